What follows belongs to an exercise in optimizing a design on an open flow for small area, a short achievable clock period and few clock cycles per item; a production flow would make more cautious choices.
Function was checked by simulation only, so behaviour that the tests miss may differ from the original.
Order is by start time. A run may have started before the one above it ended, and the first run may already hold edits.
Not every run is shown, and edits may drop behaviour that the tests do not exercise.

**flow/run.sh**
```bash
#!/bin/bash
# synth_recipe.tcl (not shown) runs the flow's synth.tcl, then flattens the netlist and writes it again
# the make line also repeats each setting of config.mk as NAME=value (left out here)
make -C /OpenROAD-flow-scripts/flow DESIGN_CONFIG=/design/flow/config.mk WORK_HOME=/design/flow/orfs CLKGATE_MAP_FILE= SYNTH_SCRIPT=/design/flow/synth_recipe.tcl finish
```
**flow/config.mk**
```make
export PLATFORM = sky130hd
export DESIGN_NAME = hsb_to_rgb_converter
export DESIGN_NICKNAME = hsb_to_rgb_converter
export VERILOG_FILES = /design/flow/design.v
export SDC_FILE = /design/flow/constraint.sdc
export NUM_CORES = 4
export LEC_CHECK = 0
export CAP_MARGIN = 20
export CORE_MARGIN = 2
export CORE_UTILIZATION = 40
export SLEW_MARGIN = 20
```
**flow/constraint.sdc**
```tcl
create_clock -name core_clock -period 10.0 [get_ports {clk}]
set_input_delay 2.0000 -clock core_clock [delete_from_list [all_inputs] [get_ports {clk}]]
set_output_delay 2.0000 -clock core_clock [all_outputs]
set_load 0.01 [all_outputs]
```
**flow/design.v**
```verilog
    localparam int HUE_W       = 9;
    localparam int PCT_W       = 7;
    localparam int LEVEL_W     = 8;
    localparam int REM_W       = 6;
    localparam int X_W         = 13;
    localparam int BP_W        = 20;
    localparam int PROD_W      = 28;
    localparam int RECIP_W     = 21;
    localparam int RECIP_SHIFT = 40;
    localparam int WIDE_W      = PROD_W + RECIP_W;
    localparam int NUM_LANES   = 3;
    localparam int ITEM_W      = 1 + 3 + REM_W + PCT_W + PCT_W;
    localparam int FULL_CIRCLE   = 360;
    localparam int SECTOR_SPAN   = 60;
    localparam int PERCENT_FULL  = 100;
    localparam int X_FULL        = SECTOR_SPAN * PERCENT_FULL;
    localparam int LEVEL_DIVISOR = X_FULL * PERCENT_FULL;
    localparam int RECIP_MULT    = 1832519;
    localparam int LANE_RED   = 0;
    localparam int LANE_GREEN = 1;
    localparam int LANE_BLUE  = 2;
    localparam int HSBRGB_QUEUE_DEPTH = 4;
    typedef enum logic [2:0] {
        SECTOR_0 = 3'd0,
        SECTOR_1 = 3'd1,
        SECTOR_2 = 3'd2,
        SECTOR_3 = 3'd3,
        SECTOR_4 = 3'd4,
        SECTOR_5 = 3'd5
    } sector_t;
    typedef struct packed {
        logic             black;
        sector_t          sector;
        logic [REM_W-1:0] rem;
        logic [PCT_W-1:0] sat;
        logic [PCT_W-1:0] bri;
    } item_t;
    typedef struct packed {
        logic full;
        logic empty;
    } queue_status_t;
    typedef struct packed {
        logic advance;
        logic s1_valid;
    } back_status_t;
module hsbrgb_front
(
    input  logic [HUE_W-1:0] hue_degrees,
    input  logic [PCT_W-1:0] saturation_pct,
    input  logic [PCT_W-1:0] brightness_pct,
    input  logic             in_valid,
    output logic             in_ready,
    input  queue_status_t    q_status,
    output logic             push,
    output item_t            push_item
);
    logic [HUE_W-1:0] hue_eff;
    logic [HUE_W-1:0] hue_base;
    assign in_ready = !q_status.full;
    assign push     = in_valid && !q_status.full;
    always_comb
    begin
        hue_eff = (hue_degrees == HUE_W'(FULL_CIRCLE)) ? '0 : hue_degrees;
        push_item.black = (hue_degrees > HUE_W'(FULL_CIRCLE));
        push_item.sat = (saturation_pct > PCT_W'(PERCENT_FULL)) ?
                        PCT_W'(PERCENT_FULL) : saturation_pct;
        push_item.bri = (brightness_pct > PCT_W'(PERCENT_FULL)) ?
                        PCT_W'(PERCENT_FULL) : brightness_pct;
        priority if (hue_eff < HUE_W'(SECTOR_SPAN))
        begin
            push_item.sector = SECTOR_0;
            hue_base         = '0;
        end
        else if (hue_eff < HUE_W'(2 * SECTOR_SPAN))
        begin
            push_item.sector = SECTOR_1;
            hue_base         = HUE_W'(SECTOR_SPAN);
        end
        else if (hue_eff < HUE_W'(3 * SECTOR_SPAN))
        begin
            push_item.sector = SECTOR_2;
            hue_base         = HUE_W'(2 * SECTOR_SPAN);
        end
        else if (hue_eff < HUE_W'(4 * SECTOR_SPAN))
        begin
            push_item.sector = SECTOR_3;
            hue_base         = HUE_W'(3 * SECTOR_SPAN);
        end
        else if (hue_eff < HUE_W'(5 * SECTOR_SPAN))
        begin
            push_item.sector = SECTOR_4;
            hue_base         = HUE_W'(4 * SECTOR_SPAN);
        end
        else
        begin
            push_item.sector = SECTOR_5;
            hue_base         = HUE_W'(5 * SECTOR_SPAN);
        end
        push_item.rem = REM_W'(hue_eff - hue_base);
    end
endmodule
module hsbrgb_queue
#(
    parameter int DEPTH = HSBRGB_QUEUE_DEPTH
)
(
    input  logic          clk,
    input  logic          rst_n,
    input  logic          push,
    input  item_t         push_item,
    input  logic          pop,
    output item_t         pop_item,
    output queue_status_t status
);
    localparam int PTR_W = $clog2(DEPTH);
    localparam int CNT_W = $clog2(DEPTH + 1);
    logic [ITEM_W-1:0] mem_reg [DEPTH];
    logic [PTR_W-1:0]  wr_ptr_reg;
    logic [PTR_W-1:0]  wr_ptr_next;
    logic [PTR_W-1:0]  rd_ptr_reg;
    logic [PTR_W-1:0]  rd_ptr_next;
    logic [CNT_W-1:0]  count_reg;
    logic [CNT_W-1:0]  count_next;
    assign status.full  = (count_reg == CNT_W'(DEPTH));
    assign status.empty = (count_reg == '0);
    assign pop_item     = mem_reg[rd_ptr_reg];
    always_comb
    begin
        wr_ptr_next = wr_ptr_reg;
        rd_ptr_next = rd_ptr_reg;
        count_next  = count_reg;
        if (push)
        begin
            wr_ptr_next = (wr_ptr_reg == PTR_W'(DEPTH - 1)) ? '0 : wr_ptr_reg + 1'b1;
        end
        if (pop)
        begin
            rd_ptr_next = (rd_ptr_reg == PTR_W'(DEPTH - 1)) ? '0 : rd_ptr_reg + 1'b1;
        end
        if (push && !pop)
        begin
            count_next = count_reg + 1'b1;
        end
        else if (pop && !push)
        begin
            count_next = count_reg - 1'b1;
        end
    end
    always_ff @(posedge clk or negedge rst_n)
    begin
        if (!rst_n)
        begin
            wr_ptr_reg <= '0;
            rd_ptr_reg <= '0;
            count_reg  <= '0;
        end
        else
        begin
            wr_ptr_reg <= wr_ptr_next;
            rd_ptr_reg <= rd_ptr_next;
            count_reg  <= count_next;
        end
    end
    always_ff @(posedge clk)
    begin
        if (push)
        begin
            mem_reg[wr_ptr_reg] <= push_item;
        end
    end
endmodule
module hsbrgb_back
(
    input  logic               clk,
    input  logic               rst_n,
    input  item_t              q_item,
    input  logic               q_valid,
    output logic               pop,
    output logic               out_valid,
    input  logic               out_ready,
    output logic [LEVEL_W-1:0] red_level,
    output logic [LEVEL_W-1:0] green_level,
    output logic [LEVEL_W-1:0] blue_level,
    output back_status_t       status
);
    logic advance;
    logic s1_valid_reg;
    logic s2_valid_reg;
    logic s3_valid_reg;
    logic s4_valid_reg;
    logic [X_W-1:0]     x_next     [NUM_LANES];
    logic [X_W-1:0]     x_reg      [NUM_LANES];
    logic [PCT_W-1:0]   bri_reg;
    logic [PROD_W-1:0]  prod_next  [NUM_LANES];
    logic [PROD_W-1:0]  prod2_reg  [NUM_LANES];
    logic [PROD_W-1:0]  prod3_reg  [NUM_LANES];
    logic [LEVEL_W-1:0] qa_next    [NUM_LANES];
    logic [LEVEL_W-1:0] qa_reg     [NUM_LANES];
    logic [LEVEL_W-1:0] level_next [NUM_LANES];
    logic [LEVEL_W-1:0] level_reg  [NUM_LANES];
    logic [X_W-1:0]   sat_rem;
    logic [X_W-1:0]   sat_comp;
    logic [X_W-1:0]   xb;
    logic [X_W-1:0]   xp;
    logic [X_W-1:0]   xq;
    logic [X_W-1:0]   xt;
    logic [REM_W-1:0] rem_comp;
    logic [PCT_W-1:0] sat_inv;
    assign advance        = !s4_valid_reg || out_ready;
    assign pop            = advance && q_valid;
    assign out_valid      = s4_valid_reg;
    assign status.advance  = advance;
    assign status.s1_valid = s1_valid_reg;
    assign red_level      = level_reg[LANE_RED];
    assign green_level    = level_reg[LANE_GREEN];
    assign blue_level     = level_reg[LANE_BLUE];
    always_comb
    begin
        rem_comp = REM_W'(SECTOR_SPAN) - q_item.rem;
        sat_inv  = PCT_W'(PERCENT_FULL) - q_item.sat;
        sat_rem  = X_W'(q_item.sat) * X_W'(q_item.rem);
        sat_comp = X_W'(q_item.sat) * X_W'(rem_comp);
        xb       = X_W'(X_FULL);
        xp       = X_W'(sat_inv) * X_W'(SECTOR_SPAN);
        xq       = xb - sat_rem;
        xt       = xb - sat_comp;
        unique case (q_item.sector)
            SECTOR_0:
            begin
                x_next[LANE_RED] = xb; x_next[LANE_GREEN] = xt; x_next[LANE_BLUE] = xp;
            end
            SECTOR_1:
            begin
                x_next[LANE_RED] = xq; x_next[LANE_GREEN] = xb; x_next[LANE_BLUE] = xp;
            end
            SECTOR_2:
            begin
                x_next[LANE_RED] = xp; x_next[LANE_GREEN] = xb; x_next[LANE_BLUE] = xt;
            end
            SECTOR_3:
            begin
                x_next[LANE_RED] = xp; x_next[LANE_GREEN] = xq; x_next[LANE_BLUE] = xb;
            end
            SECTOR_4:
            begin
                x_next[LANE_RED] = xt; x_next[LANE_GREEN] = xp; x_next[LANE_BLUE] = xb;
            end
            default:
            begin
                x_next[LANE_RED] = xb; x_next[LANE_GREEN] = xp; x_next[LANE_BLUE] = xq;
            end
        endcase
        if (q_item.black)
        begin
            for (int i = 0; i < NUM_LANES; i++)
            begin
                x_next[i] = '0;
            end
        end
    end
    always_comb
    begin
        logic [BP_W-1:0]   bp;
        logic [WIDE_W-1:0] wide;
        logic [PROD_W-1:0] diff;
        for (int i = 0; i < NUM_LANES; i++)
        begin
            bp            = BP_W'(bri_reg) * BP_W'(x_reg[i]);
            prod_next[i]  = {bp, 8'b0} - PROD_W'(bp);
            wide          = WIDE_W'(prod2_reg[i]) * WIDE_W'(RECIP_MULT);
            qa_next[i]    = LEVEL_W'(wide >> RECIP_SHIFT);
            diff          = prod3_reg[i] - PROD_W'(qa_reg[i]) * PROD_W'(LEVEL_DIVISOR);
            level_next[i] = (diff >= PROD_W'(LEVEL_DIVISOR)) ? qa_reg[i] + 1'b1 : qa_reg[i];
        end
    end
    always_ff @(posedge clk or negedge rst_n)
    begin
        if (!rst_n)
        begin
            s1_valid_reg <= 1'b0;
            s2_valid_reg <= 1'b0;
            s3_valid_reg <= 1'b0;
            s4_valid_reg <= 1'b0;
        end
        else if (advance)
        begin
            s1_valid_reg <= q_valid;
            s2_valid_reg <= s1_valid_reg;
            s3_valid_reg <= s2_valid_reg;
            s4_valid_reg <= s3_valid_reg;
        end
    end
    always_ff @(posedge clk)
    begin
        if (advance)
        begin
            bri_reg <= q_item.bri;
            for (int i = 0; i < NUM_LANES; i++)
            begin
                x_reg[i]     <= x_next[i];
                prod2_reg[i] <= prod_next[i];
                prod3_reg[i] <= prod2_reg[i];
                qa_reg[i]    <= qa_next[i];
                level_reg[i] <= level_next[i];
            end
        end
    end
endmodule
module hsb_to_rgb_converter
#(
    parameter int QUEUE_DEPTH = HSBRGB_QUEUE_DEPTH
)
(
    input  logic               clk,
    input  logic               rst_n,
    input  logic               in_valid,
    output logic               in_ready,
    input  logic [HUE_W-1:0]   hue_degrees,
    input  logic [PCT_W-1:0]   saturation_pct,
    input  logic [PCT_W-1:0]   brightness_pct,
    output logic               out_valid,
    input  logic               out_ready,
    output logic [LEVEL_W-1:0] red_level,
    output logic [LEVEL_W-1:0] green_level,
    output logic [LEVEL_W-1:0] blue_level
);
    queue_status_t q_status;
    back_status_t  b_status;
    logic          q_push;
    logic          q_pop;
    item_t         push_item;
    item_t         pop_item;
    hsbrgb_front u_front
    (
        .hue_degrees    (hue_degrees),
        .saturation_pct (saturation_pct),
        .brightness_pct (brightness_pct),
        .in_valid       (in_valid),
        .in_ready       (in_ready),
        .q_status       (q_status),
        .push           (q_push),
        .push_item      (push_item)
    );
    hsbrgb_queue #(.DEPTH(QUEUE_DEPTH)) u_queue
    (
        .clk       (clk),
        .rst_n     (rst_n),
        .push      (q_push),
        .push_item (push_item),
        .pop       (q_pop),
        .pop_item  (pop_item),
        .status    (q_status)
    );
    hsbrgb_back u_back
    (
        .clk         (clk),
        .rst_n       (rst_n),
        .q_item      (pop_item),
        .q_valid     (!q_status.empty),
        .pop         (q_pop),
        .out_valid   (out_valid),
        .out_ready   (out_ready),
        .red_level   (red_level),
        .green_level (green_level),
        .blue_level  (blue_level),
        .status      (b_status)
    );
endmodule
```
==> PnR_summary.wiki, run 1 <==
{| class="wikitable"
! Metric !! Value
|-
| Run status || finished clean
|-
| Total of max-cap violations || 0
|-
| Nets in the synthesized netlist || 8440
|-
| Skew final || 0.0251 ns
|-
| Total vias in the final route || 43400
|-
| Total count of max-transition violations in the final report || 0
|-
| Layout net count || 8477
|-
| Hold Vio Cnt, Final || 0
|-
| Async S/R FF share, synth || 0.0313
|-
| Dominant combinational cell family by area after synthesis || adder cells
|-
| Final ANT Viol Nets || 0
|-
| Cell count after synthesis || approximately 6400
|-
| Clock buffers created by TritonCTS || 48
|-
| Synth-to-layout area growth || 7.04%
|-
| DRC violations left || 0
|-
| Count of different cell masters after synthesis || 98
|-
| Height of the chip || 404 um
|-
| Buffers inserted by post-CTS timing repair || 0
|-
| Setup repair after global routing missed its margin || no
|-
| Maximum clock frequency || 136 MHz
|-
| Count of flip-flops with a built-in enable after synthesis || 340
|-
| Worst Hold Class || register to register
|-
| Cell chosen for the clock root || clkbuf_16
|-
| Worst Path Required || ~10 ns
|-
| Number of antenna violations at the first check in global routing || 0
|-
| Total GRT Usage || 0.188
|-
| Count of clock tree sinks || 351
|-
| Final wirelength || about 150000 um
|-
| Clock slew seen by the registers of the worst setup and hold paths || 0.06 ns
|-
| Sequential fraction of the synthesis area || 0.163
|-
| Endpoint kind of the worst setup timing path || register
|-
| Most frequently used flop master after synthesis || edfxtp_1
|-
| First-pass iteration count of the detailed router || 5
|-
| Final-report setup violation count || 0
|-
| Flip-flop count of the largest register after layout || between 90 and 100
|-
| Count of buffers inserted at the top-level ports || 52
|-
| Largest net degree at the start of global routing || 147
|-
| Total of cells resized after clock tree synthesis || 0
|-
| Antenna diode count || 0
|-
| Number of flip-flops and latches in the synthesized netlist || 351
|-
| Area of the core || 159000 um^2
|-
| Clock latency on the worst-skew pair || 0.66 ns
|-
| DRC violation total after the first TritonRoute iteration || approximately 2300
|-
| First-pass GRT wire length || 247000 um
|-
| CTS tree || done
|-
| Headroom to the max-slew limit || 0.289
|-
| Arrival time worst endpoint || ~7.8 ns
|-
| Mux contribution to synthesized area || 0.0108
|-
| Fraction of the cycle the final worst path needs || 0.738
|-
| Rows || between 100 and 150
|-
| Average wire length per cell after detail routing || 17.3 um
|-
| Simple-gate area share of the yosys netlist || 0.0857
|-
| Minimum period implied by the final worst setup slack || 7.38 ns
|-
| Ratio of routed vias to standard cells || 5.07
|-
| Yosys warning count || 12
|-
| Fraction of the mapped netlist area in adder cells || 0.508
|-
| Starting density of the core || 0.404
|-
| Die Area || 164000 um^2
|-
| FF-to-FF setup slack || 2.62 ns
|-
| Transition time at the pin with the least slew margin || 1.07 ns
|-
| Largest buffer count on any clock path || 3
|-
| CTS H-tree lvls || 2
|-
| XOR/XNOR Fraction of Synth Area || 0.0391
|-
| Fraction of layout cells with a size suffix above 1 || 0.0288
|-
| Maximum fanout along the worst path || 7
|-
| Sum of negative setup slack || 0 ns
|-
| Number of I/O pins || 53
|-
| Hpwl dp || 127000 um
|-
| Die X || slightly above 400 um
|-
| Final weighted congestion of routability-driven global placement || 0.955
|-
| Total congestion overflow after global routing || 0
|-
| Type of origin of the critical path || register
|-
| Post-synthesis cell area || 64100 um^2
|-
| Hold Buf Count CTS || 0
|-
| Compound-Gate Fraction of Synth Area || 0.0911
|-
| Type of the worst setup path || register to register
|-
| Via count of the first global-routing pass || 46400
|-
| Synthesized area divided by synthesized cell count || 10.0 um^2
|}
[final cells by class]
cell class | instances | area [um^2]
clock buffer | 54 | 1220
clock inverter | 32 | 342
fill | 15300 | 90100
inverter | 1664 | 6250
multi-input combinational | 4315 | 47100
sequential | 351 | 10500
tap | 2072 | 2590
timing repair buffer | 70 | 668
[layer usage]
layer  track usage  up-vias  wire length, um
li1              -    20800                -
met4        0.0316        0             2270
met1         0.264    21800            69400
met2         0.319      711            71000
met5             0        -                0
met3        0.0171      120             5530
[path summary, 6_finish.rpt]
kind / from / endpoint / cells after the start
min reg2reg: u_back.s3_valid_reg / u_back.s4_valid_reg / 1
max reg2reg: u_back.prod2_reg[2][9] / u_back.qa_reg[2][7] / 22
max: u_back.prod2_reg[2][9] / u_back.qa_reg[2][7] / 22
min in group asynchronous: rst_n / u_back.s4_valid_reg / 1
max in group asynchronous: rst_n / u_queue.count_reg[0] / 1
min: u_back.s3_valid_reg / u_back.s4_valid_reg / 1
[synthesized netlist by cell type (10+ instances only)]
cell type / count / area [um^2]
nor2_1: 237 / 890
inv_1: 1660 / 6230
dfrtp_1: 11 / 275
o21ai_0: 142 / 711
a211oi_1: 56 / 420
xnor2_1: 176 / 1540
nand2b_1: 39 / 244
or3_1: 20 / 125
nor3b_1: 10 / 75.1
nand3_1: 65 / 325
a221oi_1: 15 / 131
mux4_2: 22 / 495
edfxtp_1: 340 / 10200
clkbuf_1: 77 / 289
a21o_1: 99 / 743
ha_1: 997 / 12500
nor2b_1: 43 / 269
a311oi_1: 10 / 87.6
nor4_1: 12 / 75.1
a31oi_1: 32 / 200
o31ai_1: 10 / 75.1
and3_1: 27 / 169
o21bai_1: 32 / 240
and2_1: 128 / 801
o21a_1: 52 / 390
nand2_1: 364 / 1370
nand4_1: 31 / 194
or2_2: 23 / 144
o211ai_1: 38 / 285
a211o_1: 18 / 158
mux2i_1: 11 / 110
o22ai_1: 13 / 81.3
a2111oi_0: 10 / 87.6
fa_1: 1003 / 20100
a21oi_1: 226 / 1130
nor3_1: 73 / 365
xor2_1: 105 / 920
[cells by family after synthesis]
group	Yosys count
fa+ha+maj	2000
buf+inv	1747
simple gates	1121
compound gates	870
flops	351
xor+xnor	283
mux	41
[through the flow]
stage | setup WS (ns) | std cells | util | hold WS (ns) | instance area, um^2
2_1_floorplan | 0.249 | 6413 | - | 0.430 | 64100
3_3_place_gp | 2.83 | 8472 | 0.423 | 0.481 | 67100
3_5_place_dp | 2.75 | 8472 | 0.423 | 0.488 | 67100
4_1_cts | 2.71 | 8558 | 0.433 | 0.497 | 68700
5_1_grt | 2.38 | 8558 | 0.433 | 0.515 | 68700
6_report | 2.62 | 8558 | 0.433 | 0.479 | 68700
[critical path: stages, from the launching register on]
cell	delay, ns
edfxtp_1	0.56
fa_1	0.68
inv_1	0.08
fa_1	0.48
fa_1	0.57
fa_1	0.43
fa_1	0.49
inv_1	0.05
fa_1	0.47
inv_1	0.05
fa_1	0.50
inv_1	0.05
ha_1	0.31
a21o_1	0.18
a21o_1	0.17
a2111oi_0	0.57
o21ai_0	0.18
a221o_1	0.37
a21oi_1	0.24
o21ai_0	0.23
nor4_1	0.21
nor3_1	0.11
xnor2_1	0.13
[cells in the final DEF (no fill, tap or decap), types with 22 or more instances in the layout]
master,instances
and3_1,27
nor2b_1,43
xor2_1,105
fa_1,1003
clkdlybuf4s50_1,52
ha_1,997
inv_1,1660
nor3_1,73
xnor2_1,176
a21oi_1,226
nand4_1,31
mux4_2,22
clkbuf_16,48
nand2_1,364
and2_1,128
edfxtp_1,340
o21bai_1,32
o21ai_0,142
nor2_1,237
o211ai_1,38
o21a_1,52
a21o_1,99
a31oi_1,32
nand3_1,65
a211oi_1,56
or2_2,23
nand2b_1,38
Testbench counts, summed over its fixed seeds: cycles 24,030, items 24,000.
Power of run 1 is left out: the tool's default activity adds up to more than one toggle a clock period on the data nets, which glitch-free logic cannot reach.
==> run 2: changes to the inputs <==
==> flow/design.v (replaced) <==
    localparam int HUE_W   = 9;
    localparam int PCT_W   = 7;
    localparam int LEVEL_W = 8;
    localparam int RAW_W   = HUE_W + 2 * PCT_W;
module hsbrgb_s1
(
    input  logic [8:0]  h,
    input  logic [6:0]  s_in,
    input  logic [6:0]  b_in,
    output logic [13:0] bs,
    output logic [6:0]  b,
    output logic [5:0]  rp,
    output logic [2:0]  sec
);
    logic [6:0] s;
    logic [6:0] u;
    assign s = (s_in > 7'd100) ? 7'd100 : s_in;
    assign b = (h > 9'd360) ? 7'd0 : (b_in > 7'd100) ? 7'd100 : b_in;
    always_comb
    begin
        if (h < 9'd60)       sec = 3'd0;
        else if (h < 9'd120) sec = 3'd1;
        else if (h < 9'd180) sec = 3'd2;
        else if (h < 9'd240) sec = 3'd3;
        else if (h < 9'd300) sec = 3'd4;
        else                 sec = 3'd5;
        if (h < 9'd120)      u = h[6:0];
        else if (h < 9'd240) u = 7'(h - 9'd120);
        else                 u = 7'(h - 9'd240);
        rp = (u < 7'd60) ? 6'(7'd60 - u) : 6'(u - 7'd60);
    end
    wire a0 = (b[6] & s[0]) ^ (b[5] & s[1]);
    wire a1 = (b[6] & s[0]) & (b[5] & s[1]);
    wire a2 = (b[6] & s[1]) ^ (b[5] & s[2]);
    wire a3 = (b[6] & s[1]) & (b[5] & s[2]);
    wire a4 = (b[4] & s[0]) ^ (b[3] & s[1]);
    wire a5 = (b[4] & s[0]) & (b[3] & s[1]);
    wire a6 = (b[5] & s[0]) ^ (b[4] & s[1]) ^ (b[3] & s[2]);
    wire a7 = ((b[5] & s[0]) & (b[4] & s[1])) | ((b[5] & s[0]) & (b[3] & s[2])) | ((b[4] & s[1]) & (b[3] & s[2]));
    wire a8 = (b[2] & s[3]) ^ (b[1] & s[4]);
    wire a9 = (b[2] & s[3]) & (b[1] & s[4]);
    wire a10 = a0 ^ (b[4] & s[2]) ^ (b[3] & s[3]);
    wire a11 = (a0 & (b[4] & s[2])) | (a0 & (b[3] & s[3])) | ((b[4] & s[2]) & (b[3] & s[3]));
    wire a12 = (b[2] & s[4]) ^ (b[1] & s[5]) ^ (b[0] & s[6]);
    wire a13 = ((b[2] & s[4]) & (b[1] & s[5])) | ((b[2] & s[4]) & (b[0] & s[6])) | ((b[1] & s[5]) & (b[0] & s[6]));
    wire a14 = a1 ^ a2 ^ (b[4] & s[3]);
    wire a15 = (a1 & a2) | (a1 & (b[4] & s[3])) | (a2 & (b[4] & s[3]));
    wire a16 = (b[3] & s[4]) ^ (b[2] & s[5]) ^ (b[1] & s[6]);
    wire a17 = ((b[3] & s[4]) & (b[2] & s[5])) | ((b[3] & s[4]) & (b[1] & s[6])) | ((b[2] & s[5]) & (b[1] & s[6]));
    wire a18 = a3 ^ (b[6] & s[2]) ^ (b[5] & s[3]);
    wire a19 = (a3 & (b[6] & s[2])) | (a3 & (b[5] & s[3])) | ((b[6] & s[2]) & (b[5] & s[3]));
    wire a20 = (b[4] & s[4]) ^ (b[3] & s[5]) ^ (b[2] & s[6]);
    wire a21 = ((b[4] & s[4]) & (b[3] & s[5])) | ((b[4] & s[4]) & (b[2] & s[6])) | ((b[3] & s[5]) & (b[2] & s[6]));
    wire a22 = (b[6] & s[3]) ^ (b[5] & s[4]) ^ (b[4] & s[5]);
    wire a23 = ((b[6] & s[3]) & (b[5] & s[4])) | ((b[6] & s[3]) & (b[4] & s[5])) | ((b[5] & s[4]) & (b[4] & s[5]));
    wire a24 = (b[3] & s[0]) ^ (b[2] & s[1]);
    wire a25 = (b[3] & s[0]) & (b[2] & s[1]);
    wire a26 = a4 ^ (b[2] & s[2]) ^ (b[1] & s[3]);
    wire a27 = (a4 & (b[2] & s[2])) | (a4 & (b[1] & s[3])) | ((b[2] & s[2]) & (b[1] & s[3]));
    wire a28 = a5 ^ a6 ^ a8;
    wire a29 = (a5 & a6) | (a5 & a8) | (a6 & a8);
    wire a30 = a7 ^ a9 ^ a10;
    wire a31 = (a7 & a9) | (a7 & a10) | (a9 & a10);
    wire a32 = a11 ^ a13 ^ a14;
    wire a33 = (a11 & a13) | (a11 & a14) | (a13 & a14);
    wire a34 = a15 ^ a17 ^ a18;
    wire a35 = (a15 & a17) | (a15 & a18) | (a17 & a18);
    wire a36 = a19 ^ a21 ^ a22;
    wire a37 = (a19 & a21) | (a19 & a22) | (a21 & a22);
    wire a38 = a23 ^ (b[6] & s[4]) ^ (b[5] & s[5]);
    wire a39 = (a23 & (b[6] & s[4])) | (a23 & (b[5] & s[5])) | ((b[6] & s[4]) & (b[5] & s[5]));
    wire a40 = (b[2] & s[0]) ^ (b[1] & s[1]);
    wire a41 = (b[2] & s[0]) & (b[1] & s[1]);
    wire a42 = a24 ^ (b[1] & s[2]) ^ (b[0] & s[3]);
    wire a43 = (a24 & (b[1] & s[2])) | (a24 & (b[0] & s[3])) | ((b[1] & s[2]) & (b[0] & s[3]));
    wire a44 = a25 ^ a26 ^ (b[0] & s[4]);
    wire a45 = (a25 & a26) | (a25 & (b[0] & s[4])) | (a26 & (b[0] & s[4]));
    wire a46 = a27 ^ a28 ^ (b[0] & s[5]);
    wire a47 = (a27 & a28) | (a27 & (b[0] & s[5])) | (a28 & (b[0] & s[5]));
    wire a48 = a29 ^ a30 ^ a12;
    wire a49 = (a29 & a30) | (a29 & a12) | (a30 & a12);
    wire a50 = a31 ^ a32 ^ a16;
    wire a51 = (a31 & a32) | (a31 & a16) | (a32 & a16);
    wire a52 = a33 ^ a34 ^ a20;
    wire a53 = (a33 & a34) | (a33 & a20) | (a34 & a20);
    wire a54 = a35 ^ a36 ^ (b[3] & s[6]);
    wire a55 = (a35 & a36) | (a35 & (b[3] & s[6])) | (a36 & (b[3] & s[6]));
    wire a56 = a37 ^ a38 ^ (b[4] & s[6]);
    wire a57 = (a37 & a38) | (a37 & (b[4] & s[6])) | (a38 & (b[4] & s[6]));
    wire a58 = a39 ^ (b[6] & s[5]) ^ (b[5] & s[6]);
    wire a59 = (a39 & (b[6] & s[5])) | (a39 & (b[5] & s[6])) | ((b[6] & s[5]) & (b[5] & s[6]));
    wire [13:0] bs_w;
    assign bs_w = {1'b0, a59, a57, a55, a53, a51, a49, a47, a45, a43, a41, a40, (b[1] & s[0]), (b[0] & s[0])} + {1'b0, (b[6] & s[6]), a58, a56, a54, a52, a50, a48, a46, a44, a42, (b[0] & s[2]), (b[0] & s[1]), 1'b0};
    assign bs = bs_w;
endmodule
module hsbrgb_s2
(
    input  logic [13:0] bs,
    input  logic [6:0]  b,
    input  logic [5:0]  rp,
    output logic [19:0] q,
    output logic [13:0] bc,
    output logic [7:0]  vb
);
    wire c0 = ~b[1] ^ ~(bs[5] & rp[0]);
    wire c1 = ~b[1] & ~(bs[5] & rp[0]);
    wire c2 = ~b[2] ^ ~(bs[6] & rp[0]) ^ ~(bs[5] & rp[1]);
    wire c3 = (~b[2] & ~(bs[6] & rp[0])) | (~b[2] & ~(bs[5] & rp[1])) | (~(bs[6] & rp[0]) & ~(bs[5] & rp[1]));
    wire c4 = ~(bs[4] & rp[2]) ^ ~(bs[3] & rp[3]);
    wire c5 = ~(bs[4] & rp[2]) & ~(bs[3] & rp[3]);
    wire c6 = ~b[3] ^ ~b[0] ^ ~(bs[7] & rp[0]);
    wire c7 = (~b[3] & ~b[0]) | (~b[3] & ~(bs[7] & rp[0])) | (~b[0] & ~(bs[7] & rp[0]));
    wire c8 = ~(bs[6] & rp[1]) ^ ~(bs[5] & rp[2]) ^ ~(bs[4] & rp[3]);
    wire c9 = (~(bs[6] & rp[1]) & ~(bs[5] & rp[2])) | (~(bs[6] & rp[1]) & ~(bs[4] & rp[3])) | (~(bs[5] & rp[2]) & ~(bs[4] & rp[3]));
    wire c10 = ~(bs[3] & rp[4]) ^ ~(bs[2] & rp[5]);
    wire c11 = ~(bs[3] & rp[4]) & ~(bs[2] & rp[5]);
    wire c12 = ~b[4] ^ ~b[1] ^ ~(bs[8] & rp[0]);
    wire c13 = (~b[4] & ~b[1]) | (~b[4] & ~(bs[8] & rp[0])) | (~b[1] & ~(bs[8] & rp[0]));
    wire c14 = ~(bs[7] & rp[1]) ^ ~(bs[6] & rp[2]) ^ ~(bs[5] & rp[3]);
    wire c15 = (~(bs[7] & rp[1]) & ~(bs[6] & rp[2])) | (~(bs[7] & rp[1]) & ~(bs[5] & rp[3])) | (~(bs[6] & rp[2]) & ~(bs[5] & rp[3]));
    wire c16 = ~(bs[4] & rp[4]) ^ ~(bs[3] & rp[5]);
    wire c17 = ~(bs[4] & rp[4]) & ~(bs[3] & rp[5]);
    wire c18 = ~b[5] ^ ~b[2] ^ ~(bs[9] & rp[0]);
    wire c19 = (~b[5] & ~b[2]) | (~b[5] & ~(bs[9] & rp[0])) | (~b[2] & ~(bs[9] & rp[0]));
    wire c20 = ~(bs[8] & rp[1]) ^ ~(bs[7] & rp[2]) ^ ~(bs[6] & rp[3]);
    wire c21 = (~(bs[8] & rp[1]) & ~(bs[7] & rp[2])) | (~(bs[8] & rp[1]) & ~(bs[6] & rp[3])) | (~(bs[7] & rp[2]) & ~(bs[6] & rp[3]));
    wire c22 = ~(bs[5] & rp[4]) ^ ~(bs[4] & rp[5]);
    wire c23 = ~(bs[5] & rp[4]) & ~(bs[4] & rp[5]);
    wire c24 = ~b[6] ^ ~b[3] ^ ~(bs[10] & rp[0]);
    wire c25 = (~b[6] & ~b[3]) | (~b[6] & ~(bs[10] & rp[0])) | (~b[3] & ~(bs[10] & rp[0]));
    wire c26 = ~(bs[9] & rp[1]) ^ ~(bs[8] & rp[2]) ^ ~(bs[7] & rp[3]);
    wire c27 = (~(bs[9] & rp[1]) & ~(bs[8] & rp[2])) | (~(bs[9] & rp[1]) & ~(bs[7] & rp[3])) | (~(bs[8] & rp[2]) & ~(bs[7] & rp[3]));
    wire c28 = ~(bs[6] & rp[4]) ^ ~(bs[5] & rp[5]);
    wire c29 = ~(bs[6] & rp[4]) & ~(bs[5] & rp[5]);
    wire c30 = ~b[4] ^ ~b[0] ^ ~(bs[11] & rp[0]);
    wire c31 = (~b[4] & ~b[0]) | (~b[4] & ~(bs[11] & rp[0])) | (~b[0] & ~(bs[11] & rp[0]));
    wire c32 = ~(bs[10] & rp[1]) ^ ~(bs[9] & rp[2]) ^ ~(bs[8] & rp[3]);
    wire c33 = (~(bs[10] & rp[1]) & ~(bs[9] & rp[2])) | (~(bs[10] & rp[1]) & ~(bs[8] & rp[3])) | (~(bs[9] & rp[2]) & ~(bs[8] & rp[3]));
    wire c34 = ~(bs[7] & rp[4]) ^ ~(bs[6] & rp[5]);
    wire c35 = ~(bs[7] & rp[4]) & ~(bs[6] & rp[5]);
    wire c36 = ~b[5] ^ ~b[1] ^ ~(bs[12] & rp[0]);
    wire c37 = (~b[5] & ~b[1]) | (~b[5] & ~(bs[12] & rp[0])) | (~b[1] & ~(bs[12] & rp[0]));
    wire c38 = ~(bs[11] & rp[1]) ^ ~(bs[10] & rp[2]) ^ ~(bs[9] & rp[3]);
    wire c39 = (~(bs[11] & rp[1]) & ~(bs[10] & rp[2])) | (~(bs[11] & rp[1]) & ~(bs[9] & rp[3])) | (~(bs[10] & rp[2]) & ~(bs[9] & rp[3]));
    wire c40 = ~(bs[8] & rp[4]) ^ ~(bs[7] & rp[5]);
    wire c41 = ~(bs[8] & rp[4]) & ~(bs[7] & rp[5]);
    wire c42 = ~b[6] ^ ~b[2] ^ b[0];
    wire c43 = (~b[6] & ~b[2]) | (~b[6] & b[0]) | (~b[2] & b[0]);
    wire c44 = ~(bs[13] & rp[0]) ^ ~(bs[12] & rp[1]) ^ ~(bs[11] & rp[2]);
    wire c45 = (~(bs[13] & rp[0]) & ~(bs[12] & rp[1])) | (~(bs[13] & rp[0]) & ~(bs[11] & rp[2])) | (~(bs[12] & rp[1]) & ~(bs[11] & rp[2]));
    wire c46 = ~(bs[10] & rp[3]) ^ ~(bs[9] & rp[4]) ^ ~(bs[8] & rp[5]);
    wire c47 = (~(bs[10] & rp[3]) & ~(bs[9] & rp[4])) | (~(bs[10] & rp[3]) & ~(bs[8] & rp[5])) | (~(bs[9] & rp[4]) & ~(bs[8] & rp[5]));
    wire c48 = ~b[3] ^ b[1] ^ ~(bs[13] & rp[1]);
    wire c49 = (~b[3] & b[1]) | (~b[3] & ~(bs[13] & rp[1])) | (b[1] & ~(bs[13] & rp[1]));
    wire c50 = ~(bs[12] & rp[2]) ^ ~(bs[11] & rp[3]) ^ ~(bs[10] & rp[4]);
    wire c51 = (~(bs[12] & rp[2]) & ~(bs[11] & rp[3])) | (~(bs[12] & rp[2]) & ~(bs[10] & rp[4])) | (~(bs[11] & rp[3]) & ~(bs[10] & rp[4]));
    wire c52 = ~b[4] ^ b[2] ^ ~(bs[13] & rp[2]);
    wire c53 = (~b[4] & b[2]) | (~b[4] & ~(bs[13] & rp[2])) | (b[2] & ~(bs[13] & rp[2]));
    wire c54 = ~(bs[3] & rp[0]) ^ ~(bs[2] & rp[1]);
    wire c55 = ~(bs[3] & rp[0]) & ~(bs[2] & rp[1]);
    wire c56 = ~b[0] ^ ~(bs[4] & rp[0]) ^ ~(bs[3] & rp[1]);
    wire c57 = (~b[0] & ~(bs[4] & rp[0])) | (~b[0] & ~(bs[3] & rp[1])) | (~(bs[4] & rp[0]) & ~(bs[3] & rp[1]));
    wire c58 = ~(bs[2] & rp[2]) ^ ~(bs[1] & rp[3]);
    wire c59 = ~(bs[2] & rp[2]) & ~(bs[1] & rp[3]);
    wire c60 = c0 ^ ~(bs[4] & rp[1]) ^ ~(bs[3] & rp[2]);
    wire c61 = (c0 & ~(bs[4] & rp[1])) | (c0 & ~(bs[3] & rp[2])) | (~(bs[4] & rp[1]) & ~(bs[3] & rp[2]));
    wire c62 = ~(bs[2] & rp[3]) ^ ~(bs[1] & rp[4]) ^ ~(bs[0] & rp[5]);
    wire c63 = (~(bs[2] & rp[3]) & ~(bs[1] & rp[4])) | (~(bs[2] & rp[3]) & ~(bs[0] & rp[5])) | (~(bs[1] & rp[4]) & ~(bs[0] & rp[5]));
    wire c64 = c1 ^ c2 ^ c4;
    wire c65 = (c1 & c2) | (c1 & c4) | (c2 & c4);
    wire c66 = ~(bs[2] & rp[4]) ^ ~(bs[1] & rp[5]) ^ 1'b1;
    wire c67 = (~(bs[2] & rp[4]) & ~(bs[1] & rp[5])) | (~(bs[2] & rp[4]) & 1'b1) | (~(bs[1] & rp[5]) & 1'b1);
    wire c68 = c3 ^ c5 ^ c6;
    wire c69 = (c3 & c5) | (c3 & c6) | (c5 & c6);
    wire c70 = c8 ^ c10 ^ 1'b1;
    wire c71 = (c8 & c10) | (c8 & 1'b1) | (c10 & 1'b1);
    wire c72 = c7 ^ c9 ^ c11;
    wire c73 = (c7 & c9) | (c7 & c11) | (c9 & c11);
    wire c74 = c12 ^ c14 ^ c16;
    wire c75 = (c12 & c14) | (c12 & c16) | (c14 & c16);
    wire c76 = c13 ^ c15 ^ c17;
    wire c77 = (c13 & c15) | (c13 & c17) | (c15 & c17);
    wire c78 = c18 ^ c20 ^ c22;
    wire c79 = (c18 & c20) | (c18 & c22) | (c20 & c22);
    wire c80 = c19 ^ c21 ^ c23;
    wire c81 = (c19 & c21) | (c19 & c23) | (c21 & c23);
    wire c82 = c24 ^ c26 ^ c28;
    wire c83 = (c24 & c26) | (c24 & c28) | (c26 & c28);
    wire c84 = c25 ^ c27 ^ c29;
    wire c85 = (c25 & c27) | (c25 & c29) | (c27 & c29);
    wire c86 = c30 ^ c32 ^ c34;
    wire c87 = (c30 & c32) | (c30 & c34) | (c32 & c34);
    wire c88 = c31 ^ c33 ^ c35;
    wire c89 = (c31 & c33) | (c31 & c35) | (c33 & c35);
    wire c90 = c36 ^ c38 ^ c40;
    wire c91 = (c36 & c38) | (c36 & c40) | (c38 & c40);
    wire c92 = c37 ^ c39 ^ c41;
    wire c93 = (c37 & c39) | (c37 & c41) | (c39 & c41);
    wire c94 = c42 ^ c44 ^ c46;
    wire c95 = (c42 & c44) | (c42 & c46) | (c44 & c46);
    wire c96 = c43 ^ c45 ^ c47;
    wire c97 = (c43 & c45) | (c43 & c47) | (c45 & c47);
    wire c98 = c48 ^ c50 ^ ~(bs[9] & rp[5]);
    wire c99 = (c48 & c50) | (c48 & ~(bs[9] & rp[5])) | (c50 & ~(bs[9] & rp[5]));
    wire c100 = c49 ^ c51 ^ c52;
    wire c101 = (c49 & c51) | (c49 & c52) | (c51 & c52);
    wire c102 = ~(bs[12] & rp[3]) ^ ~(bs[11] & rp[4]) ^ ~(bs[10] & rp[5]);
    wire c103 = (~(bs[12] & rp[3]) & ~(bs[11] & rp[4])) | (~(bs[12] & rp[3]) & ~(bs[10] & rp[5])) | (~(bs[11] & rp[4]) & ~(bs[10] & rp[5]));
    wire c104 = c53 ^ ~b[5] ^ b[3];
    wire c105 = (c53 & ~b[5]) | (c53 & b[3]) | (~b[5] & b[3]);
    wire c106 = ~(bs[13] & rp[3]) ^ ~(bs[12] & rp[4]) ^ ~(bs[11] & rp[5]);
    wire c107 = (~(bs[13] & rp[3]) & ~(bs[12] & rp[4])) | (~(bs[13] & rp[3]) & ~(bs[11] & rp[5])) | (~(bs[12] & rp[4]) & ~(bs[11] & rp[5]));
    wire c108 = ~b[6] ^ b[4] ^ ~(bs[13] & rp[4]);
    wire c109 = (~b[6] & b[4]) | (~b[6] & ~(bs[13] & rp[4])) | (b[4] & ~(bs[13] & rp[4]));
    wire c110 = ~(bs[2] & rp[0]) ^ ~(bs[1] & rp[1]);
    wire c111 = ~(bs[2] & rp[0]) & ~(bs[1] & rp[1]);
    wire c112 = c54 ^ ~(bs[1] & rp[2]) ^ ~(bs[0] & rp[3]);
    wire c113 = (c54 & ~(bs[1] & rp[2])) | (c54 & ~(bs[0] & rp[3])) | (~(bs[1] & rp[2]) & ~(bs[0] & rp[3]));
    wire c114 = c55 ^ c56 ^ c58;
    wire c115 = (c55 & c56) | (c55 & c58) | (c56 & c58);
    wire c116 = c57 ^ c59 ^ c60;
    wire c117 = (c57 & c59) | (c57 & c60) | (c59 & c60);
    wire c118 = c61 ^ c63 ^ c64;
    wire c119 = (c61 & c63) | (c61 & c64) | (c63 & c64);
    wire c120 = c65 ^ c67 ^ c68;
    wire c121 = (c65 & c67) | (c65 & c68) | (c67 & c68);
    wire c122 = c69 ^ c71 ^ c72;
    wire c123 = (c69 & c71) | (c69 & c72) | (c71 & c72);
    wire c124 = c73 ^ c75 ^ c76;
    wire c125 = (c73 & c75) | (c73 & c76) | (c75 & c76);
    wire c126 = c77 ^ c79 ^ c80;
    wire c127 = (c77 & c79) | (c77 & c80) | (c79 & c80);
    wire c128 = c81 ^ c83 ^ c84;
    wire c129 = (c81 & c83) | (c81 & c84) | (c83 & c84);
    wire c130 = c85 ^ c87 ^ c88;
    wire c131 = (c85 & c87) | (c85 & c88) | (c87 & c88);
    wire c132 = c89 ^ c91 ^ c92;
    wire c133 = (c89 & c91) | (c89 & c92) | (c91 & c92);
    wire c134 = c93 ^ c95 ^ c96;
    wire c135 = (c93 & c95) | (c93 & c96) | (c95 & c96);
    wire c136 = c97 ^ c99 ^ c100;
    wire c137 = (c97 & c99) | (c97 & c100) | (c99 & c100);
    wire c138 = c101 ^ c103 ^ c104;
    wire c139 = (c101 & c103) | (c101 & c104) | (c103 & c104);
    wire c140 = c105 ^ c107 ^ c108;
    wire c141 = (c105 & c107) | (c105 & c108) | (c107 & c108);
    wire c142 = c109 ^ b[5] ^ ~(bs[13] & rp[5]);
    wire c143 = (c109 & b[5]) | (c109 & ~(bs[13] & rp[5])) | (b[5] & ~(bs[13] & rp[5]));
    wire c144 = ~(bs[1] & rp[0]) ^ ~(bs[0] & rp[1]);
    wire c145 = ~(bs[1] & rp[0]) & ~(bs[0] & rp[1]);
    wire c146 = c110 ^ ~(bs[0] & rp[2]) ^ 1'b1;
    wire c147 = (c110 & ~(bs[0] & rp[2])) | (c110 & 1'b1) | (~(bs[0] & rp[2]) & 1'b1);
    wire c148 = c111 ^ c112 ^ 1'b1;
    wire c149 = (c111 & c112) | (c111 & 1'b1) | (c112 & 1'b1);
    wire c150 = c113 ^ c114 ^ ~(bs[0] & rp[4]);
    wire c151 = (c113 & c114) | (c113 & ~(bs[0] & rp[4])) | (c114 & ~(bs[0] & rp[4]));
    wire c152 = c115 ^ c116 ^ c62;
    wire c153 = (c115 & c116) | (c115 & c62) | (c116 & c62);
    wire c154 = c117 ^ c118 ^ c66;
    wire c155 = (c117 & c118) | (c117 & c66) | (c118 & c66);
    wire c156 = c119 ^ c120 ^ c70;
    wire c157 = (c119 & c120) | (c119 & c70) | (c120 & c70);
    wire c158 = c121 ^ c122 ^ c74;
    wire c159 = (c121 & c122) | (c121 & c74) | (c122 & c74);
    wire c160 = c123 ^ c124 ^ c78;
    wire c161 = (c123 & c124) | (c123 & c78) | (c124 & c78);
    wire c162 = c125 ^ c126 ^ c82;
    wire c163 = (c125 & c126) | (c125 & c82) | (c126 & c82);
    wire c164 = c127 ^ c128 ^ c86;
    wire c165 = (c127 & c128) | (c127 & c86) | (c128 & c86);
    wire c166 = c129 ^ c130 ^ c90;
    wire c167 = (c129 & c130) | (c129 & c90) | (c130 & c90);
    wire c168 = c131 ^ c132 ^ c94;
    wire c169 = (c131 & c132) | (c131 & c94) | (c132 & c94);
    wire c170 = c133 ^ c134 ^ c98;
    wire c171 = (c133 & c134) | (c133 & c98) | (c134 & c98);
    wire c172 = c135 ^ c136 ^ c102;
    wire c173 = (c135 & c136) | (c135 & c102) | (c136 & c102);
    wire c174 = c137 ^ c138 ^ c106;
    wire c175 = (c137 & c138) | (c137 & c106) | (c138 & c106);
    wire c176 = c139 ^ c140 ^ ~(bs[12] & rp[5]);
    wire c177 = (c139 & c140) | (c139 & ~(bs[12] & rp[5])) | (c140 & ~(bs[12] & rp[5]));
    wire c178 = c141 ^ c142 ^ 1'b1;
    wire c179 = (c141 & c142) | (c141 & 1'b1) | (c142 & 1'b1);
    wire c180 = c143 ^ b[6] ^ 1'b1;
    wire c181 = (c143 & b[6]) | (c143 & 1'b1) | (b[6] & 1'b1);
    wire [19:0] q_w;
    assign q_w = {c179, c177, c175, c173, c171, c169, c167, c165, c163, c161, c159, c157, c155, c153, c151, c149, c147, c145, c144, ~(bs[0] & rp[0])} + {c180, c178, c176, c174, c172, c170, c168, c166, c164, c162, c160, c158, c156, c154, c152, c150, c148, c146, 1'b1, 1'b1};
    wire c182 = b[3] ^ ~b[0];
    wire c183 = b[3] & ~b[0];
    wire c184 = b[4] ^ ~b[1];
    wire c185 = b[4] & ~b[1];
    wire c186 = b[5] ^ ~b[2] ^ b[0];
    wire c187 = (b[5] & ~b[2]) | (b[5] & b[0]) | (~b[2] & b[0]);
    wire c188 = b[6] ^ ~b[3] ^ b[1];
    wire c189 = (b[6] & ~b[3]) | (b[6] & b[1]) | (~b[3] & b[1]);
    wire c190 = ~b[4] ^ b[2];
    wire c191 = ~b[4] & b[2];
    wire c192 = ~b[5] ^ b[3];
    wire c193 = ~b[5] & b[3];
    wire c194 = ~b[6] ^ b[4];
    wire c195 = ~b[6] & b[4];
    wire c196 = b[5] ^ ~bs[12];
    wire c197 = b[5] & ~bs[12];
    wire c198 = b[6] ^ ~bs[13];
    wire c199 = b[6] & ~bs[13];
    wire c200 = c182 ^ ~bs[5];
    wire c201 = c182 & ~bs[5];
    wire c202 = c183 ^ c184 ^ ~bs[6];
    wire c203 = (c183 & c184) | (c183 & ~bs[6]) | (c184 & ~bs[6]);
    wire c204 = c185 ^ c186 ^ ~bs[7];
    wire c205 = (c185 & c186) | (c185 & ~bs[7]) | (c186 & ~bs[7]);
    wire c206 = c187 ^ c188 ^ ~bs[8];
    wire c207 = (c187 & c188) | (c187 & ~bs[8]) | (c188 & ~bs[8]);
    wire c208 = c189 ^ c190 ^ ~bs[9];
    wire c209 = (c189 & c190) | (c189 & ~bs[9]) | (c190 & ~bs[9]);
    wire c210 = c191 ^ c192 ^ ~bs[10];
    wire c211 = (c191 & c192) | (c191 & ~bs[10]) | (c192 & ~bs[10]);
    wire c212 = c193 ^ c194 ^ ~bs[11];
    wire c213 = (c193 & c194) | (c193 & ~bs[11]) | (c194 & ~bs[11]);
    wire c214 = c195 ^ c196 ^ 1'b1;
    wire c215 = (c195 & c196) | (c195 & 1'b1) | (c196 & 1'b1);
    wire c216 = c197 ^ c198 ^ 1'b1;
    wire c217 = (c197 & c198) | (c197 & 1'b1) | (c198 & 1'b1);
    wire [13:0] bc_w;
    assign bc_w = {c215, c213, c211, c209, c207, c205, c203, c201, c200, b[2], b[1], b[0], ~bs[1], ~bs[0]} + {c216, c214, c212, c210, c208, c206, c204, c202, 1'b1, ~bs[4], ~bs[3], ~bs[2], 1'b0, 1'b1};
    wire c218 = ~b[5] ^ b[2];
    wire c219 = ~b[5] & b[2];
    wire c220 = ~b[6] ^ b[3];
    wire c221 = ~b[6] & b[3];
    wire c222 = b[4] ^ ~b[2] ^ b[0];
    wire c223 = (b[4] & ~b[2]) | (b[4] & b[0]) | (~b[2] & b[0]);
    wire c224 = b[5] ^ ~b[3] ^ b[1];
    wire c225 = (b[5] & ~b[3]) | (b[5] & b[1]) | (~b[3] & b[1]);
    wire c226 = b[6] ^ ~b[4] ^ b[2];
    wire c227 = (b[6] & ~b[4]) | (b[6] & b[2]) | (~b[4] & b[2]);
    wire c228 = ~b[5] ^ b[3] ^ b[0];
    wire c229 = (~b[5] & b[3]) | (~b[5] & b[0]) | (b[3] & b[0]);
    wire c230 = ~b[6] ^ b[4] ^ b[1];
    wire c231 = (~b[6] & b[4]) | (~b[6] & b[1]) | (b[4] & b[1]);
    wire c232 = b[5] ^ b[2];
    wire c233 = b[5] & b[2];
    wire c234 = b[6] ^ b[3] ^ b[1];
    wire c235 = (b[6] & b[3]) | (b[6] & b[1]) | (b[3] & b[1]);
    wire c236 = b[4] ^ b[2];
    wire c237 = b[4] & b[2];
    wire c238 = b[5] ^ b[3];
    wire c239 = b[5] & b[3];
    wire c240 = b[6] ^ b[4];
    wire c241 = b[6] & b[4];
    wire c242 = c218 ^ ~b[0];
    wire c243 = c218 & ~b[0];
    wire c244 = c219 ^ c220 ^ ~b[1];
    wire c245 = (c219 & c220) | (c219 & ~b[1]) | (c220 & ~b[1]);
    wire c246 = c221 ^ c222 ^ 1'b1;
    wire c247 = (c221 & c222) | (c221 & 1'b1) | (c222 & 1'b1);
    wire c248 = c223 ^ c224 ^ 1'b1;
    wire c249 = (c223 & c224) | (c223 & 1'b1) | (c224 & 1'b1);
    wire c250 = c225 ^ c226 ^ 1'b1;
    wire c251 = (c225 & c226) | (c225 & 1'b1) | (c226 & 1'b1);
    wire c252 = c227 ^ c228 ^ 1'b1;
    wire c253 = (c227 & c228) | (c227 & 1'b1) | (c228 & 1'b1);
    wire c254 = c229 ^ c230 ^ 1'b1;
    wire c255 = (c229 & c230) | (c229 & 1'b1) | (c230 & 1'b1);
    wire c256 = c231 ^ c232 ^ b[0];
    wire c257 = (c231 & c232) | (c231 & b[0]) | (c232 & b[0]);
    wire c258 = c233 ^ c234 ^ 1'b1;
    wire c259 = (c233 & c234) | (c233 & 1'b1) | (c234 & 1'b1);
    wire c260 = c235 ^ c236 ^ 1'b1;
    wire c261 = (c235 & c236) | (c235 & 1'b1) | (c236 & 1'b1);
    wire c262 = c237 ^ c238 ^ 1'b1;
    wire c263 = (c237 & c238) | (c237 & 1'b1) | (c238 & 1'b1);
    wire c264 = c239 ^ c240 ^ 1'b1;
    wire c265 = (c239 & c240) | (c239 & 1'b1) | (c240 & 1'b1);
    wire c266 = c241 ^ b[5] ^ 1'b1;
    wire c267 = (c241 & b[5]) | (c241 & 1'b1) | (b[5] & 1'b1);
    wire c268 = b[6] ^ 1'b1;
    wire c269 = b[6] & 1'b1;
    wire [18:0] vb_w;
    assign vb_w = {c267, c265, c263, c261, c259, c257, c255, c253, c251, c249, c247, c245, c243, c242, ~b[4], ~b[3], ~b[2], ~b[1], ~b[0]} + {c268, c266, c264, c262, c260, c258, c256, c254, c252, c250, c248, c246, c244, 1'b1, b[1], b[0], 1'b0, 1'b0, 1'b1};
    assign q = q_w;
    assign bc = bc_w;
    assign vb = vb_w[18:11];
endmodule
module hsbrgb_s3
(
    input  logic [19:0] q,
    input  logic [13:0] bc,
    input  logic [7:0]  vb,
    input  logic [2:0]  sec,
    output logic [7:0]  red,
    output logic [7:0]  green,
    output logic [7:0]  blue
);
    logic [7:0] vm;
    logic [7:0] vp;
    wire e0 = q[17] ^ q[13];
    wire e1 = q[17] & q[13];
    wire e2 = q[18] ^ q[14] ^ q[12];
    wire e3 = (q[18] & q[14]) | (q[18] & q[12]) | (q[14] & q[12]);
    wire e4 = q[9] ^ ~q[7];
    wire e5 = q[9] & ~q[7];
    wire e6 = q[19] ^ q[15] ^ q[13];
    wire e7 = (q[19] & q[15]) | (q[19] & q[13]) | (q[15] & q[13]);
    wire e8 = q[10] ^ ~q[8];
    wire e9 = q[10] & ~q[8];
    wire e10 = q[16] ^ q[14] ^ q[11];
    wire e11 = (q[16] & q[14]) | (q[16] & q[11]) | (q[14] & q[11]);
    wire e12 = q[17] ^ q[15] ^ q[12];
    wire e13 = (q[17] & q[15]) | (q[17] & q[12]) | (q[15] & q[12]);
    wire e14 = q[18] ^ q[16] ^ q[13];
    wire e15 = (q[18] & q[16]) | (q[18] & q[13]) | (q[16] & q[13]);
    wire e16 = q[19] ^ q[17] ^ q[14];
    wire e17 = (q[19] & q[17]) | (q[19] & q[14]) | (q[17] & q[14]);
    wire e18 = q[18] ^ q[15];
    wire e19 = q[18] & q[15];
    wire e20 = q[19] ^ q[16];
    wire e21 = q[19] & q[16];
    wire e22 = q[14] ^ q[10] ^ q[8];
    wire e23 = (q[14] & q[10]) | (q[14] & q[8]) | (q[10] & q[8]);
    wire e24 = q[15] ^ q[11] ^ q[9];
    wire e25 = (q[15] & q[11]) | (q[15] & q[9]) | (q[11] & q[9]);
    wire e26 = q[6] ^ ~q[4];
    wire e27 = q[6] & ~q[4];
    wire e28 = q[16] ^ q[12] ^ q[10];
    wire e29 = (q[16] & q[12]) | (q[16] & q[10]) | (q[12] & q[10]);
    wire e30 = q[7] ^ ~q[5] ^ ~q[3];
    wire e31 = (q[7] & ~q[5]) | (q[7] & ~q[3]) | (~q[5] & ~q[3]);
    wire e32 = e0 ^ q[11] ^ q[8];
    wire e33 = (e0 & q[11]) | (e0 & q[8]) | (q[11] & q[8]);
    wire e34 = ~q[6] ^ ~q[4] ^ 1'b1;
    wire e35 = (~q[6] & ~q[4]) | (~q[6] & 1'b1) | (~q[4] & 1'b1);
    wire e36 = e1 ^ e2 ^ e4;
    wire e37 = (e1 & e2) | (e1 & e4) | (e2 & e4);
    wire e38 = ~q[5] ^ ~q[0] ^ 1'b1;
    wire e39 = (~q[5] & ~q[0]) | (~q[5] & 1'b1) | (~q[0] & 1'b1);
    wire e40 = e3 ^ e5 ^ e6;
    wire e41 = (e3 & e5) | (e3 & e6) | (e5 & e6);
    wire e42 = e8 ^ ~q[6] ^ ~q[1];
    wire e43 = (e8 & ~q[6]) | (e8 & ~q[1]) | (~q[6] & ~q[1]);
    wire e44 = e7 ^ e9 ^ e10;
    wire e45 = (e7 & e9) | (e7 & e10) | (e9 & e10);
    wire e46 = ~q[9] ^ ~q[7] ^ ~q[2];
    wire e47 = (~q[9] & ~q[7]) | (~q[9] & ~q[2]) | (~q[7] & ~q[2]);
    wire e48 = e11 ^ e12 ^ ~q[10];
    wire e49 = (e11 & e12) | (e11 & ~q[10]) | (e12 & ~q[10]);
    wire e50 = ~q[8] ^ ~q[3] ^ q[0];
    wire e51 = (~q[8] & ~q[3]) | (~q[8] & q[0]) | (~q[3] & q[0]);
    wire e52 = e13 ^ e14 ^ ~q[11];
    wire e53 = (e13 & e14) | (e13 & ~q[11]) | (e14 & ~q[11]);
    wire e54 = ~q[9] ^ ~q[4] ^ q[1];
    wire e55 = (~q[9] & ~q[4]) | (~q[9] & q[1]) | (~q[4] & q[1]);
    wire e56 = e15 ^ e16 ^ ~q[12];
    wire e57 = (e15 & e16) | (e15 & ~q[12]) | (e16 & ~q[12]);
    wire e58 = ~q[10] ^ ~q[5] ^ q[2];
    wire e59 = (~q[10] & ~q[5]) | (~q[10] & q[2]) | (~q[5] & q[2]);
    wire e60 = e17 ^ e18 ^ ~q[13];
    wire e61 = (e17 & e18) | (e17 & ~q[13]) | (e18 & ~q[13]);
    wire e62 = ~q[11] ^ ~q[6] ^ q[3];
    wire e63 = (~q[11] & ~q[6]) | (~q[11] & q[3]) | (~q[6] & q[3]);
    wire e64 = e19 ^ e20 ^ ~q[14];
    wire e65 = (e19 & e20) | (e19 & ~q[14]) | (e20 & ~q[14]);
    wire e66 = ~q[12] ^ ~q[7] ^ q[4];
    wire e67 = (~q[12] & ~q[7]) | (~q[12] & q[4]) | (~q[7] & q[4]);
    wire e68 = e21 ^ q[17] ^ ~q[15];
    wire e69 = (e21 & q[17]) | (e21 & ~q[15]) | (q[17] & ~q[15]);
    wire e70 = ~q[13] ^ ~q[8] ^ q[5];
    wire e71 = (~q[13] & ~q[8]) | (~q[13] & q[5]) | (~q[8] & q[5]);
    wire e72 = q[18] ^ ~q[16] ^ ~q[14];
    wire e73 = (q[18] & ~q[16]) | (q[18] & ~q[14]) | (~q[16] & ~q[14]);
    wire e74 = ~q[9] ^ q[6];
    wire e75 = ~q[9] & q[6];
    wire e76 = q[19] ^ ~q[17] ^ ~q[15];
    wire e77 = (q[19] & ~q[17]) | (q[19] & ~q[15]) | (~q[17] & ~q[15]);
    wire e78 = ~q[10] ^ q[7];
    wire e79 = ~q[10] & q[7];
    wire e80 = ~q[18] ^ ~q[16] ^ ~q[11];
    wire e81 = (~q[18] & ~q[16]) | (~q[18] & ~q[11]) | (~q[16] & ~q[11]);
    wire e82 = ~q[19] ^ ~q[17];
    wire e83 = ~q[19] & ~q[17];
    wire e84 = ~q[18] ^ ~q[13];
    wire e85 = ~q[18] & ~q[13];
    wire e86 = ~q[19] ^ ~q[14];
    wire e87 = ~q[19] & ~q[14];
    wire e88 = e22 ^ q[5];
    wire e89 = e22 & q[5];
    wire e90 = e23 ^ e24 ^ e26;
    wire e91 = (e23 & e24) | (e23 & e26) | (e24 & e26);
    wire e92 = e25 ^ e27 ^ e28;
    wire e93 = (e25 & e27) | (e25 & e28) | (e27 & e28);
    wire e94 = e29 ^ e31 ^ e32;
    wire e95 = (e29 & e31) | (e29 & e32) | (e31 & e32);
    wire e96 = e33 ^ e35 ^ e36;
    wire e97 = (e33 & e35) | (e33 & e36) | (e35 & e36);
    wire e98 = e37 ^ e39 ^ e40;
    wire e99 = (e37 & e39) | (e37 & e40) | (e39 & e40);
    wire e100 = e41 ^ e43 ^ e44;
    wire e101 = (e41 & e43) | (e41 & e44) | (e43 & e44);
    wire e102 = e45 ^ e47 ^ e48;
    wire e103 = (e45 & e47) | (e45 & e48) | (e47 & e48);
    wire e104 = e49 ^ e51 ^ e52;
    wire e105 = (e49 & e51) | (e49 & e52) | (e51 & e52);
    wire e106 = e53 ^ e55 ^ e56;
    wire e107 = (e53 & e55) | (e53 & e56) | (e55 & e56);
    wire e108 = e57 ^ e59 ^ e60;
    wire e109 = (e57 & e59) | (e57 & e60) | (e59 & e60);
    wire e110 = e61 ^ e63 ^ e64;
    wire e111 = (e61 & e63) | (e61 & e64) | (e63 & e64);
    wire e112 = e65 ^ e67 ^ e68;
    wire e113 = (e65 & e67) | (e65 & e68) | (e67 & e68);
    wire e114 = e69 ^ e71 ^ e72;
    wire e115 = (e69 & e71) | (e69 & e72) | (e71 & e72);
    wire e116 = e73 ^ e75 ^ e76;
    wire e117 = (e73 & e75) | (e73 & e76) | (e75 & e76);
    wire e118 = e77 ^ e79 ^ e80;
    wire e119 = (e77 & e79) | (e77 & e80) | (e79 & e80);
    wire e120 = e81 ^ e82 ^ ~q[12];
    wire e121 = (e81 & e82) | (e81 & ~q[12]) | (e82 & ~q[12]);
    wire e122 = e83 ^ e84 ^ q[10];
    wire e123 = (e83 & e84) | (e83 & q[10]) | (e84 & q[10]);
    wire e124 = e85 ^ e86 ^ q[11];
    wire e125 = (e85 & e86) | (e85 & q[11]) | (e86 & q[11]);
    wire e126 = e87 ^ ~q[15];
    wire e127 = e87 & ~q[15];
    wire e128 = ~q[16] ^ q[13];
    wire e129 = ~q[16] & q[13];
    wire e130 = ~q[17] ^ q[14];
    wire e131 = ~q[17] & q[14];
    wire e132 = ~q[18] ^ q[15];
    wire e133 = ~q[18] & q[15];
    wire e134 = ~q[19] ^ q[16];
    wire e135 = ~q[19] & q[16];
    wire e136 = e88 ^ ~q[3];
    wire e137 = e88 & ~q[3];
    wire e138 = e89 ^ e90 ^ ~q[2];
    wire e139 = (e89 & e90) | (e89 & ~q[2]) | (e90 & ~q[2]);
    wire e140 = e91 ^ e92 ^ e30;
    wire e141 = (e91 & e92) | (e91 & e30) | (e92 & e30);
    wire e142 = e93 ^ e94 ^ e34;
    wire e143 = (e93 & e94) | (e93 & e34) | (e94 & e34);
    wire e144 = e95 ^ e96 ^ e38;
    wire e145 = (e95 & e96) | (e95 & e38) | (e96 & e38);
    wire e146 = e97 ^ e98 ^ e42;
    wire e147 = (e97 & e98) | (e97 & e42) | (e98 & e42);
    wire e148 = e99 ^ e100 ^ e46;
    wire e149 = (e99 & e100) | (e99 & e46) | (e100 & e46);
    wire e150 = e101 ^ e102 ^ e50;
    wire e151 = (e101 & e102) | (e101 & e50) | (e102 & e50);
    wire e152 = e103 ^ e104 ^ e54;
    wire e153 = (e103 & e104) | (e103 & e54) | (e104 & e54);
    wire e154 = e105 ^ e106 ^ e58;
    wire e155 = (e105 & e106) | (e105 & e58) | (e106 & e58);
    wire e156 = e107 ^ e108 ^ e62;
    wire e157 = (e107 & e108) | (e107 & e62) | (e108 & e62);
    wire e158 = e109 ^ e110 ^ e66;
    wire e159 = (e109 & e110) | (e109 & e66) | (e110 & e66);
    wire e160 = e111 ^ e112 ^ e70;
    wire e161 = (e111 & e112) | (e111 & e70) | (e112 & e70);
    wire e162 = e113 ^ e114 ^ e74;
    wire e163 = (e113 & e114) | (e113 & e74) | (e114 & e74);
    wire e164 = e115 ^ e116 ^ e78;
    wire e165 = (e115 & e116) | (e115 & e78) | (e116 & e78);
    wire e166 = e117 ^ e118 ^ q[8];
    wire e167 = (e117 & e118) | (e117 & q[8]) | (e118 & q[8]);
    wire e168 = e119 ^ e120 ^ q[9];
    wire e169 = (e119 & e120) | (e119 & q[9]) | (e120 & q[9]);
    wire e170 = e121 ^ e122 ^ 1'b1;
    wire e171 = (e121 & e122) | (e121 & 1'b1) | (e122 & 1'b1);
    wire e172 = e123 ^ e124 ^ 1'b1;
    wire e173 = (e123 & e124) | (e123 & 1'b1) | (e124 & 1'b1);
    wire e174 = e125 ^ e126 ^ q[12];
    wire e175 = (e125 & e126) | (e125 & q[12]) | (e126 & q[12]);
    wire e176 = e127 ^ e128 ^ 1'b1;
    wire e177 = (e127 & e128) | (e127 & 1'b1) | (e128 & 1'b1);
    wire e178 = e129 ^ e130 ^ 1'b1;
    wire e179 = (e129 & e130) | (e129 & 1'b1) | (e130 & 1'b1);
    wire e180 = e131 ^ e132 ^ 1'b1;
    wire e181 = (e131 & e132) | (e131 & 1'b1) | (e132 & 1'b1);
    wire e182 = e133 ^ e134 ^ 1'b1;
    wire e183 = (e133 & e134) | (e133 & 1'b1) | (e134 & 1'b1);
    wire e184 = e135 ^ q[17];
    wire e185 = e135 & q[17];
    wire e186 = q[18] ^ 1'b1;
    wire e187 = q[18] & 1'b1;
    wire [25:0] vm_w;
    assign vm_w = {e185, e183, e181, e179, e177, e175, e173, e171, e169, e167, e165, e163, e161, e159, e157, e155, e153, e151, e149, e147, e145, e143, e141, e139, e137, e136} + {e186, e184, e182, e180, e178, e176, e174, e172, e170, e168, e166, e164, e162, e160, e158, e156, e154, e152, e150, e148, e146, e144, e142, e140, e138, ~q[1]};
    wire e188 = bc[13] ^ ~bc[11];
    wire e189 = bc[13] & ~bc[11];
    wire e190 = ~bc[12] ^ bc[9];
    wire e191 = ~bc[12] & bc[9];
    wire e192 = ~bc[13] ^ bc[10];
    wire e193 = ~bc[13] & bc[10];
    wire e194 = ~bc[10] ^ ~bc[8] ^ bc[6];
    wire e195 = (~bc[10] & ~bc[8]) | (~bc[10] & bc[6]) | (~bc[8] & bc[6]);
    wire e196 = ~bc[11] ^ ~bc[9] ^ bc[7];
    wire e197 = (~bc[11] & ~bc[9]) | (~bc[11] & bc[7]) | (~bc[9] & bc[7]);
    wire e198 = ~bc[5] ^ bc[2];
    wire e199 = ~bc[5] & bc[2];
    wire e200 = ~bc[12] ^ ~bc[10] ^ bc[8];
    wire e201 = (~bc[12] & ~bc[10]) | (~bc[12] & bc[8]) | (~bc[10] & bc[8]);
    wire e202 = ~bc[6] ^ bc[3];
    wire e203 = ~bc[6] & bc[3];
    wire e204 = ~bc[13] ^ ~bc[11] ^ bc[9];
    wire e205 = (~bc[13] & ~bc[11]) | (~bc[13] & bc[9]) | (~bc[11] & bc[9]);
    wire e206 = ~bc[7] ^ bc[4] ^ bc[0];
    wire e207 = (~bc[7] & bc[4]) | (~bc[7] & bc[0]) | (bc[4] & bc[0]);
    wire e208 = ~bc[12] ^ bc[10] ^ ~bc[8];
    wire e209 = (~bc[12] & bc[10]) | (~bc[12] & ~bc[8]) | (bc[10] & ~bc[8]);
    wire e210 = bc[5] ^ bc[1] ^ 1'b1;
    wire e211 = (bc[5] & bc[1]) | (bc[5] & 1'b1) | (bc[1] & 1'b1);
    wire e212 = ~bc[13] ^ bc[11] ^ ~bc[9];
    wire e213 = (~bc[13] & bc[11]) | (~bc[13] & ~bc[9]) | (bc[11] & ~bc[9]);
    wire e214 = bc[6] ^ bc[2] ^ ~bc[0];
    wire e215 = (bc[6] & bc[2]) | (bc[6] & ~bc[0]) | (bc[2] & ~bc[0]);
    wire e216 = bc[12] ^ ~bc[10] ^ bc[7];
    wire e217 = (bc[12] & ~bc[10]) | (bc[12] & bc[7]) | (~bc[10] & bc[7]);
    wire e218 = bc[3] ^ ~bc[1] ^ 1'b1;
    wire e219 = (bc[3] & ~bc[1]) | (bc[3] & 1'b1) | (~bc[1] & 1'b1);
    wire e220 = e188 ^ bc[8] ^ bc[4];
    wire e221 = (e188 & bc[8]) | (e188 & bc[4]) | (bc[8] & bc[4]);
    wire e222 = ~bc[2] ^ bc[0] ^ 1'b1;
    wire e223 = (~bc[2] & bc[0]) | (~bc[2] & 1'b1) | (bc[0] & 1'b1);
    wire e224 = e189 ^ e190 ^ bc[5];
    wire e225 = (e189 & e190) | (e189 & bc[5]) | (e190 & bc[5]);
    wire e226 = ~bc[3] ^ bc[1] ^ 1'b1;
    wire e227 = (~bc[3] & bc[1]) | (~bc[3] & 1'b1) | (bc[1] & 1'b1);
    wire e228 = e191 ^ e192 ^ bc[6];
    wire e229 = (e191 & e192) | (e191 & bc[6]) | (e192 & bc[6]);
    wire e230 = ~bc[4] ^ bc[2] ^ 1'b1;
    wire e231 = (~bc[4] & bc[2]) | (~bc[4] & 1'b1) | (bc[2] & 1'b1);
    wire e232 = e193 ^ bc[11] ^ bc[7];
    wire e233 = (e193 & bc[11]) | (e193 & bc[7]) | (bc[11] & bc[7]);
    wire e234 = ~bc[5] ^ bc[3];
    wire e235 = ~bc[5] & bc[3];
    wire e236 = bc[12] ^ bc[8] ^ ~bc[6];
    wire e237 = (bc[12] & bc[8]) | (bc[12] & ~bc[6]) | (bc[8] & ~bc[6]);
    wire e238 = bc[4] ^ 1'b1;
    wire e239 = bc[4] & 1'b1;
    wire e240 = bc[13] ^ bc[9] ^ ~bc[7];
    wire e241 = (bc[13] & bc[9]) | (bc[13] & ~bc[7]) | (bc[9] & ~bc[7]);
    wire e242 = bc[5] ^ 1'b1;
    wire e243 = bc[5] & 1'b1;
    wire e244 = bc[10] ^ ~bc[8] ^ bc[6];
    wire e245 = (bc[10] & ~bc[8]) | (bc[10] & bc[6]) | (~bc[8] & bc[6]);
    wire e246 = bc[11] ^ ~bc[9];
    wire e247 = bc[11] & ~bc[9];
    wire e248 = bc[12] ^ ~bc[10];
    wire e249 = bc[12] & ~bc[10];
    wire e250 = bc[13] ^ ~bc[11];
    wire e251 = bc[13] & ~bc[11];
    wire e252 = e194 ^ ~bc[4];
    wire e253 = e194 & ~bc[4];
    wire e254 = e195 ^ e196 ^ e198;
    wire e255 = (e195 & e196) | (e195 & e198) | (e196 & e198);
    wire e256 = e197 ^ e199 ^ e200;
    wire e257 = (e197 & e199) | (e197 & e200) | (e199 & e200);
    wire e258 = e201 ^ e203 ^ e204;
    wire e259 = (e201 & e203) | (e201 & e204) | (e203 & e204);
    wire e260 = e205 ^ e207 ^ e208;
    wire e261 = (e205 & e207) | (e205 & e208) | (e207 & e208);
    wire e262 = e209 ^ e211 ^ e212;
    wire e263 = (e209 & e211) | (e209 & e212) | (e211 & e212);
    wire e264 = e213 ^ e215 ^ e216;
    wire e265 = (e213 & e215) | (e213 & e216) | (e215 & e216);
    wire e266 = e217 ^ e219 ^ e220;
    wire e267 = (e217 & e219) | (e217 & e220) | (e219 & e220);
    wire e268 = e221 ^ e223 ^ e224;
    wire e269 = (e221 & e223) | (e221 & e224) | (e223 & e224);
    wire e270 = e225 ^ e227 ^ e228;
    wire e271 = (e225 & e227) | (e225 & e228) | (e227 & e228);
    wire e272 = e229 ^ e231 ^ e232;
    wire e273 = (e229 & e231) | (e229 & e232) | (e231 & e232);
    wire e274 = e233 ^ e235 ^ e236;
    wire e275 = (e233 & e235) | (e233 & e236) | (e235 & e236);
    wire e276 = e237 ^ e239 ^ e240;
    wire e277 = (e237 & e239) | (e237 & e240) | (e239 & e240);
    wire e278 = e241 ^ e243 ^ e244;
    wire e279 = (e241 & e243) | (e241 & e244) | (e243 & e244);
    wire e280 = e245 ^ e246 ^ bc[7];
    wire e281 = (e245 & e246) | (e245 & bc[7]) | (e246 & bc[7]);
    wire e282 = e247 ^ e248 ^ bc[8];
    wire e283 = (e247 & e248) | (e247 & bc[8]) | (e248 & bc[8]);
    wire e284 = e249 ^ e250 ^ bc[9];
    wire e285 = (e249 & e250) | (e249 & bc[9]) | (e250 & bc[9]);
    wire e286 = e251 ^ ~bc[12] ^ bc[10];
    wire e287 = (e251 & ~bc[12]) | (e251 & bc[10]) | (~bc[12] & bc[10]);
    wire e288 = ~bc[13] ^ bc[11];
    wire e289 = ~bc[13] & bc[11];
    wire e290 = e252 ^ bc[1];
    wire e291 = e252 & bc[1];
    wire e292 = e253 ^ e254 ^ 1'b1;
    wire e293 = (e253 & e254) | (e253 & 1'b1) | (e254 & 1'b1);
    wire e294 = e255 ^ e256 ^ e202;
    wire e295 = (e255 & e256) | (e255 & e202) | (e256 & e202);
    wire e296 = e257 ^ e258 ^ e206;
    wire e297 = (e257 & e258) | (e257 & e206) | (e258 & e206);
    wire e298 = e259 ^ e260 ^ e210;
    wire e299 = (e259 & e260) | (e259 & e210) | (e260 & e210);
    wire e300 = e261 ^ e262 ^ e214;
    wire e301 = (e261 & e262) | (e261 & e214) | (e262 & e214);
    wire e302 = e263 ^ e264 ^ e218;
    wire e303 = (e263 & e264) | (e263 & e218) | (e264 & e218);
    wire e304 = e265 ^ e266 ^ e222;
    wire e305 = (e265 & e266) | (e265 & e222) | (e266 & e222);
    wire e306 = e267 ^ e268 ^ e226;
    wire e307 = (e267 & e268) | (e267 & e226) | (e268 & e226);
    wire e308 = e269 ^ e270 ^ e230;
    wire e309 = (e269 & e270) | (e269 & e230) | (e270 & e230);
    wire e310 = e271 ^ e272 ^ e234;
    wire e311 = (e271 & e272) | (e271 & e234) | (e272 & e234);
    wire e312 = e273 ^ e274 ^ e238;
    wire e313 = (e273 & e274) | (e273 & e238) | (e274 & e238);
    wire e314 = e275 ^ e276 ^ e242;
    wire e315 = (e275 & e276) | (e275 & e242) | (e276 & e242);
    wire e316 = e277 ^ e278 ^ 1'b1;
    wire e317 = (e277 & e278) | (e277 & 1'b1) | (e278 & 1'b1);
    wire e318 = e279 ^ e280 ^ 1'b1;
    wire e319 = (e279 & e280) | (e279 & 1'b1) | (e280 & 1'b1);
    wire e320 = e281 ^ e282 ^ 1'b1;
    wire e321 = (e281 & e282) | (e281 & 1'b1) | (e282 & 1'b1);
    wire e322 = e283 ^ e284 ^ 1'b1;
    wire e323 = (e283 & e284) | (e283 & 1'b1) | (e284 & 1'b1);
    wire e324 = e285 ^ e286 ^ 1'b1;
    wire e325 = (e285 & e286) | (e285 & 1'b1) | (e286 & 1'b1);
    wire e326 = e287 ^ e288 ^ 1'b1;
    wire e327 = (e287 & e288) | (e287 & 1'b1) | (e288 & 1'b1);
    wire e328 = e289 ^ bc[12];
    wire e329 = e289 & bc[12];
    wire [19:0] vp_w;
    assign vp_w = {e327, e325, e323, e321, e319, e317, e315, e313, e311, e309, e307, e305, e303, e301, e299, e297, e295, e293, e291, e290} + {e328, e326, e324, e322, e320, e318, e316, e314, e312, e310, e308, e306, e304, e302, e300, e298, e296, e294, e292, 1'b1};
    assign vm = vm_w[25:18];
    assign vp = vp_w[19:12];
    always_comb
    begin
        case (sec)
            3'd0:    {red, green, blue} = {vb, vm, vp};
            3'd1:    {red, green, blue} = {vm, vb, vp};
            3'd2:    {red, green, blue} = {vp, vb, vm};
            3'd3:    {red, green, blue} = {vp, vm, vb};
            3'd4:    {red, green, blue} = {vm, vp, vb};
            default: {red, green, blue} = {vb, vp, vm};
        endcase
    end
endmodule
module hsb_to_rgb_converter
(
    input  logic               clk,
    input  logic               rst_n,
    input  logic               in_valid,
    output logic               in_ready,
    input  logic [HUE_W-1:0]   hue_degrees,
    input  logic [PCT_W-1:0]   saturation_pct,
    input  logic [PCT_W-1:0]   brightness_pct,
    output logic               out_valid,
    input  logic               out_ready,
    output logic [LEVEL_W-1:0] red_level,
    output logic [LEVEL_W-1:0] green_level,
    output logic [LEVEL_W-1:0] blue_level
);
    logic advance;
    logic accept;
    logic skid_valid_reg;
    logic s1_valid_reg;
    logic s2_valid_reg;
    logic s3_valid_reg;
    logic out_valid_reg;
    logic [RAW_W-1:0] skid_reg;
    logic [RAW_W-1:0] s1_reg;
    logic [RAW_W-1:0] raw_in;
    logic [13:0] s1_bs;
    logic [6:0]  s1_b;
    logic [5:0]  s1_rp;
    logic [2:0]  s1_sec;
    logic [13:0] bs_reg;
    logic [6:0]  b_reg;
    logic [5:0]  rp_reg;
    logic [2:0]  sec2_reg;
    logic [19:0] s2_q;
    logic [13:0] s2_bc;
    logic [7:0]  s2_vb;
    logic [19:0] q_reg;
    logic [13:0] bc_reg;
    logic [7:0]  vb_reg;
    logic [2:0]  sec3_reg;
    logic [LEVEL_W-1:0] s3_red;
    logic [LEVEL_W-1:0] s3_green;
    logic [LEVEL_W-1:0] s3_blue;
    assign raw_in    = {hue_degrees, saturation_pct, brightness_pct};
    assign advance   = !out_valid_reg || out_ready;
    assign in_ready  = !skid_valid_reg;
    assign accept    = in_valid && !skid_valid_reg;
    assign out_valid = out_valid_reg;
    always_ff @(posedge clk or negedge rst_n)
    begin
        if (!rst_n)
        begin
            skid_valid_reg <= 1'b0;
            s1_valid_reg   <= 1'b0;
            s2_valid_reg   <= 1'b0;
            s3_valid_reg   <= 1'b0;
            out_valid_reg  <= 1'b0;
        end
        else if (advance)
        begin
            skid_valid_reg <= 1'b0;
            s1_valid_reg   <= accept || skid_valid_reg;
            s2_valid_reg   <= s1_valid_reg;
            s3_valid_reg   <= s2_valid_reg;
            out_valid_reg  <= s3_valid_reg;
        end
        else if (accept)
        begin
            skid_valid_reg <= 1'b1;
        end
    end
    always_ff @(posedge clk)
    begin
        if (accept && !advance)
        begin
            skid_reg <= raw_in;
        end
        if (advance)
        begin
            s1_reg      <= skid_valid_reg ? skid_reg : raw_in;
            bs_reg      <= s1_bs;
            b_reg       <= s1_b;
            rp_reg      <= s1_rp;
            sec2_reg    <= s1_sec;
            q_reg       <= s2_q;
            bc_reg      <= s2_bc;
            vb_reg      <= s2_vb;
            sec3_reg    <= sec2_reg;
            red_level   <= s3_red;
            green_level <= s3_green;
            blue_level  <= s3_blue;
        end
    end
    hsbrgb_s1 u_s1
    (
        .h    (s1_reg[RAW_W-1 -: HUE_W]),
        .s_in (s1_reg[2*PCT_W-1 -: PCT_W]),
        .b_in (s1_reg[PCT_W-1:0]),
        .bs   (s1_bs),
        .b    (s1_b),
        .rp   (s1_rp),
        .sec  (s1_sec)
    );
    hsbrgb_s2 u_s2
    (
        .bs (bs_reg),
        .b  (b_reg),
        .rp (rp_reg),
        .q  (s2_q),
        .bc (s2_bc),
        .vb (s2_vb)
    );
    hsbrgb_s3 u_s3
    (
        .q     (q_reg),
        .bc    (bc_reg),
        .vb    (vb_reg),
        .sec   (sec3_reg),
        .red   (s3_red),
        .green (s3_green),
        .blue  (s3_blue)
    );
endmodule
==> run 2 against run 1 <==
Effect of this change:
- sequential share of layout area rose by 8.0 points
- critical path type unchanged
- clock skew is 0.015 ns lower
- non-clock buffer count decreased by 13
- hold slack worse by 0.058 ns
- register-to-register slack gained 1.7 ns
- utilization up 1.5 points
- wire length is 74% lower
- global-route usage decreased by 0.91 points
- setup slack better by 1.7 ns
- synthesized cell count fell by 73%
==> PnR_summary.wiki, run 2 <==
{| class="wikitable"
! Metric !! Value
|-
| Run status || finished clean
|-
| Largest net degree at the start of global routing || 70 (-52%)
|-
| Nets in the synthesized netlist || 2170 (-74%)
|-
| Total count of max-transition violations in the final report || 0 (unchanged)
|-
| Die X || 213 um (-47%)
|-
| R2R Path End || bs_reg[13]
|-
| Yosys warning count || 3 (-9)
|-
| Die Area || 45400 um^2 (-72%)
|-
| Ratio of routed vias to standard cells || 4.95 (-2.5%)
|-
| Post-synth top cells || inv_1 (415), fa_1 (224), ha_1 (213), edfxtp_1 (145), nand2_1 (98)
|-
| Worst R2R Start || s1_reg[18]
|-
| Transition time at the pin with the least slew margin || 1.05 ns (-0.0163 ns)
|-
| Async S/R FF share, synth || 0.0333 (+0.00199)
|-
| Hpwl dp || 31000 um (-75%)
|-
| First-pass iteration count of the detailed router || 5 (unchanged)
|-
| Antenna diode count || 0 (unchanged)
|-
| Worst Path Required || 10.20 ns (-0.18 ns)
|-
| Design area || 19300 um^2 (-72%)
|-
| Post-synthesis cell area || 17500 um^2 (-73%)
|-
| Skew final || 0.0101 ns (-0.0150 ns)
|-
| Minimum period implied by the final worst setup slack || 5.68 ns (-1.69 ns)
|-
| Count of different cell masters after synthesis || 72 (-27%)
|-
| Clock slew seen by the registers of the worst setup and hold paths || 0.07 ns (about the same)
|-
| Cell chosen for the clock root || clkbuf_16
|-
| Height of the chip || 213 um (-47%)
|-
| Type of the worst setup path || register to register
|-
| Arrival time worst endpoint || 5.88 ns (-1.88 ns)
|-
| Most instantiated library cell after synthesis || inv_1
|-
| Min Hold Slack || 0.421 ns (-0.0580 ns)
|-
| DRC violations left || 0 (unchanged)
|-
| Largest buffer count on any clock path || 2 (-1)
|-
| Total of max-cap violations || 0 (unchanged)
|-
| DRC violation total after the first TritonRoute iteration || 445 (-81%)
|-
| First-pass GRT wire length || 63300 um (-74%)
|-
| Hold Vio Cnt, Final || 0 (unchanged)
|-
| Cell taking the most area after synthesis || fa_1
|-
| Area after DPL || 18700 um^2 (-72%)
|-
| FF-to-FF setup slack || 4.32 ns (+1.69 ns)
|-
| Non-filler cells, final || 2351 (-73%)
|-
| Clock buffers created by TritonCTS || 17 (-65%)
|-
| Fraction of layout cells with a size suffix above 1 || 0.0459 (+0.0170)
|-
| Final-report setup violation count || 0 (unchanged)
|-
| Number of antenna violations at the first check in global routing || 0 (unchanged)
|-
| Synthesized area divided by synthesized cell count || 10.3 um^2 (+2.5%)
|-
| Most frequently used flop master after synthesis || edfxtp_1
|-
| Rows || 76 (-48%)
|-
| Count of clock tree sinks || 150 (-57%)
|-
| Sequential fraction of the synthesis area || 0.256 (+0.0927)
|-
| Total of cells resized after clock tree synthesis || 0 (unchanged)
|-
| Maximum clock frequency || 176 MHz (+30%)
|-
| Synth-to-layout area growth || 10.2%
|-
| Headroom to the max-slew limit || 0.300 (+0.0109)
|-
| Destination of the worst hold path || sec3_reg[2]
|-
| Area of the core || 43100 um^2 (-73%)
|-
| Type of origin of the critical path || register
|-
| Slowest Stage Delay on Critical Path || 0.52 ns (-0.16 ns)
|-
| Setup repair after global routing missed its margin || no
|-
| Area share of the largest cell type after synthesis || 0.256 (-0.0566)
|-
| Cell repeated most along the worst path || inv_1
|-
| Average wire length per cell after detail routing || 16.1 um (-6.9%)
|-
| Fraction of the cycle the final worst path needs || 0.568 (-0.169)
|-
| Total vias in the final route || 11600 (-73%)
|-
| Clock latency on the worst-skew pair || 0.45 ns (-0.21 ns)
|-
| Endpoint kind of the worst setup timing path || register
|-
| Count of buffers inserted at the top-level ports || 52 (unchanged)
|-
| Worst Hold Class || register to register
|-
| Number of placed cells counting well taps || 2319 (-73%)
|-
| Total congestion overflow after global routing || 0 (unchanged)
|-
| Layout net count || 2217 (-74%)
|-
| Sum of negative setup slack || 0 ns (unchanged)
|-
| Kind of cell with the highest combined delay on the critical path || adder cells
|-
| Count of flip-flops with a built-in enable after synthesis || 145 (-57%)
|-
| Most common cell after layout, fill and taps aside || inv_1
|-
| CTS tree || done
|-
| Buffers inserted by post-CTS timing repair || 0 (unchanged)
|-
| Top post-synthesis cells by area || fa_1 (26%), edfxtp_1 (25%), ha_1 (15%), inv_1 (8.9%), xnor2_1 (2.6%)
|-
| Final ANT Viol Nets || 0 (unchanged)
|-
| Number of flip-flops and latches in the synthesized netlist || 150 (-57%)
|-
| Final weighted congestion of routability-driven global placement || 0.910 (-4.7%)
|-
| Start point of the worst min-delay path || sec2_reg[2]
|-
| Hold Buf Count CTS || 0 (unchanged)
|-
| Worst Reg-to-Reg Cells || 21 (-4.5%)
|-
| Maximum fanout along the worst path || 8 (+1)
|-
| Critical-path cell with the highest stage delay || o21ai_1
|-
| Cell count after synthesis || 1706 (-73%)
|-
| Crit path cell chain || inv_1 -> ha_1 -> nor4b_1 -> nor3_1 -> o21ai_1 -> nand3_1 -> inv_1 -> o21ai_0 -> fa_1 -> fa_1 -> fa_1 -> inv_1 -> ha_1 -> inv_1 -> o21bai_1 -> a21oi_1 -> o21bai_1 -> a21oi_1 -> o21bai_1 -> a2111oi_0 -> nor3_1
|-
| CTS H-tree lvls || 4 (+2)
|-
| Via count of the first global-routing pass || 12600 (-73%)
|-
| Highest-count cells in the layout ignoring fill and taps || inv_1 (415), fa_1 (224), ha_1 (213)
|-
| Final wirelength || 37900 um (-74%)
|-
| Total GRT Usage || 0.179 (-0.00912)
|-
| Starting density of the core || 0.406 (+0.00189)
|-
| Hold path cells || 0 (-1)
|-
| Number of I/O pins || 53 (unchanged)
|-
| Worst path bufs/invs || 4 (unchanged)
|}
==> run 2: changes by cell type after synthesis, sizes merged, moves of 82 or more <==
cell    before  now
a21o        99   17
a21oi      227   63
and2       132   50
edfxtp     340  145
fa        1003  224
ha         997  213
inv       1660  415
nand2      364   98
nor2       237   86
o21ai      151   50
xnor2      176   52
xor2       105   20
==> run 2: layout make-up <==
type / instances / area, um^2
repair buffers: 57 / 558
multi-input cells: 1112 / 11400
clock inverters: 15 / 160
clock buffers: 17 / 425
inverters: 415 / 1560
flip-flops and latches: 150 / 4480
well taps: 585 / 732
fillers: 4084 / 23800
==> run 2: how the worst max path moves through the flow <==
stage	cells after the start	to	startpoint	slack [ns]
detailed placement	21	bs_reg[13]	s1_reg[18]	4.28
finish	21	bs_reg[13]	s1_reg[18]	4.32
floorplan	3	skid_reg[0]	out_ready	1.98
global placement	21	bs_reg[13]	s1_reg[18]	4.41
global route	21	bs_reg[13]	s1_reg[18]	3.80
CTS	21	bs_reg[13]	s1_reg[18]	4.27
==> run 2: kinds of logic after synthesis <==
kind of cell               share of synthesized area
muxes                                         0.0239
and+or+nand+nor                               0.0930
adders and majority gates                      0.409
AOI/OAI and AO/OA                             0.0862
buffers and inverters                         0.0954
DFF                                            0.256
xor gates and xnor gates                      0.0365
==> run 2: per-layer routing <==
metal  GRT usage  vias up  routed length [um]
met5           0        -                   0
met4      0.0444        0                 591
met3      0.0350       45                1620
met2       0.313      201               18600
met1       0.227     5793               17100
li1            -     5597                   -
==> run 2: through the flow <==
step                      setup slack (ns)   util
after floorplan                       1.98      -
after global placement                4.41  0.434
after detailed placement              4.28  0.434
after CTS                             4.27  0.447
after global routing                  3.80  0.447
final                                 4.32  0.447
Testbench counts for the RTL of run 2, summed over its fixed seeds: cycles 24,024, items 24,000.
Power of run 2 is left out for the same reason.
==> run 3: changes to the inputs <==
--- a/flow/config.mk
+++ b/flow/config.mk
@@ -6,6 +6,8 @@
 export NUM_CORES = 4
 export LEC_CHECK = 0
+export ABC_CLOCK_PERIOD_IN_PS = 3000
 export CAP_MARGIN = 20
 export CORE_MARGIN = 2
-export CORE_UTILIZATION = 40
+export CORE_UTILIZATION = 60
+export SETUP_SLACK_MARGIN = 5
 export SLEW_MARGIN = 20
==> run 3 against run 2 <==
Effect of this change:
- cell area rose by 5.0%
- critical path depth down 3
- flip-flop and latch count is the same
- wire length rose by 5.9%
==> PnR_summary.wiki, run 3 <==
{| class="wikitable"
! Metric !! Value
|-
| Run status || finished clean
|-
| Kind of cell with the highest combined delay on the critical path || adder cells
|-
| Non-filler cells, final || 2227 (-5.3%)
|-
| CTS tree || done
|-
| Count of clock tree sinks || 150 (unchanged)
|-
| Most instantiated library cell after synthesis || inv_1
|-
| Multi-input gate area || 11800 um^2 (+4.2%)
|-
| Total congestion overflow after global routing || 0 (unchanged)
|-
| Sequential fraction of the synthesis area || 0.256 (unchanged)
|-
| Area share of the largest cell type after synthesis || 0.256 (unchanged)
|-
| Transition time at the pin with the least slew margin || 1.02 ns (-0.0350 ns)
|-
| Final weighted congestion of routability-driven global placement || 0.882 (-3.1%)
|-
| Final worst-path setup slack || 4.85 ns (+0.538 ns)
|-
| Count of flip-flops with a built-in enable after synthesis || 145 (unchanged)
|-
| Critical-path cell with the highest stage delay || fa_1
|-
| First-pass GRT wire length || 66600 um (+5.2%)
|-
| Cell count after synthesis || 1706 (unchanged)
|-
| Post-synth top cells || inv_1 (415), fa_1 (224), ha_1 (213), edfxtp_1 (145), nand2_1 (98)
|-
| Type of the worst setup path || register to register
|-
| Synthesized area divided by synthesized cell count || 10.3 um^2 (unchanged)
|-
| Layout net count || 2294 (+3.5%)
|-
| Sum of negative setup slack || 0 ns (unchanged)
|-
| Synth-to-layout area growth || 15.6%
|-
| Top post-synthesis cells by area || fa_1 (26%), edfxtp_1 (25%), ha_1 (15%), inv_1 (8.9%), xnor2_1 (2.6%)
|-
| Worst path bufs/invs || 4 (unchanged)
|-
| Rows || 62 (-18%)
|-
| Most frequently used flop master after synthesis || edfxtp_1
|-
| Cell chosen for the clock root || clkbuf_16
|-
| Type of origin of the critical path || register
|-
| Number of antenna violations at the first check in global routing || 0 (unchanged)
|-
| CTS H-tree lvls || 4 (unchanged)
|-
| Average wire length per cell after detail routing || 18.0 um (+12%)
|-
| Post-synthesis cell area || 17500 um^2 (unchanged)
|-
| Worst setup slack after placement || 4.45 ns (+0.161 ns)
|-
| Height of the chip || 175 um (-18%)
|-
| Die X || 175 um (-18%)
|-
| Starting density of the core || 0.609 (+0.203)
|-
| Cell repeated most along the worst path || fa_1
|-
| Area of the core || 28700 um^2 (-33%)
|-
| Ratio of routed vias to standard cells || 5.50 (+11%)
|-
| Fraction of layout cells with a size suffix above 1 || 0.133 (+0.0876)
|-
| Clock latency on the worst-skew pair || 0.43 ns (-0.02 ns)
|-
| Number of I/O pins || 53 (unchanged)
|-
| Highest-count cells in the layout ignoring fill and taps || inv_1 (395), fa_1 (222), ha_1 (204)
|-
| Minimum period implied by the final worst setup slack || 5.15 ns (-0.538 ns)
|-
| Largest net degree at the start of global routing || 67 (-4.3%)
|-
| Hold Vio Cnt, Final || 0 (unchanged)
|-
| Maximum clock frequency || 194 MHz (+10%)
|-
| Die Area || 30500 um^2 (-33%)
|-
| Cell taking the most area after synthesis || fa_1
|-
| Clock slew seen by the registers of the worst setup and hold paths || 0.07 ns (about the same)
|-
| Nets in the synthesized netlist || 2170 (unchanged)
|-
| Total of max-cap violations || 0 (unchanged)
|-
| Setup repair after global routing missed its margin || yes
|-
| Total count of max-transition violations in the final report || 0 (unchanged)
|-
| Yosys warning count || 3 (unchanged)
|-
| Antenna diode count || 0 (unchanged)
|-
| Skew final || 0.00961 ns (-0.000477 ns)
|-
| DRC violations left || 0 (unchanged)
|-
| Final ANT Viol Nets || 0 (unchanged)
|-
| Number of placed cells counting well taps || 2118 (-8.7%)
|-
| Fraction of the cycle the final worst path needs || 0.515 (-0.0538)
|-
| Arrival time worst endpoint || 5.34 ns (-0.54 ns)
|-
| First-pass iteration count of the detailed router || 6 (+1)
|-
| Crit path cell chain || inv_4 -> fa_1 -> fa_1 -> inv_1 -> fa_1 -> inv_1 -> fa_1 -> inv_2 -> ha_4 -> nand4_1 -> or3_4 -> o211ai_4 -> a22oi_2 -> a211oi_4 -> nor3_4 -> xnor2_2 -> a221o_1 -> a22o_1
|-
| Maximum fanout along the worst path || 6 (-2)
|-
| Worst Path Required || 10.19 ns (about the same)
|-
| Endpoint kind of the worst setup timing path || register
|-
| Slowest Stage Delay on Critical Path || 0.51 ns (about the same)
|-
| Count of buffers inserted at the top-level ports || 52 (unchanged)
|-
| Number of flip-flops and latches in the synthesized netlist || 150 (unchanged)
|-
| Clock buffers created by TritonCTS || 17 (unchanged)
|-
| Largest buffer count on any clock path || 2 (unchanged)
|-
| DRC violation total after the first TritonRoute iteration || 877 (+97%)
|-
| Total GRT Usage || 0.279 (+0.100)
|-
| Total vias in the final route || 12200 (+5.2%)
|-
| Final-report setup violation count || 0 (unchanged)
|-
| Post-route core utilization || 0.705 (+0.257)
|-
| Final wirelength || 40100 um (+5.9%)
|-
| Worst Hold Class || register to register
|-
| Most common cell after layout, fill and taps aside || inv_1
|-
| Fillers || 2165 (-47%)
|-
| Via count of the first global-routing pass || 13000 (+3.0%)
|-
| Async S/R FF share, synth || 0.0333 (unchanged)
|-
| Hold Buf Count CTS || 0 (unchanged)
|-
| Count of different cell masters after synthesis || 72 (unchanged)
|-
| Headroom to the max-slew limit || 0.323 (+0.0233)
|-
| FF+latch area || 4480 um^2 (unchanged)
|-
| Hpwl dp || 30200 um (-2.7%)
|}
[run 3: changes by cell type in the layout (fill, tap and decap cells not counted), sizes merged]
cell	previous run	this run
inv	425	415
bufinv	1	3
clkinvlp	2	7
clkinv	2	4
clkbuf	17	18
buf	5	82
[run 3: worst paths after layout]
path                        startpoint        endpoint  slack [ns]  depth (start not counted)
max                          q_reg[17]   blue_level[6]        4.85                         18
min                        sec2_reg[2]     sec3_reg[2]        0.42                          0
max in group asynchronous        rst_n   out_valid_reg        8.04                          1
min reg2reg                sec2_reg[2]     sec3_reg[2]        0.42                          0
min in group asynchronous        rst_n  skid_valid_reg        1.78                          1
max reg2reg                  q_reg[17]   blue_level[6]        4.85                         18
[run 3: timing repair]
item,in CTS,in global routing
resized for setup,53,70
setup endpoints to repair,36,33
setup buffers,44,33
pin swaps,29,56
[run 3: worst register-to-register path: cells and delay by family, from the launching register on]
| kind | cells | cell delay [ns] |
|---|---|---|
| adder cells (fa/ha/maj) | 5 | 2.17 |
| AND/OR/NAND/NOR | 3 | 0.62 |
| XOR/XNOR | 1 | 0.16 |
| flip-flops | 1 | 0.47 |
| AO/OA/AOI/OAI | 5 | 1.19 |
| buffers and inverters | 4 | 0.30 |
[run 3: logic make-up after synthesis]
logic type	count (synthesis)	synth area share
AND/OR/NAND/NOR	338	0.0930
buffers and inverters	444	0.0954
adder cells (fa/ha/maj)	437	0.409
flip-flops	150	0.256
multiplexers	37	0.0239
AO/OA/AOI/OAI	228	0.0862
XOR/XNOR	72	0.0365
[run 3: layer usage]
layer,global-route usage,vias up,share of wire
met2,0.462,344,0.48
li1,-,5754,-
met1,0.387,6070,0.45
met5,0,-,0
met3,0.0394,70,0.049
met4,0.0771,0,0.023
[run 3: final cells by class]
type | count | area share
Multi-Input combinational cell | 1112 | 0.585
Sequential cell | 150 | 0.221
Inverter | 415 | 0.0789
Timing Repair Buffer | 134 | 0.0593
Tap cell | 384 | 0.0238
Clock buffer | 18 | 0.0212
Clock inverter | 14 | 0.0105
[run 3: per-stage QoR]
step	hold slack [ns]	instance area (um^2)
2_1_floorplan	0.400	17500
3_3_place_gp	0.401	18400
3_5_place_dp	0.406	18400
4_1_cts	0.423	19600
5_1_grt	0.440	20200
6_report	0.423	20200
Power of run 3 is left out for the same reason.
==> run 4: changes to the inputs <==
==> flow/design.v (replaced) <==
    localparam int HUE_W   = 9;
    localparam int PCT_W   = 7;
    localparam int LEVEL_W = 8;
    localparam int RAW_W   = HUE_W + 2 * PCT_W;
module hsbrgb_front
(
    input  logic [HUE_W-1:0] h,
    input  logic [PCT_W-1:0] s_in,
    input  logic [PCT_W-1:0] b_in,
    output logic [PCT_W-1:0] b,
    output logic [PCT_W-1:0] s,
    output logic [PCT_W-1:0] c,
    output logic [5:0]       rp,
    output logic [2:0]       sec
);
    logic [6:0] u;
    assign s = (s_in > 7'd100) ? 7'd100 : s_in;
    assign c = (s_in > 7'd100) ? 7'd0 : 7'(7'd100 - s_in);
    assign b = (h > 9'd360) ? 7'd0 : (b_in > 7'd100) ? 7'd100 : b_in;
    always_comb
    begin
        if (h < 9'd60)       sec = 3'd0;
        else if (h < 9'd120) sec = 3'd1;
        else if (h < 9'd180) sec = 3'd2;
        else if (h < 9'd240) sec = 3'd3;
        else if (h < 9'd300) sec = 3'd4;
        else                 sec = 3'd5;
        if (h < 9'd120)      u = h[6:0];
        else if (h < 9'd240) u = 7'(h - 9'd120);
        else                 u = 7'(h - 9'd240);
        rp = (u < 7'd60) ? 6'(7'd60 - u) : 6'(u - 7'd60);
    end
endmodule
module hsbrgb_route
(
    input  logic [2:0] sec,
    output logic [8:0] sel
);
    always_comb
    begin
        case (sec)
            3'd0:    sel = {3'b100, 3'b010, 3'b001};
            3'd1:    sel = {3'b100, 3'b001, 3'b010};
            3'd2:    sel = {3'b010, 3'b001, 3'b100};
            3'd3:    sel = {3'b001, 3'b010, 3'b100};
            3'd4:    sel = {3'b001, 3'b100, 3'b010};
            default: sel = {3'b010, 3'b100, 3'b001};
        endcase
    end
endmodule
module hsbrgb_l2
(
    input  logic [6:0]  b,
    input  logic [6:0]  s,
    input  logic [6:0]  c,
    input  logic [5:0]  rp,
    output logic [12:0] x,
    output logic [13:0] bc,
    output logic [7:0]  vb
);
    wire l2_0 = ~(s[5] & rp[0]) ^ ~(s[4] & rp[1]);
    wire l2_1 = ~(s[5] & rp[0]) & ~(s[4] & rp[1]);
    wire l2_2 = ~(s[6] & rp[0]) ^ ~(s[5] & rp[1]);
    wire l2_3 = ~(s[6] & rp[0]) & ~(s[5] & rp[1]);
    wire l2_4 = ~(s[3] & rp[0]) ^ ~(s[2] & rp[1]);
    wire l2_5 = ~(s[3] & rp[0]) & ~(s[2] & rp[1]);
    wire l2_6 = ~(s[4] & rp[0]) ^ ~(s[3] & rp[1]) ^ ~(s[2] & rp[2]);
    wire l2_7 = (~(s[4] & rp[0]) & ~(s[3] & rp[1])) | (~(s[4] & rp[0]) & ~(s[2] & rp[2])) | (~(s[3] & rp[1]) & ~(s[2] & rp[2]));
    wire l2_8 = l2_0 ^ ~(s[3] & rp[2]) ^ ~(s[2] & rp[3]);
    wire l2_9 = (l2_0 & ~(s[3] & rp[2])) | (l2_0 & ~(s[2] & rp[3])) | (~(s[3] & rp[2]) & ~(s[2] & rp[3]));
    wire l2_10 = ~(s[1] & rp[4]) ^ ~(s[0] & rp[5]);
    wire l2_11 = ~(s[1] & rp[4]) & ~(s[0] & rp[5]);
    wire l2_12 = l2_1 ^ l2_2 ^ ~(s[4] & rp[2]);
    wire l2_13 = (l2_1 & l2_2) | (l2_1 & ~(s[4] & rp[2])) | (l2_2 & ~(s[4] & rp[2]));
    wire l2_14 = ~(s[3] & rp[3]) ^ ~(s[2] & rp[4]) ^ ~(s[1] & rp[5]);
    wire l2_15 = (~(s[3] & rp[3]) & ~(s[2] & rp[4])) | (~(s[3] & rp[3]) & ~(s[1] & rp[5])) | (~(s[2] & rp[4]) & ~(s[1] & rp[5]));
    wire l2_16 = l2_3 ^ ~(s[6] & rp[1]) ^ ~(s[5] & rp[2]);
    wire l2_17 = (l2_3 & ~(s[6] & rp[1])) | (l2_3 & ~(s[5] & rp[2])) | (~(s[6] & rp[1]) & ~(s[5] & rp[2]));
    wire l2_18 = ~(s[4] & rp[3]) ^ ~(s[3] & rp[4]) ^ ~(s[2] & rp[5]);
    wire l2_19 = (~(s[4] & rp[3]) & ~(s[3] & rp[4])) | (~(s[4] & rp[3]) & ~(s[2] & rp[5])) | (~(s[3] & rp[4]) & ~(s[2] & rp[5]));
    wire l2_20 = ~(s[6] & rp[2]) ^ ~(s[5] & rp[3]) ^ ~(s[4] & rp[4]);
    wire l2_21 = (~(s[6] & rp[2]) & ~(s[5] & rp[3])) | (~(s[6] & rp[2]) & ~(s[4] & rp[4])) | (~(s[5] & rp[3]) & ~(s[4] & rp[4]));
    wire l2_22 = ~(s[2] & rp[0]) ^ ~(s[1] & rp[1]);
    wire l2_23 = ~(s[2] & rp[0]) & ~(s[1] & rp[1]);
    wire l2_24 = l2_4 ^ ~(s[1] & rp[2]) ^ ~(s[0] & rp[3]);
    wire l2_25 = (l2_4 & ~(s[1] & rp[2])) | (l2_4 & ~(s[0] & rp[3])) | (~(s[1] & rp[2]) & ~(s[0] & rp[3]));
    wire l2_26 = l2_5 ^ l2_6 ^ ~(s[1] & rp[3]);
    wire l2_27 = (l2_5 & l2_6) | (l2_5 & ~(s[1] & rp[3])) | (l2_6 & ~(s[1] & rp[3]));
    wire l2_28 = l2_7 ^ l2_8 ^ l2_10;
    wire l2_29 = (l2_7 & l2_8) | (l2_7 & l2_10) | (l2_8 & l2_10);
    wire l2_30 = l2_9 ^ l2_11 ^ l2_12;
    wire l2_31 = (l2_9 & l2_11) | (l2_9 & l2_12) | (l2_11 & l2_12);
    wire l2_32 = l2_13 ^ l2_15 ^ l2_16;
    wire l2_33 = (l2_13 & l2_15) | (l2_13 & l2_16) | (l2_15 & l2_16);
    wire l2_34 = l2_17 ^ l2_19 ^ l2_20;
    wire l2_35 = (l2_17 & l2_19) | (l2_17 & l2_20) | (l2_19 & l2_20);
    wire l2_36 = l2_21 ^ ~(s[6] & rp[3]) ^ ~(s[5] & rp[4]);
    wire l2_37 = (l2_21 & ~(s[6] & rp[3])) | (l2_21 & ~(s[5] & rp[4])) | (~(s[6] & rp[3]) & ~(s[5] & rp[4]));
    wire l2_38 = ~(s[1] & rp[0]) ^ ~(s[0] & rp[1]);
    wire l2_39 = ~(s[1] & rp[0]) & ~(s[0] & rp[1]);
    wire l2_40 = l2_22 ^ ~(s[0] & rp[2]) ^ 1'b1;
    wire l2_41 = (l2_22 & ~(s[0] & rp[2])) | (l2_22 & 1'b1) | (~(s[0] & rp[2]) & 1'b1);
    wire l2_42 = l2_23 ^ l2_24 ^ 1'b1;
    wire l2_43 = (l2_23 & l2_24) | (l2_23 & 1'b1) | (l2_24 & 1'b1);
    wire l2_44 = l2_25 ^ l2_26 ^ ~(s[0] & rp[4]);
    wire l2_45 = (l2_25 & l2_26) | (l2_25 & ~(s[0] & rp[4])) | (l2_26 & ~(s[0] & rp[4]));
    wire l2_46 = l2_27 ^ l2_28 ^ 1'b1;
    wire l2_47 = (l2_27 & l2_28) | (l2_27 & 1'b1) | (l2_28 & 1'b1);
    wire l2_48 = l2_29 ^ l2_30 ^ l2_14;
    wire l2_49 = (l2_29 & l2_30) | (l2_29 & l2_14) | (l2_30 & l2_14);
    wire l2_50 = l2_31 ^ l2_32 ^ l2_18;
    wire l2_51 = (l2_31 & l2_32) | (l2_31 & l2_18) | (l2_32 & l2_18);
    wire l2_52 = l2_33 ^ l2_34 ^ ~(s[3] & rp[5]);
    wire l2_53 = (l2_33 & l2_34) | (l2_33 & ~(s[3] & rp[5])) | (l2_34 & ~(s[3] & rp[5]));
    wire l2_54 = l2_35 ^ l2_36 ^ ~(s[4] & rp[5]);
    wire l2_55 = (l2_35 & l2_36) | (l2_35 & ~(s[4] & rp[5])) | (l2_36 & ~(s[4] & rp[5]));
    wire l2_56 = l2_37 ^ ~(s[6] & rp[4]) ^ ~(s[5] & rp[5]);
    wire l2_57 = (l2_37 & ~(s[6] & rp[4])) | (l2_37 & ~(s[5] & rp[5])) | (~(s[6] & rp[4]) & ~(s[5] & rp[5]));
    wire l2_58 = ~(s[6] & rp[5]) ^ 1'b1;
    wire l2_59 = ~(s[6] & rp[5]) & 1'b1;
    wire [12:0] x_w;
    assign x_w = {l2_59, l2_57, l2_55, l2_53, l2_51, l2_49, l2_47, l2_45, l2_43, l2_41, l2_39, l2_38, ~(s[0] & rp[0])} + {1'b1, l2_58, l2_56, l2_54, l2_52, l2_50, l2_48, l2_46, l2_44, l2_42, l2_40, 1'b1, 1'b1};
    wire l2_60 = (b[6] & c[0]) ^ (b[5] & c[1]);
    wire l2_61 = (b[6] & c[0]) & (b[5] & c[1]);
    wire l2_62 = (b[6] & c[1]) ^ (b[5] & c[2]);
    wire l2_63 = (b[6] & c[1]) & (b[5] & c[2]);
    wire l2_64 = (b[4] & c[0]) ^ (b[3] & c[1]);
    wire l2_65 = (b[4] & c[0]) & (b[3] & c[1]);
    wire l2_66 = (b[5] & c[0]) ^ (b[4] & c[1]) ^ (b[3] & c[2]);
    wire l2_67 = ((b[5] & c[0]) & (b[4] & c[1])) | ((b[5] & c[0]) & (b[3] & c[2])) | ((b[4] & c[1]) & (b[3] & c[2]));
    wire l2_68 = (b[2] & c[3]) ^ (b[1] & c[4]);
    wire l2_69 = (b[2] & c[3]) & (b[1] & c[4]);
    wire l2_70 = l2_60 ^ (b[4] & c[2]) ^ (b[3] & c[3]);
    wire l2_71 = (l2_60 & (b[4] & c[2])) | (l2_60 & (b[3] & c[3])) | ((b[4] & c[2]) & (b[3] & c[3]));
    wire l2_72 = (b[2] & c[4]) ^ (b[1] & c[5]) ^ (b[0] & c[6]);
    wire l2_73 = ((b[2] & c[4]) & (b[1] & c[5])) | ((b[2] & c[4]) & (b[0] & c[6])) | ((b[1] & c[5]) & (b[0] & c[6]));
    wire l2_74 = l2_61 ^ l2_62 ^ (b[4] & c[3]);
    wire l2_75 = (l2_61 & l2_62) | (l2_61 & (b[4] & c[3])) | (l2_62 & (b[4] & c[3]));
    wire l2_76 = (b[3] & c[4]) ^ (b[2] & c[5]) ^ (b[1] & c[6]);
    wire l2_77 = ((b[3] & c[4]) & (b[2] & c[5])) | ((b[3] & c[4]) & (b[1] & c[6])) | ((b[2] & c[5]) & (b[1] & c[6]));
    wire l2_78 = l2_63 ^ (b[6] & c[2]) ^ (b[5] & c[3]);
    wire l2_79 = (l2_63 & (b[6] & c[2])) | (l2_63 & (b[5] & c[3])) | ((b[6] & c[2]) & (b[5] & c[3]));
    wire l2_80 = (b[4] & c[4]) ^ (b[3] & c[5]) ^ (b[2] & c[6]);
    wire l2_81 = ((b[4] & c[4]) & (b[3] & c[5])) | ((b[4] & c[4]) & (b[2] & c[6])) | ((b[3] & c[5]) & (b[2] & c[6]));
    wire l2_82 = (b[6] & c[3]) ^ (b[5] & c[4]) ^ (b[4] & c[5]);
    wire l2_83 = ((b[6] & c[3]) & (b[5] & c[4])) | ((b[6] & c[3]) & (b[4] & c[5])) | ((b[5] & c[4]) & (b[4] & c[5]));
    wire l2_84 = (b[3] & c[0]) ^ (b[2] & c[1]);
    wire l2_85 = (b[3] & c[0]) & (b[2] & c[1]);
    wire l2_86 = l2_64 ^ (b[2] & c[2]) ^ (b[1] & c[3]);
    wire l2_87 = (l2_64 & (b[2] & c[2])) | (l2_64 & (b[1] & c[3])) | ((b[2] & c[2]) & (b[1] & c[3]));
    wire l2_88 = l2_65 ^ l2_66 ^ l2_68;
    wire l2_89 = (l2_65 & l2_66) | (l2_65 & l2_68) | (l2_66 & l2_68);
    wire l2_90 = l2_67 ^ l2_69 ^ l2_70;
    wire l2_91 = (l2_67 & l2_69) | (l2_67 & l2_70) | (l2_69 & l2_70);
    wire l2_92 = l2_71 ^ l2_73 ^ l2_74;
    wire l2_93 = (l2_71 & l2_73) | (l2_71 & l2_74) | (l2_73 & l2_74);
    wire l2_94 = l2_75 ^ l2_77 ^ l2_78;
    wire l2_95 = (l2_75 & l2_77) | (l2_75 & l2_78) | (l2_77 & l2_78);
    wire l2_96 = l2_79 ^ l2_81 ^ l2_82;
    wire l2_97 = (l2_79 & l2_81) | (l2_79 & l2_82) | (l2_81 & l2_82);
    wire l2_98 = l2_83 ^ (b[6] & c[4]) ^ (b[5] & c[5]);
    wire l2_99 = (l2_83 & (b[6] & c[4])) | (l2_83 & (b[5] & c[5])) | ((b[6] & c[4]) & (b[5] & c[5]));
    wire l2_100 = (b[2] & c[0]) ^ (b[1] & c[1]);
    wire l2_101 = (b[2] & c[0]) & (b[1] & c[1]);
    wire l2_102 = l2_84 ^ (b[1] & c[2]) ^ (b[0] & c[3]);
    wire l2_103 = (l2_84 & (b[1] & c[2])) | (l2_84 & (b[0] & c[3])) | ((b[1] & c[2]) & (b[0] & c[3]));
    wire l2_104 = l2_85 ^ l2_86 ^ (b[0] & c[4]);
    wire l2_105 = (l2_85 & l2_86) | (l2_85 & (b[0] & c[4])) | (l2_86 & (b[0] & c[4]));
    wire l2_106 = l2_87 ^ l2_88 ^ (b[0] & c[5]);
    wire l2_107 = (l2_87 & l2_88) | (l2_87 & (b[0] & c[5])) | (l2_88 & (b[0] & c[5]));
    wire l2_108 = l2_89 ^ l2_90 ^ l2_72;
    wire l2_109 = (l2_89 & l2_90) | (l2_89 & l2_72) | (l2_90 & l2_72);
    wire l2_110 = l2_91 ^ l2_92 ^ l2_76;
    wire l2_111 = (l2_91 & l2_92) | (l2_91 & l2_76) | (l2_92 & l2_76);
    wire l2_112 = l2_93 ^ l2_94 ^ l2_80;
    wire l2_113 = (l2_93 & l2_94) | (l2_93 & l2_80) | (l2_94 & l2_80);
    wire l2_114 = l2_95 ^ l2_96 ^ (b[3] & c[6]);
    wire l2_115 = (l2_95 & l2_96) | (l2_95 & (b[3] & c[6])) | (l2_96 & (b[3] & c[6]));
    wire l2_116 = l2_97 ^ l2_98 ^ (b[4] & c[6]);
    wire l2_117 = (l2_97 & l2_98) | (l2_97 & (b[4] & c[6])) | (l2_98 & (b[4] & c[6]));
    wire l2_118 = l2_99 ^ (b[6] & c[5]) ^ (b[5] & c[6]);
    wire l2_119 = (l2_99 & (b[6] & c[5])) | (l2_99 & (b[5] & c[6])) | ((b[6] & c[5]) & (b[5] & c[6]));
    wire [13:0] bc_w;
    assign bc_w = {1'b0, l2_119, l2_117, l2_115, l2_113, l2_111, l2_109, l2_107, l2_105, l2_103, l2_101, l2_100, (b[1] & c[0]), (b[0] & c[0])} + {1'b0, (b[6] & c[6]), l2_118, l2_116, l2_114, l2_112, l2_110, l2_108, l2_106, l2_104, l2_102, (b[0] & c[2]), (b[0] & c[1]), 1'b0};
    wire l2_120 = ~b[5] ^ b[2];
    wire l2_121 = ~b[5] & b[2];
    wire l2_122 = ~b[6] ^ b[3];
    wire l2_123 = ~b[6] & b[3];
    wire l2_124 = b[4] ^ ~b[2] ^ b[0];
    wire l2_125 = (b[4] & ~b[2]) | (b[4] & b[0]) | (~b[2] & b[0]);
    wire l2_126 = b[5] ^ ~b[3] ^ b[1];
    wire l2_127 = (b[5] & ~b[3]) | (b[5] & b[1]) | (~b[3] & b[1]);
    wire l2_128 = b[6] ^ ~b[4] ^ b[2];
    wire l2_129 = (b[6] & ~b[4]) | (b[6] & b[2]) | (~b[4] & b[2]);
    wire l2_130 = ~b[5] ^ b[3] ^ b[0];
    wire l2_131 = (~b[5] & b[3]) | (~b[5] & b[0]) | (b[3] & b[0]);
    wire l2_132 = ~b[6] ^ b[4] ^ b[1];
    wire l2_133 = (~b[6] & b[4]) | (~b[6] & b[1]) | (b[4] & b[1]);
    wire l2_134 = b[5] ^ b[2];
    wire l2_135 = b[5] & b[2];
    wire l2_136 = b[6] ^ b[3] ^ b[1];
    wire l2_137 = (b[6] & b[3]) | (b[6] & b[1]) | (b[3] & b[1]);
    wire l2_138 = b[4] ^ b[2];
    wire l2_139 = b[4] & b[2];
    wire l2_140 = b[5] ^ b[3];
    wire l2_141 = b[5] & b[3];
    wire l2_142 = b[6] ^ b[4];
    wire l2_143 = b[6] & b[4];
    wire l2_144 = l2_120 ^ ~b[0];
    wire l2_145 = l2_120 & ~b[0];
    wire l2_146 = l2_121 ^ l2_122 ^ ~b[1];
    wire l2_147 = (l2_121 & l2_122) | (l2_121 & ~b[1]) | (l2_122 & ~b[1]);
    wire l2_148 = l2_123 ^ l2_124 ^ 1'b1;
    wire l2_149 = (l2_123 & l2_124) | (l2_123 & 1'b1) | (l2_124 & 1'b1);
    wire l2_150 = l2_125 ^ l2_126 ^ 1'b1;
    wire l2_151 = (l2_125 & l2_126) | (l2_125 & 1'b1) | (l2_126 & 1'b1);
    wire l2_152 = l2_127 ^ l2_128 ^ 1'b1;
    wire l2_153 = (l2_127 & l2_128) | (l2_127 & 1'b1) | (l2_128 & 1'b1);
    wire l2_154 = l2_129 ^ l2_130 ^ 1'b1;
    wire l2_155 = (l2_129 & l2_130) | (l2_129 & 1'b1) | (l2_130 & 1'b1);
    wire l2_156 = l2_131 ^ l2_132 ^ 1'b1;
    wire l2_157 = (l2_131 & l2_132) | (l2_131 & 1'b1) | (l2_132 & 1'b1);
    wire l2_158 = l2_133 ^ l2_134 ^ b[0];
    wire l2_159 = (l2_133 & l2_134) | (l2_133 & b[0]) | (l2_134 & b[0]);
    wire l2_160 = l2_135 ^ l2_136 ^ 1'b1;
    wire l2_161 = (l2_135 & l2_136) | (l2_135 & 1'b1) | (l2_136 & 1'b1);
    wire l2_162 = l2_137 ^ l2_138 ^ 1'b1;
    wire l2_163 = (l2_137 & l2_138) | (l2_137 & 1'b1) | (l2_138 & 1'b1);
    wire l2_164 = l2_139 ^ l2_140 ^ 1'b1;
    wire l2_165 = (l2_139 & l2_140) | (l2_139 & 1'b1) | (l2_140 & 1'b1);
    wire l2_166 = l2_141 ^ l2_142 ^ 1'b1;
    wire l2_167 = (l2_141 & l2_142) | (l2_141 & 1'b1) | (l2_142 & 1'b1);
    wire l2_168 = l2_143 ^ b[5] ^ 1'b1;
    wire l2_169 = (l2_143 & b[5]) | (l2_143 & 1'b1) | (b[5] & 1'b1);
    wire l2_170 = b[6] ^ 1'b1;
    wire l2_171 = b[6] & 1'b1;
    wire [18:0] vb_w;
    assign vb_w = {l2_169, l2_167, l2_165, l2_163, l2_161, l2_159, l2_157, l2_155, l2_153, l2_151, l2_149, l2_147, l2_145, l2_144, ~b[4], ~b[3], ~b[2], ~b[1], ~b[0]} + {l2_170, l2_168, l2_166, l2_164, l2_162, l2_160, l2_158, l2_156, l2_154, l2_152, l2_150, l2_148, l2_146, 1'b1, b[1], b[0], 1'b0, 1'b0, 1'b1};
    assign x = x_w;
    assign bc = bc_w;
    assign vb = vb_w[18:11];
endmodule
module hsbrgb_l3
(
    input  logic [6:0]  b,
    input  logic [12:0] x,
    input  logic [13:0] bc,
    output logic [19:0] q,
    output logic [7:0]  vp
);
    wire l3_0 = (x[6] & b[0]) ^ (x[5] & b[1]);
    wire l3_1 = (x[6] & b[0]) & (x[5] & b[1]);
    wire l3_2 = (x[7] & b[0]) ^ (x[6] & b[1]) ^ (x[5] & b[2]);
    wire l3_3 = ((x[7] & b[0]) & (x[6] & b[1])) | ((x[7] & b[0]) & (x[5] & b[2])) | ((x[6] & b[1]) & (x[5] & b[2]));
    wire l3_4 = (x[8] & b[0]) ^ (x[7] & b[1]) ^ (x[6] & b[2]);
    wire l3_5 = ((x[8] & b[0]) & (x[7] & b[1])) | ((x[8] & b[0]) & (x[6] & b[2])) | ((x[7] & b[1]) & (x[6] & b[2]));
    wire l3_6 = (x[9] & b[0]) ^ (x[8] & b[1]) ^ (x[7] & b[2]);
    wire l3_7 = ((x[9] & b[0]) & (x[8] & b[1])) | ((x[9] & b[0]) & (x[7] & b[2])) | ((x[8] & b[1]) & (x[7] & b[2]));
    wire l3_8 = (x[10] & b[0]) ^ (x[9] & b[1]) ^ (x[8] & b[2]);
    wire l3_9 = ((x[10] & b[0]) & (x[9] & b[1])) | ((x[10] & b[0]) & (x[8] & b[2])) | ((x[9] & b[1]) & (x[8] & b[2]));
    wire l3_10 = (x[11] & b[0]) ^ (x[10] & b[1]) ^ (x[9] & b[2]);
    wire l3_11 = ((x[11] & b[0]) & (x[10] & b[1])) | ((x[11] & b[0]) & (x[9] & b[2])) | ((x[10] & b[1]) & (x[9] & b[2]));
    wire l3_12 = (x[12] & b[0]) ^ (x[11] & b[1]) ^ (x[10] & b[2]);
    wire l3_13 = ((x[12] & b[0]) & (x[11] & b[1])) | ((x[12] & b[0]) & (x[10] & b[2])) | ((x[11] & b[1]) & (x[10] & b[2]));
    wire l3_14 = (x[12] & b[1]) ^ (x[11] & b[2]);
    wire l3_15 = (x[12] & b[1]) & (x[11] & b[2]);
    wire l3_16 = (x[4] & b[0]) ^ (x[3] & b[1]);
    wire l3_17 = (x[4] & b[0]) & (x[3] & b[1]);
    wire l3_18 = (x[5] & b[0]) ^ (x[4] & b[1]) ^ (x[3] & b[2]);
    wire l3_19 = ((x[5] & b[0]) & (x[4] & b[1])) | ((x[5] & b[0]) & (x[3] & b[2])) | ((x[4] & b[1]) & (x[3] & b[2]));
    wire l3_20 = (x[2] & b[3]) ^ (x[1] & b[4]);
    wire l3_21 = (x[2] & b[3]) & (x[1] & b[4]);
    wire l3_22 = l3_0 ^ (x[4] & b[2]) ^ (x[3] & b[3]);
    wire l3_23 = (l3_0 & (x[4] & b[2])) | (l3_0 & (x[3] & b[3])) | ((x[4] & b[2]) & (x[3] & b[3]));
    wire l3_24 = (x[2] & b[4]) ^ (x[1] & b[5]) ^ (x[0] & b[6]);
    wire l3_25 = ((x[2] & b[4]) & (x[1] & b[5])) | ((x[2] & b[4]) & (x[0] & b[6])) | ((x[1] & b[5]) & (x[0] & b[6]));
    wire l3_26 = l3_1 ^ l3_2 ^ (x[4] & b[3]);
    wire l3_27 = (l3_1 & l3_2) | (l3_1 & (x[4] & b[3])) | (l3_2 & (x[4] & b[3]));
    wire l3_28 = (x[3] & b[4]) ^ (x[2] & b[5]) ^ (x[1] & b[6]);
    wire l3_29 = ((x[3] & b[4]) & (x[2] & b[5])) | ((x[3] & b[4]) & (x[1] & b[6])) | ((x[2] & b[5]) & (x[1] & b[6]));
    wire l3_30 = l3_3 ^ l3_4 ^ (x[5] & b[3]);
    wire l3_31 = (l3_3 & l3_4) | (l3_3 & (x[5] & b[3])) | (l3_4 & (x[5] & b[3]));
    wire l3_32 = (x[4] & b[4]) ^ (x[3] & b[5]) ^ (x[2] & b[6]);
    wire l3_33 = ((x[4] & b[4]) & (x[3] & b[5])) | ((x[4] & b[4]) & (x[2] & b[6])) | ((x[3] & b[5]) & (x[2] & b[6]));
    wire l3_34 = l3_5 ^ l3_6 ^ (x[6] & b[3]);
    wire l3_35 = (l3_5 & l3_6) | (l3_5 & (x[6] & b[3])) | (l3_6 & (x[6] & b[3]));
    wire l3_36 = (x[5] & b[4]) ^ (x[4] & b[5]) ^ (x[3] & b[6]);
    wire l3_37 = ((x[5] & b[4]) & (x[4] & b[5])) | ((x[5] & b[4]) & (x[3] & b[6])) | ((x[4] & b[5]) & (x[3] & b[6]));
    wire l3_38 = l3_7 ^ l3_8 ^ (x[7] & b[3]);
    wire l3_39 = (l3_7 & l3_8) | (l3_7 & (x[7] & b[3])) | (l3_8 & (x[7] & b[3]));
    wire l3_40 = (x[6] & b[4]) ^ (x[5] & b[5]) ^ (x[4] & b[6]);
    wire l3_41 = ((x[6] & b[4]) & (x[5] & b[5])) | ((x[6] & b[4]) & (x[4] & b[6])) | ((x[5] & b[5]) & (x[4] & b[6]));
    wire l3_42 = l3_9 ^ l3_10 ^ (x[8] & b[3]);
    wire l3_43 = (l3_9 & l3_10) | (l3_9 & (x[8] & b[3])) | (l3_10 & (x[8] & b[3]));
    wire l3_44 = (x[7] & b[4]) ^ (x[6] & b[5]) ^ (x[5] & b[6]);
    wire l3_45 = ((x[7] & b[4]) & (x[6] & b[5])) | ((x[7] & b[4]) & (x[5] & b[6])) | ((x[6] & b[5]) & (x[5] & b[6]));
    wire l3_46 = l3_11 ^ l3_12 ^ (x[9] & b[3]);
    wire l3_47 = (l3_11 & l3_12) | (l3_11 & (x[9] & b[3])) | (l3_12 & (x[9] & b[3]));
    wire l3_48 = (x[8] & b[4]) ^ (x[7] & b[5]) ^ (x[6] & b[6]);
    wire l3_49 = ((x[8] & b[4]) & (x[7] & b[5])) | ((x[8] & b[4]) & (x[6] & b[6])) | ((x[7] & b[5]) & (x[6] & b[6]));
    wire l3_50 = l3_13 ^ l3_14 ^ (x[10] & b[3]);
    wire l3_51 = (l3_13 & l3_14) | (l3_13 & (x[10] & b[3])) | (l3_14 & (x[10] & b[3]));
    wire l3_52 = (x[9] & b[4]) ^ (x[8] & b[5]) ^ (x[7] & b[6]);
    wire l3_53 = ((x[9] & b[4]) & (x[8] & b[5])) | ((x[9] & b[4]) & (x[7] & b[6])) | ((x[8] & b[5]) & (x[7] & b[6]));
    wire l3_54 = l3_15 ^ (x[12] & b[2]) ^ (x[11] & b[3]);
    wire l3_55 = (l3_15 & (x[12] & b[2])) | (l3_15 & (x[11] & b[3])) | ((x[12] & b[2]) & (x[11] & b[3]));
    wire l3_56 = (x[10] & b[4]) ^ (x[9] & b[5]) ^ (x[8] & b[6]);
    wire l3_57 = ((x[10] & b[4]) & (x[9] & b[5])) | ((x[10] & b[4]) & (x[8] & b[6])) | ((x[9] & b[5]) & (x[8] & b[6]));
    wire l3_58 = (x[12] & b[3]) ^ (x[11] & b[4]) ^ (x[10] & b[5]);
    wire l3_59 = ((x[12] & b[3]) & (x[11] & b[4])) | ((x[12] & b[3]) & (x[10] & b[5])) | ((x[11] & b[4]) & (x[10] & b[5]));
    wire l3_60 = (x[3] & b[0]) ^ (x[2] & b[1]);
    wire l3_61 = (x[3] & b[0]) & (x[2] & b[1]);
    wire l3_62 = l3_16 ^ (x[2] & b[2]) ^ (x[1] & b[3]);
    wire l3_63 = (l3_16 & (x[2] & b[2])) | (l3_16 & (x[1] & b[3])) | ((x[2] & b[2]) & (x[1] & b[3]));
    wire l3_64 = l3_17 ^ l3_18 ^ l3_20;
    wire l3_65 = (l3_17 & l3_18) | (l3_17 & l3_20) | (l3_18 & l3_20);
    wire l3_66 = l3_19 ^ l3_21 ^ l3_22;
    wire l3_67 = (l3_19 & l3_21) | (l3_19 & l3_22) | (l3_21 & l3_22);
    wire l3_68 = l3_23 ^ l3_25 ^ l3_26;
    wire l3_69 = (l3_23 & l3_25) | (l3_23 & l3_26) | (l3_25 & l3_26);
    wire l3_70 = l3_27 ^ l3_29 ^ l3_30;
    wire l3_71 = (l3_27 & l3_29) | (l3_27 & l3_30) | (l3_29 & l3_30);
    wire l3_72 = l3_31 ^ l3_33 ^ l3_34;
    wire l3_73 = (l3_31 & l3_33) | (l3_31 & l3_34) | (l3_33 & l3_34);
    wire l3_74 = l3_35 ^ l3_37 ^ l3_38;
    wire l3_75 = (l3_35 & l3_37) | (l3_35 & l3_38) | (l3_37 & l3_38);
    wire l3_76 = l3_39 ^ l3_41 ^ l3_42;
    wire l3_77 = (l3_39 & l3_41) | (l3_39 & l3_42) | (l3_41 & l3_42);
    wire l3_78 = l3_43 ^ l3_45 ^ l3_46;
    wire l3_79 = (l3_43 & l3_45) | (l3_43 & l3_46) | (l3_45 & l3_46);
    wire l3_80 = l3_47 ^ l3_49 ^ l3_50;
    wire l3_81 = (l3_47 & l3_49) | (l3_47 & l3_50) | (l3_49 & l3_50);
    wire l3_82 = l3_51 ^ l3_53 ^ l3_54;
    wire l3_83 = (l3_51 & l3_53) | (l3_51 & l3_54) | (l3_53 & l3_54);
    wire l3_84 = l3_55 ^ l3_57 ^ l3_58;
    wire l3_85 = (l3_55 & l3_57) | (l3_55 & l3_58) | (l3_57 & l3_58);
    wire l3_86 = l3_59 ^ (x[12] & b[4]) ^ (x[11] & b[5]);
    wire l3_87 = (l3_59 & (x[12] & b[4])) | (l3_59 & (x[11] & b[5])) | ((x[12] & b[4]) & (x[11] & b[5]));
    wire l3_88 = (x[2] & b[0]) ^ (x[1] & b[1]);
    wire l3_89 = (x[2] & b[0]) & (x[1] & b[1]);
    wire l3_90 = l3_60 ^ (x[1] & b[2]) ^ (x[0] & b[3]);
    wire l3_91 = (l3_60 & (x[1] & b[2])) | (l3_60 & (x[0] & b[3])) | ((x[1] & b[2]) & (x[0] & b[3]));
    wire l3_92 = l3_61 ^ l3_62 ^ (x[0] & b[4]);
    wire l3_93 = (l3_61 & l3_62) | (l3_61 & (x[0] & b[4])) | (l3_62 & (x[0] & b[4]));
    wire l3_94 = l3_63 ^ l3_64 ^ (x[0] & b[5]);
    wire l3_95 = (l3_63 & l3_64) | (l3_63 & (x[0] & b[5])) | (l3_64 & (x[0] & b[5]));
    wire l3_96 = l3_65 ^ l3_66 ^ l3_24;
    wire l3_97 = (l3_65 & l3_66) | (l3_65 & l3_24) | (l3_66 & l3_24);
    wire l3_98 = l3_67 ^ l3_68 ^ l3_28;
    wire l3_99 = (l3_67 & l3_68) | (l3_67 & l3_28) | (l3_68 & l3_28);
    wire l3_100 = l3_69 ^ l3_70 ^ l3_32;
    wire l3_101 = (l3_69 & l3_70) | (l3_69 & l3_32) | (l3_70 & l3_32);
    wire l3_102 = l3_71 ^ l3_72 ^ l3_36;
    wire l3_103 = (l3_71 & l3_72) | (l3_71 & l3_36) | (l3_72 & l3_36);
    wire l3_104 = l3_73 ^ l3_74 ^ l3_40;
    wire l3_105 = (l3_73 & l3_74) | (l3_73 & l3_40) | (l3_74 & l3_40);
    wire l3_106 = l3_75 ^ l3_76 ^ l3_44;
    wire l3_107 = (l3_75 & l3_76) | (l3_75 & l3_44) | (l3_76 & l3_44);
    wire l3_108 = l3_77 ^ l3_78 ^ l3_48;
    wire l3_109 = (l3_77 & l3_78) | (l3_77 & l3_48) | (l3_78 & l3_48);
    wire l3_110 = l3_79 ^ l3_80 ^ l3_52;
    wire l3_111 = (l3_79 & l3_80) | (l3_79 & l3_52) | (l3_80 & l3_52);
    wire l3_112 = l3_81 ^ l3_82 ^ l3_56;
    wire l3_113 = (l3_81 & l3_82) | (l3_81 & l3_56) | (l3_82 & l3_56);
    wire l3_114 = l3_83 ^ l3_84 ^ (x[9] & b[6]);
    wire l3_115 = (l3_83 & l3_84) | (l3_83 & (x[9] & b[6])) | (l3_84 & (x[9] & b[6]));
    wire l3_116 = l3_85 ^ l3_86 ^ (x[10] & b[6]);
    wire l3_117 = (l3_85 & l3_86) | (l3_85 & (x[10] & b[6])) | (l3_86 & (x[10] & b[6]));
    wire l3_118 = l3_87 ^ (x[12] & b[5]) ^ (x[11] & b[6]);
    wire l3_119 = (l3_87 & (x[12] & b[5])) | (l3_87 & (x[11] & b[6])) | ((x[12] & b[5]) & (x[11] & b[6]));
    wire [19:0] q_w;
    assign q_w = {1'b0, l3_119, l3_117, l3_115, l3_113, l3_111, l3_109, l3_107, l3_105, l3_103, l3_101, l3_99, l3_97, l3_95, l3_93, l3_91, l3_89, l3_88, (x[1] & b[0]), (x[0] & b[0])} + {1'b0, (x[12] & b[6]), l3_118, l3_116, l3_114, l3_112, l3_110, l3_108, l3_106, l3_104, l3_102, l3_100, l3_98, l3_96, l3_94, l3_92, l3_90, (x[0] & b[2]), (x[0] & b[1]), 1'b0};
    wire l3_120 = bc[13] ^ ~bc[11];
    wire l3_121 = bc[13] & ~bc[11];
    wire l3_122 = ~bc[12] ^ bc[9];
    wire l3_123 = ~bc[12] & bc[9];
    wire l3_124 = ~bc[13] ^ bc[10];
    wire l3_125 = ~bc[13] & bc[10];
    wire l3_126 = ~bc[10] ^ ~bc[8] ^ bc[6];
    wire l3_127 = (~bc[10] & ~bc[8]) | (~bc[10] & bc[6]) | (~bc[8] & bc[6]);
    wire l3_128 = ~bc[11] ^ ~bc[9] ^ bc[7];
    wire l3_129 = (~bc[11] & ~bc[9]) | (~bc[11] & bc[7]) | (~bc[9] & bc[7]);
    wire l3_130 = ~bc[5] ^ bc[2];
    wire l3_131 = ~bc[5] & bc[2];
    wire l3_132 = ~bc[12] ^ ~bc[10] ^ bc[8];
    wire l3_133 = (~bc[12] & ~bc[10]) | (~bc[12] & bc[8]) | (~bc[10] & bc[8]);
    wire l3_134 = ~bc[6] ^ bc[3];
    wire l3_135 = ~bc[6] & bc[3];
    wire l3_136 = ~bc[13] ^ ~bc[11] ^ bc[9];
    wire l3_137 = (~bc[13] & ~bc[11]) | (~bc[13] & bc[9]) | (~bc[11] & bc[9]);
    wire l3_138 = ~bc[7] ^ bc[4] ^ bc[0];
    wire l3_139 = (~bc[7] & bc[4]) | (~bc[7] & bc[0]) | (bc[4] & bc[0]);
    wire l3_140 = ~bc[12] ^ bc[10] ^ ~bc[8];
    wire l3_141 = (~bc[12] & bc[10]) | (~bc[12] & ~bc[8]) | (bc[10] & ~bc[8]);
    wire l3_142 = bc[5] ^ bc[1] ^ 1'b1;
    wire l3_143 = (bc[5] & bc[1]) | (bc[5] & 1'b1) | (bc[1] & 1'b1);
    wire l3_144 = ~bc[13] ^ bc[11] ^ ~bc[9];
    wire l3_145 = (~bc[13] & bc[11]) | (~bc[13] & ~bc[9]) | (bc[11] & ~bc[9]);
    wire l3_146 = bc[6] ^ bc[2] ^ ~bc[0];
    wire l3_147 = (bc[6] & bc[2]) | (bc[6] & ~bc[0]) | (bc[2] & ~bc[0]);
    wire l3_148 = bc[12] ^ ~bc[10] ^ bc[7];
    wire l3_149 = (bc[12] & ~bc[10]) | (bc[12] & bc[7]) | (~bc[10] & bc[7]);
    wire l3_150 = bc[3] ^ ~bc[1] ^ 1'b1;
    wire l3_151 = (bc[3] & ~bc[1]) | (bc[3] & 1'b1) | (~bc[1] & 1'b1);
    wire l3_152 = l3_120 ^ bc[8] ^ bc[4];
    wire l3_153 = (l3_120 & bc[8]) | (l3_120 & bc[4]) | (bc[8] & bc[4]);
    wire l3_154 = ~bc[2] ^ bc[0] ^ 1'b1;
    wire l3_155 = (~bc[2] & bc[0]) | (~bc[2] & 1'b1) | (bc[0] & 1'b1);
    wire l3_156 = l3_121 ^ l3_122 ^ bc[5];
    wire l3_157 = (l3_121 & l3_122) | (l3_121 & bc[5]) | (l3_122 & bc[5]);
    wire l3_158 = ~bc[3] ^ bc[1] ^ 1'b1;
    wire l3_159 = (~bc[3] & bc[1]) | (~bc[3] & 1'b1) | (bc[1] & 1'b1);
    wire l3_160 = l3_123 ^ l3_124 ^ bc[6];
    wire l3_161 = (l3_123 & l3_124) | (l3_123 & bc[6]) | (l3_124 & bc[6]);
    wire l3_162 = ~bc[4] ^ bc[2] ^ 1'b1;
    wire l3_163 = (~bc[4] & bc[2]) | (~bc[4] & 1'b1) | (bc[2] & 1'b1);
    wire l3_164 = l3_125 ^ bc[11] ^ bc[7];
    wire l3_165 = (l3_125 & bc[11]) | (l3_125 & bc[7]) | (bc[11] & bc[7]);
    wire l3_166 = ~bc[5] ^ bc[3];
    wire l3_167 = ~bc[5] & bc[3];
    wire l3_168 = bc[12] ^ bc[8] ^ ~bc[6];
    wire l3_169 = (bc[12] & bc[8]) | (bc[12] & ~bc[6]) | (bc[8] & ~bc[6]);
    wire l3_170 = bc[4] ^ 1'b1;
    wire l3_171 = bc[4] & 1'b1;
    wire l3_172 = bc[13] ^ bc[9] ^ ~bc[7];
    wire l3_173 = (bc[13] & bc[9]) | (bc[13] & ~bc[7]) | (bc[9] & ~bc[7]);
    wire l3_174 = bc[5] ^ 1'b1;
    wire l3_175 = bc[5] & 1'b1;
    wire l3_176 = bc[10] ^ ~bc[8] ^ bc[6];
    wire l3_177 = (bc[10] & ~bc[8]) | (bc[10] & bc[6]) | (~bc[8] & bc[6]);
    wire l3_178 = bc[11] ^ ~bc[9];
    wire l3_179 = bc[11] & ~bc[9];
    wire l3_180 = bc[12] ^ ~bc[10];
    wire l3_181 = bc[12] & ~bc[10];
    wire l3_182 = bc[13] ^ ~bc[11];
    wire l3_183 = bc[13] & ~bc[11];
    wire l3_184 = l3_126 ^ ~bc[4];
    wire l3_185 = l3_126 & ~bc[4];
    wire l3_186 = l3_127 ^ l3_128 ^ l3_130;
    wire l3_187 = (l3_127 & l3_128) | (l3_127 & l3_130) | (l3_128 & l3_130);
    wire l3_188 = l3_129 ^ l3_131 ^ l3_132;
    wire l3_189 = (l3_129 & l3_131) | (l3_129 & l3_132) | (l3_131 & l3_132);
    wire l3_190 = l3_133 ^ l3_135 ^ l3_136;
    wire l3_191 = (l3_133 & l3_135) | (l3_133 & l3_136) | (l3_135 & l3_136);
    wire l3_192 = l3_137 ^ l3_139 ^ l3_140;
    wire l3_193 = (l3_137 & l3_139) | (l3_137 & l3_140) | (l3_139 & l3_140);
    wire l3_194 = l3_141 ^ l3_143 ^ l3_144;
    wire l3_195 = (l3_141 & l3_143) | (l3_141 & l3_144) | (l3_143 & l3_144);
    wire l3_196 = l3_145 ^ l3_147 ^ l3_148;
    wire l3_197 = (l3_145 & l3_147) | (l3_145 & l3_148) | (l3_147 & l3_148);
    wire l3_198 = l3_149 ^ l3_151 ^ l3_152;
    wire l3_199 = (l3_149 & l3_151) | (l3_149 & l3_152) | (l3_151 & l3_152);
    wire l3_200 = l3_153 ^ l3_155 ^ l3_156;
    wire l3_201 = (l3_153 & l3_155) | (l3_153 & l3_156) | (l3_155 & l3_156);
    wire l3_202 = l3_157 ^ l3_159 ^ l3_160;
    wire l3_203 = (l3_157 & l3_159) | (l3_157 & l3_160) | (l3_159 & l3_160);
    wire l3_204 = l3_161 ^ l3_163 ^ l3_164;
    wire l3_205 = (l3_161 & l3_163) | (l3_161 & l3_164) | (l3_163 & l3_164);
    wire l3_206 = l3_165 ^ l3_167 ^ l3_168;
    wire l3_207 = (l3_165 & l3_167) | (l3_165 & l3_168) | (l3_167 & l3_168);
    wire l3_208 = l3_169 ^ l3_171 ^ l3_172;
    wire l3_209 = (l3_169 & l3_171) | (l3_169 & l3_172) | (l3_171 & l3_172);
    wire l3_210 = l3_173 ^ l3_175 ^ l3_176;
    wire l3_211 = (l3_173 & l3_175) | (l3_173 & l3_176) | (l3_175 & l3_176);
    wire l3_212 = l3_177 ^ l3_178 ^ bc[7];
    wire l3_213 = (l3_177 & l3_178) | (l3_177 & bc[7]) | (l3_178 & bc[7]);
    wire l3_214 = l3_179 ^ l3_180 ^ bc[8];
    wire l3_215 = (l3_179 & l3_180) | (l3_179 & bc[8]) | (l3_180 & bc[8]);
    wire l3_216 = l3_181 ^ l3_182 ^ bc[9];
    wire l3_217 = (l3_181 & l3_182) | (l3_181 & bc[9]) | (l3_182 & bc[9]);
    wire l3_218 = l3_183 ^ ~bc[12] ^ bc[10];
    wire l3_219 = (l3_183 & ~bc[12]) | (l3_183 & bc[10]) | (~bc[12] & bc[10]);
    wire l3_220 = ~bc[13] ^ bc[11];
    wire l3_221 = ~bc[13] & bc[11];
    wire l3_222 = l3_184 ^ bc[1];
    wire l3_223 = l3_184 & bc[1];
    wire l3_224 = l3_185 ^ l3_186 ^ 1'b1;
    wire l3_225 = (l3_185 & l3_186) | (l3_185 & 1'b1) | (l3_186 & 1'b1);
    wire l3_226 = l3_187 ^ l3_188 ^ l3_134;
    wire l3_227 = (l3_187 & l3_188) | (l3_187 & l3_134) | (l3_188 & l3_134);
    wire l3_228 = l3_189 ^ l3_190 ^ l3_138;
    wire l3_229 = (l3_189 & l3_190) | (l3_189 & l3_138) | (l3_190 & l3_138);
    wire l3_230 = l3_191 ^ l3_192 ^ l3_142;
    wire l3_231 = (l3_191 & l3_192) | (l3_191 & l3_142) | (l3_192 & l3_142);
    wire l3_232 = l3_193 ^ l3_194 ^ l3_146;
    wire l3_233 = (l3_193 & l3_194) | (l3_193 & l3_146) | (l3_194 & l3_146);
    wire l3_234 = l3_195 ^ l3_196 ^ l3_150;
    wire l3_235 = (l3_195 & l3_196) | (l3_195 & l3_150) | (l3_196 & l3_150);
    wire l3_236 = l3_197 ^ l3_198 ^ l3_154;
    wire l3_237 = (l3_197 & l3_198) | (l3_197 & l3_154) | (l3_198 & l3_154);
    wire l3_238 = l3_199 ^ l3_200 ^ l3_158;
    wire l3_239 = (l3_199 & l3_200) | (l3_199 & l3_158) | (l3_200 & l3_158);
    wire l3_240 = l3_201 ^ l3_202 ^ l3_162;
    wire l3_241 = (l3_201 & l3_202) | (l3_201 & l3_162) | (l3_202 & l3_162);
    wire l3_242 = l3_203 ^ l3_204 ^ l3_166;
    wire l3_243 = (l3_203 & l3_204) | (l3_203 & l3_166) | (l3_204 & l3_166);
    wire l3_244 = l3_205 ^ l3_206 ^ l3_170;
    wire l3_245 = (l3_205 & l3_206) | (l3_205 & l3_170) | (l3_206 & l3_170);
    wire l3_246 = l3_207 ^ l3_208 ^ l3_174;
    wire l3_247 = (l3_207 & l3_208) | (l3_207 & l3_174) | (l3_208 & l3_174);
    wire l3_248 = l3_209 ^ l3_210 ^ 1'b1;
    wire l3_249 = (l3_209 & l3_210) | (l3_209 & 1'b1) | (l3_210 & 1'b1);
    wire l3_250 = l3_211 ^ l3_212 ^ 1'b1;
    wire l3_251 = (l3_211 & l3_212) | (l3_211 & 1'b1) | (l3_212 & 1'b1);
    wire l3_252 = l3_213 ^ l3_214 ^ 1'b1;
    wire l3_253 = (l3_213 & l3_214) | (l3_213 & 1'b1) | (l3_214 & 1'b1);
    wire l3_254 = l3_215 ^ l3_216 ^ 1'b1;
    wire l3_255 = (l3_215 & l3_216) | (l3_215 & 1'b1) | (l3_216 & 1'b1);
    wire l3_256 = l3_217 ^ l3_218 ^ 1'b1;
    wire l3_257 = (l3_217 & l3_218) | (l3_217 & 1'b1) | (l3_218 & 1'b1);
    wire l3_258 = l3_219 ^ l3_220 ^ 1'b1;
    wire l3_259 = (l3_219 & l3_220) | (l3_219 & 1'b1) | (l3_220 & 1'b1);
    wire l3_260 = l3_221 ^ bc[12];
    wire l3_261 = l3_221 & bc[12];
    wire [19:0] vp_w;
    assign vp_w = {l3_259, l3_257, l3_255, l3_253, l3_251, l3_249, l3_247, l3_245, l3_243, l3_241, l3_239, l3_237, l3_235, l3_233, l3_231, l3_229, l3_227, l3_225, l3_223, l3_222} + {l3_260, l3_258, l3_256, l3_254, l3_252, l3_250, l3_248, l3_246, l3_244, l3_242, l3_240, l3_238, l3_236, l3_234, l3_232, l3_230, l3_228, l3_226, l3_224, 1'b1};
    assign q = q_w;
    assign vp = vp_w[19:12];
endmodule
module hsbrgb_l4
(
    input  logic [19:0] q,
    input  logic [7:0]  vb,
    input  logic [7:0]  vp,
    input  logic [8:0]  sel,
    output logic [7:0]  red,
    output logic [7:0]  green,
    output logic [7:0]  blue
);
    logic [7:0] vm;
    wire l4_0 = q[17] ^ q[13];
    wire l4_1 = q[17] & q[13];
    wire l4_2 = q[18] ^ q[14] ^ q[12];
    wire l4_3 = (q[18] & q[14]) | (q[18] & q[12]) | (q[14] & q[12]);
    wire l4_4 = q[9] ^ ~q[7];
    wire l4_5 = q[9] & ~q[7];
    wire l4_6 = q[19] ^ q[15] ^ q[13];
    wire l4_7 = (q[19] & q[15]) | (q[19] & q[13]) | (q[15] & q[13]);
    wire l4_8 = q[10] ^ ~q[8];
    wire l4_9 = q[10] & ~q[8];
    wire l4_10 = q[16] ^ q[14] ^ q[11];
    wire l4_11 = (q[16] & q[14]) | (q[16] & q[11]) | (q[14] & q[11]);
    wire l4_12 = q[17] ^ q[15] ^ q[12];
    wire l4_13 = (q[17] & q[15]) | (q[17] & q[12]) | (q[15] & q[12]);
    wire l4_14 = q[18] ^ q[16] ^ q[13];
    wire l4_15 = (q[18] & q[16]) | (q[18] & q[13]) | (q[16] & q[13]);
    wire l4_16 = q[19] ^ q[17] ^ q[14];
    wire l4_17 = (q[19] & q[17]) | (q[19] & q[14]) | (q[17] & q[14]);
    wire l4_18 = q[18] ^ q[15];
    wire l4_19 = q[18] & q[15];
    wire l4_20 = q[19] ^ q[16];
    wire l4_21 = q[19] & q[16];
    wire l4_22 = q[14] ^ q[10] ^ q[8];
    wire l4_23 = (q[14] & q[10]) | (q[14] & q[8]) | (q[10] & q[8]);
    wire l4_24 = q[15] ^ q[11] ^ q[9];
    wire l4_25 = (q[15] & q[11]) | (q[15] & q[9]) | (q[11] & q[9]);
    wire l4_26 = q[6] ^ ~q[4];
    wire l4_27 = q[6] & ~q[4];
    wire l4_28 = q[16] ^ q[12] ^ q[10];
    wire l4_29 = (q[16] & q[12]) | (q[16] & q[10]) | (q[12] & q[10]);
    wire l4_30 = q[7] ^ ~q[5] ^ ~q[3];
    wire l4_31 = (q[7] & ~q[5]) | (q[7] & ~q[3]) | (~q[5] & ~q[3]);
    wire l4_32 = l4_0 ^ q[11] ^ q[8];
    wire l4_33 = (l4_0 & q[11]) | (l4_0 & q[8]) | (q[11] & q[8]);
    wire l4_34 = ~q[6] ^ ~q[4] ^ 1'b1;
    wire l4_35 = (~q[6] & ~q[4]) | (~q[6] & 1'b1) | (~q[4] & 1'b1);
    wire l4_36 = l4_1 ^ l4_2 ^ l4_4;
    wire l4_37 = (l4_1 & l4_2) | (l4_1 & l4_4) | (l4_2 & l4_4);
    wire l4_38 = ~q[5] ^ ~q[0] ^ 1'b1;
    wire l4_39 = (~q[5] & ~q[0]) | (~q[5] & 1'b1) | (~q[0] & 1'b1);
    wire l4_40 = l4_3 ^ l4_5 ^ l4_6;
    wire l4_41 = (l4_3 & l4_5) | (l4_3 & l4_6) | (l4_5 & l4_6);
    wire l4_42 = l4_8 ^ ~q[6] ^ ~q[1];
    wire l4_43 = (l4_8 & ~q[6]) | (l4_8 & ~q[1]) | (~q[6] & ~q[1]);
    wire l4_44 = l4_7 ^ l4_9 ^ l4_10;
    wire l4_45 = (l4_7 & l4_9) | (l4_7 & l4_10) | (l4_9 & l4_10);
    wire l4_46 = ~q[9] ^ ~q[7] ^ ~q[2];
    wire l4_47 = (~q[9] & ~q[7]) | (~q[9] & ~q[2]) | (~q[7] & ~q[2]);
    wire l4_48 = l4_11 ^ l4_12 ^ ~q[10];
    wire l4_49 = (l4_11 & l4_12) | (l4_11 & ~q[10]) | (l4_12 & ~q[10]);
    wire l4_50 = ~q[8] ^ ~q[3] ^ q[0];
    wire l4_51 = (~q[8] & ~q[3]) | (~q[8] & q[0]) | (~q[3] & q[0]);
    wire l4_52 = l4_13 ^ l4_14 ^ ~q[11];
    wire l4_53 = (l4_13 & l4_14) | (l4_13 & ~q[11]) | (l4_14 & ~q[11]);
    wire l4_54 = ~q[9] ^ ~q[4] ^ q[1];
    wire l4_55 = (~q[9] & ~q[4]) | (~q[9] & q[1]) | (~q[4] & q[1]);
    wire l4_56 = l4_15 ^ l4_16 ^ ~q[12];
    wire l4_57 = (l4_15 & l4_16) | (l4_15 & ~q[12]) | (l4_16 & ~q[12]);
    wire l4_58 = ~q[10] ^ ~q[5] ^ q[2];
    wire l4_59 = (~q[10] & ~q[5]) | (~q[10] & q[2]) | (~q[5] & q[2]);
    wire l4_60 = l4_17 ^ l4_18 ^ ~q[13];
    wire l4_61 = (l4_17 & l4_18) | (l4_17 & ~q[13]) | (l4_18 & ~q[13]);
    wire l4_62 = ~q[11] ^ ~q[6] ^ q[3];
    wire l4_63 = (~q[11] & ~q[6]) | (~q[11] & q[3]) | (~q[6] & q[3]);
    wire l4_64 = l4_19 ^ l4_20 ^ ~q[14];
    wire l4_65 = (l4_19 & l4_20) | (l4_19 & ~q[14]) | (l4_20 & ~q[14]);
    wire l4_66 = ~q[12] ^ ~q[7] ^ q[4];
    wire l4_67 = (~q[12] & ~q[7]) | (~q[12] & q[4]) | (~q[7] & q[4]);
    wire l4_68 = l4_21 ^ q[17] ^ ~q[15];
    wire l4_69 = (l4_21 & q[17]) | (l4_21 & ~q[15]) | (q[17] & ~q[15]);
    wire l4_70 = ~q[13] ^ ~q[8] ^ q[5];
    wire l4_71 = (~q[13] & ~q[8]) | (~q[13] & q[5]) | (~q[8] & q[5]);
    wire l4_72 = q[18] ^ ~q[16] ^ ~q[14];
    wire l4_73 = (q[18] & ~q[16]) | (q[18] & ~q[14]) | (~q[16] & ~q[14]);
    wire l4_74 = ~q[9] ^ q[6];
    wire l4_75 = ~q[9] & q[6];
    wire l4_76 = q[19] ^ ~q[17] ^ ~q[15];
    wire l4_77 = (q[19] & ~q[17]) | (q[19] & ~q[15]) | (~q[17] & ~q[15]);
    wire l4_78 = ~q[10] ^ q[7];
    wire l4_79 = ~q[10] & q[7];
    wire l4_80 = ~q[18] ^ ~q[16] ^ ~q[11];
    wire l4_81 = (~q[18] & ~q[16]) | (~q[18] & ~q[11]) | (~q[16] & ~q[11]);
    wire l4_82 = ~q[19] ^ ~q[17];
    wire l4_83 = ~q[19] & ~q[17];
    wire l4_84 = ~q[18] ^ ~q[13];
    wire l4_85 = ~q[18] & ~q[13];
    wire l4_86 = ~q[19] ^ ~q[14];
    wire l4_87 = ~q[19] & ~q[14];
    wire l4_88 = l4_22 ^ q[5];
    wire l4_89 = l4_22 & q[5];
    wire l4_90 = l4_23 ^ l4_24 ^ l4_26;
    wire l4_91 = (l4_23 & l4_24) | (l4_23 & l4_26) | (l4_24 & l4_26);
    wire l4_92 = l4_25 ^ l4_27 ^ l4_28;
    wire l4_93 = (l4_25 & l4_27) | (l4_25 & l4_28) | (l4_27 & l4_28);
    wire l4_94 = l4_29 ^ l4_31 ^ l4_32;
    wire l4_95 = (l4_29 & l4_31) | (l4_29 & l4_32) | (l4_31 & l4_32);
    wire l4_96 = l4_33 ^ l4_35 ^ l4_36;
    wire l4_97 = (l4_33 & l4_35) | (l4_33 & l4_36) | (l4_35 & l4_36);
    wire l4_98 = l4_37 ^ l4_39 ^ l4_40;
    wire l4_99 = (l4_37 & l4_39) | (l4_37 & l4_40) | (l4_39 & l4_40);
    wire l4_100 = l4_41 ^ l4_43 ^ l4_44;
    wire l4_101 = (l4_41 & l4_43) | (l4_41 & l4_44) | (l4_43 & l4_44);
    wire l4_102 = l4_45 ^ l4_47 ^ l4_48;
    wire l4_103 = (l4_45 & l4_47) | (l4_45 & l4_48) | (l4_47 & l4_48);
    wire l4_104 = l4_49 ^ l4_51 ^ l4_52;
    wire l4_105 = (l4_49 & l4_51) | (l4_49 & l4_52) | (l4_51 & l4_52);
    wire l4_106 = l4_53 ^ l4_55 ^ l4_56;
    wire l4_107 = (l4_53 & l4_55) | (l4_53 & l4_56) | (l4_55 & l4_56);
    wire l4_108 = l4_57 ^ l4_59 ^ l4_60;
    wire l4_109 = (l4_57 & l4_59) | (l4_57 & l4_60) | (l4_59 & l4_60);
    wire l4_110 = l4_61 ^ l4_63 ^ l4_64;
    wire l4_111 = (l4_61 & l4_63) | (l4_61 & l4_64) | (l4_63 & l4_64);
    wire l4_112 = l4_65 ^ l4_67 ^ l4_68;
    wire l4_113 = (l4_65 & l4_67) | (l4_65 & l4_68) | (l4_67 & l4_68);
    wire l4_114 = l4_69 ^ l4_71 ^ l4_72;
    wire l4_115 = (l4_69 & l4_71) | (l4_69 & l4_72) | (l4_71 & l4_72);
    wire l4_116 = l4_73 ^ l4_75 ^ l4_76;
    wire l4_117 = (l4_73 & l4_75) | (l4_73 & l4_76) | (l4_75 & l4_76);
    wire l4_118 = l4_77 ^ l4_79 ^ l4_80;
    wire l4_119 = (l4_77 & l4_79) | (l4_77 & l4_80) | (l4_79 & l4_80);
    wire l4_120 = l4_81 ^ l4_82 ^ ~q[12];
    wire l4_121 = (l4_81 & l4_82) | (l4_81 & ~q[12]) | (l4_82 & ~q[12]);
    wire l4_122 = l4_83 ^ l4_84 ^ q[10];
    wire l4_123 = (l4_83 & l4_84) | (l4_83 & q[10]) | (l4_84 & q[10]);
    wire l4_124 = l4_85 ^ l4_86 ^ q[11];
    wire l4_125 = (l4_85 & l4_86) | (l4_85 & q[11]) | (l4_86 & q[11]);
    wire l4_126 = l4_87 ^ ~q[15];
    wire l4_127 = l4_87 & ~q[15];
    wire l4_128 = ~q[16] ^ q[13];
    wire l4_129 = ~q[16] & q[13];
    wire l4_130 = ~q[17] ^ q[14];
    wire l4_131 = ~q[17] & q[14];
    wire l4_132 = ~q[18] ^ q[15];
    wire l4_133 = ~q[18] & q[15];
    wire l4_134 = ~q[19] ^ q[16];
    wire l4_135 = ~q[19] & q[16];
    wire l4_136 = l4_88 ^ ~q[3];
    wire l4_137 = l4_88 & ~q[3];
    wire l4_138 = l4_89 ^ l4_90 ^ ~q[2];
    wire l4_139 = (l4_89 & l4_90) | (l4_89 & ~q[2]) | (l4_90 & ~q[2]);
    wire l4_140 = l4_91 ^ l4_92 ^ l4_30;
    wire l4_141 = (l4_91 & l4_92) | (l4_91 & l4_30) | (l4_92 & l4_30);
    wire l4_142 = l4_93 ^ l4_94 ^ l4_34;
    wire l4_143 = (l4_93 & l4_94) | (l4_93 & l4_34) | (l4_94 & l4_34);
    wire l4_144 = l4_95 ^ l4_96 ^ l4_38;
    wire l4_145 = (l4_95 & l4_96) | (l4_95 & l4_38) | (l4_96 & l4_38);
    wire l4_146 = l4_97 ^ l4_98 ^ l4_42;
    wire l4_147 = (l4_97 & l4_98) | (l4_97 & l4_42) | (l4_98 & l4_42);
    wire l4_148 = l4_99 ^ l4_100 ^ l4_46;
    wire l4_149 = (l4_99 & l4_100) | (l4_99 & l4_46) | (l4_100 & l4_46);
    wire l4_150 = l4_101 ^ l4_102 ^ l4_50;
    wire l4_151 = (l4_101 & l4_102) | (l4_101 & l4_50) | (l4_102 & l4_50);
    wire l4_152 = l4_103 ^ l4_104 ^ l4_54;
    wire l4_153 = (l4_103 & l4_104) | (l4_103 & l4_54) | (l4_104 & l4_54);
    wire l4_154 = l4_105 ^ l4_106 ^ l4_58;
    wire l4_155 = (l4_105 & l4_106) | (l4_105 & l4_58) | (l4_106 & l4_58);
    wire l4_156 = l4_107 ^ l4_108 ^ l4_62;
    wire l4_157 = (l4_107 & l4_108) | (l4_107 & l4_62) | (l4_108 & l4_62);
    wire l4_158 = l4_109 ^ l4_110 ^ l4_66;
    wire l4_159 = (l4_109 & l4_110) | (l4_109 & l4_66) | (l4_110 & l4_66);
    wire l4_160 = l4_111 ^ l4_112 ^ l4_70;
    wire l4_161 = (l4_111 & l4_112) | (l4_111 & l4_70) | (l4_112 & l4_70);
    wire l4_162 = l4_113 ^ l4_114 ^ l4_74;
    wire l4_163 = (l4_113 & l4_114) | (l4_113 & l4_74) | (l4_114 & l4_74);
    wire l4_164 = l4_115 ^ l4_116 ^ l4_78;
    wire l4_165 = (l4_115 & l4_116) | (l4_115 & l4_78) | (l4_116 & l4_78);
    wire l4_166 = l4_117 ^ l4_118 ^ q[8];
    wire l4_167 = (l4_117 & l4_118) | (l4_117 & q[8]) | (l4_118 & q[8]);
    wire l4_168 = l4_119 ^ l4_120 ^ q[9];
    wire l4_169 = (l4_119 & l4_120) | (l4_119 & q[9]) | (l4_120 & q[9]);
    wire l4_170 = l4_121 ^ l4_122 ^ 1'b1;
    wire l4_171 = (l4_121 & l4_122) | (l4_121 & 1'b1) | (l4_122 & 1'b1);
    wire l4_172 = l4_123 ^ l4_124 ^ 1'b1;
    wire l4_173 = (l4_123 & l4_124) | (l4_123 & 1'b1) | (l4_124 & 1'b1);
    wire l4_174 = l4_125 ^ l4_126 ^ q[12];
    wire l4_175 = (l4_125 & l4_126) | (l4_125 & q[12]) | (l4_126 & q[12]);
    wire l4_176 = l4_127 ^ l4_128 ^ 1'b1;
    wire l4_177 = (l4_127 & l4_128) | (l4_127 & 1'b1) | (l4_128 & 1'b1);
    wire l4_178 = l4_129 ^ l4_130 ^ 1'b1;
    wire l4_179 = (l4_129 & l4_130) | (l4_129 & 1'b1) | (l4_130 & 1'b1);
    wire l4_180 = l4_131 ^ l4_132 ^ 1'b1;
    wire l4_181 = (l4_131 & l4_132) | (l4_131 & 1'b1) | (l4_132 & 1'b1);
    wire l4_182 = l4_133 ^ l4_134 ^ 1'b1;
    wire l4_183 = (l4_133 & l4_134) | (l4_133 & 1'b1) | (l4_134 & 1'b1);
    wire l4_184 = l4_135 ^ q[17];
    wire l4_185 = l4_135 & q[17];
    wire l4_186 = q[18] ^ 1'b1;
    wire l4_187 = q[18] & 1'b1;
    wire [25:0] vm_w;
    assign vm_w = {l4_185, l4_183, l4_181, l4_179, l4_177, l4_175, l4_173, l4_171, l4_169, l4_167, l4_165, l4_163, l4_161, l4_159, l4_157, l4_155, l4_153, l4_151, l4_149, l4_147, l4_145, l4_143, l4_141, l4_139, l4_137, l4_136} + {l4_186, l4_184, l4_182, l4_180, l4_178, l4_176, l4_174, l4_172, l4_170, l4_168, l4_166, l4_164, l4_162, l4_160, l4_158, l4_156, l4_154, l4_152, l4_150, l4_148, l4_146, l4_144, l4_142, l4_140, l4_138, ~q[1]};
    assign vm = vm_w[25:18];
    assign red   = ({8{sel[0]}} & vb) | ({8{sel[1]}} & vm) | ({8{sel[2]}} & vp);
    assign green = ({8{sel[3]}} & vb) | ({8{sel[4]}} & vm) | ({8{sel[5]}} & vp);
    assign blue  = ({8{sel[6]}} & vb) | ({8{sel[7]}} & vm) | ({8{sel[8]}} & vp);
endmodule
module hsb_to_rgb_converter
(
    input  logic               clk,
    input  logic               rst_n,
    input  logic               in_valid,
    output logic               in_ready,
    input  logic [HUE_W-1:0]   hue_degrees,
    input  logic [PCT_W-1:0]   saturation_pct,
    input  logic [PCT_W-1:0]   brightness_pct,
    output logic               out_valid,
    input  logic               out_ready,
    output logic [LEVEL_W-1:0] red_level,
    output logic [LEVEL_W-1:0] green_level,
    output logic [LEVEL_W-1:0] blue_level
);
    logic advance;
    logic accept;
    logic skid_valid_reg;
    logic s1_valid_reg;
    logic s2_valid_reg;
    logic s3_valid_reg;
    logic s4_valid_reg;
    logic out_valid_reg;
    logic [RAW_W-1:0] skid_reg;
    logic [RAW_W-1:0] s1_reg;
    logic [RAW_W-1:0] raw_in;
    logic [6:0] f_b, f_s, f_c;
    logic [5:0] f_rp;
    logic [2:0] f_sec;
    logic [6:0] b2_reg, s2_reg, c2_reg;
    logic [5:0] rp2_reg;
    logic [2:0] sec2_reg;
    logic [12:0] l2_x;
    logic [13:0] l2_bc;
    logic [7:0]  l2_vb;
    logic [12:0] x3_reg;
    logic [13:0] bc3_reg;
    logic [7:0]  vb3_reg;
    logic [6:0]  b3_reg;
    logic [2:0]  sec3_reg;
    logic [19:0] l3_q;
    logic [7:0]  l3_vp;
    logic [8:0]  l3_sel;
    logic [19:0] q4_reg;
    logic [7:0]  vp4_reg;
    logic [7:0]  vb4_reg;
    logic [8:0]  sel4_reg;
    logic [LEVEL_W-1:0] l4_red;
    logic [LEVEL_W-1:0] l4_green;
    logic [LEVEL_W-1:0] l4_blue;
    assign raw_in    = {hue_degrees, saturation_pct, brightness_pct};
    assign advance   = !out_valid_reg || out_ready;
    assign in_ready  = !skid_valid_reg;
    assign accept    = in_valid && !skid_valid_reg;
    assign out_valid = out_valid_reg;
    always_ff @(posedge clk or negedge rst_n)
    begin
        if (!rst_n)
        begin
            skid_valid_reg <= 1'b0;
            s1_valid_reg   <= 1'b0;
            s2_valid_reg   <= 1'b0;
            s3_valid_reg   <= 1'b0;
            s4_valid_reg   <= 1'b0;
            out_valid_reg  <= 1'b0;
        end
        else if (advance)
        begin
            skid_valid_reg <= 1'b0;
            s1_valid_reg   <= accept || skid_valid_reg;
            s2_valid_reg   <= s1_valid_reg;
            s3_valid_reg   <= s2_valid_reg;
            s4_valid_reg   <= s3_valid_reg;
            out_valid_reg  <= s4_valid_reg;
        end
        else if (accept)
        begin
            skid_valid_reg <= 1'b1;
        end
    end
    always_ff @(posedge clk)
    begin
        if (accept && !advance)
        begin
            skid_reg <= raw_in;
        end
        if (advance)
        begin
            s1_reg      <= skid_valid_reg ? skid_reg : raw_in;
            b2_reg      <= f_b;
            s2_reg      <= f_s;
            c2_reg      <= f_c;
            rp2_reg     <= f_rp;
            sec2_reg    <= f_sec;
            x3_reg      <= l2_x;
            bc3_reg     <= l2_bc;
            vb3_reg     <= l2_vb;
            b3_reg      <= b2_reg;
            sec3_reg    <= sec2_reg;
            q4_reg      <= l3_q;
            vp4_reg     <= l3_vp;
            vb4_reg     <= vb3_reg;
            sel4_reg    <= l3_sel;
            red_level   <= l4_red;
            green_level <= l4_green;
            blue_level  <= l4_blue;
        end
    end
    hsbrgb_front u_front
    (
        .h    (s1_reg[RAW_W-1 -: HUE_W]),
        .s_in (s1_reg[2*PCT_W-1 -: PCT_W]),
        .b_in (s1_reg[PCT_W-1:0]),
        .b    (f_b),
        .s    (f_s),
        .c    (f_c),
        .rp   (f_rp),
        .sec  (f_sec)
    );
    hsbrgb_l2 u_l2
    (
        .b  (b2_reg),
        .s  (s2_reg),
        .c  (c2_reg),
        .rp (rp2_reg),
        .x  (l2_x),
        .bc (l2_bc),
        .vb (l2_vb)
    );
    hsbrgb_l3 u_l3
    (
        .b  (b3_reg),
        .x  (x3_reg),
        .bc (bc3_reg),
        .q  (l3_q),
        .vp (l3_vp)
    );
    hsbrgb_route u_route
    (
        .sec (sec3_reg),
        .sel (l3_sel)
    );
    hsbrgb_l4 u_l4
    (
        .q     (q4_reg),
        .vb    (vb4_reg),
        .vp    (vp4_reg),
        .sel   (sel4_reg),
        .red   (l4_red),
        .green (l4_green),
        .blue  (l4_blue)
    );
endmodule
--- a/flow/config.mk
+++ b/flow/config.mk
@@ -9,5 +9,5 @@
 export CAP_MARGIN = 20
 export CORE_MARGIN = 2
-export CORE_UTILIZATION = 60
+export CORE_UTILIZATION = 50
 export SETUP_SLACK_MARGIN = 5
 export SLEW_MARGIN = 20
==> run 4 against run 3 <==
Effect of this change:
- via count shrank 6.7%
- wire length is 12% lower
- critical endpoint is now blue_level[0]
- register-to-register slack better by 0.32 ns
- hold slack got worse by 0.013 ns
- highest routed layer unchanged
- cell area rose by 0.73%
- synthesized cell count down 2.9%
- largest cell class unchanged
- critical path type unchanged
- die area up 26%
==> PnR_summary.wiki, run 4 <==
{| class="wikitable"
! Metric !! Value
|-
| Transition time at the pin with the least slew margin || 1.01 ns (-0.00713 ns)
|-
| Maximum fanout along the worst path || 5 (-1)
|-
| Number of I/O pins || 53 (unchanged)
|-
| Number of placed cells counting well taps || 2151 (+1.6%)
|-
| Most common cell after layout, fill and taps aside || inv_1
|-
| Arrival time worst endpoint || 5.03 ns (-0.31 ns)
|-
| Antenna diode count || 0 (unchanged)
|-
| Skew final || 0.0171 ns (+0.00751 ns)
|-
| Area share of the largest cell type after synthesis || 0.308 (+0.0519)
|-
| Final weighted congestion of routability-driven global placement || 0.855 (-3.1%)
|-
| Clock latency on the worst-skew pair || 0.46 ns (+0.03 ns)
|-
| Starting density of the core || 0.505 (-0.104)
|-
| Hold Buf Count CTS || 0 (unchanged)
|-
| Cell chosen for the clock root || clkbuf_16
|-
| Yosys warning count || 3 (unchanged)
|-
| Count of different cell masters after synthesis || 71 (-1.4%)
|-
| Highest-count cells in the layout ignoring fill and taps || inv_1 (359), fa_1 (218), ha_1 (198)
|-
| Number of antenna violations at the first check in global routing || 0 (unchanged)
|-
| DRC violations left || 0 (unchanged)
|-
| Worst Reg-to-Reg Cells || 18 (unchanged)
|-
| Nets in the synthesized netlist || 2102 (-3.1%)
|-
| R2R Path End || blue_level[0]
|-
| Top post-synthesis cells by area || edfxtp_1 (31%), fa_1 (24%), ha_1 (14%), inv_1 (7.4%), and2_1 (4.3%)
|-
| Worst R2R Start || q4_reg[17]
|-
| Sequential fraction of the synthesis area || 0.316 (+0.0603)
|-
| Height of the chip || 196 um (+12%)
|-
| Maximum clock frequency || 207 MHz (+6.6%)
|-
| Total GRT Usage || 0.198 (-0.0804)
|-
| Worst Path Required || 10.20 ns (about the same)
|-
| First-pass GRT wire length || 60500 um (-9.2%)
|-
| Area of the core || 36400 um^2 (+27%)
|-
| Average wire length per cell after detail routing || 16.0 um (-11%)
|-
| Layout net count || 2177 (-5.1%)
|-
| Cell count after synthesis || 1657 (-2.9%)
|-
| Synthesized area divided by synthesized cell count || 11.1 um^2 (+8.4%)
|-
| Largest buffer count on any clock path || 2 (unchanged)
|-
| Largest net degree at the start of global routing || 81 (+21%)
|-
| Headroom to the max-slew limit || 0.328 (+0.00475)
|-
| DRC violation total after the first TritonRoute iteration || 531 (-39%)
|-
| Die Area || 38400 um^2 (+26%)
|-
| Run status || finished clean
|-
| Sum of negative setup slack || 0 ns (unchanged)
|-
| Ratio of routed vias to standard cells || 5.16 (-6.1%)
|-
| Number of flip-flops and latches in the synthesized netlist || 195 (+30%)
|-
| Hpwl dp || 28800 um (-4.7%)
|-
| Total of max-cap violations || 0 (unchanged)
|-
| Worst Hold Class || register to register
|-
| Most frequently used flop master after synthesis || edfxtp_1
|-
| Fraction of layout cells with a size suffix above 1 || 0.0779 (-0.0555)
|-
| Count of buffers inserted at the top-level ports || 52 (unchanged)
|-
| Fraction of the cycle the final worst path needs || 0.483 (-0.0319)
|-
| Total count of max-transition violations in the final report || 0 (unchanged)
|-
| Start point of the worst min-delay path || vb3_reg[0]
|-
| Cell taking the most area after synthesis || edfxtp_1
|-
| Non-filler cells, final || 2213 (-0.63%)
|-
| Async S/R FF share, synth || 0.0308 (-0.00256)
|-
| Clock buffers created by TritonCTS || 17 (unchanged)
|-
| CTS H-tree lvls || 4 (unchanged)
|-
| Total vias in the final route || 11400 (-6.7%)
|-
| Synth-to-layout area growth || 10.7%
|-
| Total congestion overflow after global routing || 0 (unchanged)
|-
| Clock slew seen by the registers of the worst setup and hold paths || 0.09 ns (+0.02 ns)
|-
| Die X || 196 um (+12%)
|-
| Minimum period implied by the final worst setup slack || 4.83 ns (-0.319 ns)
|-
| FF-to-FF setup slack || 5.17 ns (+0.32 ns)
|-
| Destination of the worst hold path || vb4_reg[0]
|-
| Count of flip-flops with a built-in enable after synthesis || 189 (+30%)
|-
| Type of the worst setup path || register to register
|-
| Endpoint kind of the worst setup timing path || register
|-
| Via count of the first global-routing pass || 12300 (-5.1%)
|-
| Rows || 70 (+13%)
|-
| Post-synthesis cell area || 18400 um^2 (+5.3%)
|-
| Count of clock tree sinks || 195 (+30%)
|-
| Final wirelength || 35300 um (-12%)
|-
| Hold Vio Cnt, Final || 0 (unchanged)
|-
| Final-report setup violation count || 0 (unchanged)
|-
| Hold path cells || 0 (unchanged)
|-
| Final ANT Viol Nets || 0 (unchanged)
|-
| CTS tree || done
|-
| Type of origin of the critical path || register
|-
| Most instantiated library cell after synthesis || inv_1
|-
| First-pass iteration count of the detailed router || 5 (-1)
|-
| Setup repair after global routing missed its margin || no
|-
| Post-synth top cells || inv_1 (364), fa_1 (218), ha_1 (200), edfxtp_1 (189), and2_1 (127)
|}
run 4: cell count changes after synthesis, moves of 10 or more:
| cell | delta |
|---|---|
| a21o_1 | +14 |
| and2_1 | +77 |
| edfxtp_1 | +44 |
| ha_1 | -13 |
| inv_1 | -51 |
| nor2_1 | -31 |
| o21ai_0 | -16 |
| xnor2_1 | -10 |
run 4: layer usage:
metal | share of wire | GRT usage | vias to the layer above | routed length [um]
li1 | - | - | 5559 | -
met5 | 0 | 0 | - | 0
met3 | 0.024 | 0.0282 | 51 | 863
met2 | 0.50 | 0.348 | 153 | 17700
met1 | 0.45 | 0.253 | 5658 | 16000
met4 | 0.022 | 0.0665 | 0 | 782
run 4: layout make-up:
class	instances	area [um^2]
Inverter	364	1380
Clock inverter	15	185
Sequential cell	195	5830
Multi-Input combinational cell	1069	11200
Fill cell	3166	16100
Tap cell	468	586
Timing Repair Buffer	85	776
Clock buffer	17	425
run 4: cell families after synthesis:
logic type | Yosys count | synth area share
multiplexers | 28 | 0.0171
AO/OA/AOI/OAI | 217 | 0.0852
buffers and inverters | 393 | 0.0809
AND/OR/NAND/NOR | 345 | 0.0979
adder cells (fa/ha/maj) | 418 | 0.373
XOR/XNOR | 61 | 0.0294
flip-flops | 195 | 0.316
run 4: critical path, cell delays in order (launching register included):
cell and delay [ns]:
edfxtp_1 0.43, clkinvlp_4 0.20, fa_1 0.44, fa_1 0.52
inv_1 0.05, fa_1 0.47, inv_1 0.05, fa_1 0.49
inv_1 0.04, ha_1 0.27, and4_1 0.17, o211ai_1 0.12
a311oi_4 0.43, nor2_2 0.10, buf_4 0.15, nor2b_1 0.14
nor2_1 0.10, a222oi_1 0.34, inv_1 0.07
run 4: how the worst max path moves through the flow:
stage / cells after the start / endpoint / slack [ns] / start
2_1_floorplan: 17 / blue_level[2] / 5.36 / q4_reg[15]
3_3_place_gp: 17 / blue_level[6] / 5.04 / q4_reg[15]
3_5_place_dp: 17 / red_level[2] / 4.98 / q4_reg[15]
4_1_cts: 17 / red_level[2] / 5.03 / q4_reg[16]
5_1_grt: 17 / blue_level[6] / 5.01 / q4_reg[17]
6_report: 18 / blue_level[0] / 5.17 / q4_reg[17]
run 4: stage by stage:
stage	util	hold WS (ns)	setup WS, ns	cell area, um^2
after CTS	0.550	0.412	5.03	20100
after global placement	0.533	0.404	5.04	19400
final	0.559	0.410	5.17	20400
after global routing	0.559	0.426	5.01	20400
after floorplan	-	0.400	5.36	18400
after detailed placement	0.533	0.405	4.98	19400
run 4: what timing repair did:
item | CTS | global route
resized for setup | 1 | 17
endpoints found under the setup margin | 5 | 24
setup buffers | 1 | 28
pin swaps | 0 | 11
Testbench counts for the RTL of run 4, summed over its fixed seeds: cycles 24,030, items 24,000.
Power of run 4 is left out for the same reason.
==> run 5: too many edits to list; what changed since run 4 <==
flow/design.v: 878 -> 974 lines; modules unchanged: 2
  hsbrgb_l2: edited, 192 -> 202 lines
  hsbrgb_l3: edited, 277 -> 365 lines, shown in part
  hsbrgb_l4: edited, 206 -> 208 lines
  hsb_to_rgb_converter: edited, 153 -> 149 lines
==> module hsbrgb_l2 as of run 5 <==
module hsbrgb_l2
(
    input  logic [6:0]  b,
    input  logic [6:0]  s,
    input  logic [6:0]  c,
    input  logic [5:0]  rp,
    output logic [12:0] x,
    output logic [13:0] bc
);
    wire l2_0 = rp[0] ^ 1'b0;
    wire l2_1 = (rp[1] & ~rp[0] & ~1'b0) | (~rp[1] & rp[0] & 1'b0);
    wire l2_2 = ~rp[1];
    wire l2_3 = ((l2_0 & s[0]) | (l2_1 & 1'b0)) ^ l2_2;
    wire l2_4 = ((l2_0 & s[1]) | (l2_1 & s[0])) ^ l2_2;
    wire l2_5 = ((l2_0 & s[2]) | (l2_1 & s[1])) ^ l2_2;
    wire l2_6 = ((l2_0 & s[3]) | (l2_1 & s[2])) ^ l2_2;
    wire l2_7 = ((l2_0 & s[4]) | (l2_1 & s[3])) ^ l2_2;
    wire l2_8 = ((l2_0 & s[5]) | (l2_1 & s[4])) ^ l2_2;
    wire l2_9 = ((l2_0 & s[6]) | (l2_1 & s[5])) ^ l2_2;
    wire l2_10 = ((l2_0 & 1'b0) | (l2_1 & s[6])) ^ l2_2;
    wire l2_11 = rp[2] ^ rp[1];
    wire l2_12 = (rp[3] & ~rp[2] & ~rp[1]) | (~rp[3] & rp[2] & rp[1]);
    wire l2_13 = ~rp[3];
    wire l2_14 = ((l2_11 & s[0]) | (l2_12 & 1'b0)) ^ l2_13;
    wire l2_15 = ((l2_11 & s[1]) | (l2_12 & s[0])) ^ l2_13;
    wire l2_16 = ((l2_11 & s[2]) | (l2_12 & s[1])) ^ l2_13;
    wire l2_17 = ((l2_11 & s[3]) | (l2_12 & s[2])) ^ l2_13;
    wire l2_18 = ((l2_11 & s[4]) | (l2_12 & s[3])) ^ l2_13;
    wire l2_19 = ((l2_11 & s[5]) | (l2_12 & s[4])) ^ l2_13;
    wire l2_20 = ((l2_11 & s[6]) | (l2_12 & s[5])) ^ l2_13;
    wire l2_21 = ((l2_11 & 1'b0) | (l2_12 & s[6])) ^ l2_13;
    wire l2_22 = rp[4] ^ rp[3];
    wire l2_23 = (rp[5] & ~rp[4] & ~rp[3]) | (~rp[5] & rp[4] & rp[3]);
    wire l2_24 = ~rp[5];
    wire l2_25 = ((l2_22 & s[0]) | (l2_23 & 1'b0)) ^ l2_24;
    wire l2_26 = ((l2_22 & s[1]) | (l2_23 & s[0])) ^ l2_24;
    wire l2_27 = ((l2_22 & s[2]) | (l2_23 & s[1])) ^ l2_24;
    wire l2_28 = ((l2_22 & s[3]) | (l2_23 & s[2])) ^ l2_24;
    wire l2_29 = ((l2_22 & s[4]) | (l2_23 & s[3])) ^ l2_24;
    wire l2_30 = ((l2_22 & s[5]) | (l2_23 & s[4])) ^ l2_24;
    wire l2_31 = ((l2_22 & s[6]) | (l2_23 & s[5])) ^ l2_24;
    wire l2_32 = ((l2_22 & 1'b0) | (l2_23 & s[6])) ^ l2_24;
    wire l2_33 = 1'b0 ^ rp[5];
    wire l2_34 = (1'b0 & ~1'b0 & ~rp[5]) | (~1'b0 & 1'b0 & rp[5]);
    wire l2_35 = ~1'b0;
    wire l2_36 = ((l2_33 & s[0]) | (l2_34 & 1'b0)) ^ l2_35;
    wire l2_37 = ((l2_33 & s[1]) | (l2_34 & s[0])) ^ l2_35;
    wire l2_38 = ((l2_33 & s[2]) | (l2_34 & s[1])) ^ l2_35;
    wire l2_39 = ((l2_33 & s[3]) | (l2_34 & s[2])) ^ l2_35;
    wire l2_40 = ((l2_33 & s[4]) | (l2_34 & s[3])) ^ l2_35;
    wire l2_41 = ((l2_33 & s[5]) | (l2_34 & s[4])) ^ l2_35;
    wire l2_42 = ((l2_33 & s[6]) | (l2_34 & s[5])) ^ l2_35;
    wire l2_43 = ((l2_33 & 1'b0) | (l2_34 & s[6])) ^ l2_35;
    wire l2_44 = l2_7 ^ l2_16;
    wire l2_45 = l2_7 & l2_16;
    wire l2_46 = l2_8 ^ l2_17;
    wire l2_47 = l2_8 & l2_17;
    wire l2_48 = l2_9 ^ l2_18 ^ l2_27;
    wire l2_49 = (l2_9 & l2_18) | (l2_9 & l2_27) | (l2_18 & l2_27);
    wire l2_50 = l2_36 ^ l2_35;
    wire l2_51 = l2_36 & l2_35;
    wire l2_52 = l2_10 ^ l2_19 ^ l2_28;
    wire l2_53 = (l2_10 & l2_19) | (l2_10 & l2_28) | (l2_19 & l2_28);
    wire l2_54 = ~l2_2 ^ l2_20;
    wire l2_55 = ~l2_2 & l2_20;
    wire l2_56 = l2_21 ^ l2_30;
    wire l2_57 = l2_21 & l2_30;
    wire l2_58 = l2_44 ^ l2_25;
    wire l2_59 = l2_44 & l2_25;
    wire l2_60 = l2_45 ^ l2_46 ^ l2_26;
    wire l2_61 = (l2_45 & l2_46) | (l2_45 & l2_26) | (l2_46 & l2_26);
    wire l2_62 = l2_47 ^ l2_48 ^ l2_50;
    wire l2_63 = (l2_47 & l2_48) | (l2_47 & l2_50) | (l2_48 & l2_50);
    wire l2_64 = l2_49 ^ l2_51 ^ l2_52;
    wire l2_65 = (l2_49 & l2_51) | (l2_49 & l2_52) | (l2_51 & l2_52);
    wire l2_66 = l2_53 ^ l2_54 ^ l2_29;
    wire l2_67 = (l2_53 & l2_54) | (l2_53 & l2_29) | (l2_54 & l2_29);
    wire l2_68 = l2_55 ^ l2_56 ^ l2_39;
    wire l2_69 = (l2_55 & l2_56) | (l2_55 & l2_39) | (l2_56 & l2_39);
    wire l2_70 = l2_57 ^ ~l2_13 ^ l2_31;
    wire l2_71 = (l2_57 & ~l2_13) | (l2_57 & l2_31) | (~l2_13 & l2_31);
    wire l2_72 = l2_5 ^ l2_14;
    wire l2_73 = l2_5 & l2_14;
    wire l2_74 = l2_6 ^ l2_15;
    wire l2_75 = l2_6 & l2_15;
    wire l2_76 = l2_58 ^ l2_24 ^ 1'b1;
    wire l2_77 = (l2_58 & l2_24) | (l2_58 & 1'b1) | (l2_24 & 1'b1);
    wire l2_78 = l2_59 ^ l2_60 ^ 1'b1;
    wire l2_79 = (l2_59 & l2_60) | (l2_59 & 1'b1) | (l2_60 & 1'b1);
    wire l2_80 = l2_61 ^ l2_62 ^ 1'b1;
    wire l2_81 = (l2_61 & l2_62) | (l2_61 & 1'b1) | (l2_62 & 1'b1);
    wire l2_82 = l2_63 ^ l2_64 ^ l2_37;
    wire l2_83 = (l2_63 & l2_64) | (l2_63 & l2_37) | (l2_64 & l2_37);
    wire l2_84 = l2_65 ^ l2_66 ^ l2_38;
    wire l2_85 = (l2_65 & l2_66) | (l2_65 & l2_38) | (l2_66 & l2_38);
    wire l2_86 = l2_67 ^ l2_68 ^ 1'b1;
    wire l2_87 = (l2_67 & l2_68) | (l2_67 & 1'b1) | (l2_68 & 1'b1);
    wire l2_88 = l2_69 ^ l2_70 ^ l2_40;
    wire l2_89 = (l2_69 & l2_70) | (l2_69 & l2_40) | (l2_70 & l2_40);
    wire l2_90 = l2_71 ^ l2_32 ^ l2_41;
    wire l2_91 = (l2_71 & l2_32) | (l2_71 & l2_41) | (l2_32 & l2_41);
    wire l2_92 = ~l2_24 ^ l2_42;
    wire l2_93 = ~l2_24 & l2_42;
    wire [12:0] x_w;
    assign x_w = {l2_91, l2_89, l2_87, l2_85, l2_83, l2_81, l2_79, l2_77, l2_75, l2_73, l2_72, l2_4, l2_3} + {l2_92, l2_90, l2_88, l2_86, l2_84, l2_82, l2_80, l2_78, l2_76, l2_74, l2_13, 1'b0, l2_2};
    wire l2_94 = b[0] ^ 1'b0;
    wire l2_95 = (b[1] & ~b[0] & ~1'b0) | (~b[1] & b[0] & 1'b0);
    wire l2_96 = b[1];
    wire l2_97 = ((l2_94 & c[0]) | (l2_95 & 1'b0)) ^ l2_96;
    wire l2_98 = ((l2_94 & c[1]) | (l2_95 & c[0])) ^ l2_96;
    wire l2_99 = ((l2_94 & c[2]) | (l2_95 & c[1])) ^ l2_96;
    wire l2_100 = ((l2_94 & c[3]) | (l2_95 & c[2])) ^ l2_96;
    wire l2_101 = ((l2_94 & c[4]) | (l2_95 & c[3])) ^ l2_96;
    wire l2_102 = ((l2_94 & c[5]) | (l2_95 & c[4])) ^ l2_96;
    wire l2_103 = ((l2_94 & c[6]) | (l2_95 & c[5])) ^ l2_96;
    wire l2_104 = ((l2_94 & 1'b0) | (l2_95 & c[6])) ^ l2_96;
    wire l2_105 = b[2] ^ b[1];
    wire l2_106 = (b[3] & ~b[2] & ~b[1]) | (~b[3] & b[2] & b[1]);
    wire l2_107 = b[3];
    wire l2_108 = ((l2_105 & c[0]) | (l2_106 & 1'b0)) ^ l2_107;
    wire l2_109 = ((l2_105 & c[1]) | (l2_106 & c[0])) ^ l2_107;
    wire l2_110 = ((l2_105 & c[2]) | (l2_106 & c[1])) ^ l2_107;
    wire l2_111 = ((l2_105 & c[3]) | (l2_106 & c[2])) ^ l2_107;
    wire l2_112 = ((l2_105 & c[4]) | (l2_106 & c[3])) ^ l2_107;
    wire l2_113 = ((l2_105 & c[5]) | (l2_106 & c[4])) ^ l2_107;
    wire l2_114 = ((l2_105 & c[6]) | (l2_106 & c[5])) ^ l2_107;
    wire l2_115 = ((l2_105 & 1'b0) | (l2_106 & c[6])) ^ l2_107;
    wire l2_116 = b[4] ^ b[3];
    wire l2_117 = (b[5] & ~b[4] & ~b[3]) | (~b[5] & b[4] & b[3]);
    wire l2_118 = b[5];
    wire l2_119 = ((l2_116 & c[0]) | (l2_117 & 1'b0)) ^ l2_118;
    wire l2_120 = ((l2_116 & c[1]) | (l2_117 & c[0])) ^ l2_118;
    wire l2_121 = ((l2_116 & c[2]) | (l2_117 & c[1])) ^ l2_118;
    wire l2_122 = ((l2_116 & c[3]) | (l2_117 & c[2])) ^ l2_118;
    wire l2_123 = ((l2_116 & c[4]) | (l2_117 & c[3])) ^ l2_118;
    wire l2_124 = ((l2_116 & c[5]) | (l2_117 & c[4])) ^ l2_118;
    wire l2_125 = ((l2_116 & c[6]) | (l2_117 & c[5])) ^ l2_118;
    wire l2_126 = ((l2_116 & 1'b0) | (l2_117 & c[6])) ^ l2_118;
    wire l2_127 = b[6] ^ b[5];
    wire l2_128 = (1'b0 & ~b[6] & ~b[5]) | (~1'b0 & b[6] & b[5]);
    wire l2_129 = 1'b0;
    wire l2_130 = ((l2_127 & c[0]) | (l2_128 & 1'b0)) ^ l2_129;
    wire l2_131 = ((l2_127 & c[1]) | (l2_128 & c[0])) ^ l2_129;
    wire l2_132 = ((l2_127 & c[2]) | (l2_128 & c[1])) ^ l2_129;
    wire l2_133 = ((l2_127 & c[3]) | (l2_128 & c[2])) ^ l2_129;
    wire l2_134 = ((l2_127 & c[4]) | (l2_128 & c[3])) ^ l2_129;
    wire l2_135 = ((l2_127 & c[5]) | (l2_128 & c[4])) ^ l2_129;
    wire l2_136 = ((l2_127 & c[6]) | (l2_128 & c[5])) ^ l2_129;
    wire l2_137 = ((l2_127 & 1'b0) | (l2_128 & c[6])) ^ l2_129;
    wire l2_138 = l2_103 ^ l2_112;
    wire l2_139 = l2_103 & l2_112;
    wire l2_140 = l2_104 ^ l2_113;
    wire l2_141 = l2_104 & l2_113;
    wire l2_142 = ~l2_96 ^ l2_114 ^ l2_123;
    wire l2_143 = (~l2_96 & l2_114) | (~l2_96 & l2_123) | (l2_114 & l2_123);
    wire l2_144 = l2_115 ^ l2_124;
    wire l2_145 = l2_115 & l2_124;
    wire l2_146 = l2_101 ^ l2_110;
    wire l2_147 = l2_101 & l2_110;
    wire l2_148 = l2_102 ^ l2_111;
    wire l2_149 = l2_102 & l2_111;
    wire l2_150 = l2_138 ^ l2_121 ^ l2_130;
    wire l2_151 = (l2_138 & l2_121) | (l2_138 & l2_130) | (l2_121 & l2_130);
    wire l2_152 = l2_139 ^ l2_140 ^ l2_122;
    wire l2_153 = (l2_139 & l2_140) | (l2_139 & l2_122) | (l2_140 & l2_122);
    wire l2_154 = l2_141 ^ l2_142 ^ l2_132;
    wire l2_155 = (l2_141 & l2_142) | (l2_141 & l2_132) | (l2_142 & l2_132);
    wire l2_156 = l2_143 ^ l2_144 ^ l2_133;
    wire l2_157 = (l2_143 & l2_144) | (l2_143 & l2_133) | (l2_144 & l2_133);
    wire l2_158 = l2_145 ^ ~l2_107 ^ l2_125;
    wire l2_159 = (l2_145 & ~l2_107) | (l2_145 & l2_125) | (~l2_107 & l2_125);
    wire l2_160 = l2_126 ^ l2_135;
    wire l2_161 = l2_126 & l2_135;
    wire l2_162 = l2_99 ^ l2_108;
    wire l2_163 = l2_99 & l2_108;
    wire l2_164 = l2_100 ^ l2_109;
    wire l2_165 = l2_100 & l2_109;
    wire l2_166 = l2_146 ^ l2_119 ^ l2_118;
    wire l2_167 = (l2_146 & l2_119) | (l2_146 & l2_118) | (l2_119 & l2_118);
    wire l2_168 = l2_147 ^ l2_148 ^ l2_120;
    wire l2_169 = (l2_147 & l2_148) | (l2_147 & l2_120) | (l2_148 & l2_120);
    wire l2_170 = l2_149 ^ l2_150 ^ l2_129;
    wire l2_171 = (l2_149 & l2_150) | (l2_149 & l2_129) | (l2_150 & l2_129);
    wire l2_172 = l2_151 ^ l2_152 ^ l2_131;
    wire l2_173 = (l2_151 & l2_152) | (l2_151 & l2_131) | (l2_152 & l2_131);
    wire l2_174 = l2_153 ^ l2_154 ^ 1'b1;
    wire l2_175 = (l2_153 & l2_154) | (l2_153 & 1'b1) | (l2_154 & 1'b1);
    wire l2_176 = l2_155 ^ l2_156 ^ 1'b1;
    wire l2_177 = (l2_155 & l2_156) | (l2_155 & 1'b1) | (l2_156 & 1'b1);
    wire l2_178 = l2_157 ^ l2_158 ^ l2_134;
    wire l2_179 = (l2_157 & l2_158) | (l2_157 & l2_134) | (l2_158 & l2_134);
    wire l2_180 = l2_159 ^ l2_160 ^ 1'b1;
    wire l2_181 = (l2_159 & l2_160) | (l2_159 & 1'b1) | (l2_160 & 1'b1);
    wire l2_182 = l2_161 ^ ~l2_118 ^ l2_136;
    wire l2_183 = (l2_161 & ~l2_118) | (l2_161 & l2_136) | (~l2_118 & l2_136);
    wire l2_184 = l2_137 ^ 1'b1;
    wire l2_185 = l2_137 & 1'b1;
    wire [13:0] bc_w;
    assign bc_w = {l2_183, l2_181, l2_179, l2_177, l2_175, l2_173, l2_171, l2_169, l2_167, l2_165, l2_163, l2_162, l2_98, l2_97} + {l2_184, l2_182, l2_180, l2_178, l2_176, l2_174, l2_172, l2_170, l2_168, l2_166, l2_164, l2_107, 1'b0, l2_96};
    assign x = x_w;
    assign bc = bc_w;
endmodule
==> module hsbrgb_l3 as of run 5, first 38 of 365 lines <==
module hsbrgb_l3
(
    input  logic [6:0]  b,
    input  logic [12:0] x,
    input  logic [13:0] bc,
    output logic [19:0] q,
    output logic [7:0]  vp,
    output logic [7:0]  vb
);
    wire l3_0 = b[0] ^ 1'b0;
    wire l3_1 = (b[1] & ~b[0] & ~1'b0) | (~b[1] & b[0] & 1'b0);
    wire l3_2 = b[1];
    wire l3_3 = ((l3_0 & x[0]) | (l3_1 & 1'b0)) ^ l3_2;
    wire l3_4 = ((l3_0 & x[1]) | (l3_1 & x[0])) ^ l3_2;
    wire l3_5 = ((l3_0 & x[2]) | (l3_1 & x[1])) ^ l3_2;
    wire l3_6 = ((l3_0 & x[3]) | (l3_1 & x[2])) ^ l3_2;
    wire l3_7 = ((l3_0 & x[4]) | (l3_1 & x[3])) ^ l3_2;
    wire l3_8 = ((l3_0 & x[5]) | (l3_1 & x[4])) ^ l3_2;
    wire l3_9 = ((l3_0 & x[6]) | (l3_1 & x[5])) ^ l3_2;
    wire l3_10 = ((l3_0 & x[7]) | (l3_1 & x[6])) ^ l3_2;
    wire l3_11 = ((l3_0 & x[8]) | (l3_1 & x[7])) ^ l3_2;
    wire l3_12 = ((l3_0 & x[9]) | (l3_1 & x[8])) ^ l3_2;
    wire l3_13 = ((l3_0 & x[10]) | (l3_1 & x[9])) ^ l3_2;
    wire l3_14 = ((l3_0 & x[11]) | (l3_1 & x[10])) ^ l3_2;
    wire l3_15 = ((l3_0 & x[12]) | (l3_1 & x[11])) ^ l3_2;
    wire l3_16 = ((l3_0 & 1'b0) | (l3_1 & x[12])) ^ l3_2;
    wire l3_17 = b[2] ^ b[1];
    wire l3_18 = (b[3] & ~b[2] & ~b[1]) | (~b[3] & b[2] & b[1]);
    wire l3_19 = b[3];
    wire l3_20 = ((l3_17 & x[0]) | (l3_18 & 1'b0)) ^ l3_19;
    wire l3_21 = ((l3_17 & x[1]) | (l3_18 & x[0])) ^ l3_19;
    wire l3_22 = ((l3_17 & x[2]) | (l3_18 & x[1])) ^ l3_19;
    wire l3_23 = ((l3_17 & x[3]) | (l3_18 & x[2])) ^ l3_19;
    wire l3_24 = ((l3_17 & x[4]) | (l3_18 & x[3])) ^ l3_19;
    wire l3_25 = ((l3_17 & x[5]) | (l3_18 & x[4])) ^ l3_19;
    wire l3_26 = ((l3_17 & x[6]) | (l3_18 & x[5])) ^ l3_19;
    wire l3_27 = ((l3_17 & x[7]) | (l3_18 & x[6])) ^ l3_19;
    wire l3_28 = ((l3_17 & x[8]) | (l3_18 & x[7])) ^ l3_19;
==> module hsbrgb_l4, changes in run 5 <==
@@ -4,5 +4,5 @@
     input  logic [7:0]  vb,
     input  logic [7:0]  vp,
-    input  logic [8:0]  sel,
+    input  logic [2:0]  sec,
     output logic [7:0]  red,
     output logic [7:0]  green,
@@ -10,4 +10,5 @@
 );
     logic [7:0] vm;
+    logic [8:0] sel;
     wire l4_0 = q[17] ^ q[13];
     wire l4_1 = q[17] & q[13];
@@ -201,4 +202,5 @@
     assign vm_w = {l4_185, l4_183, l4_181, l4_179, l4_177, l4_175, l4_173, l4_171, l4_169, l4_167, l4_165, l4_163, l4_161, l4_159, l4_157, l4_155, l4_153, l4_151, l4_149, l4_147, l4_145, l4_143, l4_141, l4_139, l4_137, l4_136} + {l4_186, l4_184, l4_182, l4_180, l4_178, l4_176, l4_174, l4_172, l4_170, l4_168, l4_166, l4_164, l4_162, l4_160, l4_158, l4_156, l4_154, l4_152, l4_150, l4_148, l4_146, l4_144, l4_142, l4_140, l4_138, ~q[1]};
     assign vm = vm_w[25:18];
+    hsbrgb_route u_route (.sec (sec), .sel (sel));
     assign red   = ({8{sel[0]}} & vb) | ({8{sel[1]}} & vm) | ({8{sel[2]}} & vp);
     assign green = ({8{sel[3]}} & vb) | ({8{sel[4]}} & vm) | ({8{sel[5]}} & vp);
==> module hsb_to_rgb_converter, changes in run 5 <==
@@ -17,4 +17,5 @@
     logic accept;
     logic skid_valid_reg;
+    logic in_ready_reg;
     logic s1_valid_reg;
     logic s2_valid_reg;
@@ -33,17 +34,15 @@
     logic [12:0] l2_x;
     logic [13:0] l2_bc;
-    logic [7:0]  l2_vb;
     logic [12:0] x3_reg;
     logic [13:0] bc3_reg;
-    logic [7:0]  vb3_reg;
     logic [6:0]  b3_reg;
     logic [2:0]  sec3_reg;
     logic [19:0] l3_q;
     logic [7:0]  l3_vp;
-    logic [8:0]  l3_sel;
+    logic [7:0]  l3_vb;
     logic [19:0] q4_reg;
     logic [7:0]  vp4_reg;
     logic [7:0]  vb4_reg;
-    logic [8:0]  sel4_reg;
+    logic [2:0]  sec4_reg;
     logic [LEVEL_W-1:0] l4_red;
     logic [LEVEL_W-1:0] l4_green;
@@ -51,5 +50,5 @@
     assign raw_in    = {hue_degrees, saturation_pct, brightness_pct};
     assign advance   = !out_valid_reg || out_ready;
-    assign in_ready  = !skid_valid_reg;
+    assign in_ready  = in_ready_reg;
     assign accept    = in_valid && !skid_valid_reg;
     assign out_valid = out_valid_reg;
@@ -59,4 +58,5 @@
         begin
             skid_valid_reg <= 1'b0;
+            in_ready_reg   <= 1'b1;
             s1_valid_reg   <= 1'b0;
             s2_valid_reg   <= 1'b0;
@@ -68,4 +68,5 @@
         begin
             skid_valid_reg <= 1'b0;
+            in_ready_reg   <= 1'b1;
             s1_valid_reg   <= accept || skid_valid_reg;
             s2_valid_reg   <= s1_valid_reg;
@@ -77,4 +78,5 @@
         begin
             skid_valid_reg <= 1'b1;
+            in_ready_reg   <= 1'b0;
         end
     end
@@ -95,11 +97,10 @@
             x3_reg      <= l2_x;
             bc3_reg     <= l2_bc;
-            vb3_reg     <= l2_vb;
             b3_reg      <= b2_reg;
             sec3_reg    <= sec2_reg;
             q4_reg      <= l3_q;
             vp4_reg     <= l3_vp;
-            vb4_reg     <= vb3_reg;
-            sel4_reg    <= l3_sel;
+            vb4_reg     <= l3_vb;
+            sec4_reg    <= sec3_reg;
             red_level   <= l4_red;
             green_level <= l4_green;
@@ -125,6 +126,5 @@
         .rp (rp2_reg),
         .x  (l2_x),
-        .bc (l2_bc),
-        .vb (l2_vb)
+        .bc (l2_bc)
     );
     hsbrgb_l3 u_l3
@@ -134,10 +134,6 @@
         .bc (bc3_reg),
         .q  (l3_q),
-        .vp (l3_vp)
-    );
-    hsbrgb_route u_route
-    (
-        .sec (sec3_reg),
-        .sel (l3_sel)
+        .vp (l3_vp),
+        .vb (l3_vb)
     );
     hsbrgb_l4 u_l4
@@ -146,5 +142,5 @@
         .vb    (vb4_reg),
         .vp    (vp4_reg),
-        .sel   (sel4_reg),
+        .sec   (sec4_reg),
         .red   (l4_red),
         .green (l4_green),
==> run 5 against run 4 <==
Effect of this change:
- first-iteration DRC count up 44%
- global-route usage up 1.0 points
- flip-flop and latch count down 13
- via count up 26%
- setup slack worse by 0.22 ns
- cell area up 8.7%
- hold slack better by 0.019 ns
- utilization down 0.058 points
- register-to-register slack worse by 0.22 ns
- final cell count up 20%
- sequential share of layout area down 4.1 points
- clock skew down 0.0044 ns
==> PnR_summary.wiki, run 5 <==
{| class="wikitable"
! Metric !! Value
|-
| Transition time at the pin with the least slew margin || 1.14 ns (+0.133 ns)
|-
| Cell taking the most area after synthesis || edfxtp_1
|-
| Antenna diode count || 0 (unchanged)
|-
| Final weighted congestion of routability-driven global placement || 0.908 (+6.2%)
|-
| Most frequently used flop master after synthesis || edfxtp_1
|-
| Final wirelength || 42500 um (+20%)
|-
| Top post-synthesis cells by area || edfxtp_1 (26%), fa_1 (16%), ha_1 (14%), inv_1 (6.4%), xnor2_1 (3.4%)
|-
| Total GRT Usage || 0.209 (+0.0101)
|-
| Setup repair after global routing missed its margin || yes
|-
| Hpwl dp || 32100 um (+12%)
|-
| Synth-to-layout area growth || 10.7% (about the same)
|-
| Post-synthesis cell area || 20000 um^2 (+8.6%)
|-
| Grt peak-use layer || met2
|-
| Clock buffers created by TritonCTS || 17 (unchanged)
|-
| Height of the chip || 204 um (+4.1%)
|-
| Number of antenna violations at the first check in global routing || 0 (unchanged)
|-
| Destination of the worst hold path || sec3_reg[2]
|-
| Clock latency on the worst-skew pair || 0.46 ns (about the same)
|-
| Layout net count || 2521 (+16%)
|-
| Type of the worst setup path || register to register
|-
| Number of flip-flops and latches in the synthesized netlist || 182 (-6.7%)
|-
| Via count of the first global-routing pass || 14300 (+16%)
|-
| DRC violations left || 0 (unchanged)
|-
| Arrival time worst endpoint || 5.24 ns (+0.21 ns)
|-
| FF-to-FF setup slack || 4.95 ns (-0.22 ns)
|-
| Count of clock tree sinks || 182 (-6.7%)
|-
| Worst R2R Start || q4_reg[16]
|-
| First-pass GRT wire length || 70400 um (+16%)
|-
| Hold Vio Cnt, Final || 0 (unchanged)
|-
| Start point of the worst min-delay path || sec2_reg[2]
|-
| Final-report setup violation count || 0 (unchanged)
|-
| Met3 Use GR || 0.0311 (+0.00290)
|-
| Fraction of the cycle the final worst path needs || 0.505 (+0.0219)
|-
| Cell chosen for the clock root || clkbuf_16
|-
| Count of flip-flops with a built-in enable after synthesis || 175 (-7.4%)
|-
| Minimum period implied by the final worst setup slack || 5.05 ns (+0.219 ns)
|-
| Most common cell after layout, fill and taps aside || inv_1
|-
| CTS tree || done
|-
| Largest net degree at the start of global routing || 71 (-12%)
|-
| Yosys warning count || 3 (unchanged)
|-
| Clock slew seen by the registers of the worst setup and hold paths || 0.08 ns (about the same)
|-
| Type of origin of the critical path || register
|-
| Final ANT Viol Nets || 0 (unchanged)
|-
| Cell count after synthesis || 2085 (+26%)
|-
| Area of the core || 39600 um^2 (+8.8%)
|-
| Sum of negative setup slack || 0 ns (unchanged)
|-
| Ratio of routed vias to standard cells || 5.44 (+5.5%)
|-
| Hold Buf Count CTS || 0 (unchanged)
|-
| Highest-count cells in the layout ignoring fill and taps || inv_1 (326), ha_1 (221), edfxtp_1 (175)
|-
| Rows || 73 (+4.3%)
|-
| Die X || 204 um (+4.1%)
|-
| Number of I/O pins || 53 (unchanged)
|-
| Synthesized area divided by synthesized cell count || 9.59 um^2 (-14%)
|-
| DRC violation total after the first TritonRoute iteration || 762 (+44%)
|-
| Total vias in the final route || 14400 (+26%)
|-
| Maximum clock frequency || 198 MHz (-4.3%)
|-
| Total count of max-transition violations in the final report || 0 (unchanged)
|-
| Total of max-cap violations || 0 (unchanged)
|-
| Largest buffer count on any clock path || 2 (unchanged)
|-
| CTS H-tree lvls || 4 (unchanged)
|-
| Endpoint kind of the worst setup timing path || register
|-
| Worst Hold Class || register to register
|-
| Most instantiated library cell after synthesis || inv_1
|-
| Area share of the largest cell type after synthesis || 0.263 (-0.0454)
|-
| Worst Reg-to-Reg Cells || 17 (-1)
|-
| Sequential fraction of the synthesis area || 0.272 (-0.0448)
|-
| Maximum fanout along the worst path || 3 (-2)
|-
| Fraction of layout cells with a size suffix above 1 || 0.0880 (+0.0101)
|-
| Met1 track utilization from global routing || 0.287 (+0.0338)
|-
| Count of different cell masters after synthesis || 78 (+9.9%)
|-
| R2R Path End || blue_level[7]
|-
| Nets in the synthesized netlist || 2495 (+19%)
|-
| Die Area || 41600 um^2 (+8.4%)
|-
| Count of buffers inserted at the top-level ports || 52 (unchanged)
|-
| Worst Path Required || 10.19 ns (about the same)
|-
| Post-synth top cells || inv_1 (340), ha_1 (226), edfxtp_1 (175), fa_1 (157), nand2_1 (153)
|-
| Hold path cells || 0 (unchanged)
|-
| Average wire length per cell after detail routing || 16.0 um (+0.40%)
|-
| Headroom to the max-slew limit || 0.231 (-0.0968)
|-
| First-pass iteration count of the detailed router || 7 (+2)
|-
| Skew final || 0.0127 ns (-0.00437 ns)
|-
| Async S/R FF share, synth || 0.0385 (+0.00769)
|-
| Run status || finished clean
|-
| Min Hold Slack || 0.430 ns (+0.0193 ns)
|-
| GR met2 Demand/Resource || 0.343 (-0.00481)
|-
| Starting density of the core || 0.504 (-0.000930)
|-
| Total congestion overflow after global routing || 0 (unchanged)
|-
| Post-route core utilization || 0.559 (-0.000581)
|}
run 5: repair_timing:
| item | CTS | global route |
|---|---|---|
| resized for setup | 20 | 55 |
| pin swaps | 6 | 20 |
| gates cloned | 0 | 1 |
| endpoints found under the setup margin | 26 | 28 |
| setup buffers | 18 | 26 |
run 5: area by class of cell:
| cell class | instances | area, um^2 |
|---|---|---|
| clock buffer | 17 | 425 |
| multi-input combinational | 1463 | 13200 |
| sequential | 182 | 5430 |
| inverter | 340 | 1290 |
| tap | 525 | 657 |
| timing repair buffer | 107 | 988 |
| fill | 3506 | 17500 |
| clock inverter | 15 | 178 |
run 5: metrics by stage:
step / cell area (um^2) / std cells / setup slack [ns]
2_1_floorplan: 20000 / 2085 / 5.06
3_3_place_gp: 20900 / 2572 / 4.65
3_5_place_dp: 20900 / 2572 / 4.57
4_1_cts: 21600 / 2622 / 5.01
5_1_grt: 22100 / 2649 / 4.82
6_report: 22100 / 2649 / 4.95
run 5: kinds of logic (layout without fill, tap and decap cells):
logic type                 after synthesis  after routing  synth area share
buffers and inverters                  440            479            0.0837
DFF                                    182            182             0.272
xor gates and xnor gates               121            121            0.0534
and+or+nand+nor                        441            441             0.104
adders and majority gates              414            414             0.314
AOI/OAI and AO/OA                      436            436             0.145
muxes                                   51             51            0.0276
run 5: critical path, stage by stage (launching register included):
cell       delay [ns]
edfxtp_1         0.46
buf_6            0.16
fa_1             0.50
fa_2             0.45
fa_1             0.49
inv_1            0.06
fa_1             0.50
inv_1            0.07
ha_4             0.27
o2111ai_2        0.11
a21o_1           0.23
a2111oi_4        0.44
nor4b_2          0.10
buf_4            0.19
o31ai_4          0.21
xnor2_2          0.17
a21oi_2          0.05
or3_1            0.32
run 5: layer usage:
metal	wire (um)	part of all wire
met3	1540	0.036
met1	20100	0.47
met4	719	0.017
met2	20100	0.47
met5	0	0
run 5: worst max-delay path by stage:
stage | depth (start not counted) | start | endpoint | slack (ns)
floorplan | 20 | b3_reg[1] | q4_reg[18] | 5.06
global placement | 18 | b3_reg[1] | q4_reg[18] | 4.65
detailed placement | 17 | q4_reg[14] | blue_level[7] | 4.57
CTS | 17 | q4_reg[14] | red_level[2] | 5.01
global route | 18 | q4_reg[13] | blue_level[7] | 4.82
finish | 17 | q4_reg[16] | blue_level[7] | 4.95
Testbench counts for the RTL of run 5, summed over its fixed seeds: cycles 24,030, items 24,000.
Power of run 5 is left out for the same reason.
==> run 6: changes to the inputs <==
==> flow/design.v: back to that of run 4 <==
==> flow/flow/run.sh (new file) <==
#!/bin/bash
set -euo pipefail
bash standard.sh SETUP_SLACK_MARGIN=6.6 finish > layout.log 2>&1
==> flow/standard.sh (new file) <==
#!/bin/bash
# synth_recipe.tcl (not shown) runs the flow's synth.tcl, then flattens the netlist and writes it again
# the make line also repeats each setting of config.mk as NAME=value (left out here)
make -C /OpenROAD-flow-scripts/flow DESIGN_CONFIG=/design/flow/config.mk WORK_HOME=/design/flow/orfs CLKGATE_MAP_FILE= SYNTH_SCRIPT=/design/flow/synth_recipe.tcl "${@:-finish}"
--- a/flow/config.mk
+++ b/flow/config.mk
@@ -9,5 +9,5 @@
 export CAP_MARGIN = 20
 export CORE_MARGIN = 2
-export CORE_UTILIZATION = 50
+export CORE_UTILIZATION = 40
 export SETUP_SLACK_MARGIN = 5
 export SLEW_MARGIN = 20
removed: flow/run.sh
==> run 6 against run 5 <==
Effect of this change:
- clock skew down 0.00080 ns
- sequential share of layout area grew 1.1 points
- flip-flop and latch count up 13
- critical endpoint is now red_level[2]
- synthesized area fell by 7.9%
- still clean
- non-clock buffer count is 94 higher
==> PnR_summary.wiki, run 6 <==
{| class="wikitable"
! Metric !! Value
|-
| Hold Vio Cnt, Final || 0 (unchanged)
|-
| DRC violation total after the first TritonRoute iteration || 523 (-31%)
|-
| Nets in the synthesized netlist || 2102 (-16%)
|-
| Total of max-cap violations || 0 (unchanged)
|-
| Rows || 78 (+6.8%)
|-
| Total vias in the final route || 12000 (-17%)
|-
| Setup repair after global routing missed its margin || yes
|-
| Count of buffers inserted at the top-level ports || 52 (unchanged)
|-
| Skew final || 0.0119 ns (-0.000797 ns)
|-
| Fillers || 3976 (+13%)
|-
| Highest-count cells in the layout ignoring fill and taps || inv_1 (326), fa_1 (199), edfxtp_1 (189)
|-
| Worst Path Required || 10.21 ns (+0.02 ns)
|-
| Yosys warning count || 3 (unchanged)
|-
| Final ANT Viol Nets || 0 (unchanged)
|-
| Worst R2R Start || q4_reg[15]
|-
| Most common cell after layout, fill and taps aside || inv_1
|-
| First-pass iteration count of the detailed router || 5 (-2)
|-
| Number of flip-flops and latches in the synthesized netlist || 195 (+7.1%)
|-
| Ratio of routed vias to standard cells || 4.88 (-10%)
|-
| Type of the worst setup path || register to register
|-
| Most frequently used flop master after synthesis || edfxtp_1
|-
| Area of the core || 45400 um^2 (+14%)
|-
| XOR/XNOR Fraction of Synth Area || 0.0294 (-0.0240)
|-
| Area share of the largest cell type after synthesis || 0.308 (+0.0454)
|-
| Fraction of the cycle the final worst path needs || 0.473 (-0.0321)
|-
| Arrival time worst endpoint || 4.93 ns (-0.31 ns)
|-
| Final weighted congestion of routability-driven global placement || 0.857 (-5.6%)
|-
| Clock latency on the worst-skew pair || 0.46 ns (about the same)
|-
| Synthesized area divided by synthesized cell count || 11.1 um^2 (+16%)
|-
| Die X || 219 um (+7.1%)
|-
| Antenna diode count || 0 (unchanged)
|-
| Most instantiated library cell after synthesis || inv_1
|-
| Cell count after synthesis || 1657 (-21%)
|-
| Setup crit start || q4_reg[15]
|-
| Layout net count || 2295 (-9.0%)
|-
| Post-route core utilization || 0.501 (-0.0571)
|-
| Number of I/O pins || 53 (unchanged)
|-
| Mux contribution to synthesized area || 0.0171 (-0.0105)
|-
| Maximum clock frequency || 212 MHz (+6.8%)
|-
| Worst Hold Class || register to register
|-
| Die Area || 47800 um^2 (+15%)
|-
| Simple-gate area share of the yosys netlist || 0.0979 (-0.00640)
|-
| Largest buffer count on any clock path || 2 (unchanged)
|-
| CTS tree || done
|-
| Count of clock tree sinks || 195 (+7.1%)
|-
| Hold Buf Count CTS || 0 (unchanged)
|-
| Via count of the first global-routing pass || 12900 (-10%)
|-
| Dominant combinational cell family by area after synthesis || adder cells
|-
| Final-report setup violation count || 0 (unchanged)
|-
| Total count of max-transition violations in the final report || 0 (unchanged)
|-
| First-pass GRT wire length || 64700 um (-8.1%)
|-
| Cell chosen for the clock root || clkbuf_16
|-
| DRC violations left || 0 (unchanged)
|-
| Async S/R FF share, synth || 0.0308 (-0.00769)
|-
| FF-to-FF setup slack || 5.27 ns (+0.32 ns)
|-
| Hpwl dp || 28600 um (-11%)
|-
| Final wirelength || 38800 um (-8.6%)
|-
| Top post-synthesis cells by area || edfxtp_1 (31%), fa_1 (24%), ha_1 (14%), inv_1 (7.4%), and2_1 (4.3%)
|-
| Type of origin of the critical path || register
|-
| Height of the chip || 219 um (+7.1%)
|-
| Total GRT Usage || 0.172 (-0.0366)
|-
| Clock buffers created by TritonCTS || 17 (unchanged)
|-
| R2R Path End || red_level[2]
|-
| Starting density of the core || 0.406 (-0.0987)
|-
| Compound-Gate Fraction of Synth Area || 0.0852 (-0.0600)
|-
| Minimum period implied by the final worst setup slack || 4.73 ns (-0.321 ns)
|-
| Total congestion overflow after global routing || 0 (unchanged)
|-
| Fraction of the mapped netlist area in adder cells || 0.373 (+0.0588)
|-
| Timing endpoint of the critical path || red_level[2]
|-
| Sequential fraction of the synthesis area || 0.316 (+0.0448)
|-
| Transition time at the pin with the least slew margin || 0.901 ns (-0.241 ns)
|-
| Design area || 22800 um^2 (+2.8%)
|-
| Run status || finished clean
|-
| Headroom to the max-slew limit || 0.397 (+0.166)
|-
| Post-synthesis cell area || 18400 um^2 (-7.9%)
|-
| CTS H-tree lvls || 4 (unchanged)
|-
| Count of flip-flops with a built-in enable after synthesis || 189 (+8.0%)
|-
| Maximum fanout along the worst path || 3 (unchanged)
|-
| Synth-to-layout area growth || 23.6%
|-
| Hold path cells || 0 (unchanged)
|-
| Largest net degree at the start of global routing || 40 (-44%)
|-
| Cell taking the most area after synthesis || edfxtp_1
|-
| Endpoint kind of the worst setup timing path || register
|-
| Number of antenna violations at the first check in global routing || 0 (unchanged)
|-
| Average wire length per cell after detail routing || 15.8 um (-1.7%)
|-
| Sum of negative setup slack || 0 ns (unchanged)
|-
| Area after DPL || 20100 um^2 (-3.6%)
|-
| Worst Reg-to-Reg Cells || 18 (+1)
|-
| Fraction of layout cells with a size suffix above 1 || 0.240 (+0.152)
|-
| Clock slew seen by the registers of the worst setup and hold paths || 0.08 ns (about the same)
|-
| Count of different cell masters after synthesis || 71 (-9.0%)
|-
| Post-synth top cells || inv_1 (364), fa_1 (218), ha_1 (200), edfxtp_1 (189), and2_1 (127)
|}
## run 6: cell types whose count changed after synthesis, moves of 24 or more
cell / delta
a21oi_1: -61
a22oi_1: -26
and2_1: +108
clkbuf_1: -55
fa_1: +61
ha_1: -26
inv_1: +24
maj3_1: -31
nand2_1: -61
nor2_1: -43
nor2b_1: -26
o21ai_0: -58
xnor2_1: -36
xor2_1: -24
## run 6: kinds of logic (layout without fill, tap and decap cells)
family	after synthesis	in the layout
fa+ha+maj	418	418
buf+inv	393	596
simple gates	345	347
compound gates	217	217
flops	195	195
xor+xnor	61	61
mux	28	28
## run 6: how the worst min path moves through the flow
stage / startpoint / slack [ns] / endpoint
finish: sec2_reg[2] / 0.42 / sec3_reg[2]
global route: vb3_reg[5] / 0.43 / vb4_reg[5]
CTS: vb3_reg[5] / 0.42 / vb4_reg[5]
detailed placement: vb3_reg[2] / 0.41 / vb4_reg[2]
global placement: vb3_reg[5] / 0.40 / vb4_reg[5]
floorplan: sec2_reg[0] / 0.40 / sec3_reg[0]
## run 6: cell type report
class | count | area [um^2] | area share
Sequential cell | 195 | 5830 | 0.256
Tap cell | 600 | 751 | 0.0330
Clock inverter | 14 | 170 | 0.00748
Inverter | 364 | 1390 | 0.0611
Multi-Input combinational cell | 1071 | 12300 | 0.541
Clock buffer | 17 | 425 | 0.0187
Timing Repair Buffer | 201 | 1880 | 0.0825
## run 6: repair_timing
item,CTS,global route
pin swaps,98,94
gates cloned,4,0
endpoints found under the setup margin,237,95
resized for setup,100,101
endpoints found under the hold margin,0,0
setup buffers,105,39
## run 6: stage by stage
stage	hold WS, ns	std cells	worst slack, ns
after floorplan	0.400	1657	5.50
after detailed placement	0.405	2283	5.03
after CTS	0.422	2423	5.26
after global routing	0.432	2462	5.06
final	0.423	2462	5.27
after global placement	0.401	2283	5.08
## run 6: critical path, cell delays in order (launching register included)
cell and delay [ns]:
edfxtp_1 0.41, inv_4 0.06, buf_6 0.11, fa_1 0.52
inv_2 0.04, fa_2 0.44, fa_1 0.48, inv_1 0.05
fa_1 0.49, inv_1 0.04, ha_1 0.31, nand3_2 0.07
a21o_1 0.18, a311oi_4 0.42, nor2_2 0.10, a21oi_2 0.22
xor2_2 0.13, a222oi_1 0.31, inv_1 0.08
## run 6: per-layer routing
layer / part of all wire / global-route usage
met5: 0 / 0
met4: 0.011 / 0.0370
met2: 0.51 / 0.302
met1: 0.45 / 0.224
met3: 0.024 / 0.0253
Testbench counts for the RTL of run 6, summed over its fixed seeds: cycles 24,030, items 24,000.
Power of run 6 is left out for the same reason.
==> run 7: changes to the inputs <==
--- a/flow/design.v
+++ b/flow/design.v
@@ -56,6 +56,5 @@
     input  logic [5:0]  rp,
     output logic [12:0] x,
-    output logic [13:0] bc,
-    output logic [7:0]  vb
+    output logic [13:0] bc
 );
     wire l2_0 = ~(s[5] & rp[0]) ^ ~(s[4] & rp[1]);
@@ -183,61 +182,6 @@
     wire [13:0] bc_w;
     assign bc_w = {1'b0, l2_119, l2_117, l2_115, l2_113, l2_111, l2_109, l2_107, l2_105, l2_103, l2_101, l2_100, (b[1] & c[0]), (b[0] & c[0])} + {1'b0, (b[6] & c[6]), l2_118, l2_116, l2_114, l2_112, l2_110, l2_108, l2_106, l2_104, l2_102, (b[0] & c[2]), (b[0] & c[1]), 1'b0};
-    wire l2_120 = ~b[5] ^ b[2];
-    wire l2_121 = ~b[5] & b[2];
-    wire l2_122 = ~b[6] ^ b[3];
-    wire l2_123 = ~b[6] & b[3];
-    wire l2_124 = b[4] ^ ~b[2] ^ b[0];
-    wire l2_125 = (b[4] & ~b[2]) | (b[4] & b[0]) | (~b[2] & b[0]);
-    wire l2_126 = b[5] ^ ~b[3] ^ b[1];
-    wire l2_127 = (b[5] & ~b[3]) | (b[5] & b[1]) | (~b[3] & b[1]);
-    wire l2_128 = b[6] ^ ~b[4] ^ b[2];
-    wire l2_129 = (b[6] & ~b[4]) | (b[6] & b[2]) | (~b[4] & b[2]);
-    wire l2_130 = ~b[5] ^ b[3] ^ b[0];
-    wire l2_131 = (~b[5] & b[3]) | (~b[5] & b[0]) | (b[3] & b[0]);
-    wire l2_132 = ~b[6] ^ b[4] ^ b[1];
-    wire l2_133 = (~b[6] & b[4]) | (~b[6] & b[1]) | (b[4] & b[1]);
-    wire l2_134 = b[5] ^ b[2];
-    wire l2_135 = b[5] & b[2];
-    wire l2_136 = b[6] ^ b[3] ^ b[1];
-    wire l2_137 = (b[6] & b[3]) | (b[6] & b[1]) | (b[3] & b[1]);
-    wire l2_138 = b[4] ^ b[2];
-    wire l2_139 = b[4] & b[2];
-    wire l2_140 = b[5] ^ b[3];
-    wire l2_141 = b[5] & b[3];
-    wire l2_142 = b[6] ^ b[4];
-    wire l2_143 = b[6] & b[4];
-    wire l2_144 = l2_120 ^ ~b[0];
-    wire l2_145 = l2_120 & ~b[0];
-    wire l2_146 = l2_121 ^ l2_122 ^ ~b[1];
-    wire l2_147 = (l2_121 & l2_122) | (l2_121 & ~b[1]) | (l2_122 & ~b[1]);
-    wire l2_148 = l2_123 ^ l2_124 ^ 1'b1;
-    wire l2_149 = (l2_123 & l2_124) | (l2_123 & 1'b1) | (l2_124 & 1'b1);
-    wire l2_150 = l2_125 ^ l2_126 ^ 1'b1;
-    wire l2_151 = (l2_125 & l2_126) | (l2_125 & 1'b1) | (l2_126 & 1'b1);
-    wire l2_152 = l2_127 ^ l2_128 ^ 1'b1;
-    wire l2_153 = (l2_127 & l2_128) | (l2_127 & 1'b1) | (l2_128 & 1'b1);
-    wire l2_154 = l2_129 ^ l2_130 ^ 1'b1;
-    wire l2_155 = (l2_129 & l2_130) | (l2_129 & 1'b1) | (l2_130 & 1'b1);
-    wire l2_156 = l2_131 ^ l2_132 ^ 1'b1;
-    wire l2_157 = (l2_131 & l2_132) | (l2_131 & 1'b1) | (l2_132 & 1'b1);
-    wire l2_158 = l2_133 ^ l2_134 ^ b[0];
-    wire l2_159 = (l2_133 & l2_134) | (l2_133 & b[0]) | (l2_134 & b[0]);
-    wire l2_160 = l2_135 ^ l2_136 ^ 1'b1;
-    wire l2_161 = (l2_135 & l2_136) | (l2_135 & 1'b1) | (l2_136 & 1'b1);
-    wire l2_162 = l2_137 ^ l2_138 ^ 1'b1;
-    wire l2_163 = (l2_137 & l2_138) | (l2_137 & 1'b1) | (l2_138 & 1'b1);
-    wire l2_164 = l2_139 ^ l2_140 ^ 1'b1;
-    wire l2_165 = (l2_139 & l2_140) | (l2_139 & 1'b1) | (l2_140 & 1'b1);
-    wire l2_166 = l2_141 ^ l2_142 ^ 1'b1;
-    wire l2_167 = (l2_141 & l2_142) | (l2_141 & 1'b1) | (l2_142 & 1'b1);
-    wire l2_168 = l2_143 ^ b[5] ^ 1'b1;
-    wire l2_169 = (l2_143 & b[5]) | (l2_143 & 1'b1) | (b[5] & 1'b1);
-    wire l2_170 = b[6] ^ 1'b1;
-    wire l2_171 = b[6] & 1'b1;
-    wire [18:0] vb_w;
-    assign vb_w = {l2_169, l2_167, l2_165, l2_163, l2_161, l2_159, l2_157, l2_155, l2_153, l2_151, l2_149, l2_147, l2_145, l2_144, ~b[4], ~b[3], ~b[2], ~b[1], ~b[0]} + {l2_170, l2_168, l2_166, l2_164, l2_162, l2_160, l2_158, l2_156, l2_154, l2_152, l2_150, l2_148, l2_146, 1'b1, b[1], b[0], 1'b0, 1'b0, 1'b1};
     assign x = x_w;
     assign bc = bc_w;
-    assign vb = vb_w[18:11];
 endmodule
 module hsbrgb_l3
@@ -247,5 +191,6 @@
     input  logic [13:0] bc,
     output logic [19:0] q,
-    output logic [7:0]  vp
+    output logic [7:0]  vp,
+    output logic [7:0]  vb
 );
     wire l3_0 = (x[6] & b[0]) ^ (x[5] & b[1]);
@@ -515,6 +460,61 @@
     wire [19:0] vp_w;
     assign vp_w = {l3_259, l3_257, l3_255, l3_253, l3_251, l3_249, l3_247, l3_245, l3_243, l3_241, l3_239, l3_237, l3_235, l3_233, l3_231, l3_229, l3_227, l3_225, l3_223, l3_222} + {l3_260, l3_258, l3_256, l3_254, l3_252, l3_250, l3_248, l3_246, l3_244, l3_242, l3_240, l3_238, l3_236, l3_234, l3_232, l3_230, l3_228, l3_226, l3_224, 1'b1};
+    wire l3_262 = ~b[5] ^ b[2];
+    wire l3_263 = ~b[5] & b[2];
+    wire l3_264 = ~b[6] ^ b[3];
+    wire l3_265 = ~b[6] & b[3];
+    wire l3_266 = b[4] ^ ~b[2] ^ b[0];
+    wire l3_267 = (b[4] & ~b[2]) | (b[4] & b[0]) | (~b[2] & b[0]);
+    wire l3_268 = b[5] ^ ~b[3] ^ b[1];
+    wire l3_269 = (b[5] & ~b[3]) | (b[5] & b[1]) | (~b[3] & b[1]);
+    wire l3_270 = b[6] ^ ~b[4] ^ b[2];
+    wire l3_271 = (b[6] & ~b[4]) | (b[6] & b[2]) | (~b[4] & b[2]);
+    wire l3_272 = ~b[5] ^ b[3] ^ b[0];
+    wire l3_273 = (~b[5] & b[3]) | (~b[5] & b[0]) | (b[3] & b[0]);
+    wire l3_274 = ~b[6] ^ b[4] ^ b[1];
+    wire l3_275 = (~b[6] & b[4]) | (~b[6] & b[1]) | (b[4] & b[1]);
+    wire l3_276 = b[5] ^ b[2];
+    wire l3_277 = b[5] & b[2];
+    wire l3_278 = b[6] ^ b[3] ^ b[1];
+    wire l3_279 = (b[6] & b[3]) | (b[6] & b[1]) | (b[3] & b[1]);
+    wire l3_280 = b[4] ^ b[2];
+    wire l3_281 = b[4] & b[2];
+    wire l3_282 = b[5] ^ b[3];
+    wire l3_283 = b[5] & b[3];
+    wire l3_284 = b[6] ^ b[4];
+    wire l3_285 = b[6] & b[4];
+    wire l3_286 = l3_262 ^ ~b[0];
+    wire l3_287 = l3_262 & ~b[0];
+    wire l3_288 = l3_263 ^ l3_264 ^ ~b[1];
+    wire l3_289 = (l3_263 & l3_264) | (l3_263 & ~b[1]) | (l3_264 & ~b[1]);
+    wire l3_290 = l3_265 ^ l3_266 ^ 1'b1;
+    wire l3_291 = (l3_265 & l3_266) | (l3_265 & 1'b1) | (l3_266 & 1'b1);
+    wire l3_292 = l3_267 ^ l3_268 ^ 1'b1;
+    wire l3_293 = (l3_267 & l3_268) | (l3_267 & 1'b1) | (l3_268 & 1'b1);
+    wire l3_294 = l3_269 ^ l3_270 ^ 1'b1;
+    wire l3_295 = (l3_269 & l3_270) | (l3_269 & 1'b1) | (l3_270 & 1'b1);
+    wire l3_296 = l3_271 ^ l3_272 ^ 1'b1;
+    wire l3_297 = (l3_271 & l3_272) | (l3_271 & 1'b1) | (l3_272 & 1'b1);
+    wire l3_298 = l3_273 ^ l3_274 ^ 1'b1;
+    wire l3_299 = (l3_273 & l3_274) | (l3_273 & 1'b1) | (l3_274 & 1'b1);
+    wire l3_300 = l3_275 ^ l3_276 ^ b[0];
+    wire l3_301 = (l3_275 & l3_276) | (l3_275 & b[0]) | (l3_276 & b[0]);
+    wire l3_302 = l3_277 ^ l3_278 ^ 1'b1;
+    wire l3_303 = (l3_277 & l3_278) | (l3_277 & 1'b1) | (l3_278 & 1'b1);
+    wire l3_304 = l3_279 ^ l3_280 ^ 1'b1;
+    wire l3_305 = (l3_279 & l3_280) | (l3_279 & 1'b1) | (l3_280 & 1'b1);
+    wire l3_306 = l3_281 ^ l3_282 ^ 1'b1;
+    wire l3_307 = (l3_281 & l3_282) | (l3_281 & 1'b1) | (l3_282 & 1'b1);
+    wire l3_308 = l3_283 ^ l3_284 ^ 1'b1;
+    wire l3_309 = (l3_283 & l3_284) | (l3_283 & 1'b1) | (l3_284 & 1'b1);
+    wire l3_310 = l3_285 ^ b[5] ^ 1'b1;
+    wire l3_311 = (l3_285 & b[5]) | (l3_285 & 1'b1) | (b[5] & 1'b1);
+    wire l3_312 = b[6] ^ 1'b1;
+    wire l3_313 = b[6] & 1'b1;
+    wire [18:0] vb_w;
+    assign vb_w = {l3_311, l3_309, l3_307, l3_305, l3_303, l3_301, l3_299, l3_297, l3_295, l3_293, l3_291, l3_289, l3_287, l3_286, ~b[4], ~b[3], ~b[2], ~b[1], ~b[0]} + {l3_312, l3_310, l3_308, l3_306, l3_304, l3_302, l3_300, l3_298, l3_296, l3_294, l3_292, l3_290, l3_288, 1'b1, b[1], b[0], 1'b0, 1'b0, 1'b1};
     assign q = q_w;
     assign vp = vp_w[19:12];
+    assign vb = vb_w[18:11];
 endmodule
 module hsbrgb_l4
@@ -523,5 +523,5 @@
     input  logic [7:0]  vb,
     input  logic [7:0]  vp,
-    input  logic [8:0]  sel,
+    input  logic [2:0]  sec,
     output logic [7:0]  red,
     output logic [7:0]  green,
@@ -529,4 +529,5 @@
 );
     logic [7:0] vm;
+    logic [8:0] sel;
     wire l4_0 = q[17] ^ q[13];
     wire l4_1 = q[17] & q[13];
@@ -720,4 +721,5 @@
     assign vm_w = {l4_185, l4_183, l4_181, l4_179, l4_177, l4_175, l4_173, l4_171, l4_169, l4_167, l4_165, l4_163, l4_161, l4_159, l4_157, l4_155, l4_153, l4_151, l4_149, l4_147, l4_145, l4_143, l4_141, l4_139, l4_137, l4_136} + {l4_186, l4_184, l4_182, l4_180, l4_178, l4_176, l4_174, l4_172, l4_170, l4_168, l4_166, l4_164, l4_162, l4_160, l4_158, l4_156, l4_154, l4_152, l4_150, l4_148, l4_146, l4_144, l4_142, l4_140, l4_138, ~q[1]};
     assign vm = vm_w[25:18];
+    hsbrgb_route u_route (.sec (sec), .sel (sel));
     assign red   = ({8{sel[0]}} & vb) | ({8{sel[1]}} & vm) | ({8{sel[2]}} & vp);
     assign green = ({8{sel[3]}} & vb) | ({8{sel[4]}} & vm) | ({8{sel[5]}} & vp);
@@ -742,5 +744,5 @@
     logic accept;
     logic skid_valid_reg;
-    logic s1_valid_reg;
+    logic in_ready_reg;
     logic s2_valid_reg;
     logic s3_valid_reg;
@@ -748,5 +750,5 @@
     logic out_valid_reg;
     logic [RAW_W-1:0] skid_reg;
-    logic [RAW_W-1:0] s1_reg;
+    logic [RAW_W-1:0] s1_raw;
     logic [RAW_W-1:0] raw_in;
     logic [6:0] f_b, f_s, f_c;
@@ -758,17 +760,15 @@
     logic [12:0] l2_x;
     logic [13:0] l2_bc;
-    logic [7:0]  l2_vb;
     logic [12:0] x3_reg;
     logic [13:0] bc3_reg;
-    logic [7:0]  vb3_reg;
     logic [6:0]  b3_reg;
     logic [2:0]  sec3_reg;
     logic [19:0] l3_q;
     logic [7:0]  l3_vp;
-    logic [8:0]  l3_sel;
+    logic [7:0]  l3_vb;
     logic [19:0] q4_reg;
     logic [7:0]  vp4_reg;
     logic [7:0]  vb4_reg;
-    logic [8:0]  sel4_reg;
+    logic [2:0]  sec4_reg;
     logic [LEVEL_W-1:0] l4_red;
     logic [LEVEL_W-1:0] l4_green;
@@ -776,7 +776,8 @@
     assign raw_in    = {hue_degrees, saturation_pct, brightness_pct};
     assign advance   = !out_valid_reg || out_ready;
-    assign in_ready  = !skid_valid_reg;
+    assign in_ready  = in_ready_reg;
     assign accept    = in_valid && !skid_valid_reg;
     assign out_valid = out_valid_reg;
+    assign s1_raw    = skid_valid_reg ? skid_reg : raw_in;
     always_ff @(posedge clk or negedge rst_n)
     begin
@@ -784,5 +785,5 @@
         begin
             skid_valid_reg <= 1'b0;
-            s1_valid_reg   <= 1'b0;
+            in_ready_reg   <= 1'b1;
             s2_valid_reg   <= 1'b0;
             s3_valid_reg   <= 1'b0;
@@ -793,6 +794,6 @@
         begin
             skid_valid_reg <= 1'b0;
-            s1_valid_reg   <= accept || skid_valid_reg;
-            s2_valid_reg   <= s1_valid_reg;
+            in_ready_reg   <= 1'b1;
+            s2_valid_reg   <= accept || skid_valid_reg;
             s3_valid_reg   <= s2_valid_reg;
             s4_valid_reg   <= s3_valid_reg;
@@ -802,4 +803,5 @@
         begin
             skid_valid_reg <= 1'b1;
+            in_ready_reg   <= 1'b0;
         end
     end
@@ -812,5 +814,4 @@
         if (advance)
         begin
-            s1_reg      <= skid_valid_reg ? skid_reg : raw_in;
             b2_reg      <= f_b;
             s2_reg      <= f_s;
@@ -820,11 +821,10 @@
             x3_reg      <= l2_x;
             bc3_reg     <= l2_bc;
-            vb3_reg     <= l2_vb;
             b3_reg      <= b2_reg;
             sec3_reg    <= sec2_reg;
             q4_reg      <= l3_q;
             vp4_reg     <= l3_vp;
-            vb4_reg     <= vb3_reg;
-            sel4_reg    <= l3_sel;
+            vb4_reg     <= l3_vb;
+            sec4_reg    <= sec3_reg;
             red_level   <= l4_red;
             green_level <= l4_green;
@@ -834,7 +834,7 @@
     hsbrgb_front u_front
     (
-        .h    (s1_reg[RAW_W-1 -: HUE_W]),
-        .s_in (s1_reg[2*PCT_W-1 -: PCT_W]),
-        .b_in (s1_reg[PCT_W-1:0]),
+        .h    (s1_raw[RAW_W-1 -: HUE_W]),
+        .s_in (s1_raw[2*PCT_W-1 -: PCT_W]),
+        .b_in (s1_raw[PCT_W-1:0]),
         .b    (f_b),
         .s    (f_s),
@@ -850,6 +850,5 @@
         .rp (rp2_reg),
         .x  (l2_x),
-        .bc (l2_bc),
-        .vb (l2_vb)
+        .bc (l2_bc)
     );
     hsbrgb_l3 u_l3
@@ -859,10 +858,6 @@
         .bc (bc3_reg),
         .q  (l3_q),
-        .vp (l3_vp)
-    );
-    hsbrgb_route u_route
-    (
-        .sec (sec3_reg),
-        .sel (l3_sel)
+        .vp (l3_vp),
+        .vb (l3_vb)
     );
     hsbrgb_l4 u_l4
@@ -871,5 +866,5 @@
         .vb    (vb4_reg),
         .vp    (vp4_reg),
-        .sel   (sel4_reg),
+        .sec   (sec4_reg),
         .red   (l4_red),
         .green (l4_green),
==> flow/run.sh (new file) <==
#!/bin/bash
# synth_recipe.tcl (not shown) runs the flow's synth.tcl, then flattens the netlist and writes it again
# the make line also repeats each setting of config.mk as NAME=value (left out here)
make -C /OpenROAD-flow-scripts/flow DESIGN_CONFIG=/design/flow/config.mk WORK_HOME=/design/flow/orfs CLKGATE_MAP_FILE= SYNTH_SCRIPT=/design/flow/synth_recipe.tcl finish
removed: flow/flow/run.sh
removed: flow/standard.sh
==> run 7 against run 6 <==
Effect of this change:
- non-clock buffer count fell by 120
- global-route usage shrank 0.85 points
- utilization fell by 4.8 points
- count of clock-buffer cells in the layout is 5 higher
- synthesized area fell by 4.5%
==> PnR_summary.wiki, run 7 <==
{| class="wikitable"
! Metric !! Value
|-
| DRC violation total after the first TritonRoute iteration || 581 (+11%)
|-
| Flip-flop count of the largest register after layout || 23
|-
| Synth-to-layout area growth || 11.5%
|-
| Async S/R FF share, synth || 0.0380 (+0.00721)
|-
| Worst R2R Start || q4_reg[16]
|-
| Cell chosen for the clock root || clkbuf_16
|-
| Most frequently used flop master after synthesis || edfxtp_1
|-
| Largest net degree at the start of global routing || 72 (+80%)
|-
| Total vias in the final route || 11400 (-5.1%)
|-
| Most instantiated library cell after synthesis || inv_1
|-
| Minimum period implied by the final worst setup slack || 4.85 ns (+0.126 ns)
|-
| Headroom to the max-slew limit || 0.363 (-0.0337)
|-
| Layout net count || 2211 (-3.7%)
|-
| Number of flip-flops and latches in the synthesized netlist || 158 (-19%)
|-
| Arrival time worst endpoint || 5.04 ns (+0.11 ns)
|-
| Die Area || 45600 um^2 (-4.5%)
|-
| Count of clock tree sinks || 158 (-19%)
|-
| Endpoint kind of the worst setup timing path || register
|-
| Yosys warning count || 3 (unchanged)
|-
| Fraction of the cycle the final worst path needs || 0.485 (+0.0126)
|-
| Antenna diode count || 0 (unchanged)
|-
| Ratio of routed vias to standard cells || 4.83 (-1.2%)
|-
| FF-to-FF setup slack || 5.15 ns (-0.13 ns)
|-
| Largest buffer count on any clock path || 2 (unchanged)
|-
| Hpwl dp || 28500 um (-0.52%)
|-
| Area after DPL || 18700 um^2 (-6.8%)
|-
| Total GRT Usage || 0.163 (-0.00851)
|-
| Average wire length per cell after detail routing || 14.8 um (-6.3%)
|-
| Clock slew seen by the registers of the worst setup and hold paths || 0.07 ns (about the same)
|-
| Clock latency on the worst-skew pair || 0.45 ns (about the same)
|-
| Cell taking the most area after synthesis || edfxtp_1
|-
| Count of different cell masters after synthesis || 72 (+1.4%)
|-
| Post-synthesis cell area || 17600 um^2 (-4.5%)
|-
| Total congestion overflow after global routing || 0 (unchanged)
|-
| Sum of negative setup slack || 0 ns (unchanged)
|-
| Maximum fanout along the worst path || 5 (+2)
|-
| First-pass iteration count of the detailed router || 5 (unchanged)
|-
| Highest-count cells in the layout ignoring fill and taps || inv_1 (354), fa_1 (218), ha_1 (199)
|-
| Timing endpoint of the critical path || blue_level[5]
|-
| Nets in the synthesized netlist || 2138 (+1.7%)
|-
| First-pass GRT wire length || 59200 um (-8.6%)
|-
| Final-report setup violation count || 0 (unchanged)
|-
| Number of antenna violations at the first check in global routing || 0 (unchanged)
|-
| Area of the core || 43200 um^2 (-4.9%)
|-
| Type of the worst setup path || register to register
|-
| Run status || finished clean
|-
| Hold Buf Count CTS || 0 (unchanged)
|-
| Type of origin of the critical path || register
|-
| Skew final || 0.0142 ns (+0.00223 ns)
|-
| R2R Path End || blue_level[5]
|-
| Fraction of layout cells with a size suffix above 1 || 0.0646 (-0.175)
|-
| Total count of max-transition violations in the final report || 0 (unchanged)
|-
| Maximum clock frequency || 206 MHz (-2.6%)
|-
| Clock buffers created by TritonCTS || 17 (unchanged)
|-
| Rows || 76 (-2.6%)
|-
| Die X || 214 um (-2.3%)
|-
| Count of buffers inserted at the top-level ports || 52 (unchanged)
|-
| Area share of the largest cell type after synthesis || 0.260 (-0.0485)
|-
| CTS tree || done
|-
| Height of the chip || 214 um (-2.3%)
|-
| Starting density of the core || 0.407 (+0.00137)
|-
| Hold Vio Cnt, Final || 0 (unchanged)
|-
| Worst Path Required || 10.19 ns (-0.02 ns)
|-
| Worst Reg-to-Reg Cells || 17 (-1)
|-
| Total of max-cap violations || 0 (unchanged)
|-
| Transition time at the pin with the least slew margin || 0.955 ns (+0.0545 ns)
|-
| Non-filler cells, final || 2364 (-4.0%)
|-
| DRC violations left || 0 (unchanged)
|-
| Setup crit start || q4_reg[16]
|-
| Worst Hold Class || register to register
|-
| CTS H-tree lvls || 4 (unchanged)
|-
| Final ANT Viol Nets || 0 (unchanged)
|-
| Most common cell after layout, fill and taps aside || inv_1
|-
| Post-synth top cells || inv_1 (360), fa_1 (218), ha_1 (200), edfxtp_1 (152), and2_1 (127)
|-
| Top post-synthesis cells by area || edfxtp_1 (26%), fa_1 (25%), ha_1 (14%), inv_1 (7.7%), and2_1 (4.5%)
|-
| Setup repair after global routing missed its margin || yes
|-
| Final weighted congestion of routability-driven global placement || 0.880 (+2.8%)
|-
| Cell count after synthesis || 1693 (+2.2%)
|-
| Design area || 19600 um^2 (-14%)
|-
| Sequential fraction of the synthesis area || 0.268 (-0.0481)
|-
| Number of placed cells counting well taps || 2307 (+1.1%)
|-
| Via count of the first global-routing pass || 12000 (-6.9%)
|-
| Final wirelength || 34900 um (-10%)
|-
| Synthesized area divided by synthesized cell count || 10.4 um^2 (-6.6%)
|-
| Count of flip-flops with a built-in enable after synthesis || 152 (-20%)
|-
| Number of I/O pins || 53 (unchanged)
|}
[run 7: changes by cell type after synthesis, sizes merged, moves of 7 or more]
cell	before	now
edfxtp	189	152
a21oi	55	81
mux2i	0	26
mux2	28	10
nand2	92	108
o21ai	32	48
nor2	56	68
a21o	31	21
a22o	10	0
xnor2	42	49
[run 7: through the flow]
stage	util	setup WS [ns]	hold slack, ns
CTS	0.449	5.02	0.421
floorplan	-	5.18	0.400
global route	0.454	4.93	0.427
detailed placement	0.434	4.81	0.405
global placement	0.434	4.89	0.401
finish	0.454	5.15	0.420
[run 7: kinds of logic after synthesis]
| logic type | Yosys count | share of synthesized area |
|---|---|---|
| adders and majority gates | 418 | 0.391 |
| buffers and inverters | 389 | 0.0847 |
| and+or+nand+nor | 388 | 0.112 |
| AOI/OAI and AO/OA | 235 | 0.0867 |
| DFF | 158 | 0.268 |
| xor gates and xnor gates | 69 | 0.0352 |
| muxes | 36 | 0.0226 |
[run 7: layer usage]
layer,up-vias,track usage,wire [um]
met5,-,0,0
met1,5555,0.219,16200
met2,183,0.279,16900
met4,0,0.0369,467
met3,27,0.0255,1250
li1,5644,-,-
[run 7: what timing repair did]
action	in CTS	in global routing
endpoints found under the setup margin	15	25
setup buffers	10	15
pin swaps	0	4
resized for setup	2	22
hold endpoints to repair	0	0
[run 7: how the worst min path moves through the flow]
stage           startpoint           to  slack [ns]  cells after the start
2_1_floorplan  sec2_reg[0]  sec3_reg[0]        0.40                      0
3_3_place_gp   sec3_reg[2]  sec4_reg[2]        0.40                      0
3_5_place_dp   sec3_reg[0]  sec4_reg[0]        0.40                      0
4_1_cts        sec3_reg[0]  sec4_reg[0]        0.42                      0
5_1_grt        sec2_reg[2]  sec3_reg[2]        0.43                      0
6_report       sec3_reg[0]  sec4_reg[0]        0.42                      0
[run 7: area by class of cell]
class                   instances  area [um^2]
fillers                      4075        23600
multi-input cells            1146        11500
flip-flops and latches        158         4720
inverters                     362         1360
repair buffers                 81          738
well taps                     585          732
clock buffers                  22          484
clock inverters                10         77.6
[run 7: critical path, cell delays in order (launching register included)]
cell	delay (ns)
edfxtp_1	0.50
buf_4	0.19
fa_1	0.46
fa_1	0.43
fa_1	0.54
inv_1	0.05
fa_1	0.50
inv_1	0.04
ha_1	0.30
a21oi_1	0.16
o21ai_1	0.11
a21oi_2	0.24
a21oi_4	0.11
o211ai_1	0.27
nand3b_1	0.17
xor2_2	0.21
a211oi_2	0.25
a21oi_1	0.06
Testbench counts for the RTL of run 7, summed over its fixed seeds: cycles 24,024, items 24,000.
Power of run 7 is left out for the same reason.
==> run 8: changes to the inputs <==
--- a/flow/design.v
+++ b/flow/design.v
@@ -742,13 +742,8 @@
 );
     logic advance;
-    logic accept;
-    logic skid_valid_reg;
-    logic in_ready_reg;
     logic s2_valid_reg;
     logic s3_valid_reg;
     logic s4_valid_reg;
     logic out_valid_reg;
-    logic [RAW_W-1:0] skid_reg;
-    logic [RAW_W-1:0] s1_raw;
     logic [RAW_W-1:0] raw_in;
     logic [6:0] f_b, f_s, f_c;
@@ -776,40 +771,25 @@
     assign raw_in    = {hue_degrees, saturation_pct, brightness_pct};
     assign advance   = !out_valid_reg || out_ready;
-    assign in_ready  = in_ready_reg;
-    assign accept    = in_valid && !skid_valid_reg;
+    assign in_ready  = advance;
     assign out_valid = out_valid_reg;
-    assign s1_raw    = skid_valid_reg ? skid_reg : raw_in;
     always_ff @(posedge clk or negedge rst_n)
     begin
         if (!rst_n)
         begin
-            skid_valid_reg <= 1'b0;
-            in_ready_reg   <= 1'b1;
-            s2_valid_reg   <= 1'b0;
-            s3_valid_reg   <= 1'b0;
-            s4_valid_reg   <= 1'b0;
-            out_valid_reg  <= 1'b0;
+            s2_valid_reg  <= 1'b0;
+            s3_valid_reg  <= 1'b0;
+            s4_valid_reg  <= 1'b0;
+            out_valid_reg <= 1'b0;
         end
         else if (advance)
         begin
-            skid_valid_reg <= 1'b0;
-            in_ready_reg   <= 1'b1;
-            s2_valid_reg   <= accept || skid_valid_reg;
-            s3_valid_reg   <= s2_valid_reg;
-            s4_valid_reg   <= s3_valid_reg;
-            out_valid_reg  <= s4_valid_reg;
-        end
-        else if (accept)
-        begin
-            skid_valid_reg <= 1'b1;
-            in_ready_reg   <= 1'b0;
+            s2_valid_reg  <= in_valid;
+            s3_valid_reg  <= s2_valid_reg;
+            s4_valid_reg  <= s3_valid_reg;
+            out_valid_reg <= s4_valid_reg;
         end
     end
     always_ff @(posedge clk)
     begin
-        if (accept && !advance)
-        begin
-            skid_reg <= raw_in;
-        end
         if (advance)
         begin
@@ -834,7 +814,7 @@
     hsbrgb_front u_front
     (
-        .h    (s1_raw[RAW_W-1 -: HUE_W]),
-        .s_in (s1_raw[2*PCT_W-1 -: PCT_W]),
-        .b_in (s1_raw[PCT_W-1:0]),
+        .h    (raw_in[RAW_W-1 -: HUE_W]),
+        .s_in (raw_in[2*PCT_W-1 -: PCT_W]),
+        .b_in (raw_in[PCT_W-1:0]),
         .b    (f_b),
         .s    (f_s),
==> run 8 against run 7 <==
Effect of this change:
- sequential share of layout area fell by 3.3 points
- first-iteration DRC count fell by 10%
- synthesized cell count fell by 0.71%
- critical endpoint is now red_level[7]
- critical path depth did not move
- register-to-register slack got worse by 0.16 ns
- flip-flop and latch count fell by 25
- synthesized area fell by 4.9%
- clock skew fell by 0.0031 ns
- cell area fell by 2.3%
- critical path type unchanged
- still clean on timing, DRC and antenna
==> PnR_summary.wiki, run 8 <==
{| class="wikitable"
! Metric !! Value
|-
| Run status || finished clean
|-
| Post-synthesis cell area || 16700 um^2 (-4.9%)
|-
| Fraction of layout cells with a size suffix above 1 || 0.0862 (+0.0216)
|-
| Clock slew seen by the registers of the worst setup and hold paths || 0.06 ns (about the same)
|-
| DRC violations left || 0 (unchanged)
|-
| Fillers || 3793 (-6.9%)
|-
| GR met2 Demand/Resource || 0.276 (-0.00278)
|-
| Critical-path cell with the highest stage delay || fa_2
|-
| Fraction of the cycle the final worst path needs || 0.502 (+0.0165)
|-
| Flip-flop count of the largest register after layout || 20 (-13%)
|-
| Arrival time worst endpoint || 5.20 ns (+0.16 ns)
|-
| Final wirelength || 34000 um (-2.5%)
|-
| Compound-Gate Fraction of Synth Area || 0.0930 (+0.00631)
|-
| Post-synth top cells || inv_1 (365), fa_1 (218), ha_1 (200), and2_1 (129), edfxtp_1 (129)
|-
| Met3 Use GR || 0.0248 (-0.000729)
|-
| Final-report setup violation count || 0 (unchanged)
|-
| Grt peak-use layer || met2
|-
| Count of flip-flops with a built-in enable after synthesis || 129 (-15%)
|-
| Via count of the first global-routing pass || 12000 (-0.11%)
|-
| Count of clock tree sinks || 133 (-16%)
|-
| Highest-count cells in the layout ignoring fill and taps || inv_1 (353), fa_1 (214), ha_1 (196)
|-
| Type of the worst setup path || register to register
|-
| Ratio of routed vias to standard cells || 4.92 (+1.9%)
|-
| Hold Vio Cnt, Final || 0 (unchanged)
|-
| Most instantiated library cell after synthesis || inv_1
|-
| Mux contribution to synthesized area || 0.0106 (-0.0120)
|-
| Largest buffer count on any clock path || 2 (unchanged)
|-
| Rows || 74 (-2.6%)
|-
| Skew final || 0.0111 ns (-0.00311 ns)
|-
| Fraction of the mapped netlist area in adder cells || 0.411 (+0.0200)
|-
| Slowest Stage Delay on Critical Path || 0.54 ns (about the same)
|-
| Yosys warning count || 3 (unchanged)
|-
| Hpwl dp || 27100 um (-4.9%)
|-
| Top post-synthesis cells by area || fa_1 (26%), edfxtp_1 (23%), ha_1 (15%), inv_1 (8.2%), and2_1 (4.8%)
|-
| Area of the core || 41000 um^2 (-5.0%)
|-
| Total count of max-transition violations in the final report || 0 (unchanged)
|-
| Type of origin of the critical path || register
|-
| Final weighted congestion of routability-driven global placement || 0.888 (+0.83%)
|-
| Synth-to-layout area growth || 14.5%
|-
| Nets in the synthesized netlist || 2126 (-0.56%)
|-
| Antenna diode count || 0 (unchanged)
|-
| Worst Hold Class || register to register
|-
| Die Area || 43400 um^2 (-4.8%)
|-
| Total vias in the final route || 11400 (-0.13%)
|-
| Total of max-cap violations || 0 (unchanged)
|-
| Met1 track utilization from global routing || 0.220 (+0.000841)
|-
| Cell repeated most along the worst path || fa_2
|-
| CTS tree || done
|-
| Setup repair after global routing missed its margin || yes
|-
| Headroom to the max-slew limit || 0.361 (-0.00240)
|-
| Clock buffers created by TritonCTS || 17 (unchanged)
|-
| XOR/XNOR Fraction of Synth Area || 0.0309 (-0.00433)
|-
| Total GRT Usage || 0.164 (+0.000507)
|-
| Count of buffers inserted at the top-level ports || 52 (unchanged)
|-
| Die X || 208 um (-2.4%)
|-
| Starting density of the core || 0.408 (+0.000515)
|-
| Maximum fanout along the worst path || 4 (-1)
|-
| DRC violation total after the first TritonRoute iteration || 520 (-10%)
|-
| Dominant combinational cell family by area after synthesis || adder cells
|-
| Simple-gate area share of the yosys netlist || 0.128 (+0.0161)
|-
| Average wire length per cell after detail routing || 14.7 um (-0.60%)
|-
| Transition time at the pin with the least slew margin || 0.959 ns (+0.00361 ns)
|-
| Endpoint kind of the worst setup timing path || register
|-
| Clock latency on the worst-skew pair || 0.44 ns (about the same)
|-
| First-pass iteration count of the detailed router || 5 (unchanged)
|-
| Area share of the largest cell type after synthesis || 0.261 (+0.00132)
|-
| Number of I/O pins || 53 (unchanged)
|-
| Sequential fraction of the synthesis area || 0.238 (-0.0306)
|-
| Largest net degree at the start of global routing || 77 (+6.9%)
|-
| Total congestion overflow after global routing || 0 (unchanged)
|-
| Count of different cell masters after synthesis || 66 (-8.3%)
|-
| Most frequently used flop master after synthesis || edfxtp_1
|-
| Number of flip-flops and latches in the synthesized netlist || 133 (-16%)
|-
| First-pass GRT wire length || 57900 um (-2.1%)
|-
| Most common cell after layout, fill and taps aside || inv_1
|-
| Cell chosen for the clock root || clkbuf_16
|-
| Cell taking the most area after synthesis || fa_1
|-
| Number of antenna violations at the first check in global routing || 0 (unchanged)
|-
| Worst Path Required || 10.19 ns (about the same)
|-
| Cell count after synthesis || 1681 (-0.71%)
|-
| Height of the chip || 208 um (-2.4%)
|-
| Crit path cell chain || buf_6 -> fa_2 -> inv_2 -> fa_1 -> inv_2 -> fa_2 -> fa_2 -> ha_4 -> nand4_1 -> nor4_2 -> a22oi_2 -> a21oi_4 -> o31ai_4 -> mux2i_2 -> a2111oi_4 -> nand3_1 -> and3_1
|-
| Async S/R FF share, synth || 0.0301 (-0.00790)
|-
| Minimum period implied by the final worst setup slack || 5.02 ns (+0.165 ns)
|-
| CTS H-tree lvls || 4 (unchanged)
|-
| Layout net count || 2218 (+0.32%)
|-
| Final ANT Viol Nets || 0 (unchanged)
|-
| Synthesized area divided by synthesized cell count || 9.94 um^2 (-4.2%)
|-
| Sum of negative setup slack || 0 ns (unchanged)
|-
| Maximum clock frequency || 199 MHz (-3.3%)
|}
-- run 8: cell types whose count changed in the layout (fill, tap and decap cells not counted), sizes merged, moves of 5 or more --
cell	change
a21oi	-15
nor2	+11
and3	+5
buf	+20
edfxtp	-23
xor2	-8
nor3	+12
mux2i	-15
o21bai	+9
-- run 8: path summary, 6_finish.rpt --
check,startpoint,end,slack (ns),depth (start not counted)
worst min register to register,sec3_reg[0],sec4_reg[0],0.41,0
max in group asynchronous,rst_n,s2_valid_reg,8.07,1
min in group asynchronous,rst_n,out_valid_reg,1.76,1
worst max register to register,q4_reg[18],red_level[7],4.98,17
worst max-delay path,q4_reg[18],red_level[7],4.98,17
worst min-delay path,sec3_reg[0],sec4_reg[0],0.41,0
-- run 8: area by class of cell --
class                   instances  area [um^2]  share of cell area
clock buffers                  18          429              0.0224
clock inverters                14          175             0.00915
inverters                     366         1380              0.0721
multi-input cells            1152        11500               0.603
flip-flops and latches        133         3970               0.208
well taps                     532          666              0.0348
repair buffers                103          983              0.0514
-- run 8: critical path: cells and delay by family (launching register included) --
family          cells  cell delay, ns
flops               1            0.45
buf+inv             3            0.24
fa+ha+maj           5            2.30
compound gates      4            0.91
simple gates        4            0.69
mux                 1            0.18
-- run 8: stage by stage --
stage / worst slack [ns] / hold WS [ns] / utilization / area [um^2] / cells
final: 4.98 / 0.413 / 0.467 / 19100 / 2318
after global routing: 4.79 / 0.420 / 0.467 / 19100 / 2318
after CTS: 4.95 / 0.415 / 0.459 / 18800 / 2299
after detailed placement: 4.12 / 0.405 / 0.435 / 17800 / 2240
after global placement: 4.12 / 0.401 / 0.435 / 17800 / 2240
after floorplan: 5.01 / 0.400 / - / 16700 / 1681
-- run 8: logic make-up (layout without fill, tap and decap cells) --
group / Yosys count / in the layout
and+or+nand+nor: 422 / 422
adders and majority gates: 418 / 418
buffers and inverters: 396 / 501
AOI/OAI and AO/OA: 236 / 236
DFF: 133 / 133
xor gates and xnor gates: 59 / 59
muxes: 17 / 17
-- run 8: layer usage --
metal	vias up	share of wire
met5	-	0
met4	0	0.013
met3	29	0.037
met2	209	0.48
met1	5546	0.47
li1	5610	-
-- run 8: timing repair --
item | CTS | global route
hold buffers | 0 | 0
gates resized for setup | 33 | 38
setup buffers | 25 | 19
cloned | 2 | 0
endpoints found under the hold margin | 0 | 0
pin swaps | 9 | 25
endpoints found under the setup margin | 25 | 24
Testbench counts for the RTL of run 8, summed over its fixed seeds: cycles 24,024, items 24,000.
Power of run 8 is left out for the same reason.
==> run 9: changes to the inputs <==
--- a/flow/design.v
+++ b/flow/design.v
@@ -10,5 +10,4 @@
     output logic [PCT_W-1:0] b,
     output logic [PCT_W-1:0] s,
-    output logic [PCT_W-1:0] c,
     output logic [5:0]       rp,
     output logic [2:0]       sec
@@ -16,5 +15,4 @@
     logic [6:0] u;
     assign s = (s_in > 7'd100) ? 7'd100 : s_in;
-    assign c = (s_in > 7'd100) ? 7'd0 : 7'(7'd100 - s_in);
     assign b = (h > 9'd360) ? 7'd0 : (b_in > 7'd100) ? 7'd100 : b_in;
     always_comb
@@ -49,13 +47,30 @@
     end
 endmodule
+module hsbrgb_out
+(
+    input  logic [7:0] vb,
+    input  logic [7:0] vm,
+    input  logic [7:0] vp,
+    input  logic [2:0] sec,
+    output logic [7:0] red,
+    output logic [7:0] green,
+    output logic [7:0] blue
+);
+    logic [8:0] sel;
+    hsbrgb_route u_route (.sec (sec), .sel (sel));
+    assign red   = ({8{sel[0]}} & vb) | ({8{sel[1]}} & vm) | ({8{sel[2]}} & vp);
+    assign green = ({8{sel[3]}} & vb) | ({8{sel[4]}} & vm) | ({8{sel[5]}} & vp);
+    assign blue  = ({8{sel[6]}} & vb) | ({8{sel[7]}} & vm) | ({8{sel[8]}} & vp);
+endmodule
 module hsbrgb_l2
 (
     input  logic [6:0]  b,
     input  logic [6:0]  s,
-    input  logic [6:0]  c,
     input  logic [5:0]  rp,
     output logic [12:0] x,
     output logic [13:0] bc
 );
+    logic [6:0] c;
+    assign c = 7'd100 - s;
     wire l2_0 = ~(s[5] & rp[0]) ^ ~(s[4] & rp[1]);
     wire l2_1 = ~(s[5] & rp[0]) & ~(s[4] & rp[1]);
@@ -521,13 +536,6 @@
 (
     input  logic [19:0] q,
-    input  logic [7:0]  vb,
-    input  logic [7:0]  vp,
-    input  logic [2:0]  sec,
-    output logic [7:0]  red,
-    output logic [7:0]  green,
-    output logic [7:0]  blue
+    output logic [7:0]  vm
 );
-    logic [7:0] vm;
-    logic [8:0] sel;
     wire l4_0 = q[17] ^ q[13];
     wire l4_1 = q[17] & q[13];
@@ -721,8 +729,4 @@
     assign vm_w = {l4_185, l4_183, l4_181, l4_179, l4_177, l4_175, l4_173, l4_171, l4_169, l4_167, l4_165, l4_163, l4_161, l4_159, l4_157, l4_155, l4_153, l4_151, l4_149, l4_147, l4_145, l4_143, l4_141, l4_139, l4_137, l4_136} + {l4_186, l4_184, l4_182, l4_180, l4_178, l4_176, l4_174, l4_172, l4_170, l4_168, l4_166, l4_164, l4_162, l4_160, l4_158, l4_156, l4_154, l4_152, l4_150, l4_148, l4_146, l4_144, l4_142, l4_140, l4_138, ~q[1]};
     assign vm = vm_w[25:18];
-    hsbrgb_route u_route (.sec (sec), .sel (sel));
-    assign red   = ({8{sel[0]}} & vb) | ({8{sel[1]}} & vm) | ({8{sel[2]}} & vp);
-    assign green = ({8{sel[3]}} & vb) | ({8{sel[4]}} & vm) | ({8{sel[5]}} & vp);
-    assign blue  = ({8{sel[6]}} & vb) | ({8{sel[7]}} & vm) | ({8{sel[8]}} & vp);
 endmodule
 module hsb_to_rgb_converter
@@ -742,13 +746,18 @@
 );
     logic advance;
+    logic accept;
+    logic skid_valid_reg;
+    logic in_ready_reg;
     logic s2_valid_reg;
     logic s3_valid_reg;
     logic s4_valid_reg;
     logic out_valid_reg;
+    logic [RAW_W-1:0] skid_reg;
+    logic [RAW_W-1:0] s1_raw;
     logic [RAW_W-1:0] raw_in;
-    logic [6:0] f_b, f_s, f_c;
+    logic [6:0] f_b, f_s;
     logic [5:0] f_rp;
     logic [2:0] f_sec;
-    logic [6:0] b2_reg, s2_reg, c2_reg;
+    logic [6:0] b2_reg, s2_reg;
     logic [5:0] rp2_reg;
     logic [2:0] sec2_reg;
@@ -766,35 +775,51 @@
     logic [7:0]  vb4_reg;
     logic [2:0]  sec4_reg;
-    logic [LEVEL_W-1:0] l4_red;
-    logic [LEVEL_W-1:0] l4_green;
-    logic [LEVEL_W-1:0] l4_blue;
+    logic [7:0] l4_vm;
+    logic [7:0] vb_out_reg;
+    logic [7:0] vm_out_reg;
+    logic [7:0] vp_out_reg;
+    logic [2:0] sec_out_reg;
     assign raw_in    = {hue_degrees, saturation_pct, brightness_pct};
     assign advance   = !out_valid_reg || out_ready;
-    assign in_ready  = advance;
+    assign in_ready  = in_ready_reg;
+    assign accept    = in_valid && !skid_valid_reg;
     assign out_valid = out_valid_reg;
+    assign s1_raw    = skid_valid_reg ? skid_reg : raw_in;
     always_ff @(posedge clk or negedge rst_n)
     begin
         if (!rst_n)
         begin
-            s2_valid_reg  <= 1'b0;
-            s3_valid_reg  <= 1'b0;
-            s4_valid_reg  <= 1'b0;
-            out_valid_reg <= 1'b0;
+            skid_valid_reg <= 1'b0;
+            in_ready_reg   <= 1'b1;
+            s2_valid_reg   <= 1'b0;
+            s3_valid_reg   <= 1'b0;
+            s4_valid_reg   <= 1'b0;
+            out_valid_reg  <= 1'b0;
         end
         else if (advance)
         begin
-            s2_valid_reg  <= in_valid;
-            s3_valid_reg  <= s2_valid_reg;
-            s4_valid_reg  <= s3_valid_reg;
-            out_valid_reg <= s4_valid_reg;
+            skid_valid_reg <= 1'b0;
+            in_ready_reg   <= 1'b1;
+            s2_valid_reg   <= accept || skid_valid_reg;
+            s3_valid_reg   <= s2_valid_reg;
+            s4_valid_reg   <= s3_valid_reg;
+            out_valid_reg  <= s4_valid_reg;
+        end
+        else if (accept)
+        begin
+            skid_valid_reg <= 1'b1;
+            in_ready_reg   <= 1'b0;
         end
     end
     always_ff @(posedge clk)
     begin
+        if (accept && !advance)
+        begin
+            skid_reg <= raw_in;
+        end
         if (advance)
         begin
             b2_reg      <= f_b;
             s2_reg      <= f_s;
-            c2_reg      <= f_c;
             rp2_reg     <= f_rp;
             sec2_reg    <= f_sec;
@@ -807,17 +832,17 @@
             vb4_reg     <= l3_vb;
             sec4_reg    <= sec3_reg;
-            red_level   <= l4_red;
-            green_level <= l4_green;
-            blue_level  <= l4_blue;
+            vb_out_reg  <= vb4_reg;
+            vm_out_reg  <= l4_vm;
+            vp_out_reg  <= vp4_reg;
+            sec_out_reg <= sec4_reg;
         end
     end
     hsbrgb_front u_front
     (
-        .h    (raw_in[RAW_W-1 -: HUE_W]),
-        .s_in (raw_in[2*PCT_W-1 -: PCT_W]),
-        .b_in (raw_in[PCT_W-1:0]),
+        .h    (s1_raw[RAW_W-1 -: HUE_W]),
+        .s_in (s1_raw[2*PCT_W-1 -: PCT_W]),
+        .b_in (s1_raw[PCT_W-1:0]),
         .b    (f_b),
         .s    (f_s),
-        .c    (f_c),
         .rp   (f_rp),
         .sec  (f_sec)
@@ -827,5 +852,4 @@
         .b  (b2_reg),
         .s  (s2_reg),
-        .c  (c2_reg),
         .rp (rp2_reg),
         .x  (l2_x),
@@ -843,11 +867,16 @@
     hsbrgb_l4 u_l4
     (
-        .q     (q4_reg),
-        .vb    (vb4_reg),
-        .vp    (vp4_reg),
-        .sec   (sec4_reg),
-        .red   (l4_red),
-        .green (l4_green),
-        .blue  (l4_blue)
+        .q  (q4_reg),
+        .vm (l4_vm)
+    );
+    hsbrgb_out u_out
+    (
+        .vb    (vb_out_reg),
+        .vm    (vm_out_reg),
+        .vp    (vp_out_reg),
+        .sec   (sec_out_reg),
+        .red   (red_level),
+        .green (green_level),
+        .blue  (blue_level)
     );
 endmodule
==> run 9 against run 8 <==
Effect of this change:
- still clean
- sequential share of layout area is 2.5 points higher
- via count is 4.2% higher
- non-clock buffer count decreased by 23
- critical path type unchanged
- highest routed layer unchanged
==> PnR_summary.wiki, run 9 <==
{| class="wikitable"
! Metric !! Value
|-
| Run status || finished clean
|-
| Kind of cell with the highest combined delay on the critical path || adder cells
|-
| FF-to-FF setup slack || 5.20 ns (+0.22 ns)
|-
| Most instantiated library cell after synthesis || inv_1
|-
| Starting density of the core || 0.405 (-0.00228)
|-
| Largest buffer count on any clock path || 2 (unchanged)
|-
| Synth-to-layout area growth || 11.2%
|-
| Crit path cell chain || inv_2 -> fa_1 -> fa_1 -> inv_1 -> fa_1 -> inv_1 -> fa_1 -> inv_1 -> ha_1 -> a21oi_1 -> o221ai_1 -> a2111o_1 -> a211oi_2 -> o31a_1 -> nor3b_1 -> a211o_1
|-
| CTS tree || done
|-
| Highest-count cells in the layout ignoring fill and taps || inv_1 (425), fa_1 (218), ha_1 (200)
|-
| Worst Reg-to-Reg Cells || 16 (-1)
|-
| Height of the chip || 216 um (+3.5%)
|-
| Timing endpoint of the critical path || vm_out_reg[5]
|-
| Transition time at the pin with the least slew margin || 0.948 ns (-0.0110 ns)
|-
| Maximum clock frequency || 209 MHz (+4.6%)
|-
| Non-filler cells, final || 2466 (+6.4%)
|-
| Slowest Stage Delay on Critical Path || 0.51 ns (-0.03 ns)
|-
| Flip-flop count of the largest register after layout || 23 (+15%)
|-
| Nets in the synthesized netlist || 2242 (+5.5%)
|-
| Setup crit start || q4_reg[13]
|-
| Worst Path Required || 10.20 ns (about the same)
|-
| Sequential fraction of the synthesis area || 0.258 (+0.0204)
|-
| Number of placed cells counting well taps || 2408 (+7.5%)
|-
| Count of clock tree sinks || 155 (+17%)
|-
| Start point of the worst min-delay path || vp4_reg[0]
|-
| Fraction of layout cells with a size suffix above 1 || 0.0523 (-0.0339)
|-
| Most common cell after layout, fill and taps aside || inv_1
|-
| Cell count after synthesis || 1797 (+6.9%)
|-
| Top post-synthesis cells by area || edfxtp_1 (25%), fa_1 (24%), ha_1 (14%), inv_1 (9.0%), and2_1 (3.8%)
|-
| Hpwl dp || 29000 um (+7.1%)
|-
| Rows || 77 (+4.1%)
|-
| Post-synthesis cell area || 17900 um^2 (+7.2%)
|-
| Fraction of the cycle the final worst path needs || 0.480 (-0.0221)
|-
| Hold Vio Cnt, Final || 0 (unchanged)
|-
| Synthesized area divided by synthesized cell count || 9.97 um^2 (+0.29%)
|-
| Type of origin of the critical path || register
|-
| Maximum fanout along the worst path || 4 (unchanged)
|-
| Cell chosen for the clock root || clkbuf_16
|-
| Area share of the largest cell type after synthesis || 0.250 (-0.0114)
|-
| Number of antenna violations at the first check in global routing || 0 (unchanged)
|-
| Final weighted congestion of routability-driven global placement || 0.868 (-2.2%)
|-
| Number of logic stages on the critical path including buffering || 16 (-1)
|-
| Worst R2R Start || q4_reg[13]
|-
| Skew final || 0.0156 ns (+0.00450 ns)
|-
| Worst path bufs/invs || 4 (+1)
|-
| Critical-path cell with the highest stage delay || fa_1
|-
| Final wirelength || 35500 um (+4.4%)
|-
| Post-route core utilization || 0.450 (-0.0161)
|-
| First-pass GRT wire length || 60400 um (+4.3%)
|-
| DRC violations left || 0 (unchanged)
|-
| FF+latch area || 4630 um^2 (+16%)
|-
| Layout net count || 2306 (+4.0%)
|-
| Type of the worst setup path || register to register
|-
| Final-report setup violation count || 0 (unchanged)
|-
| Endpoint kind of the worst setup timing path || register
|-
| R2R Path End || vm_out_reg[5]
|-
| CTS H-tree lvls || 4 (unchanged)
|-
| Total vias in the final route || 11900 (+4.2%)
|-
| Die Area || 46500 um^2 (+7.1%)
|-
| Sum of negative setup slack || 0 ns (unchanged)
|-
| Worst Hold Class || register to register
|-
| Total of max-cap violations || 0 (unchanged)
|-
| Count of buffers inserted at the top-level ports || 52 (unchanged)
|-
| Largest net degree at the start of global routing || 77 (unchanged)
|-
| Number of flip-flops and latches in the synthesized netlist || 155 (+17%)
|-
| Fillers || 4135 (+9.0%)
|-
| Total congestion overflow after global routing || 0 (unchanged)
|-
| DRC violation total after the first TritonRoute iteration || 625 (+20%)
|-
| Clock latency on the worst-skew pair || 0.45 ns (about the same)
|-
| Post-synth top cells || inv_1 (429), fa_1 (218), ha_1 (200), edfxtp_1 (149), nand2_1 (117)
|-
| Ratio of routed vias to standard cells || 4.81 (-2.1%)
|-
| Clock slew seen by the registers of the worst setup and hold paths || 0.07 ns (about the same)
|-
| Final ANT Viol Nets || 0 (unchanged)
|-
| Antenna diode count || 0 (unchanged)
|-
| Average wire length per cell after detail routing || 14.4 um (-1.8%)
|-
| Setup repair after global routing missed its margin || no
|-
| Minimum period implied by the final worst setup slack || 4.80 ns (-0.221 ns)
|-
| Cell taking the most area after synthesis || edfxtp_1
|-
| Die X || 216 um (+3.5%)
|-
| Async S/R FF share, synth || 0.0387 (+0.00863)
|-
| Cell repeated most along the worst path || fa_1
|-
| Yosys warning count || 3 (unchanged)
|-
| Number of I/O pins || 53 (unchanged)
|-
| Headroom to the max-slew limit || 0.368 (+0.00731)
|-
| Hold Buf Count CTS || 0 (unchanged)
|-
| Count of different cell masters after synthesis || 76 (+15%)
|-
| Most frequently used flop master after synthesis || edfxtp_1
|-
| Total GRT Usage || 0.160 (-0.00407)
|-
| First-pass iteration count of the detailed router || 5 (unchanged)
|-
| Clock buffers created by TritonCTS || 17 (unchanged)
|-
| Via count of the first global-routing pass || 12100 (+1.1%)
|-
| Arrival time worst endpoint || 5.00 ns (-0.20 ns)
|-
| Area of the core || 44200 um^2 (+7.8%)
|-
| Total count of max-transition violations in the final report || 0 (unchanged)
|-
| Multi-input gate area || 11600 um^2 (+0.65%)
|-
| Count of flip-flops with a built-in enable after synthesis || 149 (+16%)
|}
run 9: cell count changes in the layout (fill, tap and decap cells not counted), sizes merged, moves of 8 or more:
cell	before	now
mux2i	11	30
o22a	0	8
buf	49	27
o21bai	17	2
and2	129	109
edfxtp	129	149
nor2	79	63
o21ai	50	71
nand2b	10	22
nand2	104	117
nor3	29	12
nand3	21	9
nor2b	14	25
inv	368	438
run 9: worst min path at each step:
stage                         end  cells after the start
finish              vp_out_reg[0]                      0
global route        vb_out_reg[3]                      0
CTS                 vp_out_reg[0]                      0
detailed placement    sec3_reg[1]                      0
global placement      sec3_reg[2]                      0
floorplan             sec3_reg[0]                      0
run 9: layout make-up:
| class | count | share of cell area |
|---|---|---|
| Sequential cell | 155 | 0.232 |
| Clock buffer | 17 | 0.0214 |
| Clock inverter | 15 | 0.00785 |
| Tap cell | 592 | 0.0372 |
| Timing Repair Buffer | 80 | 0.0372 |
| Inverter | 432 | 0.0816 |
| Multi-Input combinational cell | 1175 | 0.583 |
run 9: kinds of logic after synthesis:
logic type                 count (synthesis)  share of synthesized area
buffers and inverters                    467                     0.0988
adders and majority gates                418                      0.383
and+or+nand+nor                          401                      0.115
AOI/OAI and AO/OA                        253                     0.0911
DFF                                      155                      0.258
xor gates and xnor gates                  68                     0.0332
muxes                                     35                     0.0206
run 9: per-layer routing:
layer	global-route usage	part of all wire	up-vias
met5	0	0	-
met4	0.0370	0.013	0
met3	0.0242	0.030	27
met2	0.277	0.49	171
met1	0.211	0.47	5765
li1	-	-	5906
run 9: what timing repair did:
item / CTS / global route
setup buffers: 8 / 17
endpoints found under the setup margin: 7 / 17
gates resized for setup: 2 / 13
pin swaps: 0 / 1
run 9: per-stage QoR:
step / hold slack (ns) / cell area [um^2] / setup slack [ns]
2_1_floorplan: 0.400 / 17900 / 5.32
3_3_place_gp: 0.401 / 19100 / 5.02
3_5_place_dp: 0.405 / 19100 / 4.92
4_1_cts: 0.421 / 19700 / 5.00
5_1_grt: 0.425 / 19900 / 4.98
6_report: 0.419 / 19900 / 5.20
Testbench counts for the RTL of run 9, summed over its fixed seeds: cycles 24,024, items 24,000.
Power of run 9 is left out for the same reason.
==> run 10: changes to the inputs <==
==> flow/flow/run.sh (new file) <==
#!/bin/bash
# The standard layout (standard.sh, all steps), with one change: Yosys's
# synth runs without its early internal ABC pass (SYNTH_ARGS=-noabc), so the
# explicit full/half adders of the datapath reach extract_fa as written and
# map to adder cells without inverters between them. The flow's own ABC
# mapping after adder extraction, the registers, the constraints and every
# later step are unchanged.
set -euo pipefail
bash standard.sh SYNTH_ARGS=-noabc finish > layout.log 2>&1
==> flow/standard.sh (new file) <==
#!/bin/bash
# synth_recipe.tcl (not shown) runs the flow's synth.tcl, then flattens the netlist and writes it again
# the make line also repeats each setting of config.mk as NAME=value (left out here)
make -C /OpenROAD-flow-scripts/flow DESIGN_CONFIG=/design/flow/config.mk WORK_HOME=/design/flow/orfs CLKGATE_MAP_FILE= SYNTH_SCRIPT=/design/flow/synth_recipe.tcl "${@:-finish}"
removed: flow/run.sh
==> run 10 against run 9 <==
Effect of this change:
- setup slack worse by 0.038 ns
- die area down 3.2%
- utilization fell by 0.12 points
- clock skew decreased by 0.0021 ns
- critical path depth fell by 3
- cell area down 3.3%
- global-route usage fell by 0.22 points
- register-to-register slack worse by 0.04 ns
==> PnR_summary.wiki, run 10 <==
{| class="wikitable"
! Metric !! Value
|-
| Run status || finished clean
|-
| Type of the worst setup path || register to register
|-
| Count of flip-flops with a built-in enable after synthesis || 149 (unchanged)
|-
| Clock latency on the worst-skew pair || 0.45 ns (about the same)
|-
| FF+latch area || 4630 um^2 (unchanged)
|-
| Area after DPL || 18500 um^2 (-3.0%)
|-
| Arrival time worst endpoint || 5.02 ns (+0.02 ns)
|-
| Maximum clock frequency || 207 MHz (-0.79%)
|-
| Area of the core || 42900 um^2 (-3.0%)
|-
| Synthesized area divided by synthesized cell count || 10.8 um^2 (+8.5%)
|-
| Area share of the largest cell type after synthesis || 0.258 (+0.00855)
|-
| Nets in the synthesized netlist || 2054 (-8.4%)
|-
| Transition time at the pin with the least slew margin || 0.860 ns (-0.0882 ns)
|-
| Hpwl dp || 27100 um (-6.6%)
|-
| Count of clock tree sinks || 155 (unchanged)
|-
| Cell taking the most area after synthesis || edfxtp_1
|-
| Final ANT Viol Nets || 0 (unchanged)
|-
| Ratio of routed vias to standard cells || 4.90 (+1.8%)
|-
| Final weighted congestion of routability-driven global placement || 0.866 (-0.23%)
|-
| Total of max-cap violations || 0 (unchanged)
|-
| Async S/R FF share, synth || 0.0387 (unchanged)
|-
| Multi-input gate area || 11600 um^2 (about the same)
|-
| First-pass iteration count of the detailed router || 7 (+2)
|-
| Sequential fraction of the synthesis area || 0.267 (+0.00883)
|-
| Worst Hold Class || register to register
|-
| Maximum fanout along the worst path || 11 (+7)
|-
| Worst Path Required || 10.18 ns (-0.02 ns)
|-
| First-pass GRT wire length || 56700 um (-6.2%)
|-
| Most frequently used flop master after synthesis || edfxtp_1
|-
| Synth-to-layout area growth || 11.2% (about the same)
|-
| Die X || 212 um (-1.6%)
|-
| Endpoint kind of the worst setup timing path || register
|-
| Clock slew seen by the registers of the worst setup and hold paths || 0.07 ns (about the same)
|-
| DRC violation total after the first TritonRoute iteration || 581 (-7.0%)
|-
| Number of flip-flops and latches in the synthesized netlist || 155 (unchanged)
|-
| Via count of the first global-routing pass || 11600 (-4.0%)
|-
| Rows || 76 (-1.3%)
|-
| Starting density of the core || 0.404 (-0.00121)
|-
| Design area || 19300 um^2 (-3.3%)
|-
| Highest-count cells in the layout ignoring fill and taps || inv_1 (273), fa_1 (219), ha_1 (207)
|-
| Total congestion overflow after global routing || 0 (unchanged)
|-
| Total GRT Usage || 0.158 (-0.00223)
|-
| Total count of max-transition violations in the final report || 0 (unchanged)
|-
| Type of origin of the critical path || register
|-
| Most common cell after layout, fill and taps aside || inv_1
|-
| Sum of negative setup slack || 0 ns (unchanged)
|-
| DRC violations left || 0 (unchanged)
|-
| Largest net degree at the start of global routing || 70 (-9.1%)
|-
| Headroom to the max-slew limit || 0.427 (+0.0588)
|-
| Number of I/O pins || 53 (unchanged)
|-
| Cell chosen for the clock root || clkbuf_16
|-
| Count of buffers inserted at the top-level ports || 52 (unchanged)
|-
| Cell count after synthesis || 1601 (-11%)
|-
| Minimum period implied by the final worst setup slack || 4.83 ns (+0.0380 ns)
|-
| Height of the chip || 212 um (-1.6%)
|-
| Fraction of the cycle the final worst path needs || 0.483 (+0.00380)
|-
| CTS tree || done
|-
| Top post-synthesis cells by area || edfxtp_1 (26%), fa_1 (25%), ha_1 (15%), inv_1 (5.9%), and2_1 (5.5%)
|-
| Clock buffers created by TritonCTS || 17 (unchanged)
|-
| Average wire length per cell after detail routing || 14.8 um (+2.4%)
|-
| Fillers || 4005 (-3.1%)
|-
| Number of antenna violations at the first check in global routing || 0 (unchanged)
|-
| Total vias in the final route || 11100 (-6.3%)
|-
| Skew final || 0.0134 ns (-0.00214 ns)
|-
| Final wirelength || 33500 um (-5.8%)
|-
| Layout net count || 2123 (-7.9%)
|-
| Hold Vio Cnt, Final || 0 (unchanged)
|-
| Count of different cell masters after synthesis || 71 (-6.6%)
|-
| Post-synthesis cell area || 17300 um^2 (-3.3%)
|-
| Post-synth top cells || inv_1 (273), fa_1 (219), ha_1 (207), and2_1 (151), edfxtp_1 (149)
|-
| Setup repair after global routing missed its margin || yes
|-
| Largest buffer count on any clock path || 2 (unchanged)
|-
| Most instantiated library cell after synthesis || inv_1
|-
| Flip-flop count of the largest register after layout || 23 (unchanged)
|-
| Fraction of layout cells with a size suffix above 1 || 0.0517 (-0.000601)
|-
| Final-report setup violation count || 0 (unchanged)
|-
| Die Area || 45000 um^2 (-3.2%)
|-
| CTS H-tree lvls || 4 (unchanged)
|-
| Yosys warning count || 3 (unchanged)
|}
## run 10: cell count changes after synthesis, moves of 8 or more
cell and change:
o21ai_0 -15, clkbuf_1 -10, inv_1 -156, a22oi_1 +13, nand3_1 +8, a211oi_1 -11
nand2b_1 -13, nand2_1 -55, xor2_1 +11, and2_1 +43, a221oi_1 -8
## run 10: path summary, 6_finish.rpt
kind / slack, ns / cells past startpoint / from / end
max in group asynchronous: 7.95 / 1 / rst_n / in_ready_reg
worst min-delay path: 0.42 / 0 / sec3_reg[2] / sec4_reg[2]
min in group asynchronous: 1.79 / 1 / rst_n / out_valid_reg
worst max register to register: 5.17 / 13 / b3_reg[2] / q4_reg[18]
worst max-delay path: 5.17 / 13 / b3_reg[2] / q4_reg[18]
worst min register to register: 0.42 / 0 / sec3_reg[2] / sec4_reg[2]
## run 10: cells by family (layout without fill, tap and decap cells)
group,count (synthesis),after routing,share of synthesized area
buffers and inverters,298,380,0.0661
muxes,36,36,0.0228
and+or+nand+nor,382,382,0.119
DFF,155,155,0.267
AOI/OAI and AO/OA,228,228,0.0845
adders and majority gates,426,426,0.402
xor gates and xnor gates,76,76,0.0384
other,0,1,0
## run 10: area by class of cell
cell class | count | area share
diodes | 1 | 0.000130
clock buffers | 21 | 0.0255
clock inverters | 11 | 0.00513
inverters | 273 | 0.0532
multi-input cells | 1148 | 0.602
flip-flops and latches | 155 | 0.240
well taps | 585 | 0.0380
repair buffers | 75 | 0.0362
## run 10: critical path, cell delays in order, from the launching register on
cell      delay [ns]
edfxtp_1        0.54
and2_1          0.22
fa_1            0.56
fa_1            0.46
fa_1            0.52
fa_1            0.49
ha_1            0.35
o21ai_0         0.20
nand2b_1        0.09
and2_0          0.24
nor2b_1         0.18
a311o_1         0.36
a31o_1          0.22
xor2_1          0.14
## run 10: metrics by stage
| step | setup slack, ns | hold WS [ns] | util | instances |
|---|---|---|---|---|
| global route | 4.92 | 0.423 | 0.449 | 2268 |
| global placement | 5.05 | 0.402 | 0.431 | 2216 |
| detailed placement | 4.98 | 0.405 | 0.431 | 2216 |
| CTS | 4.98 | 0.420 | 0.445 | 2249 |
| finish | 5.17 | 0.419 | 0.449 | 2269 |
| floorplan | 5.28 | 0.400 | - | 1601 |
## run 10: repair_timing
action	in CTS	in global routing
setup buffers	1	19
endpoints found under the setup margin	2	23
hold buffers	0	0
resized for setup	1	2
## run 10: per-layer routing
| layer | up-vias | part of all wire | wire length [um] | GRT usage |
|---|---|---|---|---|
| li1 | 5454 | - | - | - |
| met1 | 5452 | 0.47 | 15900 | 0.213 |
| met2 | 170 | 0.48 | 16000 | 0.263 |
| met3 | 40 | 0.027 | 896 | 0.0219 |
| met4 | 0 | 0.020 | 682 | 0.0483 |
| met5 | - | 0 | 0 | 0 |
Power of run 10 is left out for the same reason.
==> run 11: changes to the inputs <==
--- a/flow/design.v
+++ b/flow/design.v
@@ -746,13 +746,8 @@
 );
     logic advance;
-    logic accept;
-    logic skid_valid_reg;
-    logic in_ready_reg;
     logic s2_valid_reg;
     logic s3_valid_reg;
     logic s4_valid_reg;
     logic out_valid_reg;
-    logic [RAW_W-1:0] skid_reg;
-    logic [RAW_W-1:0] s1_raw;
     logic [RAW_W-1:0] raw_in;
     logic [6:0] f_b, f_s;
@@ -782,40 +777,25 @@
     assign raw_in    = {hue_degrees, saturation_pct, brightness_pct};
     assign advance   = !out_valid_reg || out_ready;
-    assign in_ready  = in_ready_reg;
-    assign accept    = in_valid && !skid_valid_reg;
+    assign in_ready  = advance;
     assign out_valid = out_valid_reg;
-    assign s1_raw    = skid_valid_reg ? skid_reg : raw_in;
     always_ff @(posedge clk or negedge rst_n)
     begin
         if (!rst_n)
         begin
-            skid_valid_reg <= 1'b0;
-            in_ready_reg   <= 1'b1;
-            s2_valid_reg   <= 1'b0;
-            s3_valid_reg   <= 1'b0;
-            s4_valid_reg   <= 1'b0;
-            out_valid_reg  <= 1'b0;
+            s2_valid_reg  <= 1'b0;
+            s3_valid_reg  <= 1'b0;
+            s4_valid_reg  <= 1'b0;
+            out_valid_reg <= 1'b0;
         end
         else if (advance)
         begin
-            skid_valid_reg <= 1'b0;
-            in_ready_reg   <= 1'b1;
-            s2_valid_reg   <= accept || skid_valid_reg;
-            s3_valid_reg   <= s2_valid_reg;
-            s4_valid_reg   <= s3_valid_reg;
-            out_valid_reg  <= s4_valid_reg;
-        end
-        else if (accept)
-        begin
-            skid_valid_reg <= 1'b1;
-            in_ready_reg   <= 1'b0;
+            s2_valid_reg  <= in_valid;
+            s3_valid_reg  <= s2_valid_reg;
+            s4_valid_reg  <= s3_valid_reg;
+            out_valid_reg <= s4_valid_reg;
         end
     end
     always_ff @(posedge clk)
     begin
-        if (accept && !advance)
-        begin
-            skid_reg <= raw_in;
-        end
         if (advance)
         begin
@@ -840,7 +820,7 @@
     hsbrgb_front u_front
     (
-        .h    (s1_raw[RAW_W-1 -: HUE_W]),
-        .s_in (s1_raw[2*PCT_W-1 -: PCT_W]),
-        .b_in (s1_raw[PCT_W-1:0]),
+        .h    (raw_in[RAW_W-1 -: HUE_W]),
+        .s_in (raw_in[2*PCT_W-1 -: PCT_W]),
+        .b_in (raw_in[PCT_W-1:0]),
         .b    (f_b),
         .s    (f_s),
==> flow/flow/run.sh (replaced) <==
#!/bin/bash
# The standard layout (standard.sh, all steps), with two changes:
# - Yosys's synth runs without its early internal ABC pass (SYNTH_ARGS=-noabc),
#   so the explicit full/half adders of the datapath reach extract_fa as
#   written and map to adder cells without inverters between them; the
#   flow's own ABC mapping after adder extraction is unchanged;
# - every input and output port still gets a buffer, but a plain buf_2
#   (BUFFER_PORTS_ARGS) instead of the delay-cell buffer buffer_ports picks.
# The registers, the constraints and every other step are unchanged.
set -euo pipefail
bash standard.sh SYNTH_ARGS=-noabc "BUFFER_PORTS_ARGS=-buffer_cell sky130_fd_sc_hd__buf_2" finish > layout.log 2>&1
==> run 11 against run 10 <==
Effect of this change:
- still clean on timing, DRC and antenna
- synthesized cell count fell by 3.1%
- utilization fell by 0.58 points
- wire length fell by 1.8%
- flip-flop and latch count fell by 25
- synthesized area fell by 5.4%
- critical path depth did not move
- sequential share of layout area fell by 2.5 points
- hold slack barely moved
- global-route usage rose by 0.66 points
- setup slack improved by 0.091 ns
- critical path type unchanged
- critical endpoint is now q4_reg[19]
==> PnR_summary.wiki, run 11 <==
{| class="wikitable"
! Metric !! Value
|-
| Cell chosen for the clock root || clkbuf_16
|-
| Number of antenna violations at the first check in global routing || 0 (unchanged)
|-
| Largest net degree at the start of global routing || 64 (-8.6%)
|-
| Most instantiated library cell after synthesis || inv_1
|-
| Hold Buf Count CTS || 0 (unchanged)
|-
| Most common cell after layout, fill and taps aside || inv_1
|-
| Worst Hold Class || register to register
|-
| Die X || 206 um (-2.7%)
|-
| Ratio of routed vias to standard cells || 4.95 (+1.0%)
|-
| Cell repeated most along the worst path || fa_1
|-
| First-pass iteration count of the detailed router || 6 (-1)
|-
| Type of origin of the critical path || register
|-
| Layout net count || 2083 (-1.9%)
|-
| Final ANT Viol Nets || 0 (unchanged)
|-
| Total vias in the final route || 10800 (-3.2%)
|-
| CTS H-tree lvls || 4 (unchanged)
|-
| Total GRT Usage || 0.164 (+0.00655)
|-
| Top post-synthesis cells by area || fa_1 (27%), edfxtp_1 (23%), ha_1 (16%), inv_1 (6.3%), and2_1 (6.1%)
|-
| Post-synth top cells || inv_1 (277), fa_1 (219), ha_1 (207), and2_1 (159), edfxtp_1 (126)
|-
| DRC violation total after the first TritonRoute iteration || 607 (+4.5%)
|-
| Minimum period implied by the final worst setup slack || 4.74 ns (-0.0907 ns)
|-
| Average wire length per cell after detail routing || 15.1 um (+2.4%)
|-
| Number of I/O pins || 53 (unchanged)
|-
| Total count of max-transition violations in the final report || 0 (unchanged)
|-
| Maximum fanout along the worst path || 7 (-4)
|-
| Final weighted congestion of routability-driven global placement || 0.849 (-1.9%)
|-
| Most frequently used flop master after synthesis || edfxtp_1
|-
| Final-report setup violation count || 0 (unchanged)
|-
| Skew final || 0.0103 ns (-0.00313 ns)
|-
| Critical-path cell with the highest stage delay || fa_1
|-
| Sum of negative setup slack || 0 ns (unchanged)
|-
| DRC violations left || 0 (unchanged)
|-
| Worst Path Required || 10.19 ns (about the same)
|-
| Cell count after synthesis || 1552 (-3.1%)
|-
| Hpwl dp || 26700 um (-1.5%)
|-
| Cell taking the most area after synthesis || fa_1
|-
| Slowest Stage Delay on Critical Path || 0.56 ns (about the same)
|-
| Nets in the synthesized netlist || 2005 (-2.4%)
|-
| Total of max-cap violations || 0 (unchanged)
|-
| Crit path cell chain || and2_1 -> fa_1 -> fa_1 -> fa_1 -> fa_1 -> ha_1 -> a21o_1 -> nor3_1 -> o21ai_1 -> a41oi_2 -> o21ai_1 -> a221o_1 -> a21o_1
|-
| Number of flip-flops and latches in the synthesized netlist || 130 (-16%)
|-
| Height of the chip || 206 um (-2.7%)
|-
| Type of the worst setup path || register to register
|-
| Hold Vio Cnt, Final || 0 (unchanged)
|-
| Area share of the largest cell type after synthesis || 0.268 (+0.00933)
|-
| Yosys warning count || 3 (unchanged)
|-
| Fillers || 3798 (-5.2%)
|-
| Fraction of the cycle the final worst path needs || 0.474 (-0.00907)
|-
| Synth-to-layout area growth || 9.99%
|-
| Async S/R FF share, synth || 0.0308 (-0.00794)
|-
| Headroom to the max-slew limit || 0.426 (-0.000682)
|-
| Clock latency on the worst-skew pair || 0.44 ns (about the same)
|-
| Antenna diode count || 0 (-1)
|-
| Clock buffers created by TritonCTS || 17 (unchanged)
|-
| Total congestion overflow after global routing || 0 (unchanged)
|-
| Transition time at the pin with the least slew margin || 0.861 ns (+0.00102 ns)
|-
| FF+latch area || 3880 um^2 (-16%)
|-
| Die Area || 42600 um^2 (-5.3%)
|-
| Maximum clock frequency || 211 MHz (+1.9%)
|-
| Via count of the first global-routing pass || 11100 (-4.2%)
|-
| Largest buffer count on any clock path || 2 (unchanged)
|-
| Fraction of layout cells with a size suffix above 1 || 0.0834 (+0.0317)
|-
| Highest-count cells in the layout ignoring fill and taps || inv_1 (277), fa_1 (219), ha_1 (207)
|-
| Count of different cell masters after synthesis || 71 (unchanged)
|-
| Count of flip-flops with a built-in enable after synthesis || 126 (-15%)
|-
| Synthesized area divided by synthesized cell count || 10.6 um^2 (-2.4%)
|-
| Flip-flop count of the largest register after layout || 20 (-13%)
|-
| Sequential fraction of the synthesis area || 0.237 (-0.0299)
|-
| Arrival time worst endpoint || 4.93 ns (-0.09 ns)
|-
| Multi-input gate area || 11400 um^2 (-2.1%)
|-
| Count of buffers inserted at the top-level ports || 52 (unchanged)
|-
| First-pass GRT wire length || 55600 um (-2.0%)
|-
| Area of the core || 40600 um^2 (-5.2%)
|-
| Clock slew seen by the registers of the worst setup and hold paths || 0.06 ns (about the same)
|-
| Count of clock tree sinks || 130 (-16%)
|-
| Rows || 74 (-2.6%)
|-
| Setup repair after global routing missed its margin || yes
|-
| CTS tree || done
|-
| Endpoint kind of the worst setup timing path || register
|-
| Post-synthesis cell area || 16400 um^2 (-5.4%)
|-
| Run status || finished clean
|-
| Starting density of the core || 0.403 (-0.000885)
|-
| Final wirelength || 32900 um (-1.8%)
|}
-- run 11: changes by cell type after synthesis, sizes merged, moves of 4 or more --
cell | previous run | this run
edfxtp | 149 | 126
mux2i | 27 | 10
nand2 | 63 | 55
and2 | 152 | 159
nor2b | 23 | 29
o21a | 7 | 13
a21o | 19 | 24
inv | 273 | 278
mux2 | 9 | 4
nand3 | 17 | 12
o211ai | 11 | 6
o21ai | 57 | 52
xor2 | 30 | 25
o21bai | 6 | 2
-- run 11: path summary, 6_finish.rpt --
check                             from       endpoint  slack [ns]  cells past startpoint
setup reg to reg             x3_reg[6]     q4_reg[19]        5.26                     13
max in group asynchronous        rst_n   s2_valid_reg        8.53                      1
setup / recovery             x3_reg[6]     q4_reg[19]        5.26                     13
hold / removal             sec3_reg[2]    sec4_reg[2]        0.42                      0
hold reg to reg            sec3_reg[2]    sec4_reg[2]        0.42                      0
min in group asynchronous        rst_n  out_valid_reg        1.36                      1
-- run 11: critical path, delay by kind of cell, from the launching register on --
family                     cells  cell delay (ns)
AOI/OAI and AO/OA              6             1.26
adders and majority gates      5             2.38
DFF                            1             0.49
and+or+nand+nor                2             0.37
-- run 11: area by class of cell --
type / count / share of cell area
inverters: 278 / 0.0579
clock inverters: 14 / 0.00861
well taps: 532 / 0.0369
flip-flops and latches: 130 / 0.215
clock buffers: 18 / 0.0238
repair buffers: 83 / 0.0273
multi-input cells: 1120 / 0.630
-- run 11: routing by layer --
metal  vias to the layer above  global-route usage  share of wire
met3                        32              0.0265          0.031
met2                       180               0.267           0.47
met1                      5289               0.228           0.49
met4                         0              0.0426          0.013
met5                         -                   0              0
li1                       5261                   -              -
-- run 11: per-stage QoR --
| step | std cells | util | hold slack, ns | area (um^2) | setup WS, ns |
|---|---|---|---|---|---|
| finish | 2175 | 0.443 | 0.419 | 18000 | 5.26 |
| global route | 2175 | 0.443 | 0.427 | 18000 | 4.97 |
| floorplan | 1552 | - | 0.400 | 16400 | 5.03 |
| detailed placement | 2115 | 0.424 | 0.405 | 17200 | 5.01 |
| CTS | 2148 | 0.438 | 0.419 | 17800 | 5.02 |
| global placement | 2115 | 0.424 | 0.404 | 17200 | 5.10 |
-- run 11: logic make-up after synthesis --
| logic type | count (synthesis) | share of synthesized area |
|---|---|---|
| adder cells (fa/ha/maj) | 426 | 0.426 |
| AO/OA/AOI/OAI | 233 | 0.0948 |
| flip-flops | 130 | 0.237 |
| AND/OR/NAND/NOR | 376 | 0.125 |
| buffers and inverters | 302 | 0.0705 |
| XOR/XNOR | 71 | 0.0384 |
| multiplexers | 14 | 0.00886 |
-- run 11: what timing repair did --
item                                    CTS  global route
setup buffers                             1            27
resized for setup                         0             1
endpoints found under the setup margin    1            11
Testbench counts for the RTL of run 11, summed over its fixed seeds: cycles 24,024, items 24,000.
Power of run 11 is left out for the same reason.
==> run 12: changes to the inputs <==
--- a/flow/design.v
+++ b/flow/design.v
@@ -209,324 +209,356 @@
     output logic [7:0]  vb
 );
-    wire l3_0 = (x[6] & b[0]) ^ (x[5] & b[1]);
-    wire l3_1 = (x[6] & b[0]) & (x[5] & b[1]);
-    wire l3_2 = (x[7] & b[0]) ^ (x[6] & b[1]) ^ (x[5] & b[2]);
-    wire l3_3 = ((x[7] & b[0]) & (x[6] & b[1])) | ((x[7] & b[0]) & (x[5] & b[2])) | ((x[6] & b[1]) & (x[5] & b[2]));
-    wire l3_4 = (x[8] & b[0]) ^ (x[7] & b[1]) ^ (x[6] & b[2]);
-    wire l3_5 = ((x[8] & b[0]) & (x[7] & b[1])) | ((x[8] & b[0]) & (x[6] & b[2])) | ((x[7] & b[1]) & (x[6] & b[2]));
-    wire l3_6 = (x[9] & b[0]) ^ (x[8] & b[1]) ^ (x[7] & b[2]);
-    wire l3_7 = ((x[9] & b[0]) & (x[8] & b[1])) | ((x[9] & b[0]) & (x[7] & b[2])) | ((x[8] & b[1]) & (x[7] & b[2]));
-    wire l3_8 = (x[10] & b[0]) ^ (x[9] & b[1]) ^ (x[8] & b[2]);
-    wire l3_9 = ((x[10] & b[0]) & (x[9] & b[1])) | ((x[10] & b[0]) & (x[8] & b[2])) | ((x[9] & b[1]) & (x[8] & b[2]));
-    wire l3_10 = (x[11] & b[0]) ^ (x[10] & b[1]) ^ (x[9] & b[2]);
-    wire l3_11 = ((x[11] & b[0]) & (x[10] & b[1])) | ((x[11] & b[0]) & (x[9] & b[2])) | ((x[10] & b[1]) & (x[9] & b[2]));
-    wire l3_12 = (x[12] & b[0]) ^ (x[11] & b[1]) ^ (x[10] & b[2]);
-    wire l3_13 = ((x[12] & b[0]) & (x[11] & b[1])) | ((x[12] & b[0]) & (x[10] & b[2])) | ((x[11] & b[1]) & (x[10] & b[2]));
-    wire l3_14 = (x[12] & b[1]) ^ (x[11] & b[2]);
-    wire l3_15 = (x[12] & b[1]) & (x[11] & b[2]);
-    wire l3_16 = (x[4] & b[0]) ^ (x[3] & b[1]);
-    wire l3_17 = (x[4] & b[0]) & (x[3] & b[1]);
-    wire l3_18 = (x[5] & b[0]) ^ (x[4] & b[1]) ^ (x[3] & b[2]);
-    wire l3_19 = ((x[5] & b[0]) & (x[4] & b[1])) | ((x[5] & b[0]) & (x[3] & b[2])) | ((x[4] & b[1]) & (x[3] & b[2]));
-    wire l3_20 = (x[2] & b[3]) ^ (x[1] & b[4]);
-    wire l3_21 = (x[2] & b[3]) & (x[1] & b[4]);
-    wire l3_22 = l3_0 ^ (x[4] & b[2]) ^ (x[3] & b[3]);
-    wire l3_23 = (l3_0 & (x[4] & b[2])) | (l3_0 & (x[3] & b[3])) | ((x[4] & b[2]) & (x[3] & b[3]));
-    wire l3_24 = (x[2] & b[4]) ^ (x[1] & b[5]) ^ (x[0] & b[6]);
-    wire l3_25 = ((x[2] & b[4]) & (x[1] & b[5])) | ((x[2] & b[4]) & (x[0] & b[6])) | ((x[1] & b[5]) & (x[0] & b[6]));
-    wire l3_26 = l3_1 ^ l3_2 ^ (x[4] & b[3]);
-    wire l3_27 = (l3_1 & l3_2) | (l3_1 & (x[4] & b[3])) | (l3_2 & (x[4] & b[3]));
-    wire l3_28 = (x[3] & b[4]) ^ (x[2] & b[5]) ^ (x[1] & b[6]);
-    wire l3_29 = ((x[3] & b[4]) & (x[2] & b[5])) | ((x[3] & b[4]) & (x[1] & b[6])) | ((x[2] & b[5]) & (x[1] & b[6]));
-    wire l3_30 = l3_3 ^ l3_4 ^ (x[5] & b[3]);
-    wire l3_31 = (l3_3 & l3_4) | (l3_3 & (x[5] & b[3])) | (l3_4 & (x[5] & b[3]));
-    wire l3_32 = (x[4] & b[4]) ^ (x[3] & b[5]) ^ (x[2] & b[6]);
-    wire l3_33 = ((x[4] & b[4]) & (x[3] & b[5])) | ((x[4] & b[4]) & (x[2] & b[6])) | ((x[3] & b[5]) & (x[2] & b[6]));
-    wire l3_34 = l3_5 ^ l3_6 ^ (x[6] & b[3]);
-    wire l3_35 = (l3_5 & l3_6) | (l3_5 & (x[6] & b[3])) | (l3_6 & (x[6] & b[3]));
-    wire l3_36 = (x[5] & b[4]) ^ (x[4] & b[5]) ^ (x[3] & b[6]);
-    wire l3_37 = ((x[5] & b[4]) & (x[4] & b[5])) | ((x[5] & b[4]) & (x[3] & b[6])) | ((x[4] & b[5]) & (x[3] & b[6]));
-    wire l3_38 = l3_7 ^ l3_8 ^ (x[7] & b[3]);
-    wire l3_39 = (l3_7 & l3_8) | (l3_7 & (x[7] & b[3])) | (l3_8 & (x[7] & b[3]));
-    wire l3_40 = (x[6] & b[4]) ^ (x[5] & b[5]) ^ (x[4] & b[6]);
-    wire l3_41 = ((x[6] & b[4]) & (x[5] & b[5])) | ((x[6] & b[4]) & (x[4] & b[6])) | ((x[5] & b[5]) & (x[4] & b[6]));
-    wire l3_42 = l3_9 ^ l3_10 ^ (x[8] & b[3]);
-    wire l3_43 = (l3_9 & l3_10) | (l3_9 & (x[8] & b[3])) | (l3_10 & (x[8] & b[3]));
-    wire l3_44 = (x[7] & b[4]) ^ (x[6] & b[5]) ^ (x[5] & b[6]);
-    wire l3_45 = ((x[7] & b[4]) & (x[6] & b[5])) | ((x[7] & b[4]) & (x[5] & b[6])) | ((x[6] & b[5]) & (x[5] & b[6]));
-    wire l3_46 = l3_11 ^ l3_12 ^ (x[9] & b[3]);
-    wire l3_47 = (l3_11 & l3_12) | (l3_11 & (x[9] & b[3])) | (l3_12 & (x[9] & b[3]));
-    wire l3_48 = (x[8] & b[4]) ^ (x[7] & b[5]) ^ (x[6] & b[6]);
-    wire l3_49 = ((x[8] & b[4]) & (x[7] & b[5])) | ((x[8] & b[4]) & (x[6] & b[6])) | ((x[7] & b[5]) & (x[6] & b[6]));
-    wire l3_50 = l3_13 ^ l3_14 ^ (x[10] & b[3]);
-    wire l3_51 = (l3_13 & l3_14) | (l3_13 & (x[10] & b[3])) | (l3_14 & (x[10] & b[3]));
-    wire l3_52 = (x[9] & b[4]) ^ (x[8] & b[5]) ^ (x[7] & b[6]);
-    wire l3_53 = ((x[9] & b[4]) & (x[8] & b[5])) | ((x[9] & b[4]) & (x[7] & b[6])) | ((x[8] & b[5]) & (x[7] & b[6]));
-    wire l3_54 = l3_15 ^ (x[12] & b[2]) ^ (x[11] & b[3]);
-    wire l3_55 = (l3_15 & (x[12] & b[2])) | (l3_15 & (x[11] & b[3])) | ((x[12] & b[2]) & (x[11] & b[3]));
-    wire l3_56 = (x[10] & b[4]) ^ (x[9] & b[5]) ^ (x[8] & b[6]);
-    wire l3_57 = ((x[10] & b[4]) & (x[9] & b[5])) | ((x[10] & b[4]) & (x[8] & b[6])) | ((x[9] & b[5]) & (x[8] & b[6]));
-    wire l3_58 = (x[12] & b[3]) ^ (x[11] & b[4]) ^ (x[10] & b[5]);
-    wire l3_59 = ((x[12] & b[3]) & (x[11] & b[4])) | ((x[12] & b[3]) & (x[10] & b[5])) | ((x[11] & b[4]) & (x[10] & b[5]));
-    wire l3_60 = (x[3] & b[0]) ^ (x[2] & b[1]);
-    wire l3_61 = (x[3] & b[0]) & (x[2] & b[1]);
-    wire l3_62 = l3_16 ^ (x[2] & b[2]) ^ (x[1] & b[3]);
-    wire l3_63 = (l3_16 & (x[2] & b[2])) | (l3_16 & (x[1] & b[3])) | ((x[2] & b[2]) & (x[1] & b[3]));
-    wire l3_64 = l3_17 ^ l3_18 ^ l3_20;
-    wire l3_65 = (l3_17 & l3_18) | (l3_17 & l3_20) | (l3_18 & l3_20);
-    wire l3_66 = l3_19 ^ l3_21 ^ l3_22;
-    wire l3_67 = (l3_19 & l3_21) | (l3_19 & l3_22) | (l3_21 & l3_22);
-    wire l3_68 = l3_23 ^ l3_25 ^ l3_26;
-    wire l3_69 = (l3_23 & l3_25) | (l3_23 & l3_26) | (l3_25 & l3_26);
-    wire l3_70 = l3_27 ^ l3_29 ^ l3_30;
-    wire l3_71 = (l3_27 & l3_29) | (l3_27 & l3_30) | (l3_29 & l3_30);
-    wire l3_72 = l3_31 ^ l3_33 ^ l3_34;
-    wire l3_73 = (l3_31 & l3_33) | (l3_31 & l3_34) | (l3_33 & l3_34);
-    wire l3_74 = l3_35 ^ l3_37 ^ l3_38;
-    wire l3_75 = (l3_35 & l3_37) | (l3_35 & l3_38) | (l3_37 & l3_38);
-    wire l3_76 = l3_39 ^ l3_41 ^ l3_42;
-    wire l3_77 = (l3_39 & l3_41) | (l3_39 & l3_42) | (l3_41 & l3_42);
-    wire l3_78 = l3_43 ^ l3_45 ^ l3_46;
-    wire l3_79 = (l3_43 & l3_45) | (l3_43 & l3_46) | (l3_45 & l3_46);
-    wire l3_80 = l3_47 ^ l3_49 ^ l3_50;
-    wire l3_81 = (l3_47 & l3_49) | (l3_47 & l3_50) | (l3_49 & l3_50);
-    wire l3_82 = l3_51 ^ l3_53 ^ l3_54;
-    wire l3_83 = (l3_51 & l3_53) | (l3_51 & l3_54) | (l3_53 & l3_54);
-    wire l3_84 = l3_55 ^ l3_57 ^ l3_58;
-    wire l3_85 = (l3_55 & l3_57) | (l3_55 & l3_58) | (l3_57 & l3_58);
-    wire l3_86 = l3_59 ^ (x[12] & b[4]) ^ (x[11] & b[5]);
-    wire l3_87 = (l3_59 & (x[12] & b[4])) | (l3_59 & (x[11] & b[5])) | ((x[12] & b[4]) & (x[11] & b[5]));
-    wire l3_88 = (x[2] & b[0]) ^ (x[1] & b[1]);
-    wire l3_89 = (x[2] & b[0]) & (x[1] & b[1]);
-    wire l3_90 = l3_60 ^ (x[1] & b[2]) ^ (x[0] & b[3]);
-    wire l3_91 = (l3_60 & (x[1] & b[2])) | (l3_60 & (x[0] & b[3])) | ((x[1] & b[2]) & (x[0] & b[3]));
-    wire l3_92 = l3_61 ^ l3_62 ^ (x[0] & b[4]);
-    wire l3_93 = (l3_61 & l3_62) | (l3_61 & (x[0] & b[4])) | (l3_62 & (x[0] & b[4]));
-    wire l3_94 = l3_63 ^ l3_64 ^ (x[0] & b[5]);
-    wire l3_95 = (l3_63 & l3_64) | (l3_63 & (x[0] & b[5])) | (l3_64 & (x[0] & b[5]));
-    wire l3_96 = l3_65 ^ l3_66 ^ l3_24;
-    wire l3_97 = (l3_65 & l3_66) | (l3_65 & l3_24) | (l3_66 & l3_24);
-    wire l3_98 = l3_67 ^ l3_68 ^ l3_28;
-    wire l3_99 = (l3_67 & l3_68) | (l3_67 & l3_28) | (l3_68 & l3_28);
-    wire l3_100 = l3_69 ^ l3_70 ^ l3_32;
-    wire l3_101 = (l3_69 & l3_70) | (l3_69 & l3_32) | (l3_70 & l3_32);
-    wire l3_102 = l3_71 ^ l3_72 ^ l3_36;
-    wire l3_103 = (l3_71 & l3_72) | (l3_71 & l3_36) | (l3_72 & l3_36);
-    wire l3_104 = l3_73 ^ l3_74 ^ l3_40;
-    wire l3_105 = (l3_73 & l3_74) | (l3_73 & l3_40) | (l3_74 & l3_40);
-    wire l3_106 = l3_75 ^ l3_76 ^ l3_44;
-    wire l3_107 = (l3_75 & l3_76) | (l3_75 & l3_44) | (l3_76 & l3_44);
-    wire l3_108 = l3_77 ^ l3_78 ^ l3_48;
-    wire l3_109 = (l3_77 & l3_78) | (l3_77 & l3_48) | (l3_78 & l3_48);
-    wire l3_110 = l3_79 ^ l3_80 ^ l3_52;
-    wire l3_111 = (l3_79 & l3_80) | (l3_79 & l3_52) | (l3_80 & l3_52);
-    wire l3_112 = l3_81 ^ l3_82 ^ l3_56;
-    wire l3_113 = (l3_81 & l3_82) | (l3_81 & l3_56) | (l3_82 & l3_56);
-    wire l3_114 = l3_83 ^ l3_84 ^ (x[9] & b[6]);
-    wire l3_115 = (l3_83 & l3_84) | (l3_83 & (x[9] & b[6])) | (l3_84 & (x[9] & b[6]));
-    wire l3_116 = l3_85 ^ l3_86 ^ (x[10] & b[6]);
-    wire l3_117 = (l3_85 & l3_86) | (l3_85 & (x[10] & b[6])) | (l3_86 & (x[10] & b[6]));
-    wire l3_118 = l3_87 ^ (x[12] & b[5]) ^ (x[11] & b[6]);
-    wire l3_119 = (l3_87 & (x[12] & b[5])) | (l3_87 & (x[11] & b[6])) | ((x[12] & b[5]) & (x[11] & b[6]));
+    wire l3_0 = b[0] ^ 1'b0;
+    wire l3_1 = (b[1] & ~b[0] & ~1'b0) | (~b[1] & b[0] & 1'b0);
+    wire l3_2 = b[1];
+    wire l3_3 = ((l3_0 & x[0]) | (l3_1 & 1'b0)) ^ l3_2;
+    wire l3_4 = ((l3_0 & x[1]) | (l3_1 & x[0])) ^ l3_2;
+    wire l3_5 = ((l3_0 & x[2]) | (l3_1 & x[1])) ^ l3_2;
+    wire l3_6 = ((l3_0 & x[3]) | (l3_1 & x[2])) ^ l3_2;
+    wire l3_7 = ((l3_0 & x[4]) | (l3_1 & x[3])) ^ l3_2;
+    wire l3_8 = ((l3_0 & x[5]) | (l3_1 & x[4])) ^ l3_2;
+    wire l3_9 = ((l3_0 & x[6]) | (l3_1 & x[5])) ^ l3_2;
+    wire l3_10 = ((l3_0 & x[7]) | (l3_1 & x[6])) ^ l3_2;
+    wire l3_11 = ((l3_0 & x[8]) | (l3_1 & x[7])) ^ l3_2;
+    wire l3_12 = ((l3_0 & x[9]) | (l3_1 & x[8])) ^ l3_2;
+    wire l3_13 = ((l3_0 & x[10]) | (l3_1 & x[9])) ^ l3_2;
+    wire l3_14 = ((l3_0 & x[11]) | (l3_1 & x[10])) ^ l3_2;
+    wire l3_15 = ((l3_0 & x[12]) | (l3_1 & x[11])) ^ l3_2;
+    wire l3_16 = ((l3_0 & 1'b0) | (l3_1 & x[12])) ^ l3_2;
+    wire l3_17 = b[2] ^ b[1];
+    wire l3_18 = (b[3] & ~b[2] & ~b[1]) | (~b[3] & b[2] & b[1]);
+    wire l3_19 = b[3];
+    wire l3_20 = ((l3_17 & x[0]) | (l3_18 & 1'b0)) ^ l3_19;
+    wire l3_21 = ((l3_17 & x[1]) | (l3_18 & x[0])) ^ l3_19;
+    wire l3_22 = ((l3_17 & x[2]) | (l3_18 & x[1])) ^ l3_19;
+    wire l3_23 = ((l3_17 & x[3]) | (l3_18 & x[2])) ^ l3_19;
+    wire l3_24 = ((l3_17 & x[4]) | (l3_18 & x[3])) ^ l3_19;
+    wire l3_25 = ((l3_17 & x[5]) | (l3_18 & x[4])) ^ l3_19;
+    wire l3_26 = ((l3_17 & x[6]) | (l3_18 & x[5])) ^ l3_19;
+    wire l3_27 = ((l3_17 & x[7]) | (l3_18 & x[6])) ^ l3_19;
+    wire l3_28 = ((l3_17 & x[8]) | (l3_18 & x[7])) ^ l3_19;
+    wire l3_29 = ((l3_17 & x[9]) | (l3_18 & x[8])) ^ l3_19;
+    wire l3_30 = ((l3_17 & x[10]) | (l3_18 & x[9])) ^ l3_19;
+    wire l3_31 = ((l3_17 & x[11]) | (l3_18 & x[10])) ^ l3_19;
+    wire l3_32 = ((l3_17 & x[12]) | (l3_18 & x[11])) ^ l3_19;
+    wire l3_33 = ((l3_17 & 1'b0) | (l3_18 & x[12])) ^ l3_19;
+    wire l3_34 = b[4] ^ b[3];
+    wire l3_35 = (b[5] & ~b[4] & ~b[3]) | (~b[5] & b[4] & b[3]);
+    wire l3_36 = b[5];
+    wire l3_37 = ((l3_34 & x[0]) | (l3_35 & 1'b0)) ^ l3_36;
+    wire l3_38 = ((l3_34 & x[1]) | (l3_35 & x[0])) ^ l3_36;
+    wire l3_39 = ((l3_34 & x[2]) | (l3_35 & x[1])) ^ l3_36;
+    wire l3_40 = ((l3_34 & x[3]) | (l3_35 & x[2])) ^ l3_36;
+    wire l3_41 = ((l3_34 & x[4]) | (l3_35 & x[3])) ^ l3_36;
+    wire l3_42 = ((l3_34 & x[5]) | (l3_35 & x[4])) ^ l3_36;
+    wire l3_43 = ((l3_34 & x[6]) | (l3_35 & x[5])) ^ l3_36;
+    wire l3_44 = ((l3_34 & x[7]) | (l3_35 & x[6])) ^ l3_36;
+    wire l3_45 = ((l3_34 & x[8]) | (l3_35 & x[7])) ^ l3_36;
+    wire l3_46 = ((l3_34 & x[9]) | (l3_35 & x[8])) ^ l3_36;
+    wire l3_47 = ((l3_34 & x[10]) | (l3_35 & x[9])) ^ l3_36;
+    wire l3_48 = ((l3_34 & x[11]) | (l3_35 & x[10])) ^ l3_36;
+    wire l3_49 = ((l3_34 & x[12]) | (l3_35 & x[11])) ^ l3_36;
+    wire l3_50 = ((l3_34 & 1'b0) | (l3_35 & x[12])) ^ l3_36;
+    wire l3_51 = b[6] ^ b[5];
+    wire l3_52 = (1'b0 & ~b[6] & ~b[5]) | (~1'b0 & b[6] & b[5]);
+    wire l3_53 = 1'b0;
+    wire l3_54 = ((l3_51 & x[0]) | (l3_52 & 1'b0)) ^ l3_53;
+    wire l3_55 = ((l3_51 & x[1]) | (l3_52 & x[0])) ^ l3_53;
+    wire l3_56 = ((l3_51 & x[2]) | (l3_52 & x[1])) ^ l3_53;
+    wire l3_57 = ((l3_51 & x[3]) | (l3_52 & x[2])) ^ l3_53;
+    wire l3_58 = ((l3_51 & x[4]) | (l3_52 & x[3])) ^ l3_53;
+    wire l3_59 = ((l3_51 & x[5]) | (l3_52 & x[4])) ^ l3_53;
+    wire l3_60 = ((l3_51 & x[6]) | (l3_52 & x[5])) ^ l3_53;
+    wire l3_61 = ((l3_51 & x[7]) | (l3_52 & x[6])) ^ l3_53;
+    wire l3_62 = ((l3_51 & x[8]) | (l3_52 & x[7])) ^ l3_53;
+    wire l3_63 = ((l3_51 & x[9]) | (l3_52 & x[8])) ^ l3_53;
+    wire l3_64 = ((l3_51 & x[10]) | (l3_52 & x[9])) ^ l3_53;
+    wire l3_65 = ((l3_51 & x[11]) | (l3_52 & x[10])) ^ l3_53;
+    wire l3_66 = ((l3_51 & x[12]) | (l3_52 & x[11])) ^ l3_53;
+    wire l3_67 = ((l3_51 & 1'b0) | (l3_52 & x[12])) ^ l3_53;
+    wire l3_68 = l3_9 ^ l3_24;
+    wire l3_69 = l3_9 & l3_24;
+    wire l3_70 = l3_10 ^ l3_25;
+    wire l3_71 = l3_10 & l3_25;
+    wire l3_72 = l3_11 ^ l3_26;
+    wire l3_73 = l3_11 & l3_26;
+    wire l3_74 = l3_12 ^ l3_27;
+    wire l3_75 = l3_12 & l3_27;
+    wire l3_76 = l3_13 ^ l3_28;
+    wire l3_77 = l3_13 & l3_28;
+    wire l3_78 = l3_14 ^ l3_29;
+    wire l3_79 = l3_14 & l3_29;
+    wire l3_80 = l3_15 ^ l3_30;
+    wire l3_81 = l3_15 & l3_30;
+    wire l3_82 = l3_16 ^ l3_31;
+    wire l3_83 = l3_16 & l3_31;
+    wire l3_84 = ~l3_2 ^ l3_32 ^ l3_47;
+    wire l3_85 = (~l3_2 & l3_32) | (~l3_2 & l3_47) | (l3_32 & l3_47);
+    wire l3_86 = l3_33 ^ l3_48;
+    wire l3_87 = l3_33 & l3_48;
+    wire l3_88 = l3_7 ^ l3_22;
+    wire l3_89 = l3_7 & l3_22;
+    wire l3_90 = l3_8 ^ l3_23;
+    wire l3_91 = l3_8 & l3_23;
+    wire l3_92 = l3_68 ^ l3_39 ^ l3_54;
+    wire l3_93 = (l3_68 & l3_39) | (l3_68 & l3_54) | (l3_39 & l3_54);
+    wire l3_94 = l3_69 ^ l3_70 ^ l3_40;
+    wire l3_95 = (l3_69 & l3_70) | (l3_69 & l3_40) | (l3_70 & l3_40);
+    wire l3_96 = l3_71 ^ l3_72 ^ l3_41;
+    wire l3_97 = (l3_71 & l3_72) | (l3_71 & l3_41) | (l3_72 & l3_41);
+    wire l3_98 = l3_73 ^ l3_74 ^ l3_42;
+    wire l3_99 = (l3_73 & l3_74) | (l3_73 & l3_42) | (l3_74 & l3_42);
+    wire l3_100 = l3_75 ^ l3_76 ^ l3_43;
+    wire l3_101 = (l3_75 & l3_76) | (l3_75 & l3_43) | (l3_76 & l3_43);
+    wire l3_102 = l3_77 ^ l3_78 ^ l3_44;
+    wire l3_103 = (l3_77 & l3_78) | (l3_77 & l3_44) | (l3_78 & l3_44);
+    wire l3_104 = l3_79 ^ l3_80 ^ l3_45;
+    wire l3_105 = (l3_79 & l3_80) | (l3_79 & l3_45) | (l3_80 & l3_45);
+    wire l3_106 = l3_81 ^ l3_82 ^ l3_46;
+    wire l3_107 = (l3_81 & l3_82) | (l3_81 & l3_46) | (l3_82 & l3_46);
+    wire l3_108 = l3_83 ^ l3_84 ^ l3_62;
+    wire l3_109 = (l3_83 & l3_84) | (l3_83 & l3_62) | (l3_84 & l3_62);
+    wire l3_110 = l3_85 ^ l3_86 ^ l3_63;
+    wire l3_111 = (l3_85 & l3_86) | (l3_85 & l3_63) | (l3_86 & l3_63);
+    wire l3_112 = l3_87 ^ ~l3_19 ^ l3_49;
+    wire l3_113 = (l3_87 & ~l3_19) | (l3_87 & l3_49) | (~l3_19 & l3_49);
+    wire l3_114 = l3_50 ^ l3_65;
+    wire l3_115 = l3_50 & l3_65;
+    wire l3_116 = l3_5 ^ l3_20;
+    wire l3_117 = l3_5 & l3_20;
+    wire l3_118 = l3_6 ^ l3_21;
+    wire l3_119 = l3_6 & l3_21;
+    wire l3_120 = l3_88 ^ l3_37 ^ l3_36;
+    wire l3_121 = (l3_88 & l3_37) | (l3_88 & l3_36) | (l3_37 & l3_36);
+    wire l3_122 = l3_89 ^ l3_90 ^ l3_38;
+    wire l3_123 = (l3_89 & l3_90) | (l3_89 & l3_38) | (l3_90 & l3_38);
+    wire l3_124 = l3_91 ^ l3_92 ^ l3_53;
+    wire l3_125 = (l3_91 & l3_92) | (l3_91 & l3_53) | (l3_92 & l3_53);
+    wire l3_126 = l3_93 ^ l3_94 ^ l3_55;
+    wire l3_127 = (l3_93 & l3_94) | (l3_93 & l3_55) | (l3_94 & l3_55);
+    wire l3_128 = l3_95 ^ l3_96 ^ l3_56;
+    wire l3_129 = (l3_95 & l3_96) | (l3_95 & l3_56) | (l3_96 & l3_56);
+    wire l3_130 = l3_97 ^ l3_98 ^ l3_57;
+    wire l3_131 = (l3_97 & l3_98) | (l3_97 & l3_57) | (l3_98 & l3_57);
+    wire l3_132 = l3_99 ^ l3_100 ^ l3_58;
+    wire l3_133 = (l3_99 & l3_100) | (l3_99 & l3_58) | (l3_100 & l3_58);
+    wire l3_134 = l3_101 ^ l3_102 ^ l3_59;
+    wire l3_135 = (l3_101 & l3_102) | (l3_101 & l3_59) | (l3_102 & l3_59);
+    wire l3_136 = l3_103 ^ l3_104 ^ l3_60;
+    wire l3_137 = (l3_103 & l3_104) | (l3_103 & l3_60) | (l3_104 & l3_60);
+    wire l3_138 = l3_105 ^ l3_106 ^ l3_61;
+    wire l3_139 = (l3_105 & l3_106) | (l3_105 & l3_61) | (l3_106 & l3_61);
+    wire l3_140 = l3_107 ^ l3_108 ^ 1'b1;
+    wire l3_141 = (l3_107 & l3_108) | (l3_107 & 1'b1) | (l3_108 & 1'b1);
+    wire l3_142 = l3_109 ^ l3_110 ^ 1'b1;
+    wire l3_143 = (l3_109 & l3_110) | (l3_109 & 1'b1) | (l3_110 & 1'b1);
+    wire l3_144 = l3_111 ^ l3_112 ^ l3_64;
+    wire l3_145 = (l3_111 & l3_112) | (l3_111 & l3_64) | (l3_112 & l3_64);
+    wire l3_146 = l3_113 ^ l3_114 ^ 1'b1;
+    wire l3_147 = (l3_113 & l3_114) | (l3_113 & 1'b1) | (l3_114 & 1'b1);
+    wire l3_148 = l3_115 ^ ~l3_36 ^ l3_66;
+    wire l3_149 = (l3_115 & ~l3_36) | (l3_115 & l3_66) | (~l3_36 & l3_66);
+    wire l3_150 = l3_67 ^ 1'b1;
+    wire l3_151 = l3_67 & 1'b1;
     wire [19:0] q_w;
-    assign q_w = {1'b0, l3_119, l3_117, l3_115, l3_113, l3_111, l3_109, l3_107, l3_105, l3_103, l3_101, l3_99, l3_97, l3_95, l3_93, l3_91, l3_89, l3_88, (x[1] & b[0]), (x[0] & b[0])} + {1'b0, (x[12] & b[6]), l3_118, l3_116, l3_114, l3_112, l3_110, l3_108, l3_106, l3_104, l3_102, l3_100, l3_98, l3_96, l3_94, l3_92, l3_90, (x[0] & b[2]), (x[0] & b[1]), 1'b0};
-    wire l3_120 = bc[13] ^ ~bc[11];
-    wire l3_121 = bc[13] & ~bc[11];
-    wire l3_122 = ~bc[12] ^ bc[9];
-    wire l3_123 = ~bc[12] & bc[9];
-    wire l3_124 = ~bc[13] ^ bc[10];
-    wire l3_125 = ~bc[13] & bc[10];
-    wire l3_126 = ~bc[10] ^ ~bc[8] ^ bc[6];
-    wire l3_127 = (~bc[10] & ~bc[8]) | (~bc[10] & bc[6]) | (~bc[8] & bc[6]);
-    wire l3_128 = ~bc[11] ^ ~bc[9] ^ bc[7];
-    wire l3_129 = (~bc[11] & ~bc[9]) | (~bc[11] & bc[7]) | (~bc[9] & bc[7]);
-    wire l3_130 = ~bc[5] ^ bc[2];
-    wire l3_131 = ~bc[5] & bc[2];
-    wire l3_132 = ~bc[12] ^ ~bc[10] ^ bc[8];
-    wire l3_133 = (~bc[12] & ~bc[10]) | (~bc[12] & bc[8]) | (~bc[10] & bc[8]);
-    wire l3_134 = ~bc[6] ^ bc[3];
-    wire l3_135 = ~bc[6] & bc[3];
-    wire l3_136 = ~bc[13] ^ ~bc[11] ^ bc[9];
-    wire l3_137 = (~bc[13] & ~bc[11]) | (~bc[13] & bc[9]) | (~bc[11] & bc[9]);
-    wire l3_138 = ~bc[7] ^ bc[4] ^ bc[0];
-    wire l3_139 = (~bc[7] & bc[4]) | (~bc[7] & bc[0]) | (bc[4] & bc[0]);
-    wire l3_140 = ~bc[12] ^ bc[10] ^ ~bc[8];
-    wire l3_141 = (~bc[12] & bc[10]) | (~bc[12] & ~bc[8]) | (bc[10] & ~bc[8]);
-    wire l3_142 = bc[5] ^ bc[1] ^ 1'b1;
-    wire l3_143 = (bc[5] & bc[1]) | (bc[5] & 1'b1) | (bc[1] & 1'b1);
-    wire l3_144 = ~bc[13] ^ bc[11] ^ ~bc[9];
-    wire l3_145 = (~bc[13] & bc[11]) | (~bc[13] & ~bc[9]) | (bc[11] & ~bc[9]);
-    wire l3_146 = bc[6] ^ bc[2] ^ ~bc[0];
-    wire l3_147 = (bc[6] & bc[2]) | (bc[6] & ~bc[0]) | (bc[2] & ~bc[0]);
-    wire l3_148 = bc[12] ^ ~bc[10] ^ bc[7];
-    wire l3_149 = (bc[12] & ~bc[10]) | (bc[12] & bc[7]) | (~bc[10] & bc[7]);
-    wire l3_150 = bc[3] ^ ~bc[1] ^ 1'b1;
-    wire l3_151 = (bc[3] & ~bc[1]) | (bc[3] & 1'b1) | (~bc[1] & 1'b1);
-    wire l3_152 = l3_120 ^ bc[8] ^ bc[4];
-    wire l3_153 = (l3_120 & bc[8]) | (l3_120 & bc[4]) | (bc[8] & bc[4]);
-    wire l3_154 = ~bc[2] ^ bc[0] ^ 1'b1;
-    wire l3_155 = (~bc[2] & bc[0]) | (~bc[2] & 1'b1) | (bc[0] & 1'b1);
-    wire l3_156 = l3_121 ^ l3_122 ^ bc[5];
-    wire l3_157 = (l3_121 & l3_122) | (l3_121 & bc[5]) | (l3_122 & bc[5]);
-    wire l3_158 = ~bc[3] ^ bc[1] ^ 1'b1;
-    wire l3_159 = (~bc[3] & bc[1]) | (~bc[3] & 1'b1) | (bc[1] & 1'b1);
-    wire l3_160 = l3_123 ^ l3_124 ^ bc[6];
-    wire l3_161 = (l3_123 & l3_124) | (l3_123 & bc[6]) | (l3_124 & bc[6]);
-    wire l3_162 = ~bc[4] ^ bc[2] ^ 1'b1;
-    wire l3_163 = (~bc[4] & bc[2]) | (~bc[4] & 1'b1) | (bc[2] & 1'b1);
-    wire l3_164 = l3_125 ^ bc[11] ^ bc[7];
-    wire l3_165 = (l3_125 & bc[11]) | (l3_125 & bc[7]) | (bc[11] & bc[7]);
-    wire l3_166 = ~bc[5] ^ bc[3];
-    wire l3_167 = ~bc[5] & bc[3];
-    wire l3_168 = bc[12] ^ bc[8] ^ ~bc[6];
-    wire l3_169 = (bc[12] & bc[8]) | (bc[12] & ~bc[6]) | (bc[8] & ~bc[6]);
-    wire l3_170 = bc[4] ^ 1'b1;
-    wire l3_171 = bc[4] & 1'b1;
-    wire l3_172 = bc[13] ^ bc[9] ^ ~bc[7];
-    wire l3_173 = (bc[13] & bc[9]) | (bc[13] & ~bc[7]) | (bc[9] & ~bc[7]);
-    wire l3_174 = bc[5] ^ 1'b1;
-    wire l3_175 = bc[5] & 1'b1;
-    wire l3_176 = bc[10] ^ ~bc[8] ^ bc[6];
-    wire l3_177 = (bc[10] & ~bc[8]) | (bc[10] & bc[6]) | (~bc[8] & bc[6]);
-    wire l3_178 = bc[11] ^ ~bc[9];
-    wire l3_179 = bc[11] & ~bc[9];
-    wire l3_180 = bc[12] ^ ~bc[10];
-    wire l3_181 = bc[12] & ~bc[10];
-    wire l3_182 = bc[13] ^ ~bc[11];
-    wire l3_183 = bc[13] & ~bc[11];
-    wire l3_184 = l3_126 ^ ~bc[4];
-    wire l3_185 = l3_126 & ~bc[4];
-    wire l3_186 = l3_127 ^ l3_128 ^ l3_130;
-    wire l3_187 = (l3_127 & l3_128) | (l3_127 & l3_130) | (l3_128 & l3_130);
-    wire l3_188 = l3_129 ^ l3_131 ^ l3_132;
-    wire l3_189 = (l3_129 & l3_131) | (l3_129 & l3_132) | (l3_131 & l3_132);
-    wire l3_190 = l3_133 ^ l3_135 ^ l3_136;
-    wire l3_191 = (l3_133 & l3_135) | (l3_133 & l3_136) | (l3_135 & l3_136);
-    wire l3_192 = l3_137 ^ l3_139 ^ l3_140;
-    wire l3_193 = (l3_137 & l3_139) | (l3_137 & l3_140) | (l3_139 & l3_140);
-    wire l3_194 = l3_141 ^ l3_143 ^ l3_144;
-    wire l3_195 = (l3_141 & l3_143) | (l3_141 & l3_144) | (l3_143 & l3_144);
-    wire l3_196 = l3_145 ^ l3_147 ^ l3_148;
-    wire l3_197 = (l3_145 & l3_147) | (l3_145 & l3_148) | (l3_147 & l3_148);
-    wire l3_198 = l3_149 ^ l3_151 ^ l3_152;
-    wire l3_199 = (l3_149 & l3_151) | (l3_149 & l3_152) | (l3_151 & l3_152);
-    wire l3_200 = l3_153 ^ l3_155 ^ l3_156;
-    wire l3_201 = (l3_153 & l3_155) | (l3_153 & l3_156) | (l3_155 & l3_156);
-    wire l3_202 = l3_157 ^ l3_159 ^ l3_160;
-    wire l3_203 = (l3_157 & l3_159) | (l3_157 & l3_160) | (l3_159 & l3_160);
-    wire l3_204 = l3_161 ^ l3_163 ^ l3_164;
-    wire l3_205 = (l3_161 & l3_163) | (l3_161 & l3_164) | (l3_163 & l3_164);
-    wire l3_206 = l3_165 ^ l3_167 ^ l3_168;
-    wire l3_207 = (l3_165 & l3_167) | (l3_165 & l3_168) | (l3_167 & l3_168);
-    wire l3_208 = l3_169 ^ l3_171 ^ l3_172;
-    wire l3_209 = (l3_169 & l3_171) | (l3_169 & l3_172) | (l3_171 & l3_172);
-    wire l3_210 = l3_173 ^ l3_175 ^ l3_176;
-    wire l3_211 = (l3_173 & l3_175) | (l3_173 & l3_176) | (l3_175 & l3_176);
-    wire l3_212 = l3_177 ^ l3_178 ^ bc[7];
-    wire l3_213 = (l3_177 & l3_178) | (l3_177 & bc[7]) | (l3_178 & bc[7]);
-    wire l3_214 = l3_179 ^ l3_180 ^ bc[8];
-    wire l3_215 = (l3_179 & l3_180) | (l3_179 & bc[8]) | (l3_180 & bc[8]);
-    wire l3_216 = l3_181 ^ l3_182 ^ bc[9];
-    wire l3_217 = (l3_181 & l3_182) | (l3_181 & bc[9]) | (l3_182 & bc[9]);
-    wire l3_218 = l3_183 ^ ~bc[12] ^ bc[10];
-    wire l3_219 = (l3_183 & ~bc[12]) | (l3_183 & bc[10]) | (~bc[12] & bc[10]);
-    wire l3_220 = ~bc[13] ^ bc[11];
-    wire l3_221 = ~bc[13] & bc[11];
-    wire l3_222 = l3_184 ^ bc[1];
-    wire l3_223 = l3_184 & bc[1];
-    wire l3_224 = l3_185 ^ l3_186 ^ 1'b1;
-    wire l3_225 = (l3_185 & l3_186) | (l3_185 & 1'b1) | (l3_186 & 1'b1);
-    wire l3_226 = l3_187 ^ l3_188 ^ l3_134;
-    wire l3_227 = (l3_187 & l3_188) | (l3_187 & l3_134) | (l3_188 & l3_134);
-    wire l3_228 = l3_189 ^ l3_190 ^ l3_138;
-    wire l3_229 = (l3_189 & l3_190) | (l3_189 & l3_138) | (l3_190 & l3_138);
-    wire l3_230 = l3_191 ^ l3_192 ^ l3_142;
-    wire l3_231 = (l3_191 & l3_192) | (l3_191 & l3_142) | (l3_192 & l3_142);
-    wire l3_232 = l3_193 ^ l3_194 ^ l3_146;
-    wire l3_233 = (l3_193 & l3_194) | (l3_193 & l3_146) | (l3_194 & l3_146);
-    wire l3_234 = l3_195 ^ l3_196 ^ l3_150;
-    wire l3_235 = (l3_195 & l3_196) | (l3_195 & l3_150) | (l3_196 & l3_150);
-    wire l3_236 = l3_197 ^ l3_198 ^ l3_154;
-    wire l3_237 = (l3_197 & l3_198) | (l3_197 & l3_154) | (l3_198 & l3_154);
-    wire l3_238 = l3_199 ^ l3_200 ^ l3_158;
-    wire l3_239 = (l3_199 & l3_200) | (l3_199 & l3_158) | (l3_200 & l3_158);
-    wire l3_240 = l3_201 ^ l3_202 ^ l3_162;
-    wire l3_241 = (l3_201 & l3_202) | (l3_201 & l3_162) | (l3_202 & l3_162);
-    wire l3_242 = l3_203 ^ l3_204 ^ l3_166;
-    wire l3_243 = (l3_203 & l3_204) | (l3_203 & l3_166) | (l3_204 & l3_166);
-    wire l3_244 = l3_205 ^ l3_206 ^ l3_170;
-    wire l3_245 = (l3_205 & l3_206) | (l3_205 & l3_170) | (l3_206 & l3_170);
-    wire l3_246 = l3_207 ^ l3_208 ^ l3_174;
-    wire l3_247 = (l3_207 & l3_208) | (l3_207 & l3_174) | (l3_208 & l3_174);
-    wire l3_248 = l3_209 ^ l3_210 ^ 1'b1;
-    wire l3_249 = (l3_209 & l3_210) | (l3_209 & 1'b1) | (l3_210 & 1'b1);
-    wire l3_250 = l3_211 ^ l3_212 ^ 1'b1;
-    wire l3_251 = (l3_211 & l3_212) | (l3_211 & 1'b1) | (l3_212 & 1'b1);
-    wire l3_252 = l3_213 ^ l3_214 ^ 1'b1;
-    wire l3_253 = (l3_213 & l3_214) | (l3_213 & 1'b1) | (l3_214 & 1'b1);
-    wire l3_254 = l3_215 ^ l3_216 ^ 1'b1;
-    wire l3_255 = (l3_215 & l3_216) | (l3_215 & 1'b1) | (l3_216 & 1'b1);
+    assign q_w = {l3_149, l3_147, l3_145, l3_143, l3_141, l3_139, l3_137, l3_135, l3_133, l3_131, l3_129, l3_127, l3_125, l3_123, l3_121, l3_119, l3_117, l3_116, l3_4, l3_3} + {l3_150, l3_148, l3_146, l3_144, l3_142, l3_140, l3_138, l3_136, l3_134, l3_132, l3_130, l3_128, l3_126, l3_124, l3_122, l3_120, l3_118, l3_19, 1'b0, l3_2};
+    wire l3_152 = bc[13] ^ ~bc[11];
+    wire l3_153 = bc[13] & ~bc[11];
+    wire l3_154 = ~bc[12] ^ bc[9];
+    wire l3_155 = ~bc[12] & bc[9];
+    wire l3_156 = ~bc[13] ^ bc[10];
+    wire l3_157 = ~bc[13] & bc[10];
+    wire l3_158 = ~bc[10] ^ ~bc[8] ^ bc[6];
+    wire l3_159 = (~bc[10] & ~bc[8]) | (~bc[10] & bc[6]) | (~bc[8] & bc[6]);
+    wire l3_160 = ~bc[11] ^ ~bc[9] ^ bc[7];
+    wire l3_161 = (~bc[11] & ~bc[9]) | (~bc[11] & bc[7]) | (~bc[9] & bc[7]);
+    wire l3_162 = ~bc[5] ^ bc[2];
+    wire l3_163 = ~bc[5] & bc[2];
+    wire l3_164 = ~bc[12] ^ ~bc[10] ^ bc[8];
+    wire l3_165 = (~bc[12] & ~bc[10]) | (~bc[12] & bc[8]) | (~bc[10] & bc[8]);
+    wire l3_166 = ~bc[6] ^ bc[3];
+    wire l3_167 = ~bc[6] & bc[3];
+    wire l3_168 = ~bc[13] ^ ~bc[11] ^ bc[9];
+    wire l3_169 = (~bc[13] & ~bc[11]) | (~bc[13] & bc[9]) | (~bc[11] & bc[9]);
+    wire l3_170 = ~bc[7] ^ bc[4] ^ bc[0];
+    wire l3_171 = (~bc[7] & bc[4]) | (~bc[7] & bc[0]) | (bc[4] & bc[0]);
+    wire l3_172 = ~bc[12] ^ bc[10] ^ ~bc[8];
+    wire l3_173 = (~bc[12] & bc[10]) | (~bc[12] & ~bc[8]) | (bc[10] & ~bc[8]);
+    wire l3_174 = bc[5] ^ bc[1] ^ 1'b1;
+    wire l3_175 = (bc[5] & bc[1]) | (bc[5] & 1'b1) | (bc[1] & 1'b1);
+    wire l3_176 = ~bc[13] ^ bc[11] ^ ~bc[9];
+    wire l3_177 = (~bc[13] & bc[11]) | (~bc[13] & ~bc[9]) | (bc[11] & ~bc[9]);
+    wire l3_178 = bc[6] ^ bc[2] ^ ~bc[0];
+    wire l3_179 = (bc[6] & bc[2]) | (bc[6] & ~bc[0]) | (bc[2] & ~bc[0]);
+    wire l3_180 = bc[12] ^ ~bc[10] ^ bc[7];
+    wire l3_181 = (bc[12] & ~bc[10]) | (bc[12] & bc[7]) | (~bc[10] & bc[7]);
+    wire l3_182 = bc[3] ^ ~bc[1] ^ 1'b1;
+    wire l3_183 = (bc[3] & ~bc[1]) | (bc[3] & 1'b1) | (~bc[1] & 1'b1);
+    wire l3_184 = l3_152 ^ bc[8] ^ bc[4];
+    wire l3_185 = (l3_152 & bc[8]) | (l3_152 & bc[4]) | (bc[8] & bc[4]);
+    wire l3_186 = ~bc[2] ^ bc[0] ^ 1'b1;
+    wire l3_187 = (~bc[2] & bc[0]) | (~bc[2] & 1'b1) | (bc[0] & 1'b1);
+    wire l3_188 = l3_153 ^ l3_154 ^ bc[5];
+    wire l3_189 = (l3_153 & l3_154) | (l3_153 & bc[5]) | (l3_154 & bc[5]);
+    wire l3_190 = ~bc[3] ^ bc[1] ^ 1'b1;
+    wire l3_191 = (~bc[3] & bc[1]) | (~bc[3] & 1'b1) | (bc[1] & 1'b1);
+    wire l3_192 = l3_155 ^ l3_156 ^ bc[6];
+    wire l3_193 = (l3_155 & l3_156) | (l3_155 & bc[6]) | (l3_156 & bc[6]);
+    wire l3_194 = ~bc[4] ^ bc[2] ^ 1'b1;
+    wire l3_195 = (~bc[4] & bc[2]) | (~bc[4] & 1'b1) | (bc[2] & 1'b1);
+    wire l3_196 = l3_157 ^ bc[11] ^ bc[7];
+    wire l3_197 = (l3_157 & bc[11]) | (l3_157 & bc[7]) | (bc[11] & bc[7]);
+    wire l3_198 = ~bc[5] ^ bc[3];
+    wire l3_199 = ~bc[5] & bc[3];
+    wire l3_200 = bc[12] ^ bc[8] ^ ~bc[6];
+    wire l3_201 = (bc[12] & bc[8]) | (bc[12] & ~bc[6]) | (bc[8] & ~bc[6]);
+    wire l3_202 = bc[4] ^ 1'b1;
+    wire l3_203 = bc[4] & 1'b1;
+    wire l3_204 = bc[13] ^ bc[9] ^ ~bc[7];
+    wire l3_205 = (bc[13] & bc[9]) | (bc[13] & ~bc[7]) | (bc[9] & ~bc[7]);
+    wire l3_206 = bc[5] ^ 1'b1;
+    wire l3_207 = bc[5] & 1'b1;
+    wire l3_208 = bc[10] ^ ~bc[8] ^ bc[6];
+    wire l3_209 = (bc[10] & ~bc[8]) | (bc[10] & bc[6]) | (~bc[8] & bc[6]);
+    wire l3_210 = bc[11] ^ ~bc[9];
+    wire l3_211 = bc[11] & ~bc[9];
+    wire l3_212 = bc[12] ^ ~bc[10];
+    wire l3_213 = bc[12] & ~bc[10];
+    wire l3_214 = bc[13] ^ ~bc[11];
+    wire l3_215 = bc[13] & ~bc[11];
+    wire l3_216 = l3_158 ^ ~bc[4];
+    wire l3_217 = l3_158 & ~bc[4];
+    wire l3_218 = l3_159 ^ l3_160 ^ l3_162;
+    wire l3_219 = (l3_159 & l3_160) | (l3_159 & l3_162) | (l3_160 & l3_162);
+    wire l3_220 = l3_161 ^ l3_163 ^ l3_164;
+    wire l3_221 = (l3_161 & l3_163) | (l3_161 & l3_164) | (l3_163 & l3_164);
+    wire l3_222 = l3_165 ^ l3_167 ^ l3_168;
+    wire l3_223 = (l3_165 & l3_167) | (l3_165 & l3_168) | (l3_167 & l3_168);
+    wire l3_224 = l3_169 ^ l3_171 ^ l3_172;
+    wire l3_225 = (l3_169 & l3_171) | (l3_169 & l3_172) | (l3_171 & l3_172);
+    wire l3_226 = l3_173 ^ l3_175 ^ l3_176;
+    wire l3_227 = (l3_173 & l3_175) | (l3_173 & l3_176) | (l3_175 & l3_176);
+    wire l3_228 = l3_177 ^ l3_179 ^ l3_180;
+    wire l3_229 = (l3_177 & l3_179) | (l3_177 & l3_180) | (l3_179 & l3_180);
+    wire l3_230 = l3_181 ^ l3_183 ^ l3_184;
+    wire l3_231 = (l3_181 & l3_183) | (l3_181 & l3_184) | (l3_183 & l3_184);
+    wire l3_232 = l3_185 ^ l3_187 ^ l3_188;
+    wire l3_233 = (l3_185 & l3_187) | (l3_185 & l3_188) | (l3_187 & l3_188);
+    wire l3_234 = l3_189 ^ l3_191 ^ l3_192;
+    wire l3_235 = (l3_189 & l3_191) | (l3_189 & l3_192) | (l3_191 & l3_192);
+    wire l3_236 = l3_193 ^ l3_195 ^ l3_196;
+    wire l3_237 = (l3_193 & l3_195) | (l3_193 & l3_196) | (l3_195 & l3_196);
+    wire l3_238 = l3_197 ^ l3_199 ^ l3_200;
+    wire l3_239 = (l3_197 & l3_199) | (l3_197 & l3_200) | (l3_199 & l3_200);
+    wire l3_240 = l3_201 ^ l3_203 ^ l3_204;
+    wire l3_241 = (l3_201 & l3_203) | (l3_201 & l3_204) | (l3_203 & l3_204);
+    wire l3_242 = l3_205 ^ l3_207 ^ l3_208;
+    wire l3_243 = (l3_205 & l3_207) | (l3_205 & l3_208) | (l3_207 & l3_208);
+    wire l3_244 = l3_209 ^ l3_210 ^ bc[7];
+    wire l3_245 = (l3_209 & l3_210) | (l3_209 & bc[7]) | (l3_210 & bc[7]);
+    wire l3_246 = l3_211 ^ l3_212 ^ bc[8];
+    wire l3_247 = (l3_211 & l3_212) | (l3_211 & bc[8]) | (l3_212 & bc[8]);
+    wire l3_248 = l3_213 ^ l3_214 ^ bc[9];
+    wire l3_249 = (l3_213 & l3_214) | (l3_213 & bc[9]) | (l3_214 & bc[9]);
+    wire l3_250 = l3_215 ^ ~bc[12] ^ bc[10];
+    wire l3_251 = (l3_215 & ~bc[12]) | (l3_215 & bc[10]) | (~bc[12] & bc[10]);
+    wire l3_252 = ~bc[13] ^ bc[11];
+    wire l3_253 = ~bc[13] & bc[11];
+    wire l3_254 = l3_216 ^ bc[1];
+    wire l3_255 = l3_216 & bc[1];
     wire l3_256 = l3_217 ^ l3_218 ^ 1'b1;
     wire l3_257 = (l3_217 & l3_218) | (l3_217 & 1'b1) | (l3_218 & 1'b1);
-    wire l3_258 = l3_219 ^ l3_220 ^ 1'b1;
-    wire l3_259 = (l3_219 & l3_220) | (l3_219 & 1'b1) | (l3_220 & 1'b1);
-    wire l3_260 = l3_221 ^ bc[12];
-    wire l3_261 = l3_221 & bc[12];
+    wire l3_258 = l3_219 ^ l3_220 ^ l3_166;
+    wire l3_259 = (l3_219 & l3_220) | (l3_219 & l3_166) | (l3_220 & l3_166);
+    wire l3_260 = l3_221 ^ l3_222 ^ l3_170;
+    wire l3_261 = (l3_221 & l3_222) | (l3_221 & l3_170) | (l3_222 & l3_170);
+    wire l3_262 = l3_223 ^ l3_224 ^ l3_174;
+    wire l3_263 = (l3_223 & l3_224) | (l3_223 & l3_174) | (l3_224 & l3_174);
+    wire l3_264 = l3_225 ^ l3_226 ^ l3_178;
+    wire l3_265 = (l3_225 & l3_226) | (l3_225 & l3_178) | (l3_226 & l3_178);
+    wire l3_266 = l3_227 ^ l3_228 ^ l3_182;
+    wire l3_267 = (l3_227 & l3_228) | (l3_227 & l3_182) | (l3_228 & l3_182);
+    wire l3_268 = l3_229 ^ l3_230 ^ l3_186;
+    wire l3_269 = (l3_229 & l3_230) | (l3_229 & l3_186) | (l3_230 & l3_186);
+    wire l3_270 = l3_231 ^ l3_232 ^ l3_190;
+    wire l3_271 = (l3_231 & l3_232) | (l3_231 & l3_190) | (l3_232 & l3_190);
+    wire l3_272 = l3_233 ^ l3_234 ^ l3_194;
+    wire l3_273 = (l3_233 & l3_234) | (l3_233 & l3_194) | (l3_234 & l3_194);
+    wire l3_274 = l3_235 ^ l3_236 ^ l3_198;
+    wire l3_275 = (l3_235 & l3_236) | (l3_235 & l3_198) | (l3_236 & l3_198);
+    wire l3_276 = l3_237 ^ l3_238 ^ l3_202;
+    wire l3_277 = (l3_237 & l3_238) | (l3_237 & l3_202) | (l3_238 & l3_202);
+    wire l3_278 = l3_239 ^ l3_240 ^ l3_206;
+    wire l3_279 = (l3_239 & l3_240) | (l3_239 & l3_206) | (l3_240 & l3_206);
+    wire l3_280 = l3_241 ^ l3_242 ^ 1'b1;
+    wire l3_281 = (l3_241 & l3_242) | (l3_241 & 1'b1) | (l3_242 & 1'b1);
+    wire l3_282 = l3_243 ^ l3_244 ^ 1'b1;
+    wire l3_283 = (l3_243 & l3_244) | (l3_243 & 1'b1) | (l3_244 & 1'b1);
+    wire l3_284 = l3_245 ^ l3_246 ^ 1'b1;
+    wire l3_285 = (l3_245 & l3_246) | (l3_245 & 1'b1) | (l3_246 & 1'b1);
+    wire l3_286 = l3_247 ^ l3_248 ^ 1'b1;
+    wire l3_287 = (l3_247 & l3_248) | (l3_247 & 1'b1) | (l3_248 & 1'b1);
+    wire l3_288 = l3_249 ^ l3_250 ^ 1'b1;
+    wire l3_289 = (l3_249 & l3_250) | (l3_249 & 1'b1) | (l3_250 & 1'b1);
+    wire l3_290 = l3_251 ^ l3_252 ^ 1'b1;
+    wire l3_291 = (l3_251 & l3_252) | (l3_251 & 1'b1) | (l3_252 & 1'b1);
+    wire l3_292 = l3_253 ^ bc[12];
+    wire l3_293 = l3_253 & bc[12];
     wire [19:0] vp_w;
-    assign vp_w = {l3_259, l3_257, l3_255, l3_253, l3_251, l3_249, l3_247, l3_245, l3_243, l3_241, l3_239, l3_237, l3_235, l3_233, l3_231, l3_229, l3_227, l3_225, l3_223, l3_222} + {l3_260, l3_258, l3_256, l3_254, l3_252, l3_250, l3_248, l3_246, l3_244, l3_242, l3_240, l3_238, l3_236, l3_234, l3_232, l3_230, l3_228, l3_226, l3_224, 1'b1};
-    wire l3_262 = ~b[5] ^ b[2];
-    wire l3_263 = ~b[5] & b[2];
-    wire l3_264 = ~b[6] ^ b[3];
-    wire l3_265 = ~b[6] & b[3];
-    wire l3_266 = b[4] ^ ~b[2] ^ b[0];
-    wire l3_267 = (b[4] & ~b[2]) | (b[4] & b[0]) | (~b[2] & b[0]);
-    wire l3_268 = b[5] ^ ~b[3] ^ b[1];
-    wire l3_269 = (b[5] & ~b[3]) | (b[5] & b[1]) | (~b[3] & b[1]);
-    wire l3_270 = b[6] ^ ~b[4] ^ b[2];
-    wire l3_271 = (b[6] & ~b[4]) | (b[6] & b[2]) | (~b[4] & b[2]);
-    wire l3_272 = ~b[5] ^ b[3] ^ b[0];
-    wire l3_273 = (~b[5] & b[3]) | (~b[5] & b[0]) | (b[3] & b[0]);
-    wire l3_274 = ~b[6] ^ b[4] ^ b[1];
-    wire l3_275 = (~b[6] & b[4]) | (~b[6] & b[1]) | (b[4] & b[1]);
-    wire l3_276 = b[5] ^ b[2];
-    wire l3_277 = b[5] & b[2];
-    wire l3_278 = b[6] ^ b[3] ^ b[1];
-    wire l3_279 = (b[6] & b[3]) | (b[6] & b[1]) | (b[3] & b[1]);
-    wire l3_280 = b[4] ^ b[2];
-    wire l3_281 = b[4] & b[2];
-    wire l3_282 = b[5] ^ b[3];
-    wire l3_283 = b[5] & b[3];
-    wire l3_284 = b[6] ^ b[4];
-    wire l3_285 = b[6] & b[4];
-    wire l3_286 = l3_262 ^ ~b[0];
-    wire l3_287 = l3_262 & ~b[0];
-    wire l3_288 = l3_263 ^ l3_264 ^ ~b[1];
-    wire l3_289 = (l3_263 & l3_264) | (l3_263 & ~b[1]) | (l3_264 & ~b[1]);
-    wire l3_290 = l3_265 ^ l3_266 ^ 1'b1;
-    wire l3_291 = (l3_265 & l3_266) | (l3_265 & 1'b1) | (l3_266 & 1'b1);
-    wire l3_292 = l3_267 ^ l3_268 ^ 1'b1;
-    wire l3_293 = (l3_267 & l3_268) | (l3_267 & 1'b1) | (l3_268 & 1'b1);
-    wire l3_294 = l3_269 ^ l3_270 ^ 1'b1;
-    wire l3_295 = (l3_269 & l3_270) | (l3_269 & 1'b1) | (l3_270 & 1'b1);
-    wire l3_296 = l3_271 ^ l3_272 ^ 1'b1;
-    wire l3_297 = (l3_271 & l3_272) | (l3_271 & 1'b1) | (l3_272 & 1'b1);
-    wire l3_298 = l3_273 ^ l3_274 ^ 1'b1;
-    wire l3_299 = (l3_273 & l3_274) | (l3_273 & 1'b1) | (l3_274 & 1'b1);
-    wire l3_300 = l3_275 ^ l3_276 ^ b[0];
-    wire l3_301 = (l3_275 & l3_276) | (l3_275 & b[0]) | (l3_276 & b[0]);
-    wire l3_302 = l3_277 ^ l3_278 ^ 1'b1;
-    wire l3_303 = (l3_277 & l3_278) | (l3_277 & 1'b1) | (l3_278 & 1'b1);
-    wire l3_304 = l3_279 ^ l3_280 ^ 1'b1;
-    wire l3_305 = (l3_279 & l3_280) | (l3_279 & 1'b1) | (l3_280 & 1'b1);
-    wire l3_306 = l3_281 ^ l3_282 ^ 1'b1;
-    wire l3_307 = (l3_281 & l3_282) | (l3_281 & 1'b1) | (l3_282 & 1'b1);
-    wire l3_308 = l3_283 ^ l3_284 ^ 1'b1;
-    wire l3_309 = (l3_283 & l3_284) | (l3_283 & 1'b1) | (l3_284 & 1'b1);
-    wire l3_310 = l3_285 ^ b[5] ^ 1'b1;
-    wire l3_311 = (l3_285 & b[5]) | (l3_285 & 1'b1) | (b[5] & 1'b1);
-    wire l3_312 = b[6] ^ 1'b1;
-    wire l3_313 = b[6] & 1'b1;
+    assign vp_w = {l3_291, l3_289, l3_287, l3_285, l3_283, l3_281, l3_279, l3_277, l3_275, l3_273, l3_271, l3_269, l3_267, l3_265, l3_263, l3_261, l3_259, l3_257, l3_255, l3_254} + {l3_292, l3_290, l3_288, l3_286, l3_284, l3_282, l3_280, l3_278, l3_276, l3_274, l3_272, l3_270, l3_268, l3_266, l3_264, l3_262, l3_260, l3_258, l3_256, 1'b1};
+    wire l3_294 = ~b[5] ^ b[2];
+    wire l3_295 = ~b[5] & b[2];
+    wire l3_296 = ~b[6] ^ b[3];
+    wire l3_297 = ~b[6] & b[3];
+    wire l3_298 = b[4] ^ ~b[2] ^ b[0];
+    wire l3_299 = (b[4] & ~b[2]) | (b[4] & b[0]) | (~b[2] & b[0]);
+    wire l3_300 = b[5] ^ ~b[3] ^ b[1];
+    wire l3_301 = (b[5] & ~b[3]) | (b[5] & b[1]) | (~b[3] & b[1]);
+    wire l3_302 = b[6] ^ ~b[4] ^ b[2];
+    wire l3_303 = (b[6] & ~b[4]) | (b[6] & b[2]) | (~b[4] & b[2]);
+    wire l3_304 = ~b[5] ^ b[3] ^ b[0];
+    wire l3_305 = (~b[5] & b[3]) | (~b[5] & b[0]) | (b[3] & b[0]);
+    wire l3_306 = ~b[6] ^ b[4] ^ b[1];
+    wire l3_307 = (~b[6] & b[4]) | (~b[6] & b[1]) | (b[4] & b[1]);
+    wire l3_308 = b[5] ^ b[2];
+    wire l3_309 = b[5] & b[2];
+    wire l3_310 = b[6] ^ b[3] ^ b[1];
+    wire l3_311 = (b[6] & b[3]) | (b[6] & b[1]) | (b[3] & b[1]);
+    wire l3_312 = b[4] ^ b[2];
+    wire l3_313 = b[4] & b[2];
+    wire l3_314 = b[5] ^ b[3];
+    wire l3_315 = b[5] & b[3];
+    wire l3_316 = b[6] ^ b[4];
+    wire l3_317 = b[6] & b[4];
+    wire l3_318 = l3_294 ^ ~b[0];
+    wire l3_319 = l3_294 & ~b[0];
+    wire l3_320 = l3_295 ^ l3_296 ^ ~b[1];
+    wire l3_321 = (l3_295 & l3_296) | (l3_295 & ~b[1]) | (l3_296 & ~b[1]);
+    wire l3_322 = l3_297 ^ l3_298 ^ 1'b1;
+    wire l3_323 = (l3_297 & l3_298) | (l3_297 & 1'b1) | (l3_298 & 1'b1);
+    wire l3_324 = l3_299 ^ l3_300 ^ 1'b1;
+    wire l3_325 = (l3_299 & l3_300) | (l3_299 & 1'b1) | (l3_300 & 1'b1);
+    wire l3_326 = l3_301 ^ l3_302 ^ 1'b1;
+    wire l3_327 = (l3_301 & l3_302) | (l3_301 & 1'b1) | (l3_302 & 1'b1);
+    wire l3_328 = l3_303 ^ l3_304 ^ 1'b1;
+    wire l3_329 = (l3_303 & l3_304) | (l3_303 & 1'b1) | (l3_304 & 1'b1);
+    wire l3_330 = l3_305 ^ l3_306 ^ 1'b1;
+    wire l3_331 = (l3_305 & l3_306) | (l3_305 & 1'b1) | (l3_306 & 1'b1);
+    wire l3_332 = l3_307 ^ l3_308 ^ b[0];
+    wire l3_333 = (l3_307 & l3_308) | (l3_307 & b[0]) | (l3_308 & b[0]);
+    wire l3_334 = l3_309 ^ l3_310 ^ 1'b1;
+    wire l3_335 = (l3_309 & l3_310) | (l3_309 & 1'b1) | (l3_310 & 1'b1);
+    wire l3_336 = l3_311 ^ l3_312 ^ 1'b1;
+    wire l3_337 = (l3_311 & l3_312) | (l3_311 & 1'b1) | (l3_312 & 1'b1);
+    wire l3_338 = l3_313 ^ l3_314 ^ 1'b1;
+    wire l3_339 = (l3_313 & l3_314) | (l3_313 & 1'b1) | (l3_314 & 1'b1);
+    wire l3_340 = l3_315 ^ l3_316 ^ 1'b1;
+    wire l3_341 = (l3_315 & l3_316) | (l3_315 & 1'b1) | (l3_316 & 1'b1);
+    wire l3_342 = l3_317 ^ b[5] ^ 1'b1;
+    wire l3_343 = (l3_317 & b[5]) | (l3_317 & 1'b1) | (b[5] & 1'b1);
+    wire l3_344 = b[6] ^ 1'b1;
+    wire l3_345 = b[6] & 1'b1;
     wire [18:0] vb_w;
-    assign vb_w = {l3_311, l3_309, l3_307, l3_305, l3_303, l3_301, l3_299, l3_297, l3_295, l3_293, l3_291, l3_289, l3_287, l3_286, ~b[4], ~b[3], ~b[2], ~b[1], ~b[0]} + {l3_312, l3_310, l3_308, l3_306, l3_304, l3_302, l3_300, l3_298, l3_296, l3_294, l3_292, l3_290, l3_288, 1'b1, b[1], b[0], 1'b0, 1'b0, 1'b1};
+    assign vb_w = {l3_343, l3_341, l3_339, l3_337, l3_335, l3_333, l3_331, l3_329, l3_327, l3_325, l3_323, l3_321, l3_319, l3_318, ~b[4], ~b[3], ~b[2], ~b[1], ~b[0]} + {l3_344, l3_342, l3_340, l3_338, l3_336, l3_334, l3_332, l3_330, l3_328, l3_326, l3_324, l3_322, l3_320, 1'b1, b[1], b[0], 1'b0, 1'b0, 1'b1};
     assign q = q_w;
     assign vp = vp_w[19:12];
@@ -746,8 +778,13 @@
 );
     logic advance;
+    logic accept;
+    logic skid_valid_reg;
+    logic in_ready_reg;
     logic s2_valid_reg;
     logic s3_valid_reg;
     logic s4_valid_reg;
     logic out_valid_reg;
+    logic [RAW_W-1:0] skid_reg;
+    logic [RAW_W-1:0] s1_raw;
     logic [RAW_W-1:0] raw_in;
     logic [6:0] f_b, f_s;
@@ -777,25 +814,40 @@
     assign raw_in    = {hue_degrees, saturation_pct, brightness_pct};
     assign advance   = !out_valid_reg || out_ready;
-    assign in_ready  = advance;
+    assign in_ready  = in_ready_reg;
+    assign accept    = in_valid && !skid_valid_reg;
     assign out_valid = out_valid_reg;
+    assign s1_raw    = skid_valid_reg ? skid_reg : raw_in;
     always_ff @(posedge clk or negedge rst_n)
     begin
         if (!rst_n)
         begin
-            s2_valid_reg  <= 1'b0;
-            s3_valid_reg  <= 1'b0;
-            s4_valid_reg  <= 1'b0;
-            out_valid_reg <= 1'b0;
+            skid_valid_reg <= 1'b0;
+            in_ready_reg   <= 1'b1;
+            s2_valid_reg   <= 1'b0;
+            s3_valid_reg   <= 1'b0;
+            s4_valid_reg   <= 1'b0;
+            out_valid_reg  <= 1'b0;
         end
         else if (advance)
         begin
-            s2_valid_reg  <= in_valid;
-            s3_valid_reg  <= s2_valid_reg;
-            s4_valid_reg  <= s3_valid_reg;
-            out_valid_reg <= s4_valid_reg;
+            skid_valid_reg <= 1'b0;
+            in_ready_reg   <= 1'b1;
+            s2_valid_reg   <= accept || skid_valid_reg;
+            s3_valid_reg   <= s2_valid_reg;
+            s4_valid_reg   <= s3_valid_reg;
+            out_valid_reg  <= s4_valid_reg;
+        end
+        else if (accept)
+        begin
+            skid_valid_reg <= 1'b1;
+            in_ready_reg   <= 1'b0;
         end
     end
     always_ff @(posedge clk)
     begin
+        if (accept && !advance)
+        begin
+            skid_reg <= raw_in;
+        end
         if (advance)
         begin
@@ -820,7 +872,7 @@
     hsbrgb_front u_front
     (
-        .h    (raw_in[RAW_W-1 -: HUE_W]),
-        .s_in (raw_in[2*PCT_W-1 -: PCT_W]),
-        .b_in (raw_in[PCT_W-1:0]),
+        .h    (s1_raw[RAW_W-1 -: HUE_W]),
+        .s_in (s1_raw[2*PCT_W-1 -: PCT_W]),
+        .b_in (s1_raw[PCT_W-1:0]),
         .b    (f_b),
         .s    (f_s),
==> run 12 against run 11 <==
Effect of this change:
- still clean on timing, DRC and antenna
- cell area rose by 7.8%
- hold slack lost 0.00083 ns
- global-route usage down 0.75 points
- critical path type unchanged
- critical endpoint is now vm_out_reg[2]
- largest cell class unchanged
- highest routed layer unchanged
==> PnR_summary.wiki, run 12 <==
{| class="wikitable"
! Metric !! Value
|-
| Run status || finished clean
|-
| Via count of the first global-routing pass || 12300 (+10%)
|-
| Clock buffers created by TritonCTS || 17 (unchanged)
|-
| Hold Buf Count CTS || 0 (unchanged)
|-
| Die Area || 46200 um^2 (+8.4%)
|-
| Arrival time worst endpoint || 4.91 ns (-0.02 ns)
|-
| Type of origin of the critical path || register
|-
| Cell count after synthesis || 1771 (+14%)
|-
| Ratio of routed vias to standard cells || 5.01 (+1.3%)
|-
| Count of different cell masters after synthesis || 71 (unchanged)
|-
| CTS tree || done
|-
| Rows || 77 (+4.1%)
|-
| Count of clock tree sinks || 155 (+19%)
|-
| Total congestion overflow after global routing || 0 (unchanged)
|-
| Fillers || 4139 (+9.0%)
|-
| Number of antenna violations at the first check in global routing || 0 (unchanged)
|-
| Most frequently used flop master after synthesis || edfxtp_1
|-
| Cell repeated most along the worst path || fa_1
|-
| Post-synth top cells || inv_1 (299), ha_1 (224), fa_1 (187), edfxtp_1 (149), a21oi_1 (125)
|-
| CTS H-tree lvls || 4 (unchanged)
|-
| Async S/R FF share, synth || 0.0387 (+0.00794)
|-
| Hold Vio Cnt, Final || 0 (unchanged)
|-
| Total count of max-transition violations in the final report || 0 (unchanged)
|-
| Count of flip-flops with a built-in enable after synthesis || 149 (+18%)
|-
| Critical-path cell with the highest stage delay || fa_1
|-
| Final ANT Viol Nets || 0 (unchanged)
|-
| Largest buffer count on any clock path || 2 (unchanged)
|-
| Maximum fanout along the worst path || 7 (unchanged)
|-
| Type of the worst setup path || register to register
|-
| Clock latency on the worst-skew pair || 0.44 ns (about the same)
|-
| Final wirelength || 34500 um (+5.1%)
|-
| Starting density of the core || 0.404 (+0.00100)
|-
| Sum of negative setup slack || 0 ns (unchanged)
|-
| Count of buffers inserted at the top-level ports || 52 (unchanged)
|-
| DRC violations left || 0 (unchanged)
|-
| Top post-synthesis cells by area || edfxtp_1 (25%), fa_1 (21%), ha_1 (16%), inv_1 (6.3%), xnor2_1 (3.7%)
|-
| Most instantiated library cell after synthesis || inv_1
|-
| DRC violation total after the first TritonRoute iteration || 776 (+28%)
|-
| Total of max-cap violations || 0 (unchanged)
|-
| First-pass iteration count of the detailed router || 5 (-1)
|-
| Flip-flop count of the largest register after layout || 23 (+15%)
|-
| Transition time at the pin with the least slew margin || 1.05 ns (+0.186 ns)
|-
| Worst Path Required || 10.19 ns (about the same)
|-
| Nets in the synthesized netlist || 2209 (+10%)
|-
| Final weighted congestion of routability-driven global placement || 0.861 (+1.3%)
|-
| Layout net count || 2242 (+7.6%)
|-
| Yosys warning count || 3 (unchanged)
|-
| Synthesized area divided by synthesized cell count || 10.0 um^2 (-4.8%)
|-
| Antenna diode count || 0 (unchanged)
|-
| Number of I/O pins || 53 (unchanged)
|-
| Clock slew seen by the registers of the worst setup and hold paths || 0.06 ns (about the same)
|-
| Post-synthesis cell area || 17800 um^2 (+8.6%)
|-
| Worst Hold Class || register to register
|-
| Setup repair after global routing missed its margin || no
|-
| Number of flip-flops and latches in the synthesized netlist || 155 (+19%)
|-
| Area share of the largest cell type after synthesis || 0.251 (-0.0161)
|-
| Skew final || 0.0109 ns (+0.000565 ns)
|-
| Headroom to the max-slew limit || 0.297 (-0.129)
|-
| Endpoint kind of the worst setup timing path || register
|-
| Largest net degree at the start of global routing || 85 (+33%)
|-
| Hpwl dp || 27600 um (+3.5%)
|-
| Cell chosen for the clock root || clkbuf_16
|-
| Most common cell after layout, fill and taps aside || inv_1
|-
| Fraction of the cycle the final worst path needs || 0.472 (-0.00208)
|-
| Average wire length per cell after detail routing || 14.3 um (-5.1%)
|-
| First-pass GRT wire length || 59700 um (+7.4%)
|-
| Slowest Stage Delay on Critical Path || 0.63 ns (+0.07 ns)
|-
| Total vias in the final route || 12100 (+12%)
|-
| Sequential fraction of the synthesis area || 0.260 (+0.0229)
|-
| Cell taking the most area after synthesis || edfxtp_1
|-
| Maximum clock frequency || 212 MHz (+0.44%)
|-
| Fraction of layout cells with a size suffix above 1 || 0.0771 (-0.00633)
|-
| Die X || 215 um (+4.1%)
|-
| Final-report setup violation count || 0 (unchanged)
|-
| Height of the chip || 215 um (+4.1%)
|-
| Synth-to-layout area growth || 9.22%
|-
| Minimum period implied by the final worst setup slack || 4.72 ns (-0.0208 ns)
|-
| Area of the core || 44000 um^2 (+8.3%)
|-
| Total GRT Usage || 0.157 (-0.00754)
|-
| Crit path cell chain || fa_1 -> fa_1 -> fa_1 -> fa_1 -> ha_1 -> a211oi_1 -> o21ai_0 -> a21oi_2 -> o21bai_1 -> a41oi_1 -> o21bai_1 -> a21oi_1 -> xnor2_1
|-
| Highest-count cells in the layout ignoring fill and taps || inv_1 (298), ha_1 (223), fa_1 (187)
|}
==> run 12: changes by cell type in the layout (fill, tap and decap cells not counted), moves of 13 or more <==
cell	before	now
a21oi_1	61	123
and2_1	159	65
buf_4	31	18
edfxtp_1	126	149
fa_1	219	187
ha_1	207	223
inv_1	277	298
mux2i_1	10	24
nand2_1	55	84
nand3_1	12	28
nor2_1	64	78
o21ai_0	46	81
xnor2_1	46	76
==> run 12: layer usage <==
metal / part of all wire / vias to the layer above / GRT usage
met2: 0.48 / 191 / 0.259
met3: 0.028 / 37 / 0.0243
met4: 0.015 / 0 / 0.0463
met5: 0 / - / 0
li1: - / 6004 / -
met1: 0.48 / 5847 / 0.213
==> run 12: stage by stage <==
stage          setup slack [ns]  hold slack [ns]  instances  utilization  cell area, um^2
2_1_floorplan              5.01            0.400       1771            -            17800
3_3_place_gp               4.74            0.402       2363        0.423            18600
3_5_place_dp               4.66            0.405       2363        0.423            18600
4_1_cts                    5.00            0.419       2395        0.437            19200
5_1_grt                    5.00            0.424       2409        0.441            19400
6_report                   5.28            0.418       2409        0.441            19400
==> run 12: repair_timing <==
item	in CTS	in global routing
gates resized for setup	4	20
pin swaps	0	1
setup endpoints to repair	6	16
cloned	0	1
setup buffers	0	13
==> run 12: kinds of logic (layout without fill, tap and decap cells) <==
logic type | after synthesis | after routing | share of synthesized area
adder cells (fa/ha/maj) | 412 | 412 | 0.368
AND/OR/NAND/NOR | 347 | 347 | 0.0971
XOR/XNOR | 103 | 103 | 0.0507
buffers and inverters | 360 | 406 | 0.0771
AO/OA/AOI/OAI | 359 | 359 | 0.125
multiplexers | 35 | 35 | 0.0214
flip-flops | 155 | 155 | 0.260
==> run 12: path summary, 6_finish.rpt <==
path / from / to / slack, ns / depth (start not counted)
setup reg to reg: q4_reg[12] / vm_out_reg[2] / 5.28 / 13
setup / recovery: q4_reg[12] / vm_out_reg[2] / 5.28 / 13
hold / removal: vb4_reg[5] / vb_out_reg[5] / 0.42 / 0
min in group asynchronous: rst_n / s2_valid_reg / 1.37 / 1
hold reg to reg: vb4_reg[5] / vb_out_reg[5] / 0.42 / 0
max in group asynchronous: rst_n / in_ready_reg / 8.41 / 1
==> run 12: final cells by class <==
type,instances,area [um^2],area share
multi-input cells,1256,11900,0.611
flip-flops and latches,155,4630,0.238
inverters,301,1140,0.0586
well taps,592,741,0.0381
repair buffers,73,460,0.0237
clock buffers,19,433,0.0223
clock inverters,13,156,0.00805
==> run 12: worst max-delay path: cells and delay by family, from the launching register on <==
kind / cells / cell delay (ns)
AOI/OAI and AO/OA: 7 / 1.35
DFF: 1 / 0.59
xor gates and xnor gates: 1 / 0.10
adders and majority gates: 5 / 2.42
Testbench counts for the RTL of run 12, summed over its fixed seeds: cycles 24,024, items 24,000.
Power of run 12 is left out for the same reason.
==> run 13: changes to the inputs <==
==> flow/design.v (replaced) <==
    localparam int HUE_W   = 9;
    localparam int PCT_W   = 7;
    localparam int LEVEL_W = 8;
    localparam int RAW_W   = HUE_W + 2 * PCT_W;
module hsbrgb_front
(
    input  logic [HUE_W-1:0] h,
    input  logic [PCT_W-1:0] s_in,
    input  logic [PCT_W-1:0] b_in,
    output logic [PCT_W-1:0] b,
    output logic [PCT_W-1:0] s,
    output logic [5:0]       rp,
    output logic [2:0]       sec
);
    logic [6:0] u;
    assign s = (s_in > 7'd100) ? 7'd100 : s_in;
    assign b = (h > 9'd360) ? 7'd0 : (b_in > 7'd100) ? 7'd100 : b_in;
    always_comb
    begin
        if (h < 9'd60)       sec = 3'd0;
        else if (h < 9'd120) sec = 3'd1;
        else if (h < 9'd180) sec = 3'd2;
        else if (h < 9'd240) sec = 3'd3;
        else if (h < 9'd300) sec = 3'd4;
        else                 sec = 3'd5;
        if (h < 9'd120)      u = h[6:0];
        else if (h < 9'd240) u = 7'(h - 9'd120);
        else                 u = 7'(h - 9'd240);
        rp = (u < 7'd60) ? 6'(7'd60 - u) : 6'(u - 7'd60);
    end
endmodule
module hsbrgb_route
(
    input  logic [2:0] sec,
    output logic [8:0] sel
);
    always_comb
    begin
        case (sec)
            3'd0:    sel = {3'b100, 3'b010, 3'b001};
            3'd1:    sel = {3'b100, 3'b001, 3'b010};
            3'd2:    sel = {3'b010, 3'b001, 3'b100};
            3'd3:    sel = {3'b001, 3'b010, 3'b100};
            3'd4:    sel = {3'b001, 3'b100, 3'b010};
            default: sel = {3'b010, 3'b100, 3'b001};
        endcase
    end
endmodule
module hsbrgb_out
(
    input  logic [7:0] vb,
    input  logic [7:0] vm,
    input  logic [7:0] vp,
    input  logic [2:0] sec,
    output logic [7:0] red,
    output logic [7:0] green,
    output logic [7:0] blue
);
    logic [8:0] sel;
    hsbrgb_route u_route (.sec (sec), .sel (sel));
    assign red   = ({8{sel[0]}} & vb) | ({8{sel[1]}} & vm) | ({8{sel[2]}} & vp);
    assign green = ({8{sel[3]}} & vb) | ({8{sel[4]}} & vm) | ({8{sel[5]}} & vp);
    assign blue  = ({8{sel[6]}} & vb) | ({8{sel[7]}} & vm) | ({8{sel[8]}} & vp);
endmodule
module hsbrgb_l2
(
    input  logic [6:0]  b,
    input  logic [6:0]  s,
    input  logic [5:0]  rp,
    output logic [12:0] x,
    output logic [13:0] bc
);
    logic [6:0] c;
    assign c = 7'd100 - s;
    wire l2_0 = ~(s[6] & rp[0]) ^ ~(s[5] & rp[1]);
    wire l2_1 = ~(s[6] & rp[0]) & ~(s[5] & rp[1]);
    wire l2_2 = (s[3] & rp[0]) ^ ~(s[2] & rp[1]);
    wire l2_3 = (s[3] & rp[0]) & ~(s[2] & rp[1]);
    wire l2_4 = ~(s[4] & rp[0]) ^ ~(s[3] & rp[1]) ^ ~(s[2] & rp[2]);
    wire l2_5 = (~(s[4] & rp[0]) & ~(s[3] & rp[1])) | (~(s[4] & rp[0]) & ~(s[2] & rp[2])) | (~(s[3] & rp[1]) & ~(s[2] & rp[2]));
    wire l2_6 = ~(s[1] & rp[3]) ^ ~(s[0] & rp[4]);
    wire l2_7 = ~(s[1] & rp[3]) & ~(s[0] & rp[4]);
    wire l2_8 = (s[5] & rp[0]) ^ ~(s[4] & rp[1]) ^ ~(s[3] & rp[2]);
    wire l2_9 = ((s[5] & rp[0]) & ~(s[4] & rp[1])) | ((s[5] & rp[0]) & ~(s[3] & rp[2])) | (~(s[4] & rp[1]) & ~(s[3] & rp[2]));
    wire l2_10 = ~(s[2] & rp[3]) ^ ~(s[1] & rp[4]) ^ ~(s[0] & rp[5]);
    wire l2_11 = (~(s[2] & rp[3]) & ~(s[1] & rp[4])) | (~(s[2] & rp[3]) & ~(s[0] & rp[5])) | (~(s[1] & rp[4]) & ~(s[0] & rp[5]));
    wire l2_12 = l2_0 ^ ~(s[4] & rp[2]) ^ ~(s[3] & rp[3]);
    wire l2_13 = (l2_0 & ~(s[4] & rp[2])) | (l2_0 & ~(s[3] & rp[3])) | (~(s[4] & rp[2]) & ~(s[3] & rp[3]));
    wire l2_14 = ~(s[2] & rp[4]) ^ ~(s[1] & rp[5]) ^ ~(s[5] & rp[0]);
    wire l2_15 = (~(s[2] & rp[4]) & ~(s[1] & rp[5])) | (~(s[2] & rp[4]) & ~(s[5] & rp[0])) | (~(s[1] & rp[5]) & ~(s[5] & rp[0]));
    wire l2_16 = l2_1 ^ ~(s[6] & rp[1]) ^ ~(s[5] & rp[2]);
    wire l2_17 = (l2_1 & ~(s[6] & rp[1])) | (l2_1 & ~(s[5] & rp[2])) | (~(s[6] & rp[1]) & ~(s[5] & rp[2]));
    wire l2_18 = ~(s[4] & rp[3]) ^ ~(s[3] & rp[4]) ^ ~(s[2] & rp[5]);
    wire l2_19 = (~(s[4] & rp[3]) & ~(s[3] & rp[4])) | (~(s[4] & rp[3]) & ~(s[2] & rp[5])) | (~(s[3] & rp[4]) & ~(s[2] & rp[5]));
    wire l2_20 = ~(s[6] & rp[2]) ^ ~(s[5] & rp[3]) ^ ~(s[4] & rp[4]);
    wire l2_21 = (~(s[6] & rp[2]) & ~(s[5] & rp[3])) | (~(s[6] & rp[2]) & ~(s[4] & rp[4])) | (~(s[5] & rp[3]) & ~(s[4] & rp[4]));
    wire l2_22 = (s[2] & rp[0]) ^ ~(s[1] & rp[1]);
    wire l2_23 = (s[2] & rp[0]) & ~(s[1] & rp[1]);
    wire l2_24 = l2_2 ^ ~(s[1] & rp[2]) ^ ~(s[0] & rp[3]);
    wire l2_25 = (l2_2 & ~(s[1] & rp[2])) | (l2_2 & ~(s[0] & rp[3])) | (~(s[1] & rp[2]) & ~(s[0] & rp[3]));
    wire l2_26 = l2_3 ^ l2_4 ^ l2_6;
    wire l2_27 = (l2_3 & l2_4) | (l2_3 & l2_6) | (l2_4 & l2_6);
    wire l2_28 = l2_5 ^ l2_7 ^ l2_8;
    wire l2_29 = (l2_5 & l2_7) | (l2_5 & l2_8) | (l2_7 & l2_8);
    wire l2_30 = l2_9 ^ l2_11 ^ l2_12;
    wire l2_31 = (l2_9 & l2_11) | (l2_9 & l2_12) | (l2_11 & l2_12);
    wire l2_32 = l2_13 ^ l2_15 ^ l2_16;
    wire l2_33 = (l2_13 & l2_15) | (l2_13 & l2_16) | (l2_15 & l2_16);
    wire l2_34 = l2_17 ^ l2_19 ^ l2_20;
    wire l2_35 = (l2_17 & l2_19) | (l2_17 & l2_20) | (l2_19 & l2_20);
    wire l2_36 = l2_21 ^ ~(s[6] & rp[3]) ^ ~(s[5] & rp[4]);
    wire l2_37 = (l2_21 & ~(s[6] & rp[3])) | (l2_21 & ~(s[5] & rp[4])) | (~(s[6] & rp[3]) & ~(s[5] & rp[4]));
    wire l2_38 = (s[1] & rp[0]) ^ ~(s[0] & rp[1]);
    wire l2_39 = (s[1] & rp[0]) & ~(s[0] & rp[1]);
    wire l2_40 = l2_22 ^ ~(s[0] & rp[2]) ^ ~(s[1] & rp[0]);
    wire l2_41 = (l2_22 & ~(s[0] & rp[2])) | (l2_22 & ~(s[1] & rp[0])) | (~(s[0] & rp[2]) & ~(s[1] & rp[0]));
    wire l2_42 = l2_23 ^ l2_24 ^ ~(s[2] & rp[0]);
    wire l2_43 = (l2_23 & l2_24) | (l2_23 & ~(s[2] & rp[0])) | (l2_24 & ~(s[2] & rp[0]));
    wire l2_44 = l2_25 ^ l2_26 ^ ~(s[3] & rp[0]);
    wire l2_45 = (l2_25 & l2_26) | (l2_25 & ~(s[3] & rp[0])) | (l2_26 & ~(s[3] & rp[0]));
    wire l2_46 = l2_27 ^ l2_28 ^ l2_10;
    wire l2_47 = (l2_27 & l2_28) | (l2_27 & l2_10) | (l2_28 & l2_10);
    wire l2_48 = l2_29 ^ l2_30 ^ l2_14;
    wire l2_49 = (l2_29 & l2_30) | (l2_29 & l2_14) | (l2_30 & l2_14);
    wire l2_50 = l2_31 ^ l2_32 ^ l2_18;
    wire l2_51 = (l2_31 & l2_32) | (l2_31 & l2_18) | (l2_32 & l2_18);
    wire l2_52 = l2_33 ^ l2_34 ^ ~(s[3] & rp[5]);
    wire l2_53 = (l2_33 & l2_34) | (l2_33 & ~(s[3] & rp[5])) | (l2_34 & ~(s[3] & rp[5]));
    wire l2_54 = l2_35 ^ l2_36 ^ ~(s[4] & rp[5]);
    wire l2_55 = (l2_35 & l2_36) | (l2_35 & ~(s[4] & rp[5])) | (l2_36 & ~(s[4] & rp[5]));
    wire l2_56 = l2_37 ^ ~(s[6] & rp[4]) ^ ~(s[5] & rp[5]);
    wire l2_57 = (l2_37 & ~(s[6] & rp[4])) | (l2_37 & ~(s[5] & rp[5])) | (~(s[6] & rp[4]) & ~(s[5] & rp[5]));
    wire [12:0] x_w;
    assign x_w = {(s[6] & rp[5]), l2_57, l2_55, l2_53, l2_51, l2_49, l2_47, l2_45, l2_43, l2_41, l2_39, l2_38, (s[0] & rp[0])} + {1'b0, (s[6] & rp[5]), l2_56, l2_54, l2_52, l2_50, l2_48, l2_46, l2_44, l2_42, l2_40, ~(s[0] & rp[0]), 1'b0};
    wire l2_58 = (b[6] & c[0]) ^ (b[5] & c[1]);
    wire l2_59 = (b[6] & c[0]) & (b[5] & c[1]);
    wire l2_60 = (b[6] & c[1]) ^ (b[5] & c[2]);
    wire l2_61 = (b[6] & c[1]) & (b[5] & c[2]);
    wire l2_62 = (b[4] & c[0]) ^ (b[3] & c[1]);
    wire l2_63 = (b[4] & c[0]) & (b[3] & c[1]);
    wire l2_64 = (b[5] & c[0]) ^ (b[4] & c[1]) ^ (b[3] & c[2]);
    wire l2_65 = ((b[5] & c[0]) & (b[4] & c[1])) | ((b[5] & c[0]) & (b[3] & c[2])) | ((b[4] & c[1]) & (b[3] & c[2]));
    wire l2_66 = (b[2] & c[3]) ^ (b[1] & c[4]);
    wire l2_67 = (b[2] & c[3]) & (b[1] & c[4]);
    wire l2_68 = l2_58 ^ (b[4] & c[2]) ^ (b[3] & c[3]);
    wire l2_69 = (l2_58 & (b[4] & c[2])) | (l2_58 & (b[3] & c[3])) | ((b[4] & c[2]) & (b[3] & c[3]));
    wire l2_70 = (b[2] & c[4]) ^ (b[1] & c[5]) ^ (b[0] & c[6]);
    wire l2_71 = ((b[2] & c[4]) & (b[1] & c[5])) | ((b[2] & c[4]) & (b[0] & c[6])) | ((b[1] & c[5]) & (b[0] & c[6]));
    wire l2_72 = l2_59 ^ l2_60 ^ (b[4] & c[3]);
    wire l2_73 = (l2_59 & l2_60) | (l2_59 & (b[4] & c[3])) | (l2_60 & (b[4] & c[3]));
    wire l2_74 = (b[3] & c[4]) ^ (b[2] & c[5]) ^ (b[1] & c[6]);
    wire l2_75 = ((b[3] & c[4]) & (b[2] & c[5])) | ((b[3] & c[4]) & (b[1] & c[6])) | ((b[2] & c[5]) & (b[1] & c[6]));
    wire l2_76 = l2_61 ^ (b[6] & c[2]) ^ (b[5] & c[3]);
    wire l2_77 = (l2_61 & (b[6] & c[2])) | (l2_61 & (b[5] & c[3])) | ((b[6] & c[2]) & (b[5] & c[3]));
    wire l2_78 = (b[4] & c[4]) ^ (b[3] & c[5]) ^ (b[2] & c[6]);
    wire l2_79 = ((b[4] & c[4]) & (b[3] & c[5])) | ((b[4] & c[4]) & (b[2] & c[6])) | ((b[3] & c[5]) & (b[2] & c[6]));
    wire l2_80 = (b[6] & c[3]) ^ (b[5] & c[4]) ^ (b[4] & c[5]);
    wire l2_81 = ((b[6] & c[3]) & (b[5] & c[4])) | ((b[6] & c[3]) & (b[4] & c[5])) | ((b[5] & c[4]) & (b[4] & c[5]));
    wire l2_82 = (b[3] & c[0]) ^ (b[2] & c[1]);
    wire l2_83 = (b[3] & c[0]) & (b[2] & c[1]);
    wire l2_84 = l2_62 ^ (b[2] & c[2]) ^ (b[1] & c[3]);
    wire l2_85 = (l2_62 & (b[2] & c[2])) | (l2_62 & (b[1] & c[3])) | ((b[2] & c[2]) & (b[1] & c[3]));
    wire l2_86 = l2_63 ^ l2_64 ^ l2_66;
    wire l2_87 = (l2_63 & l2_64) | (l2_63 & l2_66) | (l2_64 & l2_66);
    wire l2_88 = l2_65 ^ l2_67 ^ l2_68;
    wire l2_89 = (l2_65 & l2_67) | (l2_65 & l2_68) | (l2_67 & l2_68);
    wire l2_90 = l2_69 ^ l2_71 ^ l2_72;
    wire l2_91 = (l2_69 & l2_71) | (l2_69 & l2_72) | (l2_71 & l2_72);
    wire l2_92 = l2_73 ^ l2_75 ^ l2_76;
    wire l2_93 = (l2_73 & l2_75) | (l2_73 & l2_76) | (l2_75 & l2_76);
    wire l2_94 = l2_77 ^ l2_79 ^ l2_80;
    wire l2_95 = (l2_77 & l2_79) | (l2_77 & l2_80) | (l2_79 & l2_80);
    wire l2_96 = l2_81 ^ (b[6] & c[4]) ^ (b[5] & c[5]);
    wire l2_97 = (l2_81 & (b[6] & c[4])) | (l2_81 & (b[5] & c[5])) | ((b[6] & c[4]) & (b[5] & c[5]));
    wire l2_98 = (b[2] & c[0]) ^ (b[1] & c[1]);
    wire l2_99 = (b[2] & c[0]) & (b[1] & c[1]);
    wire l2_100 = l2_82 ^ (b[1] & c[2]) ^ (b[0] & c[3]);
    wire l2_101 = (l2_82 & (b[1] & c[2])) | (l2_82 & (b[0] & c[3])) | ((b[1] & c[2]) & (b[0] & c[3]));
    wire l2_102 = l2_83 ^ l2_84 ^ (b[0] & c[4]);
    wire l2_103 = (l2_83 & l2_84) | (l2_83 & (b[0] & c[4])) | (l2_84 & (b[0] & c[4]));
    wire l2_104 = l2_85 ^ l2_86 ^ (b[0] & c[5]);
    wire l2_105 = (l2_85 & l2_86) | (l2_85 & (b[0] & c[5])) | (l2_86 & (b[0] & c[5]));
    wire l2_106 = l2_87 ^ l2_88 ^ l2_70;
    wire l2_107 = (l2_87 & l2_88) | (l2_87 & l2_70) | (l2_88 & l2_70);
    wire l2_108 = l2_89 ^ l2_90 ^ l2_74;
    wire l2_109 = (l2_89 & l2_90) | (l2_89 & l2_74) | (l2_90 & l2_74);
    wire l2_110 = l2_91 ^ l2_92 ^ l2_78;
    wire l2_111 = (l2_91 & l2_92) | (l2_91 & l2_78) | (l2_92 & l2_78);
    wire l2_112 = l2_93 ^ l2_94 ^ (b[3] & c[6]);
    wire l2_113 = (l2_93 & l2_94) | (l2_93 & (b[3] & c[6])) | (l2_94 & (b[3] & c[6]));
    wire l2_114 = l2_95 ^ l2_96 ^ (b[4] & c[6]);
    wire l2_115 = (l2_95 & l2_96) | (l2_95 & (b[4] & c[6])) | (l2_96 & (b[4] & c[6]));
    wire l2_116 = l2_97 ^ (b[6] & c[5]) ^ (b[5] & c[6]);
    wire l2_117 = (l2_97 & (b[6] & c[5])) | (l2_97 & (b[5] & c[6])) | ((b[6] & c[5]) & (b[5] & c[6]));
    wire [13:0] bc_w;
    assign bc_w = {1'b0, l2_117, l2_115, l2_113, l2_111, l2_109, l2_107, l2_105, l2_103, l2_101, l2_99, l2_98, (b[1] & c[0]), (b[0] & c[0])} + {1'b0, (b[6] & c[6]), l2_116, l2_114, l2_112, l2_110, l2_108, l2_106, l2_104, l2_102, l2_100, (b[0] & c[2]), (b[0] & c[1]), 1'b0};
    assign x = x_w;
    assign bc = bc_w;
endmodule
module hsbrgb_l3
(
    input  logic [6:0]  b,
    input  logic [12:0] x,
    input  logic [13:0] bc,
    output logic [19:0] q,
    output logic [7:0]  vp,
    output logic [7:0]  vb
);
    wire l3_0 = (x[6] & b[0]) ^ (x[5] & b[1]);
    wire l3_1 = (x[6] & b[0]) & (x[5] & b[1]);
    wire l3_2 = (x[7] & b[0]) ^ (x[6] & b[1]) ^ (x[5] & b[2]);
    wire l3_3 = ((x[7] & b[0]) & (x[6] & b[1])) | ((x[7] & b[0]) & (x[5] & b[2])) | ((x[6] & b[1]) & (x[5] & b[2]));
    wire l3_4 = (x[8] & b[0]) ^ (x[7] & b[1]) ^ (x[6] & b[2]);
    wire l3_5 = ((x[8] & b[0]) & (x[7] & b[1])) | ((x[8] & b[0]) & (x[6] & b[2])) | ((x[7] & b[1]) & (x[6] & b[2]));
    wire l3_6 = (x[9] & b[0]) ^ (x[8] & b[1]) ^ (x[7] & b[2]);
    wire l3_7 = ((x[9] & b[0]) & (x[8] & b[1])) | ((x[9] & b[0]) & (x[7] & b[2])) | ((x[8] & b[1]) & (x[7] & b[2]));
    wire l3_8 = (x[10] & b[0]) ^ (x[9] & b[1]) ^ (x[8] & b[2]);
    wire l3_9 = ((x[10] & b[0]) & (x[9] & b[1])) | ((x[10] & b[0]) & (x[8] & b[2])) | ((x[9] & b[1]) & (x[8] & b[2]));
    wire l3_10 = (x[11] & b[0]) ^ (x[10] & b[1]) ^ (x[9] & b[2]);
    wire l3_11 = ((x[11] & b[0]) & (x[10] & b[1])) | ((x[11] & b[0]) & (x[9] & b[2])) | ((x[10] & b[1]) & (x[9] & b[2]));
    wire l3_12 = (x[12] & b[0]) ^ (x[11] & b[1]) ^ (x[10] & b[2]);
    wire l3_13 = ((x[12] & b[0]) & (x[11] & b[1])) | ((x[12] & b[0]) & (x[10] & b[2])) | ((x[11] & b[1]) & (x[10] & b[2]));
    wire l3_14 = (x[12] & b[1]) ^ (x[11] & b[2]);
    wire l3_15 = (x[12] & b[1]) & (x[11] & b[2]);
    wire l3_16 = (x[4] & b[0]) ^ (x[3] & b[1]);
    wire l3_17 = (x[4] & b[0]) & (x[3] & b[1]);
    wire l3_18 = (x[5] & b[0]) ^ (x[4] & b[1]) ^ (x[3] & b[2]);
    wire l3_19 = ((x[5] & b[0]) & (x[4] & b[1])) | ((x[5] & b[0]) & (x[3] & b[2])) | ((x[4] & b[1]) & (x[3] & b[2]));
    wire l3_20 = (x[2] & b[3]) ^ (x[1] & b[4]);
    wire l3_21 = (x[2] & b[3]) & (x[1] & b[4]);
    wire l3_22 = l3_0 ^ (x[4] & b[2]) ^ (x[3] & b[3]);
    wire l3_23 = (l3_0 & (x[4] & b[2])) | (l3_0 & (x[3] & b[3])) | ((x[4] & b[2]) & (x[3] & b[3]));
    wire l3_24 = (x[2] & b[4]) ^ (x[1] & b[5]) ^ (x[0] & b[6]);
    wire l3_25 = ((x[2] & b[4]) & (x[1] & b[5])) | ((x[2] & b[4]) & (x[0] & b[6])) | ((x[1] & b[5]) & (x[0] & b[6]));
    wire l3_26 = l3_1 ^ l3_2 ^ (x[4] & b[3]);
    wire l3_27 = (l3_1 & l3_2) | (l3_1 & (x[4] & b[3])) | (l3_2 & (x[4] & b[3]));
    wire l3_28 = (x[3] & b[4]) ^ (x[2] & b[5]) ^ (x[1] & b[6]);
    wire l3_29 = ((x[3] & b[4]) & (x[2] & b[5])) | ((x[3] & b[4]) & (x[1] & b[6])) | ((x[2] & b[5]) & (x[1] & b[6]));
    wire l3_30 = l3_3 ^ l3_4 ^ (x[5] & b[3]);
    wire l3_31 = (l3_3 & l3_4) | (l3_3 & (x[5] & b[3])) | (l3_4 & (x[5] & b[3]));
    wire l3_32 = (x[4] & b[4]) ^ (x[3] & b[5]) ^ (x[2] & b[6]);
    wire l3_33 = ((x[4] & b[4]) & (x[3] & b[5])) | ((x[4] & b[4]) & (x[2] & b[6])) | ((x[3] & b[5]) & (x[2] & b[6]));
    wire l3_34 = l3_5 ^ l3_6 ^ (x[6] & b[3]);
    wire l3_35 = (l3_5 & l3_6) | (l3_5 & (x[6] & b[3])) | (l3_6 & (x[6] & b[3]));
    wire l3_36 = (x[5] & b[4]) ^ (x[4] & b[5]) ^ (x[3] & b[6]);
    wire l3_37 = ((x[5] & b[4]) & (x[4] & b[5])) | ((x[5] & b[4]) & (x[3] & b[6])) | ((x[4] & b[5]) & (x[3] & b[6]));
    wire l3_38 = l3_7 ^ l3_8 ^ (x[7] & b[3]);
    wire l3_39 = (l3_7 & l3_8) | (l3_7 & (x[7] & b[3])) | (l3_8 & (x[7] & b[3]));
    wire l3_40 = (x[6] & b[4]) ^ (x[5] & b[5]) ^ (x[4] & b[6]);
    wire l3_41 = ((x[6] & b[4]) & (x[5] & b[5])) | ((x[6] & b[4]) & (x[4] & b[6])) | ((x[5] & b[5]) & (x[4] & b[6]));
    wire l3_42 = l3_9 ^ l3_10 ^ (x[8] & b[3]);
    wire l3_43 = (l3_9 & l3_10) | (l3_9 & (x[8] & b[3])) | (l3_10 & (x[8] & b[3]));
    wire l3_44 = (x[7] & b[4]) ^ (x[6] & b[5]) ^ (x[5] & b[6]);
    wire l3_45 = ((x[7] & b[4]) & (x[6] & b[5])) | ((x[7] & b[4]) & (x[5] & b[6])) | ((x[6] & b[5]) & (x[5] & b[6]));
    wire l3_46 = l3_11 ^ l3_12 ^ (x[9] & b[3]);
    wire l3_47 = (l3_11 & l3_12) | (l3_11 & (x[9] & b[3])) | (l3_12 & (x[9] & b[3]));
    wire l3_48 = (x[8] & b[4]) ^ (x[7] & b[5]) ^ (x[6] & b[6]);
    wire l3_49 = ((x[8] & b[4]) & (x[7] & b[5])) | ((x[8] & b[4]) & (x[6] & b[6])) | ((x[7] & b[5]) & (x[6] & b[6]));
    wire l3_50 = l3_13 ^ l3_14 ^ (x[10] & b[3]);
    wire l3_51 = (l3_13 & l3_14) | (l3_13 & (x[10] & b[3])) | (l3_14 & (x[10] & b[3]));
    wire l3_52 = (x[9] & b[4]) ^ (x[8] & b[5]) ^ (x[7] & b[6]);
    wire l3_53 = ((x[9] & b[4]) & (x[8] & b[5])) | ((x[9] & b[4]) & (x[7] & b[6])) | ((x[8] & b[5]) & (x[7] & b[6]));
    wire l3_54 = l3_15 ^ (x[12] & b[2]) ^ (x[11] & b[3]);
    wire l3_55 = (l3_15 & (x[12] & b[2])) | (l3_15 & (x[11] & b[3])) | ((x[12] & b[2]) & (x[11] & b[3]));
    wire l3_56 = (x[10] & b[4]) ^ (x[9] & b[5]) ^ (x[8] & b[6]);
    wire l3_57 = ((x[10] & b[4]) & (x[9] & b[5])) | ((x[10] & b[4]) & (x[8] & b[6])) | ((x[9] & b[5]) & (x[8] & b[6]));
    wire l3_58 = (x[12] & b[3]) ^ (x[11] & b[4]) ^ (x[10] & b[5]);
    wire l3_59 = ((x[12] & b[3]) & (x[11] & b[4])) | ((x[12] & b[3]) & (x[10] & b[5])) | ((x[11] & b[4]) & (x[10] & b[5]));
    wire l3_60 = (x[3] & b[0]) ^ (x[2] & b[1]);
    wire l3_61 = (x[3] & b[0]) & (x[2] & b[1]);
    wire l3_62 = l3_16 ^ (x[2] & b[2]) ^ (x[1] & b[3]);
    wire l3_63 = (l3_16 & (x[2] & b[2])) | (l3_16 & (x[1] & b[3])) | ((x[2] & b[2]) & (x[1] & b[3]));
    wire l3_64 = l3_17 ^ l3_18 ^ l3_20;
    wire l3_65 = (l3_17 & l3_18) | (l3_17 & l3_20) | (l3_18 & l3_20);
    wire l3_66 = l3_19 ^ l3_21 ^ l3_22;
    wire l3_67 = (l3_19 & l3_21) | (l3_19 & l3_22) | (l3_21 & l3_22);
    wire l3_68 = l3_23 ^ l3_25 ^ l3_26;
    wire l3_69 = (l3_23 & l3_25) | (l3_23 & l3_26) | (l3_25 & l3_26);
    wire l3_70 = l3_27 ^ l3_29 ^ l3_30;
    wire l3_71 = (l3_27 & l3_29) | (l3_27 & l3_30) | (l3_29 & l3_30);
    wire l3_72 = l3_31 ^ l3_33 ^ l3_34;
    wire l3_73 = (l3_31 & l3_33) | (l3_31 & l3_34) | (l3_33 & l3_34);
    wire l3_74 = l3_35 ^ l3_37 ^ l3_38;
    wire l3_75 = (l3_35 & l3_37) | (l3_35 & l3_38) | (l3_37 & l3_38);
    wire l3_76 = l3_39 ^ l3_41 ^ l3_42;
    wire l3_77 = (l3_39 & l3_41) | (l3_39 & l3_42) | (l3_41 & l3_42);
    wire l3_78 = l3_43 ^ l3_45 ^ l3_46;
    wire l3_79 = (l3_43 & l3_45) | (l3_43 & l3_46) | (l3_45 & l3_46);
    wire l3_80 = l3_47 ^ l3_49 ^ l3_50;
    wire l3_81 = (l3_47 & l3_49) | (l3_47 & l3_50) | (l3_49 & l3_50);
    wire l3_82 = l3_51 ^ l3_53 ^ l3_54;
    wire l3_83 = (l3_51 & l3_53) | (l3_51 & l3_54) | (l3_53 & l3_54);
    wire l3_84 = l3_55 ^ l3_57 ^ l3_58;
    wire l3_85 = (l3_55 & l3_57) | (l3_55 & l3_58) | (l3_57 & l3_58);
    wire l3_86 = l3_59 ^ (x[12] & b[4]) ^ (x[11] & b[5]);
    wire l3_87 = (l3_59 & (x[12] & b[4])) | (l3_59 & (x[11] & b[5])) | ((x[12] & b[4]) & (x[11] & b[5]));
    wire l3_88 = (x[2] & b[0]) ^ (x[1] & b[1]);
    wire l3_89 = (x[2] & b[0]) & (x[1] & b[1]);
    wire l3_90 = l3_60 ^ (x[1] & b[2]) ^ (x[0] & b[3]);
    wire l3_91 = (l3_60 & (x[1] & b[2])) | (l3_60 & (x[0] & b[3])) | ((x[1] & b[2]) & (x[0] & b[3]));
    wire l3_92 = l3_61 ^ l3_62 ^ (x[0] & b[4]);
    wire l3_93 = (l3_61 & l3_62) | (l3_61 & (x[0] & b[4])) | (l3_62 & (x[0] & b[4]));
    wire l3_94 = l3_63 ^ l3_64 ^ (x[0] & b[5]);
    wire l3_95 = (l3_63 & l3_64) | (l3_63 & (x[0] & b[5])) | (l3_64 & (x[0] & b[5]));
    wire l3_96 = l3_65 ^ l3_66 ^ l3_24;
    wire l3_97 = (l3_65 & l3_66) | (l3_65 & l3_24) | (l3_66 & l3_24);
    wire l3_98 = l3_67 ^ l3_68 ^ l3_28;
    wire l3_99 = (l3_67 & l3_68) | (l3_67 & l3_28) | (l3_68 & l3_28);
    wire l3_100 = l3_69 ^ l3_70 ^ l3_32;
    wire l3_101 = (l3_69 & l3_70) | (l3_69 & l3_32) | (l3_70 & l3_32);
    wire l3_102 = l3_71 ^ l3_72 ^ l3_36;
    wire l3_103 = (l3_71 & l3_72) | (l3_71 & l3_36) | (l3_72 & l3_36);
    wire l3_104 = l3_73 ^ l3_74 ^ l3_40;
    wire l3_105 = (l3_73 & l3_74) | (l3_73 & l3_40) | (l3_74 & l3_40);
    wire l3_106 = l3_75 ^ l3_76 ^ l3_44;
    wire l3_107 = (l3_75 & l3_76) | (l3_75 & l3_44) | (l3_76 & l3_44);
    wire l3_108 = l3_77 ^ l3_78 ^ l3_48;
    wire l3_109 = (l3_77 & l3_78) | (l3_77 & l3_48) | (l3_78 & l3_48);
    wire l3_110 = l3_79 ^ l3_80 ^ l3_52;
    wire l3_111 = (l3_79 & l3_80) | (l3_79 & l3_52) | (l3_80 & l3_52);
    wire l3_112 = l3_81 ^ l3_82 ^ l3_56;
    wire l3_113 = (l3_81 & l3_82) | (l3_81 & l3_56) | (l3_82 & l3_56);
    wire l3_114 = l3_83 ^ l3_84 ^ (x[9] & b[6]);
    wire l3_115 = (l3_83 & l3_84) | (l3_83 & (x[9] & b[6])) | (l3_84 & (x[9] & b[6]));
    wire l3_116 = l3_85 ^ l3_86 ^ (x[10] & b[6]);
    wire l3_117 = (l3_85 & l3_86) | (l3_85 & (x[10] & b[6])) | (l3_86 & (x[10] & b[6]));
    wire l3_118 = l3_87 ^ (x[12] & b[5]) ^ (x[11] & b[6]);
    wire l3_119 = (l3_87 & (x[12] & b[5])) | (l3_87 & (x[11] & b[6])) | ((x[12] & b[5]) & (x[11] & b[6]));
    wire [19:0] q_w;
    assign q_w = {1'b0, l3_119, l3_117, l3_115, l3_113, l3_111, l3_109, l3_107, l3_105, l3_103, l3_101, l3_99, l3_97, l3_95, l3_93, l3_91, l3_89, l3_88, (x[1] & b[0]), (x[0] & b[0])} + {1'b0, (x[12] & b[6]), l3_118, l3_116, l3_114, l3_112, l3_110, l3_108, l3_106, l3_104, l3_102, l3_100, l3_98, l3_96, l3_94, l3_92, l3_90, (x[0] & b[2]), (x[0] & b[1]), 1'b0};
    wire l3_120 = ~bc[13] ^ bc[11];
    wire l3_121 = ~bc[13] & bc[11];
    wire l3_122 = bc[13] ^ bc[11];
    wire l3_123 = bc[13] & bc[11];
    wire l3_124 = bc[12] ^ bc[9];
    wire l3_125 = bc[12] & bc[9];
    wire l3_126 = bc[13] ^ bc[10];
    wire l3_127 = bc[13] & bc[10];
    wire l3_128 = bc[10] ^ ~bc[8];
    wire l3_129 = bc[10] & ~bc[8];
    wire l3_130 = bc[11] ^ ~bc[9] ^ bc[7];
    wire l3_131 = (bc[11] & ~bc[9]) | (bc[11] & bc[7]) | (~bc[9] & bc[7]);
    wire l3_132 = ~bc[5] ^ bc[2];
    wire l3_133 = ~bc[5] & bc[2];
    wire l3_134 = ~bc[12] ^ ~bc[10] ^ bc[8];
    wire l3_135 = (~bc[12] & ~bc[10]) | (~bc[12] & bc[8]) | (~bc[10] & bc[8]);
    wire l3_136 = ~bc[6] ^ bc[3] ^ ~bc[11];
    wire l3_137 = (~bc[6] & bc[3]) | (~bc[6] & ~bc[11]) | (bc[3] & ~bc[11]);
    wire l3_138 = ~bc[13] ^ ~bc[11] ^ bc[9];
    wire l3_139 = (~bc[13] & ~bc[11]) | (~bc[13] & bc[9]) | (~bc[11] & bc[9]);
    wire l3_140 = ~bc[7] ^ bc[4] ^ bc[0];
    wire l3_141 = (~bc[7] & bc[4]) | (~bc[7] & bc[0]) | (bc[4] & bc[0]);
    wire l3_142 = bc[12] ^ bc[10] ^ ~bc[8];
    wire l3_143 = (bc[12] & bc[10]) | (bc[12] & ~bc[8]) | (bc[10] & ~bc[8]);
    wire l3_144 = bc[5] ^ bc[1];
    wire l3_145 = bc[5] & bc[1];
    wire l3_146 = l3_120 ^ ~bc[9] ^ bc[6];
    wire l3_147 = (l3_120 & ~bc[9]) | (l3_120 & bc[6]) | (~bc[9] & bc[6]);
    wire l3_148 = bc[2] ^ ~bc[0] ^ ~bc[12];
    wire l3_149 = (bc[2] & ~bc[0]) | (bc[2] & ~bc[12]) | (~bc[0] & ~bc[12]);
    wire l3_150 = l3_121 ^ bc[12] ^ bc[10];
    wire l3_151 = (l3_121 & bc[12]) | (l3_121 & bc[10]) | (bc[12] & bc[10]);
    wire l3_152 = bc[7] ^ bc[3] ^ ~bc[1];
    wire l3_153 = (bc[7] & bc[3]) | (bc[7] & ~bc[1]) | (bc[3] & ~bc[1]);
    wire l3_154 = l3_122 ^ bc[8] ^ bc[4];
    wire l3_155 = (l3_122 & bc[8]) | (l3_122 & bc[4]) | (bc[8] & bc[4]);
    wire l3_156 = ~bc[2] ^ bc[0] ^ ~bc[10];
    wire l3_157 = (~bc[2] & bc[0]) | (~bc[2] & ~bc[10]) | (bc[0] & ~bc[10]);
    wire l3_158 = l3_123 ^ l3_124 ^ bc[5];
    wire l3_159 = (l3_123 & l3_124) | (l3_123 & bc[5]) | (l3_124 & bc[5]);
    wire l3_160 = ~bc[3] ^ bc[1] ^ ~bc[11];
    wire l3_161 = (~bc[3] & bc[1]) | (~bc[3] & ~bc[11]) | (bc[1] & ~bc[11]);
    wire l3_162 = l3_125 ^ l3_126 ^ bc[6];
    wire l3_163 = (l3_125 & l3_126) | (l3_125 & bc[6]) | (l3_126 & bc[6]);
    wire l3_164 = ~bc[4] ^ bc[2] ^ ~bc[12];
    wire l3_165 = (~bc[4] & bc[2]) | (~bc[4] & ~bc[12]) | (bc[2] & ~bc[12]);
    wire l3_166 = l3_127 ^ bc[11] ^ bc[7];
    wire l3_167 = (l3_127 & bc[11]) | (l3_127 & bc[7]) | (bc[11] & bc[7]);
    wire l3_168 = ~bc[5] ^ bc[3] ^ ~bc[13];
    wire l3_169 = (~bc[5] & bc[3]) | (~bc[5] & ~bc[13]) | (bc[3] & ~bc[13]);
    wire l3_170 = bc[12] ^ bc[8] ^ bc[6];
    wire l3_171 = (bc[12] & bc[8]) | (bc[12] & bc[6]) | (bc[8] & bc[6]);
    wire l3_172 = bc[13] ^ bc[9] ^ bc[7];
    wire l3_173 = (bc[13] & bc[9]) | (bc[13] & bc[7]) | (bc[9] & bc[7]);
    wire l3_174 = bc[10] ^ bc[8];
    wire l3_175 = bc[10] & bc[8];
    wire l3_176 = bc[11] ^ bc[9];
    wire l3_177 = bc[11] & bc[9];
    wire l3_178 = bc[12] ^ bc[10];
    wire l3_179 = bc[12] & bc[10];
    wire l3_180 = bc[13] ^ bc[11];
    wire l3_181 = bc[13] & bc[11];
    wire l3_182 = l3_128 ^ bc[6];
    wire l3_183 = l3_128 & bc[6];
    wire l3_184 = l3_129 ^ l3_130 ^ l3_132;
    wire l3_185 = (l3_129 & l3_130) | (l3_129 & l3_132) | (l3_130 & l3_132);
    wire l3_186 = l3_131 ^ l3_133 ^ l3_134;
    wire l3_187 = (l3_131 & l3_133) | (l3_131 & l3_134) | (l3_133 & l3_134);
    wire l3_188 = l3_135 ^ l3_137 ^ l3_138;
    wire l3_189 = (l3_135 & l3_137) | (l3_135 & l3_138) | (l3_137 & l3_138);
    wire l3_190 = l3_139 ^ l3_141 ^ l3_142;
    wire l3_191 = (l3_139 & l3_141) | (l3_139 & l3_142) | (l3_141 & l3_142);
    wire l3_192 = l3_143 ^ l3_145 ^ l3_146;
    wire l3_193 = (l3_143 & l3_145) | (l3_143 & l3_146) | (l3_145 & l3_146);
    wire l3_194 = l3_147 ^ l3_149 ^ l3_150;
    wire l3_195 = (l3_147 & l3_149) | (l3_147 & l3_150) | (l3_149 & l3_150);
    wire l3_196 = l3_151 ^ l3_153 ^ l3_154;
    wire l3_197 = (l3_151 & l3_153) | (l3_151 & l3_154) | (l3_153 & l3_154);
    wire l3_198 = l3_155 ^ l3_157 ^ l3_158;
    wire l3_199 = (l3_155 & l3_157) | (l3_155 & l3_158) | (l3_157 & l3_158);
    wire l3_200 = l3_159 ^ l3_161 ^ l3_162;
    wire l3_201 = (l3_159 & l3_161) | (l3_159 & l3_162) | (l3_161 & l3_162);
    wire l3_202 = l3_163 ^ l3_165 ^ l3_166;
    wire l3_203 = (l3_163 & l3_165) | (l3_163 & l3_166) | (l3_165 & l3_166);
    wire l3_204 = l3_167 ^ l3_169 ^ l3_170;
    wire l3_205 = (l3_167 & l3_169) | (l3_167 & l3_170) | (l3_169 & l3_170);
    wire l3_206 = l3_171 ^ l3_172 ^ bc[5];
    wire l3_207 = (l3_171 & l3_172) | (l3_171 & bc[5]) | (l3_172 & bc[5]);
    wire l3_208 = l3_173 ^ l3_174 ^ bc[6];
    wire l3_209 = (l3_173 & l3_174) | (l3_173 & bc[6]) | (l3_174 & bc[6]);
    wire l3_210 = l3_175 ^ l3_176 ^ bc[7];
    wire l3_211 = (l3_175 & l3_176) | (l3_175 & bc[7]) | (l3_176 & bc[7]);
    wire l3_212 = l3_177 ^ l3_178 ^ bc[8];
    wire l3_213 = (l3_177 & l3_178) | (l3_177 & bc[8]) | (l3_178 & bc[8]);
    wire l3_214 = l3_179 ^ l3_180 ^ bc[9];
    wire l3_215 = (l3_179 & l3_180) | (l3_179 & bc[9]) | (l3_180 & bc[9]);
    wire l3_216 = l3_181 ^ bc[12] ^ bc[10];
    wire l3_217 = (l3_181 & bc[12]) | (l3_181 & bc[10]) | (bc[12] & bc[10]);
    wire l3_218 = bc[13] ^ bc[11];
    wire l3_219 = bc[13] & bc[11];
    wire l3_220 = l3_182 ^ ~bc[4];
    wire l3_221 = l3_182 & ~bc[4];
    wire l3_222 = l3_183 ^ l3_184 ^ ~bc[10];
    wire l3_223 = (l3_183 & l3_184) | (l3_183 & ~bc[10]) | (l3_184 & ~bc[10]);
    wire l3_224 = l3_185 ^ l3_186 ^ l3_136;
    wire l3_225 = (l3_185 & l3_186) | (l3_185 & l3_136) | (l3_186 & l3_136);
    wire l3_226 = l3_187 ^ l3_188 ^ l3_140;
    wire l3_227 = (l3_187 & l3_188) | (l3_187 & l3_140) | (l3_188 & l3_140);
    wire l3_228 = l3_189 ^ l3_190 ^ l3_144;
    wire l3_229 = (l3_189 & l3_190) | (l3_189 & l3_144) | (l3_190 & l3_144);
    wire l3_230 = l3_191 ^ l3_192 ^ l3_148;
    wire l3_231 = (l3_191 & l3_192) | (l3_191 & l3_148) | (l3_192 & l3_148);
    wire l3_232 = l3_193 ^ l3_194 ^ l3_152;
    wire l3_233 = (l3_193 & l3_194) | (l3_193 & l3_152) | (l3_194 & l3_152);
    wire l3_234 = l3_195 ^ l3_196 ^ l3_156;
    wire l3_235 = (l3_195 & l3_196) | (l3_195 & l3_156) | (l3_196 & l3_156);
    wire l3_236 = l3_197 ^ l3_198 ^ l3_160;
    wire l3_237 = (l3_197 & l3_198) | (l3_197 & l3_160) | (l3_198 & l3_160);
    wire l3_238 = l3_199 ^ l3_200 ^ l3_164;
    wire l3_239 = (l3_199 & l3_200) | (l3_199 & l3_164) | (l3_200 & l3_164);
    wire l3_240 = l3_201 ^ l3_202 ^ l3_168;
    wire l3_241 = (l3_201 & l3_202) | (l3_201 & l3_168) | (l3_202 & l3_168);
    wire l3_242 = l3_203 ^ l3_204 ^ bc[4];
    wire l3_243 = (l3_203 & l3_204) | (l3_203 & bc[4]) | (l3_204 & bc[4]);
    wire l3_244 = l3_205 ^ l3_206 ^ ~bc[6];
    wire l3_245 = (l3_205 & l3_206) | (l3_205 & ~bc[6]) | (l3_206 & ~bc[6]);
    wire l3_246 = l3_207 ^ l3_208 ^ ~bc[7];
    wire l3_247 = (l3_207 & l3_208) | (l3_207 & ~bc[7]) | (l3_208 & ~bc[7]);
    wire l3_248 = l3_209 ^ l3_210 ^ ~bc[8];
    wire l3_249 = (l3_209 & l3_210) | (l3_209 & ~bc[8]) | (l3_210 & ~bc[8]);
    wire l3_250 = l3_211 ^ l3_212 ^ ~bc[9];
    wire l3_251 = (l3_211 & l3_212) | (l3_211 & ~bc[9]) | (l3_212 & ~bc[9]);
    wire l3_252 = l3_213 ^ l3_214 ^ ~bc[10];
    wire l3_253 = (l3_213 & l3_214) | (l3_213 & ~bc[10]) | (l3_214 & ~bc[10]);
    wire l3_254 = l3_215 ^ l3_216 ^ ~bc[11];
    wire l3_255 = (l3_215 & l3_216) | (l3_215 & ~bc[11]) | (l3_216 & ~bc[11]);
    wire l3_256 = l3_217 ^ l3_218 ^ ~bc[12];
    wire l3_257 = (l3_217 & l3_218) | (l3_217 & ~bc[12]) | (l3_218 & ~bc[12]);
    wire l3_258 = l3_219 ^ bc[12] ^ ~bc[13];
    wire l3_259 = (l3_219 & bc[12]) | (l3_219 & ~bc[13]) | (bc[12] & ~bc[13]);
    wire [19:0] vp_w;
    assign vp_w = {l3_257, l3_255, l3_253, l3_251, l3_249, l3_247, l3_245, l3_243, l3_241, l3_239, l3_237, l3_235, l3_233, l3_231, l3_229, l3_227, l3_225, l3_223, l3_221, l3_220} + {l3_258, l3_256, l3_254, l3_252, l3_250, l3_248, l3_246, l3_244, l3_242, l3_240, l3_238, l3_236, l3_234, l3_232, l3_230, l3_228, l3_226, l3_224, l3_222, bc[1]};
    wire l3_260 = ~b[6] ^ b[3];
    wire l3_261 = ~b[6] & b[3];
    wire l3_262 = b[4] ^ b[2];
    wire l3_263 = b[4] & b[2];
    wire l3_264 = b[5] ^ b[3] ^ b[1];
    wire l3_265 = (b[5] & b[3]) | (b[5] & b[1]) | (b[3] & b[1]);
    wire l3_266 = b[6] ^ b[4] ^ b[2];
    wire l3_267 = (b[6] & b[4]) | (b[6] & b[2]) | (b[4] & b[2]);
    wire l3_268 = b[5] ^ b[3] ^ b[0];
    wire l3_269 = (b[5] & b[3]) | (b[5] & b[0]) | (b[3] & b[0]);
    wire l3_270 = b[6] ^ b[4] ^ b[1];
    wire l3_271 = (b[6] & b[4]) | (b[6] & b[1]) | (b[4] & b[1]);
    wire l3_272 = b[5] ^ b[2] ^ b[0];
    wire l3_273 = (b[5] & b[2]) | (b[5] & b[0]) | (b[2] & b[0]);
    wire l3_274 = ~b[6] ^ b[3];
    wire l3_275 = ~b[6] & b[3];
    wire l3_276 = ~b[4] ^ b[2];
    wire l3_277 = ~b[4] & b[2];
    wire l3_278 = ~b[5] ^ b[3];
    wire l3_279 = ~b[5] & b[3];
    wire l3_280 = ~b[6] ^ b[4];
    wire l3_281 = ~b[6] & b[4];
    wire l3_282 = b[5] ^ b[2];
    wire l3_283 = b[5] & b[2];
    wire l3_284 = l3_260 ^ ~b[1] ^ ~b[5];
    wire l3_285 = (l3_260 & ~b[1]) | (l3_260 & ~b[5]) | (~b[1] & ~b[5]);
    wire l3_286 = l3_261 ^ l3_262 ^ b[0];
    wire l3_287 = (l3_261 & l3_262) | (l3_261 & b[0]) | (l3_262 & b[0]);
    wire l3_288 = l3_263 ^ l3_264 ^ ~b[2];
    wire l3_289 = (l3_263 & l3_264) | (l3_263 & ~b[2]) | (l3_264 & ~b[2]);
    wire l3_290 = l3_265 ^ l3_266 ^ ~b[3];
    wire l3_291 = (l3_265 & l3_266) | (l3_265 & ~b[3]) | (l3_266 & ~b[3]);
    wire l3_292 = l3_267 ^ l3_268 ^ ~b[4];
    wire l3_293 = (l3_267 & l3_268) | (l3_267 & ~b[4]) | (l3_268 & ~b[4]);
    wire l3_294 = l3_269 ^ l3_270 ^ ~b[5];
    wire l3_295 = (l3_269 & l3_270) | (l3_269 & ~b[5]) | (l3_270 & ~b[5]);
    wire l3_296 = l3_271 ^ l3_272 ^ ~b[6];
    wire l3_297 = (l3_271 & l3_272) | (l3_271 & ~b[6]) | (l3_272 & ~b[6]);
    wire l3_298 = l3_273 ^ l3_274 ^ b[1];
    wire l3_299 = (l3_273 & l3_274) | (l3_273 & b[1]) | (l3_274 & b[1]);
    wire l3_300 = l3_275 ^ l3_276 ^ b[6];
    wire l3_301 = (l3_275 & l3_276) | (l3_275 & b[6]) | (l3_276 & b[6]);
    wire l3_302 = l3_277 ^ l3_278 ^ b[4];
    wire l3_303 = (l3_277 & l3_278) | (l3_277 & b[4]) | (l3_278 & b[4]);
    wire l3_304 = l3_279 ^ l3_280 ^ b[5];
    wire l3_305 = (l3_279 & l3_280) | (l3_279 & b[5]) | (l3_280 & b[5]);
    wire l3_306 = l3_281 ^ ~b[5] ^ b[6];
    wire l3_307 = (l3_281 & ~b[5]) | (l3_281 & b[6]) | (~b[5] & b[6]);
    wire l3_308 = ~b[6] ^ b[5];
    wire l3_309 = ~b[6] & b[5];
    wire [18:0] vb_w;
    assign vb_w = {l3_307, l3_305, l3_303, l3_301, l3_299, l3_297, l3_295, l3_293, l3_291, l3_289, l3_287, l3_285, l3_283, l3_282, ~b[4], ~b[3], ~b[2], ~b[1], b[0]} + {l3_308, l3_306, l3_304, l3_302, l3_300, l3_298, l3_296, l3_294, l3_292, l3_290, l3_288, l3_286, l3_284, ~b[0], b[1], b[0], 1'b0, ~b[0], 1'b0};
    assign q = q_w;
    assign vp = vp_w[19:12];
    assign vb = vb_w[18:11];
endmodule
module hsbrgb_l4
(
    input  logic [19:0] q,
    output logic [7:0]  vm
);
    wire l4_0 = q[18] ^ q[14] ^ q[12];
    wire l4_1 = (q[18] & q[14]) | (q[18] & q[12]) | (q[14] & q[12]);
    wire l4_2 = q[19] ^ q[15] ^ q[13];
    wire l4_3 = (q[19] & q[15]) | (q[19] & q[13]) | (q[15] & q[13]);
    wire l4_4 = q[10] ^ ~q[8];
    wire l4_5 = q[10] & ~q[8];
    wire l4_6 = q[16] ^ q[14] ^ q[11];
    wire l4_7 = (q[16] & q[14]) | (q[16] & q[11]) | (q[14] & q[11]);
    wire l4_8 = q[17] ^ q[15] ^ q[12];
    wire l4_9 = (q[17] & q[15]) | (q[17] & q[12]) | (q[15] & q[12]);
    wire l4_10 = q[18] ^ q[16] ^ q[13];
    wire l4_11 = (q[18] & q[16]) | (q[18] & q[13]) | (q[16] & q[13]);
    wire l4_12 = q[19] ^ q[17] ^ q[14];
    wire l4_13 = (q[19] & q[17]) | (q[19] & q[14]) | (q[17] & q[14]);
    wire l4_14 = q[18] ^ q[15];
    wire l4_15 = q[18] & q[15];
    wire l4_16 = q[19] ^ q[16];
    wire l4_17 = q[19] & q[16];
    wire l4_18 = q[14] ^ q[10] ^ q[8];
    wire l4_19 = (q[14] & q[10]) | (q[14] & q[8]) | (q[10] & q[8]);
    wire l4_20 = q[15] ^ q[11] ^ q[9];
    wire l4_21 = (q[15] & q[11]) | (q[15] & q[9]) | (q[11] & q[9]);
    wire l4_22 = q[6] ^ ~q[4];
    wire l4_23 = q[6] & ~q[4];
    wire l4_24 = q[16] ^ q[12] ^ q[10];
    wire l4_25 = (q[16] & q[12]) | (q[16] & q[10]) | (q[12] & q[10]);
    wire l4_26 = q[7] ^ ~q[5] ^ ~q[3];
    wire l4_27 = (q[7] & ~q[5]) | (q[7] & ~q[3]) | (~q[5] & ~q[3]);
    wire l4_28 = q[17] ^ q[13] ^ q[11];
    wire l4_29 = (q[17] & q[13]) | (q[17] & q[11]) | (q[13] & q[11]);
    wire l4_30 = q[8] ^ q[6] ^ ~q[4];
    wire l4_31 = (q[8] & q[6]) | (q[8] & ~q[4]) | (q[6] & ~q[4]);
    wire l4_32 = l4_0 ^ q[9] ^ q[7];
    wire l4_33 = (l4_0 & q[9]) | (l4_0 & q[7]) | (q[9] & q[7]);
    wire l4_34 = ~q[5] ^ ~q[0] ^ ~q[6];
    wire l4_35 = (~q[5] & ~q[0]) | (~q[5] & ~q[6]) | (~q[0] & ~q[6]);
    wire l4_36 = l4_1 ^ l4_2 ^ l4_4;
    wire l4_37 = (l4_1 & l4_2) | (l4_1 & l4_4) | (l4_2 & l4_4);
    wire l4_38 = ~q[6] ^ ~q[1] ^ ~q[7];
    wire l4_39 = (~q[6] & ~q[1]) | (~q[6] & ~q[7]) | (~q[1] & ~q[7]);
    wire l4_40 = l4_3 ^ l4_5 ^ l4_6;
    wire l4_41 = (l4_3 & l4_5) | (l4_3 & l4_6) | (l4_5 & l4_6);
    wire l4_42 = ~q[9] ^ ~q[7] ^ ~q[2];
    wire l4_43 = (~q[9] & ~q[7]) | (~q[9] & ~q[2]) | (~q[7] & ~q[2]);
    wire l4_44 = l4_7 ^ l4_8 ^ ~q[10];
    wire l4_45 = (l4_7 & l4_8) | (l4_7 & ~q[10]) | (l4_8 & ~q[10]);
    wire l4_46 = ~q[8] ^ ~q[3] ^ q[0];
    wire l4_47 = (~q[8] & ~q[3]) | (~q[8] & q[0]) | (~q[3] & q[0]);
    wire l4_48 = l4_9 ^ l4_10 ^ ~q[11];
    wire l4_49 = (l4_9 & l4_10) | (l4_9 & ~q[11]) | (l4_10 & ~q[11]);
    wire l4_50 = ~q[9] ^ ~q[4] ^ q[1];
    wire l4_51 = (~q[9] & ~q[4]) | (~q[9] & q[1]) | (~q[4] & q[1]);
    wire l4_52 = l4_11 ^ l4_12 ^ ~q[12];
    wire l4_53 = (l4_11 & l4_12) | (l4_11 & ~q[12]) | (l4_12 & ~q[12]);
    wire l4_54 = ~q[10] ^ ~q[5] ^ q[2];
    wire l4_55 = (~q[10] & ~q[5]) | (~q[10] & q[2]) | (~q[5] & q[2]);
    wire l4_56 = l4_13 ^ l4_14 ^ ~q[13];
    wire l4_57 = (l4_13 & l4_14) | (l4_13 & ~q[13]) | (l4_14 & ~q[13]);
    wire l4_58 = ~q[11] ^ ~q[6] ^ q[3];
    wire l4_59 = (~q[11] & ~q[6]) | (~q[11] & q[3]) | (~q[6] & q[3]);
    wire l4_60 = l4_15 ^ l4_16 ^ ~q[14];
    wire l4_61 = (l4_15 & l4_16) | (l4_15 & ~q[14]) | (l4_16 & ~q[14]);
    wire l4_62 = ~q[12] ^ ~q[7] ^ q[4];
    wire l4_63 = (~q[12] & ~q[7]) | (~q[12] & q[4]) | (~q[7] & q[4]);
    wire l4_64 = l4_17 ^ q[17] ^ ~q[15];
    wire l4_65 = (l4_17 & q[17]) | (l4_17 & ~q[15]) | (q[17] & ~q[15]);
    wire l4_66 = ~q[13] ^ ~q[8] ^ q[5];
    wire l4_67 = (~q[13] & ~q[8]) | (~q[13] & q[5]) | (~q[8] & q[5]);
    wire l4_68 = q[18] ^ ~q[16] ^ ~q[14];
    wire l4_69 = (q[18] & ~q[16]) | (q[18] & ~q[14]) | (~q[16] & ~q[14]);
    wire l4_70 = ~q[9] ^ q[6];
    wire l4_71 = ~q[9] & q[6];
    wire l4_72 = q[19] ^ ~q[17] ^ ~q[15];
    wire l4_73 = (q[19] & ~q[17]) | (q[19] & ~q[15]) | (~q[17] & ~q[15]);
    wire l4_74 = ~q[10] ^ q[7];
    wire l4_75 = ~q[10] & q[7];
    wire l4_76 = ~q[18] ^ ~q[16] ^ ~q[11];
    wire l4_77 = (~q[18] & ~q[16]) | (~q[18] & ~q[11]) | (~q[16] & ~q[11]);
    wire l4_78 = ~q[19] ^ ~q[17];
    wire l4_79 = ~q[19] & ~q[17];
    wire l4_80 = l4_18 ^ q[5];
    wire l4_81 = l4_18 & q[5];
    wire l4_82 = l4_19 ^ l4_20 ^ l4_22;
    wire l4_83 = (l4_19 & l4_20) | (l4_19 & l4_22) | (l4_20 & l4_22);
    wire l4_84 = l4_21 ^ l4_23 ^ l4_24;
    wire l4_85 = (l4_21 & l4_23) | (l4_21 & l4_24) | (l4_23 & l4_24);
    wire l4_86 = l4_25 ^ l4_27 ^ l4_28;
    wire l4_87 = (l4_25 & l4_27) | (l4_25 & l4_28) | (l4_27 & l4_28);
    wire l4_88 = l4_29 ^ l4_31 ^ l4_32;
    wire l4_89 = (l4_29 & l4_31) | (l4_29 & l4_32) | (l4_31 & l4_32);
    wire l4_90 = l4_33 ^ l4_35 ^ l4_36;
    wire l4_91 = (l4_33 & l4_35) | (l4_33 & l4_36) | (l4_35 & l4_36);
    wire l4_92 = l4_37 ^ l4_39 ^ l4_40;
    wire l4_93 = (l4_37 & l4_39) | (l4_37 & l4_40) | (l4_39 & l4_40);
    wire l4_94 = l4_41 ^ l4_43 ^ l4_44;
    wire l4_95 = (l4_41 & l4_43) | (l4_41 & l4_44) | (l4_43 & l4_44);
    wire l4_96 = l4_45 ^ l4_47 ^ l4_48;
    wire l4_97 = (l4_45 & l4_47) | (l4_45 & l4_48) | (l4_47 & l4_48);
    wire l4_98 = l4_49 ^ l4_51 ^ l4_52;
    wire l4_99 = (l4_49 & l4_51) | (l4_49 & l4_52) | (l4_51 & l4_52);
    wire l4_100 = l4_53 ^ l4_55 ^ l4_56;
    wire l4_101 = (l4_53 & l4_55) | (l4_53 & l4_56) | (l4_55 & l4_56);
    wire l4_102 = l4_57 ^ l4_59 ^ l4_60;
    wire l4_103 = (l4_57 & l4_59) | (l4_57 & l4_60) | (l4_59 & l4_60);
    wire l4_104 = l4_61 ^ l4_63 ^ l4_64;
    wire l4_105 = (l4_61 & l4_63) | (l4_61 & l4_64) | (l4_63 & l4_64);
    wire l4_106 = l4_65 ^ l4_67 ^ l4_68;
    wire l4_107 = (l4_65 & l4_67) | (l4_65 & l4_68) | (l4_67 & l4_68);
    wire l4_108 = l4_69 ^ l4_71 ^ l4_72;
    wire l4_109 = (l4_69 & l4_71) | (l4_69 & l4_72) | (l4_71 & l4_72);
    wire l4_110 = l4_73 ^ l4_75 ^ l4_76;
    wire l4_111 = (l4_73 & l4_75) | (l4_73 & l4_76) | (l4_75 & l4_76);
    wire l4_112 = l4_77 ^ l4_78 ^ ~q[12];
    wire l4_113 = (l4_77 & l4_78) | (l4_77 & ~q[12]) | (l4_78 & ~q[12]);
    wire l4_114 = l4_79 ^ q[18] ^ ~q[13];
    wire l4_115 = (l4_79 & q[18]) | (l4_79 & ~q[13]) | (q[18] & ~q[13]);
    wire l4_116 = q[19] ^ ~q[14] ^ q[11];
    wire l4_117 = (q[19] & ~q[14]) | (q[19] & q[11]) | (~q[14] & q[11]);
    wire l4_118 = ~q[15] ^ q[12];
    wire l4_119 = ~q[15] & q[12];
    wire l4_120 = l4_80 ^ ~q[3];
    wire l4_121 = l4_80 & ~q[3];
    wire l4_122 = l4_81 ^ l4_82 ^ ~q[2];
    wire l4_123 = (l4_81 & l4_82) | (l4_81 & ~q[2]) | (l4_82 & ~q[2]);
    wire l4_124 = l4_83 ^ l4_84 ^ l4_26;
    wire l4_125 = (l4_83 & l4_84) | (l4_83 & l4_26) | (l4_84 & l4_26);
    wire l4_126 = l4_85 ^ l4_86 ^ l4_30;
    wire l4_127 = (l4_85 & l4_86) | (l4_85 & l4_30) | (l4_86 & l4_30);
    wire l4_128 = l4_87 ^ l4_88 ^ l4_34;
    wire l4_129 = (l4_87 & l4_88) | (l4_87 & l4_34) | (l4_88 & l4_34);
    wire l4_130 = l4_89 ^ l4_90 ^ l4_38;
    wire l4_131 = (l4_89 & l4_90) | (l4_89 & l4_38) | (l4_90 & l4_38);
    wire l4_132 = l4_91 ^ l4_92 ^ l4_42;
    wire l4_133 = (l4_91 & l4_92) | (l4_91 & l4_42) | (l4_92 & l4_42);
    wire l4_134 = l4_93 ^ l4_94 ^ l4_46;
    wire l4_135 = (l4_93 & l4_94) | (l4_93 & l4_46) | (l4_94 & l4_46);
    wire l4_136 = l4_95 ^ l4_96 ^ l4_50;
    wire l4_137 = (l4_95 & l4_96) | (l4_95 & l4_50) | (l4_96 & l4_50);
    wire l4_138 = l4_97 ^ l4_98 ^ l4_54;
    wire l4_139 = (l4_97 & l4_98) | (l4_97 & l4_54) | (l4_98 & l4_54);
    wire l4_140 = l4_99 ^ l4_100 ^ l4_58;
    wire l4_141 = (l4_99 & l4_100) | (l4_99 & l4_58) | (l4_100 & l4_58);
    wire l4_142 = l4_101 ^ l4_102 ^ l4_62;
    wire l4_143 = (l4_101 & l4_102) | (l4_101 & l4_62) | (l4_102 & l4_62);
    wire l4_144 = l4_103 ^ l4_104 ^ l4_66;
    wire l4_145 = (l4_103 & l4_104) | (l4_103 & l4_66) | (l4_104 & l4_66);
    wire l4_146 = l4_105 ^ l4_106 ^ l4_70;
    wire l4_147 = (l4_105 & l4_106) | (l4_105 & l4_70) | (l4_106 & l4_70);
    wire l4_148 = l4_107 ^ l4_108 ^ l4_74;
    wire l4_149 = (l4_107 & l4_108) | (l4_107 & l4_74) | (l4_108 & l4_74);
    wire l4_150 = l4_109 ^ l4_110 ^ q[8];
    wire l4_151 = (l4_109 & l4_110) | (l4_109 & q[8]) | (l4_110 & q[8]);
    wire l4_152 = l4_111 ^ l4_112 ^ q[9];
    wire l4_153 = (l4_111 & l4_112) | (l4_111 & q[9]) | (l4_112 & q[9]);
    wire l4_154 = l4_113 ^ l4_114 ^ q[10];
    wire l4_155 = (l4_113 & l4_114) | (l4_113 & q[10]) | (l4_114 & q[10]);
    wire l4_156 = l4_115 ^ l4_116 ^ ~q[18];
    wire l4_157 = (l4_115 & l4_116) | (l4_115 & ~q[18]) | (l4_116 & ~q[18]);
    wire l4_158 = l4_117 ^ l4_118 ^ ~q[19];
    wire l4_159 = (l4_117 & l4_118) | (l4_117 & ~q[19]) | (l4_118 & ~q[19]);
    wire l4_160 = l4_119 ^ q[16] ^ q[13];
    wire l4_161 = (l4_119 & q[16]) | (l4_119 & q[13]) | (q[16] & q[13]);
    wire l4_162 = q[17] ^ q[14] ^ ~q[16];
    wire l4_163 = (q[17] & q[14]) | (q[17] & ~q[16]) | (q[14] & ~q[16]);
    wire l4_164 = q[18] ^ q[15] ^ ~q[17];
    wire l4_165 = (q[18] & q[15]) | (q[18] & ~q[17]) | (q[15] & ~q[17]);
    wire l4_166 = q[19] ^ q[16] ^ ~q[18];
    wire l4_167 = (q[19] & q[16]) | (q[19] & ~q[18]) | (q[16] & ~q[18]);
    wire l4_168 = q[17] ^ ~q[19];
    wire l4_169 = q[17] & ~q[19];
    wire [25:0] vm_w;
    assign vm_w = {l4_169, l4_167, l4_165, l4_163, l4_161, l4_159, l4_157, l4_155, l4_153, l4_151, l4_149, l4_147, l4_145, l4_143, l4_141, l4_139, l4_137, l4_135, l4_133, l4_131, l4_129, l4_127, l4_125, l4_123, l4_121, l4_120} + {~q[18], l4_168, l4_166, l4_164, l4_162, l4_160, l4_158, l4_156, l4_154, l4_152, l4_150, l4_148, l4_146, l4_144, l4_142, l4_140, l4_138, l4_136, l4_134, l4_132, l4_130, l4_128, l4_126, l4_124, l4_122, ~q[1]};
    assign vm = vm_w[25:18];
endmodule
module hsb_to_rgb_converter
(
    input  logic               clk,
    input  logic               rst_n,
    input  logic               in_valid,
    output logic               in_ready,
    input  logic [HUE_W-1:0]   hue_degrees,
    input  logic [PCT_W-1:0]   saturation_pct,
    input  logic [PCT_W-1:0]   brightness_pct,
    output logic               out_valid,
    input  logic               out_ready,
    output logic [LEVEL_W-1:0] red_level,
    output logic [LEVEL_W-1:0] green_level,
    output logic [LEVEL_W-1:0] blue_level
);
    logic advance;
    logic s2_valid_reg;
    logic s3_valid_reg;
    logic s4_valid_reg;
    logic out_valid_reg;
    logic [RAW_W-1:0] raw_in;
    logic [6:0] f_b, f_s;
    logic [5:0] f_rp;
    logic [2:0] f_sec;
    logic [6:0] b2_reg, s2_reg;
    logic [5:0] rp2_reg;
    logic [2:0] sec2_reg;
    logic [12:0] l2_x;
    logic [13:0] l2_bc;
    logic [12:0] x3_reg;
    logic [13:0] bc3_reg;
    logic [6:0]  b3_reg;
    logic [2:0]  sec3_reg;
    logic [19:0] l3_q;
    logic [7:0]  l3_vp;
    logic [7:0]  l3_vb;
    logic [19:0] q4_reg;
    logic [7:0]  vp4_reg;
    logic [7:0]  vb4_reg;
    logic [2:0]  sec4_reg;
    logic [7:0] l4_vm;
    logic [7:0] vb_out_reg;
    logic [7:0] vm_out_reg;
    logic [7:0] vp_out_reg;
    logic [2:0] sec_out_reg;
    assign raw_in    = {hue_degrees, saturation_pct, brightness_pct};
    assign advance   = !out_valid_reg || out_ready;
    assign in_ready  = advance;
    assign out_valid = out_valid_reg;
    always_ff @(posedge clk or negedge rst_n)
    begin
        if (!rst_n)
        begin
            s2_valid_reg  <= 1'b0;
            s3_valid_reg  <= 1'b0;
            s4_valid_reg  <= 1'b0;
            out_valid_reg <= 1'b0;
        end
        else if (advance)
        begin
            s2_valid_reg  <= in_valid;
            s3_valid_reg  <= s2_valid_reg;
            s4_valid_reg  <= s3_valid_reg;
            out_valid_reg <= s4_valid_reg;
        end
    end
    always_ff @(posedge clk)
    begin
        if (advance)
        begin
            b2_reg      <= f_b;
            s2_reg      <= f_s;
            rp2_reg     <= f_rp;
            sec2_reg    <= f_sec;
            x3_reg      <= l2_x;
            bc3_reg     <= l2_bc;
            b3_reg      <= b2_reg;
            sec3_reg    <= sec2_reg;
            q4_reg      <= l3_q;
            vp4_reg     <= l3_vp;
            vb4_reg     <= l3_vb;
            sec4_reg    <= sec3_reg;
            vb_out_reg  <= vb4_reg;
            vm_out_reg  <= l4_vm;
            vp_out_reg  <= vp4_reg;
            sec_out_reg <= sec4_reg;
        end
    end
    hsbrgb_front u_front
    (
        .h    (raw_in[RAW_W-1 -: HUE_W]),
        .s_in (raw_in[2*PCT_W-1 -: PCT_W]),
        .b_in (raw_in[PCT_W-1:0]),
        .b    (f_b),
        .s    (f_s),
        .rp   (f_rp),
        .sec  (f_sec)
    );
    hsbrgb_l2 u_l2
    (
        .b  (b2_reg),
        .s  (s2_reg),
        .rp (rp2_reg),
        .x  (l2_x),
        .bc (l2_bc)
    );
    hsbrgb_l3 u_l3
    (
        .b  (b3_reg),
        .x  (x3_reg),
        .bc (bc3_reg),
        .q  (l3_q),
        .vp (l3_vp),
        .vb (l3_vb)
    );
    hsbrgb_l4 u_l4
    (
        .q  (q4_reg),
        .vm (l4_vm)
    );
    hsbrgb_out u_out
    (
        .vb    (vb_out_reg),
        .vm    (vm_out_reg),
        .vp    (vp_out_reg),
        .sec   (sec_out_reg),
        .red   (red_level),
        .green (green_level),
        .blue  (blue_level)
    );
endmodule
==> run 13 against run 12 <==
Effect of this change:
- setup slack got worse by 0.042 ns
- cell area fell by 6.7%
- still clean
- utilization rose by 0.16 points
- hold slack got worse by 0.00067 ns
- critical path depth fell by 10
==> PnR_summary.wiki, run 13 <==
{| class="wikitable"
! Metric !! Value
|-
| Layout net count || 2044 (-8.8%)
|-
| Total congestion overflow after global routing || 0 (unchanged)
|-
| Area share of the largest cell type after synthesis || 0.303 (+0.0515)
|-
| Fraction of the mapped netlist area in adder cells || 0.424 (+0.0552)
|-
| Count of different cell masters after synthesis || 74 (+4.2%)
|-
| Simple-gate area share of the yosys netlist || 0.140 (+0.0431)
|-
| Final ANT Viol Nets || 0 (unchanged)
|-
| Endpoint kind of the worst setup timing path || output port
|-
| Most common cell after layout, fill and taps aside || fa_1
|-
| Compound-Gate Fraction of Synth Area || 0.106 (-0.0196)
|-
| CTS H-tree lvls || 4 (unchanged)
|-
| Fraction of layout cells with a size suffix above 1 || 0.0803 (+0.00325)
|-
| Antenna diode count || 0 (unchanged)
|-
| Nets in the synthesized netlist || 1988 (-10%)
|-
| Maximum fanout along the worst path || 28 (+21)
|-
| First-pass iteration count of the detailed router || 5 (unchanged)
|-
| Count of flip-flops with a built-in enable after synthesis || 126 (-15%)
|-
| DRC violation total after the first TritonRoute iteration || 571 (-26%)
|-
| Minimum period implied by the final worst setup slack || 4.76 ns (+0.0420 ns)
|-
| Die X || 208 um (-3.4%)
|-
| Ratio of routed vias to standard cells || 5.08 (+1.2%)
|-
| Synthesized area divided by synthesized cell count || 10.7 um^2 (+6.5%)
|-
| Via count of the first global-routing pass || 11400 (-7.4%)
|-
| Type of origin of the critical path || input pin
|-
| Worst Path Required || 8.00 ns (-2.19 ns)
|-
| Mux contribution to synthesized area || 0.0100 (-0.0114)
|-
| Final weighted congestion of routability-driven global placement || 0.832 (-3.3%)
|-
| Kind of cell with the highest combined delay on the critical path || simple AND/OR/NAND/NOR gates
|-
| Arrival time worst endpoint || 2.76 ns (-2.15 ns)
|-
| Dominant combinational cell family by area after synthesis || adder cells
|-
| Worst path bufs/invs || 2 (+2)
|-
| Hpwl dp || 26400 um (-4.6%)
|-
| Number of flip-flops and latches in the synthesized netlist || 130 (-16%)
|-
| Cell count after synthesis || 1550 (-12%)
|-
| Most instantiated library cell after synthesis || fa_1
|-
| CTS tree || done
|-
| Yosys warning count || 3 (unchanged)
|-
| Slowest Stage Delay on Critical Path || 0.40 ns (-0.23 ns)
|-
| Clock latency on the worst-skew pair || 0.43 ns (about the same)
|-
| Number of I/O pins || 53 (unchanged)
|-
| Total of cells resized after clock tree synthesis || 0 (-4)
|-
| Total vias in the final route || 10900 (-9.6%)
|-
| Highest-count cells in the layout ignoring fill and taps || fa_1 (251), inv_1 (206), ha_1 (160)
|-
| Flip-flop count of the largest register after layout || 20 (-13%)
|-
| Run status || finished clean
|-
| XOR/XNOR Fraction of Synth Area || 0.0316 (-0.0191)
|-
| Count of buffers inserted at the top-level ports || 52 (unchanged)
|-
| Most frequently used flop master after synthesis || edfxtp_1
|-
| Starting density of the core || 0.405 (+0.00109)
|-
| Synth-to-layout area growth || 9.32% (about the same)
|-
| Total of max-cap violations || 0 (unchanged)
|-
| Count of clock tree sinks || 130 (-16%)
|-
| Total GRT Usage || 0.160 (+0.00333)
|-
| Largest buffer count on any clock path || 2 (unchanged)
|-
| Sequential fraction of the synthesis area || 0.234 (-0.0258)
|-
| Async S/R FF share, synth || 0.0308 (-0.00794)
|-
| Clock slew seen by the registers of the worst setup and hold paths || 0.06 ns (about the same)
|-
| Largest net degree at the start of global routing || 78 (-8.2%)
|-
| Min Hold Slack || 0.417 ns (-0.000674 ns)
|-
| Critical-path cell with the highest stage delay || nand2b_4
|-
| Hold Vio Cnt, Final || 0 (unchanged)
|-
| Rows || 74 (-3.9%)
|-
| Type of the worst setup path || input pin to output port
|-
| Die Area || 43100 um^2 (-6.7%)
|-
| First-pass GRT wire length || 56400 um (-5.5%)
|-
| Cell taking the most area after synthesis || fa_1
|-
| Clock buffers created by TritonCTS || 17 (unchanged)
|-
| Average wire length per cell after detail routing || 15.3 um (+6.8%)
|-
| Setup repair after global routing missed its margin || no
|-
| DRC violations left || 0 (unchanged)
|-
| Transition time at the pin with the least slew margin || 0.939 ns (-0.107 ns)
|-
| Post-synthesis cell area || 16600 um^2 (-6.8%)
|-
| Number of antenna violations at the first check in global routing || 0 (unchanged)
|-
| Hold Buf Count CTS || 0 (unchanged)
|-
| Top post-synthesis cells by area || fa_1 (30%), edfxtp_1 (23%), ha_1 (12%), and2_1 (6.0%), inv_1 (4.7%)
|-
| Skew final || 0.0119 ns (+0.00101 ns)
|-
| Cell chosen for the clock root || clkbuf_16
|-
| Crit path cell chain || buf_2 -> nand2b_4 -> buf_2
|-
| Total count of max-transition violations in the final report || 0 (unchanged)
|-
| Final-report setup violation count || 0 (unchanged)
|-
| Height of the chip || 208 um (-3.4%)
|-
| Sum of negative setup slack || 0 ns (unchanged)
|-
| Final wirelength || 32900 um (-4.6%)
|-
| Area of the core || 40900 um^2 (-7.1%)
|-
| Worst Hold Class || register to register
|-
| Cell repeated most along the worst path || buf_2
|-
| Maximum clock frequency || 210 MHz (-0.88%)
|-
| Post-synth top cells || fa_1 (251), inv_1 (206), ha_1 (160), and2_1 (159), edfxtp_1 (126)
|-
| Headroom to the max-slew limit || 0.374 (+0.0765)
|-
| Fraction of the cycle the final worst path needs || 0.476 (+0.00420)
|}
==> run 13: changes by cell type after synthesis, sizes merged, moves of 18 or more <==
cell    change
edfxtp     -23
a22oi      -26
xnor2      -38
inv        -94
a21oi      -55
o22ai      -18
clkbuf     -19
and2       +97
o21ai      -26
ha         -64
fa         +64
==> run 13: repair_timing <==
| item | CTS | global route |
|---|---|---|
| setup endpoints to repair | 1 | 6 |
| cloned | 1 | 0 |
| setup buffers | 0 | 15 |
==> run 13: final cells by class <==
class / instances / area, um^2
Clock inverter: 13 / 163
Fill cell: 3858 / 22800
Inverter: 206 / 773
Clock buffer: 19 / 433
Sequential cell: 130 / 3880
Timing Repair Buffer: 70 / 402
Multi-Input combinational cell: 1181 / 11800
Tap cell: 532 / 666
==> run 13: path summary, 6_finish.rpt <==
| path | endpoint | cells after the start | startpoint | slack [ns] |
|---|---|---|---|---|
| worst max-delay path | in_ready | 3 | out_ready | 5.24 |
| worst min-delay path | vb_out_reg[4] | 0 | vb4_reg[4] | 0.42 |
| worst max register to register | vm_out_reg[5] | 11 | q4_reg[18] | 5.25 |
| worst min register to register | vb_out_reg[4] | 0 | vb4_reg[4] | 0.42 |
| max in group asynchronous | out_valid_reg | 1 | rst_n | 8.52 |
| min in group asynchronous | s2_valid_reg | 1 | rst_n | 1.36 |
==> run 13: cell families after synthesis <==
kind of cell             count (synthesis)
flip-flops                             130
buffers and inverters                  240
multiplexers                            16
AO/OA/AOI/OAI                          262
AND/OR/NAND/NOR                        432
adder cells (fa/ha/maj)                411
XOR/XNOR                                59
==> run 13: per-stage QoR <==
step                cell area, um^2  cells  setup slack [ns]   util
floorplan                     16600   1550              5.03      -
global placement              17400   2103              4.97  0.425
detailed placement            17400   2103              4.97  0.425
CTS                           18000   2136              5.15  0.440
global route                  18100   2151              5.04  0.443
finish                        18100   2151              5.24  0.443
==> run 13: routing by layer <==
layer | share of wire | vias up | wire length, um | GRT usage
met3 | 0.028 | 44 | 908 | 0.0200
met1 | 0.48 | 5395 | 15800 | 0.222
li1 | - | 5322 | - | -
met2 | 0.47 | 157 | 15500 | 0.262
met4 | 0.022 | 0 | 711 | 0.0514
met5 | 0 | - | 0 | 0
Testbench counts for the RTL of run 13, summed over its fixed seeds: cycles 24,024, items 24,000.
Power of run 13 is left out for the same reason.
==> run 14: changes to the inputs <==
==> flow/flow/run.sh (replaced) <==
#!/bin/bash
set -euo pipefail
bash standard.sh SYNTH_ARGS=-noabc SETUP_SLACK_MARGIN=5.45 "BUFFER_PORTS_ARGS=-buffer_cell sky130_fd_sc_hd__buf_2" finish > layout.log 2>&1
==> run 14 against run 13 <==
Effect of this change:
- still clean on timing, DRC and antenna
- die area unchanged
- maximum frequency increased by 5.6%
- first-iteration DRC count grew 23%
- non-clock buffer count is 37 higher
- clock skew about the same
- synthesized area unchanged
- register-to-register slack gained 0.37 ns
- wire length grew 3.7%
- utilization increased by 1.0 points
- global-route usage rose by 0.41 points
- critical path depth did not move
- largest cell class unchanged
- highest routed layer unchanged
==> PnR_summary.wiki, run 14 <==
{| class="wikitable"
! Metric !! Value
|-
| Maximum clock frequency || 222 MHz (+5.6%)
|-
| Cell count after synthesis || 1550 (unchanged)
|-
| Clock buffers created by TritonCTS || 17 (unchanged)
|-
| Setup repair after global routing missed its margin || yes
|-
| CTS tree || done
|-
| Slowest Stage Delay on Critical Path || 0.18 ns (-0.22 ns)
|-
| Largest buffer count on any clock path || 2 (unchanged)
|-
| Final ANT Viol Nets || 0 (unchanged)
|-
| Simple-gate area share of the yosys netlist || 0.140 (unchanged)
|-
| Starting density of the core || 0.405 (unchanged)
|-
| Cell taking the most area after synthesis || fa_1
|-
| Fraction of the cycle the final worst path needs || 0.451 (-0.0250)
|-
| Most frequently used flop master after synthesis || edfxtp_1
|-
| Rows || 74 (unchanged)
|-
| Number of placed cells counting well taps || 2103 (unchanged)
|-
| Final worst-path setup slack || 5.49 ns (+0.250 ns)
|-
| Sum of negative setup slack || 0 ns (unchanged)
|-
| Most common cell after layout, fill and taps aside || fa_1
|-
| Area share of the largest cell type after synthesis || 0.303 (unchanged)
|-
| Worst setup slack after placement || 4.97 ns (unchanged)
|-
| Mux contribution to synthesized area || 0.0100 (unchanged)
|-
| Count of flip-flops with a built-in enable after synthesis || 126 (unchanged)
|-
| Endpoint kind of the worst setup timing path || output port
|-
| Antenna diode count || 0 (unchanged)
|-
| Post-synth top cells || fa_1 (251), inv_1 (206), ha_1 (160), and2_1 (159), edfxtp_1 (126)
|-
| XOR/XNOR Fraction of Synth Area || 0.0316 (unchanged)
|-
| Highest-count cells in the layout ignoring fill and taps || fa_1 (251), inv_1 (206), and2_1 (159)
|-
| Worst Hold Class || register to register
|-
| Via count of the first global-routing pass || 11500 (+1.3%)
|-
| Total GRT Usage || 0.164 (+0.00413)
|-
| Count of buffers inserted at the top-level ports || 52 (unchanged)
|-
| Sequential fraction of the synthesis area || 0.234 (unchanged)
|-
| Min Hold Slack || 0.416 ns (-0.00120 ns)
|-
| Fraction of the mapped netlist area in adder cells || 0.424 (unchanged)
|-
| Post-synthesis cell area || 16600 um^2 (unchanged)
|-
| Transition time at the pin with the least slew margin || 0.938 ns (-0.00161 ns)
|-
| Hold Buf Count CTS || 0 (unchanged)
|-
| Clock latency on the worst-skew pair || 0.43 ns (about the same)
|-
| Final-report setup violation count || 0 (unchanged)
|-
| Nets in the synthesized netlist || 1988 (unchanged)
|-
| Non-filler cells, final || 2189 (+1.8%)
|-
| Number of antenna violations at the first check in global routing || 1 (+1)
|-
| Area of the core || 40900 um^2 (unchanged)
|-
| Maximum fanout along the worst path || 3 (-89%)
|-
| Fraction of layout cells with a size suffix above 1 || 0.113 (+0.0326)
|-
| Height of the chip || 208 um (unchanged)
|-
| Yosys warning count || 3 (unchanged)
|-
| Minimum period implied by the final worst setup slack || 4.51 ns (-0.250 ns)
|-
| Total congestion overflow after global routing || 0 (unchanged)
|-
| Number of I/O pins || 53 (unchanged)
|-
| Worst Path Required || 8.00 ns (about the same)
|-
| Average wire length per cell after detail routing || 15.6 um (+1.9%)
|-
| DRC violation total after the first TritonRoute iteration || 703 (+23%)
|-
| Type of origin of the critical path || input pin
|-
| First-pass iteration count of the detailed router || 5 (unchanged)
|-
| Total count of max-transition violations in the final report || 0 (unchanged)
|-
| Hpwl dp || 26400 um (unchanged)
|-
| Flip-flop count of the largest register after layout || 20 (unchanged)
|-
| Synthesized area divided by synthesized cell count || 10.7 um^2 (unchanged)
|-
| Dominant combinational cell family by area after synthesis || adder cells
|-
| Hold Vio Cnt, Final || 0 (unchanged)
|-
| Number of flip-flops and latches in the synthesized netlist || 130 (unchanged)
|-
| Final weighted congestion of routability-driven global placement || 0.832 (unchanged)
|-
| Cell chosen for the clock root || clkbuf_16
|-
| Total vias in the final route || 11100 (+1.6%)
|-
| Count of clock tree sinks || 130 (unchanged)
|-
| Synth-to-layout area growth || 11.9%
|-
| Layout net count || 2082 (+1.9%)
|-
| DRC violations left || 0 (unchanged)
|-
| Die Area || 43100 um^2 (unchanged)
|-
| Type of the worst setup path || input pin to output port
|-
| Async S/R FF share, synth || 0.0308 (unchanged)
|-
| Compound-Gate Fraction of Synth Area || 0.106 (unchanged)
|-
| Top post-synthesis cells by area || fa_1 (30%), edfxtp_1 (23%), ha_1 (12%), and2_1 (6.0%), inv_1 (4.7%)
|-
| Count of different cell masters after synthesis || 74 (unchanged)
|-
| Skew final || 0.0121 ns (+0.000263 ns)
|-
| Total of max-cap violations || 0 (unchanged)
|-
| Crit path cell chain || buf_2 -> nand2b_4 -> buf_4
|-
| Arrival time worst endpoint || 2.51 ns (-0.25 ns)
|-
| Critical-path cell with the highest stage delay || nand2b_4
|-
| Headroom to the max-slew limit || 0.375 (+0.00107)
|-
| Die X || 208 um (unchanged)
|-
| CTS H-tree lvls || 4 (unchanged)
|-
| Clock slew seen by the registers of the worst setup and hold paths || 0.06 ns (about the same)
|-
| Final wirelength || 34200 um (+3.7%)
|-
| Most instantiated library cell after synthesis || fa_1
|-
| Run status || finished clean
|-
| Largest net degree at the start of global routing || 78 (unchanged)
|-
| First-pass GRT wire length || 57500 um (+1.9%)
|-
| Ratio of routed vias to standard cells || 5.07 (-0.21%)
|}
==> run 14: cell counts after synthesis <==
No cell type changed its count.
==> run 14: kinds of logic (layout without fill, tap and decap cells) <==
kind of cell               after synthesis  count (layout)
and+or+nand+nor                        432             434
muxes                                   16              16
AOI/OAI and AO/OA                      262             262
DFF                                    130             130
adders and majority gates              411             411
buffers and inverters                  240             345
xor gates and xnor gates                59              59
==> run 14: final timing paths <==
| kind | cells after the start | slack [ns] | end | from |
|---|---|---|---|---|
| max in group asynchronous | 1 | 8.52 | out_valid_reg | rst_n |
| worst min-delay path | 0 | 0.42 | vb_out_reg[0] | vb4_reg[0] |
| worst min register to register | 0 | 0.42 | vb_out_reg[0] | vb4_reg[0] |
| min in group asynchronous | 1 | 1.36 | s2_valid_reg | rst_n |
| worst max register to register | 12 | 5.62 | vm_out_reg[2] | q4_reg[15] |
| worst max-delay path | 3 | 5.49 | in_ready | out_ready |
==> run 14: critical path, delay by kind of cell <==
family	cells	cell delay [ns]
buffers and inverters	2	0.33
and+or+nand+nor	1	0.18
==> run 14: final cells by class <==
type | count | area [um^2]
Fill cell | 3825 | 22400
Timing Repair Buffer | 107 | 673
Clock inverter | 13 | 163
Multi-Input combinational cell | 1182 | 12000
Clock buffer | 19 | 433
Inverter | 206 | 773
Tap cell | 532 | 666
Sequential cell | 130 | 3880
==> run 14: metal layers <==
layer,track usage,up-vias,part of all wire
met1,0.228,5487,0.48
met2,0.271,174,0.48
met3,0.0207,30,0.029
met5,0,-,0
met4,0.0474,0,0.015
li1,-,5397,-
==> run 14: repair_timing <==
| item | in CTS | in global routing |
|---|---|---|
| setup buffers | 29 | 23 |
| setup endpoints to repair | 22 | 32 |
| gates cloned | 2 | 0 |
| resized for setup | 2 | 23 |
| pin swaps | 0 | 4 |
==> run 14: metrics by stage <==
stage / util / instance area (um^2)
global placement: 0.425 / 17400
floorplan: - / 16600
global route: 0.453 / 18600
detailed placement: 0.425 / 17400
CTS: 0.446 / 18300
finish: 0.453 / 18600
Power of run 14 is left out for the same reason.
==> run 15: changes to the inputs <==
==> flow/flow/run.sh (replaced) <==
#!/bin/bash
set -euo pipefail
bash standard.sh SYNTH_ARGS=-noabc SETUP_SLACK_MARGIN=5.7 "BUFFER_PORTS_ARGS=-buffer_cell sky130_fd_sc_hd__buf_2" finish > layout.log 2>&1
==> run 15 against run 14 <==
Effect of this change:
- largest cell class unchanged
- critical path depth unchanged
- register-to-register slack better by 0.06 ns
- flip-flop and latch count unchanged
- wire length up 3.5%
- via count up 2.2%
- synthesized cell count unchanged
- non-clock buffer count up 37
- still clean
- count of clock-buffer cells in the layout unchanged
- cell area up 4.2%
- global-route usage up 0.16 points
- die area unchanged
==> PnR_summary.wiki, run 15 <==
{| class="wikitable"
! Metric !! Value
|-
| Cell count after synthesis || 1550 (unchanged)
|-
| Slowest Stage Delay on Critical Path || 0.15 ns (-0.03 ns)
|-
| Endpoint kind of the worst setup timing path || output port
|-
| Top post-synthesis cells by area || fa_1 (30%), edfxtp_1 (23%), ha_1 (12%), and2_1 (6.0%), inv_1 (4.7%)
|-
| Largest buffer count on any clock path || 2 (unchanged)
|-
| First-pass GRT wire length || 58200 um (+1.2%)
|-
| Sequential fraction of the synthesis area || 0.234 (unchanged)
|-
| Flip-flop count of the largest register after layout || 20 (unchanged)
|-
| Skew final || 0.0155 ns (+0.00337 ns)
|-
| Clock buffers created by TritonCTS || 17 (unchanged)
|-
| Destination of the worst hold path || vp_out_reg[3]
|-
| Worst Reg-to-Reg Cells || 11 (-1)
|-
| Type of origin of the critical path || input pin
|-
| Total GRT Usage || 0.166 (+0.00157)
|-
| Maximum clock frequency || 229 MHz (+3.4%)
|-
| Count of flip-flops with a built-in enable after synthesis || 126 (unchanged)
|-
| Final-report setup violation count || 0 (unchanged)
|-
| Total count of max-transition violations in the final report || 0 (unchanged)
|-
| Worst Hold Class || register to register
|-
| Clock slew seen by the registers of the worst setup and hold paths || 0.06 ns (about the same)
|-
| Fraction of layout cells with a size suffix above 1 || 0.170 (+0.0568)
|-
| Hpwl dp || 26700 um (+1.3%)
|-
| Count of buffers inserted at the top-level ports || 52 (unchanged)
|-
| Most common cell after layout, fill and taps aside || fa_1
|-
| CTS tree || done
|-
| Via count of the first global-routing pass || 11700 (+1.5%)
|-
| Number of placed cells counting well taps || 2103 (unchanged)
|-
| Synthesized area divided by synthesized cell count || 10.7 um^2 (unchanged)
|-
| Number of I/O pins || 53 (unchanged)
|-
| Fraction of the cycle the final worst path needs || 0.437 (-0.0146)
|-
| DRC violations left || 0 (unchanged)
|-
| Number of flip-flops and latches in the synthesized netlist || 130 (unchanged)
|-
| Transition time at the pin with the least slew margin || 0.880 ns (-0.0575 ns)
|-
| Layout net count || 2117 (+1.7%)
|-
| Final ANT Viol Nets || 0 (unchanged)
|-
| Run status || finished clean
|-
| Count of clock tree sinks || 130 (unchanged)
|-
| Final wirelength || 35300 um (+3.5%)
|-
| Type of the worst setup path || input pin to output port
|-
| Crit path cell chain || buf_6 -> nand2b_4 -> buf_6
|-
| Rows || 74 (unchanged)
|-
| Die Area || 43100 um^2 (unchanged)
|-
| Total vias in the final route || 11300 (+2.2%)
|-
| Cell chosen for the clock root || clkbuf_16
|-
| Largest net degree at the start of global routing || 68 (-13%)
|-
| Most frequently used flop master after synthesis || edfxtp_1
|-
| Average wire length per cell after detail routing || 15.9 um (+1.8%)
|-
| Post-synthesis cell area || 16600 um^2 (unchanged)
|-
| Number of antenna violations at the first check in global routing || 0 (-1)
|-
| Synth-to-layout area growth || 16.5%
|-
| Worst Path Required || 8.00 ns (about the same)
|-
| Setup repair after global routing missed its margin || yes
|-
| Ratio of routed vias to standard cells || 5.10 (+0.60%)
|-
| R2R Path End || vm_out_reg[2]
|-
| Post-route core utilization || 0.472 (+0.0189)
|-
| FF-to-FF setup slack || 5.68 ns (+0.06 ns)
|-
| Highest-count cells in the layout ignoring fill and taps || fa_1 (240), inv_1 (201), and2_1 (152)
|-
| Nets in the synthesized netlist || 1988 (unchanged)
|-
| Hold Vio Cnt, Final || 0 (unchanged)
|-
| Hold path cells || 0 (unchanged)
|-
| Cell taking the most area after synthesis || fa_1
|-
| Worst R2R Start || q4_reg[14]
|-
| Yosys warning count || 3 (unchanged)
|-
| Start point of the worst min-delay path || vp4_reg[3]
|-
| Clock latency on the worst-skew pair || 0.44 ns (about the same)
|-
| Post-synth top cells || fa_1 (251), inv_1 (206), ha_1 (160), and2_1 (159), edfxtp_1 (126)
|-
| Sum of negative setup slack || 0 ns (unchanged)
|-
| Non-filler cells, final || 2224 (+1.6%)
|-
| Height of the chip || 208 um (unchanged)
|-
| Count of different cell masters after synthesis || 74 (unchanged)
|-
| Cell repeated most along the worst path || buf_6
|-
| Critical-path cell with the highest stage delay || nand2b_4
|-
| DRC violation total after the first TritonRoute iteration || 603 (-14%)
|-
| Total of max-cap violations || 0 (unchanged)
|-
| Headroom to the max-slew limit || 0.413 (+0.0383)
|-
| Area share of the largest cell type after synthesis || 0.303 (unchanged)
|-
| Antenna diode count || 0 (unchanged)
|-
| Total congestion overflow after global routing || 0 (unchanged)
|-
| First-pass iteration count of the detailed router || 7 (+2)
|-
| Arrival time worst endpoint || 2.37 ns (-0.14 ns)
|-
| Async S/R FF share, synth || 0.0308 (unchanged)
|-
| Most instantiated library cell after synthesis || fa_1
|-
| Final weighted congestion of routability-driven global placement || 0.854 (+2.6%)
|-
| CTS H-tree lvls || 4 (unchanged)
|-
| Minimum period implied by the final worst setup slack || 4.37 ns (-0.146 ns)
|-
| Area of the core || 40900 um^2 (unchanged)
|-
| Maximum fanout along the worst path || 2 (-1)
|-
| Worst path bufs/invs || 2 (unchanged)
|-
| Kind of cell with the highest combined delay on the critical path || buffers and inverters
|-
| Starting density of the core || 0.405 (unchanged)
|-
| Die X || 208 um (unchanged)
|}
==> run 15: cell counts after synthesis <==
Identical to the previous run, type by type.
==> run 15: cells by family after synthesis <==
| kind of cell | synth area share |
|---|---|
| muxes | 0.0100 |
| xor gates and xnor gates | 0.0316 |
| and+or+nand+nor | 0.140 |
| DFF | 0.234 |
| adders and majority gates | 0.424 |
| AOI/OAI and AO/OA | 0.106 |
| buffers and inverters | 0.0546 |
==> run 15: layer usage <==
metal | up-vias | track usage | wire, um
met5 | - | 0 | 0
met4 | 0 | 0.0499 | 562
met3 | 38 | 0.0234 | 1040
met2 | 184 | 0.277 | 17300
met1 | 5644 | 0.225 | 16500
li1 | 5467 | - | -
==> run 15: worst max path at each step <==
stage | slack, ns | startpoint | cells past startpoint | end
3_5_place_dp | 5.17 | q4_reg[16] | 11 | vm_out_reg[5]
2_1_floorplan | 5.03 | out_ready | 1 | in_ready
5_1_grt | 5.59 | q4_reg[14] | 11 | vm_out_reg[2]
3_3_place_gp | 5.32 | q4_reg[16] | 11 | vm_out_reg[5]
4_1_cts | 5.61 | out_ready | 3 | in_ready
6_report | 5.63 | out_ready | 3 | in_ready
==> run 15: cell type report <==
type	count	area [um^2]
tap	532	666
clock buffer	19	433
fill	3735	21600
multi-input combinational	1180	12400
clock inverter	13	186
sequential	130	3880
inverter	206	777
timing repair buffer	144	986
==> run 15: per-stage QoR <==
| stage | instance area (um^2) | setup slack [ns] | hold slack (ns) |
|---|---|---|---|
| global placement | 17400 | 5.32 | 0.403 |
| detailed placement | 17400 | 5.17 | 0.405 |
| global route | 19300 | 5.59 | 0.431 |
| CTS | 18600 | 5.61 | 0.417 |
| finish | 19300 | 5.63 | 0.416 |
| floorplan | 16600 | 5.03 | 0.400 |
==> run 15: timing repair <==
action                                  CTS  global route
pin swaps                                14            66
endpoints found under the setup margin   55            42
setup buffers                            45            44
gates resized for setup                  42            76
hold buffers                              0             0
Power of run 15 is left out for the same reason.
==> run 16: changes to the inputs <==
==> flow/flow/run.sh (replaced) <==
#!/bin/bash
set -euo pipefail
bash standard.sh SYNTH_ARGS=-noabc SETUP_SLACK_MARGIN=5.45 "BUFFER_PORTS_ARGS=-buffer_cell sky130_fd_sc_hd__buf_2" finish > layout.log 2>&1
--- a/flow/config.mk
+++ b/flow/config.mk
@@ -10,4 +10,5 @@
 export CORE_MARGIN = 2
 export CORE_UTILIZATION = 40
+export CTS_BUF_LIST = sky130_fd_sc_hd__clkbuf_8
 export SETUP_SLACK_MARGIN = 5
 export SLEW_MARGIN = 20
==> run 16 against run 15 <==
Effect of this change:
- sequential share of layout area up 1.0 points
- count of clock-buffer cells in the layout down 2
- die area unchanged
- critical endpoint unchanged
- flip-flop and latch count unchanged
- non-clock buffer count down 36
==> PnR_summary.wiki, run 16 <==
{| class="wikitable"
! Metric !! Value
|-
| Start point of the worst min-delay path || vb4_reg[0]
|-
| Flip-flop count of the largest register after layout || 20 (unchanged)
|-
| Cell repeated most along the worst path || buf_2
|-
| Count of flip-flops with a built-in enable after synthesis || 126 (unchanged)
|-
| Synth-to-layout area growth || 10.8%
|-
| Nets in the synthesized netlist || 1988 (unchanged)
|-
| Worst Hold Class || register to register
|-
| Largest net degree at the start of global routing || 78 (+15%)
|-
| Area share of the largest cell type after synthesis || 0.303 (unchanged)
|-
| Most frequently used flop master after synthesis || edfxtp_1
|-
| Post-synth top cells || fa_1 (251), inv_1 (206), ha_1 (160), and2_1 (159), edfxtp_1 (126)
|-
| Yosys warning count || 3 (unchanged)
|-
| Most instantiated library cell after synthesis || fa_1
|-
| Fraction of layout cells with a size suffix above 1 || 0.113 (-0.0562)
|-
| Sum of negative setup slack || 0 ns (unchanged)
|-
| Critical-path cell with the highest stage delay || nand2b_4
|-
| Height of the chip || 208 um (unchanged)
|-
| Hold Buf Count CTS || 0 (unchanged)
|-
| Final ANT Viol Nets || 0 (unchanged)
|-
| Most common cell after layout, fill and taps aside || fa_1
|-
| Final worst-path setup slack || 5.49 ns (-0.145 ns)
|-
| Arrival time worst endpoint || 2.51 ns (+0.14 ns)
|-
| Transition time at the pin with the least slew margin || 0.942 ns (+0.0619 ns)
|-
| Hpwl dp || 26400 um (-1.2%)
|-
| Number of flip-flops and latches in the synthesized netlist || 130 (unchanged)
|-
| Type of the worst setup path || input pin to output port
|-
| Run status || finished clean
|-
| First-pass iteration count of the detailed router || 5 (-2)
|-
| Final wirelength || 33800 um (-4.3%)
|-
| Number of antenna violations at the first check in global routing || 1 (+1)
|-
| Starting density of the core || 0.405 (unchanged)
|-
| Worst R2R Start || q4_reg[15]
|-
| Top post-synthesis cells by area || fa_1 (30%), edfxtp_1 (23%), ha_1 (12%), and2_1 (6.0%), inv_1 (4.7%)
|-
| Die Area || 43100 um^2 (unchanged)
|-
| Cell chosen for the clock root || clkbuf_8
|-
| Total count of max-transition violations in the final report || 0 (unchanged)
|-
| Highest-count cells in the layout ignoring fill and taps || fa_1 (251), inv_1 (208), and2_1 (159)
|-
| Maximum clock frequency || 222 MHz (-3.2%)
|-
| Hold path cells || 0 (unchanged)
|-
| Final-report setup violation count || 0 (unchanged)
|-
| Fillers || 3859 (+3.3%)
|-
| Number of I/O pins || 53 (unchanged)
|-
| Clock slew seen by the registers of the worst setup and hold paths || 0.07 ns (about the same)
|-
| DRC violation total after the first TritonRoute iteration || 622 (+3.2%)
|-
| Worst Path Required || 8.00 ns (about the same)
|-
| Skew final || 0.0193 ns (+0.00381 ns)
|-
| Largest buffer count on any clock path || 2 (unchanged)
|-
| R2R Path End || vm_out_reg[6]
|-
| Worst path bufs/invs || 2 (unchanged)
|-
| Count of buffers inserted at the top-level ports || 52 (unchanged)
|-
| Cell count after synthesis || 1550 (unchanged)
|-
| Post-route core utilization || 0.449 (-0.0234)
|-
| Minimum period implied by the final worst setup slack || 4.51 ns (+0.145 ns)
|-
| Worst setup slack after placement || 4.97 ns (-0.200 ns)
|-
| Layout net count || 2083 (-1.6%)
|-
| Rows || 74 (unchanged)
|-
| Async S/R FF share, synth || 0.0308 (unchanged)
|-
| Number of placed cells counting well taps || 2103 (unchanged)
|-
| Count of different cell masters after synthesis || 74 (unchanged)
|-
| Average wire length per cell after detail routing || 15.4 um (-2.9%)
|-
| Worst Reg-to-Reg Cells || 12 (+1)
|-
| Count of clock tree sinks || 130 (unchanged)
|-
| Synthesized area divided by synthesized cell count || 10.7 um^2 (unchanged)
|-
| Destination of the worst hold path || vb_out_reg[0]
|-
| DRC violations left || 0 (unchanged)
|-
| Post-synthesis cell area || 16600 um^2 (unchanged)
|-
| Clock buffers created by TritonCTS || 17 (unchanged)
|-
| Total congestion overflow after global routing || 0 (unchanged)
|-
| CTS tree || done
|-
| Total GRT Usage || 0.164 (-0.00175)
|-
| FF-to-FF setup slack || 5.62 ns (-0.06 ns)
|-
| Cell taking the most area after synthesis || fa_1
|-
| Ratio of routed vias to standard cells || 5.06 (-0.69%)
|-
| Hold Vio Cnt, Final || 0 (unchanged)
|-
| Sequential fraction of the synthesis area || 0.234 (unchanged)
|-
| Headroom to the max-slew limit || 0.372 (-0.0413)
|-
| Kind of cell with the highest combined delay on the critical path || buffers and inverters
|-
| Endpoint kind of the worst setup timing path || output port
|-
| Clock latency on the worst-skew pair || 0.48 ns (+0.04 ns)
|-
| Final weighted congestion of routability-driven global placement || 0.832 (-2.6%)
|-
| Setup repair after global routing missed its margin || yes
|-
| Slowest Stage Delay on Critical Path || 0.19 ns (+0.04 ns)
|-
| Total of max-cap violations || 0 (unchanged)
|-
| Crit path cell chain || buf_2 -> nand2b_4 -> buf_2
|-
| Non-filler cells, final || 2191 (-1.5%)
|-
| CTS H-tree lvls || 4 (unchanged)
|-
| Maximum fanout along the worst path || 4 (+2)
|-
| Die X || 208 um (unchanged)
|-
| Via count of the first global-routing pass || 11600 (-1.2%)
|-
| Fraction of the cycle the final worst path needs || 0.451 (+0.0145)
|-
| Area of the core || 40900 um^2 (unchanged)
|-
| Total vias in the final route || 11100 (-2.2%)
|-
| First-pass GRT wire length || 57400 um (-1.4%)
|-
| Type of origin of the critical path || input pin
|}
==> run 16: final cells by class <==
cell class	count	area, um^2	area share
antenna	1	2.50	0.000136
clock buffer	17	234	0.0127
clock inverter	15	170	0.00926
inverter	206	773	0.0421
multi-input combinational	1182	12000	0.651
sequential	130	3880	0.211
tap	532	666	0.0362
timing repair buffer	108	678	0.0369
==> run 16: repair_timing <==
item                                   CTS  global route
gates cloned                             2             0
setup buffers                           29            24
setup endpoints to repair               26            24
resized for setup                        2            22
pin swaps                                0             5
endpoints found under the hold margin    0             0
==> run 16: cell families (layout without fill, tap and decap cells) <==
kind of cell,Yosys count,after routing,synth area share
AOI/OAI and AO/OA,262,262,0.106
adders and majority gates,411,411,0.424
other,0,1,0
DFF,130,130,0.234
and+or+nand+nor,432,434,0.140
muxes,16,16,0.0100
xor gates and xnor gates,59,59,0.0316
buffers and inverters,240,346,0.0546
==> run 16: worst max path at each step <==
stage | startpoint | to | slack [ns] | cells past startpoint
global route | b3_reg[2] | q4_reg[19] | 5.41 | 13
global placement | out_ready | in_ready | 4.97 | 3
finish | out_ready | in_ready | 5.49 | 3
CTS | out_ready | in_ready | 5.30 | 3
detailed placement | out_ready | in_ready | 4.97 | 3
floorplan | out_ready | in_ready | 5.03 | 1
==> run 16: metal layers <==
layer,global-route usage,share of wire,vias up
met2,0.271,0.48,181
met5,0,0,-
met1,0.224,0.47,5481
met3,0.0253,0.031,29
li1,-,-,5397
met4,0.0477,0.015,0
==> run 16: per-stage QoR <==
step,instance area (um^2),hold WS [ns]
6_report,18400,0.421
4_1_cts,18100,0.423
3_5_place_dp,17400,0.405
3_3_place_gp,17400,0.403
2_1_floorplan,16600,0.400
5_1_grt,18400,0.421
Power of run 16 is left out for the same reason.
==> run 17: changes to the inputs <==
==> flow/flow/run.sh (replaced) <==
#!/bin/bash
set -euo pipefail
bash standard.sh SYNTH_ARGS=-noabc SETUP_SLACK_MARGIN=5.55 "BUFFER_PORTS_ARGS=-buffer_cell sky130_fd_sc_hd__buf_2" finish > layout.log 2>&1
==> run 17 against run 16 <==
Effect of this change:
- first-iteration DRC count increased by 2.3%
- global-route usage increased by 0.060 points
- register-to-register slack improved by 0.04 ns
- flip-flop and latch count unchanged
==> PnR_summary.wiki, run 17 <==
{| class="wikitable"
! Metric !! Value
|-
| Crit path cell chain || buf_2 -> nand2b_4 -> buf_6
|-
| Antenna diode count || 0 (-1)
|-
| Total GRT Usage || 0.165 (+0.000598)
|-
| Design area || 18600 um^2 (+1.0%)
|-
| Number of I/O pins || 53 (unchanged)
|-
| Arrival time worst endpoint || 2.43 ns (-0.08 ns)
|-
| Via count of the first global-routing pass || 11600 (+0.75%)
|-
| Transition time at the pin with the least slew margin || 0.893 ns (-0.0493 ns)
|-
| Worst Path Required || 8.00 ns (about the same)
|-
| Flip-flop count of the largest register after layout || 20 (unchanged)
|-
| Slowest Stage Delay on Critical Path || 0.19 ns (about the same)
|-
| First-pass iteration count of the detailed router || 5 (unchanged)
|-
| Total vias in the final route || 11200 (+0.57%)
|-
| Count of flip-flops with a built-in enable after synthesis || 126 (unchanged)
|-
| Number of placed cells counting well taps || 2105 (+0.095%)
|-
| Synth-to-layout area growth || 11.9%
|-
| Total congestion overflow after global routing || 0 (unchanged)
|-
| Maximum clock frequency || 226 MHz (+1.8%)
|-
| Worst Hold Class || register to register
|-
| Maximum fanout along the worst path || 2 (-2)
|-
| Top post-synthesis cells by area || fa_1 (30%), edfxtp_1 (23%), ha_1 (12%), and2_1 (6.0%), inv_1 (4.7%)
|-
| Total count of max-transition violations in the final report || 0 (unchanged)
|-
| Setup repair after global routing missed its margin || yes
|-
| Rows || 74 (unchanged)
|-
| Number of flip-flops and latches in the synthesized netlist || 130 (unchanged)
|-
| DRC violation total after the first TritonRoute iteration || 636 (+2.3%)
|-
| Fraction of the cycle the final worst path needs || 0.443 (-0.00807)
|-
| Critical-path cell with the highest stage delay || nand2b_4
|-
| Post-synthesis cell area || 16600 um^2 (unchanged)
|-
| Layout net count || 2079 (-0.19%)
|-
| Clock slew seen by the registers of the worst setup and hold paths || 0.06 ns (about the same)
|-
| Hold Buf Count CTS || 0 (unchanged)
|-
| Endpoint kind of the worst setup timing path || output port
|-
| Most frequently used flop master after synthesis || edfxtp_1
|-
| Largest buffer count on any clock path || 2 (unchanged)
|-
| DRC violations left || 0 (unchanged)
|-
| CTS tree || done
|-
| Height of the chip || 208 um (unchanged)
|-
| Nets in the synthesized netlist || 1988 (unchanged)
|-
| Highest-count cells in the layout ignoring fill and taps || fa_1 (247), inv_1 (206), and2_1 (159)
|-
| Cell chosen for the clock root || clkbuf_8
|-
| First-pass GRT wire length || 58000 um (+1.2%)
|-
| Yosys warning count || 3 (unchanged)
|-
| Die Area || 43100 um^2 (unchanged)
|-
| Count of buffers inserted at the top-level ports || 52 (unchanged)
|-
| Most instantiated library cell after synthesis || fa_1
|-
| Final worst-path setup slack || 5.57 ns (+0.0807 ns)
|-
| Non-filler cells, final || 2185 (-0.27%)
|-
| Area after DPL || 17400 um^2 (+0.16%)
|-
| Sum of negative setup slack || 0 ns (unchanged)
|-
| Worst setup slack after placement || 5.18 ns (+0.206 ns)
|-
| Post-synth top cells || fa_1 (251), inv_1 (206), ha_1 (160), and2_1 (159), edfxtp_1 (126)
|-
| Headroom to the max-slew limit || 0.405 (+0.0329)
|-
| Synthesized area divided by synthesized cell count || 10.7 um^2 (unchanged)
|-
| Final weighted congestion of routability-driven global placement || 0.845 (+1.6%)
|-
| Number of antenna violations at the first check in global routing || 0 (-1)
|-
| Clock buffers created by TritonCTS || 17 (unchanged)
|-
| Area of the core || 40900 um^2 (unchanged)
|-
| Run status || finished clean
|-
| Largest net degree at the start of global routing || 74 (-5.1%)
|-
| Minimum period implied by the final worst setup slack || 4.43 ns (-0.0807 ns)
|-
| Final-report setup violation count || 0 (unchanged)
|-
| Sequential fraction of the synthesis area || 0.234 (unchanged)
|-
| Async S/R FF share, synth || 0.0308 (unchanged)
|-
| FF-to-FF setup slack || 5.66 ns (+0.04 ns)
|-
| Most common cell after layout, fill and taps aside || fa_1
|-
| Count of clock tree sinks || 130 (unchanged)
|-
| Final wirelength || 34400 um (+1.7%)
|-
| Cell taking the most area after synthesis || fa_1
|-
| Fraction of layout cells with a size suffix above 1 || 0.128 (+0.0149)
|-
| Clock latency on the worst-skew pair || 0.46 ns (-0.02 ns)
|-
| Final ANT Viol Nets || 0 (unchanged)
|-
| Count of different cell masters after synthesis || 74 (unchanged)
|-
| Cell count after synthesis || 1550 (unchanged)
|-
| Type of the worst setup path || input pin to output port
|-
| Starting density of the core || 0.405 (unchanged)
|-
| Total of max-cap violations || 0 (unchanged)
|-
| Die X || 208 um (unchanged)
|-
| Skew final || 0.0172 ns (-0.00208 ns)
|-
| CTS H-tree lvls || 4 (unchanged)
|-
| Ratio of routed vias to standard cells || 5.10 (+0.84%)
|-
| Average wire length per cell after detail routing || 15.7 um (+2.0%)
|-
| Type of origin of the critical path || input pin
|-
| Hpwl dp || 26900 um (+2.1%)
|-
| Area share of the largest cell type after synthesis || 0.303 (unchanged)
|-
| Hold Vio Cnt, Final || 0 (unchanged)
|}
[run 17: stage by stage]
stage / hold WS [ns] / utilization
floorplan: 0.400 / -
CTS: 0.421 / 0.442
global route: 0.426 / 0.453
global placement: 0.402 / 0.426
finish: 0.420 / 0.453
detailed placement: 0.405 / 0.426
[run 17: worst max-delay path: cells and delay by family]
family	cells	cell delay [ns]
buf+inv	2	0.23
simple gates	1	0.19
[run 17: final cells by class]
type,count,area (um^2)
fillers,3780,22400
multi-input cells,1180,12200
flip-flops and latches,130,3880
inverters,206,773
repair buffers,106,692
well taps,532,666
clock buffers,17,234
clock inverters,14,124
[run 17: cell families after synthesis]
logic type      synth area share
xor+xnor                  0.0316
compound gates             0.106
simple gates               0.140
fa+ha+maj                  0.424
mux                       0.0100
buf+inv                   0.0546
flops                      0.234
[run 17: worst paths after layout]
| path | from | endpoint | depth (start not counted) |
|---|---|---|---|
| min reg2reg | vp4_reg[4] | vp_out_reg[4] | 0 |
| min in group asynchronous | rst_n | out_valid_reg | 1 |
| max in group asynchronous | rst_n | s2_valid_reg | 1 |
| min | vp4_reg[4] | vp_out_reg[4] | 0 |
| max | out_ready | in_ready | 3 |
| max reg2reg | b3_reg[2] | q4_reg[19] | 13 |
[run 17: metal layers]
metal / vias to the layer above / GRT usage / share of wire
li1: 5382 / - / -
met1: 5556 / 0.223 / 0.47
met2: 182 / 0.276 / 0.48
met3: 31 / 0.0203 / 0.028
met4: 0 / 0.0528 / 0.022
met5: - / 0 / 0
[run 17: timing repair]
item / in CTS / in global routing
resized for setup: 13 / 55
pin swaps: 1 / 26
cloned: 0 / 0
endpoints found under the hold margin: 0 / 0
endpoints found under the setup margin: 39 / 33
setup buffers: 29 / 20
Power of run 17 is left out for the same reason.
==> run 18: changes to the inputs <==
==> flow/flow/run.sh (replaced) <==
#!/bin/bash
set -euo pipefail
bash standard.sh SYNTH_ARGS=-noabc SETUP_SLACK_MARGIN=5.6 "BUFFER_PORTS_ARGS=-buffer_cell sky130_fd_sc_hd__buf_2" finish > layout.log 2>&1
==> run 18 against run 17 <==
Effect of this change:
- final cell count increased by 1.6%
- utilization increased by 0.78 points
- count of clock-buffer cells in the layout increased by 1
- wire length increased by 2.3%
- die area unchanged
- clock skew increased by 0.0019 ns
- critical path depth unchanged
- highest routed layer unchanged
- setup slack got worse by 0.018 ns
- synthesized cell count unchanged
- critical path type unchanged
- via count increased by 1.1%
==> PnR_summary.wiki, run 18 <==
{| class="wikitable"
! Metric !! Value
|-
| Run status || finished clean
|-
| Highest-count cells in the layout ignoring fill and taps || fa_1 (249), inv_1 (206), and2_1 (159)
|-
| Hold Vio Cnt, Final || 0 (unchanged)
|-
| Hpwl dp || 26700 um (-0.85%)
|-
| CTS H-tree lvls || 4 (unchanged)
|-
| Type of the worst setup path || input pin to output port
|-
| Skew final || 0.0192 ns (+0.00195 ns)
|-
| Via count of the first global-routing pass || 11900 (+2.4%)
|-
| Count of different cell masters after synthesis || 74 (unchanged)
|-
| Sequential fraction of the synthesis area || 0.234 (unchanged)
|-
| CTS tree || done
|-
| Setup repair after global routing missed its margin || yes
|-
| Synth-to-layout area growth || 13.8%
|-
| Die X || 208 um (unchanged)
|-
| Final ANT Viol Nets || 0 (unchanged)
|-
| Type of origin of the critical path || input pin
|-
| Total of max-cap violations || 0 (unchanged)
|-
| Yosys warning count || 3 (unchanged)
|-
| Maximum clock frequency || 225 MHz (-0.40%)
|-
| Post-synthesis cell area || 16600 um^2 (unchanged)
|-
| Flip-flop count of the largest register after layout || 20 (unchanged)
|-
| First-pass iteration count of the detailed router || 5 (unchanged)
|-
| Final wirelength || 35200 um (+2.3%)
|-
| FF-to-FF setup slack || 5.69 ns (+0.03 ns)
|-
| Layout net count || 2113 (+1.6%)
|-
| Worst Path Required || 8.00 ns (about the same)
|-
| Post-synth top cells || fa_1 (251), inv_1 (206), ha_1 (160), and2_1 (159), edfxtp_1 (126)
|-
| Number of antenna violations at the first check in global routing || 1 (+1)
|-
| DRC violation total after the first TritonRoute iteration || 660 (+3.8%)
|-
| Area of the core || 40900 um^2 (unchanged)
|-
| Minimum period implied by the final worst setup slack || 4.45 ns (+0.0180 ns)
|-
| Count of flip-flops with a built-in enable after synthesis || 126 (unchanged)
|-
| Maximum fanout along the worst path || 2 (unchanged)
|-
| Ratio of routed vias to standard cells || 5.08 (-0.52%)
|-
| Compound-Gate Fraction of Synth Area || 0.106 (unchanged)
|-
| Number of flip-flops and latches in the synthesized netlist || 130 (unchanged)
|-
| Average wire length per cell after detail routing || 15.8 um (+0.66%)
|-
| Clock buffers created by TritonCTS || 17 (unchanged)
|-
| Most instantiated library cell after synthesis || fa_1
|-
| Largest buffer count on any clock path || 2 (unchanged)
|-
| Cell count after synthesis || 1550 (unchanged)
|-
| Worst Hold Class || register to register
|-
| Starting density of the core || 0.405 (unchanged)
|-
| Largest net degree at the start of global routing || 68 (-8.1%)
|-
| Total GRT Usage || 0.170 (+0.00527)
|-
| Dominant combinational cell family by area after synthesis || adder cells
|-
| Count of buffers inserted at the top-level ports || 52 (unchanged)
|-
| Final weighted congestion of routability-driven global placement || 0.861 (+2.0%)
|-
| Most frequently used flop master after synthesis || edfxtp_1
|-
| Non-filler cells, final || 2221 (+1.6%)
|-
| Arrival time worst endpoint || 2.45 ns (+0.02 ns)
|-
| Total count of max-transition violations in the final report || 0 (unchanged)
|-
| Clock slew seen by the registers of the worst setup and hold paths || 0.07 ns (about the same)
|-
| DRC violations left || 0 (unchanged)
|-
| Nets in the synthesized netlist || 1988 (unchanged)
|-
| Top post-synthesis cells by area || fa_1 (30%), edfxtp_1 (23%), ha_1 (12%), and2_1 (6.0%), inv_1 (4.7%)
|-
| Sum of negative setup slack || 0 ns (unchanged)
|-
| Transition time at the pin with the least slew margin || 0.887 ns (-0.00571 ns)
|-
| Final-report setup violation count || 0 (unchanged)
|-
| Most common cell after layout, fill and taps aside || fa_1
|-
| Clock latency on the worst-skew pair || 0.47 ns (about the same)
|-
| Fraction of the cycle the final worst path needs || 0.445 (+0.00180)
|-
| Endpoint kind of the worst setup timing path || output port
|-
| Fraction of layout cells with a size suffix above 1 || 0.145 (+0.0169)
|-
| Height of the chip || 208 um (unchanged)
|-
| Synthesized area divided by synthesized cell count || 10.7 um^2 (unchanged)
|-
| XOR/XNOR Fraction of Synth Area || 0.0316 (unchanged)
|-
| Number of I/O pins || 53 (unchanged)
|-
| Count of clock tree sinks || 130 (unchanged)
|-
| Cell taking the most area after synthesis || fa_1
|-
| Hold Buf Count CTS || 0 (unchanged)
|-
| Cell chosen for the clock root || clkbuf_8
|-
| Rows || 74 (unchanged)
|-
| Total congestion overflow after global routing || 0 (unchanged)
|-
| First-pass GRT wire length || 59600 um (+2.7%)
|-
| Die Area || 43100 um^2 (unchanged)
|-
| Number of placed cells counting well taps || 2105 (unchanged)
|-
| Simple-gate area share of the yosys netlist || 0.140 (unchanged)
|-
| Async S/R FF share, synth || 0.0308 (unchanged)
|-
| Mux contribution to synthesized area || 0.0100 (unchanged)
|-
| Fraction of the mapped netlist area in adder cells || 0.424 (unchanged)
|-
| Area share of the largest cell type after synthesis || 0.303 (unchanged)
|-
| Headroom to the max-slew limit || 0.409 (+0.00381)
|-
| Total vias in the final route || 11300 (+1.1%)
|}
## run 18: cell counts after synthesis
No cell type changed its count.
## run 18: cell type report
| class | count | area, um^2 |
|---|---|---|
| well taps | 532 | 666 |
| multi-input cells | 1182 | 12100 |
| diodes | 1 | 2.50 |
| fillers | 3775 | 22000 |
| repair buffers | 138 | 960 |
| clock buffers | 18 | 248 |
| clock inverters | 14 | 211 |
| inverters | 206 | 773 |
| flip-flops and latches | 130 | 3880 |
## run 18: metal layers
| layer | track usage | wire length (um) | vias to the layer above |
|---|---|---|---|
| met4 | 0.0514 | 691 | 0 |
| met2 | 0.282 | 17000 | 190 |
| met3 | 0.0244 | 1080 | 35 |
| met1 | 0.231 | 16400 | 5587 |
| li1 | - | - | 5464 |
| met5 | 0 | 0 | - |
## run 18: worst paths after layout
kind,start,to,cells after the start
worst max-delay path,out_ready,in_ready,3
worst min-delay path,vp4_reg[2],vp_out_reg[2],0
worst max register to register,q4_reg[16],vm_out_reg[5],12
worst min register to register,vp4_reg[2],vp_out_reg[2],0
max in group asynchronous,rst_n,s3_valid_reg,1
min in group asynchronous,rst_n,out_valid_reg,1
## run 18: per-stage QoR
| stage | utilization | worst slack, ns | hold slack (ns) | area [um^2] |
|---|---|---|---|---|
| after global routing | 0.461 | 5.50 | 0.425 | 18900 |
| final | 0.461 | 5.55 | 0.418 | 18900 |
| after CTS | 0.448 | 5.54 | 0.420 | 18300 |
| after floorplan | - | 5.03 | 0.400 | 16600 |
| after global placement | 0.426 | 5.07 | 0.401 | 17400 |
| after detailed placement | 0.426 | 5.04 | 0.405 | 17400 |
## run 18: kinds of logic after synthesis
logic type,Yosys count
AND/OR/NAND/NOR,432
flip-flops,130
XOR/XNOR,59
adder cells (fa/ha/maj),411
multiplexers,16
AO/OA/AOI/OAI,262
buffers and inverters,240
## run 18: critical path, stage by stage
cell	delay, ns
buf_8	0.09
nand2b_4	0.19
buf_6	0.16
## run 18: what timing repair did
item | in CTS | in global routing
pin swaps | 3 | 29
setup endpoints to repair | 47 | 29
setup buffers | 40 | 41
gates cloned | 2 | 0
resized for setup | 20 | 43
Power of run 18 is left out for the same reason.
==> run 19: changes to the inputs <==
==> flow/flow/run.sh (replaced) <==
#!/bin/bash
set -euo pipefail
bash standard.sh SYNTH_ARGS=-noabc SETUP_SLACK_MARGIN=5.55 "BUFFER_PORTS_ARGS=-buffer_cell sky130_fd_sc_hd__buf_2" finish > layout.log 2>&1
--- a/flow/config.mk
+++ b/flow/config.mk
@@ -9,5 +9,5 @@
 export CAP_MARGIN = 20
 export CORE_MARGIN = 2
-export CORE_UTILIZATION = 40
+export CORE_UTILIZATION = 50
 export CTS_BUF_LIST = sky130_fd_sc_hd__clkbuf_8
 export SETUP_SLACK_MARGIN = 5
==> run 19 against run 18 <==
Effect of this change:
- still clean on timing, DRC and antenna
- hold slack worse by 0.0043 ns
- via count is 1.0% lower
- maximum frequency is 0.13% lower
- flip-flop and latch count stayed put
- non-clock buffer count is 14 lower
- sequential share of layout area is 0.25 points higher
- synthesized cell count stayed put
- global-route usage is 4.2 points higher
- utilization is 11 points higher
==> PnR_summary.wiki, run 19 <==
{| class="wikitable"
! Metric !! Value
|-
| Most instantiated library cell after synthesis || fa_1
|-
| Most common cell after layout, fill and taps aside || fa_1
|-
| Fillers || 2796 (-26%)
|-
| Hold Vio Cnt, Final || 0 (unchanged)
|-
| Synthesized area divided by synthesized cell count || 10.7 um^2 (unchanged)
|-
| Total count of max-transition violations in the final report || 0 (unchanged)
|-
| Crit path cell chain || buf_6 -> nand2b_4 -> buf_6
|-
| DRC violations left || 0 (unchanged)
|-
| Ratio of routed vias to standard cells || 5.28 (+4.0%)
|-
| Post-route core utilization || 0.572 (+0.111)
|-
| Synth-to-layout area growth || 12.5%
|-
| CTS tree || done
|-
| Count of clock tree sinks || 130 (unchanged)
|-
| Final wirelength || 34600 um (-1.7%)
|-
| Clock slew seen by the registers of the worst setup and hold paths || 0.08 ns (about the same)
|-
| Fraction of layout cells with a size suffix above 1 || 0.138 (-0.00758)
|-
| Starting density of the core || 0.508 (+0.103)
|-
| Cell chosen for the clock root || clkbuf_8
|-
| Number of flip-flops and latches in the synthesized netlist || 130 (unchanged)
|-
| First-pass iteration count of the detailed router || 4 (-1)
|-
| Skew final || 0.0142 ns (-0.00500 ns)
|-
| Type of origin of the critical path || input pin
|-
| Arrival time worst endpoint || 2.45 ns (about the same)
|-
| Critical-path cell with the highest stage delay || nand2b_4
|-
| Average wire length per cell after detail routing || 16.4 um (+3.3%)
|-
| CTS H-tree lvls || 4 (unchanged)
|-
| Fraction of the cycle the final worst path needs || 0.445 (+0.000568)
|-
| Metal2 WL || 16800 um (-1.2%)
|-
| Final weighted congestion of routability-driven global placement || 0.846 (-1.7%)
|-
| Setup repair after global routing missed its margin || yes
|-
| Layout net count || 2097 (-0.76%)
|-
| Worst Path Required || 8.00 ns (about the same)
|-
| Non-filler cells, final || 2114 (-4.8%)
|-
| Total congestion overflow after global routing || 0 (unchanged)
|-
| Number of antenna violations at the first check in global routing || 0 (-1)
|-
| FF+latch area || 3880 um^2 (unchanged)
|-
| Final ANT Viol Nets || 0 (unchanged)
|-
| Total vias in the final route || 11200 (-1.0%)
|-
| Minimum period implied by the final worst setup slack || 4.45 ns (+0.00568 ns)
|-
| Post-synthesis cell area || 16600 um^2 (unchanged)
|-
| Count of buffers inserted at the top-level ports || 52 (unchanged)
|-
| Kind of cell with the highest combined delay on the critical path || buffers and inverters
|-
| Detailed-route wire length on metal 1 || 16500 um (+0.27%)
|-
| Wire length on met3 || 897 um (-17%)
|-
| Worst Reg-to-Reg Cells || 15 (+3)
|-
| Die Area || 34600 um^2 (-20%)
|-
| Largest buffer count on any clock path || 2 (unchanged)
|-
| Top metal layer carrying routed signals || met4
|-
| Worst R2R Start || s2_reg[1]
|-
| Headroom to the max-slew limit || 0.410 (+0.00177)
|-
| Highest-count cells in the layout ignoring fill and taps || fa_1 (245), inv_1 (207), and2_1 (159)
|-
| First-pass GRT wire length || 57100 um (-4.2%)
|-
| Cell taking the most area after synthesis || fa_1
|-
| Clock buffers created by TritonCTS || 17 (unchanged)
|-
| Post-synth top cells || fa_1 (251), inv_1 (206), ha_1 (160), and2_1 (159), edfxtp_1 (126)
|-
| Transition time at the pin with the least slew margin || 0.885 ns (-0.00266 ns)
|-
| Cell repeated most along the worst path || buf_6
|-
| Run status || finished clean
|-
| Type of the worst setup path || input pin to output port
|-
| Antenna diode count || 0 (-1)
|-
| Top post-synthesis cells by area || fa_1 (30%), edfxtp_1 (23%), ha_1 (12%), and2_1 (6.0%), inv_1 (4.7%)
|-
| Sum of negative setup slack || 0 ns (unchanged)
|-
| Total GRT Usage || 0.212 (+0.0418)
|-
| Async S/R FF share, synth || 0.0308 (unchanged)
|-
| Cell count after synthesis || 1550 (unchanged)
|-
| Destination of the worst hold path || vp_out_reg[6]
|-
| Area of the core || 32600 um^2 (-20%)
|-
| Area share of the largest cell type after synthesis || 0.303 (unchanged)
|-
| Rows || 66 (-11%)
|-
| Die X || 186 um (-10%)
|-
| Maximum clock frequency || 225 MHz (-0.13%)
|-
| Height of the chip || 186 um (-10%)
|-
| Most frequently used flop master after synthesis || edfxtp_1
|-
| Yosys warning count || 3 (unchanged)
|-
| Hold path cells || 0 (unchanged)
|-
| Hpwl dp || 26700 um (+0.22%)
|-
| Number of placed cells counting well taps || 2013 (-4.4%)
|-
| Count of flip-flops with a built-in enable after synthesis || 126 (unchanged)
|-
| Worst path bufs/invs || 2 (unchanged)
|-
| R2R Path End || bc3_reg[12]
|-
| Endpoint kind of the worst setup timing path || output port
|-
| FF-to-FF setup slack || 5.62 ns (-0.07 ns)
|-
| Slowest Stage Delay on Critical Path || 0.20 ns (about the same)
|-
| Largest net degree at the start of global routing || 68 (unchanged)
|-
| Total of max-cap violations || 0 (unchanged)
|-
| Multi-input gate area || 12100 um^2 (about the same)
|-
| Worst Hold Class || register to register
|-
| Final-report setup violation count || 0 (unchanged)
|-
| Clock latency on the worst-skew pair || 0.45 ns (-0.02 ns)
|-
| Start point of the worst min-delay path || vp4_reg[6]
|-
| Sequential fraction of the synthesis area || 0.234 (unchanged)
|-
| Flip-flop count of the largest register after layout || 20 (unchanged)
|-
| Via count of the first global-routing pass || 11300 (-5.4%)
|-
| Count of different cell masters after synthesis || 74 (unchanged)
|-
| Maximum fanout along the worst path || 6 (+4)
|-
| Nets in the synthesized netlist || 1988 (unchanged)
|-
| DRC violation total after the first TritonRoute iteration || 544 (-18%)
|-
| Number of I/O pins || 53 (unchanged)
|-
| Hold Buf Count CTS || 0 (unchanged)
|}
[run 19: how the worst max path moves through the flow]
| stage | startpoint | end | slack, ns | cells past startpoint |
|---|---|---|---|---|
| finish | out_ready | in_ready | 5.55 | 3 |
| global route | s2_reg[1] | bc3_reg[12] | 5.42 | 15 |
| CTS | x3_reg[10] | q4_reg[18] | 5.41 | 12 |
| detailed placement | b3_reg[1] | q4_reg[18] | 5.13 | 12 |
| global placement | b3_reg[1] | q4_reg[18] | 5.16 | 12 |
| floorplan | out_ready | in_ready | 5.03 | 1 |
[run 19: stage by stage]
stage	instance area [um^2]	hold slack, ns	setup WS (ns)
after floorplan	16600	0.400	5.03
after global placement	17300	0.401	5.16
after detailed placement	17300	0.405	5.13
after CTS	18100	0.420	5.41
after global routing	18700	0.430	5.42
final	18700	0.413	5.55
[run 19: kinds of logic after synthesis]
logic type,after synthesis,synth area share
simple gates,432,0.140
xor+xnor,59,0.0316
mux,16,0.0100
compound gates,262,0.106
fa+ha+maj,411,0.424
flops,130,0.234
buf+inv,240,0.0546
[run 19: routing by layer]
layer,vias to the layer above,track usage
li1,5420,-
met3,30,0.0252
met5,-,0
met1,5544,0.295
met4,0,0.0491
met2,169,0.356
[run 19: area by class of cell]
class                   instances  share of cell area
multi-input cells            1180               0.651
flip-flops and latches        130               0.208
repair buffers                124              0.0440
inverters                     206              0.0415
well taps                     442              0.0296
clock buffers                  20              0.0148
clock inverters                12              0.0109
[run 19: repair_timing]
| action | in CTS | in global routing |
|---|---|---|
| pin swaps | 0 | 26 |
| gates resized for setup | 13 | 53 |
| setup buffers | 30 | 39 |
| setup endpoints to repair | 40 | 30 |
Power of run 19 is left out for the same reason.
==> run 20: changes to the inputs <==
--- a/flow/design.v
+++ b/flow/design.v
@@ -753,5 +753,5 @@
     assign raw_in    = {hue_degrees, saturation_pct, brightness_pct};
     assign advance   = !out_valid_reg || out_ready;
-    assign in_ready  = advance;
+    assign in_ready  = out_ready;
     assign out_valid = out_valid_reg;
     always_ff @(posedge clk or negedge rst_n)
@@ -766,5 +766,5 @@
         else if (advance)
         begin
-            s2_valid_reg  <= in_valid;
+            s2_valid_reg  <= in_valid && out_ready;
             s3_valid_reg  <= s2_valid_reg;
             s4_valid_reg  <= s3_valid_reg;
--- a/flow/config.mk
+++ b/flow/config.mk
@@ -9,5 +9,5 @@
 export CAP_MARGIN = 20
 export CORE_MARGIN = 2
-export CORE_UTILIZATION = 50
+export CORE_UTILIZATION = 40
 export CTS_BUF_LIST = sky130_fd_sc_hd__clkbuf_8
 export SETUP_SLACK_MARGIN = 5
==> run 20 against run 19 <==
Effect of this change:
- setup slack got worse by 0.11 ns
- final cell count grew 1.7%
- critical path type is now register to register
- utilization down 11 points
- maximum frequency shrank 2.5%
- flip-flop and latch count unchanged
- critical endpoint is now vm_out_reg[7]
- global-route usage decreased by 4.4 points
==> PnR_summary.wiki, run 20 <==
{| class="wikitable"
! Metric !! Value
|-
| DRC violations left || 0 (unchanged)
|-
| Synth-to-layout area growth || 13.0%
|-
| Most common cell after layout, fill and taps aside || fa_1
|-
| DRC violation total after the first TritonRoute iteration || 550 (+1.1%)
|-
| Count of buffers inserted at the top-level ports || 52 (unchanged)
|-
| Minimum period implied by the final worst setup slack || 4.57 ns (+0.113 ns)
|-
| Count of different cell masters after synthesis || 68 (-8.1%)
|-
| Layout net count || 2050 (-2.2%)
|-
| Dominant combinational cell family by area after synthesis || adder cells
|-
| Most frequently used flop master after synthesis || edfxtp_1
|-
| First-pass GRT wire length || 56100 um (-1.7%)
|-
| Hold Buf Count CTS || 0 (unchanged)
|-
| Sequential fraction of the synthesis area || 0.239 (+0.00439)
|-
| Type of origin of the critical path || register
|-
| R2R Path End || vm_out_reg[7]
|-
| Total congestion overflow after global routing || 0 (unchanged)
|-
| Worst Reg-to-Reg Cells || 13 (-2)
|-
| Setup repair after global routing missed its margin || yes
|-
| Skew final || 0.0116 ns (-0.00260 ns)
|-
| Hold path cells || 0 (unchanged)
|-
| Worst R2R Start || q4_reg[14]
|-
| Height of the chip || 206 um (+11%)
|-
| Maximum fanout along the worst path || 6 (unchanged)
|-
| Arrival time worst endpoint || 4.77 ns (+2.32 ns)
|-
| Total vias in the final route || 10700 (-3.9%)
|-
| Final-report setup violation count || 0 (unchanged)
|-
| Min Hold Slack || 0.418 ns (+0.00497 ns)
|-
| Top post-synthesis cells by area || fa_1 (31%), edfxtp_1 (23%), ha_1 (12%), and2_1 (6.3%), inv_1 (4.5%)
|-
| Ratio of routed vias to standard cells || 4.99 (-5.5%)
|-
| Total GRT Usage || 0.167 (-0.0444)
|-
| Final wirelength || 33800 um (-2.4%)
|-
| Antenna diode count || 0 (unchanged)
|-
| Type of the worst setup path || register to register
|-
| Mux contribution to synthesized area || 0.00822 (-0.00181)
|-
| Fraction of layout cells with a size suffix above 1 || 0.143 (+0.00521)
|-
| Number of flip-flops and latches in the synthesized netlist || 130 (unchanged)
|-
| Fraction of the mapped netlist area in adder cells || 0.432 (+0.00795)
|-
| Start point of the worst min-delay path || vp4_reg[4]
|-
| Die Area || 42300 um^2 (+22%)
|-
| Cell count after synthesis || 1499 (-3.3%)
|-
| Sum of negative setup slack || 0 ns (unchanged)
|-
| Destination of the worst hold path || vp_out_reg[4]
|-
| Total of max-cap violations || 0 (unchanged)
|-
| Cell chosen for the clock root || clkbuf_8
|-
| Via count of the first global-routing pass || 11100 (-1.6%)
|-
| Largest net degree at the start of global routing || 69 (+1.5%)
|-
| CTS H-tree lvls || 4 (unchanged)
|-
| Final weighted congestion of routability-driven global placement || 0.847 (about the same)
|-
| Run status || finished clean
|-
| Highest-count cells in the layout ignoring fill and taps || fa_1 (245), inv_1 (194), and2_1 (159)
|-
| Flip-flop count of the largest register after layout || 20 (unchanged)
|-
| Area share of the largest cell type after synthesis || 0.309 (+0.00568)
|-
| Average wire length per cell after detail routing || 15.7 um (-4.0%)
|-
| Count of flip-flops with a built-in enable after synthesis || 126 (unchanged)
|-
| Nets in the synthesized netlist || 1937 (-2.6%)
|-
| Area of the core || 39900 um^2 (+22%)
|-
| Starting density of the core || 0.408 (-0.101)
|-
| Total count of max-transition violations in the final report || 0 (unchanged)
|-
| Number of antenna violations at the first check in global routing || 0 (unchanged)
|-
| Fraction of the cycle the final worst path needs || 0.457 (+0.0113)
|-
| Clock latency on the worst-skew pair || 0.47 ns (+0.02 ns)
|-
| Cell taking the most area after synthesis || fa_1
|-
| Clock slew seen by the registers of the worst setup and hold paths || 0.08 ns (about the same)
|-
| Largest buffer count on any clock path || 2 (unchanged)
|-
| Maximum clock frequency || 219 MHz (-2.5%)
|-
| Yosys warning count || 3 (unchanged)
|-
| Hpwl dp || 25800 um (-3.5%)
|-
| Synthesized area divided by synthesized cell count || 10.9 um^2 (+1.5%)
|-
| XOR/XNOR Fraction of Synth Area || 0.0334 (+0.00175)
|-
| Post-synthesis cell area || 16300 um^2 (-1.8%)
|-
| Final ANT Viol Nets || 0 (unchanged)
|-
| Headroom to the max-slew limit || 0.403 (-0.00727)
|-
| Worst Hold Class || register to register
|-
| Die X || 206 um (+11%)
|-
| Clock buffers created by TritonCTS || 17 (unchanged)
|-
| Endpoint kind of the worst setup timing path || register
|-
| First-pass iteration count of the detailed router || 6 (+2)
|-
| Count of clock tree sinks || 130 (unchanged)
|-
| Transition time at the pin with the least slew margin || 0.895 ns (+0.0109 ns)
|-
| Async S/R FF share, synth || 0.0308 (unchanged)
|-
| FF-to-FF setup slack || 5.43 ns (-0.19 ns)
|-
| Post-synth top cells || fa_1 (251), inv_1 (197), and2_1 (165), ha_1 (160), edfxtp_1 (126)
|-
| Number of I/O pins || 53 (unchanged)
|-
| Compound-Gate Fraction of Synth Area || 0.0979 (-0.00778)
|-
| Most instantiated library cell after synthesis || fa_1
|-
| Hold Vio Cnt, Final || 0 (unchanged)
|-
| CTS tree || done
|-
| Simple-gate area share of the yosys netlist || 0.136 (-0.00444)
|-
| Rows || 73 (+11%)
|-
| Worst Path Required || 10.21 ns (+2.21 ns)
|}
[run 20: cell count changes in the layout (fill, tap and decap cells not counted), sizes merged, moves of 4 or more]
cell | before | now
nand3 | 23 | 16
a21oi | 70 | 52
clkinv | 2 | 9
inv | 208 | 199
a21o | 15 | 21
a211oi | 17 | 13
buf | 124 | 129
xor2 | 21 | 26
nand2 | 84 | 78
o211ai | 21 | 15
o311ai | 5 | 1
nor3 | 17 | 12
nor2 | 63 | 67
[run 20: critical path, cell delays in order, from the launching register on]
cell and delay [ns]:
edfxtp_1 0.55, fa_1 0.60, fa_1 0.44, fa_1 0.53, fa_1 0.42, ha_1 0.30
o211ai_1 0.27, nor2_4 0.06, a2111oi_4 0.33, o21ai_2 0.14, o41ai_4 0.32, o211ai_2 0.14
a21oi_2 0.15, xnor2_1 0.07
[run 20: stage by stage]
| stage | instance area, um^2 | instances | worst slack, ns | util |
|---|---|---|---|---|
| 2_1_floorplan | 16300 | 1499 | 5.52 | - |
| 3_3_place_gp | 17100 | 2044 | 5.24 | 0.429 |
| 3_5_place_dp | 17100 | 2044 | 5.18 | 0.429 |
| 4_1_cts | 17900 | 2115 | 5.40 | 0.448 |
| 5_1_grt | 18400 | 2150 | 5.27 | 0.461 |
| 6_report | 18400 | 2150 | 5.43 | 0.461 |
[run 20: cell families after synthesis]
| family | count (synthesis) |
|---|---|
| multiplexers | 13 |
| AND/OR/NAND/NOR | 414 |
| XOR/XNOR | 62 |
| buffers and inverters | 234 |
| AO/OA/AOI/OAI | 235 |
| adder cells (fa/ha/maj) | 411 |
| flip-flops | 130 |
[run 20: final cells by class]
class | count | area [um^2]
flip-flops and latches | 130 | 3880
multi-input cells | 1135 | 11900
clock inverters | 15 | 141
well taps | 525 | 657
fillers | 3723 | 21500
repair buffers | 129 | 863
clock buffers | 17 | 234
inverters | 199 | 751
[run 20: repair_timing]
action,CTS,global route
endpoints found under the setup margin,48,30
resized for setup,9,53
pin swaps,6,34
setup buffers,39,35
gates cloned,0,0
[run 20: worst max path at each step]
stage	start	to	slack (ns)	depth (start not counted)
floorplan	q4_reg[14]	vm_out_reg[7]	5.52	13
global route	q4_reg[14]	vm_out_reg[5]	5.27	13
finish	q4_reg[14]	vm_out_reg[7]	5.43	13
global placement	bc3_reg[11]	vp4_reg[7]	5.24	14
detailed placement	bc3_reg[11]	vp4_reg[7]	5.18	14
CTS	q4_reg[14]	vm_out_reg[7]	5.40	13
[run 20: layer usage]
metal,part of all wire,up-vias,wire length (um),track usage
li1,-,5215,-,-
met1,0.48,5334,16200,0.233
met4,0.011,0,369,0.0375
met5,0,-,0,0
met2,0.48,159,16200,0.274
met3,0.031,24,1050,0.0276
Testbench counts for the RTL of run 20, summed over its fixed seeds: cycles 24,024, items 24,000.
Power of run 20 is left out for the same reason.
==> run 21: changes to the inputs <==
==> flow/flow/run.sh (replaced) <==
#!/bin/bash
set -euo pipefail
bash standard.sh SYNTH_ARGS=-noabc SETUP_SLACK_MARGIN=5.65 "BUFFER_PORTS_ARGS=-buffer_cell sky130_fd_sc_hd__buf_2" finish > layout.log 2>&1
==> run 21 against run 20 <==
Effect of this change:
- final cell count grew 0.51%
- utilization is 0.62 points higher
- register-to-register slack better by 0.04 ns
- die area did not move
- global-route usage up 0.18 points
- via count rose by 0.92%
- critical path depth did not move
- hold slack worse by 0.0070 ns
==> PnR_summary.wiki, run 21 <==
{| class="wikitable"
! Metric !! Value
|-
| Run status || finished clean
|-
| Detailed-route wire length on metal 1 || 15900 um (-1.7%)
|-
| Worst Hold Class || register to register
|-
| Setup crit start || q4_reg[18]
|-
| Height of the chip || 206 um (unchanged)
|-
| Setup repair after global routing missed its margin || yes
|-
| Number of placed cells counting well taps || 2044 (unchanged)
|-
| Slowest Stage Delay on Critical Path || 0.56 ns (-0.04 ns)
|-
| DRC violation total after the first TritonRoute iteration || 513 (-6.7%)
|-
| Area of the core || 39900 um^2 (unchanged)
|-
| Count of buffers inserted at the top-level ports || 52 (unchanged)
|-
| Worst R2R Start || q4_reg[18]
|-
| Count of different cell masters after synthesis || 68 (unchanged)
|-
| Cell count after synthesis || 1499 (unchanged)
|-
| Multi-input gate area || 12000 um^2 (+0.97%)
|-
| Antenna diode count || 0 (unchanged)
|-
| Fillers || 3667 (-1.5%)
|-
| Post-synthesis cell area || 16300 um^2 (unchanged)
|-
| Total congestion overflow after global routing || 0 (unchanged)
|-
| Count of clock tree sinks || 130 (unchanged)
|-
| Number of flip-flops and latches in the synthesized netlist || 130 (unchanged)
|-
| Final ANT Viol Nets || 0 (unchanged)
|-
| FF-to-FF setup slack || 5.47 ns (+0.04 ns)
|-
| Hold Vio Cnt, Final || 0 (unchanged)
|-
| Clock slew seen by the registers of the worst setup and hold paths || 0.08 ns (about the same)
|-
| Total of max-cap violations || 0 (unchanged)
|-
| Timing endpoint of the critical path || vm_out_reg[7]
|-
| Top metal layer carrying routed signals || met4
|-
| Ratio of routed vias to standard cells || 5.01 (+0.41%)
|-
| Rows || 73 (unchanged)
|-
| Headroom to the max-slew limit || 0.417 (+0.0140)
|-
| Largest net degree at the start of global routing || 74 (+7.2%)
|-
| R2R Path End || vm_out_reg[7]
|-
| Nets in the synthesized netlist || 1937 (unchanged)
|-
| Synth-to-layout area growth || 14.5%
|-
| Largest buffer count on any clock path || 2 (unchanged)
|-
| Type of the worst setup path || register to register
|-
| Endpoint kind of the worst setup timing path || register
|-
| Type of origin of the critical path || register
|-
| Cell repeated most along the worst path || fa_2
|-
| Most instantiated library cell after synthesis || fa_1
|-
| Count of flip-flops with a built-in enable after synthesis || 126 (unchanged)
|-
| Maximum fanout along the worst path || 5 (-1)
|-
| Die X || 206 um (unchanged)
|-
| Sequential fraction of the synthesis area || 0.239 (unchanged)
|-
| Sum of negative setup slack || 0 ns (unchanged)
|-
| Arrival time worst endpoint || 4.74 ns (-0.03 ns)
|-
| Total count of max-transition violations in the final report || 0 (unchanged)
|-
| Die Area || 42300 um^2 (unchanged)
|-
| Cell taking the most area after synthesis || fa_1
|-
| CTS H-tree lvls || 4 (unchanged)
|-
| Cell chosen for the clock root || clkbuf_8
|-
| Final-report setup violation count || 0 (unchanged)
|-
| Fraction of layout cells with a size suffix above 1 || 0.161 (+0.0186)
|-
| Critical-path cell with the highest stage delay || fa_2
|-
| Yosys warning count || 3 (unchanged)
|-
| First-pass iteration count of the detailed router || 5 (-1)
|-
| Transition time at the pin with the least slew margin || 0.875 ns (-0.0209 ns)
|-
| Worst Path Required || 10.21 ns (about the same)
|-
| FF+latch area || 3880 um^2 (unchanged)
|-
| Skew final || 0.0144 ns (+0.00285 ns)
|-
| Average wire length per cell after detail routing || 15.7 um (-0.19%)
|-
| Minimum period implied by the final worst setup slack || 4.53 ns (-0.0359 ns)
|-
| Starting density of the core || 0.408 (unchanged)
|-
| Number of antenna violations at the first check in global routing || 0 (unchanged)
|-
| Total GRT Usage || 0.169 (+0.00177)
|-
| First-pass GRT wire length || 57200 um (+2.0%)
|-
| Non-filler cells, final || 2161 (+0.51%)
|-
| Final wirelength || 33900 um (+0.32%)
|-
| Hpwl dp || 25800 um (about the same)
|-
| Async S/R FF share, synth || 0.0308 (unchanged)
|-
| Total vias in the final route || 10800 (+0.92%)
|-
| Final weighted congestion of routability-driven global placement || 0.853 (+0.70%)
|-
| Synthesized area divided by synthesized cell count || 10.9 um^2 (unchanged)
|-
| CTS tree || done
|-
| Clock latency on the worst-skew pair || 0.47 ns (about the same)
|-
| Via count of the first global-routing pass || 11300 (+2.1%)
|-
| Crit path cell chain || fa_2 -> fa_1 -> fa_2 -> fa_2 -> ha_4 -> a211oi_4 -> nor2_4 -> a2111oi_4 -> o21ai_2 -> o41ai_4 -> o211ai_2 -> a21oi_2 -> xnor2_1
|-
| Highest-count cells in the layout ignoring fill and taps || fa_1 (242), inv_1 (190), and2_1 (163)
|-
| Layout net count || 2061 (+0.54%)
|-
| Number of I/O pins || 53 (unchanged)
|-
| Area share of the largest cell type after synthesis || 0.309 (unchanged)
|-
| Worst Reg-to-Reg Cells || 13 (unchanged)
|-
| Post-synth top cells || fa_1 (251), inv_1 (197), and2_1 (165), ha_1 (160), edfxtp_1 (126)
|-
| Top post-synthesis cells by area || fa_1 (31%), edfxtp_1 (23%), ha_1 (12%), and2_1 (6.3%), inv_1 (4.5%)
|-
| Metal2 WL || 16100 um (-0.70%)
|-
| Most frequently used flop master after synthesis || edfxtp_1
|-
| Most common cell after layout, fill and taps aside || fa_1
|-
| Wire length on met3 || 1340 um (+28%)
|-
| Clock buffers created by TritonCTS || 17 (unchanged)
|-
| Fraction of the cycle the final worst path needs || 0.453 (-0.00359)
|-
| Maximum clock frequency || 221 MHz (+0.79%)
|-
| Flip-flop count of the largest register after layout || 20 (unchanged)
|-
| DRC violations left || 0 (unchanged)
|}
==> run 21: timing repair <==
action | CTS | global route
pin swaps | 7 | 55
resized for setup | 16 | 64
setup endpoints to repair | 50 | 38
hold buffers | 0 | 0
setup buffers | 52 | 33
==> run 21: final cells by class <==
cell class | instances | share of cell area
Clock buffer | 17 | 0.0126
Clock inverter | 15 | 0.00987
Inverter | 199 | 0.0403
Multi-Input combinational cell | 1135 | 0.643
Sequential cell | 130 | 0.208
Tap cell | 525 | 0.0352
Timing Repair Buffer | 140 | 0.0511
==> run 21: metal layers <==
layer | up-vias | global-route usage
met4 | 0 | 0.0437
li1 | 5232 | -
met2 | 198 | 0.280
met3 | 42 | 0.0271
met5 | - | 0
met1 | 5359 | 0.231
==> run 21: worst min path at each step <==
stage	slack [ns]	from	cells past startpoint	end
final	0.41	vb4_reg[4]	0	vb_out_reg[4]
after global routing	0.42	vp4_reg[7]	0	vp_out_reg[7]
after CTS	0.41	vb4_reg[4]	0	vb_out_reg[4]
after detailed placement	0.40	sec3_reg[0]	0	sec4_reg[0]
after global placement	0.40	vp4_reg[6]	0	vp_out_reg[6]
after floorplan	0.40	sec2_reg[0]	0	sec3_reg[0]
==> run 21: through the flow <==
step | hold WS, ns | instance area [um^2] | setup slack, ns | util
global placement | 0.404 | 17100 | 5.25 | 0.430
global route | 0.415 | 18600 | 5.24 | 0.467
finish | 0.411 | 18600 | 5.47 | 0.467
detailed placement | 0.405 | 17100 | 5.08 | 0.430
floorplan | 0.400 | 16300 | 5.52 | -
CTS | 0.408 | 18100 | 5.41 | 0.453
==> run 21: worst max-delay path: cells and delay by family, from the launching register on <==
family / cells / cell delay [ns]
AND/OR/NAND/NOR: 1 / 0.05
XOR/XNOR: 1 / 0.07
flip-flops: 1 / 0.55
adder cells (fa/ha/maj): 5 / 2.25
AO/OA/AOI/OAI: 6 / 1.34
==> run 21: cell families (layout without fill, tap and decap cells) <==
logic type / Yosys count / count (layout) / share of synthesized area
AND/OR/NAND/NOR: 414 / 414 / 0.136
AO/OA/AOI/OAI: 235 / 235 / 0.0979
buffers and inverters: 234 / 371 / 0.0546
XOR/XNOR: 62 / 62 / 0.0334
adder cells (fa/ha/maj): 411 / 411 / 0.432
flip-flops: 130 / 130 / 0.239
multiplexers: 13 / 13 / 0.00822
Power of run 21 is left out for the same reason.
==> run 22: changes to the inputs <==
--- a/flow/design.v
+++ b/flow/design.v
@@ -753,5 +753,5 @@
     assign raw_in    = {hue_degrees, saturation_pct, brightness_pct};
     assign advance   = !out_valid_reg || out_ready;
-    assign in_ready  = out_ready;
+    assign in_ready  = advance;
     assign out_valid = out_valid_reg;
     always_ff @(posedge clk or negedge rst_n)
@@ -766,5 +766,5 @@
         else if (advance)
         begin
-            s2_valid_reg  <= in_valid && out_ready;
+            s2_valid_reg  <= in_valid;
             s3_valid_reg  <= s2_valid_reg;
             s4_valid_reg  <= s3_valid_reg;
==> flow/flow/run.sh (replaced) <==
#!/bin/bash
set -euo pipefail
bash standard.sh SYNTH_ARGS=-noabc SETUP_SLACK_MARGIN=5.55 "BUFFER_PORTS_ARGS=-buffer_cell sky130_fd_sc_hd__buf_2" finish > layout.log 2>&1
--- a/flow/config.mk
+++ b/flow/config.mk
@@ -7,8 +7,8 @@
 export LEC_CHECK = 0
 export ABC_CLOCK_PERIOD_IN_PS = 3000
-export CAP_MARGIN = 20
+export CAP_MARGIN = 5
 export CORE_MARGIN = 2
 export CORE_UTILIZATION = 40
 export CTS_BUF_LIST = sky130_fd_sc_hd__clkbuf_8
 export SETUP_SLACK_MARGIN = 5
-export SLEW_MARGIN = 20
+export SLEW_MARGIN = 5
==> run 22 against run 21 <==
Effect of this change:
- still clean on timing, DRC and antenna
- die area rose by 1.8%
- hold slack improved by 0.0089 ns
- flip-flop and latch count did not move
- non-clock buffer count fell by 34
- first-iteration DRC count rose by 24%
- synthesized area increased by 1.9%
- global-route usage is 0.44 points lower
- cell area is 0.44% lower
- setup slack better by 0.10 ns
- final cell count rose by 1.1%
- register-to-register slack better by 0.19 ns
- largest cell class unchanged
==> PnR_summary.wiki, run 22 <==
{| class="wikitable"
! Metric !! Value
|-
| Area of the core || 40900 um^2 (+2.5%)
|-
| Compound-Gate Fraction of Synth Area || 0.106 (+0.00778)
|-
| Dominant combinational cell family by area after synthesis || adder cells
|-
| Area share of the largest cell type after synthesis || 0.303 (-0.00568)
|-
| Cell taking the most area after synthesis || fa_1
|-
| Fraction of the cycle the final worst path needs || 0.443 (-0.0100)
|-
| Endpoint kind of the worst setup timing path || output port
|-
| Number of placed cells counting well taps || 2105 (+3.0%)
|-
| Sum of negative setup slack || 0 ns (unchanged)
|-
| XOR/XNOR Fraction of Synth Area || 0.0316 (-0.00175)
|-
| Crit path cell chain || buf_2 -> nand2b_4 -> buf_6
|-
| Design area || 18600 um^2 (-0.44%)
|-
| Transition time at the pin with the least slew margin || 0.893 ns (+0.0184 ns)
|-
| Synthesized area divided by synthesized cell count || 10.7 um^2 (-1.5%)
|-
| Worst path bufs/invs || 2 (+2)
|-
| Count of clock tree sinks || 130 (unchanged)
|-
| Cell chosen for the clock root || clkbuf_8
|-
| Final-report setup violation count || 0 (unchanged)
|-
| Fraction of the mapped netlist area in adder cells || 0.424 (-0.00795)
|-
| Post-synthesis cell area || 16600 um^2 (+1.9%)
|-
| Total GRT Usage || 0.165 (-0.00441)
|-
| Hpwl dp || 26900 um (+4.4%)
|-
| Final ANT Viol Nets || 0 (unchanged)
|-
| Total of max-cap violations || 0 (unchanged)
|-
| Synth-to-layout area growth || 11.9%
|-
| Maximum clock frequency || 226 MHz (+2.3%)
|-
| Clock buffers created by TritonCTS || 17 (unchanged)
|-
| Minimum period implied by the final worst setup slack || 4.43 ns (-0.100 ns)
|-
| Worst R2R Start || b3_reg[2]
|-
| Area after DPL || 17400 um^2 (+1.7%)
|-
| Setup repair after global routing missed its margin || yes
|-
| Mux contribution to synthesized area || 0.0100 (+0.00181)
|-
| Layout net count || 2079 (+0.87%)
|-
| Largest buffer count on any clock path || 2 (unchanged)
|-
| Final wirelength || 34400 um (+1.5%)
|-
| Average wire length per cell after detail routing || 15.7 um (+0.36%)
|-
| DRC violation total after the first TritonRoute iteration || 636 (+24%)
|-
| Maximum fanout along the worst path || 2 (-3)
|-
| Number of I/O pins || 53 (unchanged)
|-
| Slowest Stage Delay on Critical Path || 0.19 ns (-0.37 ns)
|-
| Worst Hold Class || register to register
|-
| Yosys warning count || 3 (unchanged)
|-
| Post-route core utilization || 0.453 (-0.0135)
|-
| Headroom to the max-slew limit || 0.405 (-0.0123)
|-
| Non-filler cells, final || 2185 (+1.1%)
|-
| Skew final || 0.0172 ns (+0.00280 ns)
|-
| Setup crit start || out_ready
|-
| Die X || 208 um (+0.91%)
|-
| Clock latency on the worst-skew pair || 0.46 ns (about the same)
|-
| Total congestion overflow after global routing || 0 (unchanged)
|-
| Sequential fraction of the synthesis area || 0.234 (-0.00439)
|-
| Count of flip-flops with a built-in enable after synthesis || 126 (unchanged)
|-
| Number of flip-flops and latches in the synthesized netlist || 130 (unchanged)
|-
| Fillers || 3780 (+3.1%)
|-
| DRC violations left || 0 (unchanged)
|-
| Count of different cell masters after synthesis || 74 (+8.8%)
|-
| Type of origin of the critical path || input pin
|-
| Die Area || 43100 um^2 (+1.8%)
|-
| Highest-count cells in the layout ignoring fill and taps || fa_1 (247), inv_1 (206), and2_1 (159)
|-
| First-pass GRT wire length || 58000 um (+1.5%)
|-
| Most instantiated library cell after synthesis || fa_1
|-
| Height of the chip || 208 um (+0.91%)
|-
| FF+latch area || 3880 um^2 (unchanged)
|-
| Number of antenna violations at the first check in global routing || 0 (unchanged)
|-
| Total vias in the final route || 11200 (+3.0%)
|-
| First-pass iteration count of the detailed router || 5 (unchanged)
|-
| Nets in the synthesized netlist || 1988 (+2.6%)
|-
| Most frequently used flop master after synthesis || edfxtp_1
|-
| Async S/R FF share, synth || 0.0308 (unchanged)
|-
| CTS H-tree lvls || 4 (unchanged)
|-
| Largest net degree at the start of global routing || 74 (unchanged)
|-
| Top post-synthesis cells by area || fa_1 (30%), edfxtp_1 (23%), ha_1 (12%), and2_1 (6.0%), inv_1 (4.7%)
|-
| Kind of cell with the highest combined delay on the critical path || buffers and inverters
|-
| Rows || 74 (+1.4%)
|-
| Fraction of layout cells with a size suffix above 1 || 0.128 (-0.0331)
|-
| CTS tree || done
|-
| Worst Path Required || 8.00 ns (-2.21 ns)
|-
| Antenna diode count || 0 (unchanged)
|-
| Total count of max-transition violations in the final report || 0 (unchanged)
|-
| Ratio of routed vias to standard cells || 5.10 (+1.8%)
|-
| Cell count after synthesis || 1550 (+3.4%)
|-
| Post-synth top cells || fa_1 (251), inv_1 (206), ha_1 (160), and2_1 (159), edfxtp_1 (126)
|-
| Type of the worst setup path || input pin to output port
|-
| Multi-input gate area || 12200 um^2 (+1.7%)
|-
| Most common cell after layout, fill and taps aside || fa_1
|-
| Hold Vio Cnt, Final || 0 (unchanged)
|-
| Count of buffers inserted at the top-level ports || 52 (unchanged)
|-
| Via count of the first global-routing pass || 11600 (+2.7%)
|-
| Final weighted congestion of routability-driven global placement || 0.845 (-0.97%)
|-
| Start point of the worst min-delay path || vp4_reg[4]
|-
| Clock slew seen by the registers of the worst setup and hold paths || 0.06 ns (-0.02 ns)
|-
| Run status || finished clean
|-
| Starting density of the core || 0.405 (-0.00260)
|-
| Simple-gate area share of the yosys netlist || 0.140 (+0.00444)
|-
| Flip-flop count of the largest register after layout || 20 (unchanged)
|-
| Arrival time worst endpoint || 2.43 ns (-2.31 ns)
|-
| Critical-path cell with the highest stage delay || nand2b_4
|}
run 22: cell types whose count changed after synthesis, moves of 7 or more:
cell	change
nand3_1	+7
o211ai_1	+7
o21ai_1	-11
o21ai_0	+10
inv_1	+9
a21oi_1	+17
run 22: per-stage QoR:
stage,setup WS (ns),hold slack (ns)
after floorplan,5.03,0.400
final,5.57,0.420
after CTS,5.49,0.421
after global routing,5.46,0.426
after detailed placement,5.18,0.405
after global placement,5.29,0.402
run 22: cell type report:
type,instances,area share
Timing Repair Buffer,106,0.0373
Tap cell,532,0.0359
Inverter,206,0.0417
Clock buffer,17,0.0126
Multi-Input combinational cell,1180,0.657
Clock inverter,14,0.00667
Sequential cell,130,0.209
run 22: logic make-up after synthesis:
logic type	after synthesis
AOI/OAI and AO/OA	262
xor gates and xnor gates	59
adders and majority gates	411
buffers and inverters	240
DFF	130
muxes	16
and+or+nand+nor	432
run 22: layer usage:
layer	part of all wire	track usage	up-vias
met2	0.48	0.276	182
met5	0	0	-
met3	0.028	0.0203	31
met1	0.47	0.223	5556
li1	-	-	5382
met4	0.022	0.0528	0
run 22: repair_timing:
item,4_1_cts,5_1_grt
hold buffers,0,0
gates resized for setup,13,55
pin swaps,1,26
setup buffers,29,20
cloned,0,0
setup endpoints to repair,39,33
run 22: path summary, 6_finish.rpt:
kind,to,cells after the start,slack [ns]
min,vp_out_reg[4],0,0.42
min in group asynchronous,out_valid_reg,1,1.33
min reg2reg,vp_out_reg[4],0,0.42
max reg2reg,q4_reg[19],13,5.66
max,in_ready,3,5.57
max in group asynchronous,s2_valid_reg,1,8.56
Testbench counts for the RTL of run 22, summed over its fixed seeds: cycles 24,024, items 24,000.
Power of run 22 is left out for the same reason.
==> run 23: changes to the inputs <==
==> flow/flow/run.sh (replaced) <==
#!/bin/bash
set -euo pipefail
bash standard.sh SYNTH_ARGS=-noabc SETUP_SLACK_MARGIN=5.5 "BUFFER_PORTS_ARGS=-buffer_cell sky130_fd_sc_hd__buf_2" finish > layout.log 2>&1
==> run 23 against run 22 <==
Effect of this change:
- setup slack worse by 0.029 ns
- count of clock-buffer cells in the layout stayed put
- still clean on timing, DRC and antenna
- clock skew is 0.0020 ns higher
- final cell count is 0.32% higher
- first-iteration DRC count is 1.4% lower
- flip-flop and latch count stayed put
- die area stayed put
- synthesized area stayed put
- via count is 0.17% lower
==> PnR_summary.wiki, run 23 <==
{| class="wikitable"
! Metric !! Value
|-
| Height of the chip || 208 um (unchanged)
|-
| Hold Vio Cnt, Final || 0 (unchanged)
|-
| Transition time at the pin with the least slew margin || 0.941 ns (+0.0485 ns)
|-
| Met1 track utilization from global routing || 0.225 (+0.00219)
|-
| Most instantiated library cell after synthesis || fa_1
|-
| Number of antenna violations at the first check in global routing || 1 (+1)
|-
| Ratio of routed vias to standard cells || 5.08 (-0.49%)
|-
| Post-synthesis cell area || 16600 um^2 (unchanged)
|-
| Setup repair after global routing missed its margin || yes
|-
| Count of flip-flops with a built-in enable after synthesis || 126 (unchanged)
|-
| Final weighted congestion of routability-driven global placement || 0.832 (-1.5%)
|-
| Headroom to the max-slew limit || 0.372 (-0.0324)
|-
| Yosys warning count || 3 (unchanged)
|-
| Synth-to-layout area growth || 11.4%
|-
| Hpwl dp || 26400 um (-2.1%)
|-
| Cell chosen for the clock root || clkbuf_8
|-
| Hold Buf Count CTS || 0 (unchanged)
|-
| Cell count after synthesis || 1550 (unchanged)
|-
| Most common cell after layout, fill and taps aside || fa_1
|-
| Final-report setup violation count || 0 (unchanged)
|-
| Worst setup slack after placement || 4.97 ns (-0.206 ns)
|-
| First-pass iteration count of the detailed router || 5 (unchanged)
|-
| Cell taking the most area after synthesis || fa_1
|-
| Type of the worst setup path || input pin to output port
|-
| Synthesized area divided by synthesized cell count || 10.7 um^2 (unchanged)
|-
| DRC violation total after the first TritonRoute iteration || 627 (-1.4%)
|-
| Final wirelength || 34000 um (-1.1%)
|-
| Most frequently used flop master after synthesis || edfxtp_1
|-
| Final worst-path setup slack || 5.54 ns (-0.0294 ns)
|-
| Nets in the synthesized netlist || 1988 (unchanged)
|-
| Sequential fraction of the synthesis area || 0.234 (unchanged)
|-
| Layout net count || 2084 (+0.24%)
|-
| Post-route core utilization || 0.452 (-0.00187)
|-
| Critical-path cell with the highest stage delay || nand2b_4
|-
| Highest-count cells in the layout ignoring fill and taps || fa_1 (249), inv_1 (208), and2_1 (159)
|-
| Total vias in the final route || 11100 (-0.17%)
|-
| Maximum clock frequency || 224 MHz (-0.66%)
|-
| Rows || 74 (unchanged)
|-
| Clock slew seen by the registers of the worst setup and hold paths || 0.08 ns (+0.02 ns)
|-
| Async S/R FF share, synth || 0.0308 (unchanged)
|-
| Die Area || 43100 um^2 (unchanged)
|-
| Number of I/O pins || 53 (unchanged)
|-
| Endpoint kind of the worst setup timing path || output port
|-
| Count of different cell masters after synthesis || 74 (unchanged)
|-
| Area of the core || 40900 um^2 (unchanged)
|-
| Die X || 208 um (unchanged)
|-
| Largest buffer count on any clock path || 2 (unchanged)
|-
| Average wire length per cell after detail routing || 15.5 um (-1.4%)
|-
| Largest net degree at the start of global routing || 78 (+5.4%)
|-
| Slowest Stage Delay on Critical Path || 0.18 ns (about the same)
|-
| Sum of negative setup slack || 0 ns (unchanged)
|-
| Arrival time worst endpoint || 2.46 ns (+0.03 ns)
|-
| Count of clock tree sinks || 130 (unchanged)
|-
| DRC violations left || 0 (unchanged)
|-
| Total congestion overflow after global routing || 0 (unchanged)
|-
| Crit path cell chain || buf_2 -> nand2b_4 -> buf_6
|-
| Starting density of the core || 0.405 (unchanged)
|-
| Final ANT Viol Nets || 0 (unchanged)
|-
| Type of origin of the critical path || input pin
|-
| Met3 Use GR || 0.0254 (+0.00514)
|-
| Top post-synthesis cells by area || fa_1 (30%), edfxtp_1 (23%), ha_1 (12%), and2_1 (6.0%), inv_1 (4.7%)
|-
| CTS tree || done
|-
| Worst Path Required || 8.00 ns (about the same)
|-
| Area share of the largest cell type after synthesis || 0.303 (unchanged)
|-
| Design area || 18500 um^2 (-0.41%)
|-
| Total count of max-transition violations in the final report || 0 (unchanged)
|-
| Worst Hold Class || register to register
|-
| Total of max-cap violations || 0 (unchanged)
|-
| Count of buffers inserted at the top-level ports || 52 (unchanged)
|-
| Total GRT Usage || 0.165 (+0.000849)
|-
| Flip-flop count of the largest register after layout || 20 (unchanged)
|-
| Minimum period implied by the final worst setup slack || 4.46 ns (+0.0294 ns)
|-
| Fraction of the cycle the final worst path needs || 0.446 (+0.00294)
|-
| Post-synth top cells || fa_1 (251), inv_1 (206), ha_1 (160), and2_1 (159), edfxtp_1 (126)
|-
| Fillers || 3851 (+1.9%)
|-
| Grt peak-use layer || met2
|-
| Run status || finished clean
|-
| CTS H-tree lvls || 4 (unchanged)
|-
| GR met2 Demand/Resource || 0.274 (-0.00126)
|-
| Fraction of layout cells with a size suffix above 1 || 0.122 (-0.00589)
|-
| Clock latency on the worst-skew pair || 0.48 ns (+0.02 ns)
|-
| Area after DPL || 17400 um^2 (-0.16%)
|-
| Via count of the first global-routing pass || 11600 (-0.51%)
|-
| Maximum fanout along the worst path || 3 (+1)
|-
| Clock buffers created by TritonCTS || 17 (unchanged)
|-
| Skew final || 0.0192 ns (+0.00201 ns)
|-
| First-pass GRT wire length || 57800 um (-0.50%)
|-
| Number of flip-flops and latches in the synthesized netlist || 130 (unchanged)
|}
-- run 23: critical path: cells and delay by family --
family                 cells  cell delay [ns]
buffers and inverters      2             0.28
and+or+nand+nor            1             0.18
-- run 23: worst paths after layout --
| kind | from | end | slack [ns] | cells past startpoint |
|---|---|---|---|---|
| max in group asynchronous | rst_n | out_valid_reg | 8.57 | 1 |
| min in group asynchronous | rst_n | s2_valid_reg | 1.31 | 1 |
| worst min-delay path | vb4_reg[1] | vb_out_reg[1] | 0.42 | 0 |
| worst min register to register | vb4_reg[1] | vb_out_reg[1] | 0.42 | 0 |
| worst max register to register | b3_reg[2] | q4_reg[14] | 5.61 | 13 |
| worst max-delay path | out_ready | in_ready | 5.54 | 3 |
-- run 23: timing repair --
item | in CTS | in global routing
setup buffers | 32 | 22
pin swaps | 2 | 15
resized for setup | 10 | 38
endpoints found under the setup margin | 33 | 26
gates cloned | 2 | 0
-- run 23: final cells by class --
cell class	instances	area [um^2]	area share
Multi-Input combinational cell	1182	12100	0.652
Sequential cell	130	3880	0.210
Inverter	206	773	0.0418
Timing Repair Buffer	109	694	0.0376
Tap cell	532	666	0.0360
Clock buffer	17	234	0.0127
Clock inverter	15	170	0.00921
Antenna cell	1	2.50	0.000135
-- run 23: metal layers --
metal | share of wire | wire length, um
met4 | 0.015 | 519
met2 | 0.48 | 16400
met3 | 0.029 | 981
met1 | 0.48 | 16200
met5 | 0 | 0
-- run 23: cells by family (layout without fill, tap and decap cells) --
kind of cell    after synthesis  in the layout  synth area share
other cells                   0              1                 0
mux                          16             16            0.0100
compound gates              262            262             0.106
simple gates                432            434             0.140
buf+inv                     240            347            0.0546
fa+ha+maj                   411            411             0.424
xor+xnor                     59             59            0.0316
flops                       130            130             0.234
-- run 23: through the flow --
stage | std cells | hold WS [ns]
detailed placement | 2103 | 0.405
finish | 2192 | 0.422
CTS | 2169 | 0.423
global placement | 2103 | 0.403
global route | 2192 | 0.421
floorplan | 1550 | 0.400
Power of run 23 is left out for the same reason.

## re-timing with driven ports
Ports are ideal in the flow. The routed layouts listed here were re-timed in OpenROAD.
Step 1, drivers: a clkbuf_16 drives clk and a buf_2 each remaining input, both assumed.
Step 2 times the ports against the registers' clock, not the clock port: input delays grow and output delays shrink by t, the midpoint of the rising clock arrivals with the driver on.
Three values: ideal ports, drivers, drivers and shift; two values: the first two.
run | t (ns) | slack for setup (ns) | cell pins on the clock port's net
run 1 | 0.712 | 2.624 / 2.624 / 2.624 | 1
run 2 | 0.500 | 4.316 / 4.316 / 4.316 | 1
run 3 | 0.483 | 4.853 / 4.853 / 4.853 | 1
run 4 | 0.506 | 5.172 / 5.172 / 5.172 | 1
run 5 | 0.504 | 4.954 / 4.954 / 4.954 | 1
run 6 | 0.501 | 5.274 / 5.274 / 5.274 | 1
run 7 | 0.497 | 5.148 / 5.148 / 5.148 | 1
run 8 | 0.480 | 4.984 / 4.984 / 4.800 | 1
run 9 | 0.490 | 5.205 / 5.205 / 5.079 | 1
run 10 | 0.486 | 5.167 / 5.167 / 5.167 | 1
run 11 | 0.483 | 5.257 / 5.243 / 5.243 | 1
run 12 | 0.490 | 5.278 / 5.278 / 5.278 | 1
run 13 | 0.482 | 5.236 / 5.212 / 5.212 | 1
run 14 | 0.481 | 5.487 / 5.465 / 5.465 | 1
run 15 | 0.482 | 5.633 / 5.601 / 5.601 | 1
run 16 | 0.525 | 5.489 / 5.466 / 5.466 | 1
run 17 | 0.500 | 5.569 / 5.550 / 5.550 | 1
run 18 | 0.510 | 5.551 / 5.513 / 5.513 | 1
run 19 | 0.491 | 5.546 / 5.511 / 5.459 | 1
run 20 | 0.510 | 5.433 / 5.433 / 5.433 | 1
run 21 | 0.506 | 5.469 / 5.469 / 5.469 | 1
run 22 | 0.500 | 5.569 / 5.550 / 5.550 | 1
run 23 | 0.524 | 5.540 / 5.518 / 5.518 | 1
After both steps every run listed still meets setup and hold. The setup slack of run 8, which loses most, moves by 0.000 ns with the drivers and by -0.184 ns with both steps.
